From an optimization exercise on the open Yosys and OpenROAD flow, aimed at small area, a short achievable clock period and few clock cycles per item; shortcuts taken in it are not production practice. Where RTL was checked, it was by simulation tests only, not by an equivalence proof against the original. The runs stand in the order in which they began. Some may have run side by side, so a run need not build on the results above it, and the first need not be the original design. The series may have gaps, and a smaller design here may also do less where the tests do not look. The RTL of runs 5, 6, 11 and 12 was laid out without a check of its function. Power is estimated from default activity; no workload was simulated.

## flow/config.mk

```make
export PLATFORM = sky130hd
export DESIGN_NAME = mult_diya_fp32
export DESIGN_NICKNAME = mult_diya_fp32
export VERILOG_FILES = /design/flow/design.v
export SDC_FILE = /design/flow/constraint.sdc
export NUM_CORES = 4
export LEC_CHECK = 0
export CAP_MARGIN = 20
export CORE_MARGIN = 2
export CORE_UTILIZATION = 40
export SLEW_MARGIN = 20
```

## flow/constraint.sdc

```tcl
create_clock -name core_clock -period 14.0 [get_ports {clk}]
set_input_delay 2.8000 -clock core_clock [delete_from_list [all_inputs] [get_ports {clk}]]
set_output_delay 2.8000 -clock core_clock [all_outputs]
set_load 0.01 [all_outputs]
```

## flow/design.v

```verilog
module mult_diya_fp32 (
   input  logic        clk,
   input  logic        nRST,
   input  logic        valid_in,
   input  logic [31:0] data1,
   input  logic [31:0] data2,
   output logic [31:0] result,
   output logic        valid_out
);
   localparam logic [31:0] CANON_NAN = 32'h7FC0_0000;
   logic       sign_a, sign_b, sign_p;
   logic [7:0] exp_a, exp_b;
   logic [22:0] frac_a, frac_b;
   assign sign_a = data1[31];
   assign sign_b = data2[31];
   assign exp_a  = data1[30:23];
   assign exp_b  = data2[30:23];
   assign frac_a = data1[22:0];
   assign frac_b = data2[22:0];
   assign sign_p = sign_a ^ sign_b;
   logic a_nan, b_nan, a_inf, b_inf, a_zero, b_zero;
   assign a_nan  = (exp_a == 8'hFF) && (frac_a != 23'd0);
   assign b_nan  = (exp_b == 8'hFF) && (frac_b != 23'd0);
   assign a_inf  = (exp_a == 8'hFF) && (frac_a == 23'd0);
   assign b_inf  = (exp_b == 8'hFF) && (frac_b == 23'd0);
   assign a_zero = (exp_a == 8'd0);
   assign b_zero = (exp_b == 8'd0);
   logic [47:0]        prod;
   logic               norm;
   logic [22:0]        mant;
   logic               guard_bit, round_bit, sticky_bit, round_up;
   logic [23:0]        mant_rnd;
   logic               rnd_carry;
   logic signed [9:0]  exp_final;
   logic [31:0]        finite_res;
   logic [31:0]        result_d;
   logic [31:0]        result_q;
   logic               valid_q;
   assign prod = {1'b1, frac_a} * {1'b1, frac_b};
   assign norm = prod[47];
   always_comb begin
      mant       = prod[45:23];
      guard_bit  = prod[22];
      round_bit  = prod[21];
      sticky_bit = |prod[20:0];
      if (norm) begin
         mant       = prod[46:24];
         guard_bit  = prod[23];
         round_bit  = prod[22];
         sticky_bit = |prod[21:0];
      end
   end
   assign round_up  = guard_bit & (round_bit | sticky_bit | mant[0]);
   assign mant_rnd  = {1'b0, mant} + {23'd0, round_up};
   assign rnd_carry = mant_rnd[23];
   assign exp_final = $signed({2'b00, exp_a}) + $signed({2'b00, exp_b})
                    - 10'sd127
                    + $signed({9'd0, norm})
                    + $signed({9'd0, rnd_carry});
   always_comb begin
      finite_res = {sign_p, exp_final[7:0], mant_rnd[22:0]};
      if (exp_final >= 10'sd255) begin
         finite_res = {sign_p, 8'hFF, 23'd0};
      end else if (exp_final <= 10'sd0) begin
         finite_res = {sign_p, 31'd0};
      end
   end
   always_comb begin
      result_d = finite_res;
      if (a_nan) begin
         result_d = data1 | 32'h0040_0000;
      end else if (b_nan) begin
         result_d = data2 | 32'h0040_0000;
      end else if ((a_inf && b_zero) || (b_inf && a_zero)) begin
         result_d = CANON_NAN;
      end else if (a_inf || b_inf) begin
         result_d = {sign_p, 8'hFF, 23'd0};
      end else if (a_zero || b_zero) begin
         result_d = {sign_p, 31'd0};
      end
   end
   always_ff @(posedge clk or negedge nRST) begin
      if (!nRST) begin
         result_q <= 32'h0000_0000;
         valid_q  <= 1'b0;
      end else begin
         valid_q <= valid_in;
         if (valid_in) begin
            result_q <= result_d;
         end
      end
   end
   assign result    = result_q;
   assign valid_out = valid_q;
endmodule
```

## flow/run.sh

```bash
#!/bin/bash
# synth_recipe.tcl (not shown) runs the flow's synth.tcl, then flattens the netlist and writes it again
# the make line also repeats each setting of config.mk as NAME=value (left out here)
make -C /OpenROAD-flow-scripts/flow DESIGN_CONFIG=/design/flow/config.mk WORK_HOME=/design/flow/orfs CLKGATE_MAP_FILE= SYNTH_SCRIPT=/design/flow/synth_recipe.tcl finish
```

==> results of run 1 <==
## through the flow
step | area, um2 | setup WS (ps) | std cells | utilization | setup TNS, ps
2_1_floorplan | 23000 | 516 | 2740 | - | 0
3_3_place_gp | 27300 | -456 | 3794 | 0.483 | -3500
3_5_place_dp | 27300 | -512 | 3794 | 0.483 | -4800
4_1_cts | 27500 | 15.0 | 3803 | 0.486 | 0
5_1_grt | 28000 | -60.3 | 3820 | 0.494 | -80.7
6_report | 28000 | 336 | 3821 | 0.494 | 0
## cell type report
class	instances	area, um2	share of cell area
flip-flops and latches	33	826	0.0295
multi-input cells	1966	19700	0.704
diodes	1	2.50	0.0000895
repair buffers	447	4060	0.145
clock buffers	7	153	0.00546
inverters	610	2300	0.0822
well taps	756	946	0.0338
clock inverters	1	5.00	0.000179
## cells by family (layout without fill, tap and decap cells)
| group | Yosys count | count (layout) | share of synthesized area |
|---|---|---|---|
| AO/OA/AOI/OAI | 325 | 325 | 0.0936 |
| buffers and inverters | 742 | 1065 | 0.122 |
| other | 0 | 1 | 0 |
| multiplexers | 15 | 15 | 0.00679 |
| AND/OR/NAND/NOR | 905 | 906 | 0.201 |
| adder cells (fa/ha/maj) | 672 | 672 | 0.523 |
| XOR/XNOR | 48 | 48 | 0.0183 |
| flip-flops | 33 | 33 | 0.0359 |
## critical path, delay by kind of cell
kind,cells,cell delay (ps)
simple gates,15,3570
buf+inv,12,2050
fa+ha+maj,10,4240
compound gates,6,1140
## cell usage after synthesis (13+ instances only)
master,number,area (um2)
inv_1,607,2280
fa_1,484,9690
nand2_1,346,1300
and2_1,251,1570
ha_1,188,2350
clkbuf_1,122,458
nor2_1,111,417
a21oi_1,96,480
o21ai_0,63,315
nand3_1,36,180
dfrtp_1,33,826
xnor2_1,29,254
nor3_1,28,140
nor4_1,22,138
o211ai_1,21,158
xor2_1,19,166
nand4_1,18,113
o21a_1,14,105
a21o_1,13,97.6
and3_1,13,81.3
## registers in the layout, indices dropped and copies added, names as in the netlist
signal / count
result_q: 32
valid_q: 1
## timing repair
action,CTS,global route
setup buffers,1,15
resized for setup,3,79
setup endpoints to repair,4,29
pin swaps,1,22
cloned,0,2
## worst max-delay path by stage
| stage | startpoint | endpoint | cells past startpoint |
|---|---|---|---|
| final | data2[13] | result_q[8]$_DFFE_PN0P_ | 43 |
| after global routing | data2[1] | result_q[8]$_DFFE_PN0P_ | 45 |
| after CTS | data1[18] | result_q[8]$_DFFE_PN0P_ | 42 |
| after detailed placement | data2[0] | result_q[1]$_DFFE_PN0P_ | 40 |
| after global placement | data2[0] | result_q[1]$_DFFE_PN0P_ | 42 |
| after floorplan | data2[3] | result_q[2]$_DFFE_PN0P_ | 44 |
## per-layer routing
| layer | part of all wire | vias up | global-route usage |
|---|---|---|---|
| met2 | 0.50 | 621 | 0.480 |
| met5 | 0.00016 | - | 0 |
| met3 | 0.053 | 158 | 0.0285 |
| met1 | 0.40 | 10339 | 0.335 |
| met4 | 0.044 | 2 | 0.0974 |
| li1 | - | 9107 | - |
==> flow_summary.toml, run 1 <==
[die]
initial_core_util = 0.407
ios = 100
row_count = 87
dieArea_mm2 = 0.0595
core_mm2 = 0.0566
fp.dieH_um = 244
die_w_um = 244

[clock_tree]
htreeDepth = 2
cts.sinks = 33
clk-insertion-delay-late_ps = 280
cts_tree = "done"
ctsHoldBuffers = 0
cts_buffers = 5
clk_path_buf_depth = 2
cts.reportedPaths.clkPinSlew_ps = 60
root_buffer = "clkbuf_16"

[setup_path]
start_kind = "input pin"
crit_top_cell = "fa_1"
cp.required_ps = 14170
critPathMaxStageDelay_ps = 680
r2r_cells = 2
cp-end-kind = "flop"
cp_max_fo = 12
r2r_slack_ps = 12960
worstReg2RegStart = "result_q[18]$_DFFE_PN0P_"
cp.arrival_ps = 13830
crit_slowest_cell = "or4b_2"
crit_type = "input pin to flop"
r2r_end = "result_q[18]$_DFFE_PN0P_"

[global_routing]
grt_usage = 0.269
grt_first_pass_wirelength_um = 124000
grt_antenna_before_repair = 3
overflow = 0
grt_pass1_vias = 21795
grt_max_degree = 44

[placement]
gp_congestion = 0.963
hpwl_um = 68000
port_buffers = 99

[status]
status = "no timing/DRC/antenna violations"

[synthesis]
synth-seq-cells = 33
synth_edf_count = 0
yosys_warnings = 1
synth-seq-area-share = 0.0359
synth-async-reset-ratio = 1.00
synthCells = 2740
ys.flop_type = "dfrtp_1"
yosysUniqueCellTypes = 92
syn_area_per_cell_um2 = 8.40
syn-cell-area_mm2 = 0.0230

[timing]
setup_viol = 0
hold_ws_ps = 496
drv_slew = 0
fmaxAchievable_ghz = 0.0732
post-route-period-util = 0.976
hold_viol = 0
relSlewSlack = 0.187
finClkSkew_ps = 0
fin_crit_ps = 13660
worstMarginPinSlew_ps = 1220

[layout]
syn2layout_area_growth_pct = 21.5
final_cell_mix = "inv_1 (605), fa_1 (480), nand2_1 (346)"
nFillCells = 5571
final_nets = 3802
final_common_cell = "inv_1"
drive_gt1_frac = 0.147

[routing]
drt-wirelength-per-cell_um = 20.7
dr.pass1.iters = 5
drc = 0
routed_wl_um = 78900
via_count = 20227
drtAntennaViolNets = 0
vias_per_cell = 5.29
drtIter0Drc = 1406

[worst_hold_path]
hp-class = "flop to flop"
hp-start = "result_q[8]$_DFFE_PN0P_"
hold-path-endpoint = "result_q[8]$_DFFE_PN0P_"
whs_path_depth = 1

[run]
drv_cap = 0
Testbench counts, summed over its fixed seeds: cycles 16,000, items 16,000.
Power of run 1 is not shown: default switching activity piles up to over one toggle a cycle in this logic, so the estimate is an artifact.
==> run 2: changes to the inputs <==
==> flow/design.v (replaced) <==
module mult_diya_fp32 (
   input  logic        clk,
   input  logic        nRST,
   input  logic        valid_in,
   input  logic [31:0] data1,
   input  logic [31:0] data2,
   output logic [31:0] result,
   output logic        valid_out
);
   logic       sa, sb;
   logic [7:0] ea, eb;
   logic [22:0] fa, fb;
   assign sa = data1[31];
   assign sb = data2[31];
   assign ea = data1[30:23];
   assign eb = data2[30:23];
   assign fa = data1[22:0];
   assign fb = data2[22:0];
   logic a_ff, b_ff, a_z, b_z, a_nan, b_nan, a_inf, b_inf, inf_zero;
   assign a_ff  = &ea;
   assign b_ff  = &eb;
   assign a_z   = ~|ea;
   assign b_z   = ~|eb;
   assign a_nan = a_ff & (|fa);
   assign b_nan = b_ff & (|fb);
   assign a_inf = a_ff & ~(|fa);
   assign b_inf = b_ff & ~(|fb);
   assign inf_zero = (a_inf & b_z) | (b_inf & a_z);
   logic        nan_d, s_d;
   logic [22:0] x_d, y_d;
   logic [9:0]  e_d;
   always_comb begin
      nan_d = a_nan | b_nan | inf_zero;
      y_d   = nan_d ? 23'd0 : fb;
      x_d   = fa;
      s_d   = sa ^ sb;
      if (a_nan) begin
         s_d = sa;
      end else if (b_nan) begin
         x_d = fb;
         s_d = sb;
      end else if (inf_zero) begin
         x_d = 23'd0;
         s_d = 1'b0;
      end
      if (a_inf | b_inf)
         e_d = 10'd300;
      else if (a_z | b_z)
         e_d = 10'h300;                
      else
         e_d = {2'b00, ea} + {2'b00, eb} - 10'd127;
   end
   logic        r1_v, r1_nan, r1_s;
   logic [22:0] r1_x, r1_y;
   logic [9:0]  r1_e;
   always_ff @(posedge clk or negedge nRST) begin
      if (!nRST) r1_v <= 1'b0;
      else       r1_v <= valid_in;
   end
   always_ff @(posedge clk) begin
      r1_nan <= nan_d;
      r1_s   <= s_d;
      r1_x   <= x_d;
      r1_y   <= y_d;
      r1_e   <= e_d;
   end
   logic [25:0] yb;      
   logic [24:0] xm;      
   assign yb = {2'b01, r1_y, 1'b0};
   assign xm = {1'b1, r1_x, 1'b0};
   logic [11:0] one, two, neg;
   logic [24:0] pp [12];
   genvar gj, gk;
   generate
      for (gj = 0; gj < 12; gj++) begin : g_booth
         assign one[gj] = yb[2*gj+1] ^ yb[2*gj];
         assign two[gj] = (yb[2*gj+2] & ~yb[2*gj+1] & ~yb[2*gj]) |
                          (~yb[2*gj+2] & yb[2*gj+1] & yb[2*gj]);
         assign neg[gj] = yb[2*gj+2];
         for (gk = 0; gk < 25; gk++) begin : g_pp
            if (gk < 24) begin : g_lo
               assign pp[gj][gk] = ((one[gj] & xm[gk+1]) | (two[gj] & xm[gk])) ^ neg[gj];
            end else begin : g_hi
               assign pp[gj][gk] = two[gj] ^ neg[gj];
            end
         end
      end
   endgenerate
   logic s1, c2;
   assign s1 = neg[8] ^ pp[0][16];
   assign c2 = neg[8] & pp[0][16];
   logic s3, c4;
   assign s3 = pp[0][17] ^ pp[1][15];
   assign c4 = pp[0][17] & pp[1][15];
   logic s5, c6;
   assign s5 = neg[9] ^ pp[0][18] ^ pp[1][16];
   assign c6 = (neg[9] & pp[0][18]) | (neg[9] & pp[1][16]) | (pp[0][18] & pp[1][16]);
   logic s7, c8;
   assign s7 = pp[2][14] ^ pp[3][12];
   assign c8 = pp[2][14] & pp[3][12];
   logic s9, c10;
   assign s9 = pp[0][19] ^ pp[1][17] ^ pp[2][15];
   assign c10 = (pp[0][19] & pp[1][17]) | (pp[0][19] & pp[2][15]) | (pp[1][17] & pp[2][15]);
   logic s11, c12;
   assign s11 = pp[3][13] ^ pp[4][11];
   assign c12 = pp[3][13] & pp[4][11];
   logic s13, c14;
   assign s13 = neg[10] ^ pp[0][20] ^ pp[1][18];
   assign c14 = (neg[10] & pp[0][20]) | (neg[10] & pp[1][18]) | (pp[0][20] & pp[1][18]);
   logic s15, c16;
   assign s15 = pp[2][16] ^ pp[3][14] ^ pp[4][12];
   assign c16 = (pp[2][16] & pp[3][14]) | (pp[2][16] & pp[4][12]) | (pp[3][14] & pp[4][12]);
   logic s17, c18;
   assign s17 = pp[5][10] ^ pp[6][8];
   assign c18 = pp[5][10] & pp[6][8];
   logic s19, c20;
   assign s19 = pp[0][21] ^ pp[1][19] ^ pp[2][17];
   assign c20 = (pp[0][21] & pp[1][19]) | (pp[0][21] & pp[2][17]) | (pp[1][19] & pp[2][17]);
   logic s21, c22;
   assign s21 = pp[3][15] ^ pp[4][13] ^ pp[5][11];
   assign c22 = (pp[3][15] & pp[4][13]) | (pp[3][15] & pp[5][11]) | (pp[4][13] & pp[5][11]);
   logic s23, c24;
   assign s23 = pp[6][9] ^ pp[7][7];
   assign c24 = pp[6][9] & pp[7][7];
   logic s25, c26;
   assign s25 = neg[11] ^ pp[0][22] ^ pp[1][20];
   assign c26 = (neg[11] & pp[0][22]) | (neg[11] & pp[1][20]) | (pp[0][22] & pp[1][20]);
   logic s27, c28;
   assign s27 = pp[2][18] ^ pp[3][16] ^ pp[4][14];
   assign c28 = (pp[2][18] & pp[3][16]) | (pp[2][18] & pp[4][14]) | (pp[3][16] & pp[4][14]);
   logic s29, c30;
   assign s29 = pp[5][12] ^ pp[6][10] ^ pp[7][8];
   assign c30 = (pp[5][12] & pp[6][10]) | (pp[5][12] & pp[7][8]) | (pp[6][10] & pp[7][8]);
   logic s31, c32;
   assign s31 = pp[8][6] ^ pp[9][4];
   assign c32 = pp[8][6] & pp[9][4];
   logic s33, c34;
   assign s33 = pp[0][23] ^ pp[1][21] ^ pp[2][19];
   assign c34 = (pp[0][23] & pp[1][21]) | (pp[0][23] & pp[2][19]) | (pp[1][21] & pp[2][19]);
   logic s35, c36;
   assign s35 = pp[3][17] ^ pp[4][15] ^ pp[5][13];
   assign c36 = (pp[3][17] & pp[4][15]) | (pp[3][17] & pp[5][13]) | (pp[4][15] & pp[5][13]);
   logic s37, c38;
   assign s37 = pp[6][11] ^ pp[7][9] ^ pp[8][7];
   assign c38 = (pp[6][11] & pp[7][9]) | (pp[6][11] & pp[8][7]) | (pp[7][9] & pp[8][7]);
   logic s39, c40;
   assign s39 = pp[9][5] ^ pp[10][3];
   assign c40 = pp[9][5] & pp[10][3];
   logic s41, c42;
   assign s41 = r1_x[0] ^ pp[0][24] ^ pp[1][22];
   assign c42 = (r1_x[0] & pp[0][24]) | (r1_x[0] & pp[1][22]) | (pp[0][24] & pp[1][22]);
   logic s43, c44;
   assign s43 = pp[2][20] ^ pp[3][18] ^ pp[4][16];
   assign c44 = (pp[2][20] & pp[3][18]) | (pp[2][20] & pp[4][16]) | (pp[3][18] & pp[4][16]);
   logic s45, c46;
   assign s45 = pp[5][14] ^ pp[6][12] ^ pp[7][10];
   assign c46 = (pp[5][14] & pp[6][12]) | (pp[5][14] & pp[7][10]) | (pp[6][12] & pp[7][10]);
   logic s47, c48;
   assign s47 = pp[8][8] ^ pp[9][6] ^ pp[10][4];
   assign c48 = (pp[8][8] & pp[9][6]) | (pp[8][8] & pp[10][4]) | (pp[9][6] & pp[10][4]);
   logic s49, c50;
   assign s49 = r1_x[1] ^ neg[0] ^ pp[1][23];
   assign c50 = (r1_x[1] & neg[0]) | (r1_x[1] & pp[1][23]) | (neg[0] & pp[1][23]);
   logic s51, c52;
   assign s51 = pp[2][21] ^ pp[3][19] ^ pp[4][17];
   assign c52 = (pp[2][21] & pp[3][19]) | (pp[2][21] & pp[4][17]) | (pp[3][19] & pp[4][17]);
   logic s53, c54;
   assign s53 = pp[5][15] ^ pp[6][13] ^ pp[7][11];
   assign c54 = (pp[5][15] & pp[6][13]) | (pp[5][15] & pp[7][11]) | (pp[6][13] & pp[7][11]);
   logic s55, c56;
   assign s55 = pp[8][9] ^ pp[9][7] ^ pp[10][5];
   assign c56 = (pp[8][9] & pp[9][7]) | (pp[8][9] & pp[10][5]) | (pp[9][7] & pp[10][5]);
   logic s57, c58;
   assign s57 = r1_x[2] ^ neg[0] ^ pp[1][24];
   assign c58 = (r1_x[2] & neg[0]) | (r1_x[2] & pp[1][24]) | (neg[0] & pp[1][24]);
   logic s59, c60;
   assign s59 = pp[2][22] ^ pp[3][20] ^ pp[4][18];
   assign c60 = (pp[2][22] & pp[3][20]) | (pp[2][22] & pp[4][18]) | (pp[3][20] & pp[4][18]);
   logic s61, c62;
   assign s61 = pp[5][16] ^ pp[6][14] ^ pp[7][12];
   assign c62 = (pp[5][16] & pp[6][14]) | (pp[5][16] & pp[7][12]) | (pp[6][14] & pp[7][12]);
   logic s63, c64;
   assign s63 = pp[8][10] ^ pp[9][8] ^ pp[10][6];
   assign c64 = (pp[8][10] & pp[9][8]) | (pp[8][10] & pp[10][6]) | (pp[9][8] & pp[10][6]);
   logic s65, c66;
   assign s65 = r1_x[3] ^ ~neg[1] ^ ~neg[0];
   assign c66 = (r1_x[3] & ~neg[1]) | (r1_x[3] & ~neg[0]) | (~neg[1] & ~neg[0]);
   logic s67, c68;
   assign s67 = pp[2][23] ^ pp[3][21] ^ pp[4][19];
   assign c68 = (pp[2][23] & pp[3][21]) | (pp[2][23] & pp[4][19]) | (pp[3][21] & pp[4][19]);
   logic s69, c70;
   assign s69 = pp[5][17] ^ pp[6][15] ^ pp[7][13];
   assign c70 = (pp[5][17] & pp[6][15]) | (pp[5][17] & pp[7][13]) | (pp[6][15] & pp[7][13]);
   logic s71, c72;
   assign s71 = pp[8][11] ^ pp[9][9] ^ pp[10][7];
   assign c72 = (pp[8][11] & pp[9][9]) | (pp[8][11] & pp[10][7]) | (pp[9][9] & pp[10][7]);
   logic s73, c74;
   assign s73 = 1'b1 ^ r1_x[4] ^ pp[2][24];
   assign c74 = (1'b1 & r1_x[4]) | (1'b1 & pp[2][24]) | (r1_x[4] & pp[2][24]);
   logic s75, c76;
   assign s75 = pp[3][22] ^ pp[4][20] ^ pp[5][18];
   assign c76 = (pp[3][22] & pp[4][20]) | (pp[3][22] & pp[5][18]) | (pp[4][20] & pp[5][18]);
   logic s77, c78;
   assign s77 = pp[6][16] ^ pp[7][14] ^ pp[8][12];
   assign c78 = (pp[6][16] & pp[7][14]) | (pp[6][16] & pp[8][12]) | (pp[7][14] & pp[8][12]);
   logic s79, c80;
   assign s79 = pp[9][10] ^ pp[10][8];
   assign c80 = pp[9][10] & pp[10][8];
   logic s81, c82;
   assign s81 = r1_x[5] ^ ~neg[2] ^ pp[3][23];
   assign c82 = (r1_x[5] & ~neg[2]) | (r1_x[5] & pp[3][23]) | (~neg[2] & pp[3][23]);
   logic s83, c84;
   assign s83 = pp[4][21] ^ pp[5][19] ^ pp[6][17];
   assign c84 = (pp[4][21] & pp[5][19]) | (pp[4][21] & pp[6][17]) | (pp[5][19] & pp[6][17]);
   logic s85, c86;
   assign s85 = pp[7][15] ^ pp[8][13] ^ pp[9][11];
   assign c86 = (pp[7][15] & pp[8][13]) | (pp[7][15] & pp[9][11]) | (pp[8][13] & pp[9][11]);
   logic s87, c88;
   assign s87 = 1'b1 ^ r1_x[6] ^ pp[3][24];
   assign c88 = (1'b1 & r1_x[6]) | (1'b1 & pp[3][24]) | (r1_x[6] & pp[3][24]);
   logic s89, c90;
   assign s89 = pp[4][22] ^ pp[5][20] ^ pp[6][18];
   assign c90 = (pp[4][22] & pp[5][20]) | (pp[4][22] & pp[6][18]) | (pp[5][20] & pp[6][18]);
   logic s91, c92;
   assign s91 = pp[7][16] ^ pp[8][14];
   assign c92 = pp[7][16] & pp[8][14];
   logic s93, c94;
   assign s93 = r1_x[7] ^ ~neg[3] ^ pp[4][23];
   assign c94 = (r1_x[7] & ~neg[3]) | (r1_x[7] & pp[4][23]) | (~neg[3] & pp[4][23]);
   logic s95, c96;
   assign s95 = pp[5][21] ^ pp[6][19] ^ pp[7][17];
   assign c96 = (pp[5][21] & pp[6][19]) | (pp[5][21] & pp[7][17]) | (pp[6][19] & pp[7][17]);
   logic s97, c98;
   assign s97 = 1'b1 ^ r1_x[8] ^ pp[4][24];
   assign c98 = (1'b1 & r1_x[8]) | (1'b1 & pp[4][24]) | (r1_x[8] & pp[4][24]);
   logic s99, c100;
   assign s99 = pp[5][22] ^ pp[6][20];
   assign c100 = pp[5][22] & pp[6][20];
   logic s101, c102;
   assign s101 = r1_x[9] ^ ~neg[4] ^ pp[5][23];
   assign c102 = (r1_x[9] & ~neg[4]) | (r1_x[9] & pp[5][23]) | (~neg[4] & pp[5][23]);
   logic s103, c104;
   assign s103 = 1'b1 ^ r1_x[10];
   assign c104 = 1'b1 & r1_x[10];
   logic s105, c106;
   assign s105 = neg[5] ^ pp[0][10];
   assign c106 = neg[5] & pp[0][10];
   logic s107, c108;
   assign s107 = pp[0][11] ^ pp[1][9];
   assign c108 = pp[0][11] & pp[1][9];
   logic s109, c110;
   assign s109 = neg[6] ^ pp[0][12] ^ pp[1][10];
   assign c110 = (neg[6] & pp[0][12]) | (neg[6] & pp[1][10]) | (pp[0][12] & pp[1][10]);
   logic s111, c112;
   assign s111 = pp[2][8] ^ pp[3][6];
   assign c112 = pp[2][8] & pp[3][6];
   logic s113, c114;
   assign s113 = pp[0][13] ^ pp[1][11] ^ pp[2][9];
   assign c114 = (pp[0][13] & pp[1][11]) | (pp[0][13] & pp[2][9]) | (pp[1][11] & pp[2][9]);
   logic s115, c116;
   assign s115 = pp[3][7] ^ pp[4][5];
   assign c116 = pp[3][7] & pp[4][5];
   logic s117, c118;
   assign s117 = neg[7] ^ pp[0][14] ^ pp[1][12];
   assign c118 = (neg[7] & pp[0][14]) | (neg[7] & pp[1][12]) | (pp[0][14] & pp[1][12]);
   logic s119, c120;
   assign s119 = pp[2][10] ^ pp[3][8] ^ pp[4][6];
   assign c120 = (pp[2][10] & pp[3][8]) | (pp[2][10] & pp[4][6]) | (pp[3][8] & pp[4][6]);
   logic s121, c122;
   assign s121 = pp[5][4] ^ pp[6][2];
   assign c122 = pp[5][4] & pp[6][2];
   logic s123, c124;
   assign s123 = pp[0][15] ^ pp[1][13] ^ pp[2][11];
   assign c124 = (pp[0][15] & pp[1][13]) | (pp[0][15] & pp[2][11]) | (pp[1][13] & pp[2][11]);
   logic s125, c126;
   assign s125 = pp[3][9] ^ pp[4][7] ^ pp[5][5];
   assign c126 = (pp[3][9] & pp[4][7]) | (pp[3][9] & pp[5][5]) | (pp[4][7] & pp[5][5]);
   logic s127, c128;
   assign s127 = pp[6][3] ^ pp[7][1];
   assign c128 = pp[6][3] & pp[7][1];
   logic s129, c130;
   assign s129 = pp[1][14] ^ pp[2][12] ^ pp[3][10];
   assign c130 = (pp[1][14] & pp[2][12]) | (pp[1][14] & pp[3][10]) | (pp[2][12] & pp[3][10]);
   logic s131, c132;
   assign s131 = pp[4][8] ^ pp[5][6] ^ pp[6][4];
   assign c132 = (pp[4][8] & pp[5][6]) | (pp[4][8] & pp[6][4]) | (pp[5][6] & pp[6][4]);
   logic s133, c134;
   assign s133 = pp[7][2] ^ pp[8][0] ^ s1;
   assign c134 = (pp[7][2] & pp[8][0]) | (pp[7][2] & s1) | (pp[8][0] & s1);
   logic s135, c136;
   assign s135 = pp[2][13] ^ pp[3][11] ^ pp[4][9];
   assign c136 = (pp[2][13] & pp[3][11]) | (pp[2][13] & pp[4][9]) | (pp[3][11] & pp[4][9]);
   logic s137, c138;
   assign s137 = pp[5][7] ^ pp[6][5] ^ pp[7][3];
   assign c138 = (pp[5][7] & pp[6][5]) | (pp[5][7] & pp[7][3]) | (pp[6][5] & pp[7][3]);
   logic s139, c140;
   assign s139 = pp[8][1] ^ c2 ^ s3;
   assign c140 = (pp[8][1] & c2) | (pp[8][1] & s3) | (c2 & s3);
   logic s141, c142;
   assign s141 = pp[4][10] ^ pp[5][8] ^ pp[6][6];
   assign c142 = (pp[4][10] & pp[5][8]) | (pp[4][10] & pp[6][6]) | (pp[5][8] & pp[6][6]);
   logic s143, c144;
   assign s143 = pp[7][4] ^ pp[8][2] ^ pp[9][0];
   assign c144 = (pp[7][4] & pp[8][2]) | (pp[7][4] & pp[9][0]) | (pp[8][2] & pp[9][0]);
   logic s145, c146;
   assign s145 = c4 ^ s7 ^ s5;
   assign c146 = (c4 & s7) | (c4 & s5) | (s7 & s5);
   logic s147, c148;
   assign s147 = pp[5][9] ^ pp[6][7] ^ pp[7][5];
   assign c148 = (pp[5][9] & pp[6][7]) | (pp[5][9] & pp[7][5]) | (pp[6][7] & pp[7][5]);
   logic s149, c150;
   assign s149 = pp[8][3] ^ pp[9][1] ^ c8;
   assign c150 = (pp[8][3] & pp[9][1]) | (pp[8][3] & c8) | (pp[9][1] & c8);
   logic s151, c152;
   assign s151 = s11 ^ c6 ^ s9;
   assign c152 = (s11 & c6) | (s11 & s9) | (c6 & s9);
   logic s153, c154;
   assign s153 = pp[7][6] ^ pp[8][4] ^ pp[9][2];
   assign c154 = (pp[7][6] & pp[8][4]) | (pp[7][6] & pp[9][2]) | (pp[8][4] & pp[9][2]);
   logic s155, c156;
   assign s155 = pp[10][0] ^ c12 ^ s17;
   assign c156 = (pp[10][0] & c12) | (pp[10][0] & s17) | (c12 & s17);
   logic s157, c158;
   assign s157 = c10 ^ s13 ^ s15;
   assign c158 = (c10 & s13) | (c10 & s15) | (s13 & s15);
   logic s159, c160;
   assign s159 = pp[8][5] ^ pp[9][3] ^ pp[10][1];
   assign c160 = (pp[8][5] & pp[9][3]) | (pp[8][5] & pp[10][1]) | (pp[9][3] & pp[10][1]);
   logic s161, c162;
   assign s161 = c18 ^ s23 ^ c14;
   assign c162 = (c18 & s23) | (c18 & c14) | (s23 & c14);
   logic s163, c164;
   assign s163 = c16 ^ s19 ^ s21;
   assign c164 = (c16 & s19) | (c16 & s21) | (s19 & s21);
   logic s165, c166;
   assign s165 = pp[10][2] ^ pp[11][0] ^ c24;
   assign c166 = (pp[10][2] & pp[11][0]) | (pp[10][2] & c24) | (pp[11][0] & c24);
   logic s167, c168;
   assign s167 = s31 ^ c20 ^ c22;
   assign c168 = (s31 & c20) | (s31 & c22) | (c20 & c22);
   logic s169, c170;
   assign s169 = s25 ^ s27 ^ s29;
   assign c170 = (s25 & s27) | (s25 & s29) | (s27 & s29);
   logic s171, c172;
   assign s171 = pp[11][1] ^ c32 ^ s39;
   assign c172 = (pp[11][1] & c32) | (pp[11][1] & s39) | (c32 & s39);
   logic s173, c174;
   assign s173 = c26 ^ c28 ^ c30;
   assign c174 = (c26 & c28) | (c26 & c30) | (c28 & c30);
   logic s175, c176;
   assign s175 = s33 ^ s35 ^ s37;
   assign c176 = (s33 & s35) | (s33 & s37) | (s35 & s37);
   logic s177, c178;
   assign s177 = pp[11][2] ^ c40 ^ c34;
   assign c178 = (pp[11][2] & c40) | (pp[11][2] & c34) | (c40 & c34);
   logic s179, c180;
   assign s179 = c36 ^ c38 ^ s41;
   assign c180 = (c36 & c38) | (c36 & s41) | (c38 & s41);
   logic s181, c182;
   assign s181 = s43 ^ s45 ^ s47;
   assign c182 = (s43 & s45) | (s43 & s47) | (s45 & s47);
   logic s183, c184;
   assign s183 = pp[11][3] ^ c42 ^ c44;
   assign c184 = (pp[11][3] & c42) | (pp[11][3] & c44) | (c42 & c44);
   logic s185, c186;
   assign s185 = c46 ^ c48 ^ s49;
   assign c186 = (c46 & c48) | (c46 & s49) | (c48 & s49);
   logic s187, c188;
   assign s187 = s51 ^ s53 ^ s55;
   assign c188 = (s51 & s53) | (s51 & s55) | (s53 & s55);
   logic s189, c190;
   assign s189 = pp[11][4] ^ c50 ^ c52;
   assign c190 = (pp[11][4] & c50) | (pp[11][4] & c52) | (c50 & c52);
   logic s191, c192;
   assign s191 = c54 ^ c56 ^ s57;
   assign c192 = (c54 & c56) | (c54 & s57) | (c56 & s57);
   logic s193, c194;
   assign s193 = s59 ^ s61 ^ s63;
   assign c194 = (s59 & s61) | (s59 & s63) | (s61 & s63);
   logic s195, c196;
   assign s195 = s65 ^ pp[11][5] ^ c58;
   assign c196 = (s65 & pp[11][5]) | (s65 & c58) | (pp[11][5] & c58);
   logic s197, c198;
   assign s197 = c60 ^ c62 ^ c64;
   assign c198 = (c60 & c62) | (c60 & c64) | (c62 & c64);
   logic s199, c200;
   assign s199 = s67 ^ s69 ^ s71;
   assign c200 = (s67 & s69) | (s67 & s71) | (s69 & s71);
   logic s201, c202;
   assign s201 = c66 ^ pp[11][6] ^ s79;
   assign c202 = (c66 & pp[11][6]) | (c66 & s79) | (pp[11][6] & s79);
   logic s203, c204;
   assign s203 = c68 ^ c70 ^ c72;
   assign c204 = (c68 & c70) | (c68 & c72) | (c70 & c72);
   logic s205, c206;
   assign s205 = s73 ^ s75 ^ s77;
   assign c206 = (s73 & s75) | (s73 & s77) | (s75 & s77);
   logic s207, c208;
   assign s207 = pp[10][9] ^ pp[11][7] ^ c80;
   assign c208 = (pp[10][9] & pp[11][7]) | (pp[10][9] & c80) | (pp[11][7] & c80);
   logic s209, c210;
   assign s209 = c74 ^ c76 ^ c78;
   assign c210 = (c74 & c76) | (c74 & c78) | (c76 & c78);
   logic s211, c212;
   assign s211 = s81 ^ s83 ^ s85;
   assign c212 = (s81 & s83) | (s81 & s85) | (s83 & s85);
   logic s213, c214;
   assign s213 = pp[9][12] ^ pp[10][10] ^ pp[11][8];
   assign c214 = (pp[9][12] & pp[10][10]) | (pp[9][12] & pp[11][8]) | (pp[10][10] & pp[11][8]);
   logic s215, c216;
   assign s215 = s91 ^ c82 ^ c84;
   assign c216 = (s91 & c82) | (s91 & c84) | (c82 & c84);
   logic s217, c218;
   assign s217 = c86 ^ s87 ^ s89;
   assign c218 = (c86 & s87) | (c86 & s89) | (s87 & s89);
   logic s219, c220;
   assign s219 = pp[8][15] ^ pp[9][13] ^ pp[10][11];
   assign c220 = (pp[8][15] & pp[9][13]) | (pp[8][15] & pp[10][11]) | (pp[9][13] & pp[10][11]);
   logic s221, c222;
   assign s221 = pp[11][9] ^ c92 ^ c88;
   assign c222 = (pp[11][9] & c92) | (pp[11][9] & c88) | (c92 & c88);
   logic s223, c224;
   assign s223 = c90 ^ s93 ^ s95;
   assign c224 = (c90 & s93) | (c90 & s95) | (s93 & s95);
   logic s225, c226;
   assign s225 = pp[7][18] ^ pp[8][16] ^ pp[9][14];
   assign c226 = (pp[7][18] & pp[8][16]) | (pp[7][18] & pp[9][14]) | (pp[8][16] & pp[9][14]);
   logic s227, c228;
   assign s227 = pp[10][12] ^ pp[11][10] ^ s99;
   assign c228 = (pp[10][12] & pp[11][10]) | (pp[10][12] & s99) | (pp[11][10] & s99);
   logic s229, c230;
   assign s229 = c94 ^ c96 ^ s97;
   assign c230 = (c94 & c96) | (c94 & s97) | (c96 & s97);
   logic s231, c232;
   assign s231 = pp[6][21] ^ pp[7][19] ^ pp[8][17];
   assign c232 = (pp[6][21] & pp[7][19]) | (pp[6][21] & pp[8][17]) | (pp[7][19] & pp[8][17]);
   logic s233, c234;
   assign s233 = pp[9][15] ^ pp[10][13] ^ pp[11][11];
   assign c234 = (pp[9][15] & pp[10][13]) | (pp[9][15] & pp[11][11]) | (pp[10][13] & pp[11][11]);
   logic s235, c236;
   assign s235 = c100 ^ c98 ^ s101;
   assign c236 = (c100 & c98) | (c100 & s101) | (c98 & s101);
   logic s237, c238;
   assign s237 = s103 ^ pp[5][24] ^ pp[6][22];
   assign c238 = (s103 & pp[5][24]) | (s103 & pp[6][22]) | (pp[5][24] & pp[6][22]);
   logic s239, c240;
   assign s239 = pp[7][20] ^ pp[8][18] ^ pp[9][16];
   assign c240 = (pp[7][20] & pp[8][18]) | (pp[7][20] & pp[9][16]) | (pp[8][18] & pp[9][16]);
   logic s241, c242;
   assign s241 = pp[10][14] ^ pp[11][12] ^ c102;
   assign c242 = (pp[10][14] & pp[11][12]) | (pp[10][14] & c102) | (pp[11][12] & c102);
   logic s243, c244;
   assign s243 = r1_x[11] ^ c104 ^ ~neg[5];
   assign c244 = (r1_x[11] & c104) | (r1_x[11] & ~neg[5]) | (c104 & ~neg[5]);
   logic s245, c246;
   assign s245 = pp[6][23] ^ pp[7][21] ^ pp[8][19];
   assign c246 = (pp[6][23] & pp[7][21]) | (pp[6][23] & pp[8][19]) | (pp[7][21] & pp[8][19]);
   logic s247, c248;
   assign s247 = pp[9][17] ^ pp[10][15] ^ pp[11][13];
   assign c248 = (pp[9][17] & pp[10][15]) | (pp[9][17] & pp[11][13]) | (pp[10][15] & pp[11][13]);
   logic s249, c250;
   assign s249 = 1'b1 ^ r1_x[12] ^ pp[6][24];
   assign c250 = (1'b1 & r1_x[12]) | (1'b1 & pp[6][24]) | (r1_x[12] & pp[6][24]);
   logic s251, c252;
   assign s251 = pp[7][22] ^ pp[8][20] ^ pp[9][18];
   assign c252 = (pp[7][22] & pp[8][20]) | (pp[7][22] & pp[9][18]) | (pp[8][20] & pp[9][18]);
   logic s253, c254;
   assign s253 = pp[10][16] ^ pp[11][14];
   assign c254 = pp[10][16] & pp[11][14];
   logic s255, c256;
   assign s255 = r1_x[13] ^ ~neg[6] ^ pp[7][23];
   assign c256 = (r1_x[13] & ~neg[6]) | (r1_x[13] & pp[7][23]) | (~neg[6] & pp[7][23]);
   logic s257, c258;
   assign s257 = pp[8][21] ^ pp[9][19] ^ pp[10][17];
   assign c258 = (pp[8][21] & pp[9][19]) | (pp[8][21] & pp[10][17]) | (pp[9][19] & pp[10][17]);
   logic s259, c260;
   assign s259 = 1'b1 ^ r1_x[14] ^ pp[7][24];
   assign c260 = (1'b1 & r1_x[14]) | (1'b1 & pp[7][24]) | (r1_x[14] & pp[7][24]);
   logic s261, c262;
   assign s261 = pp[8][22] ^ pp[9][20];
   assign c262 = pp[8][22] & pp[9][20];
   logic s263, c264;
   assign s263 = r1_x[15] ^ ~neg[7] ^ pp[8][23];
   assign c264 = (r1_x[15] & ~neg[7]) | (r1_x[15] & pp[8][23]) | (~neg[7] & pp[8][23]);
   logic s265, c266;
   assign s265 = 1'b1 ^ r1_x[16];
   assign c266 = 1'b1 & r1_x[16];
   logic s267, c268;
   assign s267 = neg[3] ^ pp[0][6];
   assign c268 = neg[3] & pp[0][6];
   logic s269, c270;
   assign s269 = pp[0][7] ^ pp[1][5];
   assign c270 = pp[0][7] & pp[1][5];
   logic s271, c272;
   assign s271 = neg[4] ^ pp[0][8] ^ pp[1][6];
   assign c272 = (neg[4] & pp[0][8]) | (neg[4] & pp[1][6]) | (pp[0][8] & pp[1][6]);
   logic s273, c274;
   assign s273 = pp[2][4] ^ pp[3][2];
   assign c274 = pp[2][4] & pp[3][2];
   logic s275, c276;
   assign s275 = pp[0][9] ^ pp[1][7] ^ pp[2][5];
   assign c276 = (pp[0][9] & pp[1][7]) | (pp[0][9] & pp[2][5]) | (pp[1][7] & pp[2][5]);
   logic s277, c278;
   assign s277 = pp[3][3] ^ pp[4][1];
   assign c278 = pp[3][3] & pp[4][1];
   logic s279, c280;
   assign s279 = pp[1][8] ^ pp[2][6] ^ pp[3][4];
   assign c280 = (pp[1][8] & pp[2][6]) | (pp[1][8] & pp[3][4]) | (pp[2][6] & pp[3][4]);
   logic s281, c282;
   assign s281 = pp[4][2] ^ pp[5][0] ^ s105;
   assign c282 = (pp[4][2] & pp[5][0]) | (pp[4][2] & s105) | (pp[5][0] & s105);
   logic s283, c284;
   assign s283 = pp[2][7] ^ pp[3][5] ^ pp[4][3];
   assign c284 = (pp[2][7] & pp[3][5]) | (pp[2][7] & pp[4][3]) | (pp[3][5] & pp[4][3]);
   logic s285, c286;
   assign s285 = pp[5][1] ^ c106 ^ s107;
   assign c286 = (pp[5][1] & c106) | (pp[5][1] & s107) | (c106 & s107);
   logic s287, c288;
   assign s287 = pp[4][4] ^ pp[5][2] ^ pp[6][0];
   assign c288 = (pp[4][4] & pp[5][2]) | (pp[4][4] & pp[6][0]) | (pp[5][2] & pp[6][0]);
   logic s289, c290;
   assign s289 = c108 ^ s111 ^ s109;
   assign c290 = (c108 & s111) | (c108 & s109) | (s111 & s109);
   logic s291, c292;
   assign s291 = pp[5][3] ^ pp[6][1] ^ c112;
   assign c292 = (pp[5][3] & pp[6][1]) | (pp[5][3] & c112) | (pp[6][1] & c112);
   logic s293, c294;
   assign s293 = s115 ^ c110 ^ s113;
   assign c294 = (s115 & c110) | (s115 & s113) | (c110 & s113);
   logic s295, c296;
   assign s295 = pp[7][0] ^ c116 ^ s121;
   assign c296 = (pp[7][0] & c116) | (pp[7][0] & s121) | (c116 & s121);
   logic s297, c298;
   assign s297 = c114 ^ s117 ^ s119;
   assign c298 = (c114 & s117) | (c114 & s119) | (s117 & s119);
   logic s299, c300;
   assign s299 = c122 ^ s127 ^ c118;
   assign c300 = (c122 & s127) | (c122 & c118) | (s127 & c118);
   logic s301, c302;
   assign s301 = c120 ^ s123 ^ s125;
   assign c302 = (c120 & s123) | (c120 & s125) | (s123 & s125);
   logic s303, c304;
   assign s303 = c128 ^ c124 ^ c126;
   assign c304 = (c128 & c124) | (c128 & c126) | (c124 & c126);
   logic s305, c306;
   assign s305 = s129 ^ s131 ^ s133;
   assign c306 = (s129 & s131) | (s129 & s133) | (s131 & s133);
   logic s307, c308;
   assign s307 = c130 ^ c132 ^ s135;
   assign c308 = (c130 & c132) | (c130 & s135) | (c132 & s135);
   logic s309, c310;
   assign s309 = s137 ^ c134 ^ s139;
   assign c310 = (s137 & c134) | (s137 & s139) | (c134 & s139);
   logic s311, c312;
   assign s311 = c136 ^ c138 ^ s141;
   assign c312 = (c136 & c138) | (c136 & s141) | (c138 & s141);
   logic s313, c314;
   assign s313 = s143 ^ c140 ^ s145;
   assign c314 = (s143 & c140) | (s143 & s145) | (c140 & s145);
   logic s315, c316;
   assign s315 = c142 ^ c144 ^ s147;
   assign c316 = (c142 & c144) | (c142 & s147) | (c144 & s147);
   logic s317, c318;
   assign s317 = s149 ^ c146 ^ s151;
   assign c318 = (s149 & c146) | (s149 & s151) | (c146 & s151);
   logic s319, c320;
   assign s319 = c148 ^ s153 ^ c150;
   assign c320 = (c148 & s153) | (c148 & c150) | (s153 & c150);
   logic s321, c322;
   assign s321 = s155 ^ c152 ^ s157;
   assign c322 = (s155 & c152) | (s155 & s157) | (c152 & s157);
   logic s323, c324;
   assign s323 = c154 ^ s159 ^ c156;
   assign c324 = (c154 & s159) | (c154 & c156) | (s159 & c156);
   logic s325, c326;
   assign s325 = c158 ^ s161 ^ s163;
   assign c326 = (c158 & s161) | (c158 & s163) | (s161 & s163);
   logic s327, c328;
   assign s327 = c160 ^ s165 ^ c162;
   assign c328 = (c160 & s165) | (c160 & c162) | (s165 & c162);
   logic s329, c330;
   assign s329 = c164 ^ s167 ^ s169;
   assign c330 = (c164 & s167) | (c164 & s169) | (s167 & s169);
   logic s331, c332;
   assign s331 = c166 ^ s171 ^ c168;
   assign c332 = (c166 & s171) | (c166 & c168) | (s171 & c168);
   logic s333, c334;
   assign s333 = c170 ^ s173 ^ s175;
   assign c334 = (c170 & s173) | (c170 & s175) | (s173 & s175);
   logic s335, c336;
   assign s335 = c172 ^ c174 ^ c176;
   assign c336 = (c172 & c174) | (c172 & c176) | (c174 & c176);
   logic s337, c338;
   assign s337 = s177 ^ s179 ^ s181;
   assign c338 = (s177 & s179) | (s177 & s181) | (s179 & s181);
   logic s339, c340;
   assign s339 = c178 ^ c180 ^ c182;
   assign c340 = (c178 & c180) | (c178 & c182) | (c180 & c182);
   logic s341, c342;
   assign s341 = s183 ^ s185 ^ s187;
   assign c342 = (s183 & s185) | (s183 & s187) | (s185 & s187);
   logic s343, c344;
   assign s343 = c184 ^ c186 ^ c188;
   assign c344 = (c184 & c186) | (c184 & c188) | (c186 & c188);
   logic s345, c346;
   assign s345 = s189 ^ s191 ^ s193;
   assign c346 = (s189 & s191) | (s189 & s193) | (s191 & s193);
   logic s347, c348;
   assign s347 = c190 ^ c192 ^ c194;
   assign c348 = (c190 & c192) | (c190 & c194) | (c192 & c194);
   logic s349, c350;
   assign s349 = s195 ^ s197 ^ s199;
   assign c350 = (s195 & s197) | (s195 & s199) | (s197 & s199);
   logic s351, c352;
   assign s351 = s201 ^ c196 ^ c198;
   assign c352 = (s201 & c196) | (s201 & c198) | (c196 & c198);
   logic s353, c354;
   assign s353 = c200 ^ s203 ^ s205;
   assign c354 = (c200 & s203) | (c200 & s205) | (s203 & s205);
   logic s355, c356;
   assign s355 = c202 ^ s207 ^ c204;
   assign c356 = (c202 & s207) | (c202 & c204) | (s207 & c204);
   logic s357, c358;
   assign s357 = c206 ^ s209 ^ s211;
   assign c358 = (c206 & s209) | (c206 & s211) | (s209 & s211);
   logic s359, c360;
   assign s359 = s213 ^ c208 ^ c210;
   assign c360 = (s213 & c208) | (s213 & c210) | (c208 & c210);
   logic s361, c362;
   assign s361 = c212 ^ s215 ^ s217;
   assign c362 = (c212 & s215) | (c212 & s217) | (s215 & s217);
   logic s363, c364;
   assign s363 = c214 ^ s219 ^ c216;
   assign c364 = (c214 & s219) | (c214 & c216) | (s219 & c216);
   logic s365, c366;
   assign s365 = c218 ^ s221 ^ s223;
   assign c366 = (c218 & s221) | (c218 & s223) | (s221 & s223);
   logic s367, c368;
   assign s367 = c220 ^ s225 ^ s227;
   assign c368 = (c220 & s225) | (c220 & s227) | (s225 & s227);
   logic s369, c370;
   assign s369 = c222 ^ c224 ^ s229;
   assign c370 = (c222 & c224) | (c222 & s229) | (c224 & s229);
   logic s371, c372;
   assign s371 = c226 ^ s231 ^ s233;
   assign c372 = (c226 & s231) | (c226 & s233) | (s231 & s233);
   logic s373, c374;
   assign s373 = c228 ^ c230 ^ s235;
   assign c374 = (c228 & c230) | (c228 & s235) | (c230 & s235);
   logic s375, c376;
   assign s375 = c232 ^ c234 ^ s237;
   assign c376 = (c232 & c234) | (c232 & s237) | (c234 & s237);
   logic s377, c378;
   assign s377 = s239 ^ c236 ^ s241;
   assign c378 = (s239 & c236) | (s239 & s241) | (c236 & s241);
   logic s379, c380;
   assign s379 = s243 ^ c238 ^ c240;
   assign c380 = (s243 & c238) | (s243 & c240) | (c238 & c240);
   logic s381, c382;
   assign s381 = s245 ^ s247 ^ c242;
   assign c382 = (s245 & s247) | (s245 & c242) | (s247 & c242);
   logic s383, c384;
   assign s383 = c244 ^ s253 ^ c246;
   assign c384 = (c244 & s253) | (c244 & c246) | (s253 & c246);
   logic s385, c386;
   assign s385 = c248 ^ s249 ^ s251;
   assign c386 = (c248 & s249) | (c248 & s251) | (s249 & s251);
   logic s387, c388;
   assign s387 = pp[11][15] ^ c254 ^ c250;
   assign c388 = (pp[11][15] & c254) | (pp[11][15] & c250) | (c254 & c250);
   logic s389, c390;
   assign s389 = c252 ^ s255 ^ s257;
   assign c390 = (c252 & s255) | (c252 & s257) | (s255 & s257);
   logic s391, c392;
   assign s391 = pp[10][18] ^ pp[11][16] ^ s261;
   assign c392 = (pp[10][18] & pp[11][16]) | (pp[10][18] & s261) | (pp[11][16] & s261);
   logic s393, c394;
   assign s393 = c256 ^ c258 ^ s259;
   assign c394 = (c256 & c258) | (c256 & s259) | (c258 & s259);
   logic s395, c396;
   assign s395 = pp[9][21] ^ pp[10][19] ^ pp[11][17];
   assign c396 = (pp[9][21] & pp[10][19]) | (pp[9][21] & pp[11][17]) | (pp[10][19] & pp[11][17]);
   logic s397, c398;
   assign s397 = c262 ^ c260 ^ s263;
   assign c398 = (c262 & c260) | (c262 & s263) | (c260 & s263);
   logic s399, c400;
   assign s399 = s265 ^ pp[8][24] ^ pp[9][22];
   assign c400 = (s265 & pp[8][24]) | (s265 & pp[9][22]) | (pp[8][24] & pp[9][22]);
   logic s401, c402;
   assign s401 = pp[10][20] ^ pp[11][18] ^ c264;
   assign c402 = (pp[10][20] & pp[11][18]) | (pp[10][20] & c264) | (pp[11][18] & c264);
   logic s403, c404;
   assign s403 = r1_x[17] ^ c266 ^ ~neg[8];
   assign c404 = (r1_x[17] & c266) | (r1_x[17] & ~neg[8]) | (c266 & ~neg[8]);
   logic s405, c406;
   assign s405 = pp[9][23] ^ pp[10][21] ^ pp[11][19];
   assign c406 = (pp[9][23] & pp[10][21]) | (pp[9][23] & pp[11][19]) | (pp[10][21] & pp[11][19]);
   logic s407, c408;
   assign s407 = 1'b1 ^ r1_x[18] ^ pp[9][24];
   assign c408 = (1'b1 & r1_x[18]) | (1'b1 & pp[9][24]) | (r1_x[18] & pp[9][24]);
   logic s409, c410;
   assign s409 = pp[10][22] ^ pp[11][20];
   assign c410 = pp[10][22] & pp[11][20];
   logic s411, c412;
   assign s411 = r1_x[19] ^ ~neg[9] ^ pp[10][23];
   assign c412 = (r1_x[19] & ~neg[9]) | (r1_x[19] & pp[10][23]) | (~neg[9] & pp[10][23]);
   logic s413, c414;
   assign s413 = 1'b1 ^ r1_x[20];
   assign c414 = 1'b1 & r1_x[20];
   logic s415, c416;
   assign s415 = neg[2] ^ pp[0][4];
   assign c416 = neg[2] & pp[0][4];
   logic s417, c418;
   assign s417 = pp[0][5] ^ pp[1][3];
   assign c418 = pp[0][5] & pp[1][3];
   logic s419, c420;
   assign s419 = pp[1][4] ^ pp[2][2] ^ pp[3][0];
   assign c420 = (pp[1][4] & pp[2][2]) | (pp[1][4] & pp[3][0]) | (pp[2][2] & pp[3][0]);
   logic s421, c422;
   assign s421 = pp[2][3] ^ pp[3][1] ^ c268;
   assign c422 = (pp[2][3] & pp[3][1]) | (pp[2][3] & c268) | (pp[3][1] & c268);
   logic s423, c424;
   assign s423 = pp[4][0] ^ c270 ^ s273;
   assign c424 = (pp[4][0] & c270) | (pp[4][0] & s273) | (c270 & s273);
   logic s425, c426;
   assign s425 = c274 ^ s277 ^ c272;
   assign c426 = (c274 & s277) | (c274 & c272) | (s277 & c272);
   logic s427, c428;
   assign s427 = c278 ^ c276 ^ s279;
   assign c428 = (c278 & c276) | (c278 & s279) | (c276 & s279);
   logic s429, c430;
   assign s429 = c280 ^ s283 ^ c282;
   assign c430 = (c280 & s283) | (c280 & c282) | (s283 & c282);
   logic s431, c432;
   assign s431 = c284 ^ s287 ^ c286;
   assign c432 = (c284 & s287) | (c284 & c286) | (s287 & c286);
   logic s433, c434;
   assign s433 = c288 ^ s291 ^ c290;
   assign c434 = (c288 & s291) | (c288 & c290) | (s291 & c290);
   logic s435, c436;
   assign s435 = c292 ^ s295 ^ c294;
   assign c436 = (c292 & s295) | (c292 & c294) | (s295 & c294);
   logic s437, c438;
   assign s437 = c296 ^ c298 ^ s299;
   assign c438 = (c296 & c298) | (c296 & s299) | (c298 & s299);
   logic s439, c440;
   assign s439 = c300 ^ c302 ^ s303;
   assign c440 = (c300 & c302) | (c300 & s303) | (c302 & s303);
   logic s441, c442;
   assign s441 = c304 ^ s307 ^ c306;
   assign c442 = (c304 & s307) | (c304 & c306) | (s307 & c306);
   logic s443, c444;
   assign s443 = c308 ^ s311 ^ c310;
   assign c444 = (c308 & s311) | (c308 & c310) | (s311 & c310);
   logic s445, c446;
   assign s445 = c312 ^ s315 ^ c314;
   assign c446 = (c312 & s315) | (c312 & c314) | (s315 & c314);
   logic s447, c448;
   assign s447 = c316 ^ s319 ^ c318;
   assign c448 = (c316 & s319) | (c316 & c318) | (s319 & c318);
   logic s449, c450;
   assign s449 = c320 ^ s323 ^ c322;
   assign c450 = (c320 & s323) | (c320 & c322) | (s323 & c322);
   logic s451, c452;
   assign s451 = c324 ^ s327 ^ c326;
   assign c452 = (c324 & s327) | (c324 & c326) | (s327 & c326);
   logic s453, c454;
   assign s453 = c328 ^ s331 ^ c330;
   assign c454 = (c328 & s331) | (c328 & c330) | (s331 & c330);
   logic s455, c456;
   assign s455 = c332 ^ c334 ^ s335;
   assign c456 = (c332 & c334) | (c332 & s335) | (c334 & s335);
   logic s457, c458;
   assign s457 = c336 ^ c338 ^ s339;
   assign c458 = (c336 & c338) | (c336 & s339) | (c338 & s339);
   logic s459, c460;
   assign s459 = c340 ^ c342 ^ s343;
   assign c460 = (c340 & c342) | (c340 & s343) | (c342 & s343);
   logic s461, c462;
   assign s461 = c344 ^ c346 ^ s347;
   assign c462 = (c344 & c346) | (c344 & s347) | (c346 & s347);
   logic s463, c464;
   assign s463 = c348 ^ s351 ^ c350;
   assign c464 = (c348 & s351) | (c348 & c350) | (s351 & c350);
   logic s465, c466;
   assign s465 = c352 ^ s355 ^ c354;
   assign c466 = (c352 & s355) | (c352 & c354) | (s355 & c354);
   logic s467, c468;
   assign s467 = c356 ^ s359 ^ c358;
   assign c468 = (c356 & s359) | (c356 & c358) | (s359 & c358);
   logic s469, c470;
   assign s469 = c360 ^ s363 ^ c362;
   assign c470 = (c360 & s363) | (c360 & c362) | (s363 & c362);
   logic s471, c472;
   assign s471 = c364 ^ s367 ^ c366;
   assign c472 = (c364 & s367) | (c364 & c366) | (s367 & c366);
   logic s473, c474;
   assign s473 = s371 ^ c368 ^ c370;
   assign c474 = (s371 & c368) | (s371 & c370) | (c368 & c370);
   logic s475, c476;
   assign s475 = c372 ^ s375 ^ c374;
   assign c476 = (c372 & s375) | (c372 & c374) | (s375 & c374);
   logic s477, c478;
   assign s477 = c376 ^ s379 ^ c378;
   assign c478 = (c376 & s379) | (c376 & c378) | (s379 & c378);
   logic s479, c480;
   assign s479 = c380 ^ s383 ^ s385;
   assign c480 = (c380 & s383) | (c380 & s385) | (s383 & s385);
   logic s481, c482;
   assign s481 = c384 ^ c386 ^ s387;
   assign c482 = (c384 & c386) | (c384 & s387) | (c386 & s387);
   logic s483, c484;
   assign s483 = s391 ^ c388 ^ c390;
   assign c484 = (s391 & c388) | (s391 & c390) | (c388 & c390);
   logic s485, c486;
   assign s485 = s395 ^ c392 ^ c394;
   assign c486 = (s395 & c392) | (s395 & c394) | (c392 & c394);
   logic s487, c488;
   assign s487 = c396 ^ s399 ^ c398;
   assign c488 = (c396 & s399) | (c396 & c398) | (s399 & c398);
   logic s489, c490;
   assign s489 = s403 ^ c400 ^ s405;
   assign c490 = (s403 & c400) | (s403 & s405) | (c400 & s405);
   logic s491, c492;
   assign s491 = c404 ^ s409 ^ c406;
   assign c492 = (c404 & s409) | (c404 & c406) | (s409 & c406);
   logic s493, c494;
   assign s493 = pp[11][21] ^ c410 ^ c408;
   assign c494 = (pp[11][21] & c410) | (pp[11][21] & c408) | (c410 & c408);
   logic s495, c496;
   assign s495 = s413 ^ pp[10][24] ^ pp[11][22];
   assign c496 = (s413 & pp[10][24]) | (s413 & pp[11][22]) | (pp[10][24] & pp[11][22]);
   logic s497, c498;
   assign s497 = r1_x[21] ^ c414 ^ ~neg[10];
   assign c498 = (r1_x[21] & c414) | (r1_x[21] & ~neg[10]) | (c414 & ~neg[10]);
   logic s499, c500;
   assign s499 = 1'b1 ^ r1_x[22];
   assign c500 = 1'b1 & r1_x[22];
   logic s501, c502;
   assign s501 = neg[1] ^ pp[0][2];
   assign c502 = neg[1] & pp[0][2];
   logic s503, c504;
   assign s503 = pp[0][3] ^ pp[1][1];
   assign c504 = pp[0][3] & pp[1][1];
   logic s505, c506;
   assign s505 = pp[1][2] ^ pp[2][0] ^ s415;
   assign c506 = (pp[1][2] & pp[2][0]) | (pp[1][2] & s415) | (pp[2][0] & s415);
   logic s507, c508;
   assign s507 = pp[2][1] ^ c416 ^ s417;
   assign c508 = (pp[2][1] & c416) | (pp[2][1] & s417) | (c416 & s417);
   logic s509, c510;
   assign s509 = c418 ^ s267 ^ s419;
   assign c510 = (c418 & s267) | (c418 & s419) | (s267 & s419);
   logic s511, c512;
   assign s511 = s269 ^ c420 ^ s421;
   assign c512 = (s269 & c420) | (s269 & s421) | (c420 & s421);
   logic s513, c514;
   assign s513 = s271 ^ c422 ^ s423;
   assign c514 = (s271 & c422) | (s271 & s423) | (c422 & s423);
   logic s515, c516;
   assign s515 = s275 ^ c424 ^ s425;
   assign c516 = (s275 & c424) | (s275 & s425) | (c424 & s425);
   logic s517, c518;
   assign s517 = s281 ^ c426 ^ s427;
   assign c518 = (s281 & c426) | (s281 & s427) | (c426 & s427);
   logic s519, c520;
   assign s519 = s285 ^ c428 ^ s429;
   assign c520 = (s285 & c428) | (s285 & s429) | (c428 & s429);
   logic s521, c522;
   assign s521 = s289 ^ c430 ^ s431;
   assign c522 = (s289 & c430) | (s289 & s431) | (c430 & s431);
   logic s523, c524;
   assign s523 = s293 ^ c432 ^ s433;
   assign c524 = (s293 & c432) | (s293 & s433) | (c432 & s433);
   logic s525, c526;
   assign s525 = s297 ^ c434 ^ s435;
   assign c526 = (s297 & c434) | (s297 & s435) | (c434 & s435);
   logic s527, c528;
   assign s527 = s301 ^ c436 ^ s437;
   assign c528 = (s301 & c436) | (s301 & s437) | (c436 & s437);
   logic s529, c530;
   assign s529 = s305 ^ c438 ^ s439;
   assign c530 = (s305 & c438) | (s305 & s439) | (c438 & s439);
   logic s531, c532;
   assign s531 = s309 ^ c440 ^ s441;
   assign c532 = (s309 & c440) | (s309 & s441) | (c440 & s441);
   logic s533, c534;
   assign s533 = s313 ^ c442 ^ s443;
   assign c534 = (s313 & c442) | (s313 & s443) | (c442 & s443);
   logic s535, c536;
   assign s535 = s317 ^ c444 ^ s445;
   assign c536 = (s317 & c444) | (s317 & s445) | (c444 & s445);
   logic s537, c538;
   assign s537 = s321 ^ c446 ^ s447;
   assign c538 = (s321 & c446) | (s321 & s447) | (c446 & s447);
   logic s539, c540;
   assign s539 = s325 ^ c448 ^ s449;
   assign c540 = (s325 & c448) | (s325 & s449) | (c448 & s449);
   logic s541, c542;
   assign s541 = s329 ^ c450 ^ s451;
   assign c542 = (s329 & c450) | (s329 & s451) | (c450 & s451);
   logic s543, c544;
   assign s543 = s333 ^ c452 ^ s453;
   assign c544 = (s333 & c452) | (s333 & s453) | (c452 & s453);
   logic s545, c546;
   assign s545 = s337 ^ c454 ^ s455;
   assign c546 = (s337 & c454) | (s337 & s455) | (c454 & s455);
   logic s547, c548;
   assign s547 = s341 ^ c456 ^ s457;
   assign c548 = (s341 & c456) | (s341 & s457) | (c456 & s457);
   logic s549, c550;
   assign s549 = s345 ^ c458 ^ s459;
   assign c550 = (s345 & c458) | (s345 & s459) | (c458 & s459);
   logic s551, c552;
   assign s551 = s349 ^ c460 ^ s461;
   assign c552 = (s349 & c460) | (s349 & s461) | (c460 & s461);
   logic s553, c554;
   assign s553 = s353 ^ c462 ^ s463;
   assign c554 = (s353 & c462) | (s353 & s463) | (c462 & s463);
   logic s555, c556;
   assign s555 = s357 ^ c464 ^ s465;
   assign c556 = (s357 & c464) | (s357 & s465) | (c464 & s465);
   logic s557, c558;
   assign s557 = s361 ^ c466 ^ s467;
   assign c558 = (s361 & c466) | (s361 & s467) | (c466 & s467);
   logic s559, c560;
   assign s559 = s365 ^ c468 ^ s469;
   assign c560 = (s365 & c468) | (s365 & s469) | (c468 & s469);
   logic s561, c562;
   assign s561 = s369 ^ c470 ^ s471;
   assign c562 = (s369 & c470) | (s369 & s471) | (c470 & s471);
   logic s563, c564;
   assign s563 = s373 ^ c472 ^ s473;
   assign c564 = (s373 & c472) | (s373 & s473) | (c472 & s473);
   logic s565, c566;
   assign s565 = s377 ^ c474 ^ s475;
   assign c566 = (s377 & c474) | (s377 & s475) | (c474 & s475);
   logic s567, c568;
   assign s567 = s381 ^ c476 ^ s477;
   assign c568 = (s381 & c476) | (s381 & s477) | (c476 & s477);
   logic s569, c570;
   assign s569 = c382 ^ s479 ^ c478;
   assign c570 = (c382 & s479) | (c382 & c478) | (s479 & c478);
   logic s571, c572;
   assign s571 = s389 ^ c480 ^ s481;
   assign c572 = (s389 & c480) | (s389 & s481) | (c480 & s481);
   logic s573, c574;
   assign s573 = s393 ^ c482 ^ s483;
   assign c574 = (s393 & c482) | (s393 & s483) | (c482 & s483);
   logic s575, c576;
   assign s575 = s397 ^ c484 ^ s485;
   assign c576 = (s397 & c484) | (s397 & s485) | (c484 & s485);
   logic s577, c578;
   assign s577 = s401 ^ c486 ^ s487;
   assign c578 = (s401 & c486) | (s401 & s487) | (c486 & s487);
   logic s579, c580;
   assign s579 = c402 ^ s489 ^ c488;
   assign c580 = (c402 & s489) | (c402 & c488) | (s489 & c488);
   logic s581, c582;
   assign s581 = s407 ^ c490 ^ s491;
   assign c582 = (s407 & c490) | (s407 & s491) | (c490 & s491);
   logic s583, c584;
   assign s583 = s411 ^ c492 ^ s493;
   assign c584 = (s411 & c492) | (s411 & s493) | (c492 & s493);
   logic s585, c586;
   assign s585 = c412 ^ s495 ^ c494;
   assign c586 = (c412 & s495) | (c412 & c494) | (s495 & c494);
   logic s587, c588;
   assign s587 = s497 ^ pp[11][23] ^ c496;
   assign c588 = (s497 & pp[11][23]) | (s497 & c496) | (pp[11][23] & c496);
   logic s589, c590;
   assign s589 = s499 ^ c498 ^ pp[11][24];
   assign c590 = (s499 & c498) | (s499 & pp[11][24]) | (c498 & pp[11][24]);
   logic s591, c592;
   assign s591 = 1'b1 ^ c500 ^ ~neg[11];
   assign c592 = (1'b1 & c500) | (1'b1 & ~neg[11]) | (c500 & ~neg[11]);
   logic [47:0] s_d2, c_d2;
   assign s_d2[0] = neg[0];
   assign c_d2[0] = pp[0][0];
   assign s_d2[1] = pp[0][1];
   assign c_d2[1] = 1'b0;
   assign s_d2[2] = s501;
   assign c_d2[2] = pp[1][0];
   assign s_d2[3] = c502;
   assign c_d2[3] = s503;
   assign s_d2[4] = c504;
   assign c_d2[4] = s505;
   assign s_d2[5] = c506;
   assign c_d2[5] = s507;
   assign s_d2[6] = c508;
   assign c_d2[6] = s509;
   assign s_d2[7] = c510;
   assign c_d2[7] = s511;
   assign s_d2[8] = c512;
   assign c_d2[8] = s513;
   assign s_d2[9] = c514;
   assign c_d2[9] = s515;
   assign s_d2[10] = c516;
   assign c_d2[10] = s517;
   assign s_d2[11] = c518;
   assign c_d2[11] = s519;
   assign s_d2[12] = c520;
   assign c_d2[12] = s521;
   assign s_d2[13] = c522;
   assign c_d2[13] = s523;
   assign s_d2[14] = c524;
   assign c_d2[14] = s525;
   assign s_d2[15] = c526;
   assign c_d2[15] = s527;
   assign s_d2[16] = c528;
   assign c_d2[16] = s529;
   assign s_d2[17] = c530;
   assign c_d2[17] = s531;
   assign s_d2[18] = c532;
   assign c_d2[18] = s533;
   assign s_d2[19] = c534;
   assign c_d2[19] = s535;
   assign s_d2[20] = c536;
   assign c_d2[20] = s537;
   assign s_d2[21] = c538;
   assign c_d2[21] = s539;
   assign s_d2[22] = c540;
   assign c_d2[22] = s541;
   assign s_d2[23] = c542;
   assign c_d2[23] = s543;
   assign s_d2[24] = c544;
   assign c_d2[24] = s545;
   assign s_d2[25] = c546;
   assign c_d2[25] = s547;
   assign s_d2[26] = c548;
   assign c_d2[26] = s549;
   assign s_d2[27] = c550;
   assign c_d2[27] = s551;
   assign s_d2[28] = c552;
   assign c_d2[28] = s553;
   assign s_d2[29] = c554;
   assign c_d2[29] = s555;
   assign s_d2[30] = c556;
   assign c_d2[30] = s557;
   assign s_d2[31] = c558;
   assign c_d2[31] = s559;
   assign s_d2[32] = c560;
   assign c_d2[32] = s561;
   assign s_d2[33] = c562;
   assign c_d2[33] = s563;
   assign s_d2[34] = c564;
   assign c_d2[34] = s565;
   assign s_d2[35] = c566;
   assign c_d2[35] = s567;
   assign s_d2[36] = c568;
   assign c_d2[36] = s569;
   assign s_d2[37] = c570;
   assign c_d2[37] = s571;
   assign s_d2[38] = c572;
   assign c_d2[38] = s573;
   assign s_d2[39] = c574;
   assign c_d2[39] = s575;
   assign s_d2[40] = c576;
   assign c_d2[40] = s577;
   assign s_d2[41] = c578;
   assign c_d2[41] = s579;
   assign s_d2[42] = c580;
   assign c_d2[42] = s581;
   assign s_d2[43] = c582;
   assign c_d2[43] = s583;
   assign s_d2[44] = c584;
   assign c_d2[44] = s585;
   assign s_d2[45] = c586;
   assign c_d2[45] = s587;
   assign s_d2[46] = c588;
   assign c_d2[46] = s589;
   assign s_d2[47] = c590;
   assign c_d2[47] = s591;
   logic        r2_v, r2_nan, r2_s;
   logic [47:0] r2_sv, r2_cv;
   logic [9:0]  r2_e;
   always_ff @(posedge clk or negedge nRST) begin
      if (!nRST) r2_v <= 1'b0;
      else       r2_v <= r1_v;
   end
   always_ff @(posedge clk) begin
      r2_nan <= r1_nan;
      r2_s   <= r1_s;
      r2_e   <= r1_e;
      r2_sv  <= s_d2;
      r2_cv  <= c_d2;
   end
   logic [47:0] prod;
   logic        norm;
   logic [22:0] mant;
   logic        guard_bit, sticky_bit, round_up;
   logic [23:0] mant_rnd;
   logic        rnd_carry;
   logic [9:0]  e_fin;
   logic [31:0] result_d;
   assign prod = r2_sv + r2_cv;
   assign norm = prod[47];
   always_comb begin
      if (norm) begin
         mant       = prod[46:24];
         guard_bit  = prod[23];
         sticky_bit = |prod[22:0];
      end else begin
         mant       = prod[45:23];
         guard_bit  = prod[22];
         sticky_bit = |prod[21:0];
      end
   end
   assign round_up  = guard_bit & (sticky_bit | mant[0]);
   assign mant_rnd  = {1'b0, mant} + {23'd0, round_up};
   assign rnd_carry = mant_rnd[23];
   assign e_fin     = r2_e + {9'd0, norm} + {9'd0, rnd_carry};
   always_comb begin
      if (r2_nan)
         result_d = {r2_s, 8'hFF, 1'b1, mant[21:0]};
      else if (!e_fin[9] && e_fin >= 10'd255)
         result_d = {r2_s, 8'hFF, 23'd0};
      else if (e_fin[9] || e_fin == 10'd0)
         result_d = {r2_s, 31'd0};
      else
         result_d = {r2_s, e_fin[7:0], mant_rnd[22:0]};
   end
   logic        r3_v;
   logic [31:0] r3_res;
   always_ff @(posedge clk or negedge nRST) begin
      if (!nRST) r3_v <= 1'b0;
      else       r3_v <= r2_v;
   end
   always_ff @(posedge clk) begin
      r3_res <= result_d;
   end
   assign result    = r3_res;
   assign valid_out = r3_v;
endmodule
==> run 2 against run 1 <==
- synthesized cell count grew 34%
- worst hold slack lost 170 ps
- non-clock buffer count shrank 287
- largest cell class unchanged
- via count grew 29%
==> flow_summary.toml, run 2 <==
[status]
status = "no timing/DRC/antenna violations"

[layout]
syn2layout_area_growth_pct = 6.30
finish.instance_area_mm2 = 0.0286
nFillCells = 6888
final_nets = 3909
utilization = 0.427
final_common_cell = "nor2_1"
largest_reg_flops = 48
diodes = 0
drive_gt1_frac = 0.0409
top_regs = "r2_sv: 48 flops, r2_cv: 47 flops, r3_res: 32 flops"
regMostFlops = "r2_sv"
final_cell_mix = "nor2_1 (376), o21ai_0 (349), a21oi_1 (344)"

[synthesis]
synth_comb_area_leader = "compound AO/OA/AOI/OAI gates"
synthCells = 3685
synth-compound-area-share = 0.283
syn_area_per_cell_um2 = 7.30
ys_top_cells_by_area = "fa_1 (19%), dfxtp_1 (15%), o21ai_0 (6.5%)"
synth-seq-area-share = 0.149
synth_top_cell_area_share = 0.192
yosys.area_share.xor_xnor = 0.0361
synth-seq-cells = 200
yosys.area.top_type = "fa_1"
synth_edf_count = 0
syn-cell-area_mm2 = 0.0269
yosysUniqueCellTypes = 87
yosys_warnings = 2
yosysMostFrequentCell = "nor2_1"
synth_commonest_cells = "nor2_1 (379), o21ai_0 (349), a21oi_1 (344)"
synth-async-reset-ratio = 0.0150
muxShareOfSynthArea = 0.00582
synth_simple_gate_area_frac = 0.169
synth-adder-area-share = 0.256
ys.flop_type = "dfxtp_1"

[die]
fp.dieH_um = 263
die_w_um = 263
core_mm2 = 0.0669
row_count = 95
dieArea_mm2 = 0.0693
initial_core_util = 0.402
ios = 100

[placement]
port_buffers = 99
placed_area_mm2 = 0.0280
hpwl_um = 65100
gp_congestion = 0.924

[routing]
drt-wirelength-per-cell_um = 20.9
drtAntennaViolNets = 0
vias_per_cell = 5.98
dr.pass1.iters = 7
routed_wl_um = 91400
via_count = 26105
drc = 0
drtIter0Drc = 2947

[pwr]
comb_power_share = 0.764
leakage_nw = 11.5
p_sw_frac = 0.526
sequentialPowerShare = 0.153
intPower_mw = 2.76
clockPowerShare = 0.083
peakVddDrop_uv = 147
power_switching_mw = 3.06
power-per-cell-area_mw_per_mm2 = 204

[setup_path]
cp_max_fo = 32
start_kind = "flop"
cp.required_ps = 14370
worstReg2RegStart = "r2_cv[24]$_DFF_P_"
crit_start = "r2_cv[24]$_DFF_P_"
r2r_slack_ps = 6590
r2r_end = "r3_res[3]$_DFF_P_"
r2r_cells = 23
crit_type = "flop to flop"
endpoint = "r3_res[3]$_DFF_P_"
cp-end-kind = "flop"
cp.arrival_ps = 7790

[clock_tree]
cts_tree = "done"
cts.sinks = 200
cts.reportedPaths.clkPinSlew_ps = 80
post-cts-setup-buffers = 0
root_buffer = "clkbuf_16"
ctsHoldBuffers = 0
htreeDepth = 4
clk-insertion-delay-late_ps = 480
cts_buffers = 17
clk_path_buf_depth = 2
post_cts_resized = 0

[global_routing]
grt_first_pass_wirelength_um = 143000
grt_max_degree = 89
grt_pass1_vias = 24163
overflow = 0
grt_usage = 0.261
grt_antenna_before_repair = 4

[timing]
relSlewSlack = 0.224
drv_slew = 0
finClkSkew_ps = 21.6
fin_crit_ps = 7410
hold_viol = 0
grt_setup_unrepaired = "false"
post-route-period-util = 0.530
fmaxAchievable_ghz = 0.135
setup_viol = 0
final.setup.tns_ps = 0
worstMarginPinSlew_ps = 1160

[worst_hold_path]
hp-class = "flop to flop"

[run]
drv_cap = 0
## run 2: cell types whose count changed after synthesis, sizes merged, moves of 95 or more
cell | previous run | this run
dfxtp | 0 | 197
and2 | 251 | 30
o21ai | 69 | 356
a21oi | 97 | 345
clkbuf | 122 | 293
inv | 607 | 321
a211oi | 13 | 108
nor2 | 111 | 379
fa | 484 | 258
## run 2: cells by family after synthesis
group / Yosys count
AO/OA/AOI/OAI: 1225
buffers and inverters: 708
flip-flops: 200
AND/OR/NAND/NOR: 1021
multiplexers: 15
XOR/XNOR: 111
adder cells (fa/ha/maj): 405
## run 2: worst min path at each step
stage / to / slack [ps] / startpoint / cells past startpoint
after global routing: r2_e[9]$_DFF_P_ / 330 / r1_e[9]$_SDFF_PP0_ / 0
after floorplan: r2_e[0]$_DFF_P_ / 310 / r1_e[0]$_SDFF_PP0_ / 0
final: r2_nan$_DFF_P_ / 330 / r1_nan$_DFF_P_ / 0
after CTS: r2_nan$_DFF_P_ / 330 / r1_nan$_DFF_P_ / 0
after detailed placement: r2_nan$_DFF_P_ / 310 / r1_nan$_DFF_P_ / 0
after global placement: r2_s$_DFF_P_ / 310 / r1_s$_DFF_P_ / 0
## run 2: area by class of cell
class	instances	area, um2	area share
clock buffers	19	433	0.0151
clock inverters	12	130	0.00455
inverters	328	1230	0.0431
multi-input cells	2777	20200	0.707
flip-flops and latches	200	4060	0.142
well taps	873	1090	0.0382
repair buffers	160	1450	0.0507
## run 2: power groups by stage
stage	sequential, mW	clock, mW	combinational [mW]
6_report	0.892	0.480	4.45
5_1_grt	0.911	0.518	4.98
4_1_cts	0.896	0.497	4.38
3_5_place_dp	0.908	0	4.36
3_3_place_gp	0.902	0	4.36
2_1_floorplan	0.886	0	3.03
## run 2: metrics by stage
step,setup WS [ps],power (mW),cells,hold slack (ps)
after floorplan,8090,3.92,3685,310
after global placement,6690,5.27,4338,311
after CTS,6580,5.77,4369,331
after global routing,5900,6.41,4369,334
after detailed placement,6640,5.27,4338,313
final,6590,5.82,4369,328
## run 2: worst max-delay path, cell delays in order, from the launching register on
cell and delay, ps:
dfxtp_1 310, ha_1 450, nand4_1 240, nor4_2 530, nand2_1 140, a31oi_1 410
o21ai_0 150, and3_1 160, buf_4 230, inv_1 350, buf_4 310, nor3_1 80
a2111oi_0 740, nor2_1 240, fa_1 470, ha_1 280, nand4_1 140, xor2_1 220
or4_1 150, o21ai_0 80, a21oi_1 430, and3_1 520, inv_1 340, o32ai_1 350
## run 2: per-layer routing
metal  global-route usage  share of wire
met1                0.366           0.44
met2                0.403           0.44
met3               0.0413          0.083
met4               0.0975          0.034
met5                    0        0.00032
Testbench counts for the RTL of run 2, summed over its fixed seeds: cycles 16,016, items 16,000.
==> run 3: changes to the inputs <==
==> flow/design.v (replaced) <==
module mult_diya_fp32 (
   input  logic        clk,
   input  logic        nRST,
   input  logic        valid_in,
   input  logic [31:0] data1,
   input  logic [31:0] data2,
   output logic [31:0] result,
   output logic        valid_out
);
   logic        sa, sb;
   logic [7:0]  ea, eb;
   logic [22:0] fa, fb;
   assign sa = data1[31];
   assign sb = data2[31];
   assign ea = data1[30:23];
   assign eb = data2[30:23];
   assign fa = data1[22:0];
   assign fb = data2[22:0];
   logic a_ff, b_ff, a_z, b_z, a_fz, b_fz, a_nan, b_nan, a_inf, b_inf, inf_zero;
   assign a_ff  = &ea;
   assign b_ff  = &eb;
   assign a_z   = ~|ea;
   assign b_z   = ~|eb;
   assign a_fz  = ~|fa;
   assign b_fz  = ~|fb;
   assign a_nan = a_ff & ~a_fz;
   assign b_nan = b_ff & ~b_fz;
   assign a_inf = a_ff & a_fz;
   assign b_inf = b_ff & b_fz;
   assign inf_zero = (a_inf & b_z) | (b_inf & a_z);
   logic        nan_d, s_d, sel_b;
   logic [22:0] x_d;
   logic [9:0]  e_d;
   assign nan_d = a_nan | b_nan | inf_zero;
   assign sel_b = b_nan & ~a_nan;
   assign x_d   = sel_b ? fb : (inf_zero ? 23'd0 : fa);
   assign s_d   = a_nan ? sa : (b_nan ? sb : (~inf_zero & (sa ^ sb)));
   always_comb begin
      if (a_inf | b_inf)
         e_d = 10'd300;
      else if (a_z | b_z)
         e_d = 10'h300;                
      else
         e_d = {2'b00, ea} + {2'b00, eb} - 10'd127;
   end
   logic [25:0] yb;                    
   assign yb = {2'b01, fb, 1'b0};
   logic [11:0] one_d, two_d, neg_d;
   genvar gj, gk;
   generate
      for (gj = 0; gj < 12; gj++) begin : g_enc
         logic one_r, two_r, neg_r;
         assign one_r = yb[2*gj+1] ^ yb[2*gj];
         assign two_r = (yb[2*gj+2] & ~yb[2*gj+1] & ~yb[2*gj]) |
                        (~yb[2*gj+2] & yb[2*gj+1] & yb[2*gj]);
         assign neg_r = yb[2*gj+2];
         if (gj < 11) begin : g_lo
            assign one_d[gj] = one_r & ~nan_d;
            assign two_d[gj] = two_r & ~nan_d;
            assign neg_d[gj] = neg_r & ~nan_d;
         end else begin : g_hi        
            assign one_d[gj] = one_r & ~nan_d;
            assign two_d[gj] = two_r | nan_d;
            assign neg_d[gj] = neg_r | nan_d;
         end
      end
   endgenerate
   logic        r1_v, r1_nan, r1_s;
   logic [22:0] r1_x;
   logic [11:0] r1_one, r1_two, r1_neg;
   logic [9:0]  r1_e;
   always_ff @(posedge clk or negedge nRST) begin
      if (!nRST) r1_v <= 1'b0;
      else       r1_v <= valid_in;
   end
   always_ff @(posedge clk) begin
      r1_nan <= nan_d;
      r1_s   <= s_d;
      r1_x   <= x_d;
      r1_one <= one_d;
      r1_two <= two_d;
      r1_neg <= neg_d;
      r1_e   <= e_d;
   end
   logic [24:0] xm;                    
   assign xm = {1'b1, r1_x, 1'b0};
   logic [24:0] pp0;
   logic [24:0] pp1;
   logic [24:0] pp2;
   logic [24:0] pp3;
   logic [24:0] pp4;
   logic [24:0] pp5;
   logic [24:0] pp6;
   logic [24:0] pp7;
   logic [24:0] pp8;
   logic [24:0] pp9;
   logic [24:0] pp10;
   logic [24:0] pp11;
   generate
      for (gk = 0; gk < 24; gk++) begin : g_pp
         assign pp0[gk] = ((r1_one[0] & xm[gk+1]) | (r1_two[0] & xm[gk])) ^ r1_neg[0];
         assign pp1[gk] = ((r1_one[1] & xm[gk+1]) | (r1_two[1] & xm[gk])) ^ r1_neg[1];
         assign pp2[gk] = ((r1_one[2] & xm[gk+1]) | (r1_two[2] & xm[gk])) ^ r1_neg[2];
         assign pp3[gk] = ((r1_one[3] & xm[gk+1]) | (r1_two[3] & xm[gk])) ^ r1_neg[3];
         assign pp4[gk] = ((r1_one[4] & xm[gk+1]) | (r1_two[4] & xm[gk])) ^ r1_neg[4];
         assign pp5[gk] = ((r1_one[5] & xm[gk+1]) | (r1_two[5] & xm[gk])) ^ r1_neg[5];
         assign pp6[gk] = ((r1_one[6] & xm[gk+1]) | (r1_two[6] & xm[gk])) ^ r1_neg[6];
         assign pp7[gk] = ((r1_one[7] & xm[gk+1]) | (r1_two[7] & xm[gk])) ^ r1_neg[7];
         assign pp8[gk] = ((r1_one[8] & xm[gk+1]) | (r1_two[8] & xm[gk])) ^ r1_neg[8];
         assign pp9[gk] = ((r1_one[9] & xm[gk+1]) | (r1_two[9] & xm[gk])) ^ r1_neg[9];
         assign pp10[gk] = ((r1_one[10] & xm[gk+1]) | (r1_two[10] & xm[gk])) ^ r1_neg[10];
         assign pp11[gk] = ((r1_one[11] & xm[gk+1]) | (r1_two[11] & xm[gk])) ^ r1_neg[11];
      end
   endgenerate
   assign pp0[24] = r1_two[0] ^ r1_neg[0];
   assign pp1[24] = r1_two[1] ^ r1_neg[1];
   assign pp2[24] = r1_two[2] ^ r1_neg[2];
   assign pp3[24] = r1_two[3] ^ r1_neg[3];
   assign pp4[24] = r1_two[4] ^ r1_neg[4];
   assign pp5[24] = r1_two[5] ^ r1_neg[5];
   assign pp6[24] = r1_two[6] ^ r1_neg[6];
   assign pp7[24] = r1_two[7] ^ r1_neg[7];
   assign pp8[24] = r1_two[8] ^ r1_neg[8];
   assign pp9[24] = r1_two[9] ^ r1_neg[9];
   assign pp10[24] = r1_two[10] ^ r1_neg[10];
   assign pp11[24] = r1_two[11] ^ r1_neg[11];
   logic s1, c2;
   mult_ha u_s1 (.a(r1_neg[8]), .b(pp0[16]), .s(s1), .co(c2));
   logic s3, c4;
   mult_ha u_s3 (.a(pp0[17]), .b(pp1[15]), .s(s3), .co(c4));
   logic s5, c6;
   mult_fa u_s5 (.a(r1_neg[9]), .b(pp0[18]), .c(pp1[16]), .s(s5), .co(c6));
   logic s7, c8;
   mult_ha u_s7 (.a(pp2[14]), .b(pp3[12]), .s(s7), .co(c8));
   logic s9, c10;
   mult_fa u_s9 (.a(pp0[19]), .b(pp1[17]), .c(pp2[15]), .s(s9), .co(c10));
   logic s11, c12;
   mult_ha u_s11 (.a(pp3[13]), .b(pp4[11]), .s(s11), .co(c12));
   logic s13, c14;
   mult_fa u_s13 (.a(r1_neg[10]), .b(pp0[20]), .c(pp1[18]), .s(s13), .co(c14));
   logic s15, c16;
   mult_fa u_s15 (.a(pp2[16]), .b(pp3[14]), .c(pp4[12]), .s(s15), .co(c16));
   logic s17, c18;
   mult_ha u_s17 (.a(pp5[10]), .b(pp6[8]), .s(s17), .co(c18));
   logic s19, c20;
   mult_fa u_s19 (.a(pp0[21]), .b(pp1[19]), .c(pp2[17]), .s(s19), .co(c20));
   logic s21, c22;
   mult_fa u_s21 (.a(pp3[15]), .b(pp4[13]), .c(pp5[11]), .s(s21), .co(c22));
   logic s23, c24;
   mult_ha u_s23 (.a(pp6[9]), .b(pp7[7]), .s(s23), .co(c24));
   logic s25, c26;
   mult_fa u_s25 (.a(r1_neg[11]), .b(pp0[22]), .c(pp1[20]), .s(s25), .co(c26));
   logic s27, c28;
   mult_fa u_s27 (.a(pp2[18]), .b(pp3[16]), .c(pp4[14]), .s(s27), .co(c28));
   logic s29, c30;
   mult_fa u_s29 (.a(pp5[12]), .b(pp6[10]), .c(pp7[8]), .s(s29), .co(c30));
   logic s31, c32;
   mult_ha u_s31 (.a(pp8[6]), .b(pp9[4]), .s(s31), .co(c32));
   logic s33, c34;
   mult_fa u_s33 (.a(pp0[23]), .b(pp1[21]), .c(pp2[19]), .s(s33), .co(c34));
   logic s35, c36;
   mult_fa u_s35 (.a(pp3[17]), .b(pp4[15]), .c(pp5[13]), .s(s35), .co(c36));
   logic s37, c38;
   mult_fa u_s37 (.a(pp6[11]), .b(pp7[9]), .c(pp8[7]), .s(s37), .co(c38));
   logic s39, c40;
   mult_ha u_s39 (.a(pp9[5]), .b(pp10[3]), .s(s39), .co(c40));
   logic s41, c42;
   mult_fa u_s41 (.a(r1_x[0]), .b(pp0[24]), .c(pp1[22]), .s(s41), .co(c42));
   logic s43, c44;
   mult_fa u_s43 (.a(pp2[20]), .b(pp3[18]), .c(pp4[16]), .s(s43), .co(c44));
   logic s45, c46;
   mult_fa u_s45 (.a(pp5[14]), .b(pp6[12]), .c(pp7[10]), .s(s45), .co(c46));
   logic s47, c48;
   mult_fa u_s47 (.a(pp8[8]), .b(pp9[6]), .c(pp10[4]), .s(s47), .co(c48));
   logic s49, c50;
   mult_fa u_s49 (.a(r1_x[1]), .b(r1_neg[0]), .c(pp1[23]), .s(s49), .co(c50));
   logic s51, c52;
   mult_fa u_s51 (.a(pp2[21]), .b(pp3[19]), .c(pp4[17]), .s(s51), .co(c52));
   logic s53, c54;
   mult_fa u_s53 (.a(pp5[15]), .b(pp6[13]), .c(pp7[11]), .s(s53), .co(c54));
   logic s55, c56;
   mult_fa u_s55 (.a(pp8[9]), .b(pp9[7]), .c(pp10[5]), .s(s55), .co(c56));
   logic s57, c58;
   mult_fa u_s57 (.a(r1_x[2]), .b(r1_neg[0]), .c(pp1[24]), .s(s57), .co(c58));
   logic s59, c60;
   mult_fa u_s59 (.a(pp2[22]), .b(pp3[20]), .c(pp4[18]), .s(s59), .co(c60));
   logic s61, c62;
   mult_fa u_s61 (.a(pp5[16]), .b(pp6[14]), .c(pp7[12]), .s(s61), .co(c62));
   logic s63, c64;
   mult_fa u_s63 (.a(pp8[10]), .b(pp9[8]), .c(pp10[6]), .s(s63), .co(c64));
   logic s65, c66;
   mult_fa u_s65 (.a(r1_x[3]), .b(~r1_neg[1]), .c(~r1_neg[0]), .s(s65), .co(c66));
   logic s67, c68;
   mult_fa u_s67 (.a(pp2[23]), .b(pp3[21]), .c(pp4[19]), .s(s67), .co(c68));
   logic s69, c70;
   mult_fa u_s69 (.a(pp5[17]), .b(pp6[15]), .c(pp7[13]), .s(s69), .co(c70));
   logic s71, c72;
   mult_fa u_s71 (.a(pp8[11]), .b(pp9[9]), .c(pp10[7]), .s(s71), .co(c72));
   logic s73, c74;
   mult_fa u_s73 (.a(r1_x[4]), .b(pp2[24]), .c(pp3[22]), .s(s73), .co(c74));
   logic s75, c76;
   mult_fa u_s75 (.a(pp4[20]), .b(pp5[18]), .c(pp6[16]), .s(s75), .co(c76));
   logic s77, c78;
   mult_fa u_s77 (.a(pp7[14]), .b(pp8[12]), .c(pp9[10]), .s(s77), .co(c78));
   logic s79, c80;
   mult_ha u_s79 (.a(pp10[8]), .b(pp11[6]), .s(s79), .co(c80));
   logic s81, c82;
   mult_fa u_s81 (.a(r1_x[5]), .b(~r1_neg[2]), .c(pp3[23]), .s(s81), .co(c82));
   logic s83, c84;
   mult_fa u_s83 (.a(pp4[21]), .b(pp5[19]), .c(pp6[17]), .s(s83), .co(c84));
   logic s85, c86;
   mult_fa u_s85 (.a(pp7[15]), .b(pp8[13]), .c(pp9[11]), .s(s85), .co(c86));
   logic s87, c88;
   mult_fa u_s87 (.a(r1_x[6]), .b(pp3[24]), .c(pp4[22]), .s(s87), .co(c88));
   logic s89, c90;
   mult_fa u_s89 (.a(pp5[20]), .b(pp6[18]), .c(pp7[16]), .s(s89), .co(c90));
   logic s91, c92;
   mult_ha u_s91 (.a(pp8[14]), .b(pp9[12]), .s(s91), .co(c92));
   logic s93, c94;
   mult_fa u_s93 (.a(r1_x[7]), .b(~r1_neg[3]), .c(pp4[23]), .s(s93), .co(c94));
   logic s95, c96;
   mult_fa u_s95 (.a(pp5[21]), .b(pp6[19]), .c(pp7[17]), .s(s95), .co(c96));
   logic s97, c98;
   mult_fa u_s97 (.a(r1_x[8]), .b(pp4[24]), .c(pp5[22]), .s(s97), .co(c98));
   logic s99, c100;
   mult_ha u_s99 (.a(pp6[20]), .b(pp7[18]), .s(s99), .co(c100));
   logic s101, c102;
   mult_fa u_s101 (.a(r1_x[9]), .b(~r1_neg[4]), .c(pp5[23]), .s(s101), .co(c102));
   logic s103, c104;
   mult_ha u_s103 (.a(r1_x[10]), .b(pp5[24]), .s(s103), .co(c104));
   logic s105, c106;
   mult_ha u_s105 (.a(r1_neg[5]), .b(pp0[10]), .s(s105), .co(c106));
   logic s107, c108;
   mult_ha u_s107 (.a(pp0[11]), .b(pp1[9]), .s(s107), .co(c108));
   logic s109, c110;
   mult_fa u_s109 (.a(r1_neg[6]), .b(pp0[12]), .c(pp1[10]), .s(s109), .co(c110));
   logic s111, c112;
   mult_ha u_s111 (.a(pp2[8]), .b(pp3[6]), .s(s111), .co(c112));
   logic s113, c114;
   mult_fa u_s113 (.a(pp0[13]), .b(pp1[11]), .c(pp2[9]), .s(s113), .co(c114));
   logic s115, c116;
   mult_ha u_s115 (.a(pp3[7]), .b(pp4[5]), .s(s115), .co(c116));
   logic s117, c118;
   mult_fa u_s117 (.a(r1_neg[7]), .b(pp0[14]), .c(pp1[12]), .s(s117), .co(c118));
   logic s119, c120;
   mult_fa u_s119 (.a(pp2[10]), .b(pp3[8]), .c(pp4[6]), .s(s119), .co(c120));
   logic s121, c122;
   mult_ha u_s121 (.a(pp5[4]), .b(pp6[2]), .s(s121), .co(c122));
   logic s123, c124;
   mult_fa u_s123 (.a(pp0[15]), .b(pp1[13]), .c(pp2[11]), .s(s123), .co(c124));
   logic s125, c126;
   mult_fa u_s125 (.a(pp3[9]), .b(pp4[7]), .c(pp5[5]), .s(s125), .co(c126));
   logic s127, c128;
   mult_ha u_s127 (.a(pp6[3]), .b(pp7[1]), .s(s127), .co(c128));
   logic s129, c130;
   mult_fa u_s129 (.a(pp1[14]), .b(pp2[12]), .c(pp3[10]), .s(s129), .co(c130));
   logic s131, c132;
   mult_fa u_s131 (.a(pp4[8]), .b(pp5[6]), .c(pp6[4]), .s(s131), .co(c132));
   logic s133, c134;
   mult_fa u_s133 (.a(pp7[2]), .b(pp8[0]), .c(s1), .s(s133), .co(c134));
   logic s135, c136;
   mult_fa u_s135 (.a(pp2[13]), .b(pp3[11]), .c(pp4[9]), .s(s135), .co(c136));
   logic s137, c138;
   mult_fa u_s137 (.a(pp5[7]), .b(pp6[5]), .c(pp7[3]), .s(s137), .co(c138));
   logic s139, c140;
   mult_fa u_s139 (.a(pp8[1]), .b(c2), .c(s3), .s(s139), .co(c140));
   logic s141, c142;
   mult_fa u_s141 (.a(pp4[10]), .b(pp5[8]), .c(pp6[6]), .s(s141), .co(c142));
   logic s143, c144;
   mult_fa u_s143 (.a(pp7[4]), .b(pp8[2]), .c(pp9[0]), .s(s143), .co(c144));
   logic s145, c146;
   mult_fa u_s145 (.a(c4), .b(s7), .c(s5), .s(s145), .co(c146));
   logic s147, c148;
   mult_fa u_s147 (.a(pp5[9]), .b(pp6[7]), .c(pp7[5]), .s(s147), .co(c148));
   logic s149, c150;
   mult_fa u_s149 (.a(pp8[3]), .b(pp9[1]), .c(c8), .s(s149), .co(c150));
   logic s151, c152;
   mult_fa u_s151 (.a(s11), .b(c6), .c(s9), .s(s151), .co(c152));
   logic s153, c154;
   mult_fa u_s153 (.a(pp7[6]), .b(pp8[4]), .c(pp9[2]), .s(s153), .co(c154));
   logic s155, c156;
   mult_fa u_s155 (.a(pp10[0]), .b(c12), .c(s17), .s(s155), .co(c156));
   logic s157, c158;
   mult_fa u_s157 (.a(c10), .b(s13), .c(s15), .s(s157), .co(c158));
   logic s159, c160;
   mult_fa u_s159 (.a(pp8[5]), .b(pp9[3]), .c(pp10[1]), .s(s159), .co(c160));
   logic s161, c162;
   mult_fa u_s161 (.a(c18), .b(s23), .c(c14), .s(s161), .co(c162));
   logic s163, c164;
   mult_fa u_s163 (.a(c16), .b(s19), .c(s21), .s(s163), .co(c164));
   logic s165, c166;
   mult_fa u_s165 (.a(pp10[2]), .b(pp11[0]), .c(c24), .s(s165), .co(c166));
   logic s167, c168;
   mult_fa u_s167 (.a(s31), .b(c20), .c(c22), .s(s167), .co(c168));
   logic s169, c170;
   mult_fa u_s169 (.a(s25), .b(s27), .c(s29), .s(s169), .co(c170));
   logic s171, c172;
   mult_fa u_s171 (.a(pp11[1]), .b(c32), .c(s39), .s(s171), .co(c172));
   logic s173, c174;
   mult_fa u_s173 (.a(c26), .b(c28), .c(c30), .s(s173), .co(c174));
   logic s175, c176;
   mult_fa u_s175 (.a(s33), .b(s35), .c(s37), .s(s175), .co(c176));
   logic s177, c178;
   mult_fa u_s177 (.a(pp11[2]), .b(c40), .c(c34), .s(s177), .co(c178));
   logic s179, c180;
   mult_fa u_s179 (.a(c36), .b(c38), .c(s41), .s(s179), .co(c180));
   logic s181, c182;
   mult_fa u_s181 (.a(s43), .b(s45), .c(s47), .s(s181), .co(c182));
   logic s183, c184;
   mult_fa u_s183 (.a(pp11[3]), .b(c42), .c(c44), .s(s183), .co(c184));
   logic s185, c186;
   mult_fa u_s185 (.a(c46), .b(c48), .c(s49), .s(s185), .co(c186));
   logic s187, c188;
   mult_fa u_s187 (.a(s51), .b(s53), .c(s55), .s(s187), .co(c188));
   logic s189, c190;
   mult_fa u_s189 (.a(pp11[4]), .b(c50), .c(c52), .s(s189), .co(c190));
   logic s191, c192;
   mult_fa u_s191 (.a(c54), .b(c56), .c(s57), .s(s191), .co(c192));
   logic s193, c194;
   mult_fa u_s193 (.a(s59), .b(s61), .c(s63), .s(s193), .co(c194));
   logic s195, c196;
   mult_fa u_s195 (.a(s65), .b(pp11[5]), .c(c58), .s(s195), .co(c196));
   logic s197, c198;
   mult_fa u_s197 (.a(c60), .b(c62), .c(c64), .s(s197), .co(c198));
   logic s199, c200;
   mult_fa u_s199 (.a(s67), .b(s69), .c(s71), .s(s199), .co(c200));
   logic s201, c202;
   mult_fa u_s201 (.a(c66), .b(s79), .c(c68), .s(s201), .co(c202));
   logic s203, c204;
   mult_fa u_s203 (.a(c70), .b(c72), .c(s73), .s(s203), .co(c204));
   logic s205, c206;
   mult_fa1 u_s205 (.a(s75), .b(s77), .s(s205), .co(c206));
   logic s207, c208;
   mult_fa u_s207 (.a(pp10[9]), .b(pp11[7]), .c(c80), .s(s207), .co(c208));
   logic s209, c210;
   mult_fa u_s209 (.a(c74), .b(c76), .c(c78), .s(s209), .co(c210));
   logic s211, c212;
   mult_fa u_s211 (.a(s81), .b(s83), .c(s85), .s(s211), .co(c212));
   logic s213, c214;
   mult_fa u_s213 (.a(pp10[10]), .b(pp11[8]), .c(s91), .s(s213), .co(c214));
   logic s215, c216;
   mult_fa u_s215 (.a(c82), .b(c84), .c(c86), .s(s215), .co(c216));
   logic s217, c218;
   mult_fa1 u_s217 (.a(s87), .b(s89), .s(s217), .co(c218));
   logic s219, c220;
   mult_fa u_s219 (.a(pp8[15]), .b(pp9[13]), .c(pp10[11]), .s(s219), .co(c220));
   logic s221, c222;
   mult_fa u_s221 (.a(pp11[9]), .b(c92), .c(c88), .s(s221), .co(c222));
   logic s223, c224;
   mult_fa u_s223 (.a(c90), .b(s93), .c(s95), .s(s223), .co(c224));
   logic s225, c226;
   mult_fa u_s225 (.a(pp8[16]), .b(pp9[14]), .c(pp10[12]), .s(s225), .co(c226));
   logic s227, c228;
   mult_fa u_s227 (.a(pp11[10]), .b(s99), .c(c94), .s(s227), .co(c228));
   logic s229, c230;
   mult_fa1 u_s229 (.a(c96), .b(s97), .s(s229), .co(c230));
   logic s231, c232;
   mult_fa u_s231 (.a(pp6[21]), .b(pp7[19]), .c(pp8[17]), .s(s231), .co(c232));
   logic s233, c234;
   mult_fa u_s233 (.a(pp9[15]), .b(pp10[13]), .c(pp11[11]), .s(s233), .co(c234));
   logic s235, c236;
   mult_fa u_s235 (.a(c100), .b(c98), .c(s101), .s(s235), .co(c236));
   logic s237, c238;
   mult_fa u_s237 (.a(pp6[22]), .b(pp7[20]), .c(pp8[18]), .s(s237), .co(c238));
   logic s239, c240;
   mult_fa u_s239 (.a(pp9[16]), .b(pp10[14]), .c(pp11[12]), .s(s239), .co(c240));
   logic s241, c242;
   mult_fa1 u_s241 (.a(s103), .b(c102), .s(s241), .co(c242));
   logic s243, c244;
   mult_fa u_s243 (.a(r1_x[11]), .b(~r1_neg[5]), .c(pp6[23]), .s(s243), .co(c244));
   logic s245, c246;
   mult_fa u_s245 (.a(pp7[21]), .b(pp8[19]), .c(pp9[17]), .s(s245), .co(c246));
   logic s247, c248;
   mult_fa u_s247 (.a(pp10[15]), .b(pp11[13]), .c(c104), .s(s247), .co(c248));
   logic s249, c250;
   mult_fa u_s249 (.a(r1_x[12]), .b(pp6[24]), .c(pp7[22]), .s(s249), .co(c250));
   logic s251, c252;
   mult_fa u_s251 (.a(pp8[20]), .b(pp9[18]), .c(pp10[16]), .s(s251), .co(c252));
   logic s253, c254;
   assign s253 = ~pp11[14];
   assign c254 = pp11[14];
   logic s255, c256;
   mult_fa u_s255 (.a(r1_x[13]), .b(~r1_neg[6]), .c(pp7[23]), .s(s255), .co(c256));
   logic s257, c258;
   mult_fa u_s257 (.a(pp8[21]), .b(pp9[19]), .c(pp10[17]), .s(s257), .co(c258));
   logic s259, c260;
   mult_fa u_s259 (.a(r1_x[14]), .b(pp7[24]), .c(pp8[22]), .s(s259), .co(c260));
   logic s261, c262;
   mult_ha u_s261 (.a(pp9[20]), .b(pp10[18]), .s(s261), .co(c262));
   logic s263, c264;
   mult_fa u_s263 (.a(r1_x[15]), .b(~r1_neg[7]), .c(pp8[23]), .s(s263), .co(c264));
   logic s265, c266;
   mult_ha u_s265 (.a(r1_x[16]), .b(pp8[24]), .s(s265), .co(c266));
   logic s267, c268;
   mult_ha u_s267 (.a(r1_neg[3]), .b(pp0[6]), .s(s267), .co(c268));
   logic s269, c270;
   mult_ha u_s269 (.a(pp0[7]), .b(pp1[5]), .s(s269), .co(c270));
   logic s271, c272;
   mult_fa u_s271 (.a(r1_neg[4]), .b(pp0[8]), .c(pp1[6]), .s(s271), .co(c272));
   logic s273, c274;
   mult_ha u_s273 (.a(pp2[4]), .b(pp3[2]), .s(s273), .co(c274));
   logic s275, c276;
   mult_fa u_s275 (.a(pp0[9]), .b(pp1[7]), .c(pp2[5]), .s(s275), .co(c276));
   logic s277, c278;
   mult_ha u_s277 (.a(pp3[3]), .b(pp4[1]), .s(s277), .co(c278));
   logic s279, c280;
   mult_fa u_s279 (.a(pp1[8]), .b(pp2[6]), .c(pp3[4]), .s(s279), .co(c280));
   logic s281, c282;
   mult_fa u_s281 (.a(pp4[2]), .b(pp5[0]), .c(s105), .s(s281), .co(c282));
   logic s283, c284;
   mult_fa u_s283 (.a(pp2[7]), .b(pp3[5]), .c(pp4[3]), .s(s283), .co(c284));
   logic s285, c286;
   mult_fa u_s285 (.a(pp5[1]), .b(c106), .c(s107), .s(s285), .co(c286));
   logic s287, c288;
   mult_fa u_s287 (.a(pp4[4]), .b(pp5[2]), .c(pp6[0]), .s(s287), .co(c288));
   logic s289, c290;
   mult_fa u_s289 (.a(c108), .b(s111), .c(s109), .s(s289), .co(c290));
   logic s291, c292;
   mult_fa u_s291 (.a(pp5[3]), .b(pp6[1]), .c(c112), .s(s291), .co(c292));
   logic s293, c294;
   mult_fa u_s293 (.a(s115), .b(c110), .c(s113), .s(s293), .co(c294));
   logic s295, c296;
   mult_fa u_s295 (.a(pp7[0]), .b(c116), .c(s121), .s(s295), .co(c296));
   logic s297, c298;
   mult_fa u_s297 (.a(c114), .b(s117), .c(s119), .s(s297), .co(c298));
   logic s299, c300;
   mult_fa u_s299 (.a(c122), .b(s127), .c(c118), .s(s299), .co(c300));
   logic s301, c302;
   mult_fa u_s301 (.a(c120), .b(s123), .c(s125), .s(s301), .co(c302));
   logic s303, c304;
   mult_fa u_s303 (.a(c128), .b(c124), .c(c126), .s(s303), .co(c304));
   logic s305, c306;
   mult_fa u_s305 (.a(s129), .b(s131), .c(s133), .s(s305), .co(c306));
   logic s307, c308;
   mult_fa u_s307 (.a(c130), .b(c132), .c(s135), .s(s307), .co(c308));
   logic s309, c310;
   mult_fa u_s309 (.a(s137), .b(c134), .c(s139), .s(s309), .co(c310));
   logic s311, c312;
   mult_fa u_s311 (.a(c136), .b(c138), .c(s141), .s(s311), .co(c312));
   logic s313, c314;
   mult_fa u_s313 (.a(s143), .b(c140), .c(s145), .s(s313), .co(c314));
   logic s315, c316;
   mult_fa u_s315 (.a(c142), .b(c144), .c(s147), .s(s315), .co(c316));
   logic s317, c318;
   mult_fa u_s317 (.a(s149), .b(c146), .c(s151), .s(s317), .co(c318));
   logic s319, c320;
   mult_fa u_s319 (.a(c148), .b(s153), .c(c150), .s(s319), .co(c320));
   logic s321, c322;
   mult_fa u_s321 (.a(s155), .b(c152), .c(s157), .s(s321), .co(c322));
   logic s323, c324;
   mult_fa u_s323 (.a(c154), .b(s159), .c(c156), .s(s323), .co(c324));
   logic s325, c326;
   mult_fa u_s325 (.a(c158), .b(s161), .c(s163), .s(s325), .co(c326));
   logic s327, c328;
   mult_fa u_s327 (.a(c160), .b(s165), .c(c162), .s(s327), .co(c328));
   logic s329, c330;
   mult_fa u_s329 (.a(c164), .b(s167), .c(s169), .s(s329), .co(c330));
   logic s331, c332;
   mult_fa u_s331 (.a(c166), .b(s171), .c(c168), .s(s331), .co(c332));
   logic s333, c334;
   mult_fa u_s333 (.a(c170), .b(s173), .c(s175), .s(s333), .co(c334));
   logic s335, c336;
   mult_fa u_s335 (.a(c172), .b(c174), .c(c176), .s(s335), .co(c336));
   logic s337, c338;
   mult_fa u_s337 (.a(s177), .b(s179), .c(s181), .s(s337), .co(c338));
   logic s339, c340;
   mult_fa u_s339 (.a(c178), .b(c180), .c(c182), .s(s339), .co(c340));
   logic s341, c342;
   mult_fa u_s341 (.a(s183), .b(s185), .c(s187), .s(s341), .co(c342));
   logic s343, c344;
   mult_fa u_s343 (.a(c184), .b(c186), .c(c188), .s(s343), .co(c344));
   logic s345, c346;
   mult_fa u_s345 (.a(s189), .b(s191), .c(s193), .s(s345), .co(c346));
   logic s347, c348;
   mult_fa u_s347 (.a(c190), .b(c192), .c(c194), .s(s347), .co(c348));
   logic s349, c350;
   mult_fa u_s349 (.a(s195), .b(s197), .c(s199), .s(s349), .co(c350));
   logic s351, c352;
   mult_fa u_s351 (.a(c196), .b(c198), .c(c200), .s(s351), .co(c352));
   logic s353, c354;
   mult_fa u_s353 (.a(s201), .b(s203), .c(s205), .s(s353), .co(c354));
   logic s355, c356;
   mult_fa u_s355 (.a(s207), .b(c202), .c(c204), .s(s355), .co(c356));
   logic s357, c358;
   mult_fa u_s357 (.a(c206), .b(s209), .c(s211), .s(s357), .co(c358));
   logic s359, c360;
   mult_fa u_s359 (.a(c208), .b(s213), .c(c210), .s(s359), .co(c360));
   logic s361, c362;
   mult_fa u_s361 (.a(c212), .b(s215), .c(s217), .s(s361), .co(c362));
   logic s363, c364;
   mult_fa u_s363 (.a(s219), .b(c214), .c(c216), .s(s363), .co(c364));
   logic s365, c366;
   mult_fa u_s365 (.a(c218), .b(s221), .c(s223), .s(s365), .co(c366));
   logic s367, c368;
   mult_fa u_s367 (.a(c220), .b(s225), .c(c222), .s(s367), .co(c368));
   logic s369, c370;
   mult_fa u_s369 (.a(c224), .b(s227), .c(s229), .s(s369), .co(c370));
   logic s371, c372;
   mult_fa u_s371 (.a(c226), .b(s231), .c(s233), .s(s371), .co(c372));
   logic s373, c374;
   mult_fa u_s373 (.a(c228), .b(c230), .c(s235), .s(s373), .co(c374));
   logic s375, c376;
   mult_fa u_s375 (.a(c232), .b(c234), .c(s237), .s(s375), .co(c376));
   logic s377, c378;
   mult_fa u_s377 (.a(s239), .b(c236), .c(s241), .s(s377), .co(c378));
   logic s379, c380;
   mult_fa u_s379 (.a(c238), .b(c240), .c(s243), .s(s379), .co(c380));
   logic s381, c382;
   mult_fa u_s381 (.a(s245), .b(s247), .c(c242), .s(s381), .co(c382));
   logic s383, c384;
   mult_fa u_s383 (.a(s253), .b(c244), .c(c246), .s(s383), .co(c384));
   logic s385, c386;
   mult_fa u_s385 (.a(s249), .b(s251), .c(c248), .s(s385), .co(c386));
   logic s387, c388;
   mult_fa u_s387 (.a(pp11[15]), .b(c254), .c(c250), .s(s387), .co(c388));
   logic s389, c390;
   mult_fa u_s389 (.a(c252), .b(s255), .c(s257), .s(s389), .co(c390));
   logic s391, c392;
   mult_fa u_s391 (.a(pp11[16]), .b(s261), .c(c256), .s(s391), .co(c392));
   logic s393, c394;
   mult_fa1 u_s393 (.a(c258), .b(s259), .s(s393), .co(c394));
   logic s395, c396;
   mult_fa u_s395 (.a(pp9[21]), .b(pp10[19]), .c(pp11[17]), .s(s395), .co(c396));
   logic s397, c398;
   mult_fa u_s397 (.a(c262), .b(c260), .c(s263), .s(s397), .co(c398));
   logic s399, c400;
   mult_fa u_s399 (.a(pp9[22]), .b(pp10[20]), .c(pp11[18]), .s(s399), .co(c400));
   logic s401, c402;
   mult_fa1 u_s401 (.a(s265), .b(c264), .s(s401), .co(c402));
   logic s403, c404;
   mult_fa u_s403 (.a(r1_x[17]), .b(~r1_neg[8]), .c(pp9[23]), .s(s403), .co(c404));
   logic s405, c406;
   mult_fa u_s405 (.a(pp10[21]), .b(pp11[19]), .c(c266), .s(s405), .co(c406));
   logic s407, c408;
   mult_fa u_s407 (.a(r1_x[18]), .b(pp9[24]), .c(pp10[22]), .s(s407), .co(c408));
   logic s409, c410;
   assign s409 = ~pp11[20];
   assign c410 = pp11[20];
   logic s411, c412;
   mult_fa u_s411 (.a(r1_x[19]), .b(~r1_neg[9]), .c(pp10[23]), .s(s411), .co(c412));
   logic s413, c414;
   mult_ha u_s413 (.a(r1_x[20]), .b(pp10[24]), .s(s413), .co(c414));
   logic s415, c416;
   mult_ha u_s415 (.a(r1_neg[2]), .b(pp0[4]), .s(s415), .co(c416));
   logic s417, c418;
   mult_ha u_s417 (.a(pp0[5]), .b(pp1[3]), .s(s417), .co(c418));
   logic s419, c420;
   mult_fa u_s419 (.a(pp1[4]), .b(pp2[2]), .c(pp3[0]), .s(s419), .co(c420));
   logic s421, c422;
   mult_fa u_s421 (.a(pp2[3]), .b(pp3[1]), .c(c268), .s(s421), .co(c422));
   logic s423, c424;
   mult_fa u_s423 (.a(pp4[0]), .b(c270), .c(s273), .s(s423), .co(c424));
   logic s425, c426;
   mult_fa u_s425 (.a(c274), .b(s277), .c(c272), .s(s425), .co(c426));
   logic s427, c428;
   mult_fa u_s427 (.a(c278), .b(c276), .c(s279), .s(s427), .co(c428));
   logic s429, c430;
   mult_fa u_s429 (.a(c280), .b(s283), .c(c282), .s(s429), .co(c430));
   logic s431, c432;
   mult_fa u_s431 (.a(c284), .b(s287), .c(c286), .s(s431), .co(c432));
   logic s433, c434;
   mult_fa u_s433 (.a(c288), .b(s291), .c(c290), .s(s433), .co(c434));
   logic s435, c436;
   mult_fa u_s435 (.a(c292), .b(s295), .c(c294), .s(s435), .co(c436));
   logic s437, c438;
   mult_fa u_s437 (.a(c296), .b(c298), .c(s299), .s(s437), .co(c438));
   logic s439, c440;
   mult_fa u_s439 (.a(c300), .b(c302), .c(s303), .s(s439), .co(c440));
   logic s441, c442;
   mult_fa u_s441 (.a(c304), .b(s307), .c(c306), .s(s441), .co(c442));
   logic s443, c444;
   mult_fa u_s443 (.a(c308), .b(s311), .c(c310), .s(s443), .co(c444));
   logic s445, c446;
   mult_fa u_s445 (.a(c312), .b(s315), .c(c314), .s(s445), .co(c446));
   logic s447, c448;
   mult_fa u_s447 (.a(c316), .b(s319), .c(c318), .s(s447), .co(c448));
   logic s449, c450;
   mult_fa u_s449 (.a(c320), .b(s323), .c(c322), .s(s449), .co(c450));
   logic s451, c452;
   mult_fa u_s451 (.a(c324), .b(s327), .c(c326), .s(s451), .co(c452));
   logic s453, c454;
   mult_fa u_s453 (.a(c328), .b(s331), .c(c330), .s(s453), .co(c454));
   logic s455, c456;
   mult_fa u_s455 (.a(c332), .b(c334), .c(s335), .s(s455), .co(c456));
   logic s457, c458;
   mult_fa u_s457 (.a(c336), .b(c338), .c(s339), .s(s457), .co(c458));
   logic s459, c460;
   mult_fa u_s459 (.a(c340), .b(c342), .c(s343), .s(s459), .co(c460));
   logic s461, c462;
   mult_fa u_s461 (.a(c344), .b(c346), .c(s347), .s(s461), .co(c462));
   logic s463, c464;
   mult_fa u_s463 (.a(c348), .b(c350), .c(s351), .s(s463), .co(c464));
   logic s465, c466;
   mult_fa u_s465 (.a(c352), .b(c354), .c(s355), .s(s465), .co(c466));
   logic s467, c468;
   mult_fa u_s467 (.a(c356), .b(s359), .c(c358), .s(s467), .co(c468));
   logic s469, c470;
   mult_fa u_s469 (.a(c360), .b(s363), .c(c362), .s(s469), .co(c470));
   logic s471, c472;
   mult_fa u_s471 (.a(c364), .b(s367), .c(c366), .s(s471), .co(c472));
   logic s473, c474;
   mult_fa u_s473 (.a(s371), .b(c368), .c(c370), .s(s473), .co(c474));
   logic s475, c476;
   mult_fa u_s475 (.a(c372), .b(s375), .c(c374), .s(s475), .co(c476));
   logic s477, c478;
   mult_fa u_s477 (.a(c376), .b(s379), .c(c378), .s(s477), .co(c478));
   logic s479, c480;
   mult_fa u_s479 (.a(c380), .b(s383), .c(s385), .s(s479), .co(c480));
   logic s481, c482;
   mult_fa u_s481 (.a(c384), .b(s387), .c(s389), .s(s481), .co(c482));
   logic s483, c484;
   mult_fa u_s483 (.a(c388), .b(c390), .c(s391), .s(s483), .co(c484));
   logic s485, c486;
   mult_fa u_s485 (.a(s395), .b(c392), .c(c394), .s(s485), .co(c486));
   logic s487, c488;
   mult_fa u_s487 (.a(c396), .b(s399), .c(c398), .s(s487), .co(c488));
   logic s489, c490;
   mult_fa u_s489 (.a(c400), .b(s403), .c(s405), .s(s489), .co(c490));
   logic s491, c492;
   mult_fa u_s491 (.a(s409), .b(c404), .c(s407), .s(s491), .co(c492));
   logic s493, c494;
   mult_fa u_s493 (.a(pp11[21]), .b(c410), .c(c408), .s(s493), .co(c494));
   logic s495, c496;
   mult_fa u_s495 (.a(pp11[22]), .b(s413), .c(c412), .s(s495), .co(c496));
   logic s497, c498;
   mult_fa u_s497 (.a(r1_x[21]), .b(~r1_neg[10]), .c(pp11[23]), .s(s497), .co(c498));
   logic s499, c500;
   mult_ha u_s499 (.a(r1_x[22]), .b(pp11[24]), .s(s499), .co(c500));
   logic s501, c502;
   mult_ha u_s501 (.a(r1_neg[1]), .b(pp0[2]), .s(s501), .co(c502));
   logic s503, c504;
   mult_ha u_s503 (.a(pp0[3]), .b(pp1[1]), .s(s503), .co(c504));
   logic s505, c506;
   mult_fa u_s505 (.a(pp1[2]), .b(pp2[0]), .c(s415), .s(s505), .co(c506));
   logic s507, c508;
   mult_fa u_s507 (.a(pp2[1]), .b(c416), .c(s417), .s(s507), .co(c508));
   logic s509, c510;
   mult_fa u_s509 (.a(c418), .b(s267), .c(s419), .s(s509), .co(c510));
   logic s511, c512;
   mult_fa u_s511 (.a(s269), .b(c420), .c(s421), .s(s511), .co(c512));
   logic s513, c514;
   mult_fa u_s513 (.a(s271), .b(c422), .c(s423), .s(s513), .co(c514));
   logic s515, c516;
   mult_fa u_s515 (.a(s275), .b(c424), .c(s425), .s(s515), .co(c516));
   logic s517, c518;
   mult_fa u_s517 (.a(s281), .b(c426), .c(s427), .s(s517), .co(c518));
   logic s519, c520;
   mult_fa u_s519 (.a(s285), .b(c428), .c(s429), .s(s519), .co(c520));
   logic s521, c522;
   mult_fa u_s521 (.a(s289), .b(c430), .c(s431), .s(s521), .co(c522));
   logic s523, c524;
   mult_fa u_s523 (.a(s293), .b(c432), .c(s433), .s(s523), .co(c524));
   logic s525, c526;
   mult_fa u_s525 (.a(s297), .b(c434), .c(s435), .s(s525), .co(c526));
   logic s527, c528;
   mult_fa u_s527 (.a(s301), .b(c436), .c(s437), .s(s527), .co(c528));
   logic s529, c530;
   mult_fa u_s529 (.a(s305), .b(c438), .c(s439), .s(s529), .co(c530));
   logic s531, c532;
   mult_fa u_s531 (.a(s309), .b(c440), .c(s441), .s(s531), .co(c532));
   logic s533, c534;
   mult_fa u_s533 (.a(s313), .b(c442), .c(s443), .s(s533), .co(c534));
   logic s535, c536;
   mult_fa u_s535 (.a(s317), .b(c444), .c(s445), .s(s535), .co(c536));
   logic s537, c538;
   mult_fa u_s537 (.a(s321), .b(c446), .c(s447), .s(s537), .co(c538));
   logic s539, c540;
   mult_fa u_s539 (.a(s325), .b(c448), .c(s449), .s(s539), .co(c540));
   logic s541, c542;
   mult_fa u_s541 (.a(s329), .b(c450), .c(s451), .s(s541), .co(c542));
   logic s543, c544;
   mult_fa u_s543 (.a(s333), .b(c452), .c(s453), .s(s543), .co(c544));
   logic s545, c546;
   mult_fa u_s545 (.a(s337), .b(c454), .c(s455), .s(s545), .co(c546));
   logic s547, c548;
   mult_fa u_s547 (.a(s341), .b(c456), .c(s457), .s(s547), .co(c548));
   logic s549, c550;
   mult_fa u_s549 (.a(s345), .b(c458), .c(s459), .s(s549), .co(c550));
   logic s551, c552;
   mult_fa u_s551 (.a(s349), .b(c460), .c(s461), .s(s551), .co(c552));
   logic s553, c554;
   mult_fa u_s553 (.a(s353), .b(c462), .c(s463), .s(s553), .co(c554));
   logic s555, c556;
   mult_fa u_s555 (.a(s357), .b(c464), .c(s465), .s(s555), .co(c556));
   logic s557, c558;
   mult_fa u_s557 (.a(s361), .b(c466), .c(s467), .s(s557), .co(c558));
   logic s559, c560;
   mult_fa u_s559 (.a(s365), .b(c468), .c(s469), .s(s559), .co(c560));
   logic s561, c562;
   mult_fa u_s561 (.a(s369), .b(c470), .c(s471), .s(s561), .co(c562));
   logic s563, c564;
   mult_fa u_s563 (.a(s373), .b(c472), .c(s473), .s(s563), .co(c564));
   logic s565, c566;
   mult_fa u_s565 (.a(s377), .b(c474), .c(s475), .s(s565), .co(c566));
   logic s567, c568;
   mult_fa u_s567 (.a(s381), .b(c476), .c(s477), .s(s567), .co(c568));
   logic s569, c570;
   mult_fa u_s569 (.a(c382), .b(s479), .c(c478), .s(s569), .co(c570));
   logic s571, c572;
   mult_fa u_s571 (.a(c386), .b(s481), .c(c480), .s(s571), .co(c572));
   logic s573, c574;
   mult_fa u_s573 (.a(s393), .b(c482), .c(s483), .s(s573), .co(c574));
   logic s575, c576;
   mult_fa u_s575 (.a(s397), .b(c484), .c(s485), .s(s575), .co(c576));
   logic s577, c578;
   mult_fa u_s577 (.a(s401), .b(c486), .c(s487), .s(s577), .co(c578));
   logic s579, c580;
   mult_fa u_s579 (.a(c402), .b(s489), .c(c488), .s(s579), .co(c580));
   logic s581, c582;
   mult_fa u_s581 (.a(c406), .b(s491), .c(c490), .s(s581), .co(c582));
   logic s583, c584;
   mult_fa u_s583 (.a(s411), .b(c492), .c(s493), .s(s583), .co(c584));
   logic s585, c586;
   mult_fa1 u_s585 (.a(c494), .b(s495), .s(s585), .co(c586));
   logic s587, c588;
   mult_fa u_s587 (.a(c414), .b(s497), .c(c496), .s(s587), .co(c588));
   logic s589, c590;
   mult_fa1 u_s589 (.a(s499), .b(c498), .s(s589), .co(c590));
   logic s591, c592;
   mult_fa1 u_s591 (.a(~r1_neg[11]), .b(c500), .s(s591), .co(c592));
   logic [47:0] s_d2, c_d2;
   assign s_d2[0] = r1_neg[0];
   assign c_d2[0] = pp0[0];
   assign s_d2[1] = pp0[1];
   assign c_d2[1] = 1'b0;
   assign s_d2[2] = s501;
   assign c_d2[2] = pp1[0];
   assign s_d2[3] = c502;
   assign c_d2[3] = s503;
   assign s_d2[4] = c504;
   assign c_d2[4] = s505;
   assign s_d2[5] = c506;
   assign c_d2[5] = s507;
   assign s_d2[6] = c508;
   assign c_d2[6] = s509;
   assign s_d2[7] = c510;
   assign c_d2[7] = s511;
   assign s_d2[8] = c512;
   assign c_d2[8] = s513;
   assign s_d2[9] = c514;
   assign c_d2[9] = s515;
   assign s_d2[10] = c516;
   assign c_d2[10] = s517;
   assign s_d2[11] = c518;
   assign c_d2[11] = s519;
   assign s_d2[12] = c520;
   assign c_d2[12] = s521;
   assign s_d2[13] = c522;
   assign c_d2[13] = s523;
   assign s_d2[14] = c524;
   assign c_d2[14] = s525;
   assign s_d2[15] = c526;
   assign c_d2[15] = s527;
   assign s_d2[16] = c528;
   assign c_d2[16] = s529;
   assign s_d2[17] = c530;
   assign c_d2[17] = s531;
   assign s_d2[18] = c532;
   assign c_d2[18] = s533;
   assign s_d2[19] = c534;
   assign c_d2[19] = s535;
   assign s_d2[20] = c536;
   assign c_d2[20] = s537;
   assign s_d2[21] = c538;
   assign c_d2[21] = s539;
   assign s_d2[22] = c540;
   assign c_d2[22] = s541;
   assign s_d2[23] = c542;
   assign c_d2[23] = s543;
   assign s_d2[24] = c544;
   assign c_d2[24] = s545;
   assign s_d2[25] = c546;
   assign c_d2[25] = s547;
   assign s_d2[26] = c548;
   assign c_d2[26] = s549;
   assign s_d2[27] = c550;
   assign c_d2[27] = s551;
   assign s_d2[28] = c552;
   assign c_d2[28] = s553;
   assign s_d2[29] = c554;
   assign c_d2[29] = s555;
   assign s_d2[30] = c556;
   assign c_d2[30] = s557;
   assign s_d2[31] = c558;
   assign c_d2[31] = s559;
   assign s_d2[32] = c560;
   assign c_d2[32] = s561;
   assign s_d2[33] = c562;
   assign c_d2[33] = s563;
   assign s_d2[34] = c564;
   assign c_d2[34] = s565;
   assign s_d2[35] = c566;
   assign c_d2[35] = s567;
   assign s_d2[36] = c568;
   assign c_d2[36] = s569;
   assign s_d2[37] = c570;
   assign c_d2[37] = s571;
   assign s_d2[38] = c572;
   assign c_d2[38] = s573;
   assign s_d2[39] = c574;
   assign c_d2[39] = s575;
   assign s_d2[40] = c576;
   assign c_d2[40] = s577;
   assign s_d2[41] = c578;
   assign c_d2[41] = s579;
   assign s_d2[42] = c580;
   assign c_d2[42] = s581;
   assign s_d2[43] = c582;
   assign c_d2[43] = s583;
   assign s_d2[44] = c584;
   assign c_d2[44] = s585;
   assign s_d2[45] = c586;
   assign c_d2[45] = s587;
   assign s_d2[46] = c588;
   assign c_d2[46] = s589;
   assign s_d2[47] = c590;
   assign c_d2[47] = s591;
   logic        r2_v, r2_nan, r2_s;
   logic [47:0] r2_sv, r2_cv;
   logic [9:0]  r2_e;
   always_ff @(posedge clk or negedge nRST) begin
      if (!nRST) r2_v <= 1'b0;
      else       r2_v <= r1_v;
   end
   always_ff @(posedge clk) begin
      r2_nan <= r1_nan;
      r2_s   <= r1_s;
      r2_e   <= r1_e;
      r2_sv  <= s_d2;
      r2_cv  <= c_d2;
   end
   logic [21:0] lp, lt, lg;
   assign lp = r2_sv[21:0] ^ r2_cv[21:0];
   assign lt = r2_sv[21:0] | r2_cv[21:0];
   assign lg = r2_sv[21:0] & r2_cv[21:0];
   logic low_zero;
   assign low_zero = ~|(lp ^ {lt[20:0], 1'b0});
   logic cin22;
   mult_carry #(.N(22)) u_c22 (.g(lg), .t(lt), .c(cin22));
   logic [25:0] hs;
   mult_add #(.N(26)) u_hadd (.a(r2_sv[47:22]), .b(r2_cv[47:22]), .ci(cin22), .s(hs));
   logic        norm;
   logic [22:0] mant;
   logic        guard_bit, sticky_bit, round_up;
   logic [23:0] mant_rnd;
   logic        rnd_carry;
   assign norm = hs[25];
   always_comb begin
      if (norm) begin
         mant       = hs[24:2];
         guard_bit  = hs[1];
         sticky_bit = hs[0] | ~low_zero;
      end else begin
         mant       = hs[23:1];
         guard_bit  = hs[0];
         sticky_bit = ~low_zero;
      end
   end
   assign round_up  = guard_bit & (sticky_bit | mant[0]);
   assign mant_rnd  = {1'b0, mant} + {23'd0, round_up};
   assign rnd_carry = mant_rnd[23];
   logic [9:0] e0, e1, e2, e_fin;
   logic       ovf0, ovf1, ovf2, unf0, unf1, unf2, ovf, unf;
   assign e0 = r2_e;
   assign e1 = r2_e + 10'd1;
   assign e2 = r2_e + 10'd2;
   assign ovf0 = ~e0[9] & (e0[8] | (&e0[7:0]));
   assign ovf1 = ~e1[9] & (e1[8] | (&e1[7:0]));
   assign ovf2 = ~e2[9] & (e2[8] | (&e2[7:0]));
   assign unf0 = e0[9] | (e0 == 10'd0);
   assign unf1 = e1[9] | (e1 == 10'd0);
   assign unf2 = e2[9] | (e2 == 10'd0);
   always_comb begin
      case ({norm, rnd_carry})
         2'b00:   begin e_fin = e0; ovf = ovf0; unf = unf0; end
         2'b11:   begin e_fin = e2; ovf = ovf2; unf = unf2; end
         default: begin e_fin = e1; ovf = ovf1; unf = unf1; end
      endcase
   end
   logic [31:0] result_d;
   always_comb begin
      if (r2_nan)
         result_d = {r2_s, 8'hFF, 1'b1, mant[21:0]};
      else if (ovf)
         result_d = {r2_s, 8'hFF, 23'd0};
      else if (unf)
         result_d = {r2_s, 31'd0};
      else
         result_d = {r2_s, e_fin[7:0], mant_rnd[22:0]};
   end
   logic        r3_v;
   logic [31:0] r3_res;
   always_ff @(posedge clk or negedge nRST) begin
      if (!nRST) r3_v <= 1'b0;
      else       r3_v <= r2_v;
   end
   always_ff @(posedge clk) begin
      r3_res <= result_d;
   end
   assign result    = r3_res;
   assign valid_out = r3_v;
endmodule
module mult_fa (input logic a, b, c, output logic s, co);
   assign s  = a ^ b ^ c;
   assign co = (a & b) | (a & c) | (b & c);
endmodule
module mult_fa1 (input logic a, b, output logic s, co);    
   assign s  = ~(a ^ b);
   assign co = a | b;
endmodule
module mult_ha (input logic a, b, output logic s, co);
   assign s  = a ^ b;
   assign co = a & b;
endmodule
module mult_carry #(parameter int N = 22) (
   input  logic [N-1:0] g, t,
   output logic         c
);
   if (N == 1) begin : g_one
      assign c = g[0];
   end else begin : g_split
      localparam int L = N / 2;
      logic cl, ch, th;
      mult_carry #(.N(L))     u_lo (.g(g[L-1:0]), .t(t[L-1:0]), .c(cl));
      mult_carry #(.N(N - L)) u_hi (.g(g[N-1:L]), .t(t[N-1:L]), .c(ch));
      assign th = &t[N-1:L];
      assign c  = ch | (th & cl);
   end
endmodule
module mult_add #(parameter int N = 26) (
   input  logic [N-1:0] a, b,
   input  logic         ci,
   output logic [N-1:0] s
);
   localparam int LV = (N <= 1) ? 0 : (N <= 2) ? 1 : (N <= 4) ? 2 : (N <= 8) ? 3 : (N <= 16) ? 4 : (N <= 32) ? 5 : 6;
   logic [N-1:0] p, gg [LV+1], pp [LV+1];
   assign p      = a ^ b;
   assign gg[0]  = a & b;
   assign pp[0]  = p;
   for (genvar l = 0; l < LV; l++) begin : g_lv
      for (genvar i = 0; i < N; i++) begin : g_bit
         if ((i >> l) & 1) begin : g_node
            localparam int J = ((i >> l) << l) - 1;
            assign gg[l+1][i] = gg[l][i] | (pp[l][i] & gg[l][J]);
            assign pp[l+1][i] = pp[l][i] & pp[l][J];
         end else begin : g_pass
            assign gg[l+1][i] = gg[l][i];
            assign pp[l+1][i] = pp[l][i];
         end
      end
   end
   logic [N-1:0] c;
   assign c[0] = ci;
   for (genvar i = 1; i < N; i++) begin : g_c
      assign c[i] = gg[LV][i-1] | (pp[LV][i-1] & ci);
   end
   assign s = p ^ c;
endmodule
--- a/flow/config.mk
+++ b/flow/config.mk
@@ -10,2 +10,4 @@
 export CORE_UTILIZATION = 40
 export SLEW_MARGIN = 20
+export SYNTH_HIERARCHICAL = 1
+export SYNTH_MINIMUM_KEEP_SIZE = 0
==> run 3 against run 2 <==
- still clean on timing, DRC and antenna
- non-clock buffer count fell by 12
- worst hold slack got worse by 2.2 ps
- cell count is 35% lower
- synthesized cell count down 42%
- register-to-register slack worse by 30 ps
- count of clock-buffer cells in the layout grew 14
- critical path depth rose by 7
- synthesized area is 22% lower
- sequential cell count grew 12
- largest cell class unchanged
==> flow_summary.toml, run 3 <==
[synthesis]
synthCells = 2149
yosys_warnings = 10
syn_area_per_cell_um2 = 9.80
syn-cell-area_mm2 = 0.0211

[global_routing]
grt_pass1_vias = 16669
grt_first_pass_wirelength_um = 94700
grt_antenna_before_repair = 2
grt_usage = 0.221
grt_max_degree = 45
overflow = 0

[routing]
dr.pass1.iters = 5
drtIter0Drc = 1406
drtAntennaViolNets = 0
drt-wirelength-per-cell_um = 21.1
via_count = 16135
vias_per_cell = 5.68
routed_wl_um = 59800
drc = 0

[setup_path]
crit_type = "flop to flop"
cp.required_ps = 14470
r2r_cells = 30
crit_slowest_cell = "ha_1"
cp-end-kind = "flop"
crit_family = "compound AO/OA/AOI/OAI gates"
cp.arrival_ps = 7920
worst-path-buf-inv = 3
r2r_slack_ps = 6550
worstReg2RegStart = "r2_sv[4]$_DFF_P_"
critPathMaxStageDelay_ps = 660
cp_max_fo = 44
start_kind = "flop"
r2r_end = "r3_res[6]$_DFF_P_"

[clock_tree]
clk_path_buf_depth = 3
post_cts_resized = 0
clk-insertion-delay-late_ps = 580
cts.sinks = 212
cts_tree = "done"
htreeDepth = 1
post-cts-setup-buffers = 0
cts.reportedPaths.clkPinSlew_ps = 60
root_buffer = "clkbuf_16"
ctsHoldBuffers = 0
cts_buffers = 24

[placement]
gp_congestion = 0.851
hpwl_um = 41300
pre_cts_ws_ps = 6530
port_buffers = 99
placed_area_mm2 = 0.0225

[layout]
syn2layout_area_growth_pct = 10.7
diodes = 0
regMostFlops = "r2_sv"
top_regs = "r2_sv: 48 flops, r2_cv: 47 flops, r3_res: 32 flops"
drive_gt1_frac = 0.0572
final_common_cell = "xnor2_1"
final_cell_mix = "xnor2_1 (300), a22oi_1 (262), fa_1 (257)"
finish.instance_area_mm2 = 0.0233
largest_reg_flops = 48
nFillCells = 5082
final_nets = 2588

[worst_hold_path]
whs_path_depth = 0
hp-class = "flop to flop"
hold-path-endpoint = "r2_e[2]$_DFF_P_"
hp-start = "r1_e[2]$_SDFF_PP1_"

[timing]
post-route-period-util = 0.532
fin_crit_ps = 7450
fmaxAchievable_ghz = 0.134
drv_slew = 0
relSlewSlack = 0.238
setup_viol = 0
hold_viol = 0
grt_setup_unrepaired = "false"
final.setup.tns_ps = 0
finClkSkew_ps = 39.2
worstMarginPinSlew_ps = 1140
worst_slack_ps = 6550

[die]
row_count = 84
ios = 100
core_mm2 = 0.0523
die_w_um = 233
initial_core_util = 0.402
dieArea_mm2 = 0.0545
fp.dieH_um = 233

[status]
status = "no timing/DRC/antenna violations"

[run]
drv_cap = 0
## run 3: layout make-up
| cell class | count | area [um2] | area share |
|---|---|---|---|
| Multi-Input combinational cell | 1595 | 15400 | 0.660 |
| Sequential cell | 212 | 4270 | 0.183 |
| Timing Repair Buffer | 148 | 1360 | 0.0583 |
| Tap cell | 688 | 861 | 0.0369 |
| Clock buffer | 33 | 674 | 0.0289 |
| Inverter | 152 | 571 | 0.0245 |
| Clock inverter | 11 | 195 | 0.00837 |
## run 3: worst max path at each step
stage | from | to | slack (ps) | depth (start not counted)
after floorplan | r2_sv[4]$_DFF_P_ | r3_res[20]$_DFF_P_ | 8170 | 32
after global placement | r2_sv[4]$_DFF_P_ | r3_res[6]$_DFF_P_ | 6820 | 30
after detailed placement | r2_sv[4]$_DFF_P_ | r3_res[6]$_DFF_P_ | 6530 | 30
after CTS | r2_sv[4]$_DFF_P_ | r3_res[6]$_DFF_P_ | 6520 | 30
after global routing | r2_sv[4]$_DFF_P_ | r3_res[6]$_DFF_P_ | 5800 | 30
final | r2_sv[4]$_DFF_P_ | r3_res[6]$_DFF_P_ | 6550 | 30
## run 3: per-stage QoR
stage           util  hold slack [ps]  instances
6_report       0.446              326       2839
3_3_place_gp   0.429              313       2795
5_1_grt        0.446              329       2839
4_1_cts        0.446              326       2839
3_5_place_dp   0.429              312       2795
2_1_floorplan      -              310       2150
## run 3: metal layers
| metal | GRT usage | vias to the layer above | part of all wire |
|---|---|---|---|
| met5 | 0 | - | 0 |
| met4 | 0.0663 | 0 | 0.026 |
| met3 | 0.0378 | 117 | 0.083 |
| met2 | 0.344 | 800 | 0.44 |
| met1 | 0.313 | 7930 | 0.45 |
| li1 | - | 7288 | - |
Testbench counts for the RTL of run 3, summed over its fixed seeds: cycles 16,016, items 16,000.
Power of run 3 is not shown: the default activity estimate is doubtful for this run.
==> run 4: changes to the inputs <==
--- a/flow/config.mk
+++ b/flow/config.mk
@@ -6,8 +6,8 @@
 export NUM_CORES = 4
 export LEC_CHECK = 0
-export CAP_MARGIN = 20
+export CAP_MARGIN = 50
 export CORE_MARGIN = 2
 export CORE_UTILIZATION = 40
-export SLEW_MARGIN = 20
+export SLEW_MARGIN = 80
 export SYNTH_HIERARCHICAL = 1
 export SYNTH_MINIMUM_KEEP_SIZE = 0
==> run 4 against run 3 <==
- still clean on timing, DRC and antenna
- non-clock buffer count is 60 higher
- global-route usage grew 0.44 points
- first-iteration DRC count is 11% lower
- die area is the same
- via count is 2.3% higher
- clock skew shrank 14 ps
- final area is 7.7% higher
- critical endpoint is now r3_res[20]$_DFF_P_
- largest cell class unchanged
==> flow_summary.toml, run 4 <==
[layout]
diodes = 0
seqCellArea_mm2 = 0.00432
drive_gt1_frac = 0.128
final_cell_mix = "xnor2_1 (284), a22oi_1 (262), fa_1 (257)"
syn2layout_area_growth_pct = 19.3
multiInputGateArea_mm2 = 0.0162
final_common_cell = "xnor2_1"
final_nets = 2650
top_regs = "r2_sv: 48 flops, r2_cv: 47 flops, r3_res: 32 flops"
regMostFlops = "r2_sv"
nFillCells = 4788
largest_reg_flops = 48

[setup_path]
critPathMaxStageDelay_ps = 550
worstReg2RegStart = "r2_sv[4]$_DFF_P_"
r2r_end = "r3_res[20]$_DFF_P_"
cp_max_fo = 26
crit_slowest_cell = "clkdlybuf4s50_1"
start_kind = "flop"
crit_type = "flop to flop"
cp.arrival_ps = 8050
cp-end-kind = "flop"
crit_start = "r2_sv[4]$_DFF_P_"
cp.required_ps = 14460
r2r_slack_ps = 6410
r2r_cells = 34

[placement]
pre_cts_ws_ps = 6460
port_buffers = 99
hpwl_um = 43800
gp_congestion = 0.851

[global_routing]
grt_pass1_vias = 17374
grt_max_degree = 28
grt_first_pass_wirelength_um = 96700
grt_usage = 0.225
grt_antenna_before_repair = 1
overflow = 0

[timing]
fmaxAchievable_ghz = 0.132
grt_setup_unrepaired = "false"
worst_slack_ps = 6410
finClkSkew_ps = 25.0
post-route-period-util = 0.542
fin_crit_ps = 7590
drv_slew = 0
setup_viol = 0
final.setup.tns_ps = 0
hold_viol = 0

[clock_tree]
post-cts-setup-buffers = 0
cts_tree = "done"
ctsHoldBuffers = 0
cts.reportedPaths.clkPinSlew_ps = 60
htreeDepth = 1
root_buffer = "clkbuf_16"
cts_buffers = 26
post_cts_resized = 0
clk-insertion-delay-late_ps = 570
clk_path_buf_depth = 3
cts.sinks = 212

[die]
die_w_um = 233
fp.dieH_um = 233
initial_core_util = 0.402
dieArea_mm2 = 0.0545
core_mm2 = 0.0523
row_count = 84
ios = 100

[run]
drv_cap = 0

[routing]
via_count = 16499
drtAntennaViolNets = 0
drt-wirelength-per-cell_um = 21.1
routed_wl_um = 61300
drc = 0
dr.pass1.iters = 6
vias_per_cell = 5.68
drtIter0Drc = 1250

[synthesis]
syn_area_per_cell_um2 = 9.80
yosys_warnings = 10
syn-cell-area_mm2 = 0.0211
synthCells = 2149

[worst_hold_path]
hold-path-endpoint = "r2_e[3]$_DFF_P_"
hp-start = "r1_e[3]$_SDFF_PP1_"
whs_path_depth = 0
hp-class = "flop to flop"

[status]
status = "no timing/DRC/antenna violations"
run 4: stage by stage:
step / cell area [um2] / hold slack (ps) / instances / utilization
6_report: 25100 / 318 / 2903 / 0.480
5_1_grt: 25100 / 319 / 2903 / 0.480
4_1_cts: 24800 / 315 / 2894 / 0.474
3_5_place_dp: 23800 / 312 / 2846 / 0.456
3_3_place_gp: 22400 / 313 / 2795 / 0.429
2_1_floorplan: 21100 / 310 / 2150 / -
run 4: worst max path at each step:
stage                     depth (start not counted)                 end
final                                            34  r3_res[20]$_DFF_P_
after CTS                                        34  r3_res[20]$_DFF_P_
after global routing                             34  r3_res[20]$_DFF_P_
after floorplan                                  32  r3_res[20]$_DFF_P_
after detailed placement                         34  r3_res[20]$_DFF_P_
after global placement                           30   r3_res[6]$_DFF_P_
run 4: cell type report:
cell class,count,area share
timing repair buffer,208,0.0900
sequential,212,0.172
tap,688,0.0343
multi-input combinational,1595,0.643
inverter,152,0.0229
clock buffer,31,0.0282
clock inverter,17,0.00971
run 4: worst max-delay path: cells and delay by family (launching register included):
| kind | cells | cell delay [ps] |
|---|---|---|
| buffers and inverters | 7 | 1840 |
| adder cells (fa/ha/maj) | 2 | 530 |
| multiplexers | 1 | 100 |
| XOR/XNOR | 1 | 160 |
| AO/OA/AOI/OAI | 14 | 2720 |
| flip-flops | 1 | 350 |
| AND/OR/NAND/NOR | 9 | 1770 |
run 4: routing by layer:
layer,up-vias,GRT usage,share of wire
li1,7398,-,-
met1,8124,0.309,0.44
met2,808,0.352,0.44
met3,167,0.0435,0.086
met4,2,0.0852,0.036
met5,-,0,0.00021
Power of run 4 is not shown: the default activity estimate is doubtful for this run.
## Run 5: large edit since run 4, in outline
flow/design.v: 958 -> 1729 lines; modules unchanged: 3
  mult_diya_fp32: edited, 902 -> 1684 lines, shown in part
  g_aoi21: new, 3 lines
  g_aoi22: new, 3 lines
  g_inv: new, 3 lines
  g_mux2i: new, 3 lines
  g_nand2: new, 3 lines
  g_nand3: new, 3 lines
  g_nor2: new, 3 lines
  g_nor3: new, 3 lines
  g_oai21: new, 3 lines
  g_oai22: new, 3 lines
  g_xor2: new, 3 lines
  removed: mult_carry, mult_add
==> module mult_diya_fp32, changes in run 5, first 42 of 1010 lines <==
@@ -29,13 +29,15 @@
    assign b_inf = b_ff & b_fz;
    assign inf_zero = (a_inf & b_z) | (b_inf & a_z);
-   logic        nan_d, s_d, sel_b;
+   logic        nan_d, cnan_d, s_d, sel_b, clr_d;
    logic [22:0] x_d;
    logic [9:0]  e_d;
-   assign nan_d = a_nan | b_nan | inf_zero;
-   assign sel_b = b_nan & ~a_nan;
-   assign x_d   = sel_b ? fb : (inf_zero ? 23'd0 : fa);
-   assign s_d   = a_nan ? sa : (b_nan ? sb : (~inf_zero & (sa ^ sb)));
+   assign nan_d  = a_nan | b_nan | inf_zero;
+   assign cnan_d = inf_zero;
+   assign clr_d  = a_ff | b_ff;
+   assign sel_b  = b_ff & (a_fz | ~a_ff);
+   assign x_d    = sel_b ? fb : fa;
+   assign s_d    = a_nan ? sa : (b_nan ? sb : (~inf_zero & (sa ^ sb)));
    always_comb begin
-      if (a_inf | b_inf)
+      if (a_ff | b_ff)
          e_d = 10'd300;
       else if (a_z | b_z)
@@ -50,21 +52,11 @@
    generate
       for (gj = 0; gj < 12; gj++) begin : g_enc
-         logic one_r, two_r, neg_r;
-         assign one_r = yb[2*gj+1] ^ yb[2*gj];
-         assign two_r = (yb[2*gj+2] & ~yb[2*gj+1] & ~yb[2*gj]) |
-                        (~yb[2*gj+2] & yb[2*gj+1] & yb[2*gj]);
-         assign neg_r = yb[2*gj+2];
-         if (gj < 11) begin : g_lo
-            assign one_d[gj] = one_r & ~nan_d;
-            assign two_d[gj] = two_r & ~nan_d;
-            assign neg_d[gj] = neg_r & ~nan_d;
-         end else begin : g_hi        
-            assign one_d[gj] = one_r & ~nan_d;
-            assign two_d[gj] = two_r | nan_d;
-            assign neg_d[gj] = neg_r | nan_d;
-         end
+         assign one_d[gj] = (yb[2*gj+1] ^ yb[2*gj]) & ~clr_d;
+         assign two_d[gj] = ((yb[2*gj+2] & ~yb[2*gj+1] & ~yb[2*gj]) |
+                             (~yb[2*gj+2] & yb[2*gj+1] & yb[2*gj])) & ~clr_d;
==> module g_aoi21 as of run 5 <==
module g_aoi21 (input logic a, b, c, output logic y);
   assign y = ~((a & b) | c);
endmodule
==> module g_aoi22 as of run 5 <==
module g_aoi22 (input logic a, b, c, d, output logic y);
   assign y = ~((a & b) | (c & d));
endmodule
==> module g_inv as of run 5 <==
module g_inv (input logic a, output logic y);
   assign y = ~a;
endmodule
==> module g_mux2i as of run 5 <==
module g_mux2i (input logic a, b, s, output logic y);
   assign y = ~(s ? b : a);
endmodule
==> module g_nand2 as of run 5 <==
module g_nand2 (input logic a, b, output logic y);
   assign y = ~(a & b);
endmodule
==> module g_nand3 as of run 5 <==
module g_nand3 (input logic a, b, c, output logic y);
   assign y = ~(a & b & c);
endmodule
==> module g_nor2 as of run 5 <==
module g_nor2 (input logic a, b, output logic y);
   assign y = ~(a | b);
endmodule
==> module g_nor3 as of run 5 <==
module g_nor3 (input logic a, b, c, output logic y);
   assign y = ~(a | b | c);
endmodule
==> module g_oai21 as of run 5 <==
module g_oai21 (input logic a, b, c, output logic y);
   assign y = ~((a | b) & c);
endmodule
==> module g_oai22 as of run 5 <==
module g_oai22 (input logic a, b, c, d, output logic y);
   assign y = ~((a | b) & (c | d));
endmodule
==> module g_xor2 as of run 5 <==
module g_xor2 (input logic a, b, output logic y);
   assign y = a ^ b;
endmodule
--- a/flow/config.mk
+++ b/flow/config.mk
@@ -6,8 +6,8 @@
 export NUM_CORES = 4
 export LEC_CHECK = 0
-export CAP_MARGIN = 50
+export CAP_MARGIN = 20
 export CORE_MARGIN = 2
 export CORE_UTILIZATION = 40
-export SLEW_MARGIN = 80
+export SLEW_MARGIN = 20
 export SYNTH_HIERARCHICAL = 1
 export SYNTH_MINIMUM_KEEP_SIZE = 0
==> run 5 against run 4 <==
- via count up 4.9%
- still clean on timing, DRC and antenna
- cell count up 9.1%
- first-iteration DRC count up 5.6%
- clock skew down 2.0 ps
- synthesized area up 6.6%
- core utilization down 2.3 points
- synthesized cell count up 9.6%
- die area up 6.5%
==> flow_summary.toml, run 5 <==
[worst_hold_path]
hp-class = "flop to flop"

[die]
ios = 100
core_mm2 = 0.0553
initial_core_util = 0.406
dieArea_mm2 = 0.0580
die_w_um = 241
fp.dieH_um = 241
row_count = 86

[layout]
finish.instance_area_mm2 = 0.0253
fin_cells = 3168
syn2layout_area_growth_pct = 12.5
diodes = 0
final_common_cell = "xnor2_1"
final_cell_mix = "xnor2_1 (303), a22oi_1 (264), fa_1 (256)"
top_regs = "r2_sv: 48 flops, r2_cv: 47 flops, r4_res: 32 flops"
nFillCells = 5275
largest_reg_flops = 48
final_nets = 2780
regMostFlops = "r2_sv"
drive_gt1_frac = 0.0818

[global_routing]
grt_usage = 0.221
grt_max_degree = 30
grt_antenna_before_repair = 0
grt_pass1_vias = 18210
grt_first_pass_wirelength_um = 99700
overflow = 0

[pwr]
sequentialPowerShare = 0.237
leakage_nw = 10.2
power_switching_mw = 2.36
p_sw_frac = 0.439
comb_power_share = 0.600
power-per-cell-area_mw_per_mm2 = 213
finalPower_mw = 5.38
clockPowerShare = 0.162
intPower_mw = 3.02
peakVddDrop_uv = 106

[placement]
placed_area_mm2 = 0.0241
port_buffers = 99
pre_cts_ws_ps = 8690
hpwl_um = 42100
dp.cells = 3111
gp_congestion = 0.862

[routing]
drtAntennaViolNets = 0
met3RoutedLength_um = 5360
drt-wirelength-per-cell_um = 19.9
m1WireLength_um = 26000
drc = 0
routed_wl_um = 63000
dr.pass1.iters = 6
drtIter0Drc = 1320
dr.max_layer_used = "met4"
wl_met2_um = 29400
via_count = 17302
vias_per_cell = 5.46

[timing]
fin_crit_ps = 4750
post-route-period-util = 0.339
fmaxAchievable_ghz = 0.211
finClkSkew_ps = 23.0
final.setup.tns_ps = 0
hold_viol = 0
worst_slack_ps = 9250
worstMarginPinSlew_ps = 1000
grt_setup_unrepaired = "false"
relSlewSlack = 0.327
drv_slew = 0
setup_viol = 0

[synthesis]
syn_area_per_cell_um2 = 9.53
synthCells = 2355
syn-cell-area_mm2 = 0.0225
yosys_warnings = 7

[setup_path]
crit_type = "input pin to flop"
r2r_slack_ps = 9660
start_kind = "input pin"
cp.arrival_ps = 5230
cp_max_fo = 3
cp.required_ps = 14480
cp-end-kind = "flop"

[clock_tree]
post_cts_resized = 0
htreeDepth = 1
post-cts-setup-buffers = 0
cts.sinks = 256
cts_tree = "done"
cts_buffers = 31
root_buffer = "clkbuf_16"
clk-insertion-delay-late_ps = 620
ctsHoldBuffers = 0
cts.reportedPaths.clkPinSlew_ps = 60
clk_path_buf_depth = 3

[status]
status = "no timing/DRC/antenna violations"

[run]
drv_cap = 0
-- run 5: path summary, 6_finish.rpt --
kind	from	end	cells past startpoint
max in group asynchronous	nRST	r1_v$_DFF_PN0_	1
worst min register to register	r1_e[0]$_SDFF_PP0_	r2_e[0]$_DFF_P_	0
worst max register to register	r3_e[3]$_DFF_P_	r4_res[16]$_DFF_P_	13
min in group asynchronous	nRST	r3_v$_DFF_PN0_	1
worst max-delay path	data1[24]	r1_e[7]$_SDFF_PP0_	9
worst min-delay path	r1_e[0]$_SDFF_PP0_	r2_e[0]$_DFF_P_	0
-- run 5: worst max-delay path, stage by stage --
cell             delay [ps]
clkdlybuf4s50_1         470
ha_1                    320
ha_1                    230
fa_1                    480
a21o_1                  180
a21oi_1                 290
o21ai_0                 130
a211oi_1                260
nor3_1                   70
-- run 5: layout make-up --
type / count / area, um2 / area share
Timing Repair Buffer: 155 / 1410 / 0.0559
Clock inverter: 13 / 228 / 0.00901
Tap cell: 748 / 936 / 0.0370
Clock buffer: 44 / 895 / 0.0354
Inverter: 194 / 728 / 0.0288
Multi-Input combinational cell: 1758 / 15900 / 0.630
Sequential cell: 256 / 5150 / 0.204
-- run 5: through the flow --
stage,hold slack (ps),utilization
floorplan,310,-
global placement,311,0.436
detailed placement,312,0.437
CTS,320,0.457
global route,325,0.457
finish,321,0.457
-- run 5: routing by layer --
metal | vias to the layer above | global-route usage
li1 | 7880 | -
met2 | 825 | 0.366
met3 | 185 | 0.0464
met5 | - | 0
met1 | 8412 | 0.280
met4 | 0 | 0.0898
-- run 5: power groups by stage --
stage                     clock [mW]  combinational (mW)  sequential (mW)
after floorplan                    0                2.32             1.27
after global placement             0                3.16             1.28
after detailed placement           0                3.21             1.29
after CTS                      0.901                3.26             1.27
after global routing           0.929                3.72             1.31
final                          0.873                3.23             1.28
==> run 6: changes to the inputs <==
--- a/flow/config.mk
+++ b/flow/config.mk
@@ -9,5 +9,5 @@
 export CORE_MARGIN = 2
 export CORE_UTILIZATION = 40
-export SLEW_MARGIN = 20
+export SLEW_MARGIN = 60
 export SYNTH_HIERARCHICAL = 1
 export SYNTH_MINIMUM_KEEP_SIZE = 0
==> run 6 against run 5 <==
- synthesized area stayed put
- core utilization is 0.19 points higher
- worst hold slack worse by 1.6 ps
- final area is 0.41% higher
- global-route usage is 0.19 points lower
- register-to-register slack better by 430 ps
- count of clock-buffer cells in the layout is 7 lower
- sequential cell count stayed put
- first-iteration DRC count is 4.5% higher
- sequential share of layout area hardly changed
- critical endpoint unchanged
==> flow_summary.toml, run 6 <==
[layout]
final_cell_mix = "xnor2_1 (303), a22oi_1 (264), fa_1 (256)"
top_regs = "r2_sv: 48 flops, r2_cv: 47 flops, r4_res: 32 flops"
drive_gt1_frac = 0.0880
utilization = 0.459
final_common_cell = "xnor2_1"
largest_reg_flops = 48
syn2layout_area_growth_pct = 13.0
regMostFlops = "r2_sv"
final_nets = 2782
diodes = 0

[setup_path]
cp-end-kind = "flop"
crit_top_cell = "ha_1"
critPathMaxStageDelay_ps = 480
cp.arrival_ps = 5200
r2r_end = "r4_res[15]$_DFF_P_"
worstReg2RegStart = "r3_e[5]$_DFF_P_"
r2r_slack_ps = 10090
crit_slowest_cell = "fa_1"
crit_type = "input pin to flop"
r2r_cells = 13
cp_cell_sequence = "clkdlybuf4s50_1, ha_1, ha_1, fa_1, a21o_1, a21oi_1, o21ai_0, a211oi_1, nor3_1"
cp.required_ps = 14490
cp_max_fo = 3
start_kind = "input pin"

[worst_hold_path]
hold-path-endpoint = "r2_e[0]$_DFF_P_"
hp-start = "r1_e[0]$_SDFF_PP0_"
whs_path_depth = 0
hp-class = "flop to flop"

[clock_tree]
cts_tree = "done"
post_cts_resized = 0
htreeDepth = 1
ctsHoldBuffers = 0
cts_buffers = 31
cts.reportedPaths.clkPinSlew_ps = 60
clk_path_buf_depth = 3
post-cts-setup-buffers = 0
clk-insertion-delay-late_ps = 610
root_buffer = "clkbuf_16"
cts.sinks = 256

[routing]
routed_wl_um = 62800
drt-wirelength-per-cell_um = 19.8
dr.pass1.iters = 7
via_count = 17283
m1WireLength_um = 25900
drtIter0Drc = 1380
wl_met2_um = 29300
vias_per_cell = 5.45
met3RoutedLength_um = 5530
drtAntennaViolNets = 0
dr.max_layer_used = "met5"
drc = 0

[timing]
post-route-period-util = 0.336
hold_viol = 0
final.setup.tns_ps = 0
grt_setup_unrepaired = "false"
setup_viol = 0
relSlewSlack = 0.615
fmaxAchievable_ghz = 0.212
finClkSkew_ps = 21.7
worstMarginPinSlew_ps = 561
drv_slew = 0
fin_crit_ps = 4710

[die]
initial_core_util = 0.406
core_mm2 = 0.0553
ios = 100
die_w_um = 241
fp.dieH_um = 241
dieArea_mm2 = 0.0580
row_count = 86

[placement]
hpwl_um = 42100
port_buffers = 99
gp_congestion = 0.862

[synthesis]
yosys_warnings = 7
syn-cell-area_mm2 = 0.0225
syn_area_per_cell_um2 = 9.53
synthCells = 2355

[global_routing]
grt_usage = 0.219
grt_antenna_before_repair = 1
grt_max_degree = 30
overflow = 0
grt_first_pass_wirelength_um = 99400
grt_pass1_vias = 18183

[pwr]
peakVddDrop_uv = 103
power-per-cell-area_mw_per_mm2 = 213
finalPower_mw = 5.40
leakage_nw = 10.2

[status]
status = "no timing/DRC/antenna violations"

[run]
drv_cap = 0
## run 6: cell type report
class | instances | area, um2
multi-input cells | 1758 | 16000
repair buffers | 157 | 1460
fillers | 5303 | 29900
inverters | 194 | 728
flip-flops and latches | 256 | 5160
well taps | 748 | 936
clock buffers | 37 | 818
clock inverters | 19 | 299
## run 6: metal layers
layer / vias up / global-route usage
met5: - / 0
li1: 7872 / -
met3: 168 / 0.0487
met4: 2 / 0.0845
met1: 8423 / 0.278
met2: 818 / 0.363
## run 6: stage by stage
step                worst slack, ps  cells  area [um2]  hold WS, ps
floorplan                      9390   2355       22500          310
global placement               8750   3111       24100          311
detailed placement             8700   3111       24200          312
CTS                            9310   3167       25300          319
global route                   9200   3169       25400          324
finish                         9290   3169       25400          320
## run 6: worst max-delay path by stage
stage,start,to,slack (ps)
floorplan,data1[24],r1_e[7]$_SDFF_PP0_,9390
global route,data1[24],r1_e[7]$_SDFF_PP0_,9200
CTS,data1[24],r1_e[7]$_SDFF_PP0_,9310
detailed placement,data1[24],r1_e[7]$_SDFF_PP0_,8700
global placement,data1[24],r1_e[7]$_SDFF_PP0_,8750
finish,data1[24],r1_e[7]$_SDFF_PP0_,9290
## run 6: worst max-delay path, delay by kind of cell
family                   cells  cell delay [ps]
AND/OR/NAND/NOR              1               70
buffers and inverters        1              460
adder cells (fa/ha/maj)      3             1030
AO/OA/AOI/OAI                4              840
## run 6: where the power goes
part	internal [mW]	switching, mW	total (mW)	leakage [nW]
clock network	0.546	0.332	0.878	0.550
logic	1.43	1.82	3.25	7.52
registers	1.06	0.218	1.27	2.17
total	3.03	2.37	5.40	10.2
==> run 7: changes to the inputs <==
--- a/flow/design.v
+++ b/flow/design.v
@@ -31,5 +31,4 @@
    logic        nan_d, cnan_d, s_d, sel_b, clr_d;
    logic [22:0] x_d;
-   logic [9:0]  e_d;
    assign nan_d  = a_nan | b_nan | inf_zero;
    assign cnan_d = inf_zero;
@@ -38,12 +37,4 @@
    assign x_d    = sel_b ? fb : fa;
    assign s_d    = a_nan ? sa : (b_nan ? sb : (~inf_zero & (sa ^ sb)));
-   always_comb begin
-      if (a_ff | b_ff)
-         e_d = 10'd300;
-      else if (a_z | b_z)
-         e_d = 10'h300;                
-      else
-         e_d = {2'b00, ea} + {2'b00, eb} - 10'd127;
-   end
    logic [25:0] yb;                    
    assign yb = {2'b01, fb, 1'b0};
@@ -61,5 +52,6 @@
    logic [22:0] r1_x;
    logic [11:0] r1_one, r1_two, r1_neg;
-   logic [9:0]  r1_e;
+   logic [7:0]  r1_ea, r1_eb;
+   logic        r1_big, r1_small;
    always_ff @(posedge clk or negedge nRST) begin
       if (!nRST) r1_v <= 1'b0;
@@ -74,5 +66,17 @@
       r1_two  <= two_d;
       r1_neg  <= neg_d;
-      r1_e    <= e_d;
+      r1_ea   <= ea;
+      r1_eb   <= eb;
+      r1_big  <= a_ff | b_ff;
+      r1_small <= a_z | b_z;
+   end
+   logic [9:0] e_d;
+   always_comb begin
+      if (r1_big)
+         e_d = 10'd300;
+      else if (r1_small)
+         e_d = 10'h300;                
+      else
+         e_d = {2'b00, r1_ea} + {2'b00, r1_eb} - 10'd127;
    end
    logic [24:0] xm;                    
@@ -820,5 +824,5 @@
       r2_cnan <= r1_cnan;
       r2_s    <= r1_s;
-      r2_e    <= r1_e;
+      r2_e    <= e_d;
       r2_sv   <= s_d2;
       r2_cv   <= c_d2;
@@ -1337,5 +1341,10 @@
    g_inv u_n3_455 (.a(n3_177), .y(n3_455));
    assign lz_d = n3_455;
-   logic        r3_v, r3_nan, r3_cnan, r3_s, r3_lz;
+   logic [9:0] e1_3;
+   logic       kill0_d, kill1_d;
+   assign e1_3 = r2_e + 10'd1;
+   assign kill0_d = r2_nan ? r2_cnan : (~r2_e[9] & (r2_e[8] | (&r2_e[7:0]))) | r2_e[9] | (r2_e == 10'd0);
+   assign kill1_d = r2_nan ? r2_cnan : (~e1_3[9] & (e1_3[8] | (&e1_3[7:0]))) | e1_3[9] | (e1_3 == 10'd0);
+   logic        r3_v, r3_nan, r3_s, r3_lz, r3_kill0, r3_kill1;
    logic [25:0] r3_hs;
    logic [9:0]  r3_e;
@@ -1346,5 +1355,6 @@
    always_ff @(posedge clk) begin
       r3_nan  <= r2_nan;
-      r3_cnan <= r2_cnan;
+      r3_kill0 <= kill0_d;
+      r3_kill1 <= kill1_d;
       r3_s    <= r2_s;
       r3_e    <= r2_e;
@@ -1382,5 +1392,5 @@
    logic n4_209, n4_210, n4_211, n4_212, n4_213, n4_214, n4_215, n4_216, n4_217, n4_218, n4_219, n4_220, n4_221, n4_222, n4_223, n4_224;
    logic n4_225, n4_226, n4_227, n4_228, n4_229, n4_230, n4_231, n4_232, n4_233, n4_234, n4_235, n4_236, n4_237, n4_238, n4_239, n4_240;
-   logic n4_241, n4_242, n4_243, n4_244, n4_245, n4_246, n4_247, n4_248, n4_249, n4_250, n4_251, n4_252, n4_253, n4_254, n4_255, n4_256;
+   logic n4_241, n4_242, n4_243, n4_244, n4_245, n4_246, n4_247, n4_248, n4_249, n4_250, n4_251, n4_252, n4_253;
    g_inv u_n4_1 (.a(r3_lz), .y(n4_1));
    g_nor3 u_n4_2 (.a(r3_hs[0]), .b(n4_1), .c(r3_hs[2]), .y(n4_2));
@@ -1572,102 +1582,99 @@
    g_xor2 u_n4_188 (.a(r3_hs[22]), .b(n4_162), .y(n4_188));
    g_xor2 u_n4_189 (.a(r3_hs[23]), .b(n4_164), .y(n4_189));
-   g_nor2 u_n4_190 (.a(ovf0), .b(unf0), .y(n4_190));
-   g_nor2 u_n4_191 (.a(ovf1), .b(unf1), .y(n4_191));
-   g_mux2i u_n4_192 (.a(n4_190), .b(n4_191), .s(r3_hs[25]), .y(n4_192));
-   g_mux2i u_n4_193 (.a(n4_192), .b(r3_cnan), .s(r3_nan), .y(n4_193));
-   g_nand2 u_n4_194 (.a(r3_hs[25]), .b(n4_193), .y(n4_194));
-   g_inv u_n4_195 (.a(n4_193), .y(n4_195));
-   g_nor3 u_n4_196 (.a(r3_hs[25]), .b(n4_195), .c(r3_nan), .y(n4_196));
-   g_inv u_n4_197 (.a(n4_196), .y(n4_197));
-   g_oai22 u_n4_198 (.a(n4_194), .b(n4_76), .c(n4_197), .d(n4_167), .y(n4_198));
-   assign result_d[0] = n4_198;
-   g_oai22 u_n4_199 (.a(n4_194), .b(n4_77), .c(n4_197), .d(n4_168), .y(n4_199));
-   assign result_d[1] = n4_199;
-   g_oai22 u_n4_200 (.a(n4_194), .b(n4_78), .c(n4_197), .d(n4_169), .y(n4_200));
-   assign result_d[2] = n4_200;
-   g_inv u_n4_201 (.a(n4_194), .y(n4_201));
-   g_aoi22 u_n4_202 (.a(n4_201), .b(n4_79), .c(n4_196), .d(n4_170), .y(n4_202));
-   g_inv u_n4_203 (.a(n4_202), .y(n4_203));
-   assign result_d[3] = n4_203;
-   g_oai22 u_n4_204 (.a(n4_194), .b(n4_80), .c(n4_197), .d(n4_171), .y(n4_204));
-   assign result_d[4] = n4_204;
-   g_oai22 u_n4_205 (.a(n4_194), .b(n4_81), .c(n4_197), .d(n4_172), .y(n4_205));
-   assign result_d[5] = n4_205;
-   g_oai22 u_n4_206 (.a(n4_194), .b(n4_82), .c(n4_197), .d(n4_173), .y(n4_206));
-   assign result_d[6] = n4_206;
-   g_oai22 u_n4_207 (.a(n4_194), .b(n4_83), .c(n4_197), .d(n4_174), .y(n4_207));
-   assign result_d[7] = n4_207;
-   g_oai22 u_n4_208 (.a(n4_194), .b(n4_84), .c(n4_197), .d(n4_175), .y(n4_208));
-   assign result_d[8] = n4_208;
-   g_aoi22 u_n4_209 (.a(n4_201), .b(n4_85), .c(n4_196), .d(n4_176), .y(n4_209));
-   g_inv u_n4_210 (.a(n4_209), .y(n4_210));
-   assign result_d[9] = n4_210;
-   g_aoi22 u_n4_211 (.a(n4_201), .b(n4_86), .c(n4_196), .d(n4_177), .y(n4_211));
+   g_mux2i u_n4_190 (.a(r3_kill0), .b(r3_kill1), .s(r3_hs[25]), .y(n4_190));
+   g_nand2 u_n4_191 (.a(r3_hs[25]), .b(n4_190), .y(n4_191));
+   g_inv u_n4_192 (.a(n4_190), .y(n4_192));
+   g_nor3 u_n4_193 (.a(r3_hs[25]), .b(n4_192), .c(r3_nan), .y(n4_193));
+   g_inv u_n4_194 (.a(n4_193), .y(n4_194));
+   g_oai22 u_n4_195 (.a(n4_191), .b(n4_76), .c(n4_194), .d(n4_167), .y(n4_195));
+   assign result_d[0] = n4_195;
+   g_oai22 u_n4_196 (.a(n4_191), .b(n4_77), .c(n4_194), .d(n4_168), .y(n4_196));
+   assign result_d[1] = n4_196;
+   g_oai22 u_n4_197 (.a(n4_191), .b(n4_78), .c(n4_194), .d(n4_169), .y(n4_197));
+   assign result_d[2] = n4_197;
+   g_inv u_n4_198 (.a(n4_191), .y(n4_198));
+   g_aoi22 u_n4_199 (.a(n4_198), .b(n4_79), .c(n4_193), .d(n4_170), .y(n4_199));
+   g_inv u_n4_200 (.a(n4_199), .y(n4_200));
+   assign result_d[3] = n4_200;
+   g_oai22 u_n4_201 (.a(n4_191), .b(n4_80), .c(n4_194), .d(n4_171), .y(n4_201));
+   assign result_d[4] = n4_201;
+   g_oai22 u_n4_202 (.a(n4_191), .b(n4_81), .c(n4_194), .d(n4_172), .y(n4_202));
+   assign result_d[5] = n4_202;
+   g_oai22 u_n4_203 (.a(n4_191), .b(n4_82), .c(n4_194), .d(n4_173), .y(n4_203));
+   assign result_d[6] = n4_203;
+   g_oai22 u_n4_204 (.a(n4_191), .b(n4_83), .c(n4_194), .d(n4_174), .y(n4_204));
+   assign result_d[7] = n4_204;
+   g_oai22 u_n4_205 (.a(n4_191), .b(n4_84), .c(n4_194), .d(n4_175), .y(n4_205));
+   assign result_d[8] = n4_205;
+   g_aoi22 u_n4_206 (.a(n4_198), .b(n4_85), .c(n4_193), .d(n4_176), .y(n4_206));
+   g_inv u_n4_207 (.a(n4_206), .y(n4_207));
+   assign result_d[9] = n4_207;
+   g_aoi22 u_n4_208 (.a(n4_198), .b(n4_86), .c(n4_193), .d(n4_177), .y(n4_208));
+   g_inv u_n4_209 (.a(n4_208), .y(n4_209));
+   assign result_d[10] = n4_209;
+   g_oai22 u_n4_210 (.a(n4_191), .b(n4_87), .c(n4_194), .d(n4_178), .y(n4_210));
+   assign result_d[11] = n4_210;
+   g_aoi22 u_n4_211 (.a(n4_198), .b(n4_88), .c(n4_193), .d(n4_179), .y(n4_211));
    g_inv u_n4_212 (.a(n4_211), .y(n4_212));
-   assign result_d[10] = n4_212;
-   g_oai22 u_n4_213 (.a(n4_194), .b(n4_87), .c(n4_197), .d(n4_178), .y(n4_213));
-   assign result_d[11] = n4_213;
-   g_aoi22 u_n4_214 (.a(n4_201), .b(n4_88), .c(n4_196), .d(n4_179), .y(n4_214));
-   g_inv u_n4_215 (.a(n4_214), .y(n4_215));
-   assign result_d[12] = n4_215;
-   g_aoi22 u_n4_216 (.a(n4_201), .b(n4_89), .c(n4_196), .d(n4_180), .y(n4_216));
-   g_inv u_n4_217 (.a(n4_216), .y(n4_217));
-   assign result_d[13] = n4_217;
-   g_aoi22 u_n4_218 (.a(n4_201), .b(n4_90), .c(n4_196), .d(n4_181), .y(n4_218));
-   g_inv u_n4_219 (.a(n4_218), .y(n4_219));
-   assign result_d[14] = n4_219;
-   g_aoi22 u_n4_220 (.a(n4_201), .b(n4_91), .c(n4_196), .d(n4_182), .y(n4_220));
-   g_inv u_n4_221 (.a(n4_220), .y(n4_221));
-   assign result_d[15] = n4_221;
-   g_oai22 u_n4_222 (.a(n4_194), .b(n4_92), .c(n4_197), .d(n4_183), .y(n4_222));
-   assign result_d[16] = n4_222;
-   g_oai22 u_n4_223 (.a(n4_194), .b(n4_93), .c(n4_197), .d(n4_184), .y(n4_223));
-   assign result_d[17] = n4_223;
-   g_oai22 u_n4_224 (.a(n4_194), .b(n4_94), .c(n4_197), .d(n4_185), .y(n4_224));
-   assign result_d[18] = n4_224;
-   g_oai22 u_n4_225 (.a(n4_194), .b(n4_95), .c(n4_197), .d(n4_186), .y(n4_225));
-   assign result_d[19] = n4_225;
-   g_oai22 u_n4_226 (.a(n4_194), .b(n4_96), .c(n4_197), .d(n4_187), .y(n4_226));
-   assign result_d[20] = n4_226;
-   g_oai22 u_n4_227 (.a(n4_194), .b(n4_97), .c(n4_197), .d(n4_188), .y(n4_227));
-   assign result_d[21] = n4_227;
-   g_oai22 u_n4_228 (.a(n4_194), .b(n4_98), .c(n4_197), .d(n4_189), .y(n4_228));
-   g_nor2 u_n4_229 (.a(n4_228), .b(r3_nan), .y(n4_229));
-   g_inv u_n4_230 (.a(n4_229), .y(n4_230));
-   assign result_d[22] = n4_230;
-   g_inv u_n4_231 (.a(n4_166), .y(n4_231));
-   g_mux2i u_n4_232 (.a(f0[0]), .b(f1[0]), .s(n4_231), .y(n4_232));
-   g_inv u_n4_233 (.a(n4_75), .y(n4_233));
-   g_mux2i u_n4_234 (.a(f1[0]), .b(f2[0]), .s(n4_233), .y(n4_234));
-   g_mux2i u_n4_235 (.a(n4_232), .b(n4_234), .s(r3_hs[25]), .y(n4_235));
-   assign result_d[23] = n4_235;
-   g_mux2i u_n4_236 (.a(f0[1]), .b(f1[1]), .s(n4_231), .y(n4_236));
-   g_mux2i u_n4_237 (.a(f1[1]), .b(f2[1]), .s(n4_233), .y(n4_237));
+   assign result_d[12] = n4_212;
+   g_aoi22 u_n4_213 (.a(n4_198), .b(n4_89), .c(n4_193), .d(n4_180), .y(n4_213));
+   g_inv u_n4_214 (.a(n4_213), .y(n4_214));
+   assign result_d[13] = n4_214;
+   g_aoi22 u_n4_215 (.a(n4_198), .b(n4_90), .c(n4_193), .d(n4_181), .y(n4_215));
+   g_inv u_n4_216 (.a(n4_215), .y(n4_216));
+   assign result_d[14] = n4_216;
+   g_aoi22 u_n4_217 (.a(n4_198), .b(n4_91), .c(n4_193), .d(n4_182), .y(n4_217));
+   g_inv u_n4_218 (.a(n4_217), .y(n4_218));
+   assign result_d[15] = n4_218;
+   g_oai22 u_n4_219 (.a(n4_191), .b(n4_92), .c(n4_194), .d(n4_183), .y(n4_219));
+   assign result_d[16] = n4_219;
+   g_oai22 u_n4_220 (.a(n4_191), .b(n4_93), .c(n4_194), .d(n4_184), .y(n4_220));
+   assign result_d[17] = n4_220;
+   g_oai22 u_n4_221 (.a(n4_191), .b(n4_94), .c(n4_194), .d(n4_185), .y(n4_221));
+   assign result_d[18] = n4_221;
+   g_oai22 u_n4_222 (.a(n4_191), .b(n4_95), .c(n4_194), .d(n4_186), .y(n4_222));
+   assign result_d[19] = n4_222;
+   g_oai22 u_n4_223 (.a(n4_191), .b(n4_96), .c(n4_194), .d(n4_187), .y(n4_223));
+   assign result_d[20] = n4_223;
+   g_oai22 u_n4_224 (.a(n4_191), .b(n4_97), .c(n4_194), .d(n4_188), .y(n4_224));
+   assign result_d[21] = n4_224;
+   g_oai22 u_n4_225 (.a(n4_191), .b(n4_98), .c(n4_194), .d(n4_189), .y(n4_225));
+   g_nor2 u_n4_226 (.a(n4_225), .b(r3_nan), .y(n4_226));
+   g_inv u_n4_227 (.a(n4_226), .y(n4_227));
+   assign result_d[22] = n4_227;
+   g_inv u_n4_228 (.a(n4_166), .y(n4_228));
+   g_mux2i u_n4_229 (.a(f0[0]), .b(f1[0]), .s(n4_228), .y(n4_229));
+   g_inv u_n4_230 (.a(n4_75), .y(n4_230));
+   g_mux2i u_n4_231 (.a(f1[0]), .b(f2[0]), .s(n4_230), .y(n4_231));
+   g_mux2i u_n4_232 (.a(n4_229), .b(n4_231), .s(r3_hs[25]), .y(n4_232));
+   assign result_d[23] = n4_232;
+   g_mux2i u_n4_233 (.a(f0[1]), .b(f1[1]), .s(n4_228), .y(n4_233));
+   g_mux2i u_n4_234 (.a(f1[1]), .b(f2[1]), .s(n4_230), .y(n4_234));
+   g_mux2i u_n4_235 (.a(n4_233), .b(n4_234), .s(r3_hs[25]), .y(n4_235));
+   assign result_d[24] = n4_235;
+   g_mux2i u_n4_236 (.a(f0[2]), .b(f1[2]), .s(n4_228), .y(n4_236));
+   g_mux2i u_n4_237 (.a(f1[2]), .b(f2[2]), .s(n4_230), .y(n4_237));
    g_mux2i u_n4_238 (.a(n4_236), .b(n4_237), .s(r3_hs[25]), .y(n4_238));
-   assign result_d[24] = n4_238;
-   g_mux2i u_n4_239 (.a(f0[2]), .b(f1[2]), .s(n4_231), .y(n4_239));
-   g_mux2i u_n4_240 (.a(f1[2]), .b(f2[2]), .s(n4_233), .y(n4_240));
+   assign result_d[25] = n4_238;
+   g_mux2i u_n4_239 (.a(f0[3]), .b(f1[3]), .s(n4_228), .y(n4_239));
+   g_mux2i u_n4_240 (.a(f1[3]), .b(f2[3]), .s(n4_230), .y(n4_240));
    g_mux2i u_n4_241 (.a(n4_239), .b(n4_240), .s(r3_hs[25]), .y(n4_241));
-   assign result_d[25] = n4_241;
-   g_mux2i u_n4_242 (.a(f0[3]), .b(f1[3]), .s(n4_231), .y(n4_242));
-   g_mux2i u_n4_243 (.a(f1[3]), .b(f2[3]), .s(n4_233), .y(n4_243));
+   assign result_d[26] = n4_241;
+   g_mux2i u_n4_242 (.a(f0[4]), .b(f1[4]), .s(n4_228), .y(n4_242));
+   g_mux2i u_n4_243 (.a(f1[4]), .b(f2[4]), .s(n4_230), .y(n4_243));
    g_mux2i u_n4_244 (.a(n4_242), .b(n4_243), .s(r3_hs[25]), .y(n4_244));
-   assign result_d[26] = n4_244;
-   g_mux2i u_n4_245 (.a(f0[4]), .b(f1[4]), .s(n4_231), .y(n4_245));
-   g_mux2i u_n4_246 (.a(f1[4]), .b(f2[4]), .s(n4_233), .y(n4_246));
+   assign result_d[27] = n4_244;
+   g_mux2i u_n4_245 (.a(f0[5]), .b(f1[5]), .s(n4_228), .y(n4_245));
+   g_mux2i u_n4_246 (.a(f1[5]), .b(f2[5]), .s(n4_230), .y(n4_246));
    g_mux2i u_n4_247 (.a(n4_245), .b(n4_246), .s(r3_hs[25]), .y(n4_247));
-   assign result_d[27] = n4_247;
-   g_mux2i u_n4_248 (.a(f0[5]), .b(f1[5]), .s(n4_231), .y(n4_248));
-   g_mux2i u_n4_249 (.a(f1[5]), .b(f2[5]), .s(n4_233), .y(n4_249));
+   assign result_d[28] = n4_247;
+   g_mux2i u_n4_248 (.a(f0[6]), .b(f1[6]), .s(n4_228), .y(n4_248));
+   g_mux2i u_n4_249 (.a(f1[6]), .b(f2[6]), .s(n4_230), .y(n4_249));
    g_mux2i u_n4_250 (.a(n4_248), .b(n4_249), .s(r3_hs[25]), .y(n4_250));
-   assign result_d[28] = n4_250;
-   g_mux2i u_n4_251 (.a(f0[6]), .b(f1[6]), .s(n4_231), .y(n4_251));
-   g_mux2i u_n4_252 (.a(f1[6]), .b(f2[6]), .s(n4_233), .y(n4_252));
+   assign result_d[29] = n4_250;
+   g_mux2i u_n4_251 (.a(f0[7]), .b(f1[7]), .s(n4_228), .y(n4_251));
+   g_mux2i u_n4_252 (.a(f1[7]), .b(f2[7]), .s(n4_230), .y(n4_252));
    g_mux2i u_n4_253 (.a(n4_251), .b(n4_252), .s(r3_hs[25]), .y(n4_253));
-   assign result_d[29] = n4_253;
-   g_mux2i u_n4_254 (.a(f0[7]), .b(f1[7]), .s(n4_231), .y(n4_254));
-   g_mux2i u_n4_255 (.a(f1[7]), .b(f2[7]), .s(n4_233), .y(n4_255));
-   g_mux2i u_n4_256 (.a(n4_254), .b(n4_255), .s(r3_hs[25]), .y(n4_256));
-   assign result_d[30] = n4_256;
+   assign result_d[30] = n4_253;
    assign result_d[31] = r3_s;
    logic        r4_v;
--- a/flow/config.mk
+++ b/flow/config.mk
@@ -9,5 +9,5 @@
 export CORE_MARGIN = 2
 export CORE_UTILIZATION = 40
-export SLEW_MARGIN = 60
+export SLEW_MARGIN = 20
 export SYNTH_HIERARCHICAL = 1
 export SYNTH_MINIMUM_KEEP_SIZE = 0
==> run 7 against run 6 <==
- cell count up 1.4%
- non-clock buffer count unchanged
- synthesized area up 1.1%
- die area up 1.1%
- worst hold slack better by 6.2 ps
- clock power up 2%
- sequential share of layout area up 0.45 points
==> flow_summary.toml, run 7 <==
[routing]
drc = 0
via_count = 17674
drtIter0Drc = 1431
drtAntennaViolNets = 0
routed_wl_um = 65400
drt-wirelength-per-cell_um = 20.4
vias_per_cell = 5.50
dr.pass1.iters = 8

[placement]
port_buffers = 99
hpwl_um = 43700
gp_congestion = 0.851
pre_cts_ws_ps = 8490

[synthesis]
syn_area_per_cell_um2 = 9.48
yosys_warnings = 7
synthCells = 2394
syn-cell-area_mm2 = 0.0227

[global_routing]
grt_max_degree = 30
grt_antenna_before_repair = 0
grt_usage = 0.223
overflow = 0
grt_first_pass_wirelength_um = 104000
grt_pass1_vias = 18750

[timing]
fmaxAchievable_ghz = 0.215
relSlewSlack = 0.410
hold_viol = 0
drv_slew = 0
worstMarginPinSlew_ps = 879
final.setup.tns_ps = 0
grt_setup_unrepaired = "false"
finClkSkew_ps = 30.6
fin_crit_ps = 4650
post-route-period-util = 0.332
setup_viol = 0
worst_slack_ps = 9350

[setup_path]
crit_type = "input pin to flop"
worst-path-buf-inv = 1
crit_slowest_cell = "o21ai_4"
cp_cell_sequence = "clkdlybuf4s50_1, nand4_1, or2_1, o21ai_4, mux2_1"
crit_family = "compound AO/OA/AOI/OAI gates"
start_kind = "input pin"
cp-end-kind = "flop"
critPathMaxStageDelay_ps = 720
cp.arrival_ps = 5070
cp_max_fo = 23
cp.required_ps = 14430

[clock_tree]
clk-insertion-delay-late_ps = 570
htreeDepth = 2
cts_buffers = 34
ctsHoldBuffers = 0
post-cts-setup-buffers = 0
root_buffer = "clkbuf_16"
cts.sinks = 265
cts.reportedPaths.clkPinSlew_ps = 60
clk_path_buf_depth = 3
post_cts_resized = 0
cts_tree = "done"

[layout]
regMostFlops = "r2_sv"
final_cell_mix = "xnor2_1 (307), a22oi_1 (264), dfxtp_1 (260)"
top_regs = "r2_sv: 48 flops, r2_cv: 47 flops, r4_res: 32 flops"
drive_gt1_frac = 0.0721
largest_reg_flops = 48
nFillCells = 5345
syn2layout_area_growth_pct = 12.8
final_common_cell = "xnor2_1"
seqCellArea_mm2 = 0.00533
utilization = 0.455
final_nets = 2817
diodes = 0
multiInputGateArea_mm2 = 0.0160

[die]
die_w_um = 242
ios = 100
row_count = 87
initial_core_util = 0.403
fp.dieH_um = 242
dieArea_mm2 = 0.0587
core_mm2 = 0.0563

[pwr]
peakVddDrop_uv = 115
leakage_nw = 10.2
power-per-cell-area_mw_per_mm2 = 216

[worst_hold_path]
hp-class = "flop to flop"

[status]
status = "no timing/DRC/antenna violations"

[run]
drv_cap = 0
-- run 7: report_power, final --
part | internal [mW] | switching (mW) | total [mW]
registers | 1.08 | 0.237 | 1.31
logic | 1.46 | 1.87 | 3.33
clock network | 0.541 | 0.356 | 0.897
-- run 7: worst register-to-register path, stage by stage (launching register included) --
cell and delay [ps]:
dfxtp_2 770, a22oi_1 250, xnor2_1 310, fa_1 490, fa_1 460, fa_1 430
fa_1 520, fa_1 420
-- run 7: worst paths after layout --
kind                                   startpoint                 end  slack, ps  cells past startpoint
worst max-delay path                    data1[27]     r1_x[5]$_DFF_P_       9350                      5
worst min-delay path                 r3_s$_DFF_P_  r4_res[31]$_DFF_P_        330                      0
worst max register to register  r1_one[5]$_DFF_P_   r2_cv[22]$_DFF_P_      10210                      7
worst min register to register       r3_s$_DFF_P_  r4_res[31]$_DFF_P_        330                      0
max in group asynchronous                    nRST      r4_v$_DFF_PN0_      11390                      1
min in group asynchronous                    nRST      r3_v$_DFF_PN0_       2450                      1
-- run 7: final cells by class --
type	instances	area share
clock buffer	44	0.0370
clock inverter	16	0.00840
inverter	193	0.0283
multi-input combinational	1781	0.626
sequential	265	0.208
tap	756	0.0369
timing repair buffer	157	0.0557
-- run 7: routing by layer --
layer	GRT usage	routed length [um]
met5	0	0
met4	0.0960	2410
met3	0.0458	5340
met2	0.362	29900
met1	0.288	27700
-- run 7: metrics by stage --
stage,area [um2],hold slack [ps],instances,power (mW)
final,25600,326,3212,5.54
after floorplan,22700,310,2394,3.62
after CTS,25600,328,3212,5.58
after global routing,25600,333,3212,6.09
after detailed placement,24400,313,3152,4.61
after global placement,24400,312,3152,4.57
Testbench counts for the RTL of run 7, summed over its fixed seeds: cycles 16,024, items 16,000.
==> run 8: changes to the inputs <==
==> flow/flow/run.sh (new file) <==
#!/bin/bash
# Standard layout, with plain buffers (instead of the default delay-cell
# buffers) on the ports. Every port still gets its own buffer.
set -euo pipefail
export BUFFER_PORTS_ARGS="-buffer_cell sky130_fd_sc_hd__buf_2"
bash standard.sh > standard.log 2>&1
==> flow/standard.sh (new file) <==
#!/bin/bash
# synth_recipe.tcl (not shown) runs the flow's synth.tcl, then flattens the netlist and writes it again
# the make line also repeats each setting of config.mk as NAME=value (left out here)
make -C /OpenROAD-flow-scripts/flow DESIGN_CONFIG=/design/flow/config.mk WORK_HOME=/design/flow/orfs CLKGATE_MAP_FILE= SYNTH_SCRIPT=/design/flow/synth_recipe.tcl "${@:-finish}"
removed: flow/run.sh
==> run 8 against run 7 <==
- critical endpoint is now r1_x[7]$_DFF_P_
- sequential power about the same
- highest routed layer unchanged
- core utilization is 0.94 points lower
- routed wire length is 1.0% lower
- combinational power about the same
- critical path depth increased by 1
- critical path type unchanged
- largest power group unchanged
- non-clock buffer count rose by 1
==> flow_summary.toml, run 8 <==
[placement]
placed_area_mm2 = 0.0240
gp_congestion = 0.858
hpwl_um = 43500
port_buffers = 99
pre_cts_ws_ps = 8950

[timing]
grt_setup_unrepaired = "false"
worst_slack_ps = 9770
post-route-period-util = 0.302
setup_viol = 0
drv_slew = 0
hold_ws_ps = 325
finClkSkew_ps = 25.1
final.setup.tns_ps = 0
fmaxAchievable_ghz = 0.237
relSlewSlack = 0.416
fin_crit_ps = 4230
worstMarginPinSlew_ps = 871
hold_viol = 0

[layout]
final_common_cell = "xnor2_1"
regMostFlops = "r2_sv"
syn2layout_area_growth_pct = 10.5
drive_gt1_frac = 0.110
nFillCells = 5380
utilization = 0.446
final_nets = 2818
final_cell_mix = "xnor2_1 (307), a22oi_1 (264), dfxtp_1 (260)"
diodes = 0
largest_reg_flops = 48
top_regs = "r2_sv: 48 flops, r2_cv: 47 flops, r4_res: 32 flops"
finish.instance_area_mm2 = 0.0251

[global_routing]
grt_usage = 0.221
grt_first_pass_wirelength_um = 103000
grt_pass1_vias = 18707
overflow = 0
grt_antenna_before_repair = 0
grt_max_degree = 30

[setup_path]
r2r_end = "r2_cv[31]$_DFF_P_"
r2r_slack_ps = 10050
cp_cell_sequence = "buf_2, nor4_1, nand4_1, nor2_2, o21ai_4, mux2_1"
crit_slowest_cell = "nor4_1"
worstReg2RegStart = "r1_one[4]$_DFF_P_"
start_kind = "input pin"
r2r_cells = 8
cp.arrival_ps = 4660
cp-end-kind = "flop"
crit_type = "input pin to flop"
critPathMaxStageDelay_ps = 580
cp_max_fo = 23
cp.required_ps = 14430

[worst_hold_path]
hold-path-endpoint = "r3_s$_DFF_P_"
whs_path_depth = 0
hp-start = "r2_s$_DFF_P_"
hp-class = "flop to flop"

[synthesis]
yosys_warnings = 7
syn-cell-area_mm2 = 0.0227
synthCells = 2394
syn_area_per_cell_um2 = 9.48

[die]
core_mm2 = 0.0563
fp.dieH_um = 242
dieArea_mm2 = 0.0587
row_count = 87
ios = 100
initial_core_util = 0.403
die_w_um = 242

[clock_tree]
htreeDepth = 2
clk_path_buf_depth = 3
cts_tree = "done"
post-cts-setup-buffers = 0
cts_buffers = 34
post_cts_resized = 0
root_buffer = "clkbuf_16"
cts.sinks = 265
cts.reportedPaths.clkPinSlew_ps = 50
ctsHoldBuffers = 0
clk-insertion-delay-late_ps = 550

[routing]
vias_per_cell = 5.49
drtAntennaViolNets = 0
routed_wl_um = 64700
via_count = 17651
dr.pass1.iters = 6
drc = 0
drtIter0Drc = 1511
drt-wirelength-per-cell_um = 20.1

[status]
status = "no timing/DRC/antenna violations"

[pwr]
power-per-cell-area_mw_per_mm2 = 218
leakage_nw = 10.3
peakVddDrop_uv = 113

[run]
drv_cap = 0
## run 8: changes by cell type in the layout (fill, tap and decap cells not counted), moves of 2 or more
cell,before,now
clkinv_2,4,2
clkinvlp_4,5,2
buf_2,0,99
clkbuf_1,4,12
clkdlybuf4s50_1,99,0
## run 8: report_power, final
part           switching [mW]  internal (mW)  leakage [nW]
Sequential              0.233           1.08          2.24
Combinational            1.87           1.43          7.47
Clock                   0.346          0.521         0.536
## run 8: layer usage
layer | GRT usage | wire length (um) | share of wire
met5 | 0 | 0 | 0
met4 | 0.0841 | 2000 | 0.031
met3 | 0.0429 | 5470 | 0.085
met2 | 0.356 | 29400 | 0.45
met1 | 0.294 | 27800 | 0.43
## run 8: worst max path at each step
stage,start,endpoint,slack [ps],cells after the start
6_report,data1[17],r1_x[7]$_DFF_P_,9770,6
5_1_grt,data1[17],r1_x[9]$_DFF_P_,9700,6
3_5_place_dp,data1[27],r1_x[7]$_DFF_P_,8950,5
4_1_cts,data1[27],r1_x[7]$_DFF_P_,9540,5
3_3_place_gp,data1[29],r1_x[7]$_DFF_P_,9050,5
2_1_floorplan,data1[29],r1_x[10]$_DFF_P_,9870,6
## run 8: layout make-up
class | instances | area, um2 | share of cell area
inverters | 193 | 724 | 0.0289
multi-input cells | 1781 | 16000 | 0.639
well taps | 756 | 946 | 0.0377
clock inverters | 10 | 153 | 0.00609
flip-flops and latches | 265 | 5330 | 0.212
clock buffers | 51 | 965 | 0.0385
repair buffers | 158 | 946 | 0.0377
## run 8: worst max-delay path: cells and delay by family
family,cells,cell delay [ps]
simple gates,3,1070
mux,1,400
compound gates,1,270
buf+inv,1,110
## run 8: stage by stage
| stage | total power, mW | instances |
|---|---|---|
| finish | 5.48 | 3214 |
| global route | 6.05 | 3214 |
| CTS | 5.52 | 3214 |
| detailed placement | 4.59 | 3153 |
| global placement | 4.52 | 3152 |
| floorplan | 3.62 | 2394 |
--- run 9: outline of the changes from run 8 ---
flow/design.v: 1736 -> 1855 lines; modules unchanged: 14
  mult_diya_fp32: edited, 1691 -> 1807 lines, shown in part
  g_nand4: new, 3 lines
==> module mult_diya_fp32, changes in run 9, first 28 of 1123 lines <==
@@ -34,6 +34,113 @@
    assign cnan_d = inf_zero;
    assign clr_d  = a_ff | b_ff;
-   assign sel_b  = b_ff & (a_fz | ~a_ff);
-   assign x_d    = sel_b ? fb : fa;
+   logic n1_1, n1_2, n1_3, n1_4, n1_5, n1_6, n1_7, n1_8, n1_9, n1_10, n1_11, n1_12, n1_13, n1_14, n1_15, n1_16;
+   logic n1_17, n1_18, n1_19, n1_20, n1_21, n1_22, n1_23, n1_24, n1_25, n1_26, n1_27, n1_28, n1_29, n1_30, n1_31, n1_32;
+   logic n1_33, n1_34, n1_35, n1_36, n1_37, n1_38, n1_39, n1_40, n1_41, n1_42, n1_43, n1_44, n1_45, n1_46, n1_47, n1_48;
+   logic n1_49, n1_50, n1_51, n1_52, n1_53, n1_54, n1_55, n1_56, n1_57, n1_58, n1_59, n1_60, n1_61, n1_62, n1_63, n1_64;
+   logic n1_65, n1_66, n1_67, n1_68, n1_69, n1_70, n1_71, n1_72, n1_73, n1_74, n1_75, n1_76, n1_77, n1_78, n1_79, n1_80;
+   g_nor2 u_n1_1 (.a(fa[0]), .b(fa[1]), .y(n1_1));
+   g_nor2 u_n1_2 (.a(fa[2]), .b(fa[3]), .y(n1_2));
+   g_nor2 u_n1_3 (.a(fa[4]), .b(fa[5]), .y(n1_3));
+   g_nor2 u_n1_4 (.a(fa[6]), .b(fa[7]), .y(n1_4));
+   g_nor2 u_n1_5 (.a(fa[8]), .b(fa[9]), .y(n1_5));
+   g_nor2 u_n1_6 (.a(fa[10]), .b(fa[11]), .y(n1_6));
+   g_nor2 u_n1_7 (.a(fa[12]), .b(fa[13]), .y(n1_7));
+   g_nor2 u_n1_8 (.a(fa[14]), .b(fa[15]), .y(n1_8));
+   g_nor2 u_n1_9 (.a(fa[16]), .b(fa[17]), .y(n1_9));
+   g_nor2 u_n1_10 (.a(fa[18]), .b(fa[19]), .y(n1_10));
+   g_nor2 u_n1_11 (.a(fa[20]), .b(fa[21]), .y(n1_11));
+   g_nand3 u_n1_12 (.a(n1_1), .b(n1_2), .c(n1_3), .y(n1_12));
+   g_nand3 u_n1_13 (.a(n1_4), .b(n1_5), .c(n1_6), .y(n1_13));
+   g_nand3 u_n1_14 (.a(n1_7), .b(n1_8), .c(n1_9), .y(n1_14));
+   g_inv u_n1_15 (.a(fa[22]), .y(n1_15));
+   g_nand3 u_n1_16 (.a(n1_10), .b(n1_11), .c(n1_15), .y(n1_16));
+   g_nor3 u_n1_17 (.a(n1_12), .b(n1_13), .c(n1_14), .y(n1_17));
+   g_inv u_n1_18 (.a(n1_16), .y(n1_18));
==> module g_nand4 as of run 9 <==
module g_nand4 (input logic a, b, c, d, output logic y);
   assign y = ~(a & b & c & d);
endmodule
==> run 9 against run 8 <==
- worst hold slack improved by 2.1 ps
- synthesized cell count rose by 0.88%
- largest cell class unchanged
- critical endpoint is now r2_cv[27]$_DFF_P_
- first-iteration DRC count fell by 7.2%
- core utilization rose by 0.098 points
- register-to-register slack got worse by 230 ps
- highest routed layer unchanged
==> flow_summary.toml, run 9 <==
[routing]
drtAntennaViolNets = 0
dr.pass1.iters = 6
drtIter0Drc = 1402
drt-wirelength-per-cell_um = 19.1
drc = 0
via_count = 17335
routed_wl_um = 61500
vias_per_cell = 5.37

[setup_path]
cp_max_fo = 24
critPathMaxStageDelay_ps = 1120
crit_type = "flop to flop"
crit_family = "adder cells"
cp.required_ps = 14460
crit_start = "r1_two[3]$_DFF_P_"
cp_cell_sequence = "a22oi_1, xnor2_1, fa_1, fa_1, fa_1, fa_1, fa_1"
cp.arrival_ps = 4630
worst-path-buf-inv = 0
cp-end-kind = "flop"
crit_slowest_cell = "dfxtp_1"
worstReg2RegStart = "r1_two[3]$_DFF_P_"
crit_top_cell = "fa_1"
start_kind = "flop"

[clock_tree]
post-cts-setup-buffers = 0
cts.sinks = 244
clk-insertion-delay-late_ps = 610
root_buffer = "clkbuf_16"
cts_tree = "done"
ctsHoldBuffers = 0
clk_path_buf_depth = 3
post_cts_resized = 0
htreeDepth = 1
cts.reportedPaths.clkPinSlew_ps = 60
cts_buffers = 30

[pwr]
intPower_mw = 2.85
peakVddDrop_uv = 108
comb_power_share = 0.622
leakage_nw = 10.1
clockPowerShare = 0.147
p_sw_frac = 0.455
sequentialPowerShare = 0.231
power-per-cell-area_mw_per_mm2 = 213
power_switching_mw = 2.38

[placement]
gp_congestion = 0.890
port_buffers = 99
hpwl_um = 41900

[timing]
fin_crit_ps = 4180
hold_viol = 0
finClkSkew_ps = 33.8
grt_setup_unrepaired = "false"
final.setup.tns_ps = 0
post-route-period-util = 0.298
worstMarginPinSlew_ps = 1210
fmaxAchievable_ghz = 0.239
setup_viol = 0
relSlewSlack = 0.189
drv_slew = 0

[die]
core_mm2 = 0.0551
ios = 100
row_count = 86
dieArea_mm2 = 0.0577
die_w_um = 240
fp.dieH_um = 240
initial_core_util = 0.405

[synthesis]
syn-cell-area_mm2 = 0.0223
yosys_warnings = 7
syn_area_per_cell_um2 = 9.25
synthCells = 2415

[global_routing]
grt_max_degree = 32
grt_usage = 0.215
overflow = 0
grt_first_pass_wirelength_um = 98200
grt_pass1_vias = 17974
grt_antenna_before_repair = 2

[layout]
nFillCells = 5351
utilization = 0.447
final_common_cell = "xnor2_1"
drive_gt1_frac = 0.106
syn2layout_area_growth_pct = 10.2
final_nets = 2839
top_regs = "r2_cv: 36 flops, r2_sv: 36 flops, r4_res: 32 flops"
final_cell_mix = "xnor2_1 (305), a22oi_1 (264), fa_1 (256)"

[status]
status = "no timing/DRC/antenna violations"

[run]
drv_cap = 0

[worst_hold_path]
hp-class = "flop to flop"
hp-start = "r3_s$_DFF_P_"
## run 9: cell count changes in the layout (fill, tap and decap cells not counted), moves of 10 or more
| cell | before | now |
|---|---|---|
| inv_1 | 192 | 225 |
| mux2_1 | 23 | 0 |
| mux2i_1 | 26 | 49 |
| dfxtp_1 | 260 | 239 |
| nand3_1 | 16 | 26 |
## run 9: stage by stage
step | power (mW) | instances | setup slack (ps) | hold WS [ps] | cell area [um2]
after global routing | 5.81 | 3227 | 9710 | 332 | 24600
after floorplan | 3.60 | 2415 | 9900 | 310 | 22300
after detailed placement | 4.50 | 3170 | 9540 | 317 | 23600
final | 5.23 | 3227 | 9820 | 328 | 24600
after global placement | 4.41 | 3170 | 9560 | 314 | 23600
after CTS | 5.29 | 3226 | 9910 | 331 | 24600
## run 9: path summary, 6_finish.rpt
check | to | slack [ps] | depth (start not counted)
max in group asynchronous | r2_v$_DFF_PN0_ | 11870 | 1
hold reg to reg | r4_res[31]$_DFF_P_ | 330 | 0
min in group asynchronous | r3_v$_DFF_PN0_ | 2010 | 1
setup reg to reg | r2_cv[27]$_DFF_P_ | 9820 | 7
setup / recovery | r2_cv[27]$_DFF_P_ | 9820 | 7
hold / removal | r4_res[31]$_DFF_P_ | 330 | 0
## run 9: worst register-to-register path, delay by kind of cell (launching register included)
family          cells  cell delay, ps
fa+ha+maj           5            2450
flops               1            1120
compound gates      1             220
xor+xnor            1             270
## run 9: layout make-up
class / count / area (um2) / area share
repair buffers: 152 / 893 / 0.0363
diodes: 1 / 2.50 / 0.000102
multi-input cells: 1801 / 16000 / 0.651
well taps: 748 / 936 / 0.0380
flip-flops and latches: 244 / 4910 / 0.199
clock buffers: 37 / 807 / 0.0328
clock inverters: 19 / 196 / 0.00798
inverters: 225 / 845 / 0.0343
## run 9: power groups by stage
stage | combinational, mW | sequential, mW | clock [mW]
6_report | 3.25 | 1.21 | 0.769
5_1_grt | 3.74 | 1.24 | 0.822
4_1_cts | 3.29 | 1.21 | 0.796
3_5_place_dp | 3.28 | 1.22 | 0
3_3_place_gp | 3.19 | 1.22 | 0
2_1_floorplan | 2.41 | 1.19 | 0
## run 9: metal layers
layer	up-vias	part of all wire	GRT usage
li1	8066	-	-
met1	8298	0.44	0.297
met2	822	0.44	0.332
met3	149	0.090	0.0467
met4	0	0.030	0.0774
met5	-	0	0
Testbench counts for the RTL of run 9, summed over its fixed seeds: cycles 16,024, items 16,000.
==> run 10: changes to the inputs <==
--- a/flow/config.mk
+++ b/flow/config.mk
@@ -8,5 +8,5 @@
 export CAP_MARGIN = 20
 export CORE_MARGIN = 2
-export CORE_UTILIZATION = 40
+export CORE_UTILIZATION = 65
 export SLEW_MARGIN = 20
 export SYNTH_HIERARCHICAL = 1
==> run 10 against run 9 <==
- still clean on timing, DRC and antenna
- critical path depth is the same
- synthesized area is the same
- worst hold slack better by 1.8 ps
- first-iteration DRC count grew 31%
- cell count down 9.6%
- sequential share of layout area is 0.43 points higher
- final area shrank 2.1%
- critical path type unchanged
- critical endpoint is now r2_cv[28]$_DFF_P_
- largest cell class unchanged
==> flow_summary.toml, run 10 <==
[status]
status = "no timing/DRC/antenna violations"

[global_routing]
grt_pass1_vias = 18288
overflow = 0
grt_usage = 0.338
grt_max_degree = 32
grt_antenna_before_repair = 0
grt_first_pass_wirelength_um = 96100

[pwr]
power_switching_mw = 2.37
power-per-cell-area_mw_per_mm2 = 215
clockPowerShare = 0.133
p_sw_frac = 0.457
leakage_nw = 10.0
intPower_mw = 2.81
sequentialPowerShare = 0.231
comb_power_share = 0.636
peakVddDrop_uv = 186

[timing]
drv_slew = 0
setup_viol = 0
fmaxAchievable_ghz = 0.243
hold_viol = 0
worstMarginPinSlew_ps = 1150
post-route-period-util = 0.294
final.setup.tns_ps = 0
relSlewSlack = 0.230
grt_setup_unrepaired = "false"
finClkSkew_ps = 9.26
fin_crit_ps = 4120

[die]
core_mm2 = 0.0337
ios = 100
dieArea_mm2 = 0.0359
fp.dieH_um = 189
die_w_um = 189
row_count = 67
initial_core_util = 0.663

[run]
drv_cap = 0

[clock_tree]
cts.reportedPaths.clkPinSlew_ps = 60
cts.sinks = 244
htreeDepth = 1
post-cts-setup-buffers = 0
clk-insertion-delay-late_ps = 570
root_buffer = "clkbuf_16"
cts_tree = "done"
clk_path_buf_depth = 3
post_cts_resized = 0
ctsHoldBuffers = 0
cts_buffers = 27

[setup_path]
start_kind = "flop"
worstReg2RegStart = "r1_two[3]$_DFF_P_"
cp_max_fo = 24
crit_start = "r1_two[3]$_DFF_P_"
crit_type = "flop to flop"
cp-end-kind = "flop"
cp.arrival_ps = 4560
cp.required_ps = 14440

[routing]
drtIter0Drc = 1837
vias_per_cell = 6.10
via_count = 17787
drtAntennaViolNets = 0
drc = 0
routed_wl_um = 59800
dr.pass1.iters = 10
drt-wirelength-per-cell_um = 20.5

[layout]
diodes = 0
final_nets = 2838
final_common_cell = "xnor2_1"
final_cell_mix = "xnor2_1 (305), a22oi_1 (264), fa_1 (256)"
drive_gt1_frac = 0.103
utilization = 0.715
syn2layout_area_growth_pct = 7.92
top_regs = "r2_cv: 36 flops, r2_sv: 36 flops, r4_res: 32 flops"

[synthesis]
synthCells = 2415
syn-cell-area_mm2 = 0.0223
syn_area_per_cell_um2 = 9.25
yosys_warnings = 7

[worst_hold_path]
hp-start = "r1_nan$_DFF_P_"
hp-class = "flop to flop"

[placement]
hpwl_um = 40800
port_buffers = 99
gp_congestion = 0.905
==> run 10: metal layers <==
| layer | vias up | routed length [um] | track usage |
|---|---|---|---|
| li1 | 8059 | - | - |
| met1 | 8555 | 24400 | 0.458 |
| met2 | 1016 | 26800 | 0.531 |
| met3 | 157 | 6880 | 0.0879 |
| met4 | 0 | 1700 | 0.111 |
| met5 | - | 0 | 0 |
==> run 10: final cells by class <==
class | instances | area (um2)
clock buffers | 36 | 739
multi-input cells | 1801 | 16000
repair buffers | 154 | 908
fillers | 2682 | 9600
well taps | 448 | 561
clock inverters | 10 | 119
flip-flops and latches | 244 | 4910
inverters | 225 | 845
==> run 10: stage by stage <==
stage          hold WS, ps  instance area (um2)  setup WS (ps)  total power [mW]  std cells
4_1_cts                335                24100           9800              5.19       2918
2_1_floorplan          310                22300           9900              3.60       2415
3_5_place_dp           322                23200           9490              4.48       2872
6_report               329                24100           9880              5.18       2918
3_3_place_gp           310                23200           9560              4.35       2872
5_1_grt                338                24100           9790              5.71       2918
==> run 10: worst max-delay path, cell delays in order, from the launching register on <==
cell	delay, ps
dfxtp_1	1060
a22oi_1	220
xnor2_1	280
fa_1	510
fa_1	540
fa_1	410
fa_1	540
fa_1	420
==> run 10: worst paths after layout <==
check,end,slack (ps),cells past startpoint
max in group asynchronous,r4_v$_DFF_PN0_,11860,1
hold / removal,r2_nan$_DFF_P_,330,0
setup / recovery,r2_cv[28]$_DFF_P_,9880,7
min in group asynchronous,r1_v$_DFF_PN0_,2020,1
hold reg to reg,r2_nan$_DFF_P_,330,0
setup reg to reg,r2_cv[28]$_DFF_P_,9880,7
==> run 10: power groups by stage <==
stage	combinational, mW	clock (mW)	sequential (mW)
after floorplan	2.41	0	1.19
after global placement	3.15	0	1.20
after global routing	3.75	0.736	1.23
after detailed placement	3.27	0	1.21
final	3.30	0.690	1.20
after CTS	3.29	0.706	1.19
==> run 11: changes to the inputs <==
--- a/flow/design.v
+++ b/flow/design.v
@@ -1033,6 +1033,11 @@
       r2_zk   <= zk_d;
    end
-   logic [25:0] hs_d;
-   logic        lz_d;
+   logic [9:0] e1_3;
+   logic       kill0_d, kill1_d;
+   assign e1_3 = r2_e + 10'd1;
+   assign kill0_d = r2_nan ? r2_cnan : (~r2_e[9] & (r2_e[8] | (&r2_e[7:0]))) | r2_e[9] | (r2_e == 10'd0);
+   assign kill1_d = r2_nan ? r2_cnan : (~e1_3[9] & (e1_3[8] | (&e1_3[7:0]))) | e1_3[9] | (e1_3 == 10'd0);
+   logic [22:0] m_d;
+   logic        rup_d, kill_d, norm_d;
    logic n3_1, n3_2, n3_3, n3_4, n3_5, n3_6, n3_7, n3_8, n3_9, n3_10, n3_11, n3_12, n3_13, n3_14, n3_15, n3_16;
    logic n3_17, n3_18, n3_19, n3_20, n3_21, n3_22, n3_23, n3_24, n3_25, n3_26, n3_27, n3_28, n3_29, n3_30, n3_31, n3_32;
@@ -1058,5 +1063,8 @@
    logic n3_337, n3_338, n3_339, n3_340, n3_341, n3_342, n3_343, n3_344, n3_345, n3_346, n3_347, n3_348, n3_349, n3_350, n3_351, n3_352;
    logic n3_353, n3_354, n3_355, n3_356, n3_357, n3_358, n3_359, n3_360, n3_361, n3_362, n3_363, n3_364, n3_365, n3_366, n3_367, n3_368;
-   logic n3_369, n3_370, n3_371;
+   logic n3_369, n3_370, n3_371, n3_372, n3_373, n3_374, n3_375, n3_376, n3_377, n3_378, n3_379, n3_380, n3_381, n3_382, n3_383, n3_384;
+   logic n3_385, n3_386, n3_387, n3_388, n3_389, n3_390, n3_391, n3_392, n3_393, n3_394, n3_395, n3_396, n3_397, n3_398, n3_399, n3_400;
+   logic n3_401, n3_402, n3_403, n3_404, n3_405, n3_406, n3_407, n3_408, n3_409, n3_410, n3_411, n3_412, n3_413, n3_414, n3_415, n3_416;
+   logic n3_417, n3_418;
    g_nand2 u_n3_1 (.a(r2_sv[12]), .b(r2_cv[12]), .y(n3_1));
    g_nand2 u_n3_2 (.a(r2_sv[13]), .b(r2_cv[13]), .y(n3_2));
@@ -1419,49 +1427,90 @@
    g_aoi21 u_n3_359 (.a(n3_294), .b(n3_348), .c(n3_293), .y(n3_359));
    g_xor2 u_n3_360 (.a(n3_108), .b(n3_359), .y(n3_360));
-   g_inv u_n3_361 (.a(n3_302), .y(n3_361));
-   assign hs_d[0] = n3_361;
-   assign hs_d[1] = n3_304;
-   g_inv u_n3_362 (.a(n3_307), .y(n3_362));
-   assign hs_d[2] = n3_362;
-   assign hs_d[3] = n3_310;
-   assign hs_d[4] = n3_312;
-   g_inv u_n3_363 (.a(n3_314), .y(n3_363));
-   assign hs_d[5] = n3_363;
-   assign hs_d[6] = n3_316;
-   g_inv u_n3_364 (.a(n3_319), .y(n3_364));
-   assign hs_d[7] = n3_364;
-   g_inv u_n3_365 (.a(n3_321), .y(n3_365));
-   assign hs_d[8] = n3_365;
-   assign hs_d[9] = n3_324;
-   assign hs_d[10] = n3_326;
-   assign hs_d[11] = n3_328;
-   assign hs_d[12] = n3_331;
-   assign hs_d[13] = n3_333;
-   assign hs_d[14] = n3_336;
-   assign hs_d[15] = n3_338;
-   assign hs_d[16] = n3_340;
-   g_inv u_n3_366 (.a(n3_343), .y(n3_366));
-   assign hs_d[17] = n3_366;
-   assign hs_d[18] = n3_345;
-   g_inv u_n3_367 (.a(n3_347), .y(n3_367));
-   assign hs_d[19] = n3_367;
-   g_inv u_n3_368 (.a(n3_350), .y(n3_368));
-   assign hs_d[20] = n3_368;
-   assign hs_d[21] = n3_352;
-   g_inv u_n3_369 (.a(n3_354), .y(n3_369));
-   assign hs_d[22] = n3_369;
-   assign hs_d[23] = n3_356;
-   assign hs_d[24] = n3_358;
-   g_inv u_n3_370 (.a(n3_360), .y(n3_370));
-   assign hs_d[25] = n3_370;
-   g_inv u_n3_371 (.a(n3_126), .y(n3_371));
-   assign lz_d = n3_371;
-   logic [9:0] e1_3;
-   logic       kill0_d, kill1_d;
-   assign e1_3 = r2_e + 10'd1;
-   assign kill0_d = r2_nan ? r2_cnan : (~r2_e[9] & (r2_e[8] | (&r2_e[7:0]))) | r2_e[9] | (r2_e == 10'd0);
-   assign kill1_d = r2_nan ? r2_cnan : (~e1_3[9] & (e1_3[8] | (&e1_3[7:0]))) | e1_3[9] | (e1_3 == 10'd0);
-   logic        r3_v, r3_nan, r3_s, r3_lz, r3_kill0, r3_kill1;
-   logic [25:0] r3_hs;
+   g_inv u_n3_361 (.a(n3_126), .y(n3_361));
+   g_nand3 u_n3_362 (.a(n3_302), .b(n3_361), .c(n3_307), .y(n3_362));
+   g_nand2 u_n3_363 (.a(n3_304), .b(n3_362), .y(n3_363));
+   g_nor2 u_n3_364 (.a(n3_126), .b(n3_304), .y(n3_364));
+   g_nor2 u_n3_365 (.a(n3_302), .b(n3_364), .y(n3_365));
+   g_inv u_n3_366 (.a(n3_360), .y(n3_366));
+   g_inv u_n3_367 (.a(n3_366), .y(n3_367));
+   g_inv u_n3_368 (.a(n3_366), .y(n3_368));
+   g_inv u_n3_369 (.a(n3_366), .y(n3_369));
+   g_inv u_n3_370 (.a(n3_366), .y(n3_370));
+   g_inv u_n3_371 (.a(n3_367), .y(n3_371));
+   g_inv u_n3_372 (.a(n3_307), .y(n3_372));
+   g_mux2 u_n3_373 (.a(n3_304), .b(n3_372), .s(n3_371), .y(n3_373));
+   assign m_d[0] = n3_373;
+   g_mux2 u_n3_374 (.a(n3_372), .b(n3_310), .s(n3_371), .y(n3_374));
+   assign m_d[1] = n3_374;
+   g_mux2i u_n3_375 (.a(n3_310), .b(n3_312), .s(n3_371), .y(n3_375));
+   g_inv u_n3_376 (.a(n3_375), .y(n3_376));
+   assign m_d[2] = n3_376;
+   g_inv u_n3_377 (.a(n3_314), .y(n3_377));
+   g_mux2 u_n3_378 (.a(n3_312), .b(n3_377), .s(n3_371), .y(n3_378));
+   assign m_d[3] = n3_378;
+   g_mux2 u_n3_379 (.a(n3_377), .b(n3_316), .s(n3_371), .y(n3_379));
+   assign m_d[4] = n3_379;
+   g_inv u_n3_380 (.a(n3_319), .y(n3_380));
+   g_mux2 u_n3_381 (.a(n3_316), .b(n3_380), .s(n3_371), .y(n3_381));
+   assign m_d[5] = n3_381;
+   g_inv u_n3_382 (.a(n3_368), .y(n3_382));
+   g_mux2i u_n3_383 (.a(n3_319), .b(n3_321), .s(n3_382), .y(n3_383));
+   assign m_d[6] = n3_383;
+   g_inv u_n3_384 (.a(n3_321), .y(n3_384));
+   g_mux2 u_n3_385 (.a(n3_384), .b(n3_324), .s(n3_382), .y(n3_385));
+   assign m_d[7] = n3_385;
+   g_mux2i u_n3_386 (.a(n3_324), .b(n3_326), .s(n3_382), .y(n3_386));
+   g_inv u_n3_387 (.a(n3_386), .y(n3_387));
+   assign m_d[8] = n3_387;
+   g_mux2i u_n3_388 (.a(n3_326), .b(n3_328), .s(n3_382), .y(n3_388));
+   g_inv u_n3_389 (.a(n3_388), .y(n3_389));
+   assign m_d[9] = n3_389;
+   g_mux2i u_n3_390 (.a(n3_328), .b(n3_331), .s(n3_382), .y(n3_390));
+   g_inv u_n3_391 (.a(n3_390), .y(n3_391));
+   assign m_d[10] = n3_391;
+   g_mux2i u_n3_392 (.a(n3_331), .b(n3_333), .s(n3_382), .y(n3_392));
+   g_inv u_n3_393 (.a(n3_392), .y(n3_393));
+   assign m_d[11] = n3_393;
+   g_inv u_n3_394 (.a(n3_369), .y(n3_394));
+   g_mux2i u_n3_395 (.a(n3_333), .b(n3_336), .s(n3_394), .y(n3_395));
+   g_inv u_n3_396 (.a(n3_395), .y(n3_396));
+   assign m_d[12] = n3_396;
+   g_mux2i u_n3_397 (.a(n3_336), .b(n3_338), .s(n3_394), .y(n3_397));
+   g_inv u_n3_398 (.a(n3_397), .y(n3_398));
+   assign m_d[13] = n3_398;
+   g_mux2i u_n3_399 (.a(n3_338), .b(n3_340), .s(n3_394), .y(n3_399));
+   g_inv u_n3_400 (.a(n3_399), .y(n3_400));
+   assign m_d[14] = n3_400;
+   g_inv u_n3_401 (.a(n3_343), .y(n3_401));
+   g_mux2 u_n3_402 (.a(n3_340), .b(n3_401), .s(n3_394), .y(n3_402));
+   assign m_d[15] = n3_402;
+   g_mux2 u_n3_403 (.a(n3_401), .b(n3_345), .s(n3_394), .y(n3_403));
+   assign m_d[16] = n3_403;
+   g_inv u_n3_404 (.a(n3_347), .y(n3_404));
+   g_mux2 u_n3_405 (.a(n3_345), .b(n3_404), .s(n3_394), .y(n3_405));
+   assign m_d[17] = n3_405;
+   g_inv u_n3_406 (.a(n3_370), .y(n3_406));
+   g_mux2i u_n3_407 (.a(n3_347), .b(n3_350), .s(n3_406), .y(n3_407));
+   assign m_d[18] = n3_407;
+   g_inv u_n3_408 (.a(n3_350), .y(n3_408));
+   g_mux2 u_n3_409 (.a(n3_408), .b(n3_352), .s(n3_406), .y(n3_409));
+   assign m_d[19] = n3_409;
+   g_inv u_n3_410 (.a(n3_354), .y(n3_410));
+   g_mux2 u_n3_411 (.a(n3_352), .b(n3_410), .s(n3_406), .y(n3_411));
+   assign m_d[20] = n3_411;
+   g_mux2 u_n3_412 (.a(n3_410), .b(n3_356), .s(n3_406), .y(n3_412));
+   assign m_d[21] = n3_412;
+   g_mux2i u_n3_413 (.a(n3_356), .b(n3_358), .s(n3_406), .y(n3_413));
+   g_inv u_n3_414 (.a(n3_413), .y(n3_414));
+   assign m_d[22] = n3_414;
+   g_inv u_n3_415 (.a(n3_363), .y(n3_415));
+   g_mux2 u_n3_416 (.a(n3_365), .b(n3_415), .s(n3_406), .y(n3_416));
+   assign rup_d = n3_416;
+   g_mux2i u_n3_417 (.a(kill0_d), .b(kill1_d), .s(n3_406), .y(n3_417));
+   g_inv u_n3_418 (.a(n3_417), .y(n3_418));
+   assign kill_d = n3_418;
+   assign norm_d = n3_366;
+   logic        r3_v, r3_nan, r3_s, r3_rup, r3_kill, r3_norm;
+   logic [22:0] r3_m;
    logic [9:0]  r3_e;
    always_ff @(posedge clk or negedge nRST) begin
@@ -1471,10 +1520,10 @@
    always_ff @(posedge clk) begin
       r3_nan  <= r2_nan;
-      r3_kill0 <= kill0_d;
-      r3_kill1 <= kill1_d;
+      r3_kill <= kill_d;
+      r3_rup  <= rup_d;
+      r3_norm <= norm_d;
       r3_s    <= r2_s;
       r3_e    <= r2_e;
-      r3_hs   <= hs_d;
-      r3_lz   <= lz_d;
+      r3_m    <= m_d;
    end
    logic [9:0] e1, e2;
@@ -1492,4 +1541,7 @@
    assign f1 = (r3_nan | ovf1) ? 8'hFF : (unf1 ? 8'h00 : e1[7:0]);
    assign f2 = (r3_nan | ovf2) ? 8'hFF : (unf2 ? 8'h00 : e2[7:0]);
+   logic [7:0] g0, g1;
+   assign g0 = r3_norm ? f1 : f0;
+   assign g1 = r3_norm ? f2 : f1;
    logic [31:0] result_d;
    logic n4_1, n4_2, n4_3, n4_4, n4_5, n4_6, n4_7, n4_8, n4_9, n4_10, n4_11, n4_12, n4_13, n4_14, n4_15, n4_16;
@@ -1501,296 +1553,177 @@
    logic n4_97, n4_98, n4_99, n4_100, n4_101, n4_102, n4_103, n4_104, n4_105, n4_106, n4_107, n4_108, n4_109, n4_110, n4_111, n4_112;
    logic n4_113, n4_114, n4_115, n4_116, n4_117, n4_118, n4_119, n4_120, n4_121, n4_122, n4_123, n4_124, n4_125, n4_126, n4_127, n4_128;
-   logic n4_129, n4_130, n4_131, n4_132, n4_133, n4_134, n4_135, n4_136, n4_137, n4_138, n4_139, n4_140, n4_141, n4_142, n4_143, n4_144;
-   logic n4_145, n4_146, n4_147, n4_148, n4_149, n4_150, n4_151, n4_152, n4_153, n4_154, n4_155, n4_156, n4_157, n4_158, n4_159, n4_160;
-   logic n4_161, n4_162, n4_163, n4_164, n4_165, n4_166, n4_167, n4_168, n4_169, n4_170, n4_171, n4_172, n4_173, n4_174, n4_175, n4_176;
-   logic n4_177, n4_178, n4_179, n4_180, n4_181, n4_182, n4_183, n4_184, n4_185, n4_186, n4_187, n4_188, n4_189, n4_190, n4_191, n4_192;
-   logic n4_193, n4_194, n4_195, n4_196, n4_197, n4_198, n4_199, n4_200, n4_201, n4_202, n4_203, n4_204, n4_205, n4_206, n4_207, n4_208;
-   logic n4_209, n4_210, n4_211, n4_212, n4_213, n4_214, n4_215, n4_216, n4_217, n4_218, n4_219, n4_220, n4_221, n4_222, n4_223, n4_224;
-   logic n4_225, n4_226, n4_227, n4_228, n4_229, n4_230, n4_231, n4_232, n4_233, n4_234, n4_235, n4_236, n4_237, n4_238, n4_239, n4_240;
-   logic n4_241, n4_242, n4_243, n4_244, n4_245, n4_246, n4_247, n4_248, n4_249, n4_250, n4_251, n4_252, n4_253;
-   g_inv u_n4_1 (.a(r3_lz), .y(n4_1));
-   g_nor3 u_n4_2 (.a(r3_hs[0]), .b(n4_1), .c(r3_hs[2]), .y(n4_2));
-   g_inv u_n4_3 (.a(n4_2), .y(n4_3));
-   g_nand2 u_n4_4 (.a(r3_hs[1]), .b(n4_3), .y(n4_4));
-   g_inv u_n4_5 (.a(r3_hs[1]), .y(n4_5));
-   g_nand2 u_n4_6 (.a(r3_lz), .b(n4_5), .y(n4_6));
-   g_nand2 u_n4_7 (.a(r3_hs[0]), .b(n4_6), .y(n4_7));
-   g_inv u_n4_8 (.a(n4_4), .y(n4_8));
-   g_nand2 u_n4_9 (.a(r3_hs[2]), .b(n4_8), .y(n4_9));
-   g_nand2 u_n4_10 (.a(r3_hs[4]), .b(r3_hs[3]), .y(n4_10));
-   g_nand2 u_n4_11 (.a(r3_hs[6]), .b(r3_hs[5]), .y(n4_11));
-   g_nand2 u_n4_12 (.a(r3_hs[8]), .b(r3_hs[7]), .y(n4_12));
-   g_nand2 u_n4_13 (.a(r3_hs[10]), .b(r3_hs[9]), .y(n4_13));
-   g_nand2 u_n4_14 (.a(r3_hs[12]), .b(r3_hs[11]), .y(n4_14));
-   g_nand2 u_n4_15 (.a(r3_hs[14]), .b(r3_hs[13]), .y(n4_15));
-   g_nand2 u_n4_16 (.a(r3_hs[16]), .b(r3_hs[15]), .y(n4_16));
-   g_nand2 u_n4_17 (.a(r3_hs[18]), .b(r3_hs[17]), .y(n4_17));
-   g_nand2 u_n4_18 (.a(r3_hs[20]), .b(r3_hs[19]), .y(n4_18));
-   g_nand2 u_n4_19 (.a(r3_hs[22]), .b(r3_hs[21]), .y(n4_19));
-   g_nand2 u_n4_20 (.a(r3_hs[24]), .b(r3_hs[23]), .y(n4_20));
-   g_inv u_n4_21 (.a(n4_9), .y(n4_21));
-   g_nand2 u_n4_22 (.a(r3_hs[3]), .b(n4_21), .y(n4_22));
-   g_nor2 u_n4_23 (.a(n4_10), .b(n4_9), .y(n4_23));
-   g_inv u_n4_24 (.a(n4_11), .y(n4_24));
-   g_nand2 u_n4_25 (.a(r3_hs[7]), .b(n4_24), .y(n4_25));
-   g_nor2 u_n4_26 (.a(n4_12), .b(n4_11), .y(n4_26));
-   g_inv u_n4_27 (.a(n4_13), .y(n4_27));
-   g_nand2 u_n4_28 (.a(r3_hs[11]), .b(n4_27), .y(n4_28));
-   g_nor2 u_n4_29 (.a(n4_14), .b(n4_13), .y(n4_29));
-   g_inv u_n4_30 (.a(n4_15), .y(n4_30));
-   g_nand2 u_n4_31 (.a(r3_hs[15]), .b(n4_30), .y(n4_31));
-   g_nor2 u_n4_32 (.a(n4_16), .b(n4_15), .y(n4_32));
+   logic n4_129, n4_130, n4_131, n4_132, n4_133, n4_134, n4_135, n4_136, n4_137, n4_138, n4_139, n4_140, n4_141;
+   g_nand2 u_n4_1 (.a(r3_m[0]), .b(r3_rup), .y(n4_1));
+   g_nand2 u_n4_2 (.a(r3_m[2]), .b(r3_m[1]), .y(n4_2));
+   g_nand2 u_n4_3 (.a(r3_m[4]), .b(r3_m[3]), .y(n4_3));
+   g_nand2 u_n4_4 (.a(r3_m[6]), .b(r3_m[5]), .y(n4_4));
+   g_nand2 u_n4_5 (.a(r3_m[8]), .b(r3_m[7]), .y(n4_5));
+   g_nand2 u_n4_6 (.a(r3_m[10]), .b(r3_m[9]), .y(n4_6));
+   g_nand2 u_n4_7 (.a(r3_m[12]), .b(r3_m[11]), .y(n4_7));
+   g_nand2 u_n4_8 (.a(r3_m[14]), .b(r3_m[13]), .y(n4_8));
+   g_nand2 u_n4_9 (.a(r3_m[16]), .b(r3_m[15]), .y(n4_9));
+   g_nand2 u_n4_10 (.a(r3_m[18]), .b(r3_m[17]), .y(n4_10));
+   g_nand2 u_n4_11 (.a(r3_m[20]), .b(r3_m[19]), .y(n4_11));
+   g_nand2 u_n4_12 (.a(r3_m[22]), .b(r3_m[21]), .y(n4_12));
+   g_inv u_n4_13 (.a(n4_1), .y(n4_13));
+   g_nand2 u_n4_14 (.a(r3_m[1]), .b(n4_13), .y(n4_14));
+   g_nor2 u_n4_15 (.a(n4_2), .b(n4_1), .y(n4_15));
+   g_inv u_n4_16 (.a(n4_3), .y(n4_16));
+   g_nand2 u_n4_17 (.a(r3_m[5]), .b(n4_16), .y(n4_17));
+   g_nor2 u_n4_18 (.a(n4_4), .b(n4_3), .y(n4_18));
+   g_inv u_n4_19 (.a(n4_5), .y(n4_19));
+   g_nand2 u_n4_20 (.a(r3_m[9]), .b(n4_19), .y(n4_20));
+   g_nor2 u_n4_21 (.a(n4_6), .b(n4_5), .y(n4_21));
+   g_inv u_n4_22 (.a(n4_7), .y(n4_22));
+   g_nand2 u_n4_23 (.a(r3_m[13]), .b(n4_22), .y(n4_23));
+   g_nor2 u_n4_24 (.a(n4_8), .b(n4_7), .y(n4_24));
+   g_inv u_n4_25 (.a(n4_9), .y(n4_25));
+   g_nand2 u_n4_26 (.a(r3_m[17]), .b(n4_25), .y(n4_26));
+   g_nor2 u_n4_27 (.a(n4_10), .b(n4_9), .y(n4_27));
+   g_inv u_n4_28 (.a(n4_11), .y(n4_28));
+   g_nand2 u_n4_29 (.a(r3_m[21]), .b(n4_28), .y(n4_29));
+   g_nor2 u_n4_30 (.a(n4_12), .b(n4_11), .y(n4_30));
+   g_nand2 u_n4_31 (.a(r3_m[3]), .b(n4_15), .y(n4_31));
+   g_nand2 u_n4_32 (.a(n4_16), .b(n4_15), .y(n4_32));
    g_inv u_n4_33 (.a(n4_17), .y(n4_33));
-   g_nand2 u_n4_34 (.a(r3_hs[19]), .b(n4_33), .y(n4_34));
-   g_nor2 u_n4_35 (.a(n4_18), .b(n4_17), .y(n4_35));
-   g_inv u_n4_36 (.a(n4_19), .y(n4_36));
-   g_nand2 u_n4_37 (.a(r3_hs[23]), .b(n4_36), .y(n4_37));
-   g_nor2 u_n4_38 (.a(n4_20), .b(n4_19), .y(n4_38));
-   g_nand2 u_n4_39 (.a(r3_hs[5]), .b(n4_23), .y(n4_39));
-   g_nand2 u_n4_40 (.a(n4_24), .b(n4_23), .y(n4_40));
-   g_inv u_n4_41 (.a(n4_25), .y(n4_41));
-   g_nand2 u_n4_42 (.a(n4_41), .b(n4_23), .y(n4_42));
-   g_nand2 u_n4_43 (.a(n4_26), .b(n4_23), .y(n4_43));
-   g_nand2 u_n4_44 (.a(r3_hs[13]), .b(n4_29), .y(n4_44));
-   g_nand2 u_n4_45 (.a(n4_30), .b(n4_29), .y(n4_45));
-   g_inv u_n4_46 (.a(n4_31), .y(n4_46));
-   g_nand2 u_n4_47 (.a(n4_46), .b(n4_29), .y(n4_47));
-   g_nand2 u_n4_48 (.a(n4_32), .b(n4_29), .y(n4_48));
-   g_nand2 u_n4_49 (.a(r3_hs[21]), .b(n4_35), .y(n4_49));
-   g_nand2 u_n4_50 (.a(n4_36), .b(n4_35), .y(n4_50));
-   g_inv u_n4_51 (.a(n4_37), .y(n4_51));
-   g_nand2 u_n4_52 (.a(n4_51), .b(n4_35), .y(n4_52));
-   g_nand2 u_n4_53 (.a(n4_38), .b(n4_35), .y(n4_53));
-   g_inv u_n4_54 (.a(n4_43), .y(n4_54));
-   g_nand2 u_n4_55 (.a(r3_hs[9]), .b(n4_54), .y(n4_55));
-   g_nor2 u_n4_56 (.a(n4_13), .b(n4_43), .y(n4_56));
-   g_nor2 u_n4_57 (.a(n4_28), .b(n4_43), .y(n4_57));
-   g_nand2 u_n4_58 (.a(n4_29), .b(n4_54), .y(n4_58));
-   g_nor2 u_n4_59 (.a(n4_44), .b(n4_43), .y(n4_59));
-   g_nor2 u_n4_60 (.a(n4_45), .b(n4_43), .y(n4_60));
-   g_nor2 u_n4_61 (.a(n4_47), .b(n4_43), .y(n4_61));
-   g_nor2 u_n4_62 (.a(n4_48), .b(n4_43), .y(n4_62));
-   g_nand2 u_n4_63 (.a(r3_hs[17]), .b(n4_62), .y(n4_63));
-   g_nand2 u_n4_64 (.a(n4_33), .b(n4_62), .y(n4_64));
-   g_inv u_n4_65 (.a(n4_34), .y(n4_65));
-   g_nand2 u_n4_66 (.a(n4_65), .b(n4_62), .y(n4_66));
-   g_nand2 u_n4_67 (.a(n4_35), .b(n4_62), .y(n4_67));
-   g_inv u_n4_68 (.a(n4_49), .y(n4_68));
-   g_nand2 u_n4_69 (.a(n4_68), .b(n4_62), .y(n4_69));
-   g_inv u_n4_70 (.a(n4_50), .y(n4_70));
-   g_nand2 u_n4_71 (.a(n4_70), .b(n4_62), .y(n4_71));
-   g_inv u_n4_72 (.a(n4_52), .y(n4_72));
-   g_nand2 u_n4_73 (.a(n4_72), .b(n4_62), .y(n4_73));
-   g_inv u_n4_74 (.a(n4_53), .y(n4_74));
-   g_nand2 u_n4_75 (.a(n4_74), .b(n4_62), .y(n4_75));
-   g_xor2 u_n4_76 (.a(r3_hs[2]), .b(n4_4), .y(n4_76));
-   g_xor2 u_n4_77 (.a(r3_hs[3]), .b(n4_9), .y(n4_77));
-   g_xor2 u_n4_78 (.a(r3_hs[4]), .b(n4_22), .y(n4_78));
-   g_xor2 u_n4_79 (.a(r3_hs[5]), .b(n4_23), .y(n4_79));
-   g_xor2 u_n4_80 (.a(r3_hs[6]), .b(n4_39), .y(n4_80));
-   g_xor2 u_n4_81 (.a(r3_hs[7]), .b(n4_40), .y(n4_81));
-   g_xor2 u_n4_82 (.a(r3_hs[8]), .b(n4_42), .y(n4_82));
-   g_xor2 u_n4_83 (.a(r3_hs[9]), .b(n4_43), .y(n4_83));
-   g_xor2 u_n4_84 (.a(r3_hs[10]), .b(n4_55), .y(n4_84));
-   g_xor2 u_n4_85 (.a(r3_hs[11]), .b(n4_56), .y(n4_85));
-   g_xor2 u_n4_86 (.a(r3_hs[12]), .b(n4_57), .y(n4_86));
-   g_xor2 u_n4_87 (.a(r3_hs[13]), .b(n4_58), .y(n4_87));
-   g_xor2 u_n4_88 (.a(r3_hs[14]), .b(n4_59), .y(n4_88));
-   g_xor2 u_n4_89 (.a(r3_hs[15]), .b(n4_60), .y(n4_89));
-   g_xor2 u_n4_90 (.a(r3_hs[16]), .b(n4_61), .y(n4_90));
-   g_xor2 u_n4_91 (.a(r3_hs[17]), .b(n4_62), .y(n4_91));
-   g_xor2 u_n4_92 (.a(r3_hs[18]), .b(n4_63), .y(n4_92));
-   g_xor2 u_n4_93 (.a(r3_hs[19]), .b(n4_64), .y(n4_93));
-   g_xor2 u_n4_94 (.a(r3_hs[20]), .b(n4_66), .y(n4_94));
-   g_xor2 u_n4_95 (.a(r3_hs[21]), .b(n4_67), .y(n4_95));
-   g_xor2 u_n4_96 (.a(r3_hs[22]), .b(n4_69), .y(n4_96));
-   g_xor2 u_n4_97 (.a(r3_hs[23]), .b(n4_71), .y(n4_97));
-   g_xor2 u_n4_98 (.a(r3_hs[24]), .b(n4_73), .y(n4_98));
-   g_inv u_n4_99 (.a(n4_7), .y(n4_99));
-   g_nand2 u_n4_100 (.a(r3_hs[1]), .b(n4_99), .y(n4_100));
-   g_nand2 u_n4_101 (.a(r3_hs[3]), .b(r3_hs[2]), .y(n4_101));
-   g_nand2 u_n4_102 (.a(r3_hs[5]), .b(r3_hs[4]), .y(n4_102));
-   g_nand2 u_n4_103 (.a(r3_hs[7]), .b(r3_hs[6]), .y(n4_103));
-   g_nand2 u_n4_104 (.a(r3_hs[9]), .b(r3_hs[8]), .y(n4_104));
-   g_nand2 u_n4_105 (.a(r3_hs[11]), .b(r3_hs[10]), .y(n4_105));
-   g_nand2 u_n4_106 (.a(r3_hs[13]), .b(r3_hs[12]), .y(n4_106));
-   g_nand2 u_n4_107 (.a(r3_hs[15]), .b(r3_hs[14]), .y(n4_107));
-   g_nand2 u_n4_108 (.a(r3_hs[17]), .b(r3_hs[16]), .y(n4_108));
-   g_nand2 u_n4_109 (.a(r3_hs[19]), .b(r3_hs[18]), .y(n4_109));
-   g_nand2 u_n4_110 (.a(r3_hs[21]), .b(r3_hs[20]), .y(n4_110));
-   g_nand2 u_n4_111 (.a(r3_hs[23]), .b(r3_hs[22]), .y(n4_111));
-   g_inv u_n4_112 (.a(n4_100), .y(n4_112));
-   g_nand2 u_n4_113 (.a(r3_hs[2]), .b(n4_112), .y(n4_113));
-   g_nor2 u_n4_114 (.a(n4_101), .b(n4_100), .y(n4_114));
-   g_inv u_n4_115 (.a(n4_102), .y(n4_115));
-   g_nand2 u_n4_116 (.a(r3_hs[6]), .b(n4_115), .y(n4_116));
-   g_nor2 u_n4_117 (.a(n4_103), .b(n4_102), .y(n4_117));
-   g_inv u_n4_118 (.a(n4_104), .y(n4_118));
-   g_nand2 u_n4_119 (.a(r3_hs[10]), .b(n4_118), .y(n4_119));
-   g_nor2 u_n4_120 (.a(n4_105), .b(n4_104), .y(n4_120));
-   g_inv u_n4_121 (.a(n4_106), .y(n4_121));
-   g_nand2 u_n4_122 (.a(r3_hs[14]), .b(n4_121), .y(n4_122));
-   g_nor2 u_n4_123 (.a(n4_107), .b(n4_106), .y(n4_123));
-   g_inv u_n4_124 (.a(n4_108), .y(n4_124));
-   g_nand2 u_n4_125 (.a(r3_hs[18]), .b(n4_124), .y(n4_125));
-   g_nor2 u_n4_126 (.a(n4_109), .b(n4_108), .y(n4_126));
-   g_inv u_n4_127 (.a(n4_110), .y(n4_127));
-   g_nand2 u_n4_128 (.a(r3_hs[22]), .b(n4_127), .y(n4_128));
-   g_nor2 u_n4_129 (.a(n4_111), .b(n4_110), .y(n4_129));
-   g_nand2 u_n4_130 (.a(r3_hs[4]), .b(n4_114), .y(n4_130));
-   g_nand2 u_n4_131 (.a(n4_115), .b(n4_114), .y(n4_131));
-   g_inv u_n4_132 (.a(n4_116), .y(n4_132));
-   g_nand2 u_n4_133 (.a(n4_132), .b(n4_114), .y(n4_133));
-   g_nand2 u_n4_134 (.a(n4_117), .b(n4_114), .y(n4_134));
-   g_nand2 u_n4_135 (.a(r3_hs[12]), .b(n4_120), .y(n4_135));
-   g_nand2 u_n4_136 (.a(n4_121), .b(n4_120), .y(n4_136));
-   g_inv u_n4_137 (.a(n4_122), .y(n4_137));
-   g_nand2 u_n4_138 (.a(n4_137), .b(n4_120), .y(n4_138));
-   g_nand2 u_n4_139 (.a(n4_123), .b(n4_120), .y(n4_139));
-   g_nand2 u_n4_140 (.a(r3_hs[20]), .b(n4_126), .y(n4_140));
-   g_nand2 u_n4_141 (.a(n4_127), .b(n4_126), .y(n4_141));
-   g_inv u_n4_142 (.a(n4_128), .y(n4_142));
-   g_nand2 u_n4_143 (.a(n4_142), .b(n4_126), .y(n4_143));
-   g_nand2 u_n4_144 (.a(n4_129), .b(n4_126), .y(n4_144));
-   g_inv u_n4_145 (.a(n4_134), .y(n4_145));
-   g_nand2 u_n4_146 (.a(r3_hs[8]), .b(n4_145), .y(n4_146));
-   g_nor2 u_n4_147 (.a(n4_104), .b(n4_134), .y(n4_147));
-   g_nor2 u_n4_148 (.a(n4_119), .b(n4_134), .y(n4_148));
-   g_nand2 u_n4_149 (.a(n4_120), .b(n4_145), .y(n4_149));
-   g_nor2 u_n4_150 (.a(n4_135), .b(n4_134), .y(n4_150));
-   g_nor2 u_n4_151 (.a(n4_136), .b(n4_134), .y(n4_151));
-   g_nor2 u_n4_152 (.a(n4_138), .b(n4_134), .y(n4_152));
-   g_nor2 u_n4_153 (.a(n4_139), .b(n4_134), .y(n4_153));
-   g_nand2 u_n4_154 (.a(r3_hs[16]), .b(n4_153), .y(n4_154));
-   g_nand2 u_n4_155 (.a(n4_124), .b(n4_153), .y(n4_155));
-   g_inv u_n4_156 (.a(n4_125), .y(n4_156));
-   g_nand2 u_n4_157 (.a(n4_156), .b(n4_153), .y(n4_157));
-   g_nand2 u_n4_158 (.a(n4_126), .b(n4_153), .y(n4_158));
-   g_inv u_n4_159 (.a(n4_140), .y(n4_159));
-   g_nand2 u_n4_160 (.a(n4_159), .b(n4_153), .y(n4_160));
-   g_inv u_n4_161 (.a(n4_141), .y(n4_161));
-   g_nand2 u_n4_162 (.a(n4_161), .b(n4_153), .y(n4_162));
-   g_inv u_n4_163 (.a(n4_143), .y(n4_163));
-   g_nand2 u_n4_164 (.a(n4_163), .b(n4_153), .y(n4_164));
-   g_inv u_n4_165 (.a(n4_144), .y(n4_165));
-   g_nand2 u_n4_166 (.a(n4_165), .b(n4_153), .y(n4_166));
-   g_xor2 u_n4_167 (.a(r3_hs[1]), .b(n4_7), .y(n4_167));
-   g_xor2 u_n4_168 (.a(r3_hs[2]), .b(n4_100), .y(n4_168));
-   g_xor2 u_n4_169 (.a(r3_hs[3]), .b(n4_113), .y(n4_169));
-   g_xor2 u_n4_170 (.a(r3_hs[4]), .b(n4_114), .y(n4_170));
-   g_xor2 u_n4_171 (.a(r3_hs[5]), .b(n4_130), .y(n4_171));
-   g_xor2 u_n4_172 (.a(r3_hs[6]), .b(n4_131), .y(n4_172));
-   g_xor2 u_n4_173 (.a(r3_hs[7]), .b(n4_133), .y(n4_173));
-   g_xor2 u_n4_174 (.a(r3_hs[8]), .b(n4_134), .y(n4_174));
-   g_xor2 u_n4_175 (.a(r3_hs[9]), .b(n4_146), .y(n4_175));
-   g_xor2 u_n4_176 (.a(r3_hs[10]), .b(n4_147), .y(n4_176));
-   g_xor2 u_n4_177 (.a(r3_hs[11]), .b(n4_148), .y(n4_177));
-   g_xor2 u_n4_178 (.a(r3_hs[12]), .b(n4_149), .y(n4_178));
-   g_xor2 u_n4_179 (.a(r3_hs[13]), .b(n4_150), .y(n4_179));
-   g_xor2 u_n4_180 (.a(r3_hs[14]), .b(n4_151), .y(n4_180));
-   g_xor2 u_n4_181 (.a(r3_hs[15]), .b(n4_152), .y(n4_181));
-   g_xor2 u_n4_182 (.a(r3_hs[16]), .b(n4_153), .y(n4_182));
-   g_xor2 u_n4_183 (.a(r3_hs[17]), .b(n4_154), .y(n4_183));
-   g_xor2 u_n4_184 (.a(r3_hs[18]), .b(n4_155), .y(n4_184));
-   g_xor2 u_n4_185 (.a(r3_hs[19]), .b(n4_157), .y(n4_185));
-   g_xor2 u_n4_186 (.a(r3_hs[20]), .b(n4_158), .y(n4_186));
-   g_xor2 u_n4_187 (.a(r3_hs[21]), .b(n4_160), .y(n4_187));
-   g_xor2 u_n4_188 (.a(r3_hs[22]), .b(n4_162), .y(n4_188));
-   g_xor2 u_n4_189 (.a(r3_hs[23]), .b(n4_164), .y(n4_189));
-   g_mux2i u_n4_190 (.a(r3_kill0), .b(r3_kill1), .s(r3_hs[25]), .y(n4_190));
-   g_nand2 u_n4_191 (.a(r3_hs[25]), .b(n4_190), .y(n4_191));
-   g_inv u_n4_192 (.a(n4_190), .y(n4_192));
-   g_nor3 u_n4_193 (.a(r3_hs[25]), .b(n4_192), .c(r3_nan), .y(n4_193));
-   g_inv u_n4_194 (.a(n4_193), .y(n4_194));
-   g_oai22 u_n4_195 (.a(n4_191), .b(n4_76), .c(n4_194), .d(n4_167), .y(n4_195));
-   assign result_d[0] = n4_195;
-   g_oai22 u_n4_196 (.a(n4_191), .b(n4_77), .c(n4_194), .d(n4_168), .y(n4_196));
-   assign result_d[1] = n4_196;
-   g_oai22 u_n4_197 (.a(n4_191), .b(n4_78), .c(n4_194), .d(n4_169), .y(n4_197));
-   assign result_d[2] = n4_197;
-   g_inv u_n4_198 (.a(n4_191), .y(n4_198));
-   g_aoi22 u_n4_199 (.a(n4_198), .b(n4_79), .c(n4_193), .d(n4_170), .y(n4_199));
-   g_inv u_n4_200 (.a(n4_199), .y(n4_200));
-   assign result_d[3] = n4_200;
-   g_oai22 u_n4_201 (.a(n4_191), .b(n4_80), .c(n4_194), .d(n4_171), .y(n4_201));
-   assign result_d[4] = n4_201;
-   g_oai22 u_n4_202 (.a(n4_191), .b(n4_81), .c(n4_194), .d(n4_172), .y(n4_202));
-   assign result_d[5] = n4_202;
-   g_oai22 u_n4_203 (.a(n4_191), .b(n4_82), .c(n4_194), .d(n4_173), .y(n4_203));
-   assign result_d[6] = n4_203;
-   g_oai22 u_n4_204 (.a(n4_191), .b(n4_83), .c(n4_194), .d(n4_174), .y(n4_204));
-   assign result_d[7] = n4_204;
-   g_oai22 u_n4_205 (.a(n4_191), .b(n4_84), .c(n4_194), .d(n4_175), .y(n4_205));
-   assign result_d[8] = n4_205;
-   g_aoi22 u_n4_206 (.a(n4_198), .b(n4_85), .c(n4_193), .d(n4_176), .y(n4_206));
-   g_inv u_n4_207 (.a(n4_206), .y(n4_207));
-   assign result_d[9] = n4_207;
-   g_aoi22 u_n4_208 (.a(n4_198), .b(n4_86), .c(n4_193), .d(n4_177), .y(n4_208));
-   g_inv u_n4_209 (.a(n4_208), .y(n4_209));
-   assign result_d[10] = n4_209;
-   g_oai22 u_n4_210 (.a(n4_191), .b(n4_87), .c(n4_194), .d(n4_178), .y(n4_210));
-   assign result_d[11] = n4_210;
-   g_aoi22 u_n4_211 (.a(n4_198), .b(n4_88), .c(n4_193), .d(n4_179), .y(n4_211));
-   g_inv u_n4_212 (.a(n4_211), .y(n4_212));
-   assign result_d[12] = n4_212;
-   g_aoi22 u_n4_213 (.a(n4_198), .b(n4_89), .c(n4_193), .d(n4_180), .y(n4_213));
-   g_inv u_n4_214 (.a(n4_213), .y(n4_214));
-   assign result_d[13] = n4_214;
-   g_aoi22 u_n4_215 (.a(n4_198), .b(n4_90), .c(n4_193), .d(n4_181), .y(n4_215));
-   g_inv u_n4_216 (.a(n4_215), .y(n4_216));
-   assign result_d[14] = n4_216;
-   g_aoi22 u_n4_217 (.a(n4_198), .b(n4_91), .c(n4_193), .d(n4_182), .y(n4_217));
-   g_inv u_n4_218 (.a(n4_217), .y(n4_218));
-   assign result_d[15] = n4_218;
-   g_oai22 u_n4_219 (.a(n4_191), .b(n4_92), .c(n4_194), .d(n4_183), .y(n4_219));
-   assign result_d[16] = n4_219;
-   g_oai22 u_n4_220 (.a(n4_191), .b(n4_93), .c(n4_194), .d(n4_184), .y(n4_220));
-   assign result_d[17] = n4_220;
-   g_oai22 u_n4_221 (.a(n4_191), .b(n4_94), .c(n4_194), .d(n4_185), .y(n4_221));
-   assign result_d[18] = n4_221;
-   g_oai22 u_n4_222 (.a(n4_191), .b(n4_95), .c(n4_194), .d(n4_186), .y(n4_222));
-   assign result_d[19] = n4_222;
-   g_oai22 u_n4_223 (.a(n4_191), .b(n4_96), .c(n4_194), .d(n4_187), .y(n4_223));
-   assign result_d[20] = n4_223;
-   g_oai22 u_n4_224 (.a(n4_191), .b(n4_97), .c(n4_194), .d(n4_188), .y(n4_224));
-   assign result_d[21] = n4_224;
-   g_oai22 u_n4_225 (.a(n4_191), .b(n4_98), .c(n4_194), .d(n4_189), .y(n4_225));
-   g_nor2 u_n4_226 (.a(n4_225), .b(r3_nan), .y(n4_226));
-   g_inv u_n4_227 (.a(n4_226), .y(n4_227));
-   assign result_d[22] = n4_227;
-   g_inv u_n4_228 (.a(n4_166), .y(n4_228));
-   g_mux2i u_n4_229 (.a(f0[0]), .b(f1[0]), .s(n4_228), .y(n4_229));
-   g_inv u_n4_230 (.a(n4_75), .y(n4_230));
-   g_mux2i u_n4_231 (.a(f1[0]), .b(f2[0]), .s(n4_230), .y(n4_231));
-   g_mux2i u_n4_232 (.a(n4_229), .b(n4_231), .s(r3_hs[25]), .y(n4_232));
-   assign result_d[23] = n4_232;
-   g_mux2i u_n4_233 (.a(f0[1]), .b(f1[1]), .s(n4_228), .y(n4_233));
-   g_mux2i u_n4_234 (.a(f1[1]), .b(f2[1]), .s(n4_230), .y(n4_234));
-   g_mux2i u_n4_235 (.a(n4_233), .b(n4_234), .s(r3_hs[25]), .y(n4_235));
-   assign result_d[24] = n4_235;
-   g_mux2i u_n4_236 (.a(f0[2]), .b(f1[2]), .s(n4_228), .y(n4_236));
-   g_mux2i u_n4_237 (.a(f1[2]), .b(f2[2]), .s(n4_230), .y(n4_237));
-   g_mux2i u_n4_238 (.a(n4_236), .b(n4_237), .s(r3_hs[25]), .y(n4_238));
-   assign result_d[25] = n4_238;
-   g_mux2i u_n4_239 (.a(f0[3]), .b(f1[3]), .s(n4_228), .y(n4_239));
-   g_mux2i u_n4_240 (.a(f1[3]), .b(f2[3]), .s(n4_230), .y(n4_240));
-   g_mux2i u_n4_241 (.a(n4_239), .b(n4_240), .s(r3_hs[25]), .y(n4_241));
-   assign result_d[26] = n4_241;
-   g_mux2i u_n4_242 (.a(f0[4]), .b(f1[4]), .s(n4_228), .y(n4_242));
-   g_mux2i u_n4_243 (.a(f1[4]), .b(f2[4]), .s(n4_230), .y(n4_243));
-   g_mux2i u_n4_244 (.a(n4_242), .b(n4_243), .s(r3_hs[25]), .y(n4_244));
-   assign result_d[27] = n4_244;
-   g_mux2i u_n4_245 (.a(f0[5]), .b(f1[5]), .s(n4_228), .y(n4_245));
-   g_mux2i u_n4_246 (.a(f1[5]), .b(f2[5]), .s(n4_230), .y(n4_246));
-   g_mux2i u_n4_247 (.a(n4_245), .b(n4_246), .s(r3_hs[25]), .y(n4_247));
-   assign result_d[28] = n4_247;
-   g_mux2i u_n4_248 (.a(f0[6]), .b(f1[6]), .s(n4_228), .y(n4_248));
-   g_mux2i u_n4_249 (.a(f1[6]), .b(f2[6]), .s(n4_230), .y(n4_249));
-   g_mux2i u_n4_250 (.a(n4_248), .b(n4_249), .s(r3_hs[25]), .y(n4_250));
-   assign result_d[29] = n4_250;
-   g_mux2i u_n4_251 (.a(f0[7]), .b(f1[7]), .s(n4_228), .y(n4_251));
-   g_mux2i u_n4_252 (.a(f1[7]), .b(f2[7]), .s(n4_230), .y(n4_252));
-   g_mux2i u_n4_253 (.a(n4_251), .b(n4_252), .s(r3_hs[25]), .y(n4_253));
-   assign result_d[30] = n4_253;
+   g_nand2 u_n4_34 (.a(n4_33), .b(n4_15), .y(n4_34));
+   g_nand2 u_n4_35 (.a(n4_18), .b(n4_15), .y(n4_35));
+   g_nand2 u_n4_36 (.a(r3_m[11]), .b(n4_21), .y(n4_36));
+   g_nand2 u_n4_37 (.a(n4_22), .b(n4_21), .y(n4_37));
+   g_inv u_n4_38 (.a(n4_23), .y(n4_38));
+   g_nand2 u_n4_39 (.a(n4_38), .b(n4_21), .y(n4_39));
+   g_nand2 u_n4_40 (.a(n4_24), .b(n4_21), .y(n4_40));
+   g_nand2 u_n4_41 (.a(r3_m[19]), .b(n4_27), .y(n4_41));
+   g_nand2 u_n4_42 (.a(n4_28), .b(n4_27), .y(n4_42));
+   g_inv u_n4_43 (.a(n4_29), .y(n4_43));
+   g_nand2 u_n4_44 (.a(n4_43), .b(n4_27), .y(n4_44));
+   g_nand2 u_n4_45 (.a(n4_30), .b(n4_27), .y(n4_45));
+   g_inv u_n4_46 (.a(n4_35), .y(n4_46));
+   g_nand2 u_n4_47 (.a(r3_m[7]), .b(n4_46), .y(n4_47));
+   g_nor2 u_n4_48 (.a(n4_5), .b(n4_35), .y(n4_48));
+   g_nor2 u_n4_49 (.a(n4_20), .b(n4_35), .y(n4_49));
+   g_nand2 u_n4_50 (.a(n4_21), .b(n4_46), .y(n4_50));
+   g_nor2 u_n4_51 (.a(n4_36), .b(n4_35), .y(n4_51));
+   g_nor2 u_n4_52 (.a(n4_37), .b(n4_35), .y(n4_52));
+   g_nor2 u_n4_53 (.a(n4_39), .b(n4_35), .y(n4_53));
+   g_nor2 u_n4_54 (.a(n4_40), .b(n4_35), .y(n4_54));
+   g_nand2 u_n4_55 (.a(r3_m[15]), .b(n4_54), .y(n4_55));
+   g_nand2 u_n4_56 (.a(n4_25), .b(n4_54), .y(n4_56));
+   g_inv u_n4_57 (.a(n4_26), .y(n4_57));
+   g_nand2 u_n4_58 (.a(n4_57), .b(n4_54), .y(n4_58));
+   g_nand2 u_n4_59 (.a(n4_27), .b(n4_54), .y(n4_59));
+   g_inv u_n4_60 (.a(n4_41), .y(n4_60));
+   g_nand2 u_n4_61 (.a(n4_60), .b(n4_54), .y(n4_61));
+   g_inv u_n4_62 (.a(n4_42), .y(n4_62));
+   g_nand2 u_n4_63 (.a(n4_62), .b(n4_54), .y(n4_63));
+   g_inv u_n4_64 (.a(n4_44), .y(n4_64));
+   g_nand2 u_n4_65 (.a(n4_64), .b(n4_54), .y(n4_65));
+   g_inv u_n4_66 (.a(n4_45), .y(n4_66));
+   g_nand2 u_n4_67 (.a(n4_66), .b(n4_54), .y(n4_67));
+   g_xor2 u_n4_68 (.a(r3_m[0]), .b(r3_rup), .y(n4_68));
+   g_inv u_n4_69 (.a(r3_kill), .y(n4_69));
+   g_nand2 u_n4_70 (.a(n4_69), .b(n4_68), .y(n4_70));
+   g_inv u_n4_71 (.a(n4_70), .y(n4_71));
+   assign result_d[0] = n4_71;
+   g_xor2 u_n4_72 (.a(r3_m[1]), .b(n4_1), .y(n4_72));
+   g_nor2 u_n4_73 (.a(r3_kill), .b(n4_72), .y(n4_73));
+   assign result_d[1] = n4_73;
+   g_xor2 u_n4_74 (.a(r3_m[2]), .b(n4_14), .y(n4_74));
+   g_nor2 u_n4_75 (.a(r3_kill), .b(n4_74), .y(n4_75));
+   assign result_d[2] = n4_75;
+   g_xor2 u_n4_76 (.a(r3_m[3]), .b(n4_15), .y(n4_76));
+   g_nand2 u_n4_77 (.a(n4_69), .b(n4_76), .y(n4_77));
+   g_inv u_n4_78 (.a(n4_77), .y(n4_78));
+   assign result_d[3] = n4_78;
+   g_xor2 u_n4_79 (.a(r3_m[4]), .b(n4_31), .y(n4_79));
+   g_nor2 u_n4_80 (.a(r3_kill), .b(n4_79), .y(n4_80));
+   assign result_d[4] = n4_80;
+   g_xor2 u_n4_81 (.a(r3_m[5]), .b(n4_32), .y(n4_81));
+   g_nor2 u_n4_82 (.a(r3_kill), .b(n4_81), .y(n4_82));
+   assign result_d[5] = n4_82;
+   g_xor2 u_n4_83 (.a(r3_m[6]), .b(n4_34), .y(n4_83));
+   g_nor2 u_n4_84 (.a(r3_kill), .b(n4_83), .y(n4_84));
+   assign result_d[6] = n4_84;
+   g_xor2 u_n4_85 (.a(r3_m[7]), .b(n4_35), .y(n4_85));
+   g_nor2 u_n4_86 (.a(r3_kill), .b(n4_85), .y(n4_86));
+   assign result_d[7] = n4_86;
+   g_xor2 u_n4_87 (.a(r3_m[8]), .b(n4_47), .y(n4_87));
+   g_nor2 u_n4_88 (.a(r3_kill), .b(n4_87), .y(n4_88));
+   assign result_d[8] = n4_88;
+   g_xor2 u_n4_89 (.a(r3_m[9]), .b(n4_48), .y(n4_89));
+   g_nand2 u_n4_90 (.a(n4_69), .b(n4_89), .y(n4_90));
+   g_inv u_n4_91 (.a(n4_90), .y(n4_91));
+   assign result_d[9] = n4_91;
+   g_xor2 u_n4_92 (.a(r3_m[10]), .b(n4_49), .y(n4_92));
+   g_nand2 u_n4_93 (.a(n4_69), .b(n4_92), .y(n4_93));
+   g_inv u_n4_94 (.a(n4_93), .y(n4_94));
+   assign result_d[10] = n4_94;
+   g_xor2 u_n4_95 (.a(r3_m[11]), .b(n4_50), .y(n4_95));
+   g_nor2 u_n4_96 (.a(r3_kill), .b(n4_95), .y(n4_96));
+   assign result_d[11] = n4_96;
+   g_xor2 u_n4_97 (.a(r3_m[12]), .b(n4_51), .y(n4_97));
+   g_nand2 u_n4_98 (.a(n4_69), .b(n4_97), .y(n4_98));
+   g_inv u_n4_99 (.a(n4_98), .y(n4_99));
+   assign result_d[12] = n4_99;
+   g_xor2 u_n4_100 (.a(r3_m[13]), .b(n4_52), .y(n4_100));
+   g_nand2 u_n4_101 (.a(n4_69), .b(n4_100), .y(n4_101));
+   g_inv u_n4_102 (.a(n4_101), .y(n4_102));
+   assign result_d[13] = n4_102;
+   g_xor2 u_n4_103 (.a(r3_m[14]), .b(n4_53), .y(n4_103));
+   g_nand2 u_n4_104 (.a(n4_69), .b(n4_103), .y(n4_104));
+   g_inv u_n4_105 (.a(n4_104), .y(n4_105));
+   assign result_d[14] = n4_105;
+   g_xor2 u_n4_106 (.a(r3_m[15]), .b(n4_54), .y(n4_106));
+   g_nand2 u_n4_107 (.a(n4_69), .b(n4_106), .y(n4_107));
+   g_inv u_n4_108 (.a(n4_107), .y(n4_108));
+   assign result_d[15] = n4_108;
+   g_xor2 u_n4_109 (.a(r3_m[16]), .b(n4_55), .y(n4_109));
+   g_nor2 u_n4_110 (.a(r3_kill), .b(n4_109), .y(n4_110));
+   assign result_d[16] = n4_110;
+   g_xor2 u_n4_111 (.a(r3_m[17]), .b(n4_56), .y(n4_111));
+   g_nor2 u_n4_112 (.a(r3_kill), .b(n4_111), .y(n4_112));
+   assign result_d[17] = n4_112;
+   g_xor2 u_n4_113 (.a(r3_m[18]), .b(n4_58), .y(n4_113));
+   g_nor2 u_n4_114 (.a(r3_kill), .b(n4_113), .y(n4_114));
+   assign result_d[18] = n4_114;
+   g_xor2 u_n4_115 (.a(r3_m[19]), .b(n4_59), .y(n4_115));
+   g_nor2 u_n4_116 (.a(r3_kill), .b(n4_115), .y(n4_116));
+   assign result_d[19] = n4_116;
+   g_xor2 u_n4_117 (.a(r3_m[20]), .b(n4_61), .y(n4_117));
+   g_nor2 u_n4_118 (.a(r3_kill), .b(n4_117), .y(n4_118));
+   assign result_d[20] = n4_118;
+   g_xor2 u_n4_119 (.a(r3_m[21]), .b(n4_63), .y(n4_119));
+   g_nor2 u_n4_120 (.a(r3_kill), .b(n4_119), .y(n4_120));
+   assign result_d[21] = n4_120;
+   g_xor2 u_n4_121 (.a(r3_m[22]), .b(n4_65), .y(n4_121));
+   g_nor2 u_n4_122 (.a(r3_kill), .b(n4_121), .y(n4_122));
+   g_nor2 u_n4_123 (.a(n4_122), .b(r3_nan), .y(n4_123));
+   g_inv u_n4_124 (.a(n4_123), .y(n4_124));
+   assign result_d[22] = n4_124;
+   g_inv u_n4_125 (.a(n4_67), .y(n4_125));
+   g_mux2i u_n4_126 (.a(g0[0]), .b(g1[0]), .s(n4_125), .y(n4_126));
+   g_inv u_n4_127 (.a(n4_126), .y(n4_127));
+   assign result_d[23] = n4_127;
+   g_mux2i u_n4_128 (.a(g0[1]), .b(g1[1]), .s(n4_125), .y(n4_128));
+   g_inv u_n4_129 (.a(n4_128), .y(n4_129));
+   assign result_d[24] = n4_129;
+   g_mux2i u_n4_130 (.a(g0[2]), .b(g1[2]), .s(n4_125), .y(n4_130));
+   g_inv u_n4_131 (.a(n4_130), .y(n4_131));
+   assign result_d[25] = n4_131;
+   g_mux2i u_n4_132 (.a(g0[3]), .b(g1[3]), .s(n4_125), .y(n4_132));
+   g_inv u_n4_133 (.a(n4_132), .y(n4_133));
+   assign result_d[26] = n4_133;
+   g_mux2i u_n4_134 (.a(g0[4]), .b(g1[4]), .s(n4_125), .y(n4_134));
+   g_inv u_n4_135 (.a(n4_134), .y(n4_135));
+   assign result_d[27] = n4_135;
+   g_mux2i u_n4_136 (.a(g0[5]), .b(g1[5]), .s(n4_125), .y(n4_136));
+   g_inv u_n4_137 (.a(n4_136), .y(n4_137));
+   assign result_d[28] = n4_137;
+   g_mux2i u_n4_138 (.a(g0[6]), .b(g1[6]), .s(n4_125), .y(n4_138));
+   g_inv u_n4_139 (.a(n4_138), .y(n4_139));
+   assign result_d[29] = n4_139;
+   g_mux2i u_n4_140 (.a(g0[7]), .b(g1[7]), .s(n4_125), .y(n4_140));
+   g_inv u_n4_141 (.a(n4_140), .y(n4_141));
+   assign result_d[30] = n4_141;
    assign result_d[31] = r3_s;
    logic        r4_v;
@@ -1821,10 +1754,10 @@
    assign y = ~((a & b) | c);
 endmodule
-module g_aoi22 (input logic a, b, c, d, output logic y);
-   assign y = ~((a & b) | (c & d));
-endmodule
 module g_inv (input logic a, output logic y);
    assign y = ~a;
 endmodule
+module g_mux2 (input logic a, b, s, output logic y);
+   assign y = s ? b : a;
+endmodule
 module g_mux2i (input logic a, b, s, output logic y);
    assign y = ~(s ? b : a);
@@ -1848,7 +1781,4 @@
    assign y = ~((a | b) & c);
 endmodule
-module g_oai22 (input logic a, b, c, d, output logic y);
-   assign y = ~((a | b) & (c | d));
-endmodule
 module g_xor2 (input logic a, b, output logic y);
    assign y = a ^ b;
==> run 11 against run 10 <==
- clock power grew 15%
- sequential power is essentially flat
- routed wire length shrank 3.1%
- critical path depth unchanged
- clock skew increased by 4.3 ps
- largest cell class unchanged
==> flow_summary.toml, run 11 <==
[layout]
syn2layout_area_growth_pct = 8.57
utilization = 0.713
drive_gt1_frac = 0.109
final_nets = 2772
diodes = 0
final_cell_mix = "xnor2_1 (310), a22oi_1 (270), fa_1 (256)"
final_common_cell = "xnor2_1"
nFillCells = 2598
top_regs = "r2_cv: 36 flops, r2_sv: 36 flops, r4_res: 32 flops"

[clock_tree]
htreeDepth = 1
cts.sinks = 241
cts_buffers = 27
cts_tree = "done"
cts.reportedPaths.clkPinSlew_ps = 60
ctsHoldBuffers = 0
post-cts-setup-buffers = 0
root_buffer = "clkbuf_16"
post_cts_resized = 0
clk_path_buf_depth = 3
clk-insertion-delay-late_ps = 580

[setup_path]
crit_type = "flop to flop"
crit_top_cell = "fa_1"
cp_cell_sequence = "a22oi_1, xnor2_1, fa_1, fa_1, fa_1, fa_1, fa_1"
start_kind = "flop"
crit_slowest_cell = "dfxtp_1"
cp.arrival_ps = 4630
cp-end-kind = "flop"
cp.required_ps = 14460
cp_max_fo = 24
critPathMaxStageDelay_ps = 1080

[pwr]
clockPowerShare = 0.142
finalPower_mw = 5.57
intPower_mw = 3.07
peakVddDrop_uv = 199
power_switching_mw = 2.50
p_sw_frac = 0.449
sequentialPowerShare = 0.211
power-per-cell-area_mw_per_mm2 = 234
comb_power_share = 0.647
leakage_nw = 9.97

[die]
fp.dieH_um = 188
initial_core_util = 0.657
die_w_um = 188
core_mm2 = 0.0334
ios = 100
dieArea_mm2 = 0.0352
row_count = 67

[synthesis]
yosys_warnings = 7
syn_area_per_cell_um2 = 9.32
syn-cell-area_mm2 = 0.0219
synthCells = 2353

[timing]
fmaxAchievable_ghz = 0.240
post-route-period-util = 0.298
worstMarginPinSlew_ps = 1200
finClkSkew_ps = 13.5
relSlewSlack = 0.202
setup_viol = 0
drv_slew = 0
grt_setup_unrepaired = "false"
hold_viol = 0
fin_crit_ps = 4170
final.setup.tns_ps = 0

[global_routing]
grt_pass1_vias = 17520
grt_first_pass_wirelength_um = 92600
grt_antenna_before_repair = 0
grt_usage = 0.331
overflow = 0
grt_max_degree = 32

[routing]
drt-wirelength-per-cell_um = 20.3
drtAntennaViolNets = 0
vias_per_cell = 6.04
routed_wl_um = 57900
via_count = 17255
drc = 0
dr.pass1.iters = 8
drtIter0Drc = 1560

[placement]
port_buffers = 99
gp_congestion = 0.972
hpwl_um = 39300

[worst_hold_path]
hp-class = "flop to flop"

[run]
drv_cap = 0

[status]
status = "no timing/DRC/antenna violations"
## run 11: power groups by stage
stage / Sequential, mW / Combinational, mW / Clock, mW
after floorplan: 1.16 / 2.68 / 0
after global placement: 1.18 / 3.46 / 0
after detailed placement: 1.18 / 3.57 / 0
after CTS: 1.17 / 3.59 / 0.806
after global routing: 1.20 / 4.06 / 0.837
final: 1.18 / 3.61 / 0.791
## run 11: worst paths after layout
check | from | to | slack [ps] | cells past startpoint
hold / removal | r1_s$_DFF_P_ | r2_s$_DFF_P_ | 330 | 0
min in group asynchronous | nRST | r1_v$_DFF_PN0_ | 2010 | 1
hold reg to reg | r1_s$_DFF_P_ | r2_s$_DFF_P_ | 330 | 0
max in group asynchronous | nRST | r4_v$_DFF_PN0_ | 11870 | 1
setup reg to reg | r1_two[2]$_DFF_P_ | r2_cv[27]$_DFF_P_ | 9830 | 7
setup / recovery | r1_two[2]$_DFF_P_ | r2_cv[27]$_DFF_P_ | 9830 | 7
## run 11: per-layer routing
layer / global-route usage / vias up / share of wire
met3: 0.0814 / 157 / 0.12
met5: 0 / - / 0
met2: 0.513 / 1026 / 0.44
li1: - / 7802 / -
met4: 0.104 / 0 / 0.027
met1: 0.458 / 8270 / 0.41
## run 11: cell type report
cell class                      instances  area, um2  share of cell area
Inverter                              231        867              0.0364
Multi-Input combinational cell       1738      15700               0.658
Sequential cell                       241       4850               0.204
Clock inverter                         20        304              0.0128
Clock buffer                           30        707              0.0297
Timing Repair Buffer                  147        856              0.0360
Tap cell                              448        561              0.0236
## run 11: critical path, delay by kind of cell (launching register included)
kind	cells	cell delay (ps)
AOI/OAI and AO/OA	1	230
DFF	1	1080
adders and majority gates	5	2510
xor gates and xnor gates	1	230
## run 11: stage by stage
step	setup WS, ps	area [um2]	hold slack, ps	instances
after CTS	9830	23800	326	2855
final	9830	23800	326	2855
after floorplan	9770	21900	310	2353
after global routing	9680	23800	329	2855
after detailed placement	9430	22800	312	2805
after global placement	9510	22800	313	2805
==> run 12: changes to the inputs <==
--- a/flow/config.mk
+++ b/flow/config.mk
@@ -9,5 +9,5 @@
 export CORE_MARGIN = 2
 export CORE_UTILIZATION = 65
-export SLEW_MARGIN = 20
+export SLEW_MARGIN = 60
 export SYNTH_HIERARCHICAL = 1
 export SYNTH_MINIMUM_KEEP_SIZE = 0
==> run 12 against run 11 <==
- critical path depth unchanged
- register-to-register slack gained 420 ps
- critical path type is now input pin to flop
- largest power group unchanged
- global-route usage fell by 0.14 points
- first-iteration DRC count down 4.2%
- core utilization decreased by 0.10 points
==> flow_summary.toml, run 12 <==
[timing]
relSlewSlack = 0.592
fmaxAchievable_ghz = 0.248
worstMarginPinSlew_ps = 612
post-route-period-util = 0.288
finClkSkew_ps = 22.7
fin_crit_ps = 4030
final.setup.tns_ps = 0
setup_viol = 0
hold_viol = 0
drv_slew = 0
grt_setup_unrepaired = "false"

[worst_hold_path]
hp-start = "r1_s$_DFF_P_"
hp-class = "flop to flop"

[setup_path]
cp-end-kind = "flop"
crit_slowest_cell = "or2_2"
cp.arrival_ps = 4500
critPathMaxStageDelay_ps = 490
cp_max_fo = 23
worstReg2RegStart = "r1_one[4]$_DFF_P_"
start_kind = "input pin"
cp_cell_sequence = "buf_2, nand4_1, nor2_1, or2_2, inv_1, and2_1, nor2b_1"
crit_start = "data2[29]"
cp.required_ps = 14470
crit_type = "input pin to flop"

[clock_tree]
cts_buffers = 26
htreeDepth = 1
post-cts-setup-buffers = 0
cts_tree = "done"
clk-insertion-delay-late_ps = 570
clk_path_buf_depth = 3
cts.sinks = 241
cts.reportedPaths.clkPinSlew_ps = 60
ctsHoldBuffers = 0
root_buffer = "clkbuf_16"
post_cts_resized = 0

[layout]
nFillCells = 2632
final_nets = 2771
syn2layout_area_growth_pct = 8.42
drive_gt1_frac = 0.114
top_regs = "r2_cv: 36 flops, r2_sv: 36 flops, r4_res: 32 flops"
utilization = 0.712
final_cell_mix = "xnor2_1 (308), a22oi_1 (270), fa_1 (256)"
fin_cells = 2853
final_common_cell = "xnor2_1"
diodes = 0

[routing]
drtAntennaViolNets = 0
drtIter0Drc = 1494
vias_per_cell = 6.07
via_count = 17313
drt-wirelength-per-cell_um = 20.2
dr.pass1.iters = 8
routed_wl_um = 57700
drc = 0

[die]
dieArea_mm2 = 0.0352
fp.dieH_um = 188
core_mm2 = 0.0334
row_count = 67
initial_core_util = 0.657
ios = 100
die_w_um = 188

[synthesis]
syn-cell-area_mm2 = 0.0219
yosys_warnings = 7
syn_area_per_cell_um2 = 9.32
synthCells = 2353

[global_routing]
grt_antenna_before_repair = 0
grt_pass1_vias = 17507
overflow = 0
grt_usage = 0.329
grt_max_degree = 32
grt_first_pass_wirelength_um = 92500

[pwr]
leakage_nw = 9.94
power-per-cell-area_mw_per_mm2 = 232
peakVddDrop_uv = 188
finalPower_mw = 5.51

[placement]
gp_congestion = 0.972
dp.cells = 2805
port_buffers = 99
hpwl_um = 39300

[run]
drv_cap = 0

[status]
status = "no timing/DRC/antenna violations"
-- run 12: final timing paths --
path	to	slack [ps]	cells past startpoint
max in group asynchronous	r4_v$_DFF_PN0_	11870	1
min	r2_s$_DFF_P_	330	0
max reg2reg	r2_cv[24]$_DFF_P_	10250	7
min in group asynchronous	r1_v$_DFF_PN0_	2010	1
min reg2reg	r2_s$_DFF_P_	330	0
max	r1_two[0]$_DFF_P_	9970	7
-- run 12: final cells by class --
class	count	area, um2	area share
sequential	241	4870	0.205
timing repair buffer	147	856	0.0360
clock buffer	35	787	0.0331
multi-input combinational	1738	15700	0.660
inverter	231	867	0.0365
clock inverter	13	145	0.00611
tap	448	561	0.0236
-- run 12: worst max-delay path, delay by kind of cell --
| kind | cells | cell delay (ps) |
|---|---|---|
| and+or+nand+nor | 5 | 1270 |
| buffers and inverters | 2 | 430 |
-- run 12: per-stage QoR --
stage / hold slack, ps / instance area [um2] / worst slack (ps)
6_report: 327 / 23800 / 9970
4_1_cts: 327 / 23700 / 10020
5_1_grt: 329 / 23800 / 9820
3_5_place_dp: 312 / 22800 / 9420
2_1_floorplan: 310 / 21900 / 9770
3_3_place_gp: 313 / 22800 / 9510
-- run 12: power breakdown --
group	switching [mW]	leakage (nW)	total [mW]	internal (mW)
Clock	0.301	0.449	0.721	0.420
Combinational	2.01	7.45	3.62	1.61
Sequential	0.187	2.04	1.17	0.986
Total	2.50	9.94	5.51	3.01
-- run 12: routing by layer --
metal / vias up / track usage / share of wire
met5: - / 0 / 0
met4: 0 / 0.111 / 0.029
met3: 158 / 0.0780 / 0.12
met2: 1053 / 0.511 / 0.44
met1: 8293 / 0.455 / 0.41
li1: 7809 / - / -
==> run 13: too many edits to list; what changed since run 12 <==
flow/design.v: 1785 -> 1771 lines; modules unchanged: 13
  mult_diya_fp32: edited, 1740 -> 1723 lines, shown in part
  g_o21bai: new, 3 lines
  g_xnor2: new, 3 lines
  removed: g_mux2
==> module mult_diya_fp32 as of run 13, first 42 of 1723 lines <==
module mult_diya_fp32 (
   input  logic        clk,
   input  logic        nRST,
   input  logic        valid_in,
   input  logic [31:0] data1,
   input  logic [31:0] data2,
   output logic [31:0] result,
   output logic        valid_out
);
   logic        sa, sb;
   logic [7:0]  ea, eb;
   logic [22:0] fa, fb;
   assign sa = data1[31];
   assign sb = data2[31];
   assign ea = data1[30:23];
   assign eb = data2[30:23];
   assign fa = data1[22:0];
   assign fb = data2[22:0];
   logic a_ff, b_ff, a_z, b_z, a_fz, b_fz, a_nan, b_nan, a_inf, b_inf, inf_zero;
   assign a_ff  = &ea;
   assign b_ff  = &eb;
   assign a_z   = ~|ea;
   assign b_z   = ~|eb;
   assign a_fz  = ~|fa;
   assign b_fz  = ~|fb;
   assign a_nan = a_ff & ~a_fz;
   assign b_nan = b_ff & ~b_fz;
   assign a_inf = a_ff & a_fz;
   assign b_inf = b_ff & b_fz;
   assign inf_zero = (a_inf & b_z) | (b_inf & a_z);
   logic        nan_d, cnan_d, s_d, sel_b, clr_d;
   logic [22:0] x_d;
   assign nan_d  = a_nan | b_nan | inf_zero;
   assign cnan_d = inf_zero;
   assign clr_d  = a_ff | b_ff;
   logic n1_1, n1_2, n1_3, n1_4, n1_5, n1_6, n1_7, n1_8, n1_9, n1_10, n1_11, n1_12, n1_13, n1_14, n1_15, n1_16;
   logic n1_17, n1_18, n1_19, n1_20, n1_21, n1_22, n1_23, n1_24, n1_25, n1_26, n1_27, n1_28, n1_29, n1_30, n1_31, n1_32;
   logic n1_33, n1_34, n1_35, n1_36, n1_37, n1_38, n1_39, n1_40, n1_41, n1_42, n1_43, n1_44, n1_45, n1_46, n1_47, n1_48;
   logic n1_49, n1_50, n1_51, n1_52, n1_53, n1_54, n1_55, n1_56, n1_57, n1_58, n1_59, n1_60, n1_61, n1_62, n1_63, n1_64;
   logic n1_65, n1_66, n1_67, n1_68, n1_69, n1_70, n1_71, n1_72, n1_73, n1_74, n1_75, n1_76, n1_77, n1_78, n1_79, n1_80;
   g_nor2 u_n1_1 (.a(fa[0]), .b(fa[1]), .y(n1_1));
   g_nor2 u_n1_2 (.a(fa[2]), .b(fa[3]), .y(n1_2));
==> module g_o21bai as of run 13 <==
module g_o21bai (input logic a, b, c, output logic y);
   assign y = ~((a | b) & ~c);
endmodule
==> module g_xnor2 as of run 13 <==
module g_xnor2 (input logic a, b, output logic y);
   assign y = ~(a ^ b);
endmodule
==> run 13 against run 12 <==
- sequential cell count is the same
- largest power group unchanged
- routed wire length grew 1.6%
- clock power shrank 2%
==> flow_summary.toml, run 13 <==
[status]
status = "no timing/DRC/antenna violations"

[setup_path]
crit_type = "input pin to flop"
worst-path-buf-inv = 2
critPathMaxStageDelay_ps = 460
cp_max_fo = 23
crit_family = "simple AND/OR/NAND/NOR gates"
crit_slowest_cell = "or2_2"
cp_cell_sequence = "buf_2, nand4_1, nor2_1, or2_2, inv_1, and2_1, nor2b_1"
cp.required_ps = 14460
cp-end-kind = "flop"
start_kind = "input pin"
cp.arrival_ps = 4480

[layout]
final_common_cell = "xnor2_1"
nFillCells = 2613
final_cell_mix = "xnor2_1 (346), a22oi_1 (270), fa_1 (256)"
top_regs = "r2_cv: 36 flops, r2_sv: 36 flops, r4_res: 32 flops"
diodes = 0
final_nets = 2765
syn2layout_area_growth_pct = 8.50
drive_gt1_frac = 0.109

[synthesis]
syn-cell-area_mm2 = 0.0218
synthCells = 2337
syn_area_per_cell_um2 = 9.35
yosys_warnings = 7

[global_routing]
grt_usage = 0.340
grt_util_met1 = 0.440
overflow = 0
busiest_layer = "met2"
gr-usage-met3 = 0.0786
met2_usage = 0.557
grt_pass1_vias = 18292
grt_max_degree = 32
grt_antenna_before_repair = 0
grt_first_pass_wirelength_um = 95200

[routing]
drc = 0
drt-wirelength-per-cell_um = 20.6
drtIter0Drc = 1597
via_count = 17229
routed_wl_um = 58600
drtAntennaViolNets = 0
vias_per_cell = 6.05
dr.pass1.iters = 7

[timing]
post-route-period-util = 0.287
fmaxAchievable_ghz = 0.249
drv_slew = 0
hold_viol = 0
worstMarginPinSlew_ps = 593
hold_ws_ps = 324
relSlewSlack = 0.604
finClkSkew_ps = 11.5
final.setup.tns_ps = 0
worst_slack_ps = 9980
grt_setup_unrepaired = "false"
fin_crit_ps = 4020
setup_viol = 0

[die]
dieArea_mm2 = 0.0351
row_count = 67
die_w_um = 187
ios = 100
core_mm2 = 0.0333
fp.dieH_um = 187
initial_core_util = 0.656

[clock_tree]
cts_tree = "done"
post_cts_resized = 0
ctsHoldBuffers = 0
post-cts-setup-buffers = 0
clk-insertion-delay-late_ps = 570
root_buffer = "clkbuf_16"
cts.sinks = 241
cts.reportedPaths.clkPinSlew_ps = 60
clk_path_buf_depth = 3
cts_buffers = 27
htreeDepth = 1

[placement]
gp_congestion = 0.903
port_buffers = 99
pre_cts_ws_ps = 9420
hpwl_um = 39900

[worst_hold_path]
hp-class = "flop to flop"

[pwr]
finalPower_mw = 5.44
leakage_nw = 9.72
power-per-cell-area_mw_per_mm2 = 229
peakVddDrop_uv = 210

[run]
drv_cap = 0
[run 13: cell count changes in the layout (fill, tap and decap cells not counted), moves of 8 or more]
cell / previous run / this run
xnor2_1: 308 / 346
xor2_1: 133 / 95
inv_1: 231 / 213
mux2_4: 13 / 0
mux2i_1: 43 / 56
buf_4: 48 / 57
dfxtp_1: 224 / 233
o21ai_1: 64 / 55
o21bai_1: 2 / 11
clkbuf_1: 1 / 9
dfxtp_2: 8 / 0
[run 13: stage by stage]
| step | utilization | cells | instance area (um2) |
|---|---|---|---|
| 3_5_place_dp | 0.685 | 2798 | 22800 |
| 3_3_place_gp | 0.684 | 2798 | 22800 |
| 2_1_floorplan | - | 2337 | 21800 |
| 4_1_cts | 0.711 | 2846 | 23700 |
| 6_report | 0.712 | 2846 | 23700 |
| 5_1_grt | 0.712 | 2846 | 23700 |
[run 13: final timing paths]
path | start | end | slack [ps] | cells past startpoint
worst max-delay path | data2[30] | r1_two[0]$_DFF_P_ | 9980 | 7
worst min-delay path | r1_cnan$_DFF_P_ | r2_cnan$_DFF_P_ | 320 | 0
worst max register to register | r1_one[4]$_DFF_P_ | r2_cv[22]$_DFF_P_ | 10370 | 8
worst min register to register | r1_cnan$_DFF_P_ | r2_cnan$_DFF_P_ | 320 | 0
max in group asynchronous | nRST | r3_v$_DFF_PN0_ | 11860 | 1
min in group asynchronous | nRST | r1_v$_DFF_PN0_ | 2020 | 1
[run 13: per-layer routing]
metal | routed length (um) | part of all wire | vias to the layer above
li1 | - | - | 7787
met1 | 23400 | 0.40 | 8367
met2 | 27600 | 0.47 | 900
met3 | 5670 | 0.097 | 175
met4 | 1930 | 0.033 | 0
met5 | 0 | 0 | -
[run 13: layout make-up]
cell class	count	area [um2]	share of cell area
Multi-Input combinational cell	1738	15700	0.661
Sequential cell	241	4860	0.205
Timing Repair Buffer	156	923	0.0390
Inverter	215	807	0.0341
Clock buffer	41	778	0.0328
Tap cell	448	561	0.0237
Clock inverter	7	109	0.00459
[run 13: power by group]
group / total (mW) / switching, mW / internal, mW / leakage, nW
Combinational: 3.57 / 2.01 / 1.56 / 7.25
Sequential: 1.16 / 0.176 / 0.986 / 2.04
Clock: 0.708 / 0.287 / 0.421 / 0.426
Total: 5.44 / 2.47 / 2.96 / 9.72
[run 13: worst reg2reg max path: cells and delay by family (launching register included)]
family                     cells  cell delay [ps]
AOI/OAI and AO/OA              1              190
adders and majority gates      5             2380
buffers and inverters          1              360
xor gates and xnor gates       1              260
DFF                            1              310
Testbench counts for the RTL of run 13, summed over its fixed seeds: cycles 16,024, items 16,000.
==> run 14: changes to the inputs <==
--- a/flow/config.mk
+++ b/flow/config.mk
@@ -9,4 +9,6 @@
 export CORE_MARGIN = 2
 export CORE_UTILIZATION = 65
+export CTS_BUF_LIST = sky130_fd_sc_hd__clkbuf_8
+export CTS_CLUSTER_SIZE = 30
 export SLEW_MARGIN = 60
 export SYNTH_HIERARCHICAL = 1
==> run 14 against run 13 <==
- still clean on timing, DRC and antenna
- setup slack better by 47 ps
- non-clock buffer count unchanged
- core utilization increased by 0.19 points
- clock power rose by 2%
- power is 0.28% higher
- routed wire length rose by 0.11%
- cell count is 0.98% higher
- count of clock-buffer cells in the layout is 10 higher
- combinational power about the same
- largest cell class unchanged
==> flow_summary.toml, run 14 <==
[timing]
fin_crit_ps = 3970
worstMarginPinSlew_ps = 591
final.setup.tns_ps = 0
worst_slack_ps = 10030
finClkSkew_ps = 23.0
fmaxAchievable_ghz = 0.252
grt_setup_unrepaired = "false"
setup_viol = 0
drv_slew = 0
hold_ws_ps = 326
post-route-period-util = 0.283
hold_viol = 0
relSlewSlack = 0.606

[clock_tree]
cts_tree = "done"
cts_buffers = 43
ctsHoldBuffers = 0
root_buffer = "clkbuf_8"
post_cts_resized = 0
clk-insertion-delay-late_ps = 610
cts.sinks = 241
clk_path_buf_depth = 3
post-cts-setup-buffers = 0
cts.reportedPaths.clkPinSlew_ps = 60
htreeDepth = 2

[global_routing]
grt_antenna_before_repair = 0
grt_pass1_vias = 18349
grt_first_pass_wirelength_um = 95400
grt_max_degree = 32
grt_usage = 0.343
overflow = 0

[routing]
drc = 0
drtAntennaViolNets = 0
drt-wirelength-per-cell_um = 20.4
dr.pass1.iters = 7
via_count = 17446
routed_wl_um = 58700
drtIter0Drc = 1569
vias_per_cell = 6.07

[die]
die_w_um = 187
core_mm2 = 0.0333
dieArea_mm2 = 0.0351
ios = 100
initial_core_util = 0.656
fp.dieH_um = 187
row_count = 67

[placement]
hpwl_um = 39900
pre_cts_ws_ps = 9420
dp.cells = 2798
port_buffers = 99
placed_area_mm2 = 0.0228
gp_congestion = 0.903

[worst_hold_path]
hold-path-endpoint = "r2_cnan$_DFF_P_"
hp-class = "flop to flop"
whs_path_depth = 0
hp-start = "r1_cnan$_DFF_P_"

[run]
drv_cap = 0

[layout]
final_common_cell = "xnor2_1"
top_regs = "r2_cv: 36 flops, r2_sv: 36 flops, r4_res: 32 flops"
drive_gt1_frac = 0.120
diodes = 0
fin_cells = 2874
syn2layout_area_growth_pct = 8.79
final_nets = 2781
finish.instance_area_mm2 = 0.0238
final_cell_mix = "xnor2_1 (346), a22oi_1 (270), fa_1 (256)"
utilization = 0.714

[setup_path]
cp.required_ps = 14510
r2r_end = "r2_cv[31]$_DFF_P_"
r2r_slack_ps = 10370
cp.arrival_ps = 4480
start_kind = "input pin"
crit_slowest_cell = "or2_2"
cp_cell_sequence = "buf_2, nand4_1, nor2_1, or2_2, inv_1, and2_1, nor2b_1"
worstReg2RegStart = "r1_x[21]$_DFF_P_"
r2r_cells = 8
critPathMaxStageDelay_ps = 450
crit_type = "input pin to flop"
cp_max_fo = 23
cp-end-kind = "flop"

[pwr]
finalPower_mw = 5.45
peakVddDrop_uv = 186
leakage_nw = 9.80
power-per-cell-area_mw_per_mm2 = 229

[synthesis]
synthCells = 2337
yosys_warnings = 7
syn-cell-area_mm2 = 0.0218
syn_area_per_cell_um2 = 9.35

[status]
status = "no timing/DRC/antenna violations"
run 14: area by class of cell:
| cell class | instances | area [um2] |
|---|---|---|
| multi-input cells | 1738 | 15700 |
| repair buffers | 156 | 923 |
| clock inverters | 25 | 251 |
| well taps | 448 | 561 |
| flip-flops and latches | 241 | 4860 |
| inverters | 215 | 807 |
| fillers | 2593 | 9520 |
| clock buffers | 51 | 702 |
run 14: power by group:
group	internal [mW]	switching (mW)
sequential	0.987	0.176
combinational	1.56	2.01
clock	0.412	0.311
run 14: worst max-delay path by stage:
| stage | startpoint | end |
|---|---|---|
| after global routing | data2[30] | r1_two[0]$_DFF_P_ |
| after CTS | r4_res[31]$_DFF_P_ | result[31] |
| final | data2[29] | r1_two[0]$_DFF_P_ |
| after detailed placement | data2[29] | r1_two[0]$_DFF_P_ |
| after floorplan | data2[28] | r1_s$_DFF_P_ |
| after global placement | data2[25] | r1_two[0]$_DFF_P_ |
run 14: per-layer routing:
layer  wire, um  GRT usage  vias up  share of wire
li1           -          -     7827              -
met4       1970      0.130        0          0.034
met5          0          0        -              0
met1      23200      0.439     8432           0.40
met2      27500      0.558      998           0.47
met3       6000     0.0901      189           0.10
run 14: critical path: cells and delay by family:
family	cells	cell delay, ps
simple gates	5	1240
buf+inv	2	410
==> run 15: changes to the inputs <==
--- a/flow/design.v
+++ b/flow/design.v
@@ -148,12 +148,138 @@
    logic [11:0] one_d, two_d, neg_d;
    genvar gj, gk;
-   generate
-      for (gj = 0; gj < 12; gj++) begin : g_enc
-         assign one_d[gj] = (yb[2*gj+1] ^ yb[2*gj]) & ~clr_d;
-         assign two_d[gj] = ((yb[2*gj+2] & ~yb[2*gj+1] & ~yb[2*gj]) |
-                             (~yb[2*gj+2] & yb[2*gj+1] & yb[2*gj])) & ~clr_d;
-         assign neg_d[gj] = yb[2*gj+2] & ~clr_d;
-      end
-   endgenerate
+   logic ne_1, ne_2, ne_3, ne_4, ne_5, ne_6, ne_7, ne_8, ne_9, ne_10, ne_11, ne_12, ne_13, ne_14, ne_15, ne_16;
+   logic ne_17, ne_18, ne_19, ne_20, ne_21, ne_22, ne_23, ne_24, ne_25, ne_26, ne_27, ne_28, ne_29, ne_30, ne_31, ne_32;
+   logic ne_33, ne_34, ne_35, ne_36, ne_37, ne_38, ne_39, ne_40, ne_41, ne_42, ne_43, ne_44, ne_45, ne_46, ne_47, ne_48;
+   logic ne_49, ne_50, ne_51, ne_52, ne_53, ne_54, ne_55, ne_56, ne_57, ne_58, ne_59, ne_60, ne_61, ne_62, ne_63, ne_64;
+   logic ne_65, ne_66, ne_67, ne_68, ne_69, ne_70, ne_71, ne_72, ne_73, ne_74, ne_75, ne_76, ne_77, ne_78, ne_79, ne_80;
+   logic ne_81, ne_82, ne_83, ne_84, ne_85, ne_86, ne_87, ne_88, ne_89, ne_90, ne_91, ne_92;
+   g_nand4 u_ne_1 (.a(ea[0]), .b(ea[1]), .c(ea[2]), .d(ea[3]), .y(ne_1));
+   g_nand4 u_ne_2 (.a(ea[4]), .b(ea[5]), .c(ea[6]), .d(ea[7]), .y(ne_2));
+   g_nor2 u_ne_3 (.a(ne_1), .b(ne_2), .y(ne_3));
+   g_nand4 u_ne_4 (.a(eb[0]), .b(eb[1]), .c(eb[2]), .d(eb[3]), .y(ne_4));
+   g_nand4 u_ne_5 (.a(eb[4]), .b(eb[5]), .c(eb[6]), .d(eb[7]), .y(ne_5));
+   g_nor2 u_ne_6 (.a(ne_4), .b(ne_5), .y(ne_6));
+   g_nor2 u_ne_7 (.a(ne_3), .b(ne_6), .y(ne_7));
+   g_nor2 u_ne_8 (.a(ne_3), .b(ne_6), .y(ne_8));
+   g_nor2 u_ne_9 (.a(ne_3), .b(ne_6), .y(ne_9));
+   g_nor2 u_ne_10 (.a(ne_3), .b(ne_6), .y(ne_10));
+   g_nor2 u_ne_11 (.a(ne_3), .b(ne_6), .y(ne_11));
+   g_nor2 u_ne_12 (.a(ne_3), .b(ne_6), .y(ne_12));
+   g_and2 u_ne_13 (.a(fb[0]), .b(ne_7), .y(ne_13));
+   assign one_d[0] = ne_13;
+   g_xor2 u_ne_14 (.a(fb[1]), .b(fb[0]), .y(ne_14));
+   g_inv u_ne_15 (.a(fb[0]), .y(ne_15));
+   g_nand3 u_ne_16 (.a(ne_14), .b(ne_15), .c(ne_7), .y(ne_16));
+   g_inv u_ne_17 (.a(ne_16), .y(ne_17));
+   assign two_d[0] = ne_17;
+   g_and2 u_ne_18 (.a(fb[1]), .b(ne_7), .y(ne_18));
+   assign neg_d[0] = ne_18;
+   g_xor2 u_ne_19 (.a(fb[2]), .b(fb[1]), .y(ne_19));
+   g_and2 u_ne_20 (.a(ne_19), .b(ne_7), .y(ne_20));
+   assign one_d[1] = ne_20;
+   g_xor2 u_ne_21 (.a(fb[3]), .b(fb[2]), .y(ne_21));
+   g_inv u_ne_22 (.a(ne_19), .y(ne_22));
+   g_nand3 u_ne_23 (.a(ne_21), .b(ne_22), .c(ne_7), .y(ne_23));
+   g_inv u_ne_24 (.a(ne_23), .y(ne_24));
+   assign two_d[1] = ne_24;
+   g_and2 u_ne_25 (.a(fb[3]), .b(ne_7), .y(ne_25));
+   assign neg_d[1] = ne_25;
+   g_xor2 u_ne_26 (.a(fb[4]), .b(fb[3]), .y(ne_26));
+   g_and2 u_ne_27 (.a(ne_26), .b(ne_8), .y(ne_27));
+   assign one_d[2] = ne_27;
+   g_xor2 u_ne_28 (.a(fb[5]), .b(fb[4]), .y(ne_28));
+   g_inv u_ne_29 (.a(ne_26), .y(ne_29));
+   g_nand3 u_ne_30 (.a(ne_28), .b(ne_29), .c(ne_8), .y(ne_30));
+   g_inv u_ne_31 (.a(ne_30), .y(ne_31));
+   assign two_d[2] = ne_31;
+   g_and2 u_ne_32 (.a(fb[5]), .b(ne_8), .y(ne_32));
+   assign neg_d[2] = ne_32;
+   g_xor2 u_ne_33 (.a(fb[6]), .b(fb[5]), .y(ne_33));
+   g_and2 u_ne_34 (.a(ne_33), .b(ne_8), .y(ne_34));
+   assign one_d[3] = ne_34;
+   g_xor2 u_ne_35 (.a(fb[7]), .b(fb[6]), .y(ne_35));
+   g_inv u_ne_36 (.a(ne_33), .y(ne_36));
+   g_nand3 u_ne_37 (.a(ne_35), .b(ne_36), .c(ne_8), .y(ne_37));
+   g_inv u_ne_38 (.a(ne_37), .y(ne_38));
+   assign two_d[3] = ne_38;
+   g_and2 u_ne_39 (.a(fb[7]), .b(ne_8), .y(ne_39));
+   assign neg_d[3] = ne_39;
+   g_xor2 u_ne_40 (.a(fb[8]), .b(fb[7]), .y(ne_40));
+   g_and2 u_ne_41 (.a(ne_40), .b(ne_9), .y(ne_41));
+   assign one_d[4] = ne_41;
+   g_xor2 u_ne_42 (.a(fb[9]), .b(fb[8]), .y(ne_42));
+   g_inv u_ne_43 (.a(ne_40), .y(ne_43));
+   g_nand3 u_ne_44 (.a(ne_42), .b(ne_43), .c(ne_9), .y(ne_44));
+   g_inv u_ne_45 (.a(ne_44), .y(ne_45));
+   assign two_d[4] = ne_45;
+   g_and2 u_ne_46 (.a(fb[9]), .b(ne_9), .y(ne_46));
+   assign neg_d[4] = ne_46;
+   g_xor2 u_ne_47 (.a(fb[10]), .b(fb[9]), .y(ne_47));
+   g_and2 u_ne_48 (.a(ne_47), .b(ne_9), .y(ne_48));
+   assign one_d[5] = ne_48;
+   g_xor2 u_ne_49 (.a(fb[11]), .b(fb[10]), .y(ne_49));
+   g_inv u_ne_50 (.a(ne_47), .y(ne_50));
+   g_nand3 u_ne_51 (.a(ne_49), .b(ne_50), .c(ne_9), .y(ne_51));
+   g_inv u_ne_52 (.a(ne_51), .y(ne_52));
+   assign two_d[5] = ne_52;
+   g_and2 u_ne_53 (.a(fb[11]), .b(ne_9), .y(ne_53));
+   assign neg_d[5] = ne_53;
+   g_xor2 u_ne_54 (.a(fb[12]), .b(fb[11]), .y(ne_54));
+   g_and2 u_ne_55 (.a(ne_54), .b(ne_10), .y(ne_55));
+   assign one_d[6] = ne_55;
+   g_xor2 u_ne_56 (.a(fb[13]), .b(fb[12]), .y(ne_56));
+   g_inv u_ne_57 (.a(ne_54), .y(ne_57));
+   g_nand3 u_ne_58 (.a(ne_56), .b(ne_57), .c(ne_10), .y(ne_58));
+   g_inv u_ne_59 (.a(ne_58), .y(ne_59));
+   assign two_d[6] = ne_59;
+   g_and2 u_ne_60 (.a(fb[13]), .b(ne_10), .y(ne_60));
+   assign neg_d[6] = ne_60;
+   g_xor2 u_ne_61 (.a(fb[14]), .b(fb[13]), .y(ne_61));
+   g_and2 u_ne_62 (.a(ne_61), .b(ne_10), .y(ne_62));
+   assign one_d[7] = ne_62;
+   g_xor2 u_ne_63 (.a(fb[15]), .b(fb[14]), .y(ne_63));
+   g_inv u_ne_64 (.a(ne_61), .y(ne_64));
+   g_nand3 u_ne_65 (.a(ne_63), .b(ne_64), .c(ne_10), .y(ne_65));
+   g_inv u_ne_66 (.a(ne_65), .y(ne_66));
+   assign two_d[7] = ne_66;
+   g_and2 u_ne_67 (.a(fb[15]), .b(ne_10), .y(ne_67));
+   assign neg_d[7] = ne_67;
+   g_xor2 u_ne_68 (.a(fb[16]), .b(fb[15]), .y(ne_68));
+   g_and2 u_ne_69 (.a(ne_68), .b(ne_11), .y(ne_69));
+   assign one_d[8] = ne_69;
+   g_xor2 u_ne_70 (.a(fb[17]), .b(fb[16]), .y(ne_70));
+   g_inv u_ne_71 (.a(ne_68), .y(ne_71));
+   g_nand3 u_ne_72 (.a(ne_70), .b(ne_71), .c(ne_11), .y(ne_72));
+   g_inv u_ne_73 (.a(ne_72), .y(ne_73));
+   assign two_d[8] = ne_73;
+   g_and2 u_ne_74 (.a(fb[17]), .b(ne_11), .y(ne_74));
+   assign neg_d[8] = ne_74;
+   g_xor2 u_ne_75 (.a(fb[18]), .b(fb[17]), .y(ne_75));
+   g_and2 u_ne_76 (.a(ne_75), .b(ne_11), .y(ne_76));
+   assign one_d[9] = ne_76;
+   g_xor2 u_ne_77 (.a(fb[19]), .b(fb[18]), .y(ne_77));
+   g_inv u_ne_78 (.a(ne_75), .y(ne_78));
+   g_nand3 u_ne_79 (.a(ne_77), .b(ne_78), .c(ne_11), .y(ne_79));
+   g_inv u_ne_80 (.a(ne_79), .y(ne_80));
+   assign two_d[9] = ne_80;
+   g_and2 u_ne_81 (.a(fb[19]), .b(ne_11), .y(ne_81));
+   assign neg_d[9] = ne_81;
+   g_xor2 u_ne_82 (.a(fb[20]), .b(fb[19]), .y(ne_82));
+   g_and2 u_ne_83 (.a(ne_82), .b(ne_12), .y(ne_83));
+   assign one_d[10] = ne_83;
+   g_xor2 u_ne_84 (.a(fb[21]), .b(fb[20]), .y(ne_84));
+   g_inv u_ne_85 (.a(ne_82), .y(ne_85));
+   g_nand3 u_ne_86 (.a(ne_84), .b(ne_85), .c(ne_12), .y(ne_86));
+   g_inv u_ne_87 (.a(ne_86), .y(ne_87));
+   assign two_d[10] = ne_87;
+   g_and2 u_ne_88 (.a(fb[21]), .b(ne_12), .y(ne_88));
+   assign neg_d[10] = ne_88;
+   g_xor2 u_ne_89 (.a(fb[22]), .b(fb[21]), .y(ne_89));
+   g_and2 u_ne_90 (.a(ne_89), .b(ne_12), .y(ne_90));
+   assign one_d[11] = ne_90;
+   g_inv u_ne_91 (.a(ne_12), .y(ne_91));
+   g_nor3 u_ne_92 (.a(fb[22]), .b(ne_89), .c(ne_91), .y(ne_92));
+   assign two_d[11] = ne_92;
+   assign neg_d[11] = ne_12;
    logic        r1_v, r1_nan, r1_cnan, r1_s;
    logic [22:0] r1_x;
@@ -1734,4 +1860,7 @@
    assign co = a & b;
 endmodule
+module g_and2 (input logic a, b, output logic y);
+   assign y = a & b;
+endmodule
 module g_aoi21 (input logic a, b, c, output logic y);
    assign y = ~((a & b) | c);
==> run 15 against run 14 <==
- sequential share of layout area shrank 0.089 points
- power is 4.1% higher
- die area up 0.45%
- critical path depth decreased by 6
- register-to-register slack worse by 70 ps
- core utilization rose by 0.057 points
- global-route usage grew 0.10 points
- setup slack better by 34 ps
- critical path type is now flop to primary output
==> flow_summary.toml, run 15 <==
[placement]
placed_area_mm2 = 0.0229
hpwl_um = 40700
gp_congestion = 0.892
dp.cells = 2804
port_buffers = 99

[clock_tree]
ctsHoldBuffers = 0
cts.sinks = 241
htreeDepth = 2
cts.reportedPaths.clkPinSlew_ps = 70
clk-insertion-delay-late_ps = 630
root_buffer = "clkbuf_8"
cts_buffers = 42
post_cts_resized = 0
cts_tree = "done"
post-cts-setup-buffers = 0
clk_path_buf_depth = 3

[global_routing]
grt_pass1_vias = 18265
grt_usage = 0.344
gr-usage-met3 = 0.0986
grt_util_met1 = 0.418
grt_max_degree = 32
met2_usage = 0.565
overflow = 0
grt_antenna_before_repair = 0
grt_first_pass_wirelength_um = 94800
busiest_layer = "met2"

[timing]
setup_viol = 0
fmaxAchievable_ghz = 0.254
drv_slew = 0
final.setup.tns_ps = 0
fin_crit_ps = 3940
relSlewSlack = 0.619
finClkSkew_ps = 43.7
grt_setup_unrepaired = "false"
hold_viol = 0
worstMarginPinSlew_ps = 572
post-route-period-util = 0.281

[pwr]
leakage_nw = 9.97
peakVddDrop_uv = 211
power-per-cell-area_mw_per_mm2 = 238

[die]
row_count = 67
ios = 100
core_mm2 = 0.0334
fp.dieH_um = 188
initial_core_util = 0.658
dieArea_mm2 = 0.0352
die_w_um = 188

[setup_path]
cp.arrival_ps = 1140
cp_max_fo = 1
crit_slowest_cell = "dfxtp_1"
cp-end-kind = "primary output"
cp.required_ps = 11200
start_kind = "flop"
cp_cell_sequence = "buf_2"
crit_family = "flip-flops"
crit_type = "flop to primary output"
critPathMaxStageDelay_ps = 350
worst-path-buf-inv = 1

[layout]
fin_cells = 2881
final_common_cell = "xnor2_1"
top_regs = "r2_cv: 36 flops, r2_sv: 36 flops, r4_res: 32 flops"
final_nets = 2785
finish.instance_area_mm2 = 0.0238
diodes = 0
syn2layout_area_growth_pct = 8.66
drive_gt1_frac = 0.122
utilization = 0.715
nFillCells = 2667
final_cell_mix = "xnor2_1 (331), a22oi_1 (267), fa_1 (256)"

[routing]
vias_per_cell = 6.03
drtIter0Drc = 1434
drc = 0
dr.pass1.iters = 6
via_count = 17368
drtAntennaViolNets = 0
routed_wl_um = 59500
drt-wirelength-per-cell_um = 20.7

[synthesis]
syn_area_per_cell_um2 = 9.37
synthCells = 2341
syn-cell-area_mm2 = 0.0219
yosys_warnings = 7

[worst_hold_path]
hp-class = "flop to flop"

[status]
status = "no timing/DRC/antenna violations"

[run]
drv_cap = 0
[run 15: per-stage QoR]
stage	setup slack [ps]	total power, mW	hold slack [ps]
floorplan	10050	3.91	310
global placement	9540	4.81	315
detailed placement	9470	4.97	314
CTS	10040	5.69	329
global route	10010	6.23	333
finish	10060	5.68	332
[run 15: final timing paths]
check                               endpoint  slack [ps]                from  depth (start not counted)
hold / removal               r2_cnan$_DFF_P_         330     r1_cnan$_DFF_P_                          0
setup / recovery                  result[31]       10060  r4_res[31]$_DFF_P_                          1
hold reg to reg              r2_cnan$_DFF_P_         330     r1_cnan$_DFF_P_                          0
min in group asynchronous     r2_v$_DFF_PN0_        2000                nRST                          1
max in group asynchronous     r4_v$_DFF_PN0_       11880                nRST                          1
setup reg to reg           r2_cv[24]$_DFF_P_       10300   r1_one[5]$_DFF_P_                          8
[run 15: area by class of cell]
| type | instances | area [um2] | share of cell area |
|---|---|---|---|
| multi-input cells | 1723 | 15700 | 0.658 |
| flip-flops and latches | 241 | 4850 | 0.204 |
| repair buffers | 156 | 923 | 0.0387 |
| inverters | 236 | 886 | 0.0372 |
| clock buffers | 53 | 729 | 0.0306 |
| well taps | 448 | 561 | 0.0235 |
| clock inverters | 24 | 190 | 0.00798 |
[run 15: power breakdown]
group / switching (mW) / internal (mW) / leakage, nW / total [mW]
registers: 0.170 / 0.995 / 2.04 / 1.16
logic: 2.16 / 1.67 / 7.43 / 3.83
clock network: 0.312 / 0.371 / 0.495 / 0.683
[run 15: routing by layer]
| layer | part of all wire | up-vias |
|---|---|---|
| li1 | - | 7825 |
| met5 | 0 | - |
| met3 | 0.11 | 214 |
| met1 | 0.38 | 8323 |
| met2 | 0.47 | 1006 |
| met4 | 0.040 | 0 |
Testbench counts for the RTL of run 15, summed over its fixed seeds: cycles 16,024, items 16,000.
==> run 16: changes to the inputs <==
--- a/flow/config.mk
+++ b/flow/config.mk
@@ -8,5 +8,5 @@
 export CAP_MARGIN = 20
 export CORE_MARGIN = 2
-export CORE_UTILIZATION = 65
+export CORE_UTILIZATION = 80
 export CTS_BUF_LIST = sky130_fd_sc_hd__clkbuf_8
 export CTS_CLUSTER_SIZE = 30
==> run 16 against run 15 <==
- still clean
- via count increased by 8.0%
- combinational power increased by 5%
- final area is 1.2% lower
- setup slack improved by 33 ps
- clock skew shrank 8.8 ps
- sequential cell count did not move
- die area fell by 18%
- maximum frequency grew 0.86%
- first-iteration DRC count grew 84%
- power is 3.6% higher
- cell count down 4.4%
- synthesized cell count unchanged
- critical endpoint is now r1_nan$_DFF_P_
- highest routed layer unchanged
==> flow_summary.toml, run 16 <==
[setup_path]
worst-path-buf-inv = 1
cp.required_ps = 14420
start_kind = "input pin"
crit_cells = 6
cp.arrival_ps = 4320
crit_family = "simple AND/OR/NAND/NOR gates"
crit_start = "data1[16]"
r2r_slack_ps = 10130
cp-end-kind = "flop"
cp_max_fo = 3
crit_slowest_cell = "nor4_1"
worstReg2RegStart = "r1_x[20]$_DFF_P_"
endpoint = "r1_nan$_DFF_P_"
r2r_end = "r2_cv[28]$_DFF_P_"
cp_cell_sequence = "buf_2, nor4_1, nand4_1, nor2_1, nor3_1, or3b_2"
crit_type = "input pin to flop"
r2r_cells = 8
critPathMaxStageDelay_ps = 510

[timing]
grt_setup_unrepaired = "false"
hold_viol = 0
fin_crit_ps = 3900
drv_slew = 0
fmaxAchievable_ghz = 0.256
finClkSkew_ps = 34.9
relSlewSlack = 0.603
setup_viol = 0
final.setup.tns_ps = 0
post-route-period-util = 0.279
worstMarginPinSlew_ps = 596

[pwr]
intPower_mw = 3.06
peakVddDrop_uv = 208
finalPower_mw = 5.88
power_switching_mw = 2.82
sequentialPowerShare = 0.208
power-per-cell-area_mw_per_mm2 = 250
leakage_nw = 9.87
clockPowerShare = 0.109
comb_power_share = 0.683
p_sw_frac = 0.479

[layout]
final_cell_mix = "xnor2_1 (331), a22oi_1 (267), fa_1 (256)"
syn2layout_area_growth_pct = 7.33
final_nets = 2768
fin_cells = 2754
drive_gt1_frac = 0.119
top_regs = "r2_cv: 36 flops, r2_sv: 36 flops, r4_res: 32 flops"
final_common_cell = "xnor2_1"

[clock_tree]
post_cts_resized = 0
cts.sinks = 241
clk-insertion-delay-late_ps = 560
cts.reportedPaths.clkPinSlew_ps = 60
ctsHoldBuffers = 0
htreeDepth = 2
post-cts-setup-buffers = 0
cts_tree = "done"
cts_buffers = 40
clk_path_buf_depth = 3
root_buffer = "clkbuf_8"

[placement]
hpwl_um = 41200
dp.cells = 2682
port_buffers = 99
gp_congestion = 0.918

[routing]
vias_per_cell = 6.81
dr.pass1.iters = 9
routed_wl_um = 64500
drtAntennaViolNets = 0
drtIter0Drc = 2639
drc = 0
via_count = 18756
drt-wirelength-per-cell_um = 23.4

[worst_hold_path]
hp-class = "flop to flop"
whs_path_depth = 0

[die]
ios = 100
fp.dieH_um = 170
row_count = 60
core_mm2 = 0.0270
initial_core_util = 0.814
die_w_um = 170
dieArea_mm2 = 0.0288

[global_routing]
grt_usage = 0.449
grt_first_pass_wirelength_um = 101000
grt_antenna_before_repair = 2
grt_max_degree = 32
grt_pass1_vias = 19789
overflow = 0

[synthesis]
synthCells = 2341
yosys_warnings = 7
syn-cell-area_mm2 = 0.0219
syn_area_per_cell_um2 = 9.37

[run]
drv_cap = 0

[status]
status = "no timing/DRC/antenna violations"
-- run 16: power groups by stage --
stage | combinational (mW) | sequential (mW) | clock (mW)
4_1_cts | 3.89 | 1.21 | 0.647
2_1_floorplan | 2.75 | 1.16 | 0
6_report | 4.01 | 1.22 | 0.643
5_1_grt | 4.35 | 1.24 | 0.676
3_3_place_gp | 3.51 | 1.20 | 0
3_5_place_dp | 3.76 | 1.22 | 0
-- run 16: through the flow --
stage / hold slack, ps / worst slack (ps) / util / instance area [um2]
6_report: 304 / 10100 / 0.874 / 23600
5_1_grt: 324 / 9920 / 0.874 / 23500
4_1_cts: 307 / 10110 / 0.873 / 23500
3_5_place_dp: 313 / 9550 / 0.842 / 22700
3_3_place_gp: 316 / 9510 / 0.840 / 22600
2_1_floorplan: 310 / 10050 / - / 21900
-- run 16: cell type report --
type / count / area, um2
diodes: 1 / 2.50
well taps: 341 / 427
clock buffers: 49 / 674
fillers: 1361 / 3400
inverters: 236 / 886
flip-flops and latches: 241 / 4900
repair buffers: 141 / 811
multi-input cells: 1723 / 15700
clock inverters: 22 / 154
-- run 16: worst min-delay path by stage --
stage	from	to	slack (ps)
2_1_floorplan	r1_cnan$_DFF_P_	r2_cnan$_DFF_P_	310
3_3_place_gp	r1_nan$_DFF_P_	r2_nan$_DFF_P_	320
5_1_grt	r1_nan$_DFF_P_	r2_nan$_DFF_P_	320
6_report	r1_nan$_DFF_P_	r2_nan$_DFF_P_	300
3_5_place_dp	r1_nan$_DFF_P_	r2_nan$_DFF_P_	310
4_1_cts	r1_nan$_DFF_P_	r2_nan$_DFF_P_	310
-- run 16: layer usage --
metal	share of wire	GRT usage
met2	0.46	0.722
met5	0	0.0122
met1	0.33	0.515
met3	0.14	0.167
met4	0.064	0.260
==> run 17: changes to the inputs <==
--- a/flow/design.v
+++ b/flow/design.v
@@ -37,6 +37,5 @@
    logic n1_17, n1_18, n1_19, n1_20, n1_21, n1_22, n1_23, n1_24, n1_25, n1_26, n1_27, n1_28, n1_29, n1_30, n1_31, n1_32;
    logic n1_33, n1_34, n1_35, n1_36, n1_37, n1_38, n1_39, n1_40, n1_41, n1_42, n1_43, n1_44, n1_45, n1_46, n1_47, n1_48;
-   logic n1_49, n1_50, n1_51, n1_52, n1_53, n1_54, n1_55, n1_56, n1_57, n1_58, n1_59, n1_60, n1_61, n1_62, n1_63, n1_64;
-   logic n1_65, n1_66, n1_67, n1_68, n1_69, n1_70, n1_71, n1_72, n1_73, n1_74, n1_75, n1_76, n1_77, n1_78, n1_79, n1_80;
+   logic n1_49, n1_50, n1_51, n1_52, n1_53, n1_54, n1_55, n1_56, n1_57, n1_58, n1_59, n1_60;
    g_nor2 u_n1_1 (.a(fa[0]), .b(fa[1]), .y(n1_1));
    g_nor2 u_n1_2 (.a(fa[2]), .b(fa[3]), .y(n1_2));
@@ -71,75 +70,55 @@
    g_nand2 u_n1_31 (.a(n1_25), .b(n1_30), .y(n1_31));
    g_inv u_n1_32 (.a(n1_27), .y(n1_32));
-   g_mux2i u_n1_33 (.a(fa[0]), .b(fb[0]), .s(n1_32), .y(n1_33));
-   g_inv u_n1_34 (.a(n1_33), .y(n1_34));
-   assign x_d[0] = n1_34;
-   g_mux2i u_n1_35 (.a(fa[1]), .b(fb[1]), .s(n1_32), .y(n1_35));
-   g_inv u_n1_36 (.a(n1_35), .y(n1_36));
-   assign x_d[1] = n1_36;
-   g_mux2i u_n1_37 (.a(fa[2]), .b(fb[2]), .s(n1_32), .y(n1_37));
-   g_inv u_n1_38 (.a(n1_37), .y(n1_38));
-   assign x_d[2] = n1_38;
-   g_mux2i u_n1_39 (.a(fa[3]), .b(fb[3]), .s(n1_32), .y(n1_39));
-   g_inv u_n1_40 (.a(n1_39), .y(n1_40));
-   assign x_d[3] = n1_40;
-   g_mux2i u_n1_41 (.a(fa[4]), .b(fb[4]), .s(n1_32), .y(n1_41));
-   g_inv u_n1_42 (.a(n1_41), .y(n1_42));
+   g_inv u_n1_33 (.a(n1_32), .y(n1_33));
+   g_inv u_n1_34 (.a(n1_29), .y(n1_34));
+   g_inv u_n1_35 (.a(n1_34), .y(n1_35));
+   g_inv u_n1_36 (.a(n1_31), .y(n1_36));
+   g_inv u_n1_37 (.a(n1_36), .y(n1_37));
+   g_a22o u_n1_38 (.a(n1_32), .b(fb[0]), .c(n1_33), .d(fa[0]), .y(n1_38));
+   assign x_d[0] = n1_38;
+   g_a22o u_n1_39 (.a(n1_32), .b(fb[1]), .c(n1_33), .d(fa[1]), .y(n1_39));
+   assign x_d[1] = n1_39;
+   g_a22o u_n1_40 (.a(n1_32), .b(fb[2]), .c(n1_33), .d(fa[2]), .y(n1_40));
+   assign x_d[2] = n1_40;
+   g_a22o u_n1_41 (.a(n1_32), .b(fb[3]), .c(n1_33), .d(fa[3]), .y(n1_41));
+   assign x_d[3] = n1_41;
+   g_a22o u_n1_42 (.a(n1_32), .b(fb[4]), .c(n1_33), .d(fa[4]), .y(n1_42));
    assign x_d[4] = n1_42;
-   g_mux2i u_n1_43 (.a(fa[5]), .b(fb[5]), .s(n1_32), .y(n1_43));
-   g_inv u_n1_44 (.a(n1_43), .y(n1_44));
-   assign x_d[5] = n1_44;
-   g_mux2i u_n1_45 (.a(fa[6]), .b(fb[6]), .s(n1_32), .y(n1_45));
-   g_inv u_n1_46 (.a(n1_45), .y(n1_46));
-   assign x_d[6] = n1_46;
-   g_mux2i u_n1_47 (.a(fa[7]), .b(fb[7]), .s(n1_32), .y(n1_47));
-   g_inv u_n1_48 (.a(n1_47), .y(n1_48));
-   assign x_d[7] = n1_48;
-   g_inv u_n1_49 (.a(n1_29), .y(n1_49));
-   g_mux2i u_n1_50 (.a(fa[8]), .b(fb[8]), .s(n1_49), .y(n1_50));
-   g_inv u_n1_51 (.a(n1_50), .y(n1_51));
-   assign x_d[8] = n1_51;
-   g_mux2i u_n1_52 (.a(fa[9]), .b(fb[9]), .s(n1_49), .y(n1_52));
-   g_inv u_n1_53 (.a(n1_52), .y(n1_53));
-   assign x_d[9] = n1_53;
-   g_mux2i u_n1_54 (.a(fa[10]), .b(fb[10]), .s(n1_49), .y(n1_54));
-   g_inv u_n1_55 (.a(n1_54), .y(n1_55));
-   assign x_d[10] = n1_55;
-   g_mux2i u_n1_56 (.a(fa[11]), .b(fb[11]), .s(n1_49), .y(n1_56));
-   g_inv u_n1_57 (.a(n1_56), .y(n1_57));
-   assign x_d[11] = n1_57;
-   g_mux2i u_n1_58 (.a(fa[12]), .b(fb[12]), .s(n1_49), .y(n1_58));
-   g_inv u_n1_59 (.a(n1_58), .y(n1_59));
-   assign x_d[12] = n1_59;
-   g_mux2i u_n1_60 (.a(fa[13]), .b(fb[13]), .s(n1_49), .y(n1_60));
-   g_inv u_n1_61 (.a(n1_60), .y(n1_61));
-   assign x_d[13] = n1_61;
-   g_mux2i u_n1_62 (.a(fa[14]), .b(fb[14]), .s(n1_49), .y(n1_62));
-   g_inv u_n1_63 (.a(n1_62), .y(n1_63));
-   assign x_d[14] = n1_63;
-   g_mux2i u_n1_64 (.a(fa[15]), .b(fb[15]), .s(n1_49), .y(n1_64));
-   g_inv u_n1_65 (.a(n1_64), .y(n1_65));
-   assign x_d[15] = n1_65;
-   g_inv u_n1_66 (.a(n1_31), .y(n1_66));
-   g_mux2i u_n1_67 (.a(fa[16]), .b(fb[16]), .s(n1_66), .y(n1_67));
-   g_inv u_n1_68 (.a(n1_67), .y(n1_68));
-   assign x_d[16] = n1_68;
-   g_mux2i u_n1_69 (.a(fa[17]), .b(fb[17]), .s(n1_66), .y(n1_69));
-   g_inv u_n1_70 (.a(n1_69), .y(n1_70));
-   assign x_d[17] = n1_70;
-   g_mux2i u_n1_71 (.a(fa[18]), .b(fb[18]), .s(n1_66), .y(n1_71));
-   g_inv u_n1_72 (.a(n1_71), .y(n1_72));
-   assign x_d[18] = n1_72;
-   g_mux2i u_n1_73 (.a(fa[19]), .b(fb[19]), .s(n1_66), .y(n1_73));
-   g_inv u_n1_74 (.a(n1_73), .y(n1_74));
-   assign x_d[19] = n1_74;
-   g_mux2i u_n1_75 (.a(fa[20]), .b(fb[20]), .s(n1_66), .y(n1_75));
-   g_inv u_n1_76 (.a(n1_75), .y(n1_76));
-   assign x_d[20] = n1_76;
-   g_mux2i u_n1_77 (.a(fa[21]), .b(fb[21]), .s(n1_66), .y(n1_77));
-   g_inv u_n1_78 (.a(n1_77), .y(n1_78));
-   assign x_d[21] = n1_78;
-   g_mux2i u_n1_79 (.a(fa[22]), .b(fb[22]), .s(n1_66), .y(n1_79));
-   g_inv u_n1_80 (.a(n1_79), .y(n1_80));
-   assign x_d[22] = n1_80;
+   g_a22o u_n1_43 (.a(n1_32), .b(fb[5]), .c(n1_33), .d(fa[5]), .y(n1_43));
+   assign x_d[5] = n1_43;
+   g_a22o u_n1_44 (.a(n1_32), .b(fb[6]), .c(n1_33), .d(fa[6]), .y(n1_44));
+   assign x_d[6] = n1_44;
+   g_a22o u_n1_45 (.a(n1_32), .b(fb[7]), .c(n1_33), .d(fa[7]), .y(n1_45));
+   assign x_d[7] = n1_45;
+   g_a22o u_n1_46 (.a(n1_34), .b(fb[8]), .c(n1_35), .d(fa[8]), .y(n1_46));
+   assign x_d[8] = n1_46;
+   g_a22o u_n1_47 (.a(n1_34), .b(fb[9]), .c(n1_35), .d(fa[9]), .y(n1_47));
+   assign x_d[9] = n1_47;
+   g_a22o u_n1_48 (.a(n1_34), .b(fb[10]), .c(n1_35), .d(fa[10]), .y(n1_48));
+   assign x_d[10] = n1_48;
+   g_a22o u_n1_49 (.a(n1_34), .b(fb[11]), .c(n1_35), .d(fa[11]), .y(n1_49));
+   assign x_d[11] = n1_49;
+   g_a22o u_n1_50 (.a(n1_34), .b(fb[12]), .c(n1_35), .d(fa[12]), .y(n1_50));
+   assign x_d[12] = n1_50;
+   g_a22o u_n1_51 (.a(n1_34), .b(fb[13]), .c(n1_35), .d(fa[13]), .y(n1_51));
+   assign x_d[13] = n1_51;
+   g_a22o u_n1_52 (.a(n1_34), .b(fb[14]), .c(n1_35), .d(fa[14]), .y(n1_52));
+   assign x_d[14] = n1_52;
+   g_a22o u_n1_53 (.a(n1_34), .b(fb[15]), .c(n1_35), .d(fa[15]), .y(n1_53));
+   assign x_d[15] = n1_53;
+   g_a22o u_n1_54 (.a(n1_36), .b(fb[16]), .c(n1_37), .d(fa[16]), .y(n1_54));
+   assign x_d[16] = n1_54;
+   g_a22o u_n1_55 (.a(n1_36), .b(fb[17]), .c(n1_37), .d(fa[17]), .y(n1_55));
+   assign x_d[17] = n1_55;
+   g_a22o u_n1_56 (.a(n1_36), .b(fb[18]), .c(n1_37), .d(fa[18]), .y(n1_56));
+   assign x_d[18] = n1_56;
+   g_a22o u_n1_57 (.a(n1_36), .b(fb[19]), .c(n1_37), .d(fa[19]), .y(n1_57));
+   assign x_d[19] = n1_57;
+   g_a22o u_n1_58 (.a(n1_36), .b(fb[20]), .c(n1_37), .d(fa[20]), .y(n1_58));
+   assign x_d[20] = n1_58;
+   g_a22o u_n1_59 (.a(n1_36), .b(fb[21]), .c(n1_37), .d(fa[21]), .y(n1_59));
+   assign x_d[21] = n1_59;
+   g_a22o u_n1_60 (.a(n1_36), .b(fb[22]), .c(n1_37), .d(fa[22]), .y(n1_60));
+   assign x_d[22] = n1_60;
    assign sel_b = n1_32;
    assign s_d    = a_nan ? sa : (b_nan ? sb : (~inf_zero & (sa ^ sb)));
@@ -153,5 +132,5 @@
    logic ne_49, ne_50, ne_51, ne_52, ne_53, ne_54, ne_55, ne_56, ne_57, ne_58, ne_59, ne_60, ne_61, ne_62, ne_63, ne_64;
    logic ne_65, ne_66, ne_67, ne_68, ne_69, ne_70, ne_71, ne_72, ne_73, ne_74, ne_75, ne_76, ne_77, ne_78, ne_79, ne_80;
-   logic ne_81, ne_82, ne_83, ne_84, ne_85, ne_86, ne_87, ne_88, ne_89, ne_90, ne_91, ne_92;
+   logic ne_81, ne_82, ne_83, ne_84;
    g_nand4 u_ne_1 (.a(ea[0]), .b(ea[1]), .c(ea[2]), .d(ea[3]), .y(ne_1));
    g_nand4 u_ne_2 (.a(ea[4]), .b(ea[5]), .c(ea[6]), .d(ea[7]), .y(ne_2));
@@ -179,106 +158,98 @@
    assign one_d[1] = ne_20;
    g_xor2 u_ne_21 (.a(fb[3]), .b(fb[2]), .y(ne_21));
-   g_inv u_ne_22 (.a(ne_19), .y(ne_22));
-   g_nand3 u_ne_23 (.a(ne_21), .b(ne_22), .c(ne_7), .y(ne_23));
-   g_inv u_ne_24 (.a(ne_23), .y(ne_24));
-   assign two_d[1] = ne_24;
-   g_and2 u_ne_25 (.a(fb[3]), .b(ne_7), .y(ne_25));
-   assign neg_d[1] = ne_25;
-   g_xor2 u_ne_26 (.a(fb[4]), .b(fb[3]), .y(ne_26));
-   g_and2 u_ne_27 (.a(ne_26), .b(ne_8), .y(ne_27));
-   assign one_d[2] = ne_27;
-   g_xor2 u_ne_28 (.a(fb[5]), .b(fb[4]), .y(ne_28));
-   g_inv u_ne_29 (.a(ne_26), .y(ne_29));
-   g_nand3 u_ne_30 (.a(ne_28), .b(ne_29), .c(ne_8), .y(ne_30));
-   g_inv u_ne_31 (.a(ne_30), .y(ne_31));
-   assign two_d[2] = ne_31;
-   g_and2 u_ne_32 (.a(fb[5]), .b(ne_8), .y(ne_32));
-   assign neg_d[2] = ne_32;
-   g_xor2 u_ne_33 (.a(fb[6]), .b(fb[5]), .y(ne_33));
-   g_and2 u_ne_34 (.a(ne_33), .b(ne_8), .y(ne_34));
-   assign one_d[3] = ne_34;
-   g_xor2 u_ne_35 (.a(fb[7]), .b(fb[6]), .y(ne_35));
-   g_inv u_ne_36 (.a(ne_33), .y(ne_36));
-   g_nand3 u_ne_37 (.a(ne_35), .b(ne_36), .c(ne_8), .y(ne_37));
-   g_inv u_ne_38 (.a(ne_37), .y(ne_38));
-   assign two_d[3] = ne_38;
-   g_and2 u_ne_39 (.a(fb[7]), .b(ne_8), .y(ne_39));
-   assign neg_d[3] = ne_39;
-   g_xor2 u_ne_40 (.a(fb[8]), .b(fb[7]), .y(ne_40));
-   g_and2 u_ne_41 (.a(ne_40), .b(ne_9), .y(ne_41));
-   assign one_d[4] = ne_41;
-   g_xor2 u_ne_42 (.a(fb[9]), .b(fb[8]), .y(ne_42));
-   g_inv u_ne_43 (.a(ne_40), .y(ne_43));
-   g_nand3 u_ne_44 (.a(ne_42), .b(ne_43), .c(ne_9), .y(ne_44));
-   g_inv u_ne_45 (.a(ne_44), .y(ne_45));
-   assign two_d[4] = ne_45;
-   g_and2 u_ne_46 (.a(fb[9]), .b(ne_9), .y(ne_46));
-   assign neg_d[4] = ne_46;
-   g_xor2 u_ne_47 (.a(fb[10]), .b(fb[9]), .y(ne_47));
-   g_and2 u_ne_48 (.a(ne_47), .b(ne_9), .y(ne_48));
-   assign one_d[5] = ne_48;
-   g_xor2 u_ne_49 (.a(fb[11]), .b(fb[10]), .y(ne_49));
-   g_inv u_ne_50 (.a(ne_47), .y(ne_50));
-   g_nand3 u_ne_51 (.a(ne_49), .b(ne_50), .c(ne_9), .y(ne_51));
-   g_inv u_ne_52 (.a(ne_51), .y(ne_52));
-   assign two_d[5] = ne_52;
-   g_and2 u_ne_53 (.a(fb[11]), .b(ne_9), .y(ne_53));
-   assign neg_d[5] = ne_53;
-   g_xor2 u_ne_54 (.a(fb[12]), .b(fb[11]), .y(ne_54));
-   g_and2 u_ne_55 (.a(ne_54), .b(ne_10), .y(ne_55));
-   assign one_d[6] = ne_55;
-   g_xor2 u_ne_56 (.a(fb[13]), .b(fb[12]), .y(ne_56));
-   g_inv u_ne_57 (.a(ne_54), .y(ne_57));
-   g_nand3 u_ne_58 (.a(ne_56), .b(ne_57), .c(ne_10), .y(ne_58));
-   g_inv u_ne_59 (.a(ne_58), .y(ne_59));
-   assign two_d[6] = ne_59;
-   g_and2 u_ne_60 (.a(fb[13]), .b(ne_10), .y(ne_60));
-   assign neg_d[6] = ne_60;
-   g_xor2 u_ne_61 (.a(fb[14]), .b(fb[13]), .y(ne_61));
-   g_and2 u_ne_62 (.a(ne_61), .b(ne_10), .y(ne_62));
-   assign one_d[7] = ne_62;
-   g_xor2 u_ne_63 (.a(fb[15]), .b(fb[14]), .y(ne_63));
-   g_inv u_ne_64 (.a(ne_61), .y(ne_64));
-   g_nand3 u_ne_65 (.a(ne_63), .b(ne_64), .c(ne_10), .y(ne_65));
-   g_inv u_ne_66 (.a(ne_65), .y(ne_66));
-   assign two_d[7] = ne_66;
-   g_and2 u_ne_67 (.a(fb[15]), .b(ne_10), .y(ne_67));
-   assign neg_d[7] = ne_67;
-   g_xor2 u_ne_68 (.a(fb[16]), .b(fb[15]), .y(ne_68));
-   g_and2 u_ne_69 (.a(ne_68), .b(ne_11), .y(ne_69));
-   assign one_d[8] = ne_69;
-   g_xor2 u_ne_70 (.a(fb[17]), .b(fb[16]), .y(ne_70));
-   g_inv u_ne_71 (.a(ne_68), .y(ne_71));
-   g_nand3 u_ne_72 (.a(ne_70), .b(ne_71), .c(ne_11), .y(ne_72));
-   g_inv u_ne_73 (.a(ne_72), .y(ne_73));
-   assign two_d[8] = ne_73;
-   g_and2 u_ne_74 (.a(fb[17]), .b(ne_11), .y(ne_74));
-   assign neg_d[8] = ne_74;
-   g_xor2 u_ne_75 (.a(fb[18]), .b(fb[17]), .y(ne_75));
-   g_and2 u_ne_76 (.a(ne_75), .b(ne_11), .y(ne_76));
-   assign one_d[9] = ne_76;
-   g_xor2 u_ne_77 (.a(fb[19]), .b(fb[18]), .y(ne_77));
-   g_inv u_ne_78 (.a(ne_75), .y(ne_78));
-   g_nand3 u_ne_79 (.a(ne_77), .b(ne_78), .c(ne_11), .y(ne_79));
-   g_inv u_ne_80 (.a(ne_79), .y(ne_80));
-   assign two_d[9] = ne_80;
-   g_and2 u_ne_81 (.a(fb[19]), .b(ne_11), .y(ne_81));
-   assign neg_d[9] = ne_81;
-   g_xor2 u_ne_82 (.a(fb[20]), .b(fb[19]), .y(ne_82));
-   g_and2 u_ne_83 (.a(ne_82), .b(ne_12), .y(ne_83));
-   assign one_d[10] = ne_83;
-   g_xor2 u_ne_84 (.a(fb[21]), .b(fb[20]), .y(ne_84));
-   g_inv u_ne_85 (.a(ne_82), .y(ne_85));
-   g_nand3 u_ne_86 (.a(ne_84), .b(ne_85), .c(ne_12), .y(ne_86));
-   g_inv u_ne_87 (.a(ne_86), .y(ne_87));
-   assign two_d[10] = ne_87;
-   g_and2 u_ne_88 (.a(fb[21]), .b(ne_12), .y(ne_88));
-   assign neg_d[10] = ne_88;
-   g_xor2 u_ne_89 (.a(fb[22]), .b(fb[21]), .y(ne_89));
-   g_and2 u_ne_90 (.a(ne_89), .b(ne_12), .y(ne_90));
-   assign one_d[11] = ne_90;
-   g_inv u_ne_91 (.a(ne_12), .y(ne_91));
-   g_nor3 u_ne_92 (.a(fb[22]), .b(ne_89), .c(ne_91), .y(ne_92));
-   assign two_d[11] = ne_92;
+   g_xnor2 u_ne_22 (.a(fb[2]), .b(fb[1]), .y(ne_22));
+   g_and3 u_ne_23 (.a(ne_21), .b(ne_22), .c(ne_7), .y(ne_23));
+   assign two_d[1] = ne_23;
+   g_and2 u_ne_24 (.a(fb[3]), .b(ne_7), .y(ne_24));
+   assign neg_d[1] = ne_24;
+   g_xor2 u_ne_25 (.a(fb[4]), .b(fb[3]), .y(ne_25));
+   g_and2 u_ne_26 (.a(ne_25), .b(ne_8), .y(ne_26));
+   assign one_d[2] = ne_26;
+   g_xor2 u_ne_27 (.a(fb[5]), .b(fb[4]), .y(ne_27));
+   g_xnor2 u_ne_28 (.a(fb[4]), .b(fb[3]), .y(ne_28));
+   g_and3 u_ne_29 (.a(ne_27), .b(ne_28), .c(ne_8), .y(ne_29));
+   assign two_d[2] = ne_29;
+   g_and2 u_ne_30 (.a(fb[5]), .b(ne_8), .y(ne_30));
+   assign neg_d[2] = ne_30;
+   g_xor2 u_ne_31 (.a(fb[6]), .b(fb[5]), .y(ne_31));
+   g_and2 u_ne_32 (.a(ne_31), .b(ne_8), .y(ne_32));
+   assign one_d[3] = ne_32;
+   g_xor2 u_ne_33 (.a(fb[7]), .b(fb[6]), .y(ne_33));
+   g_xnor2 u_ne_34 (.a(fb[6]), .b(fb[5]), .y(ne_34));
+   g_and3 u_ne_35 (.a(ne_33), .b(ne_34), .c(ne_8), .y(ne_35));
+   assign two_d[3] = ne_35;
+   g_and2 u_ne_36 (.a(fb[7]), .b(ne_8), .y(ne_36));
+   assign neg_d[3] = ne_36;
+   g_xor2 u_ne_37 (.a(fb[8]), .b(fb[7]), .y(ne_37));
+   g_and2 u_ne_38 (.a(ne_37), .b(ne_9), .y(ne_38));
+   assign one_d[4] = ne_38;
+   g_xor2 u_ne_39 (.a(fb[9]), .b(fb[8]), .y(ne_39));
+   g_xnor2 u_ne_40 (.a(fb[8]), .b(fb[7]), .y(ne_40));
+   g_and3 u_ne_41 (.a(ne_39), .b(ne_40), .c(ne_9), .y(ne_41));
+   assign two_d[4] = ne_41;
+   g_and2 u_ne_42 (.a(fb[9]), .b(ne_9), .y(ne_42));
+   assign neg_d[4] = ne_42;
+   g_xor2 u_ne_43 (.a(fb[10]), .b(fb[9]), .y(ne_43));
+   g_and2 u_ne_44 (.a(ne_43), .b(ne_9), .y(ne_44));
+   assign one_d[5] = ne_44;
+   g_xor2 u_ne_45 (.a(fb[11]), .b(fb[10]), .y(ne_45));
+   g_xnor2 u_ne_46 (.a(fb[10]), .b(fb[9]), .y(ne_46));
+   g_and3 u_ne_47 (.a(ne_45), .b(ne_46), .c(ne_9), .y(ne_47));
+   assign two_d[5] = ne_47;
+   g_and2 u_ne_48 (.a(fb[11]), .b(ne_9), .y(ne_48));
+   assign neg_d[5] = ne_48;
+   g_xor2 u_ne_49 (.a(fb[12]), .b(fb[11]), .y(ne_49));
+   g_and2 u_ne_50 (.a(ne_49), .b(ne_10), .y(ne_50));
+   assign one_d[6] = ne_50;
+   g_xor2 u_ne_51 (.a(fb[13]), .b(fb[12]), .y(ne_51));
+   g_xnor2 u_ne_52 (.a(fb[12]), .b(fb[11]), .y(ne_52));
+   g_and3 u_ne_53 (.a(ne_51), .b(ne_52), .c(ne_10), .y(ne_53));
+   assign two_d[6] = ne_53;
+   g_and2 u_ne_54 (.a(fb[13]), .b(ne_10), .y(ne_54));
+   assign neg_d[6] = ne_54;
+   g_xor2 u_ne_55 (.a(fb[14]), .b(fb[13]), .y(ne_55));
+   g_and2 u_ne_56 (.a(ne_55), .b(ne_10), .y(ne_56));
+   assign one_d[7] = ne_56;
+   g_xor2 u_ne_57 (.a(fb[15]), .b(fb[14]), .y(ne_57));
+   g_xnor2 u_ne_58 (.a(fb[14]), .b(fb[13]), .y(ne_58));
+   g_and3 u_ne_59 (.a(ne_57), .b(ne_58), .c(ne_10), .y(ne_59));
+   assign two_d[7] = ne_59;
+   g_and2 u_ne_60 (.a(fb[15]), .b(ne_10), .y(ne_60));
+   assign neg_d[7] = ne_60;
+   g_xor2 u_ne_61 (.a(fb[16]), .b(fb[15]), .y(ne_61));
+   g_and2 u_ne_62 (.a(ne_61), .b(ne_11), .y(ne_62));
+   assign one_d[8] = ne_62;
+   g_xor2 u_ne_63 (.a(fb[17]), .b(fb[16]), .y(ne_63));
+   g_xnor2 u_ne_64 (.a(fb[16]), .b(fb[15]), .y(ne_64));
+   g_and3 u_ne_65 (.a(ne_63), .b(ne_64), .c(ne_11), .y(ne_65));
+   assign two_d[8] = ne_65;
+   g_and2 u_ne_66 (.a(fb[17]), .b(ne_11), .y(ne_66));
+   assign neg_d[8] = ne_66;
+   g_xor2 u_ne_67 (.a(fb[18]), .b(fb[17]), .y(ne_67));
+   g_and2 u_ne_68 (.a(ne_67), .b(ne_11), .y(ne_68));
+   assign one_d[9] = ne_68;
+   g_xor2 u_ne_69 (.a(fb[19]), .b(fb[18]), .y(ne_69));
+   g_xnor2 u_ne_70 (.a(fb[18]), .b(fb[17]), .y(ne_70));
+   g_and3 u_ne_71 (.a(ne_69), .b(ne_70), .c(ne_11), .y(ne_71));
+   assign two_d[9] = ne_71;
+   g_and2 u_ne_72 (.a(fb[19]), .b(ne_11), .y(ne_72));
+   assign neg_d[9] = ne_72;
+   g_xor2 u_ne_73 (.a(fb[20]), .b(fb[19]), .y(ne_73));
+   g_and2 u_ne_74 (.a(ne_73), .b(ne_12), .y(ne_74));
+   assign one_d[10] = ne_74;
+   g_xor2 u_ne_75 (.a(fb[21]), .b(fb[20]), .y(ne_75));
+   g_xnor2 u_ne_76 (.a(fb[20]), .b(fb[19]), .y(ne_76));
+   g_and3 u_ne_77 (.a(ne_75), .b(ne_76), .c(ne_12), .y(ne_77));
+   assign two_d[10] = ne_77;
+   g_and2 u_ne_78 (.a(fb[21]), .b(ne_12), .y(ne_78));
+   assign neg_d[10] = ne_78;
+   g_xor2 u_ne_79 (.a(fb[22]), .b(fb[21]), .y(ne_79));
+   g_and2 u_ne_80 (.a(ne_79), .b(ne_12), .y(ne_80));
+   assign one_d[11] = ne_80;
+   g_xnor2 u_ne_81 (.a(fb[22]), .b(fb[21]), .y(ne_81));
+   g_inv u_ne_82 (.a(fb[22]), .y(ne_82));
+   g_nand3 u_ne_83 (.a(ne_82), .b(ne_81), .c(ne_12), .y(ne_83));
+   g_inv u_ne_84 (.a(ne_83), .y(ne_84));
+   assign two_d[11] = ne_84;
    assign neg_d[11] = ne_12;
    logic        r1_v, r1_nan, r1_cnan, r1_s;
@@ -1639,4 +1610,7 @@
    assign g0 = r3_norm ? f1 : f0;
    assign g1 = r3_norm ? f2 : f1;
+   logic [7:0] g0n, g1n;
+   assign g0n = ~g0;
+   assign g1n = ~g1;
    logic [31:0] result_d;
    logic n4_1, n4_2, n4_3, n4_4, n4_5, n4_6, n4_7, n4_8, n4_9, n4_10, n4_11, n4_12, n4_13, n4_14, n4_15, n4_16;
@@ -1647,7 +1621,5 @@
    logic n4_81, n4_82, n4_83, n4_84, n4_85, n4_86, n4_87, n4_88, n4_89, n4_90, n4_91, n4_92, n4_93, n4_94, n4_95, n4_96;
    logic n4_97, n4_98, n4_99, n4_100, n4_101, n4_102, n4_103, n4_104, n4_105, n4_106, n4_107, n4_108, n4_109, n4_110, n4_111, n4_112;
-   logic n4_113, n4_114, n4_115, n4_116, n4_117, n4_118, n4_119, n4_120, n4_121, n4_122, n4_123, n4_124, n4_125, n4_126, n4_127, n4_128;
-   logic n4_129, n4_130, n4_131, n4_132, n4_133, n4_134, n4_135, n4_136, n4_137, n4_138, n4_139, n4_140, n4_141, n4_142, n4_143, n4_144;
-   logic n4_145, n4_146, n4_147, n4_148, n4_149, n4_150, n4_151, n4_152, n4_153, n4_154;
+   logic n4_113, n4_114, n4_115, n4_116, n4_117, n4_118, n4_119, n4_120, n4_121, n4_122, n4_123, n4_124;
    g_inv u_n4_1 (.a(r3_mn[0]), .y(n4_1));
    g_nand2 u_n4_2 (.a(n4_1), .b(r3_rup), .y(n4_2));
@@ -1716,123 +1688,93 @@
    g_nand2 u_n4_65 (.a(n4_45), .b(n4_59), .y(n4_65));
    g_nand2 u_n4_66 (.a(n4_46), .b(n4_59), .y(n4_66));
-   g_xnor2 u_n4_67 (.a(r3_mn[0]), .b(r3_rup), .y(n4_67));
-   g_inv u_n4_68 (.a(r3_kill), .y(n4_68));
-   g_nand2 u_n4_69 (.a(n4_68), .b(n4_67), .y(n4_69));
-   g_inv u_n4_70 (.a(n4_69), .y(n4_70));
-   assign result_d[0] = n4_70;
-   g_xor2 u_n4_71 (.a(r3_mn[1]), .b(n4_2), .y(n4_71));
-   g_nand2 u_n4_72 (.a(n4_68), .b(n4_71), .y(n4_72));
-   g_inv u_n4_73 (.a(n4_72), .y(n4_73));
-   assign result_d[1] = n4_73;
-   g_xnor2 u_n4_74 (.a(r3_mn[2]), .b(n4_14), .y(n4_74));
-   g_nand2 u_n4_75 (.a(n4_68), .b(n4_74), .y(n4_75));
-   g_inv u_n4_76 (.a(n4_75), .y(n4_76));
-   assign result_d[2] = n4_76;
-   g_xor2 u_n4_77 (.a(r3_mn[3]), .b(n4_16), .y(n4_77));
-   g_nand2 u_n4_78 (.a(n4_68), .b(n4_77), .y(n4_78));
-   g_inv u_n4_79 (.a(n4_78), .y(n4_79));
-   assign result_d[3] = n4_79;
-   g_xnor2 u_n4_80 (.a(r3_mn[4]), .b(n4_32), .y(n4_80));
-   g_nand2 u_n4_81 (.a(n4_68), .b(n4_80), .y(n4_81));
-   g_inv u_n4_82 (.a(n4_81), .y(n4_82));
-   assign result_d[4] = n4_82;
-   g_xor2 u_n4_83 (.a(r3_mn[5]), .b(n4_34), .y(n4_83));
-   g_nand2 u_n4_84 (.a(n4_68), .b(n4_83), .y(n4_84));
-   g_inv u_n4_85 (.a(n4_84), .y(n4_85));
-   assign result_d[5] = n4_85;
-   g_xnor2 u_n4_86 (.a(r3_mn[6]), .b(n4_35), .y(n4_86));
-   g_nand2 u_n4_87 (.a(n4_68), .b(n4_86), .y(n4_87));
-   g_inv u_n4_88 (.a(n4_87), .y(n4_88));
-   assign result_d[6] = n4_88;
-   g_xnor2 u_n4_89 (.a(r3_mn[7]), .b(n4_36), .y(n4_89));
-   g_nand2 u_n4_90 (.a(n4_68), .b(n4_89), .y(n4_90));
-   g_inv u_n4_91 (.a(n4_90), .y(n4_91));
-   assign result_d[7] = n4_91;
-   g_xor2 u_n4_92 (.a(r3_mn[8]), .b(n4_48), .y(n4_92));
-   g_nand2 u_n4_93 (.a(n4_68), .b(n4_92), .y(n4_93));
-   g_inv u_n4_94 (.a(n4_93), .y(n4_94));
-   assign result_d[8] = n4_94;
-   g_xor2 u_n4_95 (.a(r3_mn[9]), .b(n4_49), .y(n4_95));
-   g_nand2 u_n4_96 (.a(n4_68), .b(n4_95), .y(n4_96));
-   g_inv u_n4_97 (.a(n4_96), .y(n4_97));
-   assign result_d[9] = n4_97;
-   g_xor2 u_n4_98 (.a(r3_mn[10]), .b(n4_51), .y(n4_98));
-   g_nand2 u_n4_99 (.a(n4_68), .b(n4_98), .y(n4_99));
-   g_inv u_n4_100 (.a(n4_99), .y(n4_100));
-   assign result_d[10] = n4_100;
-   g_xor2 u_n4_101 (.a(r3_mn[11]), .b(n4_52), .y(n4_101));
-   g_nand2 u_n4_102 (.a(n4_68), .b(n4_101), .y(n4_102));
-   g_inv u_n4_103 (.a(n4_102), .y(n4_103));
-   assign result_d[11] = n4_103;
-   g_xor2 u_n4_104 (.a(r3_mn[12]), .b(n4_53), .y(n4_104));
-   g_nand2 u_n4_105 (.a(n4_68), .b(n4_104), .y(n4_105));
-   g_inv u_n4_106 (.a(n4_105), .y(n4_106));
-   assign result_d[12] = n4_106;
-   g_xor2 u_n4_107 (.a(r3_mn[13]), .b(n4_55), .y(n4_107));
-   g_nand2 u_n4_108 (.a(n4_68), .b(n4_107), .y(n4_108));
-   g_inv u_n4_109 (.a(n4_108), .y(n4_109));
-   assign result_d[13] = n4_109;
-   g_xor2 u_n4_110 (.a(r3_mn[14]), .b(n4_56), .y(n4_110));
-   g_nand2 u_n4_111 (.a(n4_68), .b(n4_110), .y(n4_111));
-   g_inv u_n4_112 (.a(n4_111), .y(n4_112));
-   assign result_d[14] = n4_112;
-   g_xor2 u_n4_113 (.a(r3_mn[15]), .b(n4_57), .y(n4_113));
-   g_nand2 u_n4_114 (.a(n4_68), .b(n4_113), .y(n4_114));
-   g_inv u_n4_115 (.a(n4_114), .y(n4_115));
-   assign result_d[15] = n4_115;
-   g_xnor2 u_n4_116 (.a(r3_mn[16]), .b(n4_58), .y(n4_116));
-   g_nand2 u_n4_117 (.a(n4_68), .b(n4_116), .y(n4_117));
-   g_inv u_n4_118 (.a(n4_117), .y(n4_118));
-   assign result_d[16] = n4_118;
-   g_xor2 u_n4_119 (.a(r3_mn[17]), .b(n4_60), .y(n4_119));
-   g_nand2 u_n4_120 (.a(n4_68), .b(n4_119), .y(n4_120));
-   g_inv u_n4_121 (.a(n4_120), .y(n4_121));
-   assign result_d[17] = n4_121;
-   g_xnor2 u_n4_122 (.a(r3_mn[18]), .b(n4_61), .y(n4_122));
-   g_nand2 u_n4_123 (.a(n4_68), .b(n4_122), .y(n4_123));
-   g_inv u_n4_124 (.a(n4_123), .y(n4_124));
-   assign result_d[18] = n4_124;
-   g_xnor2 u_n4_125 (.a(r3_mn[19]), .b(n4_62), .y(n4_125));
-   g_nand2 u_n4_126 (.a(n4_68), .b(n4_125), .y(n4_126));
-   g_inv u_n4_127 (.a(n4_126), .y(n4_127));
-   assign result_d[19] = n4_127;
-   g_xor2 u_n4_128 (.a(r3_mn[20]), .b(n4_63), .y(n4_128));
-   g_nand2 u_n4_129 (.a(n4_68), .b(n4_128), .y(n4_129));
-   g_inv u_n4_130 (.a(n4_129), .y(n4_130));
-   assign result_d[20] = n4_130;
-   g_xnor2 u_n4_131 (.a(r3_mn[21]), .b(n4_64), .y(n4_131));
-   g_nand2 u_n4_132 (.a(n4_68), .b(n4_131), .y(n4_132));
-   g_inv u_n4_133 (.a(n4_132), .y(n4_133));
-   assign result_d[21] = n4_133;
-   g_xor2 u_n4_134 (.a(r3_mn[22]), .b(n4_65), .y(n4_134));
-   g_nand2 u_n4_135 (.a(n4_68), .b(n4_134), .y(n4_135));
-   g_inv u_n4_136 (.a(r3_nan), .y(n4_136));
-   g_nand2 u_n4_137 (.a(n4_135), .b(n4_136), .y(n4_137));
-   assign result_d[22] = n4_137;
-   g_inv u_n4_138 (.a(n4_66), .y(n4_138));
-   g_mux2i u_n4_139 (.a(g0[0]), .b(g1[0]), .s(n4_138), .y(n4_139));
-   g_inv u_n4_140 (.a(n4_139), .y(n4_140));
-   assign result_d[23] = n4_140;
-   g_mux2i u_n4_141 (.a(g0[1]), .b(g1[1]), .s(n4_138), .y(n4_141));
-   g_inv u_n4_142 (.a(n4_141), .y(n4_142));
-   assign result_d[24] = n4_142;
-   g_mux2i u_n4_143 (.a(g0[2]), .b(g1[2]), .s(n4_138), .y(n4_143));
-   g_inv u_n4_144 (.a(n4_143), .y(n4_144));
-   assign result_d[25] = n4_144;
-   g_mux2i u_n4_145 (.a(g0[3]), .b(g1[3]), .s(n4_138), .y(n4_145));
-   g_inv u_n4_146 (.a(n4_145), .y(n4_146));
-   assign result_d[26] = n4_146;
-   g_mux2i u_n4_147 (.a(g0[4]), .b(g1[4]), .s(n4_138), .y(n4_147));
-   g_inv u_n4_148 (.a(n4_147), .y(n4_148));
-   assign result_d[27] = n4_148;
-   g_mux2i u_n4_149 (.a(g0[5]), .b(g1[5]), .s(n4_138), .y(n4_149));
-   g_inv u_n4_150 (.a(n4_149), .y(n4_150));
-   assign result_d[28] = n4_150;
-   g_mux2i u_n4_151 (.a(g0[6]), .b(g1[6]), .s(n4_138), .y(n4_151));
-   g_inv u_n4_152 (.a(n4_151), .y(n4_152));
-   assign result_d[29] = n4_152;
-   g_mux2i u_n4_153 (.a(g0[7]), .b(g1[7]), .s(n4_138), .y(n4_153));
-   g_inv u_n4_154 (.a(n4_153), .y(n4_154));
-   assign result_d[30] = n4_154;
+   g_xor2 u_n4_67 (.a(r3_mn[0]), .b(r3_rup), .y(n4_67));
+   g_nor2 u_n4_68 (.a(r3_kill), .b(n4_67), .y(n4_68));
+   assign result_d[0] = n4_68;
+   g_xnor2 u_n4_69 (.a(r3_mn[1]), .b(n4_2), .y(n4_69));
+   g_nor2 u_n4_70 (.a(r3_kill), .b(n4_69), .y(n4_70));
+   assign result_d[1] = n4_70;
+   g_xor2 u_n4_71 (.a(r3_mn[2]), .b(n4_14), .y(n4_71));
+   g_nor2 u_n4_72 (.a(r3_kill), .b(n4_71), .y(n4_72));
+   assign result_d[2] = n4_72;
+   g_xnor2 u_n4_73 (.a(r3_mn[3]), .b(n4_16), .y(n4_73));
+   g_nor2 u_n4_74 (.a(r3_kill), .b(n4_73), .y(n4_74));
+   assign result_d[3] = n4_74;
+   g_xor2 u_n4_75 (.a(r3_mn[4]), .b(n4_32), .y(n4_75));
+   g_nor2 u_n4_76 (.a(r3_kill), .b(n4_75), .y(n4_76));
+   assign result_d[4] = n4_76;
+   g_xnor2 u_n4_77 (.a(r3_mn[5]), .b(n4_34), .y(n4_77));
+   g_nor2 u_n4_78 (.a(r3_kill), .b(n4_77), .y(n4_78));
+   assign result_d[5] = n4_78;
+   g_xor2 u_n4_79 (.a(r3_mn[6]), .b(n4_35), .y(n4_79));
+   g_nor2 u_n4_80 (.a(r3_kill), .b(n4_79), .y(n4_80));
+   assign result_d[6] = n4_80;
+   g_xor2 u_n4_81 (.a(r3_mn[7]), .b(n4_36), .y(n4_81));
+   g_nor2 u_n4_82 (.a(r3_kill), .b(n4_81), .y(n4_82));
+   assign result_d[7] = n4_82;
+   g_xnor2 u_n4_83 (.a(r3_mn[8]), .b(n4_48), .y(n4_83));
+   g_nor2 u_n4_84 (.a(r3_kill), .b(n4_83), .y(n4_84));
+   assign result_d[8] = n4_84;
+   g_xnor2 u_n4_85 (.a(r3_mn[9]), .b(n4_49), .y(n4_85));
+   g_nor2 u_n4_86 (.a(r3_kill), .b(n4_85), .y(n4_86));
+   assign result_d[9] = n4_86;
+   g_xnor2 u_n4_87 (.a(r3_mn[10]), .b(n4_51), .y(n4_87));
+   g_nor2 u_n4_88 (.a(r3_kill), .b(n4_87), .y(n4_88));
+   assign result_d[10] = n4_88;
+   g_xnor2 u_n4_89 (.a(r3_mn[11]), .b(n4_52), .y(n4_89));
+   g_nor2 u_n4_90 (.a(r3_kill), .b(n4_89), .y(n4_90));
+   assign result_d[11] = n4_90;
+   g_xnor2 u_n4_91 (.a(r3_mn[12]), .b(n4_53), .y(n4_91));
+   g_nor2 u_n4_92 (.a(r3_kill), .b(n4_91), .y(n4_92));
+   assign result_d[12] = n4_92;
+   g_xnor2 u_n4_93 (.a(r3_mn[13]), .b(n4_55), .y(n4_93));
+   g_nor2 u_n4_94 (.a(r3_kill), .b(n4_93), .y(n4_94));
+   assign result_d[13] = n4_94;
+   g_xnor2 u_n4_95 (.a(r3_mn[14]), .b(n4_56), .y(n4_95));
+   g_nor2 u_n4_96 (.a(r3_kill), .b(n4_95), .y(n4_96));
+   assign result_d[14] = n4_96;
+   g_xnor2 u_n4_97 (.a(r3_mn[15]), .b(n4_57), .y(n4_97));
+   g_nor2 u_n4_98 (.a(r3_kill), .b(n4_97), .y(n4_98));
+   assign result_d[15] = n4_98;
+   g_xor2 u_n4_99 (.a(r3_mn[16]), .b(n4_58), .y(n4_99));
+   g_nor2 u_n4_100 (.a(r3_kill), .b(n4_99), .y(n4_100));
+   assign result_d[16] = n4_100;
+   g_xnor2 u_n4_101 (.a(r3_mn[17]), .b(n4_60), .y(n4_101));
+   g_nor2 u_n4_102 (.a(r3_kill), .b(n4_101), .y(n4_102));
+   assign result_d[17] = n4_102;
+   g_xor2 u_n4_103 (.a(r3_mn[18]), .b(n4_61), .y(n4_103));
+   g_nor2 u_n4_104 (.a(r3_kill), .b(n4_103), .y(n4_104));
+   assign result_d[18] = n4_104;
+   g_xor2 u_n4_105 (.a(r3_mn[19]), .b(n4_62), .y(n4_105));
+   g_nor2 u_n4_106 (.a(r3_kill), .b(n4_105), .y(n4_106));
+   assign result_d[19] = n4_106;
+   g_xnor2 u_n4_107 (.a(r3_mn[20]), .b(n4_63), .y(n4_107));
+   g_nor2 u_n4_108 (.a(r3_kill), .b(n4_107), .y(n4_108));
+   assign result_d[20] = n4_108;
+   g_xor2 u_n4_109 (.a(r3_mn[21]), .b(n4_64), .y(n4_109));
+   g_nor2 u_n4_110 (.a(r3_kill), .b(n4_109), .y(n4_110));
+   assign result_d[21] = n4_110;
+   g_xor2 u_n4_111 (.a(r3_mn[22]), .b(n4_65), .y(n4_111));
+   g_inv u_n4_112 (.a(r3_kill), .y(n4_112));
+   g_nand2 u_n4_113 (.a(n4_112), .b(n4_111), .y(n4_113));
+   g_inv u_n4_114 (.a(r3_nan), .y(n4_114));
+   g_nand2 u_n4_115 (.a(n4_113), .b(n4_114), .y(n4_115));
+   assign result_d[22] = n4_115;
+   g_inv u_n4_116 (.a(n4_66), .y(n4_116));
+   g_mux2i u_n4_117 (.a(g0n[0]), .b(g1n[0]), .s(n4_116), .y(n4_117));
+   assign result_d[23] = n4_117;
+   g_mux2i u_n4_118 (.a(g0n[1]), .b(g1n[1]), .s(n4_116), .y(n4_118));
+   assign result_d[24] = n4_118;
+   g_mux2i u_n4_119 (.a(g0n[2]), .b(g1n[2]), .s(n4_116), .y(n4_119));
+   assign result_d[25] = n4_119;
+   g_mux2i u_n4_120 (.a(g0n[3]), .b(g1n[3]), .s(n4_116), .y(n4_120));
+   assign result_d[26] = n4_120;
+   g_mux2i u_n4_121 (.a(g0n[4]), .b(g1n[4]), .s(n4_116), .y(n4_121));
+   assign result_d[27] = n4_121;
+   g_mux2i u_n4_122 (.a(g0n[5]), .b(g1n[5]), .s(n4_116), .y(n4_122));
+   assign result_d[28] = n4_122;
+   g_mux2i u_n4_123 (.a(g0n[6]), .b(g1n[6]), .s(n4_116), .y(n4_123));
+   assign result_d[29] = n4_123;
+   g_mux2i u_n4_124 (.a(g0n[7]), .b(g1n[7]), .s(n4_116), .y(n4_124));
+   assign result_d[30] = n4_124;
    assign result_d[31] = r3_s;
    logic        r4_v;
@@ -1860,7 +1802,13 @@
    assign co = a & b;
 endmodule
+module g_a22o (input logic a, b, c, d, output logic y);
+   assign y = (a & b) | (c & d);
+endmodule
 module g_and2 (input logic a, b, output logic y);
    assign y = a & b;
 endmodule
+module g_and3 (input logic a, b, c, output logic y);
+   assign y = a & b & c;
+endmodule
 module g_aoi21 (input logic a, b, c, output logic y);
    assign y = ~((a & b) | c);
--- a/flow/config.mk
+++ b/flow/config.mk
@@ -8,5 +8,5 @@
 export CAP_MARGIN = 20
 export CORE_MARGIN = 2
-export CORE_UTILIZATION = 80
+export CORE_UTILIZATION = 65
 export CTS_BUF_LIST = sky130_fd_sc_hd__clkbuf_8
 export CTS_CLUSTER_SIZE = 30
==> run 17 against run 16 <==
- sequential share of layout area decreased by 0.28 points
- power shrank 3.8%
- worst hold slack improved by 27 ps
- clock skew grew 1.4 ps
- final area up 0.60%
- non-clock buffer count rose by 15
- largest cell class unchanged
==> flow_summary.toml, run 17 <==
[routing]
routed_wl_um = 59700
drc = 0
via_count = 17576
drt-wirelength-per-cell_um = 21.1
drtAntennaViolNets = 0
drtIter0Drc = 1565
dr.pass1.iters = 6
vias_per_cell = 6.20

[placement]
gp_congestion = 0.883
dp.cells = 2761
port_buffers = 99
placed_area_mm2 = 0.0228
hpwl_um = 40300

[timing]
hold_viol = 0
setup_viol = 0
post-route-period-util = 0.280
hold_ws_ps = 331
relSlewSlack = 0.605
finClkSkew_ps = 36.4
fin_crit_ps = 3930
worstMarginPinSlew_ps = 592
drv_slew = 0
fmaxAchievable_ghz = 0.255
grt_setup_unrepaired = "false"
final.setup.tns_ps = 0

[layout]
final_cell_mix = "xnor2_1 (350), a22oi_1 (264), fa_1 (256)"
final_nets = 2742
finish.instance_area_mm2 = 0.0237
syn2layout_area_growth_pct = 8.57
diodes = 0
fin_cells = 2835
drive_gt1_frac = 0.118
top_regs = "r2_cv: 36 flops, r2_sv: 36 flops, r4_res: 32 flops"
nFillCells = 2610
final_common_cell = "xnor2_1"

[clock_tree]
htreeDepth = 2
post_cts_resized = 0
cts_tree = "done"
clk-insertion-delay-late_ps = 620
root_buffer = "clkbuf_8"
ctsHoldBuffers = 0
cts_buffers = 41
clk_path_buf_depth = 3
cts.reportedPaths.clkPinSlew_ps = 60
post-cts-setup-buffers = 0
cts.sinks = 241

[setup_path]
cp_max_fo = 1
cp_cell_sequence = "buf_2"
r2r_end = "r2_cv[29]$_DFF_P_"
crit_start = "r4_res[31]$_DFF_P_"
endpoint = "result[31]"
r2r_cells = 7
cp.arrival_ps = 1130
start_kind = "flop"
worst-path-buf-inv = 1
crit_slowest_cell = "dfxtp_1"
crit_family = "flip-flops"
crit_cells = 1
cp-end-kind = "primary output"
crit_type = "flop to primary output"
worstReg2RegStart = "r1_neg[3]$_DFF_P_"
critPathMaxStageDelay_ps = 350
r2r_slack_ps = 10220
cp.required_ps = 11200

[die]
row_count = 67
dieArea_mm2 = 0.0351
fp.dieH_um = 187
ios = 100
initial_core_util = 0.656
die_w_um = 187
core_mm2 = 0.0333

[synthesis]
syn-cell-area_mm2 = 0.0218
synthCells = 2298
yosys_warnings = 7
syn_area_per_cell_um2 = 9.50

[worst_hold_path]
hp-class = "flop to flop"

[global_routing]
grt_max_degree = 32
grt_pass1_vias = 18378
grt_usage = 0.345
grt_antenna_before_repair = 0
overflow = 0
grt_first_pass_wirelength_um = 95400

[pwr]
sequentialPowerShare = 0.209
finalPower_mw = 5.65
p_sw_frac = 0.464
clockPowerShare = 0.118
leakage_nw = 9.72
intPower_mw = 3.03
power-per-cell-area_mw_per_mm2 = 239
comb_power_share = 0.673
power_switching_mw = 2.63
peakVddDrop_uv = 236

[run]
drv_cap = 0

[status]
status = "no timing/DRC/antenna violations"
run 17: through the flow:
step                      setup WS [ps]  utilization
after global routing              10020        0.712
after CTS                         10040        0.711
final                             10070        0.712
after detailed placement           9590        0.685
after global placement             9630        0.684
after floorplan                   10050            -
run 17: final cells by class:
| type | count | area (um2) | area share |
|---|---|---|---|
| repair buffers | 156 | 936 | 0.0395 |
| clock buffers | 48 | 661 | 0.0279 |
| clock inverters | 25 | 211 | 0.00893 |
| multi-input cells | 1750 | 15800 | 0.668 |
| inverters | 167 | 627 | 0.0265 |
| flip-flops and latches | 241 | 4860 | 0.205 |
| well taps | 448 | 561 | 0.0237 |
run 17: how the worst min path moves through the flow:
stage                    startpoint         endpoint  slack, ps  cells after the start
floorplan           r1_cnan$_DFF_P_  r2_cnan$_DFF_P_        310                      0
global placement       r2_s$_DFF_P_     r3_s$_DFF_P_        310                      0
detailed placement   r1_nan$_DFF_P_   r2_nan$_DFF_P_        310                      0
CTS                  r1_nan$_DFF_P_   r2_nan$_DFF_P_        330                      0
global route        r1_cnan$_DFF_P_  r2_cnan$_DFF_P_        340                      0
finish               r1_nan$_DFF_P_   r2_nan$_DFF_P_        330                      0
run 17: power by group through the flow:
stage | Sequential, mW | Combinational (mW) | Clock (mW)
floorplan | 1.17 | 2.73 | 0
global placement | 1.19 | 3.63 | 0
detailed placement | 1.20 | 3.74 | 0
CTS | 1.18 | 3.79 | 0.686
global route | 1.21 | 4.28 | 0.713
finish | 1.18 | 3.81 | 0.667
run 17: metal layers:
| metal | global-route usage | part of all wire | wire, um |
|---|---|---|---|
| met1 | 0.444 | 0.40 | 23700 |
| met2 | 0.559 | 0.47 | 28000 |
| met3 | 0.0865 | 0.10 | 6020 |
| met4 | 0.143 | 0.034 | 2060 |
| met5 | 0 | 0 | 0 |
Testbench counts for the RTL of run 17, summed over its fixed seeds: cycles 16,024, items 16,000.
==> run 18: changes to the inputs <==
==> flow/flow/run.sh (replaced) <==
#!/bin/bash
# Standard layout with two changes to how it is built:
#  * plain buffers (instead of the default delay-cell buffers) on the ports;
#    every port still gets its own buffer;
#  * clock tree synthesis without dummy balancing loads.
set -euo pipefail
export BUFFER_PORTS_ARGS="-buffer_cell sky130_fd_sc_hd__buf_2"
export CTS_ARGS="-sink_clustering_enable -repair_clock_nets -buf_list sky130_fd_sc_hd__clkbuf_8 -sink_clustering_size 30 -dont_use_dummy_load"
bash standard.sh > standard.log 2>&1
==> run 18 against run 17 <==
- non-clock buffer count did not move
- setup slack improved by 44 ps
- still clean
- critical endpoint unchanged
- core utilization fell by 0.93 points
- combinational power barely moved
==> flow_summary.toml, run 18 <==
[status]
status = "no timing/DRC/antenna violations"

[setup_path]
worst-path-buf-inv = 1
r2r_slack_ps = 10230
cp_max_fo = 1
critPathMaxStageDelay_ps = 360
cp.arrival_ps = 1080
r2r_cells = 7
cp.required_ps = 11200
r2r_end = "r2_cv[30]$_DFF_P_"
cp_cell_sequence = "buf_2"
crit_type = "flop to primary output"
start_kind = "flop"
crit_slowest_cell = "dfxtp_1"
worstReg2RegStart = "r1_neg[3]$_DFF_P_"
cp-end-kind = "primary output"
crit_family = "flip-flops"

[die]
core_mm2 = 0.0333
ios = 100
fp.dieH_um = 187
initial_core_util = 0.656
die_w_um = 187
row_count = 67
dieArea_mm2 = 0.0351

[routing]
via_count = 17383
drt-wirelength-per-cell_um = 21.1
dr.pass1.iters = 6
vias_per_cell = 6.20
routed_wl_um = 59200
drtIter0Drc = 1479
drtAntennaViolNets = 0
drc = 0

[pwr]
peakVddDrop_uv = 236
intPower_mw = 2.91
power-per-cell-area_mw_per_mm2 = 235
power_switching_mw = 2.58
p_sw_frac = 0.469
sequentialPowerShare = 0.215
comb_power_share = 0.693
leakage_nw = 9.52
clockPowerShare = 0.092

[synthesis]
yosys_warnings = 7
syn-cell-area_mm2 = 0.0218
syn_area_per_cell_um2 = 9.50
synthCells = 2298

[global_routing]
grt_max_degree = 32
grt_antenna_before_repair = 0
overflow = 0
grt_first_pass_wirelength_um = 94900
grt_pass1_vias = 18336
grt_usage = 0.343

[layout]
final_cell_mix = "xnor2_1 (350), a22oi_1 (264), fa_1 (256)"
top_regs = "r2_cv: 36 flops, r2_sv: 36 flops, r4_res: 32 flops"
nFillCells = 2661
utilization = 0.703
final_common_cell = "xnor2_1"
final_nets = 2742
syn2layout_area_growth_pct = 7.16
seqCellArea_mm2 = 0.00486
fin_cells = 2803
drive_gt1_frac = 0.112
multiInputGateArea_mm2 = 0.0158
diodes = 0

[placement]
port_buffers = 99
pre_cts_ws_ps = 9590
gp_congestion = 0.883
hpwl_um = 40300
dp.cells = 2761

[clock_tree]
cts.sinks = 241
cts_tree = "done"
post_cts_resized = 0
cts.reportedPaths.clkPinSlew_ps = 60
root_buffer = "clkbuf_8"
cts_buffers = 41
ctsHoldBuffers = 0
htreeDepth = 2
post-cts-setup-buffers = 0
clk-insertion-delay-late_ps = 620
clk_path_buf_depth = 3

[timing]
grt_setup_unrepaired = "false"
post-route-period-util = 0.277
worst_slack_ps = 10120
relSlewSlack = 0.601
hold_viol = 0
fmaxAchievable_ghz = 0.258
setup_viol = 0
fin_crit_ps = 3880
worstMarginPinSlew_ps = 598
drv_slew = 0
finClkSkew_ps = 82.0
final.setup.tns_ps = 0

[worst_hold_path]
hold-path-endpoint = "r3_s$_DFF_P_"
hp-start = "r2_s$_DFF_P_"
whs_path_depth = 0
hp-class = "flop to flop"

[run]
drv_cap = 0
run 18: cell count changes in the layout (fill, tap and decap cells not counted), sizes merged:
cell,delta
clkinv,-6
inv,-16
clkbuf,-7
bufinv,-3
run 18: power by group through the flow:
| stage | Sequential [mW] | Clock [mW] | Combinational [mW] |
|---|---|---|---|
| after CTS | 1.18 | 0.525 | 3.79 |
| after global routing | 1.21 | 0.547 | 4.27 |
| final | 1.18 | 0.506 | 3.80 |
| after floorplan | 1.17 | 0 | 2.73 |
| after detailed placement | 1.20 | 0 | 3.74 |
| after global placement | 1.19 | 0 | 3.63 |
run 18: worst max path at each step:
stage          slack [ps]            to                from  depth (start not counted)
3_5_place_dp         9590  r1_s$_DFF_P_            data2[1]                          7
2_1_floorplan       10050  r1_s$_DFF_P_           data2[24]                          6
5_1_grt             10080    result[31]  r4_res[31]$_DFF_P_                          1
4_1_cts             10100    result[31]  r4_res[31]$_DFF_P_                          1
6_report            10120    result[31]  r4_res[31]$_DFF_P_                          1
3_3_place_gp         9630  r1_s$_DFF_P_            data2[1]                          7
run 18: stage by stage:
| stage | area, um2 | total power [mW] | hold slack (ps) |
|---|---|---|---|
| 2_1_floorplan | 21800 | 3.90 | 310 |
| 3_3_place_gp | 22800 | 4.82 | 313 |
| 3_5_place_dp | 22800 | 4.94 | 314 |
| 4_1_cts | 23400 | 5.50 | 329 |
| 5_1_grt | 23400 | 6.03 | 346 |
| 6_report | 23400 | 5.49 | 329 |
run 18: metal layers:
layer / wire [um] / global-route usage / share of wire / up-vias
met1: 23500 / 0.442 / 0.40 / 8446
met4: 2130 / 0.146 / 0.036 / 0
met5: 0 / 0 / 0 / -
li1: - / - / - / 7771
met3: 6030 / 0.0833 / 0.10 / 194
met2: 27600 / 0.556 / 0.47 / 972
run 18: area by class of cell:
cell class              instances  share of cell area
inverters                     167              0.0268
repair buffers                156              0.0400
multi-input cells            1750               0.677
flip-flops and latches        241               0.208
well taps                     448              0.0240
clock buffers                  41              0.0241
## Run 19: large edit since run 18, in outline
flow/design.v: 1848 -> 1791 lines; modules unchanged: 18
  mult_diya_fp32: edited, 1791 -> 1734 lines, shown in part
==> module mult_diya_fp32, changes in run 19, first 27 of 739 lines <==
@@ -1157,7 +1157,5 @@
    logic n3_321, n3_322, n3_323, n3_324, n3_325, n3_326, n3_327, n3_328, n3_329, n3_330, n3_331, n3_332, n3_333, n3_334, n3_335, n3_336;
    logic n3_337, n3_338, n3_339, n3_340, n3_341, n3_342, n3_343, n3_344, n3_345, n3_346, n3_347, n3_348, n3_349, n3_350, n3_351, n3_352;
-   logic n3_353, n3_354, n3_355, n3_356, n3_357, n3_358, n3_359, n3_360, n3_361, n3_362, n3_363, n3_364, n3_365, n3_366, n3_367, n3_368;
-   logic n3_369, n3_370, n3_371, n3_372, n3_373, n3_374, n3_375, n3_376, n3_377, n3_378, n3_379, n3_380, n3_381, n3_382, n3_383, n3_384;
-   logic n3_385, n3_386, n3_387, n3_388, n3_389, n3_390, n3_391;
+   logic n3_353, n3_354;
    g_nand2 u_n3_1 (.a(r2_sv[12]), .b(r2_cv[12]), .y(n3_1));
    g_nand2 u_n3_2 (.a(r2_sv[13]), .b(r2_cv[13]), .y(n3_2));
@@ -1336,245 +1334,208 @@
    g_oai21 u_n3_175 (.a(n3_72), .b(n3_35), .c(n3_36), .y(n3_175));
    g_nor2 u_n3_176 (.a(n3_72), .b(n3_71), .y(n3_176));
-   g_inv u_n3_177 (.a(n3_151), .y(n3_177));
-   g_oai21 u_n3_178 (.a(n3_49), .b(n3_177), .c(n3_13), .y(n3_178));
-   g_inv u_n3_179 (.a(n3_49), .y(n3_179));
-   g_nand2 u_n3_180 (.a(n3_179), .b(n3_152), .y(n3_180));
-   g_aoi21 u_n3_181 (.a(n3_154), .b(n3_151), .c(n3_153), .y(n3_181));
-   g_nand2 u_n3_182 (.a(n3_154), .b(n3_152), .y(n3_182));
-   g_inv u_n3_183 (.a(n3_155), .y(n3_183));
-   g_oai21 u_n3_184 (.a(n3_53), .b(n3_183), .c(n3_17), .y(n3_184));
-   g_inv u_n3_185 (.a(n3_53), .y(n3_185));
-   g_nand2 u_n3_186 (.a(n3_185), .b(n3_156), .y(n3_186));
-   g_aoi21 u_n3_187 (.a(n3_158), .b(n3_155), .c(n3_157), .y(n3_187));
-   g_nand2 u_n3_188 (.a(n3_158), .b(n3_156), .y(n3_188));
-   g_inv u_n3_189 (.a(n3_159), .y(n3_189));
-   g_oai21 u_n3_190 (.a(n3_57), .b(n3_189), .c(n3_21), .y(n3_190));
-   g_inv u_n3_191 (.a(n3_57), .y(n3_191));
==> run 19 against run 18 <==
- critical path depth unchanged
- critical endpoint unchanged
- non-clock buffer count unchanged
- largest power group unchanged
- sequential share of layout area up 0.24 points
- critical path type unchanged
==> flow_summary.toml, run 19 <==
[setup_path]
r2r_slack_ps = 10270
cp.arrival_ps = 1080
crit_cells = 1
worstReg2RegStart = "r1_one[3]$_DFF_P_"
crit_slowest_cell = "dfxtp_1"
cp-end-kind = "primary output"
crit_start = "r4_res[31]$_DFF_P_"
critPathMaxStageDelay_ps = 370
cp.required_ps = 11200
r2r_cells = 7
crit_type = "flop to primary output"
cp_cell_sequence = "buf_2"
r2r_end = "r2_cv[27]$_DFF_P_"
crit_family = "flip-flops"
worst-path-buf-inv = 1
cp_max_fo = 1
endpoint = "result[31]"
start_kind = "flop"

[layout]
final_cell_mix = "xnor2_1 (353), a22oi_1 (264), fa_1 (256)"
final_nets = 2688
diodes = 0
multiInputGateArea_mm2 = 0.0157
syn2layout_area_growth_pct = 7.12
top_regs = "r2_cv: 36 flops, r2_sv: 36 flops, r4_res: 32 flops"
drive_gt1_frac = 0.113
nFillCells = 2489
final_common_cell = "xnor2_1"
finish.instance_area_mm2 = 0.0231
seqCellArea_mm2 = 0.00486

[routing]
m1WireLength_um = 23100
dr.max_layer_used = "met5"
routed_wl_um = 57300
drtIter0Drc = 1759
dr.pass1.iters = 8
vias_per_cell = 6.21
wl_met2_um = 25500
drt-wirelength-per-cell_um = 20.9
via_count = 17042
drc = 0
met3RoutedLength_um = 6950
drtAntennaViolNets = 0

[global_routing]
grt_first_pass_wirelength_um = 91300
grt_antenna_before_repair = 1
grt_max_degree = 32
grt_pass1_vias = 17381
overflow = 0
grt_usage = 0.341

[clock_tree]
clk_path_buf_depth = 3
ctsHoldBuffers = 0
cts.reportedPaths.clkPinSlew_ps = 60
root_buffer = "clkbuf_8"
clk-insertion-delay-late_ps = 560
post-cts-setup-buffers = 0
cts_tree = "done"
post_cts_resized = 0
htreeDepth = 2
cts_buffers = 41
cts.sinks = 241

[die]
core_mm2 = 0.0326
dieArea_mm2 = 0.0347
fp.dieH_um = 186
ios = 100
die_w_um = 186
initial_core_util = 0.662
row_count = 66

[timing]
fin_crit_ps = 3880
drv_slew = 0
worst_slack_ps = 10120
worstMarginPinSlew_ps = 614
setup_viol = 0
final.setup.tns_ps = 0
grt_setup_unrepaired = "false"
hold_viol = 0
hold_ws_ps = 310
post-route-period-util = 0.277
relSlewSlack = 0.591
finClkSkew_ps = 20.7
fmaxAchievable_ghz = 0.258

[synthesis]
syn_area_per_cell_um2 = 9.62
yosys_warnings = 7
syn-cell-area_mm2 = 0.0216
synthCells = 2244

[placement]
pre_cts_ws_ps = 9630
port_buffers = 99
placed_area_mm2 = 0.0225
gp_congestion = 0.925
hpwl_um = 39000

[pwr]
power-per-cell-area_mw_per_mm2 = 231
leakage_nw = 9.37
peakVddDrop_uv = 188

[run]
drv_cap = 0

[worst_hold_path]
hp-class = "flop to flop"

[status]
status = "no timing/DRC/antenna violations"
[run 19: worst min path at each step]
stage                    start              end  slack, ps  depth (start not counted)
2_1_floorplan  r1_cnan$_DFF_P_  r2_cnan$_DFF_P_        310                          0
3_3_place_gp      r2_s$_DFF_P_     r3_s$_DFF_P_        320                          0
3_5_place_dp      r2_s$_DFF_P_     r3_s$_DFF_P_        320                          0
4_1_cts         r1_nan$_DFF_P_   r2_nan$_DFF_P_        310                          0
5_1_grt         r1_nan$_DFF_P_   r2_nan$_DFF_P_        320                          0
6_report        r1_nan$_DFF_P_   r2_nan$_DFF_P_        310                          0
[run 19: layout make-up]
class	count	area share
inverter	148	0.0240
timing repair buffer	156	0.0399
multi-input combinational	1715	0.678
clock buffer	41	0.0244
sequential	241	0.210
tap	442	0.0239
[run 19: power breakdown]
group	internal, mW	switching (mW)
Sequential	0.995	0.183
Combinational	1.62	2.04
Clock	0.257	0.245
[run 19: metal layers]
metal  up-vias  GRT usage
met3       152     0.0962
met5         -          0
li1       7640          -
met1      8205      0.454
met2      1043      0.533
met4         2      0.123
[run 19: per-stage QoR]
| stage | total power [mW] | utilization | instances |
|---|---|---|---|
| after global routing | 5.89 | 0.709 | 2743 |
| after global placement | 4.69 | 0.691 | 2702 |
| after floorplan | 3.83 | - | 2244 |
| final | 5.34 | 0.709 | 2743 |
| after detailed placement | 4.81 | 0.691 | 2702 |
| after CTS | 5.34 | 0.708 | 2743 |
Testbench counts for the RTL of run 19, summed over its fixed seeds: cycles 16,024, items 16,000.
==> run 20: changes to the inputs <==
--- a/flow/config.mk
+++ b/flow/config.mk
@@ -8,5 +8,5 @@
 export CAP_MARGIN = 20
 export CORE_MARGIN = 2
-export CORE_UTILIZATION = 65
+export CORE_UTILIZATION = 72
 export CTS_BUF_LIST = sky130_fd_sc_hd__clkbuf_8
 export CTS_CLUSTER_SIZE = 30
==> run 20 against run 19 <==
- count of clock-buffer cells in the layout decreased by 1
- non-clock buffer count decreased by 14
- routed wire length increased by 0.48%
- register-to-register slack got worse by 130 ps
- sequential share of layout area increased by 0.28 points
- synthesized cell count unchanged
- largest cell class unchanged
- highest routed layer is now met4
==> flow_summary.toml, run 20 <==
[placement]
gp_congestion = 0.895
dp.cells = 2636
port_buffers = 99
hpwl_um = 39600

[worst_hold_path]
hp-start = "r1_nan$_DFF_P_"
whs_path_depth = 0
hold-path-endpoint = "r2_nan$_DFF_P_"
hp-class = "flop to flop"

[setup_path]
cp-end-kind = "flop"
cp.arrival_ps = 4380
r2r_slack_ps = 10140
r2r_cells = 7
crit_start = "data2[1]"
cp.required_ps = 14440
cp_max_fo = 6
r2r_end = "r2_cv[28]$_DFF_P_"
worstReg2RegStart = "r1_neg[3]$_DFF_P_"
start_kind = "input pin"
crit_type = "input pin to flop"

[routing]
via_count = 17219
routed_wl_um = 57500
drt-wirelength-per-cell_um = 21.5
drtAntennaViolNets = 0
dr.pass1.iters = 7
drc = 0
drtIter0Drc = 1789
vias_per_cell = 6.43

[pwr]
power-per-cell-area_mw_per_mm2 = 234
peakVddDrop_uv = 241
leakage_nw = 9.30
finalPower_mw = 5.37

[status]
status = "no timing/DRC/antenna violations"

[layout]
fin_cells = 2676
diodes = 0
final_cell_mix = "xnor2_1 (352), a22oi_1 (264), fa_1 (256)"
final_nets = 2673
utilization = 0.777
syn2layout_area_growth_pct = 6.43
drive_gt1_frac = 0.112
final_common_cell = "xnor2_1"
top_regs = "r2_cv: 36 flops, r2_sv: 36 flops, r4_res: 32 flops"

[global_routing]
grt_max_degree = 32
overflow = 0
grt_first_pass_wirelength_um = 91400
grt_usage = 0.374
grt_antenna_before_repair = 0
grt_pass1_vias = 18089

[clock_tree]
cts_tree = "done"
htreeDepth = 2
ctsHoldBuffers = 0
root_buffer = "clkbuf_8"
clk_path_buf_depth = 3
cts.reportedPaths.clkPinSlew_ps = 60
cts_buffers = 40
post-cts-setup-buffers = 0
cts.sinks = 241
clk-insertion-delay-late_ps = 550
post_cts_resized = 0

[die]
dieArea_mm2 = 0.0314
core_mm2 = 0.0296
ios = 100
row_count = 63
fp.dieH_um = 177
initial_core_util = 0.730
die_w_um = 177

[synthesis]
yosys_warnings = 7
syn-cell-area_mm2 = 0.0216
syn_area_per_cell_um2 = 9.62
synthCells = 2244

[timing]
final.setup.tns_ps = 0
finClkSkew_ps = 52.7
fin_crit_ps = 3940
grt_setup_unrepaired = "false"
post-route-period-util = 0.281
relSlewSlack = 0.588
hold_ws_ps = 329
worstMarginPinSlew_ps = 618
drv_slew = 0
hold_viol = 0
fmaxAchievable_ghz = 0.254
setup_viol = 0

[run]
drv_cap = 0
## run 20: cell types whose count changed in the layout (fill, tap and decap cells not counted), sizes merged
cell	change
buf	-14
clkbuf	-1
## run 20: how the worst max path moves through the flow
stage	cells past startpoint	to	slack [ps]
2_1_floorplan	6	r1_s$_DFF_P_	10050
3_3_place_gp	7	r1_s$_DFF_P_	9520
3_5_place_dp	7	r1_s$_DFF_P_	9490
4_1_cts	7	r1_s$_DFF_P_	10060
5_1_grt	7	r1_s$_DFF_P_	10010
6_report	7	r1_s$_DFF_P_	10060
## run 20: layer usage
metal  vias up  part of all wire  GRT usage
li1       7602                 -          -
met1      8227              0.38      0.463
met2      1160              0.45      0.594
met3       230              0.13      0.127
met4         0             0.042      0.164
met5         -                 0          0
## run 20: cell type report
type	instances	area, um2
fill	2043	6590
inverter	148	556
clock buffer	40	551
multi-input combinational	1715	15700
timing repair buffer	142	818
tap	390	488
sequential	241	4890
## run 20: worst max-delay path, stage by stage
cell,delay [ps]
buf_2,140
nor4_1,480
nand4_1,140
nor2_1,220
a22o_1,220
o22ai_1,100
a32o_1,270
## run 20: power breakdown
group | leakage (nW) | switching [mW] | internal, mW | total (mW)
combinational | 6.97 | 2.03 | 1.63 | 3.66
clock | 0.288 | 0.239 | 0.251 | 0.490
sequential | 2.04 | 0.223 | 0.996 | 1.22
## run 20: metrics by stage
| step | worst slack [ps] | instance area, um2 |
|---|---|---|
| global route | 10010 | 23000 |
| detailed placement | 9490 | 22400 |
| floorplan | 10050 | 21600 |
| global placement | 9520 | 22400 |
| CTS | 10060 | 23000 |
| finish | 10060 | 23000 |

-- port drivers added, routing unchanged --
The flow's constraints put no driver on any port. The routed layouts listed below were extracted and timed again, unchanged, in two steps. Step 1: set_driving_cell puts a clkbuf_16 on clk and a buf_2 on each other input, an assumption about the parent block. Step 2 moves the port delays by t, midway between the first and last clock arrival at a register: inputs arrive t later, outputs are due t later. That takes back most of the time a late clock gives input paths. Slacks: ideal ports / drivers / drivers and shift; pairs: ideal ports / drivers.
run	t (ns)	setup slack, ns	hold slack, ns	latest minus earliest clock arrival (ns)	worst slew at a driven data input, ns
run 1	0.331	0.336 / 0.277 / -0.053	0.496 / 0.496 / 0.496	0.008 / 0.007	0.13
run 2	0.524	6.586 / 6.586 / 6.586	0.328 / 0.328 / 0.328	0.024 / 0.025	0.05
run 3	0.615	6.552 / 6.552 / 6.552	0.326 / 0.326 / 0.326	0.040 / 0.040	0.03
run 4	0.615	6.411 / 6.411 / 6.411	0.318 / 0.318 / 0.318	0.025 / 0.025	0.03
run 5	0.659	9.251 / 9.267 / 8.609	0.321 / 0.321 / 0.321	0.026 / 0.025	0.06
run 6	0.653	9.290 / 9.298 / 8.644	0.320 / 0.320 / 0.320	0.023 / 0.023	0.05
run 7	0.608	9.354 / 9.387 / 8.779	0.326 / 0.326 / 0.326	0.031 / 0.030	0.07
run 8	0.600	9.775 / 9.793 / 9.193	0.325 / 0.325 / 0.325	0.030 / 0.030	0.05
run 9	0.651	9.825 / 9.825 / 9.522	0.328 / 0.328 / 0.328	0.035 / 0.035	0.07
run 10	0.624	9.878 / 9.878 / 9.501	0.329 / 0.329 / 0.329	0.010 / 0.010	0.05
run 11	0.628	9.826 / 9.826 / 9.389	0.326 / 0.326 / 0.326	0.014 / 0.014	0.04
run 12	0.625	9.971 / 10.009 / 9.385	0.327 / 0.327 / 0.327	0.029 / 0.029	0.05
run 13	0.617	9.984 / 10.021 / 9.404	0.324 / 0.324 / 0.324	0.012 / 0.012	0.07
run 14	0.653	10.031 / 10.012 / 9.410	0.326 / 0.326 / 0.326	0.023 / 0.023	0.07
run 15	0.665	10.065 / 10.011 / 9.481	0.332 / 0.332 / 0.332	0.044 / 0.043	0.04
run 16	0.595	10.098 / 10.085 / 9.527	0.304 / 0.304 / 0.304	0.036 / 0.036	0.05
run 17	0.659	10.074 / 10.019 / 9.576	0.331 / 0.331 / 0.331	0.038 / 0.039	0.06
run 18	0.631	10.118 / 10.064 / 9.597	0.329 / 0.329 / 0.329	0.083 / 0.083	0.06
run 19	0.601	10.124 / 10.072 / 9.566	0.310 / 0.310 / 0.310	0.027 / 0.027	0.05
run 20	0.575	10.061 / 10.093 / 9.519	0.329 / 0.329 / 0.329	0.057 / 0.057	0.05
With both steps, setup timing fails in run 1, where it was met with ideal ports. The setup slack of run 6, which loses most, moves by +0.008 ns with the drivers and by -0.646 ns with both steps.
